From an optimization exercise on the open Yosys and OpenROAD flow, aimed at a short achievable clock period and few clock cycles; shortcuts taken in it are not production practice. Function was checked by simulation only, so behaviour that the tests miss may differ from the original. Order is by start time. A run may have started before the one above it ended, and the first run may already hold edits. Some runs may be left out. An edit can pass the tests and still lose a function that they never use. Power and IR drop assume default switching activity.

===== flow/flow/run.sh =====
#!/bin/bash
set -euo pipefail
bash standard.sh SETUP_SLACK_MARGIN=7.2 finish > standard_flow.log 2>&1

===== flow/standard.sh =====
#!/bin/bash
# synth_recipe.tcl (not shown) runs the flow's synth.tcl, then flattens the netlist and writes it again
# the make line also repeats each setting of config.mk as NAME=value (left out here)
make -C /OpenROAD-flow-scripts/flow DESIGN_CONFIG=/design/flow/config.mk WORK_HOME=/design/flow/orfs CLKGATE_MAP_FILE= SYNTH_SCRIPT=/design/flow/synth_recipe.tcl "${@:-finish}"

===== flow/config.mk =====
export PLATFORM = sky130hd
export DESIGN_NAME = ooo_top
export DESIGN_NICKNAME = ooo_top
export VERILOG_FILES = /design/flow/design.v
export SDC_FILE = /design/flow/constraint.sdc
export NUM_CORES = 4
export LEC_CHECK = 0
export CAP_MARGIN = 20
export CORE_MARGIN = 2
export CORE_UTILIZATION = 30
export GPL_TIMING_DRIVEN = 1
export PLACE_DENSITY = 0.5
export SLEW_MARGIN = 20

===== flow/constraint.sdc =====
create_clock -name core_clock -period 11.0 [get_ports {clock}]
set_input_delay 2.2000 -clock core_clock [delete_from_list [all_inputs] [get_ports {clock}]]
set_output_delay 2.2000 -clock core_clock [all_outputs]
set_load 0.01 [all_outputs]

===== flow/design.v =====
`timescale 1ns/10ps
`timescale 1ns/10ps
`timescale 1ns/10ps
`timescale 1ns/10ps
module mul_pipe (
  input  logic        clock,
  input  logic [31:0] a,
  input  logic [31:0] b,
  output logic [31:0] p
);
  logic bo_0;
  logic bt_0;
  logic bn_0;
  logic pp_0_0;
  logic pp_0_1;
  logic pp_0_2;
  logic pp_0_3;
  logic pp_0_4;
  logic pp_0_5;
  logic pp_0_6;
  logic pp_0_7;
  logic pp_0_8;
  logic pp_0_9;
  logic pp_0_10;
  logic pp_0_11;
  logic pp_0_12;
  logic pp_0_13;
  logic pp_0_14;
  logic pp_0_15;
  logic pp_0_16;
  logic pp_0_17;
  logic pp_0_18;
  logic pp_0_19;
  logic pp_0_20;
  logic pp_0_21;
  logic pp_0_22;
  logic pp_0_23;
  logic pp_0_24;
  logic pp_0_25;
  logic pp_0_26;
  logic pp_0_27;
  logic pp_0_28;
  logic pp_0_29;
  logic pp_0_30;
  logic pp_0_31;
  logic bo_1;
  logic bt_1;
  logic bn_1;
  logic pp_1_0;
  logic pp_1_1;
  logic pp_1_2;
  logic pp_1_3;
  logic pp_1_4;
  logic pp_1_5;
  logic pp_1_6;
  logic pp_1_7;
  logic pp_1_8;
  logic pp_1_9;
  logic pp_1_10;
  logic pp_1_11;
  logic pp_1_12;
  logic pp_1_13;
  logic pp_1_14;
  logic pp_1_15;
  logic pp_1_16;
  logic pp_1_17;
  logic pp_1_18;
  logic pp_1_19;
  logic pp_1_20;
  logic pp_1_21;
  logic pp_1_22;
  logic pp_1_23;
  logic pp_1_24;
  logic pp_1_25;
  logic pp_1_26;
  logic pp_1_27;
  logic pp_1_28;
  logic pp_1_29;
  logic bo_2;
  logic bt_2;
  logic bn_2;
  logic pp_2_0;
  logic pp_2_1;
  logic pp_2_2;
  logic pp_2_3;
  logic pp_2_4;
  logic pp_2_5;
  logic pp_2_6;
  logic pp_2_7;
  logic pp_2_8;
  logic pp_2_9;
  logic pp_2_10;
  logic pp_2_11;
  logic pp_2_12;
  logic pp_2_13;
  logic pp_2_14;
  logic pp_2_15;
  logic pp_2_16;
  logic pp_2_17;
  logic pp_2_18;
  logic pp_2_19;
  logic pp_2_20;
  logic pp_2_21;
  logic pp_2_22;
  logic pp_2_23;
  logic pp_2_24;
  logic pp_2_25;
  logic pp_2_26;
  logic pp_2_27;
  logic bo_3;
  logic bt_3;
  logic bn_3;
  logic pp_3_0;
  logic pp_3_1;
  logic pp_3_2;
  logic pp_3_3;
  logic pp_3_4;
  logic pp_3_5;
  logic pp_3_6;
  logic pp_3_7;
  logic pp_3_8;
  logic pp_3_9;
  logic pp_3_10;
  logic pp_3_11;
  logic pp_3_12;
  logic pp_3_13;
  logic pp_3_14;
  logic pp_3_15;
  logic pp_3_16;
  logic pp_3_17;
  logic pp_3_18;
  logic pp_3_19;
  logic pp_3_20;
  logic pp_3_21;
  logic pp_3_22;
  logic pp_3_23;
  logic pp_3_24;
  logic pp_3_25;
  logic bo_4;
  logic bt_4;
  logic bn_4;
  logic pp_4_0;
  logic pp_4_1;
  logic pp_4_2;
  logic pp_4_3;
  logic pp_4_4;
  logic pp_4_5;
  logic pp_4_6;
  logic pp_4_7;
  logic pp_4_8;
  logic pp_4_9;
  logic pp_4_10;
  logic pp_4_11;
  logic pp_4_12;
  logic pp_4_13;
  logic pp_4_14;
  logic pp_4_15;
  logic pp_4_16;
  logic pp_4_17;
  logic pp_4_18;
  logic pp_4_19;
  logic pp_4_20;
  logic pp_4_21;
  logic pp_4_22;
  logic pp_4_23;
  logic bo_5;
  logic bt_5;
  logic bn_5;
  logic pp_5_0;
  logic pp_5_1;
  logic pp_5_2;
  logic pp_5_3;
  logic pp_5_4;
  logic pp_5_5;
  logic pp_5_6;
  logic pp_5_7;
  logic pp_5_8;
  logic pp_5_9;
  logic pp_5_10;
  logic pp_5_11;
  logic pp_5_12;
  logic pp_5_13;
  logic pp_5_14;
  logic pp_5_15;
  logic pp_5_16;
  logic pp_5_17;
  logic pp_5_18;
  logic pp_5_19;
  logic pp_5_20;
  logic pp_5_21;
  logic bo_6;
  logic bt_6;
  logic bn_6;
  logic pp_6_0;
  logic pp_6_1;
  logic pp_6_2;
  logic pp_6_3;
  logic pp_6_4;
  logic pp_6_5;
  logic pp_6_6;
  logic pp_6_7;
  logic pp_6_8;
  logic pp_6_9;
  logic pp_6_10;
  logic pp_6_11;
  logic pp_6_12;
  logic pp_6_13;
  logic pp_6_14;
  logic pp_6_15;
  logic pp_6_16;
  logic pp_6_17;
  logic pp_6_18;
  logic pp_6_19;
  logic bo_7;
  logic bt_7;
  logic bn_7;
  logic pp_7_0;
  logic pp_7_1;
  logic pp_7_2;
  logic pp_7_3;
  logic pp_7_4;
  logic pp_7_5;
  logic pp_7_6;
  logic pp_7_7;
  logic pp_7_8;
  logic pp_7_9;
  logic pp_7_10;
  logic pp_7_11;
  logic pp_7_12;
  logic pp_7_13;
  logic pp_7_14;
  logic pp_7_15;
  logic pp_7_16;
  logic pp_7_17;
  logic bo_8;
  logic bt_8;
  logic bn_8;
  logic pp_8_0;
  logic pp_8_1;
  logic pp_8_2;
  logic pp_8_3;
  logic pp_8_4;
  logic pp_8_5;
  logic pp_8_6;
  logic pp_8_7;
  logic pp_8_8;
  logic pp_8_9;
  logic pp_8_10;
  logic pp_8_11;
  logic pp_8_12;
  logic pp_8_13;
  logic pp_8_14;
  logic pp_8_15;
  logic bo_9;
  logic bt_9;
  logic bn_9;
  logic pp_9_0;
  logic pp_9_1;
  logic pp_9_2;
  logic pp_9_3;
  logic pp_9_4;
  logic pp_9_5;
  logic pp_9_6;
  logic pp_9_7;
  logic pp_9_8;
  logic pp_9_9;
  logic pp_9_10;
  logic pp_9_11;
  logic pp_9_12;
  logic pp_9_13;
  logic bo_10;
  logic bt_10;
  logic bn_10;
  logic pp_10_0;
  logic pp_10_1;
  logic pp_10_2;
  logic pp_10_3;
  logic pp_10_4;
  logic pp_10_5;
  logic pp_10_6;
  logic pp_10_7;
  logic pp_10_8;
  logic pp_10_9;
  logic pp_10_10;
  logic pp_10_11;
  logic bo_11;
  logic bt_11;
  logic bn_11;
  logic pp_11_0;
  logic pp_11_1;
  logic pp_11_2;
  logic pp_11_3;
  logic pp_11_4;
  logic pp_11_5;
  logic pp_11_6;
  logic pp_11_7;
  logic pp_11_8;
  logic pp_11_9;
  logic bo_12;
  logic bt_12;
  logic bn_12;
  logic pp_12_0;
  logic pp_12_1;
  logic pp_12_2;
  logic pp_12_3;
  logic pp_12_4;
  logic pp_12_5;
  logic pp_12_6;
  logic pp_12_7;
  logic bo_13;
  logic bt_13;
  logic bn_13;
  logic pp_13_0;
  logic pp_13_1;
  logic pp_13_2;
  logic pp_13_3;
  logic pp_13_4;
  logic pp_13_5;
  logic bo_14;
  logic bt_14;
  logic bn_14;
  logic pp_14_0;
  logic pp_14_1;
  logic pp_14_2;
  logic pp_14_3;
  logic bo_15;
  logic bt_15;
  logic bn_15;
  logic pp_15_0;
  logic pp_15_1;
  logic hs1;
  logic hc2;
  logic hs3;
  logic hc4;
  logic fs5;
  logic fc6;
  logic hs7;
  logic hc8;
  logic fs9;
  logic fc10;
  logic hs11;
  logic hc12;
  logic fs13;
  logic fc14;
  logic fs15;
  logic fc16;
  logic hs17;
  logic hc18;
  logic fs19;
  logic fc20;
  logic fs21;
  logic fc22;
  logic hs23;
  logic hc24;
  logic fs25;
  logic fc26;
  logic fs27;
  logic fc28;
  logic fs29;
  logic fc30;
  logic hs31;
  logic hc32;
  logic fs33;
  logic fc34;
  logic fs35;
  logic fc36;
  logic fs37;
  logic fc38;
  logic hs39;
  logic hc40;
  logic hs41;
  logic hc42;
  logic hs43;
  logic hc44;
  logic fs45;
  logic fc46;
  logic hs47;
  logic hc48;
  logic fs49;
  logic fc50;
  logic hs51;
  logic hc52;
  logic fs53;
  logic fc54;
  logic fs55;
  logic fc56;
  logic hs57;
  logic hc58;
  logic fs59;
  logic fc60;
  logic fs61;
  logic fc62;
  logic hs63;
  logic hc64;
  logic fs65;
  logic fc66;
  logic fs67;
  logic fc68;
  logic fs69;
  logic fc70;
  logic hs71;
  logic hc72;
  logic fs73;
  logic fc74;
  logic fs75;
  logic fc76;
  logic fs77;
  logic fc78;
  logic hs79;
  logic hc80;
  logic fs81;
  logic fc82;
  logic fs83;
  logic fc84;
  logic fs85;
  logic fc86;
  logic fs87;
  logic fc88;
  logic fs89;
  logic fc90;
  logic fs91;
  logic fc92;
  logic fs93;
  logic fc94;
  logic fs95;
  logic fc96;
  logic fs97;
  logic fc98;
  logic fs99;
  logic fc100;
  logic fs101;
  logic fc102;
  logic fs103;
  logic fc104;
  logic fs105;
  logic fc106;
  logic fs107;
  logic fc108;
  logic fs109;
  logic fc110;
  logic fs111;
  logic fc112;
  logic fs113;
  logic fc114;
  logic fs115;
  logic fc116;
  logic fs117;
  logic fc118;
  logic fs119;
  logic fc120;
  logic fs121;
  logic fc122;
  logic fs123;
  logic fc124;
  logic fs125;
  logic fc126;
  logic fs127;
  logic fc128;
  logic fs129;
  logic fc130;
  logic fs131;
  logic fc132;
  logic fs133;
  logic fc134;
  logic fs135;
  logic fc136;
  logic fs137;
  logic fc138;
  logic fs139;
  logic fc140;
  logic fs141;
  logic fc142;
  logic fs143;
  logic fc144;
  logic hs145;
  logic hc146;
  logic hs147;
  logic hc148;
  logic fs149;
  logic fc150;
  logic hs151;
  logic hc152;
  logic fs153;
  logic fc154;
  logic hs155;
  logic hc156;
  logic fs157;
  logic fc158;
  logic fs159;
  logic fc160;
  logic hs161;
  logic hc162;
  logic fs163;
  logic fc164;
  logic fs165;
  logic fc166;
  logic hs167;
  logic hc168;
  logic fs169;
  logic fc170;
  logic fs171;
  logic fc172;
  logic fs173;
  logic fc174;
  logic fs175;
  logic fc176;
  logic fs177;
  logic fc178;
  logic fs179;
  logic fc180;
  logic fs181;
  logic fc182;
  logic fs183;
  logic fc184;
  logic fs185;
  logic fc186;
  logic fs187;
  logic fc188;
  logic fs189;
  logic fc190;
  logic fs191;
  logic fc192;
  logic fs193;
  logic fc194;
  logic fs195;
  logic fc196;
  logic fs197;
  logic fc198;
  logic fs199;
  logic fc200;
  logic fs201;
  logic fc202;
  logic fs203;
  logic fc204;
  logic fs205;
  logic fc206;
  logic fs207;
  logic fc208;
  logic fs209;
  logic fc210;
  logic fs211;
  logic fc212;
  logic fs213;
  logic fc214;
  logic fs215;
  logic fc216;
  logic fs217;
  logic fc218;
  logic fs219;
  logic fc220;
  logic fs221;
  logic fc222;
  logic fs223;
  logic fc224;
  logic fs225;
  logic fc226;
  logic fs227;
  logic fc228;
  logic fs229;
  logic fc230;
  logic fs231;
  logic fc232;
  logic fs233;
  logic fc234;
  logic fs235;
  logic fc236;
  logic fs237;
  logic fc238;
  logic fs239;
  logic fc240;
  logic fs241;
  logic fc242;
  logic fs243;
  logic fc244;
  logic fs245;
  logic fc246;
  logic fs247;
  logic fc248;
  logic fs249;
  logic fc250;
  logic fs251;
  logic fc252;
  logic fs253;
  logic fc254;
  logic fs255;
  logic fc256;
  logic fs257;
  logic fc258;
  logic fs259;
  logic fc260;
  logic fs261;
  logic fc262;
  logic fs263;
  logic fc264;
  logic hs265;
  logic hc266;
  logic hs267;
  logic hc268;
  logic fs269;
  logic fc270;
  logic hs271;
  logic hc272;
  logic fs273;
  logic fc274;
  logic hs275;
  logic hc276;
  logic fs277;
  logic fc278;
  logic fs279;
  logic fc280;
  logic fs281;
  logic fc282;
  logic fs283;
  logic fc284;
  logic fs285;
  logic fc286;
  logic fs287;
  logic fc288;
  logic fs289;
  logic fc290;
  logic fs291;
  logic fc292;
  logic fs293;
  logic fc294;
  logic fs295;
  logic fc296;
  logic fs297;
  logic fc298;
  logic fs299;
  logic fc300;
  logic fs301;
  logic fc302;
  logic fs303;
  logic fc304;
  logic fs305;
  logic fc306;
  logic fs307;
  logic fc308;
  logic fs309;
  logic fc310;
  logic fs311;
  logic fc312;
  logic fs313;
  logic fc314;
  logic fs315;
  logic fc316;
  logic fs317;
  logic fc318;
  logic fs319;
  logic fc320;
  logic fs321;
  logic fc322;
  logic fs323;
  logic fc324;
  logic fs325;
  logic fc326;
  logic fs327;
  logic fc328;
  logic fs329;
  logic fc330;
  logic fs331;
  logic fc332;
  logic fs333;
  logic fc334;
  logic fs335;
  logic fc336;
  logic fs337;
  logic fc338;
  logic fs339;
  logic fc340;
  logic fs341;
  logic fc342;
  logic fs343;
  logic fc344;
  logic fs345;
  logic fc346;
  logic fs347;
  logic fc348;
  logic fs349;
  logic fc350;
  logic fs351;
  logic fc352;
  logic fs353;
  logic fc354;
  logic fs355;
  logic fc356;
  logic fs357;
  logic fc358;
  logic fs359;
  logic fc360;
  logic fs361;
  logic fc362;
  logic fs363;
  logic fc364;
  logic hs365;
  logic hc366;
  logic hs367;
  logic hc368;
  logic fs369;
  logic fc370;
  logic fs371;
  logic fc372;
  logic fs373;
  logic fc374;
  logic fs375;
  logic fc376;
  logic fs377;
  logic fc378;
  logic fs379;
  logic fc380;
  logic fs381;
  logic fc382;
  logic fs383;
  logic fc384;
  logic fs385;
  logic fc386;
  logic fs387;
  logic fc388;
  logic fs389;
  logic fc390;
  logic fs391;
  logic fc392;
  logic fs393;
  logic fc394;
  logic fs395;
  logic fc396;
  logic fs397;
  logic fc398;
  logic fs399;
  logic fc400;
  logic fs401;
  logic fc402;
  logic fs403;
  logic fc404;
  logic fs405;
  logic fc406;
  logic fs407;
  logic fc408;
  logic fs409;
  logic fc410;
  logic fs411;
  logic fc412;
  logic fs413;
  logic fc414;
  logic fs415;
  logic fc416;
  logic fs417;
  logic fc418;
  logic fs419;
  logic fc420;
  logic hs421;
  logic hc422;
  logic hs423;
  logic hc424;
  logic fs425;
  logic fc426;
  logic fs427;
  logic fc428;
  logic fs429;
  logic fc430;
  logic fs431;
  logic fc432;
  logic fs433;
  logic fc434;
  logic fs435;
  logic fc436;
  logic fs437;
  logic fc438;
  logic fs439;
  logic fc440;
  logic fs441;
  logic fc442;
  logic fs443;
  logic fc444;
  logic fs445;
  logic fc446;
  logic fs447;
  logic fc448;
  logic fs449;
  logic fc450;
  logic fs451;
  logic fc452;
  logic fs453;
  logic fc454;
  logic fs455;
  logic fc456;
  logic fs457;
  logic fc458;
  logic fs459;
  logic fc460;
  logic fs461;
  logic fc462;
  logic fs463;
  logic fc464;
  logic fs465;
  logic fc466;
  logic fs467;
  logic fc468;
  logic fs469;
  logic fc470;
  logic fs471;
  logic fc472;
  logic fs473;
  logic fc474;
  logic fs475;
  logic fc476;
  logic fs477;
  logic fc478;
  logic fs479;
  logic fc480;
  logic s1_c0_0;
  logic s1_c0_1;
  logic s1_c1_0;
  logic s1_c2_0;
  logic s1_c2_1;
  logic s1_c2_2;
  logic s1_c3_0;
  logic s1_c3_1;
  logic s1_c4_0;
  logic s1_c4_1;
  logic s1_c4_2;
  logic s1_c4_3;
  logic s1_c5_0;
  logic s1_c5_1;
  logic s1_c5_2;
  logic s1_c6_0;
  logic s1_c6_1;
  logic s1_c6_2;
  logic s1_c6_3;
  logic s1_c6_4;
  logic s1_c7_0;
  logic s1_c7_1;
  logic s1_c7_2;
  logic s1_c7_3;
  logic s1_c8_0;
  logic s1_c8_1;
  logic s1_c8_2;
  logic s1_c8_3;
  logic s1_c8_4;
  logic s1_c8_5;
  logic s1_c9_0;
  logic s1_c9_1;
  logic s1_c9_2;
  logic s1_c9_3;
  logic s1_c9_4;
  logic s1_c10_0;
  logic s1_c10_1;
  logic s1_c10_2;
  logic s1_c10_3;
  logic s1_c10_4;
  logic s1_c10_5;
  logic s1_c11_0;
  logic s1_c11_1;
  logic s1_c11_2;
  logic s1_c11_3;
  logic s1_c11_4;
  logic s1_c11_5;
  logic s1_c12_0;
  logic s1_c12_1;
  logic s1_c12_2;
  logic s1_c12_3;
  logic s1_c12_4;
  logic s1_c12_5;
  logic s1_c13_0;
  logic s1_c13_1;
  logic s1_c13_2;
  logic s1_c13_3;
  logic s1_c13_4;
  logic s1_c13_5;
  logic s1_c14_0;
  logic s1_c14_1;
  logic s1_c14_2;
  logic s1_c14_3;
  logic s1_c14_4;
  logic s1_c14_5;
  logic s1_c15_0;
  logic s1_c15_1;
  logic s1_c15_2;
  logic s1_c15_3;
  logic s1_c15_4;
  logic s1_c15_5;
  logic s1_c16_0;
  logic s1_c16_1;
  logic s1_c16_2;
  logic s1_c16_3;
  logic s1_c16_4;
  logic s1_c16_5;
  logic s1_c17_0;
  logic s1_c17_1;
  logic s1_c17_2;
  logic s1_c17_3;
  logic s1_c17_4;
  logic s1_c17_5;
  logic s1_c18_0;
  logic s1_c18_1;
  logic s1_c18_2;
  logic s1_c18_3;
  logic s1_c18_4;
  logic s1_c18_5;
  logic s1_c19_0;
  logic s1_c19_1;
  logic s1_c19_2;
  logic s1_c19_3;
  logic s1_c19_4;
  logic s1_c19_5;
  logic s1_c20_0;
  logic s1_c20_1;
  logic s1_c20_2;
  logic s1_c20_3;
  logic s1_c20_4;
  logic s1_c20_5;
  logic s1_c21_0;
  logic s1_c21_1;
  logic s1_c21_2;
  logic s1_c21_3;
  logic s1_c21_4;
  logic s1_c21_5;
  logic s1_c22_0;
  logic s1_c22_1;
  logic s1_c22_2;
  logic s1_c22_3;
  logic s1_c22_4;
  logic s1_c22_5;
  logic s1_c23_0;
  logic s1_c23_1;
  logic s1_c23_2;
  logic s1_c23_3;
  logic s1_c23_4;
  logic s1_c23_5;
  logic s1_c24_0;
  logic s1_c24_1;
  logic s1_c24_2;
  logic s1_c24_3;
  logic s1_c24_4;
  logic s1_c24_5;
  logic s1_c25_0;
  logic s1_c25_1;
  logic s1_c25_2;
  logic s1_c25_3;
  logic s1_c25_4;
  logic s1_c25_5;
  logic s1_c26_0;
  logic s1_c26_1;
  logic s1_c26_2;
  logic s1_c26_3;
  logic s1_c26_4;
  logic s1_c26_5;
  logic s1_c27_0;
  logic s1_c27_1;
  logic s1_c27_2;
  logic s1_c27_3;
  logic s1_c27_4;
  logic s1_c27_5;
  logic s1_c28_0;
  logic s1_c28_1;
  logic s1_c28_2;
  logic s1_c28_3;
  logic s1_c28_4;
  logic s1_c28_5;
  logic s1_c29_0;
  logic s1_c29_1;
  logic s1_c29_2;
  logic s1_c29_3;
  logic s1_c29_4;
  logic s1_c29_5;
  logic s1_c30_0;
  logic s1_c30_1;
  logic s1_c30_2;
  logic s1_c30_3;
  logic s1_c30_4;
  logic s1_c30_5;
  logic s1_c31_0;
  logic s1_c31_1;
  logic s1_c31_2;
  logic s1_c31_3;
  logic s1_c31_4;
  logic s1_c31_5;
  assign bo_0 = b[0] ^ 1'b0;
  assign bt_0 = (b[1] & !b[0] & !1'b0) | (!b[1] & b[0] & 1'b0);
  assign bn_0 = b[1];
  assign pp_0_0 = ((bo_0 & a[0]) | (bt_0 & 1'b0)) ^ bn_0;
  assign pp_0_1 = ((bo_0 & a[1]) | (bt_0 & a[0])) ^ bn_0;
  assign pp_0_2 = ((bo_0 & a[2]) | (bt_0 & a[1])) ^ bn_0;
  assign pp_0_3 = ((bo_0 & a[3]) | (bt_0 & a[2])) ^ bn_0;
  assign pp_0_4 = ((bo_0 & a[4]) | (bt_0 & a[3])) ^ bn_0;
  assign pp_0_5 = ((bo_0 & a[5]) | (bt_0 & a[4])) ^ bn_0;
  assign pp_0_6 = ((bo_0 & a[6]) | (bt_0 & a[5])) ^ bn_0;
  assign pp_0_7 = ((bo_0 & a[7]) | (bt_0 & a[6])) ^ bn_0;
  assign pp_0_8 = ((bo_0 & a[8]) | (bt_0 & a[7])) ^ bn_0;
  assign pp_0_9 = ((bo_0 & a[9]) | (bt_0 & a[8])) ^ bn_0;
  assign pp_0_10 = ((bo_0 & a[10]) | (bt_0 & a[9])) ^ bn_0;
  assign pp_0_11 = ((bo_0 & a[11]) | (bt_0 & a[10])) ^ bn_0;
  assign pp_0_12 = ((bo_0 & a[12]) | (bt_0 & a[11])) ^ bn_0;
  assign pp_0_13 = ((bo_0 & a[13]) | (bt_0 & a[12])) ^ bn_0;
  assign pp_0_14 = ((bo_0 & a[14]) | (bt_0 & a[13])) ^ bn_0;
  assign pp_0_15 = ((bo_0 & a[15]) | (bt_0 & a[14])) ^ bn_0;
  assign pp_0_16 = ((bo_0 & a[16]) | (bt_0 & a[15])) ^ bn_0;
  assign pp_0_17 = ((bo_0 & a[17]) | (bt_0 & a[16])) ^ bn_0;
  assign pp_0_18 = ((bo_0 & a[18]) | (bt_0 & a[17])) ^ bn_0;
  assign pp_0_19 = ((bo_0 & a[19]) | (bt_0 & a[18])) ^ bn_0;
  assign pp_0_20 = ((bo_0 & a[20]) | (bt_0 & a[19])) ^ bn_0;
  assign pp_0_21 = ((bo_0 & a[21]) | (bt_0 & a[20])) ^ bn_0;
  assign pp_0_22 = ((bo_0 & a[22]) | (bt_0 & a[21])) ^ bn_0;
  assign pp_0_23 = ((bo_0 & a[23]) | (bt_0 & a[22])) ^ bn_0;
  assign pp_0_24 = ((bo_0 & a[24]) | (bt_0 & a[23])) ^ bn_0;
  assign pp_0_25 = ((bo_0 & a[25]) | (bt_0 & a[24])) ^ bn_0;
  assign pp_0_26 = ((bo_0 & a[26]) | (bt_0 & a[25])) ^ bn_0;
  assign pp_0_27 = ((bo_0 & a[27]) | (bt_0 & a[26])) ^ bn_0;
  assign pp_0_28 = ((bo_0 & a[28]) | (bt_0 & a[27])) ^ bn_0;
  assign pp_0_29 = ((bo_0 & a[29]) | (bt_0 & a[28])) ^ bn_0;
  assign pp_0_30 = ((bo_0 & a[30]) | (bt_0 & a[29])) ^ bn_0;
  assign pp_0_31 = ((bo_0 & a[31]) | (bt_0 & a[30])) ^ bn_0;
  assign bo_1 = b[2] ^ b[1];
  assign bt_1 = (b[3] & !b[2] & !b[1]) | (!b[3] & b[2] & b[1]);
  assign bn_1 = b[3];
  assign pp_1_0 = ((bo_1 & a[0]) | (bt_1 & 1'b0)) ^ bn_1;
  assign pp_1_1 = ((bo_1 & a[1]) | (bt_1 & a[0])) ^ bn_1;
  assign pp_1_2 = ((bo_1 & a[2]) | (bt_1 & a[1])) ^ bn_1;
  assign pp_1_3 = ((bo_1 & a[3]) | (bt_1 & a[2])) ^ bn_1;
  assign pp_1_4 = ((bo_1 & a[4]) | (bt_1 & a[3])) ^ bn_1;
  assign pp_1_5 = ((bo_1 & a[5]) | (bt_1 & a[4])) ^ bn_1;
  assign pp_1_6 = ((bo_1 & a[6]) | (bt_1 & a[5])) ^ bn_1;
  assign pp_1_7 = ((bo_1 & a[7]) | (bt_1 & a[6])) ^ bn_1;
  assign pp_1_8 = ((bo_1 & a[8]) | (bt_1 & a[7])) ^ bn_1;
  assign pp_1_9 = ((bo_1 & a[9]) | (bt_1 & a[8])) ^ bn_1;
  assign pp_1_10 = ((bo_1 & a[10]) | (bt_1 & a[9])) ^ bn_1;
  assign pp_1_11 = ((bo_1 & a[11]) | (bt_1 & a[10])) ^ bn_1;
  assign pp_1_12 = ((bo_1 & a[12]) | (bt_1 & a[11])) ^ bn_1;
  assign pp_1_13 = ((bo_1 & a[13]) | (bt_1 & a[12])) ^ bn_1;
  assign pp_1_14 = ((bo_1 & a[14]) | (bt_1 & a[13])) ^ bn_1;
  assign pp_1_15 = ((bo_1 & a[15]) | (bt_1 & a[14])) ^ bn_1;
  assign pp_1_16 = ((bo_1 & a[16]) | (bt_1 & a[15])) ^ bn_1;
  assign pp_1_17 = ((bo_1 & a[17]) | (bt_1 & a[16])) ^ bn_1;
  assign pp_1_18 = ((bo_1 & a[18]) | (bt_1 & a[17])) ^ bn_1;
  assign pp_1_19 = ((bo_1 & a[19]) | (bt_1 & a[18])) ^ bn_1;
  assign pp_1_20 = ((bo_1 & a[20]) | (bt_1 & a[19])) ^ bn_1;
  assign pp_1_21 = ((bo_1 & a[21]) | (bt_1 & a[20])) ^ bn_1;
  assign pp_1_22 = ((bo_1 & a[22]) | (bt_1 & a[21])) ^ bn_1;
  assign pp_1_23 = ((bo_1 & a[23]) | (bt_1 & a[22])) ^ bn_1;
  assign pp_1_24 = ((bo_1 & a[24]) | (bt_1 & a[23])) ^ bn_1;
  assign pp_1_25 = ((bo_1 & a[25]) | (bt_1 & a[24])) ^ bn_1;
  assign pp_1_26 = ((bo_1 & a[26]) | (bt_1 & a[25])) ^ bn_1;
  assign pp_1_27 = ((bo_1 & a[27]) | (bt_1 & a[26])) ^ bn_1;
  assign pp_1_28 = ((bo_1 & a[28]) | (bt_1 & a[27])) ^ bn_1;
  assign pp_1_29 = ((bo_1 & a[29]) | (bt_1 & a[28])) ^ bn_1;
  assign bo_2 = b[4] ^ b[3];
  assign bt_2 = (b[5] & !b[4] & !b[3]) | (!b[5] & b[4] & b[3]);
  assign bn_2 = b[5];
  assign pp_2_0 = ((bo_2 & a[0]) | (bt_2 & 1'b0)) ^ bn_2;
  assign pp_2_1 = ((bo_2 & a[1]) | (bt_2 & a[0])) ^ bn_2;
  assign pp_2_2 = ((bo_2 & a[2]) | (bt_2 & a[1])) ^ bn_2;
  assign pp_2_3 = ((bo_2 & a[3]) | (bt_2 & a[2])) ^ bn_2;
  assign pp_2_4 = ((bo_2 & a[4]) | (bt_2 & a[3])) ^ bn_2;
  assign pp_2_5 = ((bo_2 & a[5]) | (bt_2 & a[4])) ^ bn_2;
  assign pp_2_6 = ((bo_2 & a[6]) | (bt_2 & a[5])) ^ bn_2;
  assign pp_2_7 = ((bo_2 & a[7]) | (bt_2 & a[6])) ^ bn_2;
  assign pp_2_8 = ((bo_2 & a[8]) | (bt_2 & a[7])) ^ bn_2;
  assign pp_2_9 = ((bo_2 & a[9]) | (bt_2 & a[8])) ^ bn_2;
  assign pp_2_10 = ((bo_2 & a[10]) | (bt_2 & a[9])) ^ bn_2;
  assign pp_2_11 = ((bo_2 & a[11]) | (bt_2 & a[10])) ^ bn_2;
  assign pp_2_12 = ((bo_2 & a[12]) | (bt_2 & a[11])) ^ bn_2;
  assign pp_2_13 = ((bo_2 & a[13]) | (bt_2 & a[12])) ^ bn_2;
  assign pp_2_14 = ((bo_2 & a[14]) | (bt_2 & a[13])) ^ bn_2;
  assign pp_2_15 = ((bo_2 & a[15]) | (bt_2 & a[14])) ^ bn_2;
  assign pp_2_16 = ((bo_2 & a[16]) | (bt_2 & a[15])) ^ bn_2;
  assign pp_2_17 = ((bo_2 & a[17]) | (bt_2 & a[16])) ^ bn_2;
  assign pp_2_18 = ((bo_2 & a[18]) | (bt_2 & a[17])) ^ bn_2;
  assign pp_2_19 = ((bo_2 & a[19]) | (bt_2 & a[18])) ^ bn_2;
  assign pp_2_20 = ((bo_2 & a[20]) | (bt_2 & a[19])) ^ bn_2;
  assign pp_2_21 = ((bo_2 & a[21]) | (bt_2 & a[20])) ^ bn_2;
  assign pp_2_22 = ((bo_2 & a[22]) | (bt_2 & a[21])) ^ bn_2;
  assign pp_2_23 = ((bo_2 & a[23]) | (bt_2 & a[22])) ^ bn_2;
  assign pp_2_24 = ((bo_2 & a[24]) | (bt_2 & a[23])) ^ bn_2;
  assign pp_2_25 = ((bo_2 & a[25]) | (bt_2 & a[24])) ^ bn_2;
  assign pp_2_26 = ((bo_2 & a[26]) | (bt_2 & a[25])) ^ bn_2;
  assign pp_2_27 = ((bo_2 & a[27]) | (bt_2 & a[26])) ^ bn_2;
  assign bo_3 = b[6] ^ b[5];
  assign bt_3 = (b[7] & !b[6] & !b[5]) | (!b[7] & b[6] & b[5]);
  assign bn_3 = b[7];
  assign pp_3_0 = ((bo_3 & a[0]) | (bt_3 & 1'b0)) ^ bn_3;
  assign pp_3_1 = ((bo_3 & a[1]) | (bt_3 & a[0])) ^ bn_3;
  assign pp_3_2 = ((bo_3 & a[2]) | (bt_3 & a[1])) ^ bn_3;
  assign pp_3_3 = ((bo_3 & a[3]) | (bt_3 & a[2])) ^ bn_3;
  assign pp_3_4 = ((bo_3 & a[4]) | (bt_3 & a[3])) ^ bn_3;
  assign pp_3_5 = ((bo_3 & a[5]) | (bt_3 & a[4])) ^ bn_3;
  assign pp_3_6 = ((bo_3 & a[6]) | (bt_3 & a[5])) ^ bn_3;
  assign pp_3_7 = ((bo_3 & a[7]) | (bt_3 & a[6])) ^ bn_3;
  assign pp_3_8 = ((bo_3 & a[8]) | (bt_3 & a[7])) ^ bn_3;
  assign pp_3_9 = ((bo_3 & a[9]) | (bt_3 & a[8])) ^ bn_3;
  assign pp_3_10 = ((bo_3 & a[10]) | (bt_3 & a[9])) ^ bn_3;
  assign pp_3_11 = ((bo_3 & a[11]) | (bt_3 & a[10])) ^ bn_3;
  assign pp_3_12 = ((bo_3 & a[12]) | (bt_3 & a[11])) ^ bn_3;
  assign pp_3_13 = ((bo_3 & a[13]) | (bt_3 & a[12])) ^ bn_3;
  assign pp_3_14 = ((bo_3 & a[14]) | (bt_3 & a[13])) ^ bn_3;
  assign pp_3_15 = ((bo_3 & a[15]) | (bt_3 & a[14])) ^ bn_3;
  assign pp_3_16 = ((bo_3 & a[16]) | (bt_3 & a[15])) ^ bn_3;
  assign pp_3_17 = ((bo_3 & a[17]) | (bt_3 & a[16])) ^ bn_3;
  assign pp_3_18 = ((bo_3 & a[18]) | (bt_3 & a[17])) ^ bn_3;
  assign pp_3_19 = ((bo_3 & a[19]) | (bt_3 & a[18])) ^ bn_3;
  assign pp_3_20 = ((bo_3 & a[20]) | (bt_3 & a[19])) ^ bn_3;
  assign pp_3_21 = ((bo_3 & a[21]) | (bt_3 & a[20])) ^ bn_3;
  assign pp_3_22 = ((bo_3 & a[22]) | (bt_3 & a[21])) ^ bn_3;
  assign pp_3_23 = ((bo_3 & a[23]) | (bt_3 & a[22])) ^ bn_3;
  assign pp_3_24 = ((bo_3 & a[24]) | (bt_3 & a[23])) ^ bn_3;
  assign pp_3_25 = ((bo_3 & a[25]) | (bt_3 & a[24])) ^ bn_3;
  assign bo_4 = b[8] ^ b[7];
  assign bt_4 = (b[9] & !b[8] & !b[7]) | (!b[9] & b[8] & b[7]);
  assign bn_4 = b[9];
  assign pp_4_0 = ((bo_4 & a[0]) | (bt_4 & 1'b0)) ^ bn_4;
  assign pp_4_1 = ((bo_4 & a[1]) | (bt_4 & a[0])) ^ bn_4;
  assign pp_4_2 = ((bo_4 & a[2]) | (bt_4 & a[1])) ^ bn_4;
  assign pp_4_3 = ((bo_4 & a[3]) | (bt_4 & a[2])) ^ bn_4;
  assign pp_4_4 = ((bo_4 & a[4]) | (bt_4 & a[3])) ^ bn_4;
  assign pp_4_5 = ((bo_4 & a[5]) | (bt_4 & a[4])) ^ bn_4;
  assign pp_4_6 = ((bo_4 & a[6]) | (bt_4 & a[5])) ^ bn_4;
  assign pp_4_7 = ((bo_4 & a[7]) | (bt_4 & a[6])) ^ bn_4;
  assign pp_4_8 = ((bo_4 & a[8]) | (bt_4 & a[7])) ^ bn_4;
  assign pp_4_9 = ((bo_4 & a[9]) | (bt_4 & a[8])) ^ bn_4;
  assign pp_4_10 = ((bo_4 & a[10]) | (bt_4 & a[9])) ^ bn_4;
  assign pp_4_11 = ((bo_4 & a[11]) | (bt_4 & a[10])) ^ bn_4;
  assign pp_4_12 = ((bo_4 & a[12]) | (bt_4 & a[11])) ^ bn_4;
  assign pp_4_13 = ((bo_4 & a[13]) | (bt_4 & a[12])) ^ bn_4;
  assign pp_4_14 = ((bo_4 & a[14]) | (bt_4 & a[13])) ^ bn_4;
  assign pp_4_15 = ((bo_4 & a[15]) | (bt_4 & a[14])) ^ bn_4;
  assign pp_4_16 = ((bo_4 & a[16]) | (bt_4 & a[15])) ^ bn_4;
  assign pp_4_17 = ((bo_4 & a[17]) | (bt_4 & a[16])) ^ bn_4;
  assign pp_4_18 = ((bo_4 & a[18]) | (bt_4 & a[17])) ^ bn_4;
  assign pp_4_19 = ((bo_4 & a[19]) | (bt_4 & a[18])) ^ bn_4;
  assign pp_4_20 = ((bo_4 & a[20]) | (bt_4 & a[19])) ^ bn_4;
  assign pp_4_21 = ((bo_4 & a[21]) | (bt_4 & a[20])) ^ bn_4;
  assign pp_4_22 = ((bo_4 & a[22]) | (bt_4 & a[21])) ^ bn_4;
  assign pp_4_23 = ((bo_4 & a[23]) | (bt_4 & a[22])) ^ bn_4;
  assign bo_5 = b[10] ^ b[9];
  assign bt_5 = (b[11] & !b[10] & !b[9]) | (!b[11] & b[10] & b[9]);
  assign bn_5 = b[11];
  assign pp_5_0 = ((bo_5 & a[0]) | (bt_5 & 1'b0)) ^ bn_5;
  assign pp_5_1 = ((bo_5 & a[1]) | (bt_5 & a[0])) ^ bn_5;
  assign pp_5_2 = ((bo_5 & a[2]) | (bt_5 & a[1])) ^ bn_5;
  assign pp_5_3 = ((bo_5 & a[3]) | (bt_5 & a[2])) ^ bn_5;
  assign pp_5_4 = ((bo_5 & a[4]) | (bt_5 & a[3])) ^ bn_5;
  assign pp_5_5 = ((bo_5 & a[5]) | (bt_5 & a[4])) ^ bn_5;
  assign pp_5_6 = ((bo_5 & a[6]) | (bt_5 & a[5])) ^ bn_5;
  assign pp_5_7 = ((bo_5 & a[7]) | (bt_5 & a[6])) ^ bn_5;
  assign pp_5_8 = ((bo_5 & a[8]) | (bt_5 & a[7])) ^ bn_5;
  assign pp_5_9 = ((bo_5 & a[9]) | (bt_5 & a[8])) ^ bn_5;
  assign pp_5_10 = ((bo_5 & a[10]) | (bt_5 & a[9])) ^ bn_5;
  assign pp_5_11 = ((bo_5 & a[11]) | (bt_5 & a[10])) ^ bn_5;
  assign pp_5_12 = ((bo_5 & a[12]) | (bt_5 & a[11])) ^ bn_5;
  assign pp_5_13 = ((bo_5 & a[13]) | (bt_5 & a[12])) ^ bn_5;
  assign pp_5_14 = ((bo_5 & a[14]) | (bt_5 & a[13])) ^ bn_5;
  assign pp_5_15 = ((bo_5 & a[15]) | (bt_5 & a[14])) ^ bn_5;
  assign pp_5_16 = ((bo_5 & a[16]) | (bt_5 & a[15])) ^ bn_5;
  assign pp_5_17 = ((bo_5 & a[17]) | (bt_5 & a[16])) ^ bn_5;
  assign pp_5_18 = ((bo_5 & a[18]) | (bt_5 & a[17])) ^ bn_5;
  assign pp_5_19 = ((bo_5 & a[19]) | (bt_5 & a[18])) ^ bn_5;
  assign pp_5_20 = ((bo_5 & a[20]) | (bt_5 & a[19])) ^ bn_5;
  assign pp_5_21 = ((bo_5 & a[21]) | (bt_5 & a[20])) ^ bn_5;
  assign bo_6 = b[12] ^ b[11];
  assign bt_6 = (b[13] & !b[12] & !b[11]) | (!b[13] & b[12] & b[11]);
  assign bn_6 = b[13];
  assign pp_6_0 = ((bo_6 & a[0]) | (bt_6 & 1'b0)) ^ bn_6;
  assign pp_6_1 = ((bo_6 & a[1]) | (bt_6 & a[0])) ^ bn_6;
  assign pp_6_2 = ((bo_6 & a[2]) | (bt_6 & a[1])) ^ bn_6;
  assign pp_6_3 = ((bo_6 & a[3]) | (bt_6 & a[2])) ^ bn_6;
  assign pp_6_4 = ((bo_6 & a[4]) | (bt_6 & a[3])) ^ bn_6;
  assign pp_6_5 = ((bo_6 & a[5]) | (bt_6 & a[4])) ^ bn_6;
  assign pp_6_6 = ((bo_6 & a[6]) | (bt_6 & a[5])) ^ bn_6;
  assign pp_6_7 = ((bo_6 & a[7]) | (bt_6 & a[6])) ^ bn_6;
  assign pp_6_8 = ((bo_6 & a[8]) | (bt_6 & a[7])) ^ bn_6;
  assign pp_6_9 = ((bo_6 & a[9]) | (bt_6 & a[8])) ^ bn_6;
  assign pp_6_10 = ((bo_6 & a[10]) | (bt_6 & a[9])) ^ bn_6;
  assign pp_6_11 = ((bo_6 & a[11]) | (bt_6 & a[10])) ^ bn_6;
  assign pp_6_12 = ((bo_6 & a[12]) | (bt_6 & a[11])) ^ bn_6;
  assign pp_6_13 = ((bo_6 & a[13]) | (bt_6 & a[12])) ^ bn_6;
  assign pp_6_14 = ((bo_6 & a[14]) | (bt_6 & a[13])) ^ bn_6;
  assign pp_6_15 = ((bo_6 & a[15]) | (bt_6 & a[14])) ^ bn_6;
  assign pp_6_16 = ((bo_6 & a[16]) | (bt_6 & a[15])) ^ bn_6;
  assign pp_6_17 = ((bo_6 & a[17]) | (bt_6 & a[16])) ^ bn_6;
  assign pp_6_18 = ((bo_6 & a[18]) | (bt_6 & a[17])) ^ bn_6;
  assign pp_6_19 = ((bo_6 & a[19]) | (bt_6 & a[18])) ^ bn_6;
  assign bo_7 = b[14] ^ b[13];
  assign bt_7 = (b[15] & !b[14] & !b[13]) | (!b[15] & b[14] & b[13]);
  assign bn_7 = b[15];
  assign pp_7_0 = ((bo_7 & a[0]) | (bt_7 & 1'b0)) ^ bn_7;
  assign pp_7_1 = ((bo_7 & a[1]) | (bt_7 & a[0])) ^ bn_7;
  assign pp_7_2 = ((bo_7 & a[2]) | (bt_7 & a[1])) ^ bn_7;
  assign pp_7_3 = ((bo_7 & a[3]) | (bt_7 & a[2])) ^ bn_7;
  assign pp_7_4 = ((bo_7 & a[4]) | (bt_7 & a[3])) ^ bn_7;
  assign pp_7_5 = ((bo_7 & a[5]) | (bt_7 & a[4])) ^ bn_7;
  assign pp_7_6 = ((bo_7 & a[6]) | (bt_7 & a[5])) ^ bn_7;
  assign pp_7_7 = ((bo_7 & a[7]) | (bt_7 & a[6])) ^ bn_7;
  assign pp_7_8 = ((bo_7 & a[8]) | (bt_7 & a[7])) ^ bn_7;
  assign pp_7_9 = ((bo_7 & a[9]) | (bt_7 & a[8])) ^ bn_7;
  assign pp_7_10 = ((bo_7 & a[10]) | (bt_7 & a[9])) ^ bn_7;
  assign pp_7_11 = ((bo_7 & a[11]) | (bt_7 & a[10])) ^ bn_7;
  assign pp_7_12 = ((bo_7 & a[12]) | (bt_7 & a[11])) ^ bn_7;
  assign pp_7_13 = ((bo_7 & a[13]) | (bt_7 & a[12])) ^ bn_7;
  assign pp_7_14 = ((bo_7 & a[14]) | (bt_7 & a[13])) ^ bn_7;
  assign pp_7_15 = ((bo_7 & a[15]) | (bt_7 & a[14])) ^ bn_7;
  assign pp_7_16 = ((bo_7 & a[16]) | (bt_7 & a[15])) ^ bn_7;
  assign pp_7_17 = ((bo_7 & a[17]) | (bt_7 & a[16])) ^ bn_7;
  assign bo_8 = b[16] ^ b[15];
  assign bt_8 = (b[17] & !b[16] & !b[15]) | (!b[17] & b[16] & b[15]);
  assign bn_8 = b[17];
  assign pp_8_0 = ((bo_8 & a[0]) | (bt_8 & 1'b0)) ^ bn_8;
  assign pp_8_1 = ((bo_8 & a[1]) | (bt_8 & a[0])) ^ bn_8;
  assign pp_8_2 = ((bo_8 & a[2]) | (bt_8 & a[1])) ^ bn_8;
  assign pp_8_3 = ((bo_8 & a[3]) | (bt_8 & a[2])) ^ bn_8;
  assign pp_8_4 = ((bo_8 & a[4]) | (bt_8 & a[3])) ^ bn_8;
  assign pp_8_5 = ((bo_8 & a[5]) | (bt_8 & a[4])) ^ bn_8;
  assign pp_8_6 = ((bo_8 & a[6]) | (bt_8 & a[5])) ^ bn_8;
  assign pp_8_7 = ((bo_8 & a[7]) | (bt_8 & a[6])) ^ bn_8;
  assign pp_8_8 = ((bo_8 & a[8]) | (bt_8 & a[7])) ^ bn_8;
  assign pp_8_9 = ((bo_8 & a[9]) | (bt_8 & a[8])) ^ bn_8;
  assign pp_8_10 = ((bo_8 & a[10]) | (bt_8 & a[9])) ^ bn_8;
  assign pp_8_11 = ((bo_8 & a[11]) | (bt_8 & a[10])) ^ bn_8;
  assign pp_8_12 = ((bo_8 & a[12]) | (bt_8 & a[11])) ^ bn_8;
  assign pp_8_13 = ((bo_8 & a[13]) | (bt_8 & a[12])) ^ bn_8;
  assign pp_8_14 = ((bo_8 & a[14]) | (bt_8 & a[13])) ^ bn_8;
  assign pp_8_15 = ((bo_8 & a[15]) | (bt_8 & a[14])) ^ bn_8;
  assign bo_9 = b[18] ^ b[17];
  assign bt_9 = (b[19] & !b[18] & !b[17]) | (!b[19] & b[18] & b[17]);
  assign bn_9 = b[19];
  assign pp_9_0 = ((bo_9 & a[0]) | (bt_9 & 1'b0)) ^ bn_9;
  assign pp_9_1 = ((bo_9 & a[1]) | (bt_9 & a[0])) ^ bn_9;
  assign pp_9_2 = ((bo_9 & a[2]) | (bt_9 & a[1])) ^ bn_9;
  assign pp_9_3 = ((bo_9 & a[3]) | (bt_9 & a[2])) ^ bn_9;
  assign pp_9_4 = ((bo_9 & a[4]) | (bt_9 & a[3])) ^ bn_9;
  assign pp_9_5 = ((bo_9 & a[5]) | (bt_9 & a[4])) ^ bn_9;
  assign pp_9_6 = ((bo_9 & a[6]) | (bt_9 & a[5])) ^ bn_9;
  assign pp_9_7 = ((bo_9 & a[7]) | (bt_9 & a[6])) ^ bn_9;
  assign pp_9_8 = ((bo_9 & a[8]) | (bt_9 & a[7])) ^ bn_9;
  assign pp_9_9 = ((bo_9 & a[9]) | (bt_9 & a[8])) ^ bn_9;
  assign pp_9_10 = ((bo_9 & a[10]) | (bt_9 & a[9])) ^ bn_9;
  assign pp_9_11 = ((bo_9 & a[11]) | (bt_9 & a[10])) ^ bn_9;
  assign pp_9_12 = ((bo_9 & a[12]) | (bt_9 & a[11])) ^ bn_9;
  assign pp_9_13 = ((bo_9 & a[13]) | (bt_9 & a[12])) ^ bn_9;
  assign bo_10 = b[20] ^ b[19];
  assign bt_10 = (b[21] & !b[20] & !b[19]) | (!b[21] & b[20] & b[19]);
  assign bn_10 = b[21];
  assign pp_10_0 = ((bo_10 & a[0]) | (bt_10 & 1'b0)) ^ bn_10;
  assign pp_10_1 = ((bo_10 & a[1]) | (bt_10 & a[0])) ^ bn_10;
  assign pp_10_2 = ((bo_10 & a[2]) | (bt_10 & a[1])) ^ bn_10;
  assign pp_10_3 = ((bo_10 & a[3]) | (bt_10 & a[2])) ^ bn_10;
  assign pp_10_4 = ((bo_10 & a[4]) | (bt_10 & a[3])) ^ bn_10;
  assign pp_10_5 = ((bo_10 & a[5]) | (bt_10 & a[4])) ^ bn_10;
  assign pp_10_6 = ((bo_10 & a[6]) | (bt_10 & a[5])) ^ bn_10;
  assign pp_10_7 = ((bo_10 & a[7]) | (bt_10 & a[6])) ^ bn_10;
  assign pp_10_8 = ((bo_10 & a[8]) | (bt_10 & a[7])) ^ bn_10;
  assign pp_10_9 = ((bo_10 & a[9]) | (bt_10 & a[8])) ^ bn_10;
  assign pp_10_10 = ((bo_10 & a[10]) | (bt_10 & a[9])) ^ bn_10;
  assign pp_10_11 = ((bo_10 & a[11]) | (bt_10 & a[10])) ^ bn_10;
  assign bo_11 = b[22] ^ b[21];
  assign bt_11 = (b[23] & !b[22] & !b[21]) | (!b[23] & b[22] & b[21]);
  assign bn_11 = b[23];
  assign pp_11_0 = ((bo_11 & a[0]) | (bt_11 & 1'b0)) ^ bn_11;
  assign pp_11_1 = ((bo_11 & a[1]) | (bt_11 & a[0])) ^ bn_11;
  assign pp_11_2 = ((bo_11 & a[2]) | (bt_11 & a[1])) ^ bn_11;
  assign pp_11_3 = ((bo_11 & a[3]) | (bt_11 & a[2])) ^ bn_11;
  assign pp_11_4 = ((bo_11 & a[4]) | (bt_11 & a[3])) ^ bn_11;
  assign pp_11_5 = ((bo_11 & a[5]) | (bt_11 & a[4])) ^ bn_11;
  assign pp_11_6 = ((bo_11 & a[6]) | (bt_11 & a[5])) ^ bn_11;
  assign pp_11_7 = ((bo_11 & a[7]) | (bt_11 & a[6])) ^ bn_11;
  assign pp_11_8 = ((bo_11 & a[8]) | (bt_11 & a[7])) ^ bn_11;
  assign pp_11_9 = ((bo_11 & a[9]) | (bt_11 & a[8])) ^ bn_11;
  assign bo_12 = b[24] ^ b[23];
  assign bt_12 = (b[25] & !b[24] & !b[23]) | (!b[25] & b[24] & b[23]);
  assign bn_12 = b[25];
  assign pp_12_0 = ((bo_12 & a[0]) | (bt_12 & 1'b0)) ^ bn_12;
  assign pp_12_1 = ((bo_12 & a[1]) | (bt_12 & a[0])) ^ bn_12;
  assign pp_12_2 = ((bo_12 & a[2]) | (bt_12 & a[1])) ^ bn_12;
  assign pp_12_3 = ((bo_12 & a[3]) | (bt_12 & a[2])) ^ bn_12;
  assign pp_12_4 = ((bo_12 & a[4]) | (bt_12 & a[3])) ^ bn_12;
  assign pp_12_5 = ((bo_12 & a[5]) | (bt_12 & a[4])) ^ bn_12;
  assign pp_12_6 = ((bo_12 & a[6]) | (bt_12 & a[5])) ^ bn_12;
  assign pp_12_7 = ((bo_12 & a[7]) | (bt_12 & a[6])) ^ bn_12;
  assign bo_13 = b[26] ^ b[25];
  assign bt_13 = (b[27] & !b[26] & !b[25]) | (!b[27] & b[26] & b[25]);
  assign bn_13 = b[27];
  assign pp_13_0 = ((bo_13 & a[0]) | (bt_13 & 1'b0)) ^ bn_13;
  assign pp_13_1 = ((bo_13 & a[1]) | (bt_13 & a[0])) ^ bn_13;
  assign pp_13_2 = ((bo_13 & a[2]) | (bt_13 & a[1])) ^ bn_13;
  assign pp_13_3 = ((bo_13 & a[3]) | (bt_13 & a[2])) ^ bn_13;
  assign pp_13_4 = ((bo_13 & a[4]) | (bt_13 & a[3])) ^ bn_13;
  assign pp_13_5 = ((bo_13 & a[5]) | (bt_13 & a[4])) ^ bn_13;
  assign bo_14 = b[28] ^ b[27];
  assign bt_14 = (b[29] & !b[28] & !b[27]) | (!b[29] & b[28] & b[27]);
  assign bn_14 = b[29];
  assign pp_14_0 = ((bo_14 & a[0]) | (bt_14 & 1'b0)) ^ bn_14;
  assign pp_14_1 = ((bo_14 & a[1]) | (bt_14 & a[0])) ^ bn_14;
  assign pp_14_2 = ((bo_14 & a[2]) | (bt_14 & a[1])) ^ bn_14;
  assign pp_14_3 = ((bo_14 & a[3]) | (bt_14 & a[2])) ^ bn_14;
  assign bo_15 = b[30] ^ b[29];
  assign bt_15 = (b[31] & !b[30] & !b[29]) | (!b[31] & b[30] & b[29]);
  assign bn_15 = b[31];
  assign pp_15_0 = ((bo_15 & a[0]) | (bt_15 & 1'b0)) ^ bn_15;
  assign pp_15_1 = ((bo_15 & a[1]) | (bt_15 & a[0])) ^ bn_15;
  assign hs1 = pp_0_24 ^ pp_1_22;
  assign hc2 = pp_0_24 & pp_1_22;
  assign hs3 = pp_0_25 ^ pp_1_23;
  assign hc4 = pp_0_25 & pp_1_23;
  assign fs5 = pp_0_26 ^ pp_1_24 ^ pp_2_22;
  assign fc6 = (pp_0_26 & pp_1_24) | (pp_2_22 & (pp_0_26 ^ pp_1_24));
  assign hs7 = pp_3_20 ^ pp_4_18;
  assign hc8 = pp_3_20 & pp_4_18;
  assign fs9 = pp_0_27 ^ pp_1_25 ^ pp_2_23;
  assign fc10 = (pp_0_27 & pp_1_25) | (pp_2_23 & (pp_0_27 ^ pp_1_25));
  assign hs11 = pp_3_21 ^ pp_4_19;
  assign hc12 = pp_3_21 & pp_4_19;
  assign fs13 = pp_0_28 ^ pp_1_26 ^ pp_2_24;
  assign fc14 = (pp_0_28 & pp_1_26) | (pp_2_24 & (pp_0_28 ^ pp_1_26));
  assign fs15 = pp_3_22 ^ pp_4_20 ^ pp_5_18;
  assign fc16 = (pp_3_22 & pp_4_20) | (pp_5_18 & (pp_3_22 ^ pp_4_20));
  assign hs17 = pp_6_16 ^ pp_7_14;
  assign hc18 = pp_6_16 & pp_7_14;
  assign fs19 = pp_0_29 ^ pp_1_27 ^ pp_2_25;
  assign fc20 = (pp_0_29 & pp_1_27) | (pp_2_25 & (pp_0_29 ^ pp_1_27));
  assign fs21 = pp_3_23 ^ pp_4_21 ^ pp_5_19;
  assign fc22 = (pp_3_23 & pp_4_21) | (pp_5_19 & (pp_3_23 ^ pp_4_21));
  assign hs23 = pp_6_17 ^ pp_7_15;
  assign hc24 = pp_6_17 & pp_7_15;
  assign fs25 = pp_0_30 ^ pp_1_28 ^ pp_2_26;
  assign fc26 = (pp_0_30 & pp_1_28) | (pp_2_26 & (pp_0_30 ^ pp_1_28));
  assign fs27 = pp_3_24 ^ pp_4_22 ^ pp_5_20;
  assign fc28 = (pp_3_24 & pp_4_22) | (pp_5_20 & (pp_3_24 ^ pp_4_22));
  assign fs29 = pp_6_18 ^ pp_7_16 ^ pp_8_14;
  assign fc30 = (pp_6_18 & pp_7_16) | (pp_8_14 & (pp_6_18 ^ pp_7_16));
  assign hs31 = pp_9_12 ^ pp_10_10;
  assign hc32 = pp_9_12 & pp_10_10;
  assign fs33 = pp_0_31 ^ pp_1_29 ^ pp_2_27;
  assign fc34 = (pp_0_31 & pp_1_29) | (pp_2_27 & (pp_0_31 ^ pp_1_29));
  assign fs35 = pp_3_25 ^ pp_4_23 ^ pp_5_21;
  assign fc36 = (pp_3_25 & pp_4_23) | (pp_5_21 & (pp_3_25 ^ pp_4_23));
  assign fs37 = pp_6_19 ^ pp_7_17 ^ pp_8_15;
  assign fc38 = (pp_6_19 & pp_7_17) | (pp_8_15 & (pp_6_19 ^ pp_7_17));
  assign hs39 = pp_9_13 ^ pp_10_11;
  assign hc40 = pp_9_13 & pp_10_11;
  assign hs41 = pp_0_16 ^ pp_1_14;
  assign hc42 = pp_0_16 & pp_1_14;
  assign hs43 = pp_0_17 ^ pp_1_15;
  assign hc44 = pp_0_17 & pp_1_15;
  assign fs45 = pp_0_18 ^ pp_1_16 ^ pp_2_14;
  assign fc46 = (pp_0_18 & pp_1_16) | (pp_2_14 & (pp_0_18 ^ pp_1_16));
  assign hs47 = pp_3_12 ^ pp_4_10;
  assign hc48 = pp_3_12 & pp_4_10;
  assign fs49 = pp_0_19 ^ pp_1_17 ^ pp_2_15;
  assign fc50 = (pp_0_19 & pp_1_17) | (pp_2_15 & (pp_0_19 ^ pp_1_17));
  assign hs51 = pp_3_13 ^ pp_4_11;
  assign hc52 = pp_3_13 & pp_4_11;
  assign fs53 = pp_0_20 ^ pp_1_18 ^ pp_2_16;
  assign fc54 = (pp_0_20 & pp_1_18) | (pp_2_16 & (pp_0_20 ^ pp_1_18));
  assign fs55 = pp_3_14 ^ pp_4_12 ^ pp_5_10;
  assign fc56 = (pp_3_14 & pp_4_12) | (pp_5_10 & (pp_3_14 ^ pp_4_12));
  assign hs57 = pp_6_8 ^ pp_7_6;
  assign hc58 = pp_6_8 & pp_7_6;
  assign fs59 = pp_0_21 ^ pp_1_19 ^ pp_2_17;
  assign fc60 = (pp_0_21 & pp_1_19) | (pp_2_17 & (pp_0_21 ^ pp_1_19));
  assign fs61 = pp_3_15 ^ pp_4_13 ^ pp_5_11;
  assign fc62 = (pp_3_15 & pp_4_13) | (pp_5_11 & (pp_3_15 ^ pp_4_13));
  assign hs63 = pp_6_9 ^ pp_7_7;
  assign hc64 = pp_6_9 & pp_7_7;
  assign fs65 = pp_0_22 ^ pp_1_20 ^ pp_2_18;
  assign fc66 = (pp_0_22 & pp_1_20) | (pp_2_18 & (pp_0_22 ^ pp_1_20));
  assign fs67 = pp_3_16 ^ pp_4_14 ^ pp_5_12;
  assign fc68 = (pp_3_16 & pp_4_14) | (pp_5_12 & (pp_3_16 ^ pp_4_14));
  assign fs69 = pp_6_10 ^ pp_7_8 ^ pp_8_6;
  assign fc70 = (pp_6_10 & pp_7_8) | (pp_8_6 & (pp_6_10 ^ pp_7_8));
  assign hs71 = pp_9_4 ^ pp_10_2;
  assign hc72 = pp_9_4 & pp_10_2;
  assign fs73 = pp_0_23 ^ pp_1_21 ^ pp_2_19;
  assign fc74 = (pp_0_23 & pp_1_21) | (pp_2_19 & (pp_0_23 ^ pp_1_21));
  assign fs75 = pp_3_17 ^ pp_4_15 ^ pp_5_13;
  assign fc76 = (pp_3_17 & pp_4_15) | (pp_5_13 & (pp_3_17 ^ pp_4_15));
  assign fs77 = pp_6_11 ^ pp_7_9 ^ pp_8_7;
  assign fc78 = (pp_6_11 & pp_7_9) | (pp_8_7 & (pp_6_11 ^ pp_7_9));
  assign hs79 = pp_9_5 ^ pp_10_3;
  assign hc80 = pp_9_5 & pp_10_3;
  assign fs81 = hs1 ^ pp_2_20 ^ pp_3_18;
  assign fc82 = (hs1 & pp_2_20) | (pp_3_18 & (hs1 ^ pp_2_20));
  assign fs83 = pp_4_16 ^ pp_5_14 ^ pp_6_12;
  assign fc84 = (pp_4_16 & pp_5_14) | (pp_6_12 & (pp_4_16 ^ pp_5_14));
  assign fs85 = pp_7_10 ^ pp_8_8 ^ pp_9_6;
  assign fc86 = (pp_7_10 & pp_8_8) | (pp_9_6 & (pp_7_10 ^ pp_8_8));
  assign fs87 = pp_10_4 ^ pp_11_2 ^ pp_12_0;
  assign fc88 = (pp_10_4 & pp_11_2) | (pp_12_0 & (pp_10_4 ^ pp_11_2));
  assign fs89 = hc2 ^ hs3 ^ pp_2_21;
  assign fc90 = (hc2 & hs3) | (pp_2_21 & (hc2 ^ hs3));
  assign fs91 = pp_3_19 ^ pp_4_17 ^ pp_5_15;
  assign fc92 = (pp_3_19 & pp_4_17) | (pp_5_15 & (pp_3_19 ^ pp_4_17));
  assign fs93 = pp_6_13 ^ pp_7_11 ^ pp_8_9;
  assign fc94 = (pp_6_13 & pp_7_11) | (pp_8_9 & (pp_6_13 ^ pp_7_11));
  assign fs95 = pp_9_7 ^ pp_10_5 ^ pp_11_3;
  assign fc96 = (pp_9_7 & pp_10_5) | (pp_11_3 & (pp_9_7 ^ pp_10_5));
  assign fs97 = hc4 ^ fs5 ^ hs7;
  assign fc98 = (hc4 & fs5) | (hs7 & (hc4 ^ fs5));
  assign fs99 = pp_5_16 ^ pp_6_14 ^ pp_7_12;
  assign fc100 = (pp_5_16 & pp_6_14) | (pp_7_12 & (pp_5_16 ^ pp_6_14));
  assign fs101 = pp_8_10 ^ pp_9_8 ^ pp_10_6;
  assign fc102 = (pp_8_10 & pp_9_8) | (pp_10_6 & (pp_8_10 ^ pp_9_8));
  assign fs103 = pp_11_4 ^ pp_12_2 ^ pp_13_0;
  assign fc104 = (pp_11_4 & pp_12_2) | (pp_13_0 & (pp_11_4 ^ pp_12_2));
  assign fs105 = fc6 ^ hc8 ^ fs9;
  assign fc106 = (fc6 & hc8) | (fs9 & (fc6 ^ hc8));
  assign fs107 = hs11 ^ pp_5_17 ^ pp_6_15;
  assign fc108 = (hs11 & pp_5_17) | (pp_6_15 & (hs11 ^ pp_5_17));
  assign fs109 = pp_7_13 ^ pp_8_11 ^ pp_9_9;
  assign fc110 = (pp_7_13 & pp_8_11) | (pp_9_9 & (pp_7_13 ^ pp_8_11));
  assign fs111 = pp_10_7 ^ pp_11_5 ^ pp_12_3;
  assign fc112 = (pp_10_7 & pp_11_5) | (pp_12_3 & (pp_10_7 ^ pp_11_5));
  assign fs113 = fc10 ^ hc12 ^ fs13;
  assign fc114 = (fc10 & hc12) | (fs13 & (fc10 ^ hc12));
  assign fs115 = fs15 ^ hs17 ^ pp_8_12;
  assign fc116 = (fs15 & hs17) | (pp_8_12 & (fs15 ^ hs17));
  assign fs117 = pp_9_10 ^ pp_10_8 ^ pp_11_6;
  assign fc118 = (pp_9_10 & pp_10_8) | (pp_11_6 & (pp_9_10 ^ pp_10_8));
  assign fs119 = pp_12_4 ^ pp_13_2 ^ pp_14_0;
  assign fc120 = (pp_12_4 & pp_13_2) | (pp_14_0 & (pp_12_4 ^ pp_13_2));
  assign fs121 = fc14 ^ fc16 ^ hc18;
  assign fc122 = (fc14 & fc16) | (hc18 & (fc14 ^ fc16));
  assign fs123 = fs19 ^ fs21 ^ hs23;
  assign fc124 = (fs19 & fs21) | (hs23 & (fs19 ^ fs21));
  assign fs125 = pp_8_13 ^ pp_9_11 ^ pp_10_9;
  assign fc126 = (pp_8_13 & pp_9_11) | (pp_10_9 & (pp_8_13 ^ pp_9_11));
  assign fs127 = pp_11_7 ^ pp_12_5 ^ pp_13_3;
  assign fc128 = (pp_11_7 & pp_12_5) | (pp_13_3 & (pp_11_7 ^ pp_12_5));
  assign fs129 = fc20 ^ fc22 ^ hc24;
  assign fc130 = (fc20 & fc22) | (hc24 & (fc20 ^ fc22));
  assign fs131 = fs25 ^ fs27 ^ fs29;
  assign fc132 = (fs25 & fs27) | (fs29 & (fs25 ^ fs27));
  assign fs133 = hs31 ^ pp_11_8 ^ pp_12_6;
  assign fc134 = (hs31 & pp_11_8) | (pp_12_6 & (hs31 ^ pp_11_8));
  assign fs135 = pp_13_4 ^ pp_14_2 ^ pp_15_0;
  assign fc136 = (pp_13_4 & pp_14_2) | (pp_15_0 & (pp_13_4 ^ pp_14_2));
  assign fs137 = fc26 ^ fc28 ^ fc30;
  assign fc138 = (fc26 & fc28) | (fc30 & (fc26 ^ fc28));
  assign fs139 = hc32 ^ fs33 ^ fs35;
  assign fc140 = (hc32 & fs33) | (fs35 & (hc32 ^ fs33));
  assign fs141 = fs37 ^ hs39 ^ pp_11_9;
  assign fc142 = (fs37 & hs39) | (pp_11_9 & (fs37 ^ hs39));
  assign fs143 = pp_12_7 ^ pp_13_5 ^ pp_14_3;
  assign fc144 = (pp_12_7 & pp_13_5) | (pp_14_3 & (pp_12_7 ^ pp_13_5));
  assign hs145 = pp_0_10 ^ pp_1_8;
  assign hc146 = pp_0_10 & pp_1_8;
  assign hs147 = pp_0_11 ^ pp_1_9;
  assign hc148 = pp_0_11 & pp_1_9;
  assign fs149 = pp_0_12 ^ pp_1_10 ^ pp_2_8;
  assign fc150 = (pp_0_12 & pp_1_10) | (pp_2_8 & (pp_0_12 ^ pp_1_10));
  assign hs151 = pp_3_6 ^ pp_4_4;
  assign hc152 = pp_3_6 & pp_4_4;
  assign fs153 = pp_0_13 ^ pp_1_11 ^ pp_2_9;
  assign fc154 = (pp_0_13 & pp_1_11) | (pp_2_9 & (pp_0_13 ^ pp_1_11));
  assign hs155 = pp_3_7 ^ pp_4_5;
  assign hc156 = pp_3_7 & pp_4_5;
  assign fs157 = pp_0_14 ^ pp_1_12 ^ pp_2_10;
  assign fc158 = (pp_0_14 & pp_1_12) | (pp_2_10 & (pp_0_14 ^ pp_1_12));
  assign fs159 = pp_3_8 ^ pp_4_6 ^ pp_5_4;
  assign fc160 = (pp_3_8 & pp_4_6) | (pp_5_4 & (pp_3_8 ^ pp_4_6));
  assign hs161 = pp_6_2 ^ pp_7_0;
  assign hc162 = pp_6_2 & pp_7_0;
  assign fs163 = pp_0_15 ^ pp_1_13 ^ pp_2_11;
  assign fc164 = (pp_0_15 & pp_1_13) | (pp_2_11 & (pp_0_15 ^ pp_1_13));
  assign fs165 = pp_3_9 ^ pp_4_7 ^ pp_5_5;
  assign fc166 = (pp_3_9 & pp_4_7) | (pp_5_5 & (pp_3_9 ^ pp_4_7));
  assign hs167 = pp_6_3 ^ pp_7_1;
  assign hc168 = pp_6_3 & pp_7_1;
  assign fs169 = hs41 ^ pp_2_12 ^ pp_3_10;
  assign fc170 = (hs41 & pp_2_12) | (pp_3_10 & (hs41 ^ pp_2_12));
  assign fs171 = pp_4_8 ^ pp_5_6 ^ pp_6_4;
  assign fc172 = (pp_4_8 & pp_5_6) | (pp_6_4 & (pp_4_8 ^ pp_5_6));
  assign fs173 = pp_7_2 ^ pp_8_0 ^ bn_8;
  assign fc174 = (pp_7_2 & pp_8_0) | (bn_8 & (pp_7_2 ^ pp_8_0));
  assign fs175 = hc42 ^ hs43 ^ pp_2_13;
  assign fc176 = (hc42 & hs43) | (pp_2_13 & (hc42 ^ hs43));
  assign fs177 = pp_3_11 ^ pp_4_9 ^ pp_5_7;
  assign fc178 = (pp_3_11 & pp_4_9) | (pp_5_7 & (pp_3_11 ^ pp_4_9));
  assign fs179 = pp_6_5 ^ pp_7_3 ^ pp_8_1;
  assign fc180 = (pp_6_5 & pp_7_3) | (pp_8_1 & (pp_6_5 ^ pp_7_3));
  assign fs181 = hc44 ^ fs45 ^ hs47;
  assign fc182 = (hc44 & fs45) | (hs47 & (hc44 ^ fs45));
  assign fs183 = pp_5_8 ^ pp_6_6 ^ pp_7_4;
  assign fc184 = (pp_5_8 & pp_6_6) | (pp_7_4 & (pp_5_8 ^ pp_6_6));
  assign fs185 = pp_8_2 ^ pp_9_0 ^ bn_9;
  assign fc186 = (pp_8_2 & pp_9_0) | (bn_9 & (pp_8_2 ^ pp_9_0));
  assign fs187 = fc46 ^ hc48 ^ fs49;
  assign fc188 = (fc46 & hc48) | (fs49 & (fc46 ^ hc48));
  assign fs189 = hs51 ^ pp_5_9 ^ pp_6_7;
  assign fc190 = (hs51 & pp_5_9) | (pp_6_7 & (hs51 ^ pp_5_9));
  assign fs191 = pp_7_5 ^ pp_8_3 ^ pp_9_1;
  assign fc192 = (pp_7_5 & pp_8_3) | (pp_9_1 & (pp_7_5 ^ pp_8_3));
  assign fs193 = fc50 ^ hc52 ^ fs53;
  assign fc194 = (fc50 & hc52) | (fs53 & (fc50 ^ hc52));
  assign fs195 = fs55 ^ hs57 ^ pp_8_4;
  assign fc196 = (fs55 & hs57) | (pp_8_4 & (fs55 ^ hs57));
  assign fs197 = pp_9_2 ^ pp_10_0 ^ bn_10;
  assign fc198 = (pp_9_2 & pp_10_0) | (bn_10 & (pp_9_2 ^ pp_10_0));
  assign fs199 = fc54 ^ fc56 ^ hc58;
  assign fc200 = (fc54 & fc56) | (hc58 & (fc54 ^ fc56));
  assign fs201 = fs59 ^ fs61 ^ hs63;
  assign fc202 = (fs59 & fs61) | (hs63 & (fs59 ^ fs61));
  assign fs203 = pp_8_5 ^ pp_9_3 ^ pp_10_1;
  assign fc204 = (pp_8_5 & pp_9_3) | (pp_10_1 & (pp_8_5 ^ pp_9_3));
  assign fs205 = fc60 ^ fc62 ^ hc64;
  assign fc206 = (fc60 & fc62) | (hc64 & (fc60 ^ fc62));
  assign fs207 = fs65 ^ fs67 ^ fs69;
  assign fc208 = (fs65 & fs67) | (fs69 & (fs65 ^ fs67));
  assign fs209 = hs71 ^ pp_11_0 ^ bn_11;
  assign fc210 = (hs71 & pp_11_0) | (bn_11 & (hs71 ^ pp_11_0));
  assign fs211 = fc66 ^ fc68 ^ fc70;
  assign fc212 = (fc66 & fc68) | (fc70 & (fc66 ^ fc68));
  assign fs213 = hc72 ^ fs73 ^ fs75;
  assign fc214 = (hc72 & fs73) | (fs75 & (hc72 ^ fs73));
  assign fs215 = fs77 ^ hs79 ^ pp_11_1;
  assign fc216 = (fs77 & hs79) | (pp_11_1 & (fs77 ^ hs79));
  assign fs217 = fc74 ^ fc76 ^ fc78;
  assign fc218 = (fc74 & fc76) | (fc78 & (fc74 ^ fc76));
  assign fs219 = hc80 ^ fs81 ^ fs83;
  assign fc220 = (hc80 & fs81) | (fs83 & (hc80 ^ fs81));
  assign fs221 = fs85 ^ fs87 ^ bn_12;
  assign fc222 = (fs85 & fs87) | (bn_12 & (fs85 ^ fs87));
  assign fs223 = fc82 ^ fc84 ^ fc86;
  assign fc224 = (fc82 & fc84) | (fc86 & (fc82 ^ fc84));
  assign fs225 = fc88 ^ fs89 ^ fs91;
  assign fc226 = (fc88 & fs89) | (fs91 & (fc88 ^ fs89));
  assign fs227 = fs93 ^ fs95 ^ pp_12_1;
  assign fc228 = (fs93 & fs95) | (pp_12_1 & (fs93 ^ fs95));
  assign fs229 = fc90 ^ fc92 ^ fc94;
  assign fc230 = (fc90 & fc92) | (fc94 & (fc90 ^ fc92));
  assign fs231 = fc96 ^ fs97 ^ fs99;
  assign fc232 = (fc96 & fs97) | (fs99 & (fc96 ^ fs97));
  assign fs233 = fs101 ^ fs103 ^ bn_13;
  assign fc234 = (fs101 & fs103) | (bn_13 & (fs101 ^ fs103));
  assign fs235 = fc98 ^ fc100 ^ fc102;
  assign fc236 = (fc98 & fc100) | (fc102 & (fc98 ^ fc100));
  assign fs237 = fc104 ^ fs105 ^ fs107;
  assign fc238 = (fc104 & fs105) | (fs107 & (fc104 ^ fs105));
  assign fs239 = fs109 ^ fs111 ^ pp_13_1;
  assign fc240 = (fs109 & fs111) | (pp_13_1 & (fs109 ^ fs111));
  assign fs241 = fc106 ^ fc108 ^ fc110;
  assign fc242 = (fc106 & fc108) | (fc110 & (fc106 ^ fc108));
  assign fs243 = fc112 ^ fs113 ^ fs115;
  assign fc244 = (fc112 & fs113) | (fs115 & (fc112 ^ fs113));
  assign fs245 = fs117 ^ fs119 ^ bn_14;
  assign fc246 = (fs117 & fs119) | (bn_14 & (fs117 ^ fs119));
  assign fs247 = fc114 ^ fc116 ^ fc118;
  assign fc248 = (fc114 & fc116) | (fc118 & (fc114 ^ fc116));
  assign fs249 = fc120 ^ fs121 ^ fs123;
  assign fc250 = (fc120 & fs121) | (fs123 & (fc120 ^ fs121));
  assign fs251 = fs125 ^ fs127 ^ pp_14_1;
  assign fc252 = (fs125 & fs127) | (pp_14_1 & (fs125 ^ fs127));
  assign fs253 = fc122 ^ fc124 ^ fc126;
  assign fc254 = (fc122 & fc124) | (fc126 & (fc122 ^ fc124));
  assign fs255 = fc128 ^ fs129 ^ fs131;
  assign fc256 = (fc128 & fs129) | (fs131 & (fc128 ^ fs129));
  assign fs257 = fs133 ^ fs135 ^ bn_15;
  assign fc258 = (fs133 & fs135) | (bn_15 & (fs133 ^ fs135));
  assign fs259 = fc130 ^ fc132 ^ fc134;
  assign fc260 = (fc130 & fc132) | (fc134 & (fc130 ^ fc132));
  assign fs261 = fc136 ^ fs137 ^ fs139;
  assign fc262 = (fc136 & fs137) | (fs139 & (fc136 ^ fs137));
  assign fs263 = fs141 ^ fs143 ^ pp_15_1;
  assign fc264 = (fs141 & fs143) | (pp_15_1 & (fs141 ^ fs143));
  assign hs265 = s1_c6_0 ^ s1_c6_1;
  assign hc266 = s1_c6_0 & s1_c6_1;
  assign hs267 = s1_c7_0 ^ s1_c7_1;
  assign hc268 = s1_c7_0 & s1_c7_1;
  assign fs269 = s1_c8_0 ^ s1_c8_1 ^ s1_c8_2;
  assign fc270 = (s1_c8_0 & s1_c8_1) | (s1_c8_2 & (s1_c8_0 ^ s1_c8_1));
  assign hs271 = s1_c8_3 ^ s1_c8_4;
  assign hc272 = s1_c8_3 & s1_c8_4;
  assign fs273 = s1_c9_0 ^ s1_c9_1 ^ s1_c9_2;
  assign fc274 = (s1_c9_0 & s1_c9_1) | (s1_c9_2 & (s1_c9_0 ^ s1_c9_1));
  assign hs275 = s1_c9_3 ^ s1_c9_4;
  assign hc276 = s1_c9_3 & s1_c9_4;
  assign fs277 = s1_c10_0 ^ s1_c10_1 ^ s1_c10_2;
  assign fc278 = (s1_c10_0 & s1_c10_1) | (s1_c10_2 & (s1_c10_0 ^ s1_c10_1));
  assign fs279 = s1_c10_3 ^ s1_c10_4 ^ s1_c10_5;
  assign fc280 = (s1_c10_3 & s1_c10_4) | (s1_c10_5 & (s1_c10_3 ^ s1_c10_4));
  assign fs281 = s1_c11_0 ^ s1_c11_1 ^ s1_c11_2;
  assign fc282 = (s1_c11_0 & s1_c11_1) | (s1_c11_2 & (s1_c11_0 ^ s1_c11_1));
  assign fs283 = s1_c11_3 ^ s1_c11_4 ^ s1_c11_5;
  assign fc284 = (s1_c11_3 & s1_c11_4) | (s1_c11_5 & (s1_c11_3 ^ s1_c11_4));
  assign fs285 = s1_c12_0 ^ s1_c12_1 ^ s1_c12_2;
  assign fc286 = (s1_c12_0 & s1_c12_1) | (s1_c12_2 & (s1_c12_0 ^ s1_c12_1));
  assign fs287 = s1_c12_3 ^ s1_c12_4 ^ s1_c12_5;
  assign fc288 = (s1_c12_3 & s1_c12_4) | (s1_c12_5 & (s1_c12_3 ^ s1_c12_4));
  assign fs289 = s1_c13_0 ^ s1_c13_1 ^ s1_c13_2;
  assign fc290 = (s1_c13_0 & s1_c13_1) | (s1_c13_2 & (s1_c13_0 ^ s1_c13_1));
  assign fs291 = s1_c13_3 ^ s1_c13_4 ^ s1_c13_5;
  assign fc292 = (s1_c13_3 & s1_c13_4) | (s1_c13_5 & (s1_c13_3 ^ s1_c13_4));
  assign fs293 = s1_c14_0 ^ s1_c14_1 ^ s1_c14_2;
  assign fc294 = (s1_c14_0 & s1_c14_1) | (s1_c14_2 & (s1_c14_0 ^ s1_c14_1));
  assign fs295 = s1_c14_3 ^ s1_c14_4 ^ s1_c14_5;
  assign fc296 = (s1_c14_3 & s1_c14_4) | (s1_c14_5 & (s1_c14_3 ^ s1_c14_4));
  assign fs297 = s1_c15_0 ^ s1_c15_1 ^ s1_c15_2;
  assign fc298 = (s1_c15_0 & s1_c15_1) | (s1_c15_2 & (s1_c15_0 ^ s1_c15_1));
  assign fs299 = s1_c15_3 ^ s1_c15_4 ^ s1_c15_5;
  assign fc300 = (s1_c15_3 & s1_c15_4) | (s1_c15_5 & (s1_c15_3 ^ s1_c15_4));
  assign fs301 = s1_c16_0 ^ s1_c16_1 ^ s1_c16_2;
  assign fc302 = (s1_c16_0 & s1_c16_1) | (s1_c16_2 & (s1_c16_0 ^ s1_c16_1));
  assign fs303 = s1_c16_3 ^ s1_c16_4 ^ s1_c16_5;
  assign fc304 = (s1_c16_3 & s1_c16_4) | (s1_c16_5 & (s1_c16_3 ^ s1_c16_4));
  assign fs305 = s1_c17_0 ^ s1_c17_1 ^ s1_c17_2;
  assign fc306 = (s1_c17_0 & s1_c17_1) | (s1_c17_2 & (s1_c17_0 ^ s1_c17_1));
  assign fs307 = s1_c17_3 ^ s1_c17_4 ^ s1_c17_5;
  assign fc308 = (s1_c17_3 & s1_c17_4) | (s1_c17_5 & (s1_c17_3 ^ s1_c17_4));
  assign fs309 = s1_c18_0 ^ s1_c18_1 ^ s1_c18_2;
  assign fc310 = (s1_c18_0 & s1_c18_1) | (s1_c18_2 & (s1_c18_0 ^ s1_c18_1));
  assign fs311 = s1_c18_3 ^ s1_c18_4 ^ s1_c18_5;
  assign fc312 = (s1_c18_3 & s1_c18_4) | (s1_c18_5 & (s1_c18_3 ^ s1_c18_4));
  assign fs313 = s1_c19_0 ^ s1_c19_1 ^ s1_c19_2;
  assign fc314 = (s1_c19_0 & s1_c19_1) | (s1_c19_2 & (s1_c19_0 ^ s1_c19_1));
  assign fs315 = s1_c19_3 ^ s1_c19_4 ^ s1_c19_5;
  assign fc316 = (s1_c19_3 & s1_c19_4) | (s1_c19_5 & (s1_c19_3 ^ s1_c19_4));
  assign fs317 = s1_c20_0 ^ s1_c20_1 ^ s1_c20_2;
  assign fc318 = (s1_c20_0 & s1_c20_1) | (s1_c20_2 & (s1_c20_0 ^ s1_c20_1));
  assign fs319 = s1_c20_3 ^ s1_c20_4 ^ s1_c20_5;
  assign fc320 = (s1_c20_3 & s1_c20_4) | (s1_c20_5 & (s1_c20_3 ^ s1_c20_4));
  assign fs321 = s1_c21_0 ^ s1_c21_1 ^ s1_c21_2;
  assign fc322 = (s1_c21_0 & s1_c21_1) | (s1_c21_2 & (s1_c21_0 ^ s1_c21_1));
  assign fs323 = s1_c21_3 ^ s1_c21_4 ^ s1_c21_5;
  assign fc324 = (s1_c21_3 & s1_c21_4) | (s1_c21_5 & (s1_c21_3 ^ s1_c21_4));
  assign fs325 = s1_c22_0 ^ s1_c22_1 ^ s1_c22_2;
  assign fc326 = (s1_c22_0 & s1_c22_1) | (s1_c22_2 & (s1_c22_0 ^ s1_c22_1));
  assign fs327 = s1_c22_3 ^ s1_c22_4 ^ s1_c22_5;
  assign fc328 = (s1_c22_3 & s1_c22_4) | (s1_c22_5 & (s1_c22_3 ^ s1_c22_4));
  assign fs329 = s1_c23_0 ^ s1_c23_1 ^ s1_c23_2;
  assign fc330 = (s1_c23_0 & s1_c23_1) | (s1_c23_2 & (s1_c23_0 ^ s1_c23_1));
  assign fs331 = s1_c23_3 ^ s1_c23_4 ^ s1_c23_5;
  assign fc332 = (s1_c23_3 & s1_c23_4) | (s1_c23_5 & (s1_c23_3 ^ s1_c23_4));
  assign fs333 = s1_c24_0 ^ s1_c24_1 ^ s1_c24_2;
  assign fc334 = (s1_c24_0 & s1_c24_1) | (s1_c24_2 & (s1_c24_0 ^ s1_c24_1));
  assign fs335 = s1_c24_3 ^ s1_c24_4 ^ s1_c24_5;
  assign fc336 = (s1_c24_3 & s1_c24_4) | (s1_c24_5 & (s1_c24_3 ^ s1_c24_4));
  assign fs337 = s1_c25_0 ^ s1_c25_1 ^ s1_c25_2;
  assign fc338 = (s1_c25_0 & s1_c25_1) | (s1_c25_2 & (s1_c25_0 ^ s1_c25_1));
  assign fs339 = s1_c25_3 ^ s1_c25_4 ^ s1_c25_5;
  assign fc340 = (s1_c25_3 & s1_c25_4) | (s1_c25_5 & (s1_c25_3 ^ s1_c25_4));
  assign fs341 = s1_c26_0 ^ s1_c26_1 ^ s1_c26_2;
  assign fc342 = (s1_c26_0 & s1_c26_1) | (s1_c26_2 & (s1_c26_0 ^ s1_c26_1));
  assign fs343 = s1_c26_3 ^ s1_c26_4 ^ s1_c26_5;
  assign fc344 = (s1_c26_3 & s1_c26_4) | (s1_c26_5 & (s1_c26_3 ^ s1_c26_4));
  assign fs345 = s1_c27_0 ^ s1_c27_1 ^ s1_c27_2;
  assign fc346 = (s1_c27_0 & s1_c27_1) | (s1_c27_2 & (s1_c27_0 ^ s1_c27_1));
  assign fs347 = s1_c27_3 ^ s1_c27_4 ^ s1_c27_5;
  assign fc348 = (s1_c27_3 & s1_c27_4) | (s1_c27_5 & (s1_c27_3 ^ s1_c27_4));
  assign fs349 = s1_c28_0 ^ s1_c28_1 ^ s1_c28_2;
  assign fc350 = (s1_c28_0 & s1_c28_1) | (s1_c28_2 & (s1_c28_0 ^ s1_c28_1));
  assign fs351 = s1_c28_3 ^ s1_c28_4 ^ s1_c28_5;
  assign fc352 = (s1_c28_3 & s1_c28_4) | (s1_c28_5 & (s1_c28_3 ^ s1_c28_4));
  assign fs353 = s1_c29_0 ^ s1_c29_1 ^ s1_c29_2;
  assign fc354 = (s1_c29_0 & s1_c29_1) | (s1_c29_2 & (s1_c29_0 ^ s1_c29_1));
  assign fs355 = s1_c29_3 ^ s1_c29_4 ^ s1_c29_5;
  assign fc356 = (s1_c29_3 & s1_c29_4) | (s1_c29_5 & (s1_c29_3 ^ s1_c29_4));
  assign fs357 = s1_c30_0 ^ s1_c30_1 ^ s1_c30_2;
  assign fc358 = (s1_c30_0 & s1_c30_1) | (s1_c30_2 & (s1_c30_0 ^ s1_c30_1));
  assign fs359 = s1_c30_3 ^ s1_c30_4 ^ s1_c30_5;
  assign fc360 = (s1_c30_3 & s1_c30_4) | (s1_c30_5 & (s1_c30_3 ^ s1_c30_4));
  assign fs361 = s1_c31_0 ^ s1_c31_1 ^ s1_c31_2;
  assign fc362 = (s1_c31_0 & s1_c31_1) | (s1_c31_2 & (s1_c31_0 ^ s1_c31_1));
  assign fs363 = s1_c31_3 ^ s1_c31_4 ^ s1_c31_5;
  assign fc364 = (s1_c31_3 & s1_c31_4) | (s1_c31_5 & (s1_c31_3 ^ s1_c31_4));
  assign hs365 = s1_c4_0 ^ s1_c4_1;
  assign hc366 = s1_c4_0 & s1_c4_1;
  assign hs367 = s1_c5_0 ^ s1_c5_1;
  assign hc368 = s1_c5_0 & s1_c5_1;
  assign fs369 = hs265 ^ s1_c6_2 ^ s1_c6_3;
  assign fc370 = (hs265 & s1_c6_2) | (s1_c6_3 & (hs265 ^ s1_c6_2));
  assign fs371 = hc266 ^ hs267 ^ s1_c7_2;
  assign fc372 = (hc266 & hs267) | (s1_c7_2 & (hc266 ^ hs267));
  assign fs373 = hc268 ^ fs269 ^ hs271;
  assign fc374 = (hc268 & fs269) | (hs271 & (hc268 ^ fs269));
  assign fs375 = fc270 ^ hc272 ^ fs273;
  assign fc376 = (fc270 & hc272) | (fs273 & (fc270 ^ hc272));
  assign fs377 = fc274 ^ hc276 ^ fs277;
  assign fc378 = (fc274 & hc276) | (fs277 & (fc274 ^ hc276));
  assign fs379 = fc278 ^ fc280 ^ fs281;
  assign fc380 = (fc278 & fc280) | (fs281 & (fc278 ^ fc280));
  assign fs381 = fc282 ^ fc284 ^ fs285;
  assign fc382 = (fc282 & fc284) | (fs285 & (fc282 ^ fc284));
  assign fs383 = fc286 ^ fc288 ^ fs289;
  assign fc384 = (fc286 & fc288) | (fs289 & (fc286 ^ fc288));
  assign fs385 = fc290 ^ fc292 ^ fs293;
  assign fc386 = (fc290 & fc292) | (fs293 & (fc290 ^ fc292));
  assign fs387 = fc294 ^ fc296 ^ fs297;
  assign fc388 = (fc294 & fc296) | (fs297 & (fc294 ^ fc296));
  assign fs389 = fc298 ^ fc300 ^ fs301;
  assign fc390 = (fc298 & fc300) | (fs301 & (fc298 ^ fc300));
  assign fs391 = fc302 ^ fc304 ^ fs305;
  assign fc392 = (fc302 & fc304) | (fs305 & (fc302 ^ fc304));
  assign fs393 = fc306 ^ fc308 ^ fs309;
  assign fc394 = (fc306 & fc308) | (fs309 & (fc306 ^ fc308));
  assign fs395 = fc310 ^ fc312 ^ fs313;
  assign fc396 = (fc310 & fc312) | (fs313 & (fc310 ^ fc312));
  assign fs397 = fc314 ^ fc316 ^ fs317;
  assign fc398 = (fc314 & fc316) | (fs317 & (fc314 ^ fc316));
  assign fs399 = fc318 ^ fc320 ^ fs321;
  assign fc400 = (fc318 & fc320) | (fs321 & (fc318 ^ fc320));
  assign fs401 = fc322 ^ fc324 ^ fs325;
  assign fc402 = (fc322 & fc324) | (fs325 & (fc322 ^ fc324));
  assign fs403 = fc326 ^ fc328 ^ fs329;
  assign fc404 = (fc326 & fc328) | (fs329 & (fc326 ^ fc328));
  assign fs405 = fc330 ^ fc332 ^ fs333;
  assign fc406 = (fc330 & fc332) | (fs333 & (fc330 ^ fc332));
  assign fs407 = fc334 ^ fc336 ^ fs337;
  assign fc408 = (fc334 & fc336) | (fs337 & (fc334 ^ fc336));
  assign fs409 = fc338 ^ fc340 ^ fs341;
  assign fc410 = (fc338 & fc340) | (fs341 & (fc338 ^ fc340));
  assign fs411 = fc342 ^ fc344 ^ fs345;
  assign fc412 = (fc342 & fc344) | (fs345 & (fc342 ^ fc344));
  assign fs413 = fc346 ^ fc348 ^ fs349;
  assign fc414 = (fc346 & fc348) | (fs349 & (fc346 ^ fc348));
  assign fs415 = fc350 ^ fc352 ^ fs353;
  assign fc416 = (fc350 & fc352) | (fs353 & (fc350 ^ fc352));
  assign fs417 = fc354 ^ fc356 ^ fs357;
  assign fc418 = (fc354 & fc356) | (fs357 & (fc354 ^ fc356));
  assign fs419 = fc358 ^ fc360 ^ fs361;
  assign fc420 = (fc358 & fc360) | (fs361 & (fc358 ^ fc360));
  assign hs421 = s1_c2_0 ^ s1_c2_1;
  assign hc422 = s1_c2_0 & s1_c2_1;
  assign hs423 = s1_c3_0 ^ s1_c3_1;
  assign hc424 = s1_c3_0 & s1_c3_1;
  assign fs425 = hs365 ^ s1_c4_2 ^ s1_c4_3;
  assign fc426 = (hs365 & s1_c4_2) | (s1_c4_3 & (hs365 ^ s1_c4_2));
  assign fs427 = hc366 ^ hs367 ^ s1_c5_2;
  assign fc428 = (hc366 & hs367) | (s1_c5_2 & (hc366 ^ hs367));
  assign fs429 = hc368 ^ fs369 ^ s1_c6_4;
  assign fc430 = (hc368 & fs369) | (s1_c6_4 & (hc368 ^ fs369));
  assign fs431 = fc370 ^ fs371 ^ s1_c7_3;
  assign fc432 = (fc370 & fs371) | (s1_c7_3 & (fc370 ^ fs371));
  assign fs433 = fc372 ^ fs373 ^ s1_c8_5;
  assign fc434 = (fc372 & fs373) | (s1_c8_5 & (fc372 ^ fs373));
  assign fs435 = fc374 ^ fs375 ^ hs275;
  assign fc436 = (fc374 & fs375) | (hs275 & (fc374 ^ fs375));
  assign fs437 = fc376 ^ fs377 ^ fs279;
  assign fc438 = (fc376 & fs377) | (fs279 & (fc376 ^ fs377));
  assign fs439 = fc378 ^ fs379 ^ fs283;
  assign fc440 = (fc378 & fs379) | (fs283 & (fc378 ^ fs379));
  assign fs441 = fc380 ^ fs381 ^ fs287;
  assign fc442 = (fc380 & fs381) | (fs287 & (fc380 ^ fs381));
  assign fs443 = fc382 ^ fs383 ^ fs291;
  assign fc444 = (fc382 & fs383) | (fs291 & (fc382 ^ fs383));
  assign fs445 = fc384 ^ fs385 ^ fs295;
  assign fc446 = (fc384 & fs385) | (fs295 & (fc384 ^ fs385));
  assign fs447 = fc386 ^ fs387 ^ fs299;
  assign fc448 = (fc386 & fs387) | (fs299 & (fc386 ^ fs387));
  assign fs449 = fc388 ^ fs389 ^ fs303;
  assign fc450 = (fc388 & fs389) | (fs303 & (fc388 ^ fs389));
  assign fs451 = fc390 ^ fs391 ^ fs307;
  assign fc452 = (fc390 & fs391) | (fs307 & (fc390 ^ fs391));
  assign fs453 = fc392 ^ fs393 ^ fs311;
  assign fc454 = (fc392 & fs393) | (fs311 & (fc392 ^ fs393));
  assign fs455 = fc394 ^ fs395 ^ fs315;
  assign fc456 = (fc394 & fs395) | (fs315 & (fc394 ^ fs395));
  assign fs457 = fc396 ^ fs397 ^ fs319;
  assign fc458 = (fc396 & fs397) | (fs319 & (fc396 ^ fs397));
  assign fs459 = fc398 ^ fs399 ^ fs323;
  assign fc460 = (fc398 & fs399) | (fs323 & (fc398 ^ fs399));
  assign fs461 = fc400 ^ fs401 ^ fs327;
  assign fc462 = (fc400 & fs401) | (fs327 & (fc400 ^ fs401));
  assign fs463 = fc402 ^ fs403 ^ fs331;
  assign fc464 = (fc402 & fs403) | (fs331 & (fc402 ^ fs403));
  assign fs465 = fc404 ^ fs405 ^ fs335;
  assign fc466 = (fc404 & fs405) | (fs335 & (fc404 ^ fs405));
  assign fs467 = fc406 ^ fs407 ^ fs339;
  assign fc468 = (fc406 & fs407) | (fs339 & (fc406 ^ fs407));
  assign fs469 = fc408 ^ fs409 ^ fs343;
  assign fc470 = (fc408 & fs409) | (fs343 & (fc408 ^ fs409));
  assign fs471 = fc410 ^ fs411 ^ fs347;
  assign fc472 = (fc410 & fs411) | (fs347 & (fc410 ^ fs411));
  assign fs473 = fc412 ^ fs413 ^ fs351;
  assign fc474 = (fc412 & fs413) | (fs351 & (fc412 ^ fs413));
  assign fs475 = fc414 ^ fs415 ^ fs355;
  assign fc476 = (fc414 & fs415) | (fs355 & (fc414 ^ fs415));
  assign fs477 = fc416 ^ fs417 ^ fs359;
  assign fc478 = (fc416 & fs417) | (fs359 & (fc416 ^ fs417));
  assign fs479 = fc418 ^ fs419 ^ fs363;
  assign fc480 = (fc418 & fs419) | (fs363 & (fc418 ^ fs419));
  always_ff @(posedge clock) begin
    s1_c0_0 <= pp_0_0;
    s1_c0_1 <= bn_0;
    s1_c1_0 <= pp_0_1;
    s1_c2_0 <= pp_0_2;
    s1_c2_1 <= pp_1_0;
    s1_c2_2 <= bn_1;
    s1_c3_0 <= pp_0_3;
    s1_c3_1 <= pp_1_1;
    s1_c4_0 <= pp_0_4;
    s1_c4_1 <= pp_1_2;
    s1_c4_2 <= pp_2_0;
    s1_c4_3 <= bn_2;
    s1_c5_0 <= pp_0_5;
    s1_c5_1 <= pp_1_3;
    s1_c5_2 <= pp_2_1;
    s1_c6_0 <= pp_0_6;
    s1_c6_1 <= pp_1_4;
    s1_c6_2 <= pp_2_2;
    s1_c6_3 <= pp_3_0;
    s1_c6_4 <= bn_3;
    s1_c7_0 <= pp_0_7;
    s1_c7_1 <= pp_1_5;
    s1_c7_2 <= pp_2_3;
    s1_c7_3 <= pp_3_1;
    s1_c8_0 <= pp_0_8;
    s1_c8_1 <= pp_1_6;
    s1_c8_2 <= pp_2_4;
    s1_c8_3 <= pp_3_2;
    s1_c8_4 <= pp_4_0;
    s1_c8_5 <= bn_4;
    s1_c9_0 <= pp_0_9;
    s1_c9_1 <= pp_1_7;
    s1_c9_2 <= pp_2_5;
    s1_c9_3 <= pp_3_3;
    s1_c9_4 <= pp_4_1;
    s1_c10_0 <= hs145;
    s1_c10_1 <= pp_2_6;
    s1_c10_2 <= pp_3_4;
    s1_c10_3 <= pp_4_2;
    s1_c10_4 <= pp_5_0;
    s1_c10_5 <= bn_5;
    s1_c11_0 <= hc146;
    s1_c11_1 <= hs147;
    s1_c11_2 <= pp_2_7;
    s1_c11_3 <= pp_3_5;
    s1_c11_4 <= pp_4_3;
    s1_c11_5 <= pp_5_1;
    s1_c12_0 <= hc148;
    s1_c12_1 <= fs149;
    s1_c12_2 <= hs151;
    s1_c12_3 <= pp_5_2;
    s1_c12_4 <= pp_6_0;
    s1_c12_5 <= bn_6;
    s1_c13_0 <= fc150;
    s1_c13_1 <= hc152;
    s1_c13_2 <= fs153;
    s1_c13_3 <= hs155;
    s1_c13_4 <= pp_5_3;
    s1_c13_5 <= pp_6_1;
    s1_c14_0 <= fc154;
    s1_c14_1 <= hc156;
    s1_c14_2 <= fs157;
    s1_c14_3 <= fs159;
    s1_c14_4 <= hs161;
    s1_c14_5 <= bn_7;
    s1_c15_0 <= fc158;
    s1_c15_1 <= fc160;
    s1_c15_2 <= hc162;
    s1_c15_3 <= fs163;
    s1_c15_4 <= fs165;
    s1_c15_5 <= hs167;
    s1_c16_0 <= fc164;
    s1_c16_1 <= fc166;
    s1_c16_2 <= hc168;
    s1_c16_3 <= fs169;
    s1_c16_4 <= fs171;
    s1_c16_5 <= fs173;
    s1_c17_0 <= fc170;
    s1_c17_1 <= fc172;
    s1_c17_2 <= fc174;
    s1_c17_3 <= fs175;
    s1_c17_4 <= fs177;
    s1_c17_5 <= fs179;
    s1_c18_0 <= fc176;
    s1_c18_1 <= fc178;
    s1_c18_2 <= fc180;
    s1_c18_3 <= fs181;
    s1_c18_4 <= fs183;
    s1_c18_5 <= fs185;
    s1_c19_0 <= fc182;
    s1_c19_1 <= fc184;
    s1_c19_2 <= fc186;
    s1_c19_3 <= fs187;
    s1_c19_4 <= fs189;
    s1_c19_5 <= fs191;
    s1_c20_0 <= fc188;
    s1_c20_1 <= fc190;
    s1_c20_2 <= fc192;
    s1_c20_3 <= fs193;
    s1_c20_4 <= fs195;
    s1_c20_5 <= fs197;
    s1_c21_0 <= fc194;
    s1_c21_1 <= fc196;
    s1_c21_2 <= fc198;
    s1_c21_3 <= fs199;
    s1_c21_4 <= fs201;
    s1_c21_5 <= fs203;
    s1_c22_0 <= fc200;
    s1_c22_1 <= fc202;
    s1_c22_2 <= fc204;
    s1_c22_3 <= fs205;
    s1_c22_4 <= fs207;
    s1_c22_5 <= fs209;
    s1_c23_0 <= fc206;
    s1_c23_1 <= fc208;
    s1_c23_2 <= fc210;
    s1_c23_3 <= fs211;
    s1_c23_4 <= fs213;
    s1_c23_5 <= fs215;
    s1_c24_0 <= fc212;
    s1_c24_1 <= fc214;
    s1_c24_2 <= fc216;
    s1_c24_3 <= fs217;
    s1_c24_4 <= fs219;
    s1_c24_5 <= fs221;
    s1_c25_0 <= fc218;
    s1_c25_1 <= fc220;
    s1_c25_2 <= fc222;
    s1_c25_3 <= fs223;
    s1_c25_4 <= fs225;
    s1_c25_5 <= fs227;
    s1_c26_0 <= fc224;
    s1_c26_1 <= fc226;
    s1_c26_2 <= fc228;
    s1_c26_3 <= fs229;
    s1_c26_4 <= fs231;
    s1_c26_5 <= fs233;
    s1_c27_0 <= fc230;
    s1_c27_1 <= fc232;
    s1_c27_2 <= fc234;
    s1_c27_3 <= fs235;
    s1_c27_4 <= fs237;
    s1_c27_5 <= fs239;
    s1_c28_0 <= fc236;
    s1_c28_1 <= fc238;
    s1_c28_2 <= fc240;
    s1_c28_3 <= fs241;
    s1_c28_4 <= fs243;
    s1_c28_5 <= fs245;
    s1_c29_0 <= fc242;
    s1_c29_1 <= fc244;
    s1_c29_2 <= fc246;
    s1_c29_3 <= fs247;
    s1_c29_4 <= fs249;
    s1_c29_5 <= fs251;
    s1_c30_0 <= fc248;
    s1_c30_1 <= fc250;
    s1_c30_2 <= fc252;
    s1_c30_3 <= fs253;
    s1_c30_4 <= fs255;
    s1_c30_5 <= fs257;
    s1_c31_0 <= fc254;
    s1_c31_1 <= fc256;
    s1_c31_2 <= fc258;
    s1_c31_3 <= fs259;
    s1_c31_4 <= fs261;
    s1_c31_5 <= fs263;
  end
  logic [31:0] ra, rb;
  assign ra = {fc478, fc476, fc474, fc472, fc470, fc468, fc466, fc464, fc462, fc460, fc458, fc456, fc454, fc452, fc450, fc448, fc446, fc444, fc442, fc440, fc438, fc436, fc434, fc432, fc430, fc428, fc426, hc424, hc422, hs421, s1_c1_0, s1_c0_0};
  assign rb = {fs479, fs477, fs475, fs473, fs471, fs469, fs467, fs465, fs463, fs461, fs459, fs457, fs455, fs453, fs451, fs449, fs447, fs445, fs443, fs441, fs439, fs437, fs435, fs433, fs431, fs429, fs427, fs425, hs423, s1_c2_2, 1'b0, s1_c0_1};
  assign p = ra + rb;
endmodule
`timescale 1ns/10ps
`timescale 1ns/10ps
`timescale 1ns/10ps
module ooo_top (
  input  logic        clock,
  input  logic        reset,
  input  logic        dispatch_valid,
  input  logic [2:0]  dispatch_kind,
  input  logic [2:0]  dispatch_dest,
  input  logic [2:0]  dispatch_src_a,
  input  logic [2:0]  dispatch_src_b,
  input  logic        dispatch_use_imm,
  input  logic [31:0] dispatch_imm,
  output logic        dispatch_ready,
  output logic        commit_valid,
  output logic [2:0]  commit_dest,
  output logic [31:0] commit_value
);
  typedef struct packed {
    logic        is_mul;
    logic        k_add;
    logic        k_sub;
    logic        k_and;
    logic        k_xor;
    logic [2:0]  dest;
    logic [7:0]  dest_oh;
    logic [2:0]  src_a;
    logic [2:0]  src_b;
    logic [7:0]  a_oh;
    logic [7:0]  b_oh;
    logic        use_imm;
    logic [31:0] imm;
    logic [31:0] mimm;
  } op_t;
  typedef struct packed {
    logic [7:0] rf;
    logic       r1;
    logic       r2;
  } sel_t;
  op_t         in_op;
  op_t         ld_op;
  op_t         nx_op;
  logic        accept;
  logic        sb_v;
  op_t         sb;
  logic        rdy;
  logic        ir_v;
  op_t         ir;
  logic        la;
  logic        lb;
  logic        late;
  sel_t        sa;
  sel_t        sb_sel;
  sel_t        ma;
  sel_t        mb;
  logic [31:0] rf [8];
  logic        st_v;
  logic        st_mul;
  logic        st_late;
  logic        st_early;
  logic        st_add;
  logic        st_sub;
  logic        st_and;
  logic        st_xor;
  logic [2:0]  st_dest;
  logic [7:0]  st_dest_oh;
  logic [7:0]  st_a_rf;
  logic [7:0]  st_b_rf;
  logic        st_a_r2;
  logic        st_b_r2;
  logic [31:0] st_imm;
  logic [31:0] st_val;
  logic        r2_v;
  logic [7:0]  r2_dest_oh;
  logic [31:0] r2_val;
  logic        c1_v;
  logic        c1_early;
  logic [2:0]  c1_dest;
  logic [31:0] c1_val;
  logic        c_v;
  logic [2:0]  c_dest;
  logic [31:0] c_val;
  logic        stall;
  logic        issue;
  logic        ir_free;
  logic        p_early;
  logic        p_slow;
  logic        q_slow;
  logic [31:0] opa;
  logic [31:0] opb;
  logic [31:0] mopa;
  logic [31:0] mopb;
  logic [31:0] alu_res;
  logic [31:0] opa2;
  logic [31:0] opb2;
  logic [31:0] late_res;
  logic [31:0] prod;
  logic [31:0] e2_val;
  always_comb begin
    in_op.is_mul  = dispatch_kind[2];
    in_op.k_add   = (dispatch_kind == 3'd0);
    in_op.k_sub   = (dispatch_kind == 3'd1);
    in_op.k_and   = (dispatch_kind == 3'd2);
    in_op.k_xor   = (dispatch_kind == 3'd3);
    in_op.dest    = dispatch_dest;
    in_op.src_a   = dispatch_src_a;
    in_op.src_b   = dispatch_src_b;
    in_op.use_imm = dispatch_use_imm;
    in_op.imm     = (dispatch_use_imm && !dispatch_kind[2]) ? dispatch_imm : 32'd0;
    in_op.mimm    = (dispatch_use_imm && dispatch_kind[2]) ? dispatch_imm : 32'd0;
    for (int r = 0; r < 8; r++) begin
      in_op.dest_oh[r] = (dispatch_dest == 3'(r));
      in_op.a_oh[r]    = (dispatch_src_a == 3'(r));
      in_op.b_oh[r]    = !dispatch_use_imm && (dispatch_src_b == 3'(r));
    end
  end
  assign dispatch_ready = rdy;
  assign accept         = dispatch_valid && rdy;
  assign stall   = late && ir.is_mul;
  assign issue   = ir_v && !stall;
  assign ir_free = !ir_v || !stall;
  assign ld_op   = sb_v ? sb : in_op;
  assign nx_op   = ir_free ? ld_op : ir;
  assign p_early = issue && !ir.is_mul && !late;
  assign p_slow  = issue && (ir.is_mul || late);
  assign q_slow  = st_v && (st_mul || st_late);
  always_ff @(posedge clock) begin
    if (reset) begin
      ir_v <= 1'b0;
      sb_v <= 1'b0;
      rdy  <= 1'b1;
    end else begin
      if (ir_free) begin
        ir_v <= sb_v || accept;
        sb_v <= sb_v && accept;
        rdy  <= !(sb_v && accept);
      end else begin
        sb_v <= sb_v || accept;
        rdy  <= !(sb_v || accept);
      end
    end
    if (ir_free) begin
      ir <= ld_op;
    end
    if (accept) begin
      sb <= in_op;
    end
  end
  always_ff @(posedge clock) begin
    logic       pa;
    logic       pb;
    logic       qa;
    logic       qb;
    logic [7:0] ra;
    logic [7:0] rb;
    pa = (ir.dest == nx_op.src_a);
    pb = (ir.dest == nx_op.src_b) && !nx_op.use_imm;
    qa = q_slow && (st_dest == nx_op.src_a);
    qb = q_slow && (st_dest == nx_op.src_b) && !nx_op.use_imm;
    la   <= p_slow && pa;
    lb   <= p_slow && pb;
    late <= p_slow && (pa || pb);
    ra = (p_early && pa) || (!(issue && pa) && qa) ? 8'd0 : nx_op.a_oh;
    rb = (p_early && pb) || (!(issue && pb) && qb) ? 8'd0 : nx_op.b_oh;
    sa.rf     <= nx_op.is_mul ? 8'd0 : ra;
    sa.r1     <= !nx_op.is_mul && p_early && pa;
    sa.r2     <= !nx_op.is_mul && !(issue && pa) && qa;
    sb_sel.rf <= nx_op.is_mul ? 8'd0 : rb;
    sb_sel.r1 <= !nx_op.is_mul && p_early && pb;
    sb_sel.r2 <= !nx_op.is_mul && !(issue && pb) && qb;
    ma.rf     <= nx_op.is_mul ? ra : 8'd0;
    ma.r1     <= nx_op.is_mul && p_early && pa;
    ma.r2     <= nx_op.is_mul && !(issue && pa) && qa;
    mb.rf     <= nx_op.is_mul ? rb : 8'd0;
    mb.r1     <= nx_op.is_mul && p_early && pb;
    mb.r2     <= nx_op.is_mul && !(issue && pb) && qb;
  end
  always_comb begin
    opa  = ({32{sa.r1}} & st_val) | ({32{sa.r2}} & r2_val);
    opb  = ({32{sb_sel.r1}} & st_val) | ({32{sb_sel.r2}} & r2_val) | ir.imm;
    mopa = ({32{ma.r1}} & st_val) | ({32{ma.r2}} & r2_val);
    mopb = ({32{mb.r1}} & st_val) | ({32{mb.r2}} & r2_val) | ir.mimm;
    for (int r = 0; r < 8; r++) begin
      opa  = opa  | ({32{sa.rf[r]}}     & rf[r]);
      opb  = opb  | ({32{sb_sel.rf[r]}} & rf[r]);
      mopa = mopa | ({32{ma.rf[r]}}     & rf[r]);
      mopb = mopb | ({32{mb.rf[r]}}     & rf[r]);
    end
  end
  always_comb begin
    alu_res = ({32{ir.k_add}} & (opa + opb))
            | ({32{ir.k_sub}} & (opa - opb))
            | ({32{ir.k_and}} & (opa & opb))
            | ({32{ir.k_xor}} & (opa ^ opb));
  end
  mul_pipe u_mul (.clock(clock), .a(mopa), .b(mopb), .p(prod));
  always_comb begin
    opa2 = {32{st_a_r2}} & r2_val;
    opb2 = ({32{st_b_r2}} & r2_val) | st_imm;
    for (int r = 0; r < 8; r++) begin
      opa2 = opa2 | ({32{st_a_rf[r]}} & rf[r]);
      opb2 = opb2 | ({32{st_b_rf[r]}} & rf[r]);
    end
  end
  always_comb begin
    late_res = ({32{st_add}} & (opa2 + opb2))
             | ({32{st_sub}} & (opa2 - opb2))
             | ({32{st_and}} & (opa2 & opb2))
             | ({32{st_xor}} & (opa2 ^ opb2));
  end
  assign e2_val = st_mul ? prod : late_res;
  always_ff @(posedge clock) begin
    if (reset) begin
      st_v <= 1'b0;
      r2_v <= 1'b0;
      c1_v <= 1'b0;
      c_v  <= 1'b0;
    end else begin
      st_v <= issue;
      r2_v <= q_slow;
      c1_v <= st_v;
      c_v  <= c1_v;
    end
    st_mul     <= ir.is_mul;
    st_late    <= late && !ir.is_mul;
    st_early   <= !late && !ir.is_mul;
    st_add     <= ir.k_add;
    st_sub     <= ir.k_sub;
    st_and     <= ir.k_and;
    st_xor     <= ir.k_xor;
    st_dest    <= ir.dest;
    st_dest_oh <= ir.dest_oh;
    st_a_rf    <= la ? 8'd0 : ir.a_oh;
    st_b_rf    <= lb ? 8'd0 : ir.b_oh;
    st_a_r2    <= la;
    st_b_r2    <= lb;
    st_imm     <= ir.imm;
    st_val     <= alu_res;
    r2_dest_oh <= st_dest_oh;
    r2_val     <= e2_val;
    c1_early   <= st_early;
    c1_dest    <= st_dest;
    c1_val     <= st_val;
    c_dest     <= c1_dest;
    c_val      <= c1_early ? c1_val : r2_val;
  end
  always_ff @(posedge clock) begin
    for (int r = 0; r < 8; r++) begin
      if (reset) begin
        rf[r] <= '0;
      end else if (st_v && st_early && st_dest_oh[r]) begin
        rf[r] <= st_val;
      end else if (r2_v && r2_dest_oh[r]) begin
        rf[r] <= r2_val;
      end
    end
  end
  assign commit_valid = c_v;
  assign commit_dest  = c_dest;
  assign commit_value = c_val;
endmodule

==> impl_metrics.tcl, run 1 <==
set metrics [dict create \
    post-place-cells 10110 \
    grt_first_pass_wirelength_mm 522.2 \
    clock_tree.root_cell "sky130_fd_sc_hd__clkbuf_16" \
    synth_top_area_cell "sky130_fd_sc_hd__dfxtp_1" \
    end_kind "flop" \
    cts-buffers-inserted 109 \
    routed_wl_mm 381.9 \
    synth-warning-count 3 \
    portBuffers 84 \
    synthFlopType "sky130_fd_sc_hd__dfxtp_1" \
    fin_nets 8310 \
    core_area_mm2 0.2098 \
    slew_margin_rel_pct 19.31 \
    syn_area_mm2 0.06342 \
    pre_cts_ws_ns 5.507 \
    die-area_mm2 0.2151 \
    path_class "flop to flop" \
    final.setup.worst_slack_ns 6.606 \
    fmax_ghz 0.2276 \
    chipWidth_um 463.8 \
    final_max_slew_viol_count 0 \
    fraction_of_final_layout_cells_sized_beyond_drive_strength_1_pct 21.96 \
    detail-route-antenna-nets 0 \
    cts_tree "built" \
    ir_drop_worst_vdd_mv 0.2115 \
    y_dimension_of_the_die_um 463.8 \
    timing.final.crit_share_pct 39.95 \
    status "complete, no violations" \
    syn_area_per_cell_um2 8.153 \
    firstDrtPassIters 12 \
    hold_buffers 0 \
    overflow 0 \
    syn_to_final_growth_pct 27.15 \
    synth_edf_count 182 \
    worst_pin_slew_ns 1.210 \
    synth_async_sr_flop_share_pct 0 \
    cp-start-kind "flop" \
    cp_data_arrival_time_ns 5.09 \
    finalWeightedCongestion 1.023 \
    clock_tree.htree_level_count 3 \
    postSynthNetCount 8206 \
    pin_count_of_the_biggest_net_entering_global_routing 78 \
    powerDensity_mw_per_mm2 152.4 \
    place_hpwl_mm 240.2 \
    hold_viol 0 \
    drc 0 \
    numClockSinks 890 \
    clock_transition_at_path_regs_ns 0.07 \
    rsz_0062_raised_after_global_routing "yes" \
    synthDominantCellAreaShare_pct 22.35 \
    layout.cells.non_filler 10790 \
    io-pin-count 85 \
    synth.lib_cells_used.distinct 93 \
    syn-instance-count 7779 \
    yosys_register_bits 890 \
    clk-insertion-delay-late_ns 0.85 \
    final_period_minus_worst_setup_slack_ns 4.394 \
    yosys-top-cells-area "sky130_fd_sc_hd__dfxtp_1 (22%), sky130_fd_sc_hd__edfxtp_1 (8.6%), sky130_fd_sc_hd__a22oi_1 (7.2%)" \
    dr_total_vias 72230 \
    globalRouteTotalUtil_pct 33.31 \
    cts.path.max_buffers 3 \
    antenna_found_initial 30 \
    static-leakage-power_nw 31.14 \
    rows 168 \
    maxCapViolCount 0 \
    final.setup.tns_ns 0 \
    worstPathRequired_ns 11.70 \
    initial_utilization_pct 30.23 \
    setup_viol 0 \
    vias_per_cell 6.695 \
    path_max_fanout 21 \
    dr.first_iter.drc_count 13450 \
    first_global_vias 66180 \
    finalClockSkew_ns 0.1006 \
    min_path_type "flop to flop" \
    final_layout_fill_cell_count 21250 \
    seq_area_frac_synth_pct 30.97 \
    post_drt_wl_per_cell_um 35.40 \
]
[flip-flops by register name, indices dropped and copies added, names as in the netlist, 32 cells and up]
name / flops
c1_val: 32
ir: 103
rf: 256
sb: 103
st_val: 32
st_imm: 32
r2_val: 32
c_val: 32
[cell type report]
| class | instances | area [µm²] | share of cell area (%) |
|---|---|---|---|
| Timing Repair inverter | 4 | 25.02 | 0.03103 |
| Timing Repair Buffer | 769 | 8486 | 10.52 |
| Clock inverter | 57 | 583.1 | 0.7230 |
| Tap cell | 2805 | 3510 | 4.352 |
| Clock buffer | 146 | 3112 | 3.859 |
| Sequential cell | 890 | 19730 | 24.47 |
| Multi-Input combinational cell | 5616 | 43270 | 53.66 |
| Antenna cell | 9 | 22.52 | 0.02793 |
| Inverter | 493 | 1899 | 2.355 |
[routing by layer]
metal | track usage, % | part of all wire, % | vias to the layer above | routed length [µm]
met5 | 1.136 | 0.099 | - | 378
met4 | 21.33 | 8.1 | 34 | 30930
met3 | 13.79 | 15 | 1763 | 55710
met2 | 46.95 | 40 | 6089 | 153500
met1 | 41.43 | 37 | 35030 | 141400
li1 | - | - | 29320 | -
[timing repair]
| item | 4_1_cts | 5_1_grt |
|---|---|---|
| pin swaps | 316 | 234 |
| setup buffers | 260 | 150 |
| setup endpoints to repair | 242 | 157 |
| gates resized for setup | 893 | 406 |
| gates cloned | 36 | 17 |
[worst max-delay path: stages (launching register included)]
cell,delay (ns)
sky130_fd_sc_hd__dfxtp_1,0.30
sky130_fd_sc_hd__buf_4,0.20
sky130_fd_sc_hd__buf_6,0.22
sky130_fd_sc_hd__a22o_1,0.21
sky130_fd_sc_hd__a221oi_1,0.27
sky130_fd_sc_hd__nand3_1,0.27
sky130_fd_sc_hd__ha_2,0.27
sky130_fd_sc_hd__nor2b_1,0.16
sky130_fd_sc_hd__or4_1,0.42
sky130_fd_sc_hd__a21oi_1,0.16
sky130_fd_sc_hd__o21ai_1,0.14
sky130_fd_sc_hd__a32o_2,0.33
sky130_fd_sc_hd__o311ai_4,0.39
sky130_fd_sc_hd__a21oi_1,0.19
sky130_fd_sc_hd__o311ai_1,0.32
sky130_fd_sc_hd__o41ai_1,0.13
sky130_fd_sc_hd__o31a_1,0.26
[final timing paths]
path                         start                  to  slack [ns]  cells past startpoint
max          st_a_rf[6]$_SDFF_PP0_  r2_val[24]$_DFF_P_        6.61                     16
min             c1_dest[1]$_DFF_P_   c_dest[1]$_DFF_P_        0.34                      0
max reg2reg  st_a_rf[6]$_SDFF_PP0_  r2_val[24]$_DFF_P_        6.61                     16
min reg2reg     c1_dest[1]$_DFF_P_   c_dest[1]$_DFF_P_        0.34                      0
[power by group]
| group | internal, mW | switching (mW) | total (mW) |
|---|---|---|---|
| Sequential | 3.59 | 0.517 | 4.10 |
| Combinational | 1.72 | 2.66 | 4.39 |
| Clock | 2.12 | 1.68 | 3.80 |
| Total | 7.43 | 4.86 | 12.3 |
[synthesized netlist by cell type (18+ instances only)]
| master | instances |
|---|---|
| sky130_fd_sc_hd__o21a_1 | 19 |
| sky130_fd_sc_hd__a211oi_1 | 18 |
| sky130_fd_sc_hd__a22o_1 | 108 |
| sky130_fd_sc_hd__nand2b_1 | 25 |
| sky130_fd_sc_hd__fa_1 | 192 |
| sky130_fd_sc_hd__a21oi_1 | 473 |
| sky130_fd_sc_hd__a222oi_1 | 83 |
| sky130_fd_sc_hd__dfxtp_1 | 708 |
| sky130_fd_sc_hd__buf_2 | 33 |
| sky130_fd_sc_hd__o221ai_1 | 123 |
| sky130_fd_sc_hd__inv_1 | 488 |
| sky130_fd_sc_hd__and2_1 | 48 |
| sky130_fd_sc_hd__xor2_1 | 29 |
| sky130_fd_sc_hd__mux2_2 | 112 |
| sky130_fd_sc_hd__or3_1 | 43 |
| sky130_fd_sc_hd__nor3_1 | 98 |
| sky130_fd_sc_hd__and3_1 | 57 |
| sky130_fd_sc_hd__mux2i_1 | 32 |
| sky130_fd_sc_hd__clkbuf_1 | 682 |
| sky130_fd_sc_hd__a221oi_1 | 185 |
| sky130_fd_sc_hd__a2111o_1 | 31 |
| sky130_fd_sc_hd__a31oi_1 | 25 |
| sky130_fd_sc_hd__nand3_1 | 371 |
| sky130_fd_sc_hd__ha_1 | 187 |
| sky130_fd_sc_hd__nor2_1 | 623 |
| sky130_fd_sc_hd__maj3_1 | 22 |
| sky130_fd_sc_hd__o211ai_1 | 37 |
| sky130_fd_sc_hd__and4_1 | 30 |
| sky130_fd_sc_hd__nor2b_1 | 38 |
| sky130_fd_sc_hd__xnor2_1 | 139 |
| sky130_fd_sc_hd__buf_1 | 71 |
| sky130_fd_sc_hd__nand4_1 | 79 |
| sky130_fd_sc_hd__o21bai_1 | 38 |
| sky130_fd_sc_hd__o22ai_1 | 166 |
| sky130_fd_sc_hd__a21o_1 | 44 |
| sky130_fd_sc_hd__edfxtp_1 | 182 |
| sky130_fd_sc_hd__nand2_1 | 731 |
| sky130_fd_sc_hd__a311oi_1 | 271 |
| sky130_fd_sc_hd__a22oi_1 | 610 |
| sky130_fd_sc_hd__o21ai_0 | 309 |
[through the flow]
stage	utilization (%)	hold WS [ns]	total power [mW]	instance area, µm²
floorplan	-	0.3096	5.931	63770
global placement	31.89	0.3184	7.356	66890
detailed placement	31.89	0.3150	7.357	66900
CTS	36.88	0.3364	11.88	77360
global route	38.43	0.3429	12.70	80630
finish	38.44	0.3353	12.29	80640
[kinds of logic (layout without fill, tap and decap cells)]
| family | Yosys count | count (layout) | share of synthesized area [%] |
|---|---|---|---|
| buffers and inverters | 1279 | 1469 | 7.635 |
| DFF | 890 | 890 | 30.97 |
| AOI/OAI and AO/OA | 2697 | 2697 | 30.84 |
| muxes | 144 | 144 | 2.494 |
| xor gates and xnor gates | 168 | 168 | 2.320 |
| other | 0 | 9 | 0 |
| adders and majority gates | 401 | 401 | 10.10 |
| and+or+nand+nor | 2200 | 2206 | 15.65 |
[cells in the final DEF, fill, tap and decap left out, types with 89 or more instances in the layout]
master and count:
sky130_fd_sc_hd__nand2_1 687, sky130_fd_sc_hd__dfxtp_1 647, sky130_fd_sc_hd__nor2_1 587, sky130_fd_sc_hd__a22oi_1 576, sky130_fd_sc_hd__buf_4 437, sky130_fd_sc_hd__inv_1 427, sky130_fd_sc_hd__a21oi_1 406, sky130_fd_sc_hd__nand3_1 341
sky130_fd_sc_hd__a311oi_1 266, sky130_fd_sc_hd__o21ai_0 250, sky130_fd_sc_hd__edfxtp_1 182, sky130_fd_sc_hd__fa_1 165, sky130_fd_sc_hd__o22ai_1 158, sky130_fd_sc_hd__a221oi_1 134, sky130_fd_sc_hd__clkbuf_16 126, sky130_fd_sc_hd__ha_1 115
sky130_fd_sc_hd__o221ai_1 113, sky130_fd_sc_hd__xnor2_1 113, sky130_fd_sc_hd__mux2_2 112, sky130_fd_sc_hd__a22o_1 108, sky130_fd_sc_hd__buf_6 93, sky130_fd_sc_hd__buf_12 89
Testbench counts, summed over its fixed seeds: cycles 4,863.
==> run 2, diff against run 1 <==
--- a/flow/design.v
+++ b/flow/design.v
@@ -5,7 +5,9 @@
 module mul_pipe (
   input  logic        clock,
   input  logic [31:0] a,
-  input  logic [31:0] b,
+  input  logic [15:0] bo,
+  input  logic [15:0] bt,
+  input  logic [15:0] bn,
   output logic [31:0] p
 );
   logic bo_0;
@@ -849,6 +851,7 @@
   logic s1_c10_3;
   logic s1_c10_4;
   logic s1_c10_5;
+  logic s1_c10_6;
   logic s1_c11_0;
   logic s1_c11_1;
   logic s1_c11_2;
@@ -861,123 +864,242 @@
   logic s1_c12_3;
   logic s1_c12_4;
   logic s1_c12_5;
+  logic s1_c12_6;
+  logic s1_c12_7;
   logic s1_c13_0;
   logic s1_c13_1;
   logic s1_c13_2;
   logic s1_c13_3;
   logic s1_c13_4;
   logic s1_c13_5;
+  logic s1_c13_6;
   logic s1_c14_0;
   logic s1_c14_1;
   logic s1_c14_2;
   logic s1_c14_3;
   logic s1_c14_4;
   logic s1_c14_5;
+  logic s1_c14_6;
+  logic s1_c14_7;
+  logic s1_c14_8;
   logic s1_c15_0;
   logic s1_c15_1;
   logic s1_c15_2;
   logic s1_c15_3;
   logic s1_c15_4;
   logic s1_c15_5;
+  logic s1_c15_6;
+  logic s1_c15_7;
   logic s1_c16_0;
   logic s1_c16_1;
   logic s1_c16_2;
   logic s1_c16_3;
   logic s1_c16_4;
   logic s1_c16_5;
+  logic s1_c16_6;
+  logic s1_c16_7;
+  logic s1_c16_8;
   logic s1_c17_0;
   logic s1_c17_1;
   logic s1_c17_2;
   logic s1_c17_3;
   logic s1_c17_4;
   logic s1_c17_5;
+  logic s1_c17_6;
+  logic s1_c17_7;
+  logic s1_c17_8;
   logic s1_c18_0;
   logic s1_c18_1;
   logic s1_c18_2;
   logic s1_c18_3;
   logic s1_c18_4;
   logic s1_c18_5;
+  logic s1_c18_6;
+  logic s1_c18_7;
+  logic s1_c18_8;
   logic s1_c19_0;
   logic s1_c19_1;
   logic s1_c19_2;
   logic s1_c19_3;
   logic s1_c19_4;
   logic s1_c19_5;
+  logic s1_c19_6;
+  logic s1_c19_7;
+  logic s1_c19_8;
   logic s1_c20_0;
   logic s1_c20_1;
   logic s1_c20_2;
   logic s1_c20_3;
   logic s1_c20_4;
   logic s1_c20_5;
+  logic s1_c20_6;
+  logic s1_c20_7;
+  logic s1_c20_8;
   logic s1_c21_0;
   logic s1_c21_1;
   logic s1_c21_2;
   logic s1_c21_3;
   logic s1_c21_4;
   logic s1_c21_5;
+  logic s1_c21_6;
+  logic s1_c21_7;
+  logic s1_c21_8;
   logic s1_c22_0;
   logic s1_c22_1;
   logic s1_c22_2;
   logic s1_c22_3;
   logic s1_c22_4;
   logic s1_c22_5;
+  logic s1_c22_6;
+  logic s1_c22_7;
+  logic s1_c22_8;
   logic s1_c23_0;
   logic s1_c23_1;
   logic s1_c23_2;
   logic s1_c23_3;
   logic s1_c23_4;
   logic s1_c23_5;
+  logic s1_c23_6;
+  logic s1_c23_7;
+  logic s1_c23_8;
   logic s1_c24_0;
   logic s1_c24_1;
   logic s1_c24_2;
   logic s1_c24_3;
   logic s1_c24_4;
   logic s1_c24_5;
+  logic s1_c24_6;
+  logic s1_c24_7;
+  logic s1_c24_8;
   logic s1_c25_0;
   logic s1_c25_1;
   logic s1_c25_2;
   logic s1_c25_3;
   logic s1_c25_4;
   logic s1_c25_5;
+  logic s1_c25_6;
+  logic s1_c25_7;
+  logic s1_c25_8;
   logic s1_c26_0;
   logic s1_c26_1;
   logic s1_c26_2;
   logic s1_c26_3;
   logic s1_c26_4;
   logic s1_c26_5;
+  logic s1_c26_6;
+  logic s1_c26_7;
+  logic s1_c26_8;
   logic s1_c27_0;
   logic s1_c27_1;
   logic s1_c27_2;
   logic s1_c27_3;
   logic s1_c27_4;
   logic s1_c27_5;
+  logic s1_c27_6;
+  logic s1_c27_7;
+  logic s1_c27_8;
   logic s1_c28_0;
   logic s1_c28_1;
   logic s1_c28_2;
   logic s1_c28_3;
   logic s1_c28_4;
   logic s1_c28_5;
+  logic s1_c28_6;
+  logic s1_c28_7;
+  logic s1_c28_8;
   logic s1_c29_0;
   logic s1_c29_1;
   logic s1_c29_2;
   logic s1_c29_3;
   logic s1_c29_4;
   logic s1_c29_5;
+  logic s1_c29_6;
+  logic s1_c29_7;
+  logic s1_c29_8;
   logic s1_c30_0;
   logic s1_c30_1;
   logic s1_c30_2;
   logic s1_c30_3;
   logic s1_c30_4;
   logic s1_c30_5;
+  logic s1_c30_6;
+  logic s1_c30_7;
+  logic s1_c30_8;
   logic s1_c31_0;
   logic s1_c31_1;
   logic s1_c31_2;
   logic s1_c31_3;
   logic s1_c31_4;
   logic s1_c31_5;
-  assign bo_0 = b[0] ^ 1'b0;
-  assign bt_0 = (b[1] & !b[0] & !1'b0) | (!b[1] & b[0] & 1'b0);
-  assign bn_0 = b[1];
+  logic s1_c31_6;
+  logic s1_c31_7;
+  logic s1_c31_8;
+  logic s2_c0_0;
+  logic s2_c0_1;
+  logic s2_c1_0;
+  logic s2_c2_0;
+  logic s2_c2_1;
+  logic s2_c3_0;
+  logic s2_c3_1;
+  logic s2_c4_0;
+  logic s2_c4_1;
+  logic s2_c5_0;
+  logic s2_c5_1;
+  logic s2_c6_0;
+  logic s2_c6_1;
+  logic s2_c7_0;
+  logic s2_c7_1;
+  logic s2_c8_0;
+  logic s2_c8_1;
+  logic s2_c9_0;
+  logic s2_c9_1;
+  logic s2_c10_0;
+  logic s2_c10_1;
+  logic s2_c11_0;
+  logic s2_c11_1;
+  logic s2_c12_0;
+  logic s2_c12_1;
+  logic s2_c13_0;
+  logic s2_c13_1;
+  logic s2_c14_0;
+  logic s2_c14_1;
+  logic s2_c15_0;
+  logic s2_c15_1;
+  logic s2_c16_0;
+  logic s2_c16_1;
+  logic s2_c17_0;
+  logic s2_c17_1;
+  logic s2_c18_0;
+  logic s2_c18_1;
+  logic s2_c19_0;
+  logic s2_c19_1;
+  logic s2_c20_0;
+  logic s2_c20_1;
+  logic s2_c21_0;
+  logic s2_c21_1;
+  logic s2_c22_0;
+  logic s2_c22_1;
+  logic s2_c23_0;
+  logic s2_c23_1;
+  logic s2_c24_0;
+  logic s2_c24_1;
+  logic s2_c25_0;
+  logic s2_c25_1;
+  logic s2_c26_0;
+  logic s2_c26_1;
+  logic s2_c27_0;
+  logic s2_c27_1;
+  logic s2_c28_0;
+  logic s2_c28_1;
+  logic s2_c29_0;
+  logic s2_c29_1;
+  logic s2_c30_0;
+  logic s2_c30_1;
+  logic s2_c31_0;
+  logic s2_c31_1;
+  assign bo_0 = bo[0];
+  assign bt_0 = bt[0];
+  assign bn_0 = bn[0];
   assign pp_0_0 = ((bo_0 & a[0]) | (bt_0 & 1'b0)) ^ bn_0;
   assign pp_0_1 = ((bo_0 & a[1]) | (bt_0 & a[0])) ^ bn_0;
   assign pp_0_2 = ((bo_0 & a[2]) | (bt_0 & a[1])) ^ bn_0;
@@ -1010,9 +1132,9 @@
   assign pp_0_29 = ((bo_0 & a[29]) | (bt_0 & a[28])) ^ bn_0;
   assign pp_0_30 = ((bo_0 & a[30]) | (bt_0 & a[29])) ^ bn_0;
   assign pp_0_31 = ((bo_0 & a[31]) | (bt_0 & a[30])) ^ bn_0;
-  assign bo_1 = b[2] ^ b[1];
-  assign bt_1 = (b[3] & !b[2] & !b[1]) | (!b[3] & b[2] & b[1]);
-  assign bn_1 = b[3];
+  assign bo_1 = bo[1];
+  assign bt_1 = bt[1];
+  assign bn_1 = bn[1];
   assign pp_1_0 = ((bo_1 & a[0]) | (bt_1 & 1'b0)) ^ bn_1;
   assign pp_1_1 = ((bo_1 & a[1]) | (bt_1 & a[0])) ^ bn_1;
   assign pp_1_2 = ((bo_1 & a[2]) | (bt_1 & a[1])) ^ bn_1;
@@ -1043,9 +1165,9 @@
   assign pp_1_27 = ((bo_1 & a[27]) | (bt_1 & a[26])) ^ bn_1;
   assign pp_1_28 = ((bo_1 & a[28]) | (bt_1 & a[27])) ^ bn_1;
   assign pp_1_29 = ((bo_1 & a[29]) | (bt_1 & a[28])) ^ bn_1;
-  assign bo_2 = b[4] ^ b[3];
-  assign bt_2 = (b[5] & !b[4] & !b[3]) | (!b[5] & b[4] & b[3]);
-  assign bn_2 = b[5];
+  assign bo_2 = bo[2];
+  assign bt_2 = bt[2];
+  assign bn_2 = bn[2];
   assign pp_2_0 = ((bo_2 & a[0]) | (bt_2 & 1'b0)) ^ bn_2;
   assign pp_2_1 = ((bo_2 & a[1]) | (bt_2 & a[0])) ^ bn_2;
   assign pp_2_2 = ((bo_2 & a[2]) | (bt_2 & a[1])) ^ bn_2;
@@ -1074,9 +1196,9 @@
   assign pp_2_25 = ((bo_2 & a[25]) | (bt_2 & a[24])) ^ bn_2;
   assign pp_2_26 = ((bo_2 & a[26]) | (bt_2 & a[25])) ^ bn_2;
   assign pp_2_27 = ((bo_2 & a[27]) | (bt_2 & a[26])) ^ bn_2;
-  assign bo_3 = b[6] ^ b[5];
-  assign bt_3 = (b[7] & !b[6] & !b[5]) | (!b[7] & b[6] & b[5]);
-  assign bn_3 = b[7];
+  assign bo_3 = bo[3];
+  assign bt_3 = bt[3];
+  assign bn_3 = bn[3];
   assign pp_3_0 = ((bo_3 & a[0]) | (bt_3 & 1'b0)) ^ bn_3;
   assign pp_3_1 = ((bo_3 & a[1]) | (bt_3 & a[0])) ^ bn_3;
   assign pp_3_2 = ((bo_3 & a[2]) | (bt_3 & a[1])) ^ bn_3;
@@ -1103,9 +1225,9 @@
   assign pp_3_23 = ((bo_3 & a[23]) | (bt_3 & a[22])) ^ bn_3;
   assign pp_3_24 = ((bo_3 & a[24]) | (bt_3 & a[23])) ^ bn_3;
   assign pp_3_25 = ((bo_3 & a[25]) | (bt_3 & a[24])) ^ bn_3;
-  assign bo_4 = b[8] ^ b[7];
-  assign bt_4 = (b[9] & !b[8] & !b[7]) | (!b[9] & b[8] & b[7]);
-  assign bn_4 = b[9];
+  assign bo_4 = bo[4];
+  assign bt_4 = bt[4];
+  assign bn_4 = bn[4];
   assign pp_4_0 = ((bo_4 & a[0]) | (bt_4 & 1'b0)) ^ bn_4;
   assign pp_4_1 = ((bo_4 & a[1]) | (bt_4 & a[0])) ^ bn_4;
   assign pp_4_2 = ((bo_4 & a[2]) | (bt_4 & a[1])) ^ bn_4;
@@ -1130,9 +1252,9 @@
   assign pp_4_21 = ((bo_4 & a[21]) | (bt_4 & a[20])) ^ bn_4;
   assign pp_4_22 = ((bo_4 & a[22]) | (bt_4 & a[21])) ^ bn_4;
   assign pp_4_23 = ((bo_4 & a[23]) | (bt_4 & a[22])) ^ bn_4;
-  assign bo_5 = b[10] ^ b[9];
-  assign bt_5 = (b[11] & !b[10] & !b[9]) | (!b[11] & b[10] & b[9]);
-  assign bn_5 = b[11];
+  assign bo_5 = bo[5];
+  assign bt_5 = bt[5];
+  assign bn_5 = bn[5];
   assign pp_5_0 = ((bo_5 & a[0]) | (bt_5 & 1'b0)) ^ bn_5;
   assign pp_5_1 = ((bo_5 & a[1]) | (bt_5 & a[0])) ^ bn_5;
   assign pp_5_2 = ((bo_5 & a[2]) | (bt_5 & a[1])) ^ bn_5;
@@ -1155,9 +1277,9 @@
   assign pp_5_19 = ((bo_5 & a[19]) | (bt_5 & a[18])) ^ bn_5;
   assign pp_5_20 = ((bo_5 & a[20]) | (bt_5 & a[19])) ^ bn_5;
   assign pp_5_21 = ((bo_5 & a[21]) | (bt_5 & a[20])) ^ bn_5;
-  assign bo_6 = b[12] ^ b[11];
-  assign bt_6 = (b[13] & !b[12] & !b[11]) | (!b[13] & b[12] & b[11]);
-  assign bn_6 = b[13];
+  assign bo_6 = bo[6];
+  assign bt_6 = bt[6];
+  assign bn_6 = bn[6];
   assign pp_6_0 = ((bo_6 & a[0]) | (bt_6 & 1'b0)) ^ bn_6;
   assign pp_6_1 = ((bo_6 & a[1]) | (bt_6 & a[0])) ^ bn_6;
   assign pp_6_2 = ((bo_6 & a[2]) | (bt_6 & a[1])) ^ bn_6;
@@ -1178,9 +1300,9 @@
   assign pp_6_17 = ((bo_6 & a[17]) | (bt_6 & a[16])) ^ bn_6;
   assign pp_6_18 = ((bo_6 & a[18]) | (bt_6 & a[17])) ^ bn_6;
   assign pp_6_19 = ((bo_6 & a[19]) | (bt_6 & a[18])) ^ bn_6;
-  assign bo_7 = b[14] ^ b[13];
-  assign bt_7 = (b[15] & !b[14] & !b[13]) | (!b[15] & b[14] & b[13]);
-  assign bn_7 = b[15];
+  assign bo_7 = bo[7];
+  assign bt_7 = bt[7];
+  assign bn_7 = bn[7];
   assign pp_7_0 = ((bo_7 & a[0]) | (bt_7 & 1'b0)) ^ bn_7;
   assign pp_7_1 = ((bo_7 & a[1]) | (bt_7 & a[0])) ^ bn_7;
   assign pp_7_2 = ((bo_7 & a[2]) | (bt_7 & a[1])) ^ bn_7;
@@ -1199,9 +1321,9 @@
   assign pp_7_15 = ((bo_7 & a[15]) | (bt_7 & a[14])) ^ bn_7;
   assign pp_7_16 = ((bo_7 & a[16]) | (bt_7 & a[15])) ^ bn_7;
   assign pp_7_17 = ((bo_7 & a[17]) | (bt_7 & a[16])) ^ bn_7;
-  assign bo_8 = b[16] ^ b[15];
-  assign bt_8 = (b[17] & !b[16] & !b[15]) | (!b[17] & b[16] & b[15]);
-  assign bn_8 = b[17];
+  assign bo_8 = bo[8];
+  assign bt_8 = bt[8];
+  assign bn_8 = bn[8];
   assign pp_8_0 = ((bo_8 & a[0]) | (bt_8 & 1'b0)) ^ bn_8;
   assign pp_8_1 = ((bo_8 & a[1]) | (bt_8 & a[0])) ^ bn_8;
   assign pp_8_2 = ((bo_8 & a[2]) | (bt_8 & a[1])) ^ bn_8;
@@ -1218,9 +1340,9 @@
   assign pp_8_13 = ((bo_8 & a[13]) | (bt_8 & a[12])) ^ bn_8;
   assign pp_8_14 = ((bo_8 & a[14]) | (bt_8 & a[13])) ^ bn_8;
   assign pp_8_15 = ((bo_8 & a[15]) | (bt_8 & a[14])) ^ bn_8;
-  assign bo_9 = b[18] ^ b[17];
-  assign bt_9 = (b[19] & !b[18] & !b[17]) | (!b[19] & b[18] & b[17]);
-  assign bn_9 = b[19];
+  assign bo_9 = bo[9];
+  assign bt_9 = bt[9];
+  assign bn_9 = bn[9];
   assign pp_9_0 = ((bo_9 & a[0]) | (bt_9 & 1'b0)) ^ bn_9;
   assign pp_9_1 = ((bo_9 & a[1]) | (bt_9 & a[0])) ^ bn_9;
   assign pp_9_2 = ((bo_9 & a[2]) | (bt_9 & a[1])) ^ bn_9;
@@ -1235,9 +1357,9 @@
   assign pp_9_11 = ((bo_9 & a[11]) | (bt_9 & a[10])) ^ bn_9;
   assign pp_9_12 = ((bo_9 & a[12]) | (bt_9 & a[11])) ^ bn_9;
   assign pp_9_13 = ((bo_9 & a[13]) | (bt_9 & a[12])) ^ bn_9;
-  assign bo_10 = b[20] ^ b[19];
-  assign bt_10 = (b[21] & !b[20] & !b[19]) | (!b[21] & b[20] & b[19]);
-  assign bn_10 = b[21];
+  assign bo_10 = bo[10];
+  assign bt_10 = bt[10];
+  assign bn_10 = bn[10];
   assign pp_10_0 = ((bo_10 & a[0]) | (bt_10 & 1'b0)) ^ bn_10;
   assign pp_10_1 = ((bo_10 & a[1]) | (bt_10 & a[0])) ^ bn_10;
   assign pp_10_2 = ((bo_10 & a[2]) | (bt_10 & a[1])) ^ bn_10;
@@ -1250,9 +1372,9 @@
   assign pp_10_9 = ((bo_10 & a[9]) | (bt_10 & a[8])) ^ bn_10;
   assign pp_10_10 = ((bo_10 & a[10]) | (bt_10 & a[9])) ^ bn_10;
   assign pp_10_11 = ((bo_10 & a[11]) | (bt_10 & a[10])) ^ bn_10;
-  assign bo_11 = b[22] ^ b[21];
-  assign bt_11 = (b[23] & !b[22] & !b[21]) | (!b[23] & b[22] & b[21]);
-  assign bn_11 = b[23];
+  assign bo_11 = bo[11];
+  assign bt_11 = bt[11];
+  assign bn_11 = bn[11];
   assign pp_11_0 = ((bo_11 & a[0]) | (bt_11 & 1'b0)) ^ bn_11;
   assign pp_11_1 = ((bo_11 & a[1]) | (bt_11 & a[0])) ^ bn_11;
   assign pp_11_2 = ((bo_11 & a[2]) | (bt_11 & a[1])) ^ bn_11;
@@ -1263,9 +1385,9 @@
   assign pp_11_7 = ((bo_11 & a[7]) | (bt_11 & a[6])) ^ bn_11;
   assign pp_11_8 = ((bo_11 & a[8]) | (bt_11 & a[7])) ^ bn_11;
   assign pp_11_9 = ((bo_11 & a[9]) | (bt_11 & a[8])) ^ bn_11;
-  assign bo_12 = b[24] ^ b[23];
-  assign bt_12 = (b[25] & !b[24] & !b[23]) | (!b[25] & b[24] & b[23]);
-  assign bn_12 = b[25];
+  assign bo_12 = bo[12];
+  assign bt_12 = bt[12];
+  assign bn_12 = bn[12];
   assign pp_12_0 = ((bo_12 & a[0]) | (bt_12 & 1'b0)) ^ bn_12;
   assign pp_12_1 = ((bo_12 & a[1]) | (bt_12 & a[0])) ^ bn_12;
   assign pp_12_2 = ((bo_12 & a[2]) | (bt_12 & a[1])) ^ bn_12;
@@ -1274,25 +1396,25 @@
   assign pp_12_5 = ((bo_12 & a[5]) | (bt_12 & a[4])) ^ bn_12;
   assign pp_12_6 = ((bo_12 & a[6]) | (bt_12 & a[5])) ^ bn_12;
   assign pp_12_7 = ((bo_12 & a[7]) | (bt_12 & a[6])) ^ bn_12;
-  assign bo_13 = b[26] ^ b[25];
-  assign bt_13 = (b[27] & !b[26] & !b[25]) | (!b[27] & b[26] & b[25]);
-  assign bn_13 = b[27];
+  assign bo_13 = bo[13];
+  assign bt_13 = bt[13];
+  assign bn_13 = bn[13];
   assign pp_13_0 = ((bo_13 & a[0]) | (bt_13 & 1'b0)) ^ bn_13;
   assign pp_13_1 = ((bo_13 & a[1]) | (bt_13 & a[0])) ^ bn_13;
   assign pp_13_2 = ((bo_13 & a[2]) | (bt_13 & a[1])) ^ bn_13;
   assign pp_13_3 = ((bo_13 & a[3]) | (bt_13 & a[2])) ^ bn_13;
   assign pp_13_4 = ((bo_13 & a[4]) | (bt_13 & a[3])) ^ bn_13;
   assign pp_13_5 = ((bo_13 & a[5]) | (bt_13 & a[4])) ^ bn_13;
-  assign bo_14 = b[28] ^ b[27];
-  assign bt_14 = (b[29] & !b[28] & !b[27]) | (!b[29] & b[28] & b[27]);
-  assign bn_14 = b[29];
+  assign bo_14 = bo[14];
+  assign bt_14 = bt[14];
+  assign bn_14 = bn[14];
   assign pp_14_0 = ((bo_14 & a[0]) | (bt_14 & 1'b0)) ^ bn_14;
   assign pp_14_1 = ((bo_14 & a[1]) | (bt_14 & a[0])) ^ bn_14;
   assign pp_14_2 = ((bo_14 & a[2]) | (bt_14 & a[1])) ^ bn_14;
   assign pp_14_3 = ((bo_14 & a[3]) | (bt_14 & a[2])) ^ bn_14;
-  assign bo_15 = b[30] ^ b[29];
-  assign bt_15 = (b[31] & !b[30] & !b[29]) | (!b[31] & b[30] & b[29]);
-  assign bn_15 = b[31];
+  assign bo_15 = bo[15];
+  assign bt_15 = bt[15];
+  assign bn_15 = bn[15];
   assign pp_15_0 = ((bo_15 & a[0]) | (bt_15 & 1'b0)) ^ bn_15;
   assign pp_15_1 = ((bo_15 & a[1]) | (bt_15 & a[0])) ^ bn_15;
   assign hs1 = pp_0_24 ^ pp_1_22;
@@ -1439,126 +1561,126 @@
   assign fc142 = (fs37 & hs39) | (pp_11_9 & (fs37 ^ hs39));
   assign fs143 = pp_12_7 ^ pp_13_5 ^ pp_14_3;
   assign fc144 = (pp_12_7 & pp_13_5) | (pp_14_3 & (pp_12_7 ^ pp_13_5));
-  assign hs145 = pp_0_10 ^ pp_1_8;
-  assign hc146 = pp_0_10 & pp_1_8;
-  assign hs147 = pp_0_11 ^ pp_1_9;
-  assign hc148 = pp_0_11 & pp_1_9;
-  assign fs149 = pp_0_12 ^ pp_1_10 ^ pp_2_8;
-  assign fc150 = (pp_0_12 & pp_1_10) | (pp_2_8 & (pp_0_12 ^ pp_1_10));
-  assign hs151 = pp_3_6 ^ pp_4_4;
-  assign hc152 = pp_3_6 & pp_4_4;
-  assign fs153 = pp_0_13 ^ pp_1_11 ^ pp_2_9;
-  assign fc154 = (pp_0_13 & pp_1_11) | (pp_2_9 & (pp_0_13 ^ pp_1_11));
-  assign hs155 = pp_3_7 ^ pp_4_5;
-  assign hc156 = pp_3_7 & pp_4_5;
-  assign fs157 = pp_0_14 ^ pp_1_12 ^ pp_2_10;
-  assign fc158 = (pp_0_14 & pp_1_12) | (pp_2_10 & (pp_0_14 ^ pp_1_12));
-  assign fs159 = pp_3_8 ^ pp_4_6 ^ pp_5_4;
-  assign fc160 = (pp_3_8 & pp_4_6) | (pp_5_4 & (pp_3_8 ^ pp_4_6));
-  assign hs161 = pp_6_2 ^ pp_7_0;
-  assign hc162 = pp_6_2 & pp_7_0;
-  assign fs163 = pp_0_15 ^ pp_1_13 ^ pp_2_11;
-  assign fc164 = (pp_0_15 & pp_1_13) | (pp_2_11 & (pp_0_15 ^ pp_1_13));
-  assign fs165 = pp_3_9 ^ pp_4_7 ^ pp_5_5;
-  assign fc166 = (pp_3_9 & pp_4_7) | (pp_5_5 & (pp_3_9 ^ pp_4_7));
-  assign hs167 = pp_6_3 ^ pp_7_1;
-  assign hc168 = pp_6_3 & pp_7_1;
-  assign fs169 = hs41 ^ pp_2_12 ^ pp_3_10;
-  assign fc170 = (hs41 & pp_2_12) | (pp_3_10 & (hs41 ^ pp_2_12));
-  assign fs171 = pp_4_8 ^ pp_5_6 ^ pp_6_4;
-  assign fc172 = (pp_4_8 & pp_5_6) | (pp_6_4 & (pp_4_8 ^ pp_5_6));
-  assign fs173 = pp_7_2 ^ pp_8_0 ^ bn_8;
-  assign fc174 = (pp_7_2 & pp_8_0) | (bn_8 & (pp_7_2 ^ pp_8_0));
-  assign fs175 = hc42 ^ hs43 ^ pp_2_13;
-  assign fc176 = (hc42 & hs43) | (pp_2_13 & (hc42 ^ hs43));
-  assign fs177 = pp_3_11 ^ pp_4_9 ^ pp_5_7;
-  assign fc178 = (pp_3_11 & pp_4_9) | (pp_5_7 & (pp_3_11 ^ pp_4_9));
-  assign fs179 = pp_6_5 ^ pp_7_3 ^ pp_8_1;
-  assign fc180 = (pp_6_5 & pp_7_3) | (pp_8_1 & (pp_6_5 ^ pp_7_3));
-  assign fs181 = hc44 ^ fs45 ^ hs47;
-  assign fc182 = (hc44 & fs45) | (hs47 & (hc44 ^ fs45));
-  assign fs183 = pp_5_8 ^ pp_6_6 ^ pp_7_4;
-  assign fc184 = (pp_5_8 & pp_6_6) | (pp_7_4 & (pp_5_8 ^ pp_6_6));
-  assign fs185 = pp_8_2 ^ pp_9_0 ^ bn_9;
-  assign fc186 = (pp_8_2 & pp_9_0) | (bn_9 & (pp_8_2 ^ pp_9_0));
-  assign fs187 = fc46 ^ hc48 ^ fs49;
-  assign fc188 = (fc46 & hc48) | (fs49 & (fc46 ^ hc48));
-  assign fs189 = hs51 ^ pp_5_9 ^ pp_6_7;
-  assign fc190 = (hs51 & pp_5_9) | (pp_6_7 & (hs51 ^ pp_5_9));
-  assign fs191 = pp_7_5 ^ pp_8_3 ^ pp_9_1;
-  assign fc192 = (pp_7_5 & pp_8_3) | (pp_9_1 & (pp_7_5 ^ pp_8_3));
-  assign fs193 = fc50 ^ hc52 ^ fs53;
-  assign fc194 = (fc50 & hc52) | (fs53 & (fc50 ^ hc52));
-  assign fs195 = fs55 ^ hs57 ^ pp_8_4;
-  assign fc196 = (fs55 & hs57) | (pp_8_4 & (fs55 ^ hs57));
-  assign fs197 = pp_9_2 ^ pp_10_0 ^ bn_10;
-  assign fc198 = (pp_9_2 & pp_10_0) | (bn_10 & (pp_9_2 ^ pp_10_0));
-  assign fs199 = fc54 ^ fc56 ^ hc58;
-  assign fc200 = (fc54 & fc56) | (hc58 & (fc54 ^ fc56));
-  assign fs201 = fs59 ^ fs61 ^ hs63;
-  assign fc202 = (fs59 & fs61) | (hs63 & (fs59 ^ fs61));
-  assign fs203 = pp_8_5 ^ pp_9_3 ^ pp_10_1;
-  assign fc204 = (pp_8_5 & pp_9_3) | (pp_10_1 & (pp_8_5 ^ pp_9_3));
-  assign fs205 = fc60 ^ fc62 ^ hc64;
-  assign fc206 = (fc60 & fc62) | (hc64 & (fc60 ^ fc62));
-  assign fs207 = fs65 ^ fs67 ^ fs69;
-  assign fc208 = (fs65 & fs67) | (fs69 & (fs65 ^ fs67));
-  assign fs209 = hs71 ^ pp_11_0 ^ bn_11;
-  assign fc210 = (hs71 & pp_11_0) | (bn_11 & (hs71 ^ pp_11_0));
-  assign fs211 = fc66 ^ fc68 ^ fc70;
-  assign fc212 = (fc66 & fc68) | (fc70 & (fc66 ^ fc68));
-  assign fs213 = hc72 ^ fs73 ^ fs75;
-  assign fc214 = (hc72 & fs73) | (fs75 & (hc72 ^ fs73));
-  assign fs215 = fs77 ^ hs79 ^ pp_11_1;
-  assign fc216 = (fs77 & hs79) | (pp_11_1 & (fs77 ^ hs79));
-  assign fs217 = fc74 ^ fc76 ^ fc78;
-  assign fc218 = (fc74 & fc76) | (fc78 & (fc74 ^ fc76));
-  assign fs219 = hc80 ^ fs81 ^ fs83;
-  assign fc220 = (hc80 & fs81) | (fs83 & (hc80 ^ fs81));
-  assign fs221 = fs85 ^ fs87 ^ bn_12;
-  assign fc222 = (fs85 & fs87) | (bn_12 & (fs85 ^ fs87));
-  assign fs223 = fc82 ^ fc84 ^ fc86;
-  assign fc224 = (fc82 & fc84) | (fc86 & (fc82 ^ fc84));
-  assign fs225 = fc88 ^ fs89 ^ fs91;
-  assign fc226 = (fc88 & fs89) | (fs91 & (fc88 ^ fs89));
-  assign fs227 = fs93 ^ fs95 ^ pp_12_1;
-  assign fc228 = (fs93 & fs95) | (pp_12_1 & (fs93 ^ fs95));
-  assign fs229 = fc90 ^ fc92 ^ fc94;
-  assign fc230 = (fc90 & fc92) | (fc94 & (fc90 ^ fc92));
-  assign fs231 = fc96 ^ fs97 ^ fs99;
-  assign fc232 = (fc96 & fs97) | (fs99 & (fc96 ^ fs97));
-  assign fs233 = fs101 ^ fs103 ^ bn_13;
-  assign fc234 = (fs101 & fs103) | (bn_13 & (fs101 ^ fs103));
-  assign fs235 = fc98 ^ fc100 ^ fc102;
-  assign fc236 = (fc98 & fc100) | (fc102 & (fc98 ^ fc100));
-  assign fs237 = fc104 ^ fs105 ^ fs107;
-  assign fc238 = (fc104 & fs105) | (fs107 & (fc104 ^ fs105));
-  assign fs239 = fs109 ^ fs111 ^ pp_13_1;
-  assign fc240 = (fs109 & fs111) | (pp_13_1 & (fs109 ^ fs111));
-  assign fs241 = fc106 ^ fc108 ^ fc110;
-  assign fc242 = (fc106 & fc108) | (fc110 & (fc106 ^ fc108));
-  assign fs243 = fc112 ^ fs113 ^ fs115;
-  assign fc244 = (fc112 & fs113) | (fs115 & (fc112 ^ fs113));
-  assign fs245 = fs117 ^ fs119 ^ bn_14;
-  assign fc246 = (fs117 & fs119) | (bn_14 & (fs117 ^ fs119));
-  assign fs247 = fc114 ^ fc116 ^ fc118;
-  assign fc248 = (fc114 & fc116) | (fc118 & (fc114 ^ fc116));
-  assign fs249 = fc120 ^ fs121 ^ fs123;
-  assign fc250 = (fc120 & fs121) | (fs123 & (fc120 ^ fs121));
-  assign fs251 = fs125 ^ fs127 ^ pp_14_1;
-  assign fc252 = (fs125 & fs127) | (pp_14_1 & (fs125 ^ fs127));
-  assign fs253 = fc122 ^ fc124 ^ fc126;
-  assign fc254 = (fc122 & fc124) | (fc126 & (fc122 ^ fc124));
-  assign fs255 = fc128 ^ fs129 ^ fs131;
-  assign fc256 = (fc128 & fs129) | (fs131 & (fc128 ^ fs129));
-  assign fs257 = fs133 ^ fs135 ^ bn_15;
-  assign fc258 = (fs133 & fs135) | (bn_15 & (fs133 ^ fs135));
-  assign fs259 = fc130 ^ fc132 ^ fc134;
-  assign fc260 = (fc130 & fc132) | (fc134 & (fc130 ^ fc132));
-  assign fs261 = fc136 ^ fs137 ^ fs139;
-  assign fc262 = (fc136 & fs137) | (fs139 & (fc136 ^ fs137));
-  assign fs263 = fs141 ^ fs143 ^ pp_15_1;
-  assign fc264 = (fs141 & fs143) | (pp_15_1 & (fs141 ^ fs143));
+  assign hs145 = s1_c10_0 ^ s1_c10_1;
+  assign hc146 = s1_c10_0 & s1_c10_1;
+  assign hs147 = s1_c11_0 ^ s1_c11_1;
+  assign hc148 = s1_c11_0 & s1_c11_1;
+  assign fs149 = s1_c12_0 ^ s1_c12_1 ^ s1_c12_2;
+  assign fc150 = (s1_c12_0 & s1_c12_1) | (s1_c12_2 & (s1_c12_0 ^ s1_c12_1));
+  assign hs151 = s1_c12_3 ^ s1_c12_4;
+  assign hc152 = s1_c12_3 & s1_c12_4;
+  assign fs153 = s1_c13_0 ^ s1_c13_1 ^ s1_c13_2;
+  assign fc154 = (s1_c13_0 & s1_c13_1) | (s1_c13_2 & (s1_c13_0 ^ s1_c13_1));
+  assign hs155 = s1_c13_3 ^ s1_c13_4;
+  assign hc156 = s1_c13_3 & s1_c13_4;
+  assign fs157 = s1_c14_0 ^ s1_c14_1 ^ s1_c14_2;
+  assign fc158 = (s1_c14_0 & s1_c14_1) | (s1_c14_2 & (s1_c14_0 ^ s1_c14_1));
+  assign fs159 = s1_c14_3 ^ s1_c14_4 ^ s1_c14_5;
+  assign fc160 = (s1_c14_3 & s1_c14_4) | (s1_c14_5 & (s1_c14_3 ^ s1_c14_4));
+  assign hs161 = s1_c14_6 ^ s1_c14_7;
+  assign hc162 = s1_c14_6 & s1_c14_7;
+  assign fs163 = s1_c15_0 ^ s1_c15_1 ^ s1_c15_2;
+  assign fc164 = (s1_c15_0 & s1_c15_1) | (s1_c15_2 & (s1_c15_0 ^ s1_c15_1));
+  assign fs165 = s1_c15_3 ^ s1_c15_4 ^ s1_c15_5;
+  assign fc166 = (s1_c15_3 & s1_c15_4) | (s1_c15_5 & (s1_c15_3 ^ s1_c15_4));
+  assign hs167 = s1_c15_6 ^ s1_c15_7;
+  assign hc168 = s1_c15_6 & s1_c15_7;
+  assign fs169 = s1_c16_0 ^ s1_c16_1 ^ s1_c16_2;
+  assign fc170 = (s1_c16_0 & s1_c16_1) | (s1_c16_2 & (s1_c16_0 ^ s1_c16_1));
+  assign fs171 = s1_c16_3 ^ s1_c16_4 ^ s1_c16_5;
+  assign fc172 = (s1_c16_3 & s1_c16_4) | (s1_c16_5 & (s1_c16_3 ^ s1_c16_4));
+  assign fs173 = s1_c16_6 ^ s1_c16_7 ^ s1_c16_8;
+  assign fc174 = (s1_c16_6 & s1_c16_7) | (s1_c16_8 & (s1_c16_6 ^ s1_c16_7));
+  assign fs175 = s1_c17_0 ^ s1_c17_1 ^ s1_c17_2;
+  assign fc176 = (s1_c17_0 & s1_c17_1) | (s1_c17_2 & (s1_c17_0 ^ s1_c17_1));
+  assign fs177 = s1_c17_3 ^ s1_c17_4 ^ s1_c17_5;
+  assign fc178 = (s1_c17_3 & s1_c17_4) | (s1_c17_5 & (s1_c17_3 ^ s1_c17_4));
+  assign fs179 = s1_c17_6 ^ s1_c17_7 ^ s1_c17_8;
+  assign fc180 = (s1_c17_6 & s1_c17_7) | (s1_c17_8 & (s1_c17_6 ^ s1_c17_7));
+  assign fs181 = s1_c18_0 ^ s1_c18_1 ^ s1_c18_2;
+  assign fc182 = (s1_c18_0 & s1_c18_1) | (s1_c18_2 & (s1_c18_0 ^ s1_c18_1));
+  assign fs183 = s1_c18_3 ^ s1_c18_4 ^ s1_c18_5;
+  assign fc184 = (s1_c18_3 & s1_c18_4) | (s1_c18_5 & (s1_c18_3 ^ s1_c18_4));
+  assign fs185 = s1_c18_6 ^ s1_c18_7 ^ s1_c18_8;
+  assign fc186 = (s1_c18_6 & s1_c18_7) | (s1_c18_8 & (s1_c18_6 ^ s1_c18_7));
+  assign fs187 = s1_c19_0 ^ s1_c19_1 ^ s1_c19_2;
+  assign fc188 = (s1_c19_0 & s1_c19_1) | (s1_c19_2 & (s1_c19_0 ^ s1_c19_1));
+  assign fs189 = s1_c19_3 ^ s1_c19_4 ^ s1_c19_5;
+  assign fc190 = (s1_c19_3 & s1_c19_4) | (s1_c19_5 & (s1_c19_3 ^ s1_c19_4));
+  assign fs191 = s1_c19_6 ^ s1_c19_7 ^ s1_c19_8;
+  assign fc192 = (s1_c19_6 & s1_c19_7) | (s1_c19_8 & (s1_c19_6 ^ s1_c19_7));
+  assign fs193 = s1_c20_0 ^ s1_c20_1 ^ s1_c20_2;
+  assign fc194 = (s1_c20_0 & s1_c20_1) | (s1_c20_2 & (s1_c20_0 ^ s1_c20_1));
+  assign fs195 = s1_c20_3 ^ s1_c20_4 ^ s1_c20_5;
+  assign fc196 = (s1_c20_3 & s1_c20_4) | (s1_c20_5 & (s1_c20_3 ^ s1_c20_4));
+  assign fs197 = s1_c20_6 ^ s1_c20_7 ^ s1_c20_8;
+  assign fc198 = (s1_c20_6 & s1_c20_7) | (s1_c20_8 & (s1_c20_6 ^ s1_c20_7));
+  assign fs199 = s1_c21_0 ^ s1_c21_1 ^ s1_c21_2;
+  assign fc200 = (s1_c21_0 & s1_c21_1) | (s1_c21_2 & (s1_c21_0 ^ s1_c21_1));
+  assign fs201 = s1_c21_3 ^ s1_c21_4 ^ s1_c21_5;
+  assign fc202 = (s1_c21_3 & s1_c21_4) | (s1_c21_5 & (s1_c21_3 ^ s1_c21_4));
+  assign fs203 = s1_c21_6 ^ s1_c21_7 ^ s1_c21_8;
+  assign fc204 = (s1_c21_6 & s1_c21_7) | (s1_c21_8 & (s1_c21_6 ^ s1_c21_7));
+  assign fs205 = s1_c22_0 ^ s1_c22_1 ^ s1_c22_2;
+  assign fc206 = (s1_c22_0 & s1_c22_1) | (s1_c22_2 & (s1_c22_0 ^ s1_c22_1));
+  assign fs207 = s1_c22_3 ^ s1_c22_4 ^ s1_c22_5;
+  assign fc208 = (s1_c22_3 & s1_c22_4) | (s1_c22_5 & (s1_c22_3 ^ s1_c22_4));
+  assign fs209 = s1_c22_6 ^ s1_c22_7 ^ s1_c22_8;
+  assign fc210 = (s1_c22_6 & s1_c22_7) | (s1_c22_8 & (s1_c22_6 ^ s1_c22_7));
+  assign fs211 = s1_c23_0 ^ s1_c23_1 ^ s1_c23_2;
+  assign fc212 = (s1_c23_0 & s1_c23_1) | (s1_c23_2 & (s1_c23_0 ^ s1_c23_1));
+  assign fs213 = s1_c23_3 ^ s1_c23_4 ^ s1_c23_5;
+  assign fc214 = (s1_c23_3 & s1_c23_4) | (s1_c23_5 & (s1_c23_3 ^ s1_c23_4));
+  assign fs215 = s1_c23_6 ^ s1_c23_7 ^ s1_c23_8;
+  assign fc216 = (s1_c23_6 & s1_c23_7) | (s1_c23_8 & (s1_c23_6 ^ s1_c23_7));
+  assign fs217 = s1_c24_0 ^ s1_c24_1 ^ s1_c24_2;
+  assign fc218 = (s1_c24_0 & s1_c24_1) | (s1_c24_2 & (s1_c24_0 ^ s1_c24_1));
+  assign fs219 = s1_c24_3 ^ s1_c24_4 ^ s1_c24_5;
+  assign fc220 = (s1_c24_3 & s1_c24_4) | (s1_c24_5 & (s1_c24_3 ^ s1_c24_4));
+  assign fs221 = s1_c24_6 ^ s1_c24_7 ^ s1_c24_8;
+  assign fc222 = (s1_c24_6 & s1_c24_7) | (s1_c24_8 & (s1_c24_6 ^ s1_c24_7));
+  assign fs223 = s1_c25_0 ^ s1_c25_1 ^ s1_c25_2;
+  assign fc224 = (s1_c25_0 & s1_c25_1) | (s1_c25_2 & (s1_c25_0 ^ s1_c25_1));
+  assign fs225 = s1_c25_3 ^ s1_c25_4 ^ s1_c25_5;
+  assign fc226 = (s1_c25_3 & s1_c25_4) | (s1_c25_5 & (s1_c25_3 ^ s1_c25_4));
+  assign fs227 = s1_c25_6 ^ s1_c25_7 ^ s1_c25_8;
+  assign fc228 = (s1_c25_6 & s1_c25_7) | (s1_c25_8 & (s1_c25_6 ^ s1_c25_7));
+  assign fs229 = s1_c26_0 ^ s1_c26_1 ^ s1_c26_2;
+  assign fc230 = (s1_c26_0 & s1_c26_1) | (s1_c26_2 & (s1_c26_0 ^ s1_c26_1));
+  assign fs231 = s1_c26_3 ^ s1_c26_4 ^ s1_c26_5;
+  assign fc232 = (s1_c26_3 & s1_c26_4) | (s1_c26_5 & (s1_c26_3 ^ s1_c26_4));
+  assign fs233 = s1_c26_6 ^ s1_c26_7 ^ s1_c26_8;
+  assign fc234 = (s1_c26_6 & s1_c26_7) | (s1_c26_8 & (s1_c26_6 ^ s1_c26_7));
+  assign fs235 = s1_c27_0 ^ s1_c27_1 ^ s1_c27_2;
+  assign fc236 = (s1_c27_0 & s1_c27_1) | (s1_c27_2 & (s1_c27_0 ^ s1_c27_1));
+  assign fs237 = s1_c27_3 ^ s1_c27_4 ^ s1_c27_5;
+  assign fc238 = (s1_c27_3 & s1_c27_4) | (s1_c27_5 & (s1_c27_3 ^ s1_c27_4));
+  assign fs239 = s1_c27_6 ^ s1_c27_7 ^ s1_c27_8;
+  assign fc240 = (s1_c27_6 & s1_c27_7) | (s1_c27_8 & (s1_c27_6 ^ s1_c27_7));
+  assign fs241 = s1_c28_0 ^ s1_c28_1 ^ s1_c28_2;
+  assign fc242 = (s1_c28_0 & s1_c28_1) | (s1_c28_2 & (s1_c28_0 ^ s1_c28_1));
+  assign fs243 = s1_c28_3 ^ s1_c28_4 ^ s1_c28_5;
+  assign fc244 = (s1_c28_3 & s1_c28_4) | (s1_c28_5 & (s1_c28_3 ^ s1_c28_4));
+  assign fs245 = s1_c28_6 ^ s1_c28_7 ^ s1_c28_8;
+  assign fc246 = (s1_c28_6 & s1_c28_7) | (s1_c28_8 & (s1_c28_6 ^ s1_c28_7));
+  assign fs247 = s1_c29_0 ^ s1_c29_1 ^ s1_c29_2;
+  assign fc248 = (s1_c29_0 & s1_c29_1) | (s1_c29_2 & (s1_c29_0 ^ s1_c29_1));
+  assign fs249 = s1_c29_3 ^ s1_c29_4 ^ s1_c29_5;
+  assign fc250 = (s1_c29_3 & s1_c29_4) | (s1_c29_5 & (s1_c29_3 ^ s1_c29_4));
+  assign fs251 = s1_c29_6 ^ s1_c29_7 ^ s1_c29_8;
+  assign fc252 = (s1_c29_6 & s1_c29_7) | (s1_c29_8 & (s1_c29_6 ^ s1_c29_7));
+  assign fs253 = s1_c30_0 ^ s1_c30_1 ^ s1_c30_2;
+  assign fc254 = (s1_c30_0 & s1_c30_1) | (s1_c30_2 & (s1_c30_0 ^ s1_c30_1));
+  assign fs255 = s1_c30_3 ^ s1_c30_4 ^ s1_c30_5;
+  assign fc256 = (s1_c30_3 & s1_c30_4) | (s1_c30_5 & (s1_c30_3 ^ s1_c30_4));
+  assign fs257 = s1_c30_6 ^ s1_c30_7 ^ s1_c30_8;
+  assign fc258 = (s1_c30_6 & s1_c30_7) | (s1_c30_8 & (s1_c30_6 ^ s1_c30_7));
+  assign fs259 = s1_c31_0 ^ s1_c31_1 ^ s1_c31_2;
+  assign fc260 = (s1_c31_0 & s1_c31_1) | (s1_c31_2 & (s1_c31_0 ^ s1_c31_1));
+  assign fs261 = s1_c31_3 ^ s1_c31_4 ^ s1_c31_5;
+  assign fc262 = (s1_c31_3 & s1_c31_4) | (s1_c31_5 & (s1_c31_3 ^ s1_c31_4));
+  assign fs263 = s1_c31_6 ^ s1_c31_7 ^ s1_c31_8;
+  assign fc264 = (s1_c31_6 & s1_c31_7) | (s1_c31_8 & (s1_c31_6 ^ s1_c31_7));
   assign hs265 = s1_c6_0 ^ s1_c6_1;
   assign hc266 = s1_c6_0 & s1_c6_1;
   assign hs267 = s1_c7_0 ^ s1_c7_1;
@@ -1571,94 +1693,94 @@
   assign fc274 = (s1_c9_0 & s1_c9_1) | (s1_c9_2 & (s1_c9_0 ^ s1_c9_1));
   assign hs275 = s1_c9_3 ^ s1_c9_4;
   assign hc276 = s1_c9_3 & s1_c9_4;
-  assign fs277 = s1_c10_0 ^ s1_c10_1 ^ s1_c10_2;
-  assign fc278 = (s1_c10_0 & s1_c10_1) | (s1_c10_2 & (s1_c10_0 ^ s1_c10_1));
-  assign fs279 = s1_c10_3 ^ s1_c10_4 ^ s1_c10_5;
-  assign fc280 = (s1_c10_3 & s1_c10_4) | (s1_c10_5 & (s1_c10_3 ^ s1_c10_4));
-  assign fs281 = s1_c11_0 ^ s1_c11_1 ^ s1_c11_2;
-  assign fc282 = (s1_c11_0 & s1_c11_1) | (s1_c11_2 & (s1_c11_0 ^ s1_c11_1));
+  assign fs277 = hs145 ^ s1_c10_2 ^ s1_c10_3;
+  assign fc278 = (hs145 & s1_c10_2) | (s1_c10_3 & (hs145 ^ s1_c10_2));
+  assign fs279 = s1_c10_4 ^ s1_c10_5 ^ s1_c10_6;
+  assign fc280 = (s1_c10_4 & s1_c10_5) | (s1_c10_6 & (s1_c10_4 ^ s1_c10_5));
+  assign fs281 = hc146 ^ hs147 ^ s1_c11_2;
+  assign fc282 = (hc146 & hs147) | (s1_c11_2 & (hc146 ^ hs147));
   assign fs283 = s1_c11_3 ^ s1_c11_4 ^ s1_c11_5;
   assign fc284 = (s1_c11_3 & s1_c11_4) | (s1_c11_5 & (s1_c11_3 ^ s1_c11_4));
-  assign fs285 = s1_c12_0 ^ s1_c12_1 ^ s1_c12_2;
-  assign fc286 = (s1_c12_0 & s1_c12_1) | (s1_c12_2 & (s1_c12_0 ^ s1_c12_1));
-  assign fs287 = s1_c12_3 ^ s1_c12_4 ^ s1_c12_5;
-  assign fc288 = (s1_c12_3 & s1_c12_4) | (s1_c12_5 & (s1_c12_3 ^ s1_c12_4));
-  assign fs289 = s1_c13_0 ^ s1_c13_1 ^ s1_c13_2;
-  assign fc290 = (s1_c13_0 & s1_c13_1) | (s1_c13_2 & (s1_c13_0 ^ s1_c13_1));
-  assign fs291 = s1_c13_3 ^ s1_c13_4 ^ s1_c13_5;
-  assign fc292 = (s1_c13_3 & s1_c13_4) | (s1_c13_5 & (s1_c13_3 ^ s1_c13_4));
-  assign fs293 = s1_c14_0 ^ s1_c14_1 ^ s1_c14_2;
-  assign fc294 = (s1_c14_0 & s1_c14_1) | (s1_c14_2 & (s1_c14_0 ^ s1_c14_1));
-  assign fs295 = s1_c14_3 ^ s1_c14_4 ^ s1_c14_5;
-  assign fc296 = (s1_c14_3 & s1_c14_4) | (s1_c14_5 & (s1_c14_3 ^ s1_c14_4));
-  assign fs297 = s1_c15_0 ^ s1_c15_1 ^ s1_c15_2;
-  assign fc298 = (s1_c15_0 & s1_c15_1) | (s1_c15_2 & (s1_c15_0 ^ s1_c15_1));
-  assign fs299 = s1_c15_3 ^ s1_c15_4 ^ s1_c15_5;
-  assign fc300 = (s1_c15_3 & s1_c15_4) | (s1_c15_5 & (s1_c15_3 ^ s1_c15_4));
-  assign fs301 = s1_c16_0 ^ s1_c16_1 ^ s1_c16_2;
-  assign fc302 = (s1_c16_0 & s1_c16_1) | (s1_c16_2 & (s1_c16_0 ^ s1_c16_1));
-  assign fs303 = s1_c16_3 ^ s1_c16_4 ^ s1_c16_5;
-  assign fc304 = (s1_c16_3 & s1_c16_4) | (s1_c16_5 & (s1_c16_3 ^ s1_c16_4));
-  assign fs305 = s1_c17_0 ^ s1_c17_1 ^ s1_c17_2;
-  assign fc306 = (s1_c17_0 & s1_c17_1) | (s1_c17_2 & (s1_c17_0 ^ s1_c17_1));
-  assign fs307 = s1_c17_3 ^ s1_c17_4 ^ s1_c17_5;
-  assign fc308 = (s1_c17_3 & s1_c17_4) | (s1_c17_5 & (s1_c17_3 ^ s1_c17_4));
-  assign fs309 = s1_c18_0 ^ s1_c18_1 ^ s1_c18_2;
-  assign fc310 = (s1_c18_0 & s1_c18_1) | (s1_c18_2 & (s1_c18_0 ^ s1_c18_1));
-  assign fs311 = s1_c18_3 ^ s1_c18_4 ^ s1_c18_5;
-  assign fc312 = (s1_c18_3 & s1_c18_4) | (s1_c18_5 & (s1_c18_3 ^ s1_c18_4));
-  assign fs313 = s1_c19_0 ^ s1_c19_1 ^ s1_c19_2;
-  assign fc314 = (s1_c19_0 & s1_c19_1) | (s1_c19_2 & (s1_c19_0 ^ s1_c19_1));
-  assign fs315 = s1_c19_3 ^ s1_c19_4 ^ s1_c19_5;
-  assign fc316 = (s1_c19_3 & s1_c19_4) | (s1_c19_5 & (s1_c19_3 ^ s1_c19_4));
-  assign fs317 = s1_c20_0 ^ s1_c20_1 ^ s1_c20_2;
-  assign fc318 = (s1_c20_0 & s1_c20_1) | (s1_c20_2 & (s1_c20_0 ^ s1_c20_1));
-  assign fs319 = s1_c20_3 ^ s1_c20_4 ^ s1_c20_5;
-  assign fc320 = (s1_c20_3 & s1_c20_4) | (s1_c20_5 & (s1_c20_3 ^ s1_c20_4));
-  assign fs321 = s1_c21_0 ^ s1_c21_1 ^ s1_c21_2;
-  assign fc322 = (s1_c21_0 & s1_c21_1) | (s1_c21_2 & (s1_c21_0 ^ s1_c21_1));
-  assign fs323 = s1_c21_3 ^ s1_c21_4 ^ s1_c21_5;
-  assign fc324 = (s1_c21_3 & s1_c21_4) | (s1_c21_5 & (s1_c21_3 ^ s1_c21_4));
-  assign fs325 = s1_c22_0 ^ s1_c22_1 ^ s1_c22_2;
-  assign fc326 = (s1_c22_0 & s1_c22_1) | (s1_c22_2 & (s1_c22_0 ^ s1_c22_1));
-  assign fs327 = s1_c22_3 ^ s1_c22_4 ^ s1_c22_5;
-  assign fc328 = (s1_c22_3 & s1_c22_4) | (s1_c22_5 & (s1_c22_3 ^ s1_c22_4));
-  assign fs329 = s1_c23_0 ^ s1_c23_1 ^ s1_c23_2;
-  assign fc330 = (s1_c23_0 & s1_c23_1) | (s1_c23_2 & (s1_c23_0 ^ s1_c23_1));
-  assign fs331 = s1_c23_3 ^ s1_c23_4 ^ s1_c23_5;
-  assign fc332 = (s1_c23_3 & s1_c23_4) | (s1_c23_5 & (s1_c23_3 ^ s1_c23_4));
-  assign fs333 = s1_c24_0 ^ s1_c24_1 ^ s1_c24_2;
-  assign fc334 = (s1_c24_0 & s1_c24_1) | (s1_c24_2 & (s1_c24_0 ^ s1_c24_1));
-  assign fs335 = s1_c24_3 ^ s1_c24_4 ^ s1_c24_5;
-  assign fc336 = (s1_c24_3 & s1_c24_4) | (s1_c24_5 & (s1_c24_3 ^ s1_c24_4));
-  assign fs337 = s1_c25_0 ^ s1_c25_1 ^ s1_c25_2;
-  assign fc338 = (s1_c25_0 & s1_c25_1) | (s1_c25_2 & (s1_c25_0 ^ s1_c25_1));
-  assign fs339 = s1_c25_3 ^ s1_c25_4 ^ s1_c25_5;
-  assign fc340 = (s1_c25_3 & s1_c25_4) | (s1_c25_5 & (s1_c25_3 ^ s1_c25_4));
-  assign fs341 = s1_c26_0 ^ s1_c26_1 ^ s1_c26_2;
-  assign fc342 = (s1_c26_0 & s1_c26_1) | (s1_c26_2 & (s1_c26_0 ^ s1_c26_1));
-  assign fs343 = s1_c26_3 ^ s1_c26_4 ^ s1_c26_5;
-  assign fc344 = (s1_c26_3 & s1_c26_4) | (s1_c26_5 & (s1_c26_3 ^ s1_c26_4));
-  assign fs345 = s1_c27_0 ^ s1_c27_1 ^ s1_c27_2;
-  assign fc346 = (s1_c27_0 & s1_c27_1) | (s1_c27_2 & (s1_c27_0 ^ s1_c27_1));
-  assign fs347 = s1_c27_3 ^ s1_c27_4 ^ s1_c27_5;
-  assign fc348 = (s1_c27_3 & s1_c27_4) | (s1_c27_5 & (s1_c27_3 ^ s1_c27_4));
-  assign fs349 = s1_c28_0 ^ s1_c28_1 ^ s1_c28_2;
-  assign fc350 = (s1_c28_0 & s1_c28_1) | (s1_c28_2 & (s1_c28_0 ^ s1_c28_1));
-  assign fs351 = s1_c28_3 ^ s1_c28_4 ^ s1_c28_5;
-  assign fc352 = (s1_c28_3 & s1_c28_4) | (s1_c28_5 & (s1_c28_3 ^ s1_c28_4));
-  assign fs353 = s1_c29_0 ^ s1_c29_1 ^ s1_c29_2;
-  assign fc354 = (s1_c29_0 & s1_c29_1) | (s1_c29_2 & (s1_c29_0 ^ s1_c29_1));
-  assign fs355 = s1_c29_3 ^ s1_c29_4 ^ s1_c29_5;
-  assign fc356 = (s1_c29_3 & s1_c29_4) | (s1_c29_5 & (s1_c29_3 ^ s1_c29_4));
-  assign fs357 = s1_c30_0 ^ s1_c30_1 ^ s1_c30_2;
-  assign fc358 = (s1_c30_0 & s1_c30_1) | (s1_c30_2 & (s1_c30_0 ^ s1_c30_1));
-  assign fs359 = s1_c30_3 ^ s1_c30_4 ^ s1_c30_5;
-  assign fc360 = (s1_c30_3 & s1_c30_4) | (s1_c30_5 & (s1_c30_3 ^ s1_c30_4));
-  assign fs361 = s1_c31_0 ^ s1_c31_1 ^ s1_c31_2;
-  assign fc362 = (s1_c31_0 & s1_c31_1) | (s1_c31_2 & (s1_c31_0 ^ s1_c31_1));
-  assign fs363 = s1_c31_3 ^ s1_c31_4 ^ s1_c31_5;
-  assign fc364 = (s1_c31_3 & s1_c31_4) | (s1_c31_5 & (s1_c31_3 ^ s1_c31_4));
+  assign fs285 = hc148 ^ fs149 ^ hs151;
+  assign fc286 = (hc148 & fs149) | (hs151 & (hc148 ^ fs149));
+  assign fs287 = s1_c12_5 ^ s1_c12_6 ^ s1_c12_7;
+  assign fc288 = (s1_c12_5 & s1_c12_6) | (s1_c12_7 & (s1_c12_5 ^ s1_c12_6));
+  assign fs289 = fc150 ^ hc152 ^ fs153;
+  assign fc290 = (fc150 & hc152) | (fs153 & (fc150 ^ hc152));
+  assign fs291 = hs155 ^ s1_c13_5 ^ s1_c13_6;
+  assign fc292 = (hs155 & s1_c13_5) | (s1_c13_6 & (hs155 ^ s1_c13_5));
+  assign fs293 = fc154 ^ hc156 ^ fs157;
+  assign fc294 = (fc154 & hc156) | (fs157 & (fc154 ^ hc156));
+  assign fs295 = fs159 ^ hs161 ^ s1_c14_8;
+  assign fc296 = (fs159 & hs161) | (s1_c14_8 & (fs159 ^ hs161));
+  assign fs297 = fc158 ^ fc160 ^ hc162;
+  assign fc298 = (fc158 & fc160) | (hc162 & (fc158 ^ fc160));
+  assign fs299 = fs163 ^ fs165 ^ hs167;
+  assign fc300 = (fs163 & fs165) | (hs167 & (fs163 ^ fs165));
+  assign fs301 = fc164 ^ fc166 ^ hc168;
+  assign fc302 = (fc164 & fc166) | (hc168 & (fc164 ^ fc166));
+  assign fs303 = fs169 ^ fs171 ^ fs173;
+  assign fc304 = (fs169 & fs171) | (fs173 & (fs169 ^ fs171));
+  assign fs305 = fc170 ^ fc172 ^ fc174;
+  assign fc306 = (fc170 & fc172) | (fc174 & (fc170 ^ fc172));
+  assign fs307 = fs175 ^ fs177 ^ fs179;
+  assign fc308 = (fs175 & fs177) | (fs179 & (fs175 ^ fs177));
+  assign fs309 = fc176 ^ fc178 ^ fc180;
+  assign fc310 = (fc176 & fc178) | (fc180 & (fc176 ^ fc178));
+  assign fs311 = fs181 ^ fs183 ^ fs185;
+  assign fc312 = (fs181 & fs183) | (fs185 & (fs181 ^ fs183));
+  assign fs313 = fc182 ^ fc184 ^ fc186;
+  assign fc314 = (fc182 & fc184) | (fc186 & (fc182 ^ fc184));
+  assign fs315 = fs187 ^ fs189 ^ fs191;
+  assign fc316 = (fs187 & fs189) | (fs191 & (fs187 ^ fs189));
+  assign fs317 = fc188 ^ fc190 ^ fc192;
+  assign fc318 = (fc188 & fc190) | (fc192 & (fc188 ^ fc190));
+  assign fs319 = fs193 ^ fs195 ^ fs197;
+  assign fc320 = (fs193 & fs195) | (fs197 & (fs193 ^ fs195));
+  assign fs321 = fc194 ^ fc196 ^ fc198;
+  assign fc322 = (fc194 & fc196) | (fc198 & (fc194 ^ fc196));
+  assign fs323 = fs199 ^ fs201 ^ fs203;
+  assign fc324 = (fs199 & fs201) | (fs203 & (fs199 ^ fs201));
+  assign fs325 = fc200 ^ fc202 ^ fc204;
+  assign fc326 = (fc200 & fc202) | (fc204 & (fc200 ^ fc202));
+  assign fs327 = fs205 ^ fs207 ^ fs209;
+  assign fc328 = (fs205 & fs207) | (fs209 & (fs205 ^ fs207));
+  assign fs329 = fc206 ^ fc208 ^ fc210;
+  assign fc330 = (fc206 & fc208) | (fc210 & (fc206 ^ fc208));
+  assign fs331 = fs211 ^ fs213 ^ fs215;
+  assign fc332 = (fs211 & fs213) | (fs215 & (fs211 ^ fs213));
+  assign fs333 = fc212 ^ fc214 ^ fc216;
+  assign fc334 = (fc212 & fc214) | (fc216 & (fc212 ^ fc214));
+  assign fs335 = fs217 ^ fs219 ^ fs221;
+  assign fc336 = (fs217 & fs219) | (fs221 & (fs217 ^ fs219));
+  assign fs337 = fc218 ^ fc220 ^ fc222;
+  assign fc338 = (fc218 & fc220) | (fc222 & (fc218 ^ fc220));
+  assign fs339 = fs223 ^ fs225 ^ fs227;
+  assign fc340 = (fs223 & fs225) | (fs227 & (fs223 ^ fs225));
+  assign fs341 = fc224 ^ fc226 ^ fc228;
+  assign fc342 = (fc224 & fc226) | (fc228 & (fc224 ^ fc226));
+  assign fs343 = fs229 ^ fs231 ^ fs233;
+  assign fc344 = (fs229 & fs231) | (fs233 & (fs229 ^ fs231));
+  assign fs345 = fc230 ^ fc232 ^ fc234;
+  assign fc346 = (fc230 & fc232) | (fc234 & (fc230 ^ fc232));
+  assign fs347 = fs235 ^ fs237 ^ fs239;
+  assign fc348 = (fs235 & fs237) | (fs239 & (fs235 ^ fs237));
+  assign fs349 = fc236 ^ fc238 ^ fc240;
+  assign fc350 = (fc236 & fc238) | (fc240 & (fc236 ^ fc238));
+  assign fs351 = fs241 ^ fs243 ^ fs245;
+  assign fc352 = (fs241 & fs243) | (fs245 & (fs241 ^ fs243));
+  assign fs353 = fc242 ^ fc244 ^ fc246;
+  assign fc354 = (fc242 & fc244) | (fc246 & (fc242 ^ fc244));
+  assign fs355 = fs247 ^ fs249 ^ fs251;
+  assign fc356 = (fs247 & fs249) | (fs251 & (fs247 ^ fs249));
+  assign fs357 = fc248 ^ fc250 ^ fc252;
+  assign fc358 = (fc248 & fc250) | (fc252 & (fc248 ^ fc250));
+  assign fs359 = fs253 ^ fs255 ^ fs257;
+  assign fc360 = (fs253 & fs255) | (fs257 & (fs253 ^ fs255));
+  assign fs361 = fc254 ^ fc256 ^ fc258;
+  assign fc362 = (fc254 & fc256) | (fc258 & (fc254 ^ fc256));
+  assign fs363 = fs259 ^ fs261 ^ fs263;
+  assign fc364 = (fs259 & fs261) | (fs263 & (fs259 ^ fs261));
   assign hs365 = s1_c4_0 ^ s1_c4_1;
   assign hc366 = s1_c4_0 & s1_c4_1;
   assign hs367 = s1_c5_0 ^ s1_c5_1;
@@ -1811,142 +1933,262 @@
     s1_c9_2 <= pp_2_5;
     s1_c9_3 <= pp_3_3;
     s1_c9_4 <= pp_4_1;
-    s1_c10_0 <= hs145;
-    s1_c10_1 <= pp_2_6;
-    s1_c10_2 <= pp_3_4;
-    s1_c10_3 <= pp_4_2;
-    s1_c10_4 <= pp_5_0;
-    s1_c10_5 <= bn_5;
-    s1_c11_0 <= hc146;
-    s1_c11_1 <= hs147;
+    s1_c10_0 <= pp_0_10;
+    s1_c10_1 <= pp_1_8;
+    s1_c10_2 <= pp_2_6;
+    s1_c10_3 <= pp_3_4;
+    s1_c10_4 <= pp_4_2;
+    s1_c10_5 <= pp_5_0;
+    s1_c10_6 <= bn_5;
+    s1_c11_0 <= pp_0_11;
+    s1_c11_1 <= pp_1_9;
     s1_c11_2 <= pp_2_7;
     s1_c11_3 <= pp_3_5;
     s1_c11_4 <= pp_4_3;
     s1_c11_5 <= pp_5_1;
-    s1_c12_0 <= hc148;
-    s1_c12_1 <= fs149;
-    s1_c12_2 <= hs151;
-    s1_c12_3 <= pp_5_2;
-    s1_c12_4 <= pp_6_0;
-    s1_c12_5 <= bn_6;
-    s1_c13_0 <= fc150;
-    s1_c13_1 <= hc152;
-    s1_c13_2 <= fs153;
-    s1_c13_3 <= hs155;
-    s1_c13_4 <= pp_5_3;
-    s1_c13_5 <= pp_6_1;
-    s1_c14_0 <= fc154;
-    s1_c14_1 <= hc156;
-    s1_c14_2 <= fs157;
-    s1_c14_3 <= fs159;
-    s1_c14_4 <= hs161;
-    s1_c14_5 <= bn_7;
-    s1_c15_0 <= fc158;
-    s1_c15_1 <= fc160;
-    s1_c15_2 <= hc162;
-    s1_c15_3 <= fs163;
-    s1_c15_4 <= fs165;
-    s1_c15_5 <= hs167;
-    s1_c16_0 <= fc164;
-    s1_c16_1 <= fc166;
-    s1_c16_2 <= hc168;
-    s1_c16_3 <= fs169;
-    s1_c16_4 <= fs171;
-    s1_c16_5 <= fs173;
-    s1_c17_0 <= fc170;
-    s1_c17_1 <= fc172;
-    s1_c17_2 <= fc174;
-    s1_c17_3 <= fs175;
-    s1_c17_4 <= fs177;
-    s1_c17_5 <= fs179;
-    s1_c18_0 <= fc176;
-    s1_c18_1 <= fc178;
-    s1_c18_2 <= fc180;
-    s1_c18_3 <= fs181;
-    s1_c18_4 <= fs183;
-    s1_c18_5 <= fs185;
-    s1_c19_0 <= fc182;
-    s1_c19_1 <= fc184;
-    s1_c19_2 <= fc186;
-    s1_c19_3 <= fs187;
-    s1_c19_4 <= fs189;
-    s1_c19_5 <= fs191;
-    s1_c20_0 <= fc188;
-    s1_c20_1 <= fc190;
-    s1_c20_2 <= fc192;
-    s1_c20_3 <= fs193;
-    s1_c20_4 <= fs195;
-    s1_c20_5 <= fs197;
-    s1_c21_0 <= fc194;
-    s1_c21_1 <= fc196;
-    s1_c21_2 <= fc198;
-    s1_c21_3 <= fs199;
-    s1_c21_4 <= fs201;
-    s1_c21_5 <= fs203;
-    s1_c22_0 <= fc200;
-    s1_c22_1 <= fc202;
-    s1_c22_2 <= fc204;
-    s1_c22_3 <= fs205;
-    s1_c22_4 <= fs207;
-    s1_c22_5 <= fs209;
-    s1_c23_0 <= fc206;
-    s1_c23_1 <= fc208;
-    s1_c23_2 <= fc210;
-    s1_c23_3 <= fs211;
-    s1_c23_4 <= fs213;
-    s1_c23_5 <= fs215;
-    s1_c24_0 <= fc212;
-    s1_c24_1 <= fc214;
-    s1_c24_2 <= fc216;
-    s1_c24_3 <= fs217;
-    s1_c24_4 <= fs219;
-    s1_c24_5 <= fs221;
-    s1_c25_0 <= fc218;
-    s1_c25_1 <= fc220;
-    s1_c25_2 <= fc222;
-    s1_c25_3 <= fs223;
-    s1_c25_4 <= fs225;
-    s1_c25_5 <= fs227;
-    s1_c26_0 <= fc224;
-    s1_c26_1 <= fc226;
-    s1_c26_2 <= fc228;
-    s1_c26_3 <= fs229;
-    s1_c26_4 <= fs231;
-    s1_c26_5 <= fs233;
-    s1_c27_0 <= fc230;
-    s1_c27_1 <= fc232;
-    s1_c27_2 <= fc234;
-    s1_c27_3 <= fs235;
-    s1_c27_4 <= fs237;
-    s1_c27_5 <= fs239;
-    s1_c28_0 <= fc236;
-    s1_c28_1 <= fc238;
-    s1_c28_2 <= fc240;
-    s1_c28_3 <= fs241;
-    s1_c28_4 <= fs243;
-    s1_c28_5 <= fs245;
-    s1_c29_0 <= fc242;
-    s1_c29_1 <= fc244;
-    s1_c29_2 <= fc246;
-    s1_c29_3 <= fs247;
-    s1_c29_4 <= fs249;
-    s1_c29_5 <= fs251;
-    s1_c30_0 <= fc248;
-    s1_c30_1 <= fc250;
-    s1_c30_2 <= fc252;
-    s1_c30_3 <= fs253;
-    s1_c30_4 <= fs255;
-    s1_c30_5 <= fs257;
-    s1_c31_0 <= fc254;
-    s1_c31_1 <= fc256;
-    s1_c31_2 <= fc258;
-    s1_c31_3 <= fs259;
-    s1_c31_4 <= fs261;
-    s1_c31_5 <= fs263;
+    s1_c12_0 <= pp_0_12;
+    s1_c12_1 <= pp_1_10;
+    s1_c12_2 <= pp_2_8;
+    s1_c12_3 <= pp_3_6;
+    s1_c12_4 <= pp_4_4;
+    s1_c12_5 <= pp_5_2;
+    s1_c12_6 <= pp_6_0;
+    s1_c12_7 <= bn_6;
+    s1_c13_0 <= pp_0_13;
+    s1_c13_1 <= pp_1_11;
+    s1_c13_2 <= pp_2_9;
+    s1_c13_3 <= pp_3_7;
+    s1_c13_4 <= pp_4_5;
+    s1_c13_5 <= pp_5_3;
+    s1_c13_6 <= pp_6_1;
+    s1_c14_0 <= pp_0_14;
+    s1_c14_1 <= pp_1_12;
+    s1_c14_2 <= pp_2_10;
+    s1_c14_3 <= pp_3_8;
+    s1_c14_4 <= pp_4_6;
+    s1_c14_5 <= pp_5_4;
+    s1_c14_6 <= pp_6_2;
+    s1_c14_7 <= pp_7_0;
+    s1_c14_8 <= bn_7;
+    s1_c15_0 <= pp_0_15;
+    s1_c15_1 <= pp_1_13;
+    s1_c15_2 <= pp_2_11;
+    s1_c15_3 <= pp_3_9;
+    s1_c15_4 <= pp_4_7;
+    s1_c15_5 <= pp_5_5;
+    s1_c15_6 <= pp_6_3;
+    s1_c15_7 <= pp_7_1;
+    s1_c16_0 <= hs41;
+    s1_c16_1 <= pp_2_12;
+    s1_c16_2 <= pp_3_10;
+    s1_c16_3 <= pp_4_8;
+    s1_c16_4 <= pp_5_6;
+    s1_c16_5 <= pp_6_4;
+    s1_c16_6 <= pp_7_2;
+    s1_c16_7 <= pp_8_0;
+    s1_c16_8 <= bn_8;
+    s1_c17_0 <= hc42;
+    s1_c17_1 <= hs43;
+    s1_c17_2 <= pp_2_13;
+    s1_c17_3 <= pp_3_11;
+    s1_c17_4 <= pp_4_9;
+    s1_c17_5 <= pp_5_7;
+    s1_c17_6 <= pp_6_5;
+    s1_c17_7 <= pp_7_3;
+    s1_c17_8 <= pp_8_1;
+    s1_c18_0 <= hc44;
+    s1_c18_1 <= fs45;
+    s1_c18_2 <= hs47;
+    s1_c18_3 <= pp_5_8;
+    s1_c18_4 <= pp_6_6;
+    s1_c18_5 <= pp_7_4;
+    s1_c18_6 <= pp_8_2;
+    s1_c18_7 <= pp_9_0;
+    s1_c18_8 <= bn_9;
+    s1_c19_0 <= fc46;
+    s1_c19_1 <= hc48;
+    s1_c19_2 <= fs49;
+    s1_c19_3 <= hs51;
+    s1_c19_4 <= pp_5_9;
+    s1_c19_5 <= pp_6_7;
+    s1_c19_6 <= pp_7_5;
+    s1_c19_7 <= pp_8_3;
+    s1_c19_8 <= pp_9_1;
+    s1_c20_0 <= fc50;
+    s1_c20_1 <= hc52;
+    s1_c20_2 <= fs53;
+    s1_c20_3 <= fs55;
+    s1_c20_4 <= hs57;
+    s1_c20_5 <= pp_8_4;
+    s1_c20_6 <= pp_9_2;
+    s1_c20_7 <= pp_10_0;
+    s1_c20_8 <= bn_10;
+    s1_c21_0 <= fc54;
+    s1_c21_1 <= fc56;
+    s1_c21_2 <= hc58;
+    s1_c21_3 <= fs59;
+    s1_c21_4 <= fs61;
+    s1_c21_5 <= hs63;
+    s1_c21_6 <= pp_8_5;
+    s1_c21_7 <= pp_9_3;
+    s1_c21_8 <= pp_10_1;
+    s1_c22_0 <= fc60;
+    s1_c22_1 <= fc62;
+    s1_c22_2 <= hc64;
+    s1_c22_3 <= fs65;
+    s1_c22_4 <= fs67;
+    s1_c22_5 <= fs69;
+    s1_c22_6 <= hs71;
+    s1_c22_7 <= pp_11_0;
+    s1_c22_8 <= bn_11;
+    s1_c23_0 <= fc66;
+    s1_c23_1 <= fc68;
+    s1_c23_2 <= fc70;
+    s1_c23_3 <= hc72;
+    s1_c23_4 <= fs73;
+    s1_c23_5 <= fs75;
+    s1_c23_6 <= fs77;
+    s1_c23_7 <= hs79;
+    s1_c23_8 <= pp_11_1;
+    s1_c24_0 <= fc74;
+    s1_c24_1 <= fc76;
+    s1_c24_2 <= fc78;
+    s1_c24_3 <= hc80;
+    s1_c24_4 <= fs81;
+    s1_c24_5 <= fs83;
+    s1_c24_6 <= fs85;
+    s1_c24_7 <= fs87;
+    s1_c24_8 <= bn_12;
+    s1_c25_0 <= fc82;
+    s1_c25_1 <= fc84;
+    s1_c25_2 <= fc86;
+    s1_c25_3 <= fc88;
+    s1_c25_4 <= fs89;
+    s1_c25_5 <= fs91;
+    s1_c25_6 <= fs93;
+    s1_c25_7 <= fs95;
+    s1_c25_8 <= pp_12_1;
+    s1_c26_0 <= fc90;
+    s1_c26_1 <= fc92;
+    s1_c26_2 <= fc94;
+    s1_c26_3 <= fc96;
+    s1_c26_4 <= fs97;
+    s1_c26_5 <= fs99;
+    s1_c26_6 <= fs101;
+    s1_c26_7 <= fs103;
+    s1_c26_8 <= bn_13;
+    s1_c27_0 <= fc98;
+    s1_c27_1 <= fc100;
+    s1_c27_2 <= fc102;
+    s1_c27_3 <= fc104;
+    s1_c27_4 <= fs105;
+    s1_c27_5 <= fs107;
+    s1_c27_6 <= fs109;
+    s1_c27_7 <= fs111;
+    s1_c27_8 <= pp_13_1;
+    s1_c28_0 <= fc106;
+    s1_c28_1 <= fc108;
+    s1_c28_2 <= fc110;
+    s1_c28_3 <= fc112;
+    s1_c28_4 <= fs113;
+    s1_c28_5 <= fs115;
+    s1_c28_6 <= fs117;
+    s1_c28_7 <= fs119;
+    s1_c28_8 <= bn_14;
+    s1_c29_0 <= fc114;
+    s1_c29_1 <= fc116;
+    s1_c29_2 <= fc118;
+    s1_c29_3 <= fc120;
+    s1_c29_4 <= fs121;
+    s1_c29_5 <= fs123;
+    s1_c29_6 <= fs125;
+    s1_c29_7 <= fs127;
+    s1_c29_8 <= pp_14_1;
+    s1_c30_0 <= fc122;
+    s1_c30_1 <= fc124;
+    s1_c30_2 <= fc126;
+    s1_c30_3 <= fc128;
+    s1_c30_4 <= fs129;
+    s1_c30_5 <= fs131;
+    s1_c30_6 <= fs133;
+    s1_c30_7 <= fs135;
+    s1_c30_8 <= bn_15;
+    s1_c31_0 <= fc130;
+    s1_c31_1 <= fc132;
+    s1_c31_2 <= fc134;
+    s1_c31_3 <= fc136;
+    s1_c31_4 <= fs137;
+    s1_c31_5 <= fs139;
+    s1_c31_6 <= fs141;
+    s1_c31_7 <= fs143;
+    s1_c31_8 <= pp_15_1;
+    s2_c0_0 <= s1_c0_0;
+    s2_c0_1 <= s1_c0_1;
+    s2_c1_0 <= s1_c1_0;
+    s2_c2_0 <= hs421;
+    s2_c2_1 <= s1_c2_2;
+    s2_c3_0 <= hc422;
+    s2_c3_1 <= hs423;
+    s2_c4_0 <= hc424;
+    s2_c4_1 <= fs425;
+    s2_c5_0 <= fc426;
+    s2_c5_1 <= fs427;
+    s2_c6_0 <= fc428;
+    s2_c6_1 <= fs429;
+    s2_c7_0 <= fc430;
+    s2_c7_1 <= fs431;
+    s2_c8_0 <= fc432;
+    s2_c8_1 <= fs433;
+    s2_c9_0 <= fc434;
+    s2_c9_1 <= fs435;
+    s2_c10_0 <= fc436;
+    s2_c10_1 <= fs437;
+    s2_c11_0 <= fc438;
+    s2_c11_1 <= fs439;
+    s2_c12_0 <= fc440;
+    s2_c12_1 <= fs441;
+    s2_c13_0 <= fc442;
+    s2_c13_1 <= fs443;
+    s2_c14_0 <= fc444;
+    s2_c14_1 <= fs445;
+    s2_c15_0 <= fc446;
+    s2_c15_1 <= fs447;
+    s2_c16_0 <= fc448;
+    s2_c16_1 <= fs449;
+    s2_c17_0 <= fc450;
+    s2_c17_1 <= fs451;
+    s2_c18_0 <= fc452;
+    s2_c18_1 <= fs453;
+    s2_c19_0 <= fc454;
+    s2_c19_1 <= fs455;
+    s2_c20_0 <= fc456;
+    s2_c20_1 <= fs457;
+    s2_c21_0 <= fc458;
+    s2_c21_1 <= fs459;
+    s2_c22_0 <= fc460;
+    s2_c22_1 <= fs461;
+    s2_c23_0 <= fc462;
+    s2_c23_1 <= fs463;
+    s2_c24_0 <= fc464;
+    s2_c24_1 <= fs465;
+    s2_c25_0 <= fc466;
+    s2_c25_1 <= fs467;
+    s2_c26_0 <= fc468;
+    s2_c26_1 <= fs469;
+    s2_c27_0 <= fc470;
+    s2_c27_1 <= fs471;
+    s2_c28_0 <= fc472;
+    s2_c28_1 <= fs473;
+    s2_c29_0 <= fc474;
+    s2_c29_1 <= fs475;
+    s2_c30_0 <= fc476;
+    s2_c30_1 <= fs477;
+    s2_c31_0 <= fc478;
+    s2_c31_1 <= fs479;
   end
   logic [31:0] ra, rb;
-  assign ra = {fc478, fc476, fc474, fc472, fc470, fc468, fc466, fc464, fc462, fc460, fc458, fc456, fc454, fc452, fc450, fc448, fc446, fc444, fc442, fc440, fc438, fc436, fc434, fc432, fc430, fc428, fc426, hc424, hc422, hs421, s1_c1_0, s1_c0_0};
-  assign rb = {fs479, fs477, fs475, fs473, fs471, fs469, fs467, fs465, fs463, fs461, fs459, fs457, fs455, fs453, fs451, fs449, fs447, fs445, fs443, fs441, fs439, fs437, fs435, fs433, fs431, fs429, fs427, fs425, hs423, s1_c2_2, 1'b0, s1_c0_1};
+  assign ra = {s2_c31_0, s2_c30_0, s2_c29_0, s2_c28_0, s2_c27_0, s2_c26_0, s2_c25_0, s2_c24_0, s2_c23_0, s2_c22_0, s2_c21_0, s2_c20_0, s2_c19_0, s2_c18_0, s2_c17_0, s2_c16_0, s2_c15_0, s2_c14_0, s2_c13_0, s2_c12_0, s2_c11_0, s2_c10_0, s2_c9_0, s2_c8_0, s2_c7_0, s2_c6_0, s2_c5_0, s2_c4_0, s2_c3_0, s2_c2_0, s2_c1_0, s2_c0_0};
+  assign rb = {s2_c31_1, s2_c30_1, s2_c29_1, s2_c28_1, s2_c27_1, s2_c26_1, s2_c25_1, s2_c24_1, s2_c23_1, s2_c22_1, s2_c21_1, s2_c20_1, s2_c19_1, s2_c18_1, s2_c17_1, s2_c16_1, s2_c15_1, s2_c14_1, s2_c13_1, s2_c12_1, s2_c11_1, s2_c10_1, s2_c9_1, s2_c8_1, s2_c7_1, s2_c6_1, s2_c5_1, s2_c4_1, s2_c3_1, s2_c2_1, 1'b0, s2_c0_1};
   assign p = ra + rb;
 endmodule
 `timescale 1ns/10ps
@@ -1969,242 +2211,391 @@
 );
   typedef struct packed {
     logic        is_mul;
-    logic        k_add;
-    logic        k_sub;
-    logic        k_and;
-    logic        k_xor;
+    logic [3:0]  k;        
     logic [2:0]  dest;
     logic [7:0]  dest_oh;
     logic [2:0]  src_a;
     logic [2:0]  src_b;
-    logic [7:0]  a_oh;
-    logic [7:0]  b_oh;
     logic        use_imm;
     logic [31:0] imm;
-    logic [31:0] mimm;
   } op_t;
   typedef struct packed {
-    logic [7:0] rf;
-    logic       r1;
-    logic       r2;
+    logic pf;
+    logic r1;
+    logic r2;
+    logic r3;
+    logic n1;
+    logic n2;
+    logic n3;
   } sel_t;
   op_t         in_op;
-  op_t         ld_op;
   op_t         nx_op;
   logic        accept;
-  logic        sb_v;
-  op_t         sb;
+  logic        q0_v;
+  logic        q1_v;
+  op_t         q0;
+  op_t         q1;
   logic        rdy;
+  logic        deq;
+  logic        q0_vn;
+  logic        q1_vn;
+  logic [31:0] rf [8];
+  logic [31:0] rf_nx [8];
+  logic [7:0]  loc_s1_r1;
+  logic [7:0]  loc_s1_r2;
+  logic [7:0]  loc_s1_r3;
+  logic [7:0]  loc_s1_na;
+  logic [7:0]  loc_s2_r2;
+  logic [7:0]  loc_s2_r3;
+  logic [7:0]  loc_s2_na;
+  logic [7:0]  loc_s3_r3;
+  logic [7:0]  nx_s1_r1;
+  logic [7:0]  nx_s1_r2;
+  logic [7:0]  nx_s1_r3;
+  logic [7:0]  nx_s1_na;
+  logic [7:0]  nx_s2_r2;
+  logic [7:0]  nx_s2_r3;
+  logic [7:0]  nx_s2_na;
+  logic [7:0]  nx_s3_r3;
+  logic [7:0]  w;
   logic        ir_v;
   op_t         ir;
-  logic        la;
-  logic        lb;
-  logic        late;
-  sel_t        sa;
-  sel_t        sb_sel;
-  sel_t        ma;
-  sel_t        mb;
-  logic [31:0] rf [8];
+  logic        ok1;
+  logic        lv1;
+  logic        lv2;
+  sel_t        e1a;
+  sel_t        e1b;
+  sel_t        m1a;
+  sel_t        m1b;
+  sel_t        e2a;
+  sel_t        e2b;
+  sel_t        e3a;
+  sel_t        e3b;
+  logic [31:0] pa1;
+  logic [31:0] pb1;
   logic        st_v;
-  logic        st_mul;
-  logic        st_late;
-  logic        st_early;
-  logic        st_add;
-  logic        st_sub;
-  logic        st_and;
-  logic        st_xor;
+  logic        st_e;
+  logic        st_l1;
+  logic        st_x;
+  logic        st_l2;
+  logic [3:0]  st_k;
   logic [2:0]  st_dest;
   logic [7:0]  st_dest_oh;
-  logic [7:0]  st_a_rf;
-  logic [7:0]  st_b_rf;
-  logic        st_a_r2;
-  logic        st_b_r2;
+  logic [2:0]  st_src_a;
+  logic [2:0]  st_src_b;
+  logic        st_use_imm;
   logic [31:0] st_imm;
+  sel_t        st_e2a;
+  sel_t        st_e2b;
+  sel_t        st_e3a;
+  sel_t        st_e3b;
+  logic [31:0] pa2;
+  logic [31:0] pb2;
   logic [31:0] st_val;
-  logic        r2_v;
-  logic [7:0]  r2_dest_oh;
+  logic        s3_v;
+  logic        s3_e;
+  logic        s3_l1;
+  logic        s3_x;
+  logic        s3_mul;
+  logic        s3_live;
+  logic [3:0]  s3_k;
+  logic [2:0]  s3_dest;
+  logic [7:0]  s3_dest_oh;
+  sel_t        s3_e3a;
+  sel_t        s3_e3b;
+  logic [31:0] pa3;
+  logic [31:0] pb3;
+  logic [31:0] s3_val;
   logic [31:0] r2_val;
-  logic        c1_v;
-  logic        c1_early;
-  logic [2:0]  c1_dest;
-  logic [31:0] c1_val;
+  logic        s4_v;
+  logic        s4_x;
+  logic        s4_live;
+  logic [2:0]  s4_dest;
+  logic [7:0]  s4_dest_oh;
+  logic [31:0] s4_val;
+  logic [31:0] r3_val;
   logic        c_v;
   logic [2:0]  c_dest;
   logic [31:0] c_val;
   logic        stall;
   logic        issue;
   logic        ir_free;
-  logic        p_early;
-  logic        p_slow;
-  logic        q_slow;
+  logic        iss_e;
+  logic        iss_l1;
+  logic        iss_x;
   logic [31:0] opa;
   logic [31:0] opb;
   logic [31:0] mopa;
-  logic [31:0] mopb;
+  logic [47:0] mopb_enc;
+  logic [47:0] pb1_enc;
+  logic [47:0] st_enc;
+  logic [47:0] r2_enc;
+  logic [47:0] r3_enc;
   logic [31:0] alu_res;
   logic [31:0] opa2;
   logic [31:0] opb2;
-  logic [31:0] late_res;
+  logic [31:0] l1_res;
+  logic [31:0] opa3;
+  logic [31:0] opb3;
+  logic [31:0] l2_res;
   logic [31:0] prod;
-  logic [31:0] e2_val;
+  function automatic logic [47:0] booth_enc(input logic [31:0] x);
+    logic [15:0] one;
+    logic [15:0] two;
+    logic [15:0] neg;
+    logic [32:0] xe;
+    xe = {x, 1'b0};
+    for (int i = 0; i < 16; i++) begin
+      one[i] = xe[2*i+1] ^ xe[2*i];
+      two[i] = (xe[2*i+2] && !xe[2*i+1] && !xe[2*i]) || (!xe[2*i+2] && xe[2*i+1] && xe[2*i]);
+      neg[i] = xe[2*i+2];
+    end
+    booth_enc = {one, two, neg};
+  endfunction
+  function automatic logic [31:0] alu(input logic [3:0] k, input logic [31:0] a,
+                                      input logic [31:0] b);
+    logic [32:0] sum;
+    sum = {a, 1'b1} + {b, k[2]};
+    alu = ({32{k[3] | k[2]}} & sum[32:1])
+        | ({32{k[1]}} & (a & b))
+        | ({32{k[0]}} & (a ^ b));
+  endfunction
   always_comb begin
     in_op.is_mul  = dispatch_kind[2];
-    in_op.k_add   = (dispatch_kind == 3'd0);
-    in_op.k_sub   = (dispatch_kind == 3'd1);
-    in_op.k_and   = (dispatch_kind == 3'd2);
-    in_op.k_xor   = (dispatch_kind == 3'd3);
+    in_op.k       = {dispatch_kind == 3'd0, dispatch_kind == 3'd1,
+                     dispatch_kind == 3'd2, dispatch_kind == 3'd3};
     in_op.dest    = dispatch_dest;
     in_op.src_a   = dispatch_src_a;
     in_op.src_b   = dispatch_src_b;
     in_op.use_imm = dispatch_use_imm;
-    in_op.imm     = (dispatch_use_imm && !dispatch_kind[2]) ? dispatch_imm : 32'd0;
-    in_op.mimm    = (dispatch_use_imm && dispatch_kind[2]) ? dispatch_imm : 32'd0;
+    in_op.imm     = dispatch_imm;
     for (int r = 0; r < 8; r++) begin
       in_op.dest_oh[r] = (dispatch_dest == 3'(r));
-      in_op.a_oh[r]    = (dispatch_src_a == 3'(r));
-      in_op.b_oh[r]    = !dispatch_use_imm && (dispatch_src_b == 3'(r));
     end
   end
   assign dispatch_ready = rdy;
-  assign accept         = dispatch_valid && rdy;
-  assign stall   = late && ir.is_mul;
-  assign issue   = ir_v && !stall;
-  assign ir_free = !ir_v || !stall;
-  assign ld_op   = sb_v ? sb : in_op;
-  assign nx_op   = ir_free ? ld_op : ir;
-  assign p_early = issue && !ir.is_mul && !late;
-  assign p_slow  = issue && (ir.is_mul || late);
-  assign q_slow  = st_v && (st_mul || st_late);
+  assign accept         = dispatch_valid && !(q0_v && q1_v);
+  assign deq   = ir_free && q0_v;
+  assign q0_vn = deq ? (q1_v || accept) : (q0_v || accept);
+  assign q1_vn = deq ? (q1_v && accept) : (q1_v || (q0_v && accept));
   always_ff @(posedge clock) begin
     if (reset) begin
-      ir_v <= 1'b0;
-      sb_v <= 1'b0;
+      q0_v <= 1'b0;
+      q1_v <= 1'b0;
       rdy  <= 1'b1;
     end else begin
-      if (ir_free) begin
-        ir_v <= sb_v || accept;
-        sb_v <= sb_v && accept;
-        rdy  <= !(sb_v && accept);
-      end else begin
-        sb_v <= sb_v || accept;
-        rdy  <= !(sb_v || accept);
-      end
+      q0_v <= q0_vn;
+      q1_v <= q1_vn;
+      rdy  <= !(q0_vn && q1_vn);
     end
-    if (ir_free) begin
-      ir <= ld_op;
+    if (deq) begin
+      q0 <= q1_v ? q1 : in_op;
+    end else if (!q0_v) begin
+      q0 <= in_op;
     end
     if (accept) begin
-      sb <= in_op;
+      q1 <= in_op;
     end
   end
+  assign stall   = ir.is_mul && !ok1;
+  assign issue   = ir_v && !stall;
+  assign ir_free = !ir_v || !stall;
+  assign nx_op   = ir_free ? q0 : ir;
+  assign iss_x   = issue && (ir.is_mul || lv2);
+  assign iss_l1  = issue && !ir.is_mul && lv1;
+  assign iss_e   = issue && !ir.is_mul && !lv1 && !lv2;
   always_ff @(posedge clock) begin
-    logic       pa;
-    logic       pb;
-    logic       qa;
-    logic       qb;
-    logic [7:0] ra;
-    logic [7:0] rb;
-    pa = (ir.dest == nx_op.src_a);
-    pb = (ir.dest == nx_op.src_b) && !nx_op.use_imm;
-    qa = q_slow && (st_dest == nx_op.src_a);
-    qb = q_slow && (st_dest == nx_op.src_b) && !nx_op.use_imm;
-    la   <= p_slow && pa;
-    lb   <= p_slow && pb;
-    late <= p_slow && (pa || pb);
-    ra = (p_early && pa) || (!(issue && pa) && qa) ? 8'd0 : nx_op.a_oh;
-    rb = (p_early && pb) || (!(issue && pb) && qb) ? 8'd0 : nx_op.b_oh;
-    sa.rf     <= nx_op.is_mul ? 8'd0 : ra;
-    sa.r1     <= !nx_op.is_mul && p_early && pa;
-    sa.r2     <= !nx_op.is_mul && !(issue && pa) && qa;
-    sb_sel.rf <= nx_op.is_mul ? 8'd0 : rb;
-    sb_sel.r1 <= !nx_op.is_mul && p_early && pb;
-    sb_sel.r2 <= !nx_op.is_mul && !(issue && pb) && qb;
-    ma.rf     <= nx_op.is_mul ? ra : 8'd0;
-    ma.r1     <= nx_op.is_mul && p_early && pa;
-    ma.r2     <= nx_op.is_mul && !(issue && pa) && qa;
-    mb.rf     <= nx_op.is_mul ? rb : 8'd0;
-    mb.r1     <= nx_op.is_mul && p_early && pb;
-    mb.r2     <= nx_op.is_mul && !(issue && pb) && qb;
+    if (reset) begin
+      ir_v <= 1'b0;
+    end else if (ir_free) begin
+      ir_v <= q0_v;
+    end
+    if (ir_free) begin
+      ir <= q0;
+    end
   end
   always_comb begin
-    opa  = ({32{sa.r1}} & st_val) | ({32{sa.r2}} & r2_val);
-    opb  = ({32{sb_sel.r1}} & st_val) | ({32{sb_sel.r2}} & r2_val) | ir.imm;
-    mopa = ({32{ma.r1}} & st_val) | ({32{ma.r2}} & r2_val);
-    mopb = ({32{mb.r1}} & st_val) | ({32{mb.r2}} & r2_val) | ir.mimm;
-    for (int r = 0; r < 8; r++) begin
-      opa  = opa  | ({32{sa.rf[r]}}     & rf[r]);
-      opb  = opb  | ({32{sb_sel.rf[r]}} & rf[r]);
-      mopa = mopa | ({32{ma.rf[r]}}     & rf[r]);
-      mopb = mopb | ({32{mb.rf[r]}}     & rf[r]);
+    w = issue ? ir.dest_oh : 8'd0;
+    nx_s1_r1 = iss_e ? w : 8'd0;
+    nx_s1_r2 = loc_s2_r2 & ~w;
+    nx_s1_r3 = loc_s2_r3 & ~w;
+    nx_s1_na = ((iss_l1 || iss_x) ? w : 8'd0) | (loc_s2_na & ~w);
+    nx_s2_r2 = iss_l1 ? w : 8'd0;
+    nx_s2_r3 = loc_s3_r3 & ~w;
+    nx_s2_na = iss_x ? w : 8'd0;
+    nx_s3_r3 = iss_x ? w : 8'd0;
+  end
+  always_ff @(posedge clock) begin
+    if (reset) begin
+      loc_s1_r1 <= '0;
+      loc_s1_r2 <= '0;
+      loc_s1_r3 <= '0;
+      loc_s1_na <= '0;
+      loc_s2_r2 <= '0;
+      loc_s2_r3 <= '0;
+      loc_s2_na <= '0;
+      loc_s3_r3 <= '0;
+    end else begin
+      loc_s1_r1 <= nx_s1_r1;
+      loc_s1_r2 <= nx_s1_r2;
+      loc_s1_r3 <= nx_s1_r3;
+      loc_s1_na <= nx_s1_na;
+      loc_s2_r2 <= nx_s2_r2;
+      loc_s2_r3 <= nx_s2_r3;
+      loc_s2_na <= nx_s2_na;
+      loc_s3_r3 <= nx_s3_r3;
     end
   end
+  logic [7:0] la;
+  logic [7:0] lb;
+  logic       a1;
+  logic       b1;
+  logic       a2;
+  logic       b2;
   always_comb begin
-    alu_res = ({32{ir.k_add}} & (opa + opb))
-            | ({32{ir.k_sub}} & (opa - opb))
-            | ({32{ir.k_and}} & (opa & opb))
-            | ({32{ir.k_xor}} & (opa ^ opb));
+    la = {nx_s1_r1[nx_op.src_a], nx_s1_r2[nx_op.src_a], nx_s1_r3[nx_op.src_a],
+          nx_s1_na[nx_op.src_a], nx_s2_r2[nx_op.src_a], nx_s2_r3[nx_op.src_a],
+          nx_s2_na[nx_op.src_a], nx_s3_r3[nx_op.src_a]};
+    lb = {nx_s1_r1[nx_op.src_b], nx_s1_r2[nx_op.src_b], nx_s1_r3[nx_op.src_b],
+          nx_s1_na[nx_op.src_b], nx_s2_r2[nx_op.src_b], nx_s2_r3[nx_op.src_b],
+          nx_s2_na[nx_op.src_b], nx_s3_r3[nx_op.src_b]};
+    if (nx_op.use_imm) begin
+      lb = '0;
+    end
+    a1 = !la[4];
+    b1 = !lb[4];
+    a2 = !la[1];
+    b2 = !lb[1];
+  end
+  function automatic logic [6:0] sel(input logic en, input logic inv, input logic r1,
+                                     input logic r2, input logic r3);
+    sel = {en && !(r1 || r2 || r3),
+           en && !inv && r1, en && !inv && r2, en && !inv && r3,
+           en && inv && r1, en && inv && r2, en && inv && r3};
+  endfunction
+  logic nx_sub;
+  assign nx_sub = nx_op.k[2];
+  always_ff @(posedge clock) begin
+    ok1 <= a1 && b1;
+    lv1 <= !(a1 && b1) && a2 && b2;
+    lv2 <= !(a1 && b1) && !(a2 && b2);
+    e1a <= sel(!nx_op.is_mul, 1'b0, la[7], la[6], la[5]);
+    e1b <= sel(!nx_op.is_mul, nx_sub, lb[7], lb[6], lb[5]);
+    m1a <= sel(nx_op.is_mul, 1'b0, la[7], la[6], la[5]);
+    m1b <= sel(nx_op.is_mul, 1'b0, lb[7], lb[6], lb[5]);
+    e2a <= sel(1'b1, 1'b0, 1'b0, la[3], la[2]);
+    e2b <= sel(1'b1, nx_sub, 1'b0, lb[3], lb[2]);
+    e3a <= sel(1'b1, 1'b0, 1'b0, 1'b0, la[0]);
+    e3b <= sel(1'b1, nx_sub, 1'b0, 1'b0, lb[0]);
   end
-  mul_pipe u_mul (.clock(clock), .a(mopa), .b(mopb), .p(prod));
   always_comb begin
-    opa2 = {32{st_a_r2}} & r2_val;
-    opb2 = ({32{st_b_r2}} & r2_val) | st_imm;
     for (int r = 0; r < 8; r++) begin
-      opa2 = opa2 | ({32{st_a_rf[r]}} & rf[r]);
-      opb2 = opb2 | ({32{st_b_rf[r]}} & rf[r]);
+      if (reset) begin
+        rf_nx[r] = '0;
+      end else if (st_v && st_e && st_dest_oh[r]) begin
+        rf_nx[r] = st_val;
+      end else if (s3_v && s3_l1 && s3_dest_oh[r]) begin
+        rf_nx[r] = r2_val;
+      end else if (s4_v && s4_x && s4_live && s4_dest_oh[r]) begin
+        rf_nx[r] = r3_val;
+      end else begin
+        rf_nx[r] = rf[r];
+      end
     end
   end
+  always_ff @(posedge clock) begin
+    for (int r = 0; r < 8; r++) begin
+      rf[r] <= rf_nx[r];
+    end
+    pa1 <= rf_nx[nx_op.src_a];
+    pb1 <= (nx_op.use_imm ? nx_op.imm : rf_nx[nx_op.src_b]) ^ {32{nx_op.k[2]}};
+    pa2 <= rf_nx[ir.src_a];
+    pb2 <= (ir.use_imm ? ir.imm : rf_nx[ir.src_b]) ^ {32{ir.k[2]}};
+    pa3 <= rf_nx[st_src_a];
+    pb3 <= (st_use_imm ? st_imm : rf_nx[st_src_b]) ^ {32{st_k[2]}};
+  end
+  always_comb begin
+    pb1_enc = booth_enc(pb1);
+    st_enc  = booth_enc(st_val);
+    r2_enc  = booth_enc(r2_val);
+    r3_enc  = booth_enc(r3_val);
+  end
   always_comb begin
-    late_res = ({32{st_add}} & (opa2 + opb2))
-             | ({32{st_sub}} & (opa2 - opb2))
-             | ({32{st_and}} & (opa2 & opb2))
-             | ({32{st_xor}} & (opa2 ^ opb2));
+    opa  = ({32{e1a.pf}} & pa1) | ({32{e1a.r1}} & st_val) | ({32{e1a.r2}} & r2_val)
+         | ({32{e1a.r3}} & r3_val);
+    opb  = ({32{e1b.pf}} & pb1) | ({32{e1b.r1}} & st_val) | ({32{e1b.r2}} & r2_val)
+         | ({32{e1b.r3}} & r3_val) | ({32{e1b.n1}} & ~st_val) | ({32{e1b.n2}} & ~r2_val)
+         | ({32{e1b.n3}} & ~r3_val);
+    mopa = ({32{m1a.pf}} & pa1) | ({32{m1a.r1}} & st_val) | ({32{m1a.r2}} & r2_val)
+         | ({32{m1a.r3}} & r3_val);
+    mopb_enc = ({48{m1b.pf}} & pb1_enc) | ({48{m1b.r1}} & st_enc)
+             | ({48{m1b.r2}} & r2_enc) | ({48{m1b.r3}} & r3_enc);
   end
-  assign e2_val = st_mul ? prod : late_res;
+  assign alu_res = alu(ir.k, opa, opb);
+  mul_pipe u_mul (
+    .clock(clock), .a(mopa),
+    .bo(mopb_enc[47:32]), .bt(mopb_enc[31:16]), .bn(mopb_enc[15:0]),
+    .p(prod)
+  );
+  always_comb begin
+    opa2 = ({32{st_e2a.pf}} & pa2) | ({32{st_e2a.r2}} & r2_val) | ({32{st_e2a.r3}} & r3_val);
+    opb2 = ({32{st_e2b.pf}} & pb2) | ({32{st_e2b.r2}} & r2_val) | ({32{st_e2b.r3}} & r3_val)
+         | ({32{st_e2b.n2}} & ~r2_val) | ({32{st_e2b.n3}} & ~r3_val);
+  end
+  assign l1_res = alu(st_k, opa2, opb2);
+  always_comb begin
+    opa3 = ({32{s3_e3a.pf}} & pa3) | ({32{s3_e3a.r3}} & r3_val);
+    opb3 = ({32{s3_e3b.pf}} & pb3) | ({32{s3_e3b.r3}} & r3_val) | ({32{s3_e3b.n3}} & ~r3_val);
+  end
+  assign l2_res = alu(s3_k, opa3, opb3);
   always_ff @(posedge clock) begin
     if (reset) begin
       st_v <= 1'b0;
-      r2_v <= 1'b0;
-      c1_v <= 1'b0;
+      s3_v <= 1'b0;
+      s4_v <= 1'b0;
       c_v  <= 1'b0;
     end else begin
       st_v <= issue;
-      r2_v <= q_slow;
-      c1_v <= st_v;
-      c_v  <= c1_v;
+      s3_v <= st_v;
+      s4_v <= s3_v;
+      c_v  <= s4_v;
     end
-    st_mul     <= ir.is_mul;
-    st_late    <= late && !ir.is_mul;
-    st_early   <= !late && !ir.is_mul;
-    st_add     <= ir.k_add;
-    st_sub     <= ir.k_sub;
-    st_and     <= ir.k_and;
-    st_xor     <= ir.k_xor;
+    st_e       <= iss_e;
+    st_l1      <= iss_l1;
+    st_x       <= iss_x;
+    st_l2      <= !ir.is_mul && lv2;
+    st_k       <= ir.k;
     st_dest    <= ir.dest;
     st_dest_oh <= ir.dest_oh;
-    st_a_rf    <= la ? 8'd0 : ir.a_oh;
-    st_b_rf    <= lb ? 8'd0 : ir.b_oh;
-    st_a_r2    <= la;
-    st_b_r2    <= lb;
+    st_src_a   <= ir.src_a;
+    st_src_b   <= ir.src_b;
+    st_use_imm <= ir.use_imm;
     st_imm     <= ir.imm;
+    st_e2a     <= e2a;
+    st_e2b     <= e2b;
+    st_e3a     <= e3a;
+    st_e3b     <= e3b;
     st_val     <= alu_res;
-    r2_dest_oh <= st_dest_oh;
-    r2_val     <= e2_val;
-    c1_early   <= st_early;
-    c1_dest    <= st_dest;
-    c1_val     <= st_val;
-    c_dest     <= c1_dest;
-    c_val      <= c1_early ? c1_val : r2_val;
-  end
-  always_ff @(posedge clock) begin
-    for (int r = 0; r < 8; r++) begin
-      if (reset) begin
-        rf[r] <= '0;
-      end else if (st_v && st_early && st_dest_oh[r]) begin
-        rf[r] <= st_val;
-      end else if (r2_v && r2_dest_oh[r]) begin
-        rf[r] <= r2_val;
-      end
-    end
+    s3_e       <= st_e;
+    s3_l1      <= st_l1;
+    s3_x       <= st_x;
+    s3_mul     <= st_x && !st_l2;
+    s3_live    <= !(issue && ir.dest == st_dest);
+    s3_k       <= st_k;
+    s3_dest    <= st_dest;
+    s3_dest_oh <= st_dest_oh;
+    s3_e3a     <= st_e3a;
+    s3_e3b     <= st_e3b;
+    s3_val     <= st_val;
+    r2_val     <= l1_res;
+    s4_x       <= s3_x;
+    s4_live    <= s3_live;
+    s4_dest    <= s3_dest;
+    s4_dest_oh <= s3_dest_oh;
+    s4_val     <= s3_e ? s3_val : r2_val;
+    r3_val     <= s3_mul ? prod : l2_res;
+    c_dest     <= s4_dest;
+    c_val      <= s4_x ? r3_val : s4_val;
   end
   assign commit_valid = c_v;
   assign commit_dest  = c_dest;
--- a/flow/config.mk
+++ b/flow/config.mk
@@ -6,8 +6,10 @@
 export NUM_CORES = 4
 export LEC_CHECK = 0
 export CAP_MARGIN = 20
+export CELL_PAD_IN_SITES_DETAIL_PLACEMENT = 1
+export CELL_PAD_IN_SITES_GLOBAL_PLACEMENT = 2
 export CORE_MARGIN = 2
 export CORE_UTILIZATION = 30
 export GPL_TIMING_DRIVEN = 1
-export PLACE_DENSITY = 0.5
+export PLACE_DENSITY = 0.45
 export SLEW_MARGIN = 20
==> impl_metrics.tcl, run 2 <==
set metrics [dict create \
    post_route_cell_area_mm2 0.09512 \
    final_max_slew_viol_count 0 \
    dr.first_iter.drc_count 10280 \
    chipWidth_um 514.3 \
    post_drt_wl_per_cell_um 44.32 \
    path_max_fanout 29 \
    setup_viol 0 \
    place_hpwl_mm 370.8 \
    synth_compound_gate_area_share_pct 24.71 \
    synth_edf_count 124 \
    antenna_found_initial 74 \
    worstHoldPathCells 0 \
    postSynthNetCount 9424 \
    detail-route-antenna-nets 0 \
    hold_buffers 0 \
    syn_area_mm2 0.07812 \
    ir_drop_worst_vdd_mv 0.1493 \
    synth_async_sr_flop_share_pct 0 \
    clk-insertion-delay-late_ns 0.92 \
    slew_margin_rel_pct 6.886 \
    whs_endpoint "s3_e3a[3]$_DFF_P_" \
    yosysMostFrequentCell "sky130_fd_sc_hd__dfxtp_1" \
    clock_transition_at_path_regs_ns 0.06 \
    cts.path.max_buffers 4 \
    final.setup.tns_ns 0 \
    yosys_register_bits 1271 \
    maxCapViolCount 0 \
    rsz_0062_raised_after_global_routing "yes" \
    pin_count_of_the_biggest_net_entering_global_routing 71 \
    finalWeightedCongestion 0.9929 \
    r2r_setup_slack_ns 6.96 \
    portBuffers 84 \
    final_common_cell "sky130_fd_sc_hd__dfxtp_1" \
    synthXorXnorAreaFrac_pct 5.673 \
    cts-buffers-inserted 175 \
    hold_viol 0 \
    cp_data_arrival_time_ns 4.87 \
    synth.lib_cells_used.distinct 86 \
    synth_comb_area_leader "compound AO/OA/AOI/OAI gates" \
    worst_pin_slew_ns 1.394 \
    final_period_minus_worst_setup_slack_ns 4.045 \
    synthDominantCellAreaShare_pct 29.39 \
    seq_area_mm2 0.02685 \
    synthFlopType "sky130_fd_sc_hd__dfxtp_1" \
    synth.cells.most_frequent "sky130_fd_sc_hd__dfxtp_1 (1147), sky130_fd_sc_hd__nand2_1 (868), sky130_fd_sc_hd__nor2_1 (735), sky130_fd_sc_hd__clkbuf_1 (656), sky130_fd_sc_hd__a22oi_1 (653)" \
    r2r.worst_path.cells 7 \
    synth_adder_area_share_pct 7.598 \
    seq_area_frac_synth_pct 34.16 \
    numClockSinks 1271 \
    largest_register "rf" \
    final_layout_fill_cell_count 29240 \
    fmax_ghz 0.2472 \
    syn_to_final_growth_pct 21.76 \
    syn_area_per_cell_um2 8.660 \
    r2r-end "pb2[30]$_DFF_P_" \
    clock_tree.htree_level_count 4 \
    placed_area_mm2 0.08406 \
    flip_flop_count_of_the_largest_register_all_copies_and_words_added 256 \
    y_dimension_of_the_die_um 514.3 \
    overflow 0 \
    status "complete, no violations" \
    fin_nets 9434 \
    synthMuxAreaShare_pct 9.898 \
    die-area_mm2 0.2645 \
    grt_first_pass_wirelength_mm 733.3 \
    finalCoreUtilization_pct 36.69 \
    drc 0 \
    top_library_cells_by_usage_in_the_layout_fill_and_taps_aside "sky130_fd_sc_hd__dfxtp_1 (1082), sky130_fd_sc_hd__nand2_1 (836), sky130_fd_sc_hd__nor2_1 (699), sky130_fd_sc_hd__a22oi_1 (647), sky130_fd_sc_hd__a21oi_1 (526)" \
    cp-start-kind "flop" \
    globalRouteTotalUtil_pct 40.50 \
    finalClockSkew_ns 0.06409 \
    end_kind "flop" \
    syn-instance-count 9021 \
    path_class "flop to flop" \
    hold_path_startpoint "st_e3a[3]$_DFF_P_" \
    r2r-start "ir[34]$_DFF_P_" \
    vias_per_cell 6.437 \
    firstDrtPassIters 7 \
    yosys-top-cells-area "sky130_fd_sc_hd__dfxtp_1 (29%), sky130_fd_sc_hd__a22oi_1 (6.3%), sky130_fd_sc_hd__mux2i_1 (5.7%)" \
    rows 187 \
    static-leakage-power_nw 38.60 \
    crit_start "ir[34]$_DFF_P_" \
    core_area_mm2 0.2592 \
    cts_tree "built" \
    powerDensity_mw_per_mm2 220.0 \
    multi_input_area_mm2 0.04933 \
    initial_utilization_pct 30.14 \
    clock_tree.root_cell "sky130_fd_sc_hd__clkbuf_16" \
    worst_hold_margin_ns 0.3219 \
    io-pin-count 85 \
    worstPathRequired_ns 11.83 \
    timing.final.crit_share_pct 36.77 \
    fraction_of_final_layout_cells_sized_beyond_drive_strength_1_pct 17.51 \
    synth-warning-count 4 \
    dr_total_vias 81170 \
    synth_top_area_cell "sky130_fd_sc_hd__dfxtp_1" \
    yosys.area_share.simple_pct 11.67 \
    routed_wl_mm 558.9 \
    min_path_type "flop to flop" \
    first_global_vias 79090 \
]
## run 2: cell type report
type                            instances  share of cell area (%)
Sequential cell                      1271                   28.23
Antenna cell                           44                  0.1158
Timing Repair Buffer                  702                   7.644
Clock buffer                          240                   5.202
Inverter                              401                   1.618
Tap cell                             3402                   4.475
Clock inverter                         70                  0.8550
Multi-Input combinational cell       6480                   51.86
## run 2: worst max-delay path: stages (launching register included)
cell and delay, ns:
sky130_fd_sc_hd__dfxtp_4 0.79, sky130_fd_sc_hd__clkinv_2 0.82, sky130_fd_sc_hd__nand2_2 0.74, sky130_fd_sc_hd__buf_4 0.56, sky130_fd_sc_hd__nor2_1 0.11, sky130_fd_sc_hd__a21oi_2 0.43
sky130_fd_sc_hd__mux2i_1 0.28, sky130_fd_sc_hd__o211a_1 0.16
## run 2: what timing repair did
action | in CTS | in global routing
setup buffers | 92 | 113
endpoints found under the hold margin | 0 | 0
pin swaps | 52 | 95
endpoints found under the setup margin | 417 | 122
cloned | 13 | 15
gates resized for setup | 453 | 232
## run 2: report_power, final
| part | internal, mW | switching, mW | total (mW) |
|---|---|---|---|
| Clock | 3.49 | 2.47 | 5.97 |
| Combinational | 2.88 | 5.85 | 8.73 |
| Sequential | 5.50 | 0.738 | 6.23 |
| Total | 11.9 | 9.06 | 20.9 |
## run 2: how the worst max path moves through the flow
stage,endpoint,slack [ns]
6_report,pb2[30]$_DFF_P_,6.96
5_1_grt,pb3[30]$_DFF_P_,7.08
4_1_cts,pb3[13]$_DFF_P_,7.06
3_5_place_dp,pb3[13]$_DFF_P_,4.60
3_3_place_gp,pb3[13]$_DFF_P_,4.55
2_1_floorplan,pb3[23]$_DFF_P_,6.90
## run 2: per-stage QoR
| step | setup slack (ns) | std cells | total power [mW] |
|---|---|---|---|
| after floorplan | 6.901 | 9021 | 10.36 |
| after CTS | 7.056 | 12430 | 20.65 |
| after detailed placement | 4.597 | 12020 | 14.34 |
| after global placement | 4.555 | 12020 | 14.35 |
| after global routing | 7.081 | 12580 | 21.76 |
| final | 6.955 | 12610 | 20.93 |
## run 2: cell families after synthesis
group                    after synthesis
AO/OA/AOI/OAI                       2826
XOR/XNOR                             506
adder cells (fa/ha/maj)              355
buffers and inverters               1273
flip-flops                          1271
multiplexers                         668
AND/OR/NAND/NOR                     2122
## run 2: layer usage
layer | global-route usage (%) | part of all wire (%) | vias to the layer above
met5 | 0 | 0.028 | -
met4 | 27.09 | 8.8 | 22
li1 | - | - | 32760
met2 | 60.53 | 42 | 4984
met1 | 50.74 | 40 | 41890
met3 | 11.13 | 9.7 | 1517
Testbench counts for the RTL of run 2, summed over its fixed seeds: cycles 4,948.
==> run 3, diff against run 2 <==
--- a/flow/config.mk
+++ b/flow/config.mk
@@ -11,5 +11,6 @@
 export CORE_MARGIN = 2
 export CORE_UTILIZATION = 30
 export GPL_TIMING_DRIVEN = 1
+export MIN_ROUTING_LAYER = met2
 export PLACE_DENSITY = 0.45
 export SLEW_MARGIN = 20
==> impl_metrics.tcl, run 3 <==
set metrics [dict create \
    status "did not finish" \
    pre_cts_ws_ns 4.902 \
    lastStage "global routing" \
    postSynthNetCount 9424 \
    synth_adder_area_share_pct 7.598 \
    first_global_vias 128400 \
    synth.lib_cells_used.distinct 86 \
    chipWidth_um 514.3 \
    yosys-top-cells-area "sky130_fd_sc_hd__dfxtp_1 (29%), sky130_fd_sc_hd__a22oi_1 (6.3%), sky130_fd_sc_hd__mux2i_1 (5.7%)" \
    rows 187 \
    finalWeightedCongestion 1.220 \
    place_hpwl_mm 389.8 \
    io-pin-count 85 \
    synth-warning-count 4 \
    synthDominantCellAreaShare_pct 29.39 \
    pin_count_of_the_biggest_net_entering_global_routing 69 \
    y_dimension_of_the_die_um 514.3 \
    grt_first_pass_wirelength_mm 912.5 \
    syn-instance-count 9021 \
    yosys_register_bits 1271 \
    post-place-cells 12030 \
    synth_edf_count 124 \
    synthFlopType "sky130_fd_sc_hd__dfxtp_1" \
    clock_tree.htree_level_count 4 \
    initial_utilization_pct 30.14 \
    synthXorXnorAreaFrac_pct 5.673 \
    cts-buffers-inserted 170 \
    synth.cells.most_frequent "sky130_fd_sc_hd__dfxtp_1 (1147), sky130_fd_sc_hd__nand2_1 (868), sky130_fd_sc_hd__nor2_1 (735), sky130_fd_sc_hd__clkbuf_1 (656), sky130_fd_sc_hd__a22oi_1 (653)" \
    clock_tree.root_cell "sky130_fd_sc_hd__clkbuf_16" \
    numClockSinks 1271 \
    synth_compound_gate_area_share_pct 24.71 \
    syn_area_per_cell_um2 8.660 \
    cts.path.max_buffers 4 \
    synthMuxAreaShare_pct 9.898 \
    overflow 211 \
    globalRouteTotalUtil_pct 74.46 \
    synth_top_area_cell "sky130_fd_sc_hd__dfxtp_1" \
    yosys.area_share.simple_pct 11.67 \
    toolErrorMsg "[ERROR GRT-0116] Global routing finished with congestion. Check the congestion regions in the DRC Viewer." \
    synth_comb_area_leader "compound AO/OA/AOI/OAI gates" \
    syn_area_mm2 0.07812 \
    synth_async_sr_flop_share_pct 0 \
    yosysMostFrequentCell "sky130_fd_sc_hd__dfxtp_1" \
    seq_area_frac_synth_pct 34.16 \
    portBuffers 84 \
]
[run 3: cell counts after synthesis]
Identical to the previous run, type by type.
[run 3: power groups by stage]
stage / combinational, mW / sequential (mW) / clock [mW]
2_1_floorplan: 4.50 / 5.86 / 0
3_3_place_gp: 8.20 / 6.26 / 0
3_5_place_dp: 8.27 / 6.26 / 0
4_1_cts: 8.65 / 6.19 / 5.94
[run 3: what timing repair did]
action	in CTS
resized for setup	445
pin swaps	66
hold buffers	0
cloned	20
endpoints found under the setup margin	361
setup buffers	82
[run 3: cell families after synthesis]
logic type	after synthesis
compound gates	2826
simple gates	2122
buf+inv	1273
flops	1271
mux	668
xor+xnor	506
fa+ha+maj	355
[run 3: worst max path at each step]
stage	start	endpoint	cells past startpoint
after global placement	reset	pb1[31]$_DFF_P_	11
after floorplan	reset	pb3[23]$_DFF_P_	9
after CTS	st_e2a[4]$_DFF_P_	r2_val[30]$_DFF_P_	13
after detailed placement	reset	pb1[31]$_DFF_P_	11
[run 3: layer usage]
layer | overflow | global-route usage, %
met1 | - | -
met2 | 10 | 80.20
met3 | 155 | 81.58
met4 | 5 | 53.39
met5 | 41 | 59.29
[run 3: per-stage QoR]
stage	area, µm²	power, mW	hold WS (ns)
global placement	84150	14.46	0.3097
floorplan	79180	10.36	0.3096
detailed placement	84200	14.53	0.3135
CTS	92690	20.78	0.3260
==> run 4, diff against run 3 <==
--- a/flow/design.v
+++ b/flow/design.v
@@ -2228,6 +2228,7 @@
     logic n2;
     logic n3;
   } sel_t;
+  logic        reset_q;
   op_t         in_op;
   op_t         nx_op;
   logic        accept;
@@ -2360,6 +2361,9 @@
         | ({32{k[1]}} & (a & b))
         | ({32{k[0]}} & (a ^ b));
   endfunction
+  always_ff @(posedge clock) begin
+    reset_q <= reset;
+  end
   always_comb begin
     in_op.is_mul  = dispatch_kind[2];
     in_op.k       = {dispatch_kind == 3'd0, dispatch_kind == 3'd1,
@@ -2379,14 +2383,19 @@
   assign q0_vn = deq ? (q1_v || accept) : (q0_v || accept);
   assign q1_vn = deq ? (q1_v && accept) : (q1_v || (q0_v && accept));
   always_ff @(posedge clock) begin
-    if (reset) begin
+    if (reset_q) begin
       q0_v <= 1'b0;
       q1_v <= 1'b0;
-      rdy  <= 1'b1;
     end else begin
       q0_v <= q0_vn;
       q1_v <= q1_vn;
-      rdy  <= !(q0_vn && q1_vn);
+    end
+    if (reset) begin
+      rdy <= 1'b0;
+    end else if (reset_q) begin
+      rdy <= 1'b1;
+    end else begin
+      rdy <= !(q0_vn && q1_vn);
     end
     if (deq) begin
       q0 <= q1_v ? q1 : in_op;
@@ -2405,7 +2414,7 @@
   assign iss_l1  = issue && !ir.is_mul && lv1;
   assign iss_e   = issue && !ir.is_mul && !lv1 && !lv2;
   always_ff @(posedge clock) begin
-    if (reset) begin
+    if (reset_q) begin
       ir_v <= 1'b0;
     end else if (ir_free) begin
       ir_v <= q0_v;
@@ -2426,7 +2435,7 @@
     nx_s3_r3 = iss_x ? w : 8'd0;
   end
   always_ff @(posedge clock) begin
-    if (reset) begin
+    if (reset_q) begin
       loc_s1_r1 <= '0;
       loc_s1_r2 <= '0;
       loc_s1_r3 <= '0;
@@ -2488,15 +2497,29 @@
     e3a <= sel(1'b1, 1'b0, 1'b0, 1'b0, la[0]);
     e3b <= sel(1'b1, nx_sub, 1'b0, 1'b0, lb[0]);
   end
+  logic [7:0] we1;
+  logic [7:0] we2;
+  logic [7:0] we3;
+  always_ff @(posedge clock) begin
+    if (reset_q) begin
+      we1 <= '0;
+      we2 <= '0;
+      we3 <= '0;
+    end else begin
+      we1 <= iss_e ? ir.dest_oh : 8'd0;
+      we2 <= (st_v && st_l1) ? st_dest_oh : 8'd0;
+      we3 <= (s3_v && s3_x && s3_live) ? s3_dest_oh : 8'd0;
+    end
+  end
   always_comb begin
     for (int r = 0; r < 8; r++) begin
-      if (reset) begin
+      if (reset_q) begin
         rf_nx[r] = '0;
-      end else if (st_v && st_e && st_dest_oh[r]) begin
+      end else if (we1[r]) begin
         rf_nx[r] = st_val;
-      end else if (s3_v && s3_l1 && s3_dest_oh[r]) begin
+      end else if (we2[r]) begin
         rf_nx[r] = r2_val;
-      end else if (s4_v && s4_x && s4_live && s4_dest_oh[r]) begin
+      end else if (we3[r]) begin
         rf_nx[r] = r3_val;
       end else begin
         rf_nx[r] = rf[r];
@@ -2507,8 +2530,9 @@
     for (int r = 0; r < 8; r++) begin
       rf[r] <= rf_nx[r];
     end
-    pa1 <= rf_nx[nx_op.src_a];
-    pb1 <= (nx_op.use_imm ? nx_op.imm : rf_nx[nx_op.src_b]) ^ {32{nx_op.k[2]}};
+    pa1 <= ir_free ? rf_nx[q0.src_a] : rf_nx[ir.src_a];
+    pb1 <= ir_free ? ((q0.use_imm ? q0.imm : rf_nx[q0.src_b]) ^ {32{q0.k[2]}})
+                   : ((ir.use_imm ? ir.imm : rf_nx[ir.src_b]) ^ {32{ir.k[2]}});
     pa2 <= rf_nx[ir.src_a];
     pb2 <= (ir.use_imm ? ir.imm : rf_nx[ir.src_b]) ^ {32{ir.k[2]}};
     pa3 <= rf_nx[st_src_a];
@@ -2549,17 +2573,16 @@
   end
   assign l2_res = alu(s3_k, opa3, opb3);
   always_ff @(posedge clock) begin
-    if (reset) begin
+    if (reset_q) begin
       st_v <= 1'b0;
       s3_v <= 1'b0;
       s4_v <= 1'b0;
-      c_v  <= 1'b0;
     end else begin
       st_v <= issue;
       s3_v <= st_v;
       s4_v <= s3_v;
-      c_v  <= s4_v;
     end
+    c_v <= s4_v && !reset && !reset_q;
     st_e       <= iss_e;
     st_l1      <= iss_l1;
     st_x       <= iss_x;
--- a/flow/config.mk
+++ b/flow/config.mk
@@ -11,6 +11,5 @@
 export CORE_MARGIN = 2
 export CORE_UTILIZATION = 30
 export GPL_TIMING_DRIVEN = 1
-export MIN_ROUTING_LAYER = met2
 export PLACE_DENSITY = 0.45
 export SLEW_MARGIN = 20
==> impl_metrics.tcl, run 4 <==
set metrics [dict create \
    critPathSlowestCell "sky130_fd_sc_hd__nor2_2" \
    static-leakage-power_nw 35.76 \
    syn_to_final_growth_pct 14.84 \
    die-area_mm2 0.2719 \
    syn_area_mm2 0.08033 \
    powerDensity_mw_per_mm2 233.7 \
    largest_register "rf" \
    chipWidth_um 521.5 \
    clock_tree.htree_level_count 4 \
    syn_area_per_cell_um2 8.973 \
    internal_mw 11.99 \
    r2r-end "pb1[27]$_DFF_P_" \
    gr-usage-met3_pct 11.14 \
    drc 0 \
    rows 189 \
    path_cells "buf_4 -> nand2_1 -> nor2_2 -> a22oi_1 -> o21ai_0 -> o22ai_1 -> o21ai_0 -> xor2_1 -> mux2_2" \
    crit_buf_inv 1 \
    synthDominantCellAreaShare_pct 28.16 \
    cts_tree "built" \
    clock_transition_at_path_regs_ns 0.06 \
    pre_cts_ws_ns 6.375 \
    post-place-cells 12090 \
    cts.path.max_buffers 4 \
    post_drt_wl_per_cell_um 43.16 \
    cp-start-kind "flop" \
    min_path_type "flop to flop" \
    hold_path_startpoint "e3a[3]$_DFF_P_" \
    detail-route-antenna-nets 0 \
    synth-warning-count 4 \
    groute.layer.met2.usage_pct 56.31 \
    path_max_fanout 24 \
    globalRouteTotalUtil_pct 38.33 \
    finalClockSkew_ns 0.05669 \
    yosysMostFrequentCell "sky130_fd_sc_hd__dfxtp_1" \
    cp_data_arrival_time_ns 4.77 \
    core_area_mm2 0.2658 \
    critical-path-top-delay-family "simple AND/OR/NAND/NOR gates" \
    postSynthNetCount 9355 \
    fmax_ghz 0.2502 \
    maxCapViolCount 0 \
    yosys_register_bits 1286 \
    hold_buffers 0 \
    flip_flop_count_of_the_largest_register_all_copies_and_words_added 256 \
    path_class "flop to flop" \
    grt.met1_usage_pct 48.76 \
    worstHoldPathCells 0 \
    power_switching_mw 9.568 \
    antenna_found_initial 78 \
    worstPathRequired_ns 11.77 \
    fin_nets 9157 \
    final_max_slew_viol_count 0 \
    final.setup.worst_slack_ns 7.002 \
    slew_margin_rel_pct 16.41 \
    initial_utilization_pct 30.22 \
    first_global_vias 76890 \
    synthFlopType "sky130_fd_sc_hd__dfxtp_1" \
    cpPeakStageDelay_ns 1.03 \
    place_hpwl_mm 369.8 \
    vias_per_cell 6.326 \
    synth.cells.most_frequent "sky130_fd_sc_hd__dfxtp_1 (1130), sky130_fd_sc_hd__nand2_1 (841), sky130_fd_sc_hd__clkbuf_1 (652), sky130_fd_sc_hd__a22oi_1 (609), sky130_fd_sc_hd__a21oi_1 (506)" \
    setup_viol 0 \
    grt_first_pass_wirelength_mm 714.3 \
    rsz_0062_raised_after_global_routing "yes" \
    dr.first_iter.drc_count 9723 \
    clock_power_share_pct 27.6 \
    seq_area_frac_synth_pct 33.99 \
    r2r-start "q0[34]$_DFFE_PP_" \
    dr_total_vias 78860 \
    worst_pin_slew_ns 1.251 \
    r2r.worst_path.cells 9 \
    final.setup.tns_ns 0 \
    finalWeightedCongestion 0.9780 \
    fraction_of_final_layout_cells_sized_beyond_drive_strength_1_pct 15.87 \
    overflow 0 \
    sw_frac_of_total_pct 44.37 \
    synth.lib_cells_used.distinct 90 \
    power_share_of_the_combinational_group_pct 42.7 \
    synth_async_sr_flop_share_pct 0 \
    synth_edf_count 156 \
    final_period_minus_worst_setup_slack_ns 3.998 \
    cts-buffers-inserted 172 \
    firstDrtPassIters 9 \
    power.sequential.fraction_pct 29.6 \
    portBuffers 84 \
    ir_drop_worst_vdd_mv 0.2718 \
    routed_wl_mm 538.1 \
    synth_top_area_cell "sky130_fd_sc_hd__dfxtp_1" \
    top_library_cells_by_usage_in_the_layout_fill_and_taps_aside "sky130_fd_sc_hd__dfxtp_1 (1052), sky130_fd_sc_hd__nand2_1 (814), sky130_fd_sc_hd__a22oi_1 (608), sky130_fd_sc_hd__a21oi_1 (465), sky130_fd_sc_hd__nor2_1 (432)" \
    syn-instance-count 8952 \
    layout.cells.non_filler 12470 \
    y_dimension_of_the_die_um 521.5 \
    clk-insertion-delay-late_ns 0.92 \
    numClockSinks 1286 \
    worst_path_most_repeated_cell "sky130_fd_sc_hd__o21ai_0" \
    pin_count_of_the_biggest_net_entering_global_routing 88 \
    hold_viol 0 \
    yosys-top-cells-area "sky130_fd_sc_hd__dfxtp_1 (28%), sky130_fd_sc_hd__edfxtp_1 (5.8%), sky130_fd_sc_hd__a22oi_1 (5.7%)" \
    final_common_cell "sky130_fd_sc_hd__dfxtp_1" \
    highest_utilization_routing_layer_at_the_global_route_stage "met2" \
    status "complete, no violations" \
    end_kind "flop" \
    whs_endpoint "st_e3a[3]$_DFF_P_" \
    timing.final.crit_share_pct 36.34 \
    r2r_setup_slack_ns 7.00 \
    io-pin-count 85 \
    clock_tree.root_cell "sky130_fd_sc_hd__clkbuf_16" \
]
==> run 4: layout make-up <==
type,instances,area (µm²)
tap,3533,4420
clock inverter,63,740.7
inverter,376,1429
fill,30140,173600
sequential,1286,27450
antenna,38,95.09
multi-input combinational,6437,49020
timing repair buffer,481,4071
clock buffer,252,5024
==> run 4: worst max-delay path by stage <==
stage                     slack [ns]  cells after the start              start            endpoint
after floorplan                 7.30                     14  r3_val[3]$_DFF_P_  st_val[25]$_DFF_P_
after global placement          6.46                     13  r2_val[0]$_DFF_P_  st_val[25]$_DFF_P_
after detailed placement        6.37                     13  r2_val[0]$_DFF_P_  st_val[25]$_DFF_P_
after CTS                       7.11                     13     e1b[4]$_DFF_P_  st_val[25]$_DFF_P_
after global routing            7.12                     10  we3[3]$_SDFF_PP0_     pb1[12]$_DFF_P_
final                           7.00                      9   q0[34]$_DFFE_PP_     pb1[27]$_DFF_P_
==> run 4: cells by family (layout without fill, tap and decap cells) <==
kind of cell | count (synthesis) | in the layout | synth area share [%]
AND/OR/NAND/NOR | 2064 | 2064 | 11.74
other | 0 | 38 | 0
buffers and inverters | 1232 | 1172 | 5.953
XOR/XNOR | 526 | 526 | 5.735
multiplexers | 830 | 833 | 12.48
AO/OA/AOI/OAI | 2659 | 2659 | 22.71
adder cells (fa/ha/maj) | 355 | 355 | 7.390
flip-flops | 1286 | 1286 | 33.99
==> run 4: repair_timing <==
item,4_1_cts,5_1_grt
gates cloned,1,2
setup endpoints to repair,168,92
pin swaps,6,19
gates resized for setup,143,132
setup buffers,8,12
==> run 4: through the flow <==
| stage | cell area (µm²) | util (%) | power [mW] | hold WS [ns] |
|---|---|---|---|---|
| 6_report | 92250 | 34.71 | 21.56 | 0.2961 |
| 5_1_grt | 92210 | 34.69 | 22.33 | 0.2996 |
| 4_1_cts | 91530 | 34.44 | 21.64 | 0.2894 |
| 3_5_place_dp | 85370 | 32.12 | 15.63 | 0.3131 |
| 3_3_place_gp | 85370 | 32.12 | 15.58 | 0.3110 |
| 2_1_floorplan | 80340 | - | 10.55 | 0.3096 |
==> run 4: routing by layer <==
metal,wire (µm),vias to the layer above
li1,-,32020
met1,217000,41000
met2,225700,4537
met3,53620,1271
met4,41520,36
met5,230,-
==> run 4: power by group through the flow <==
stage / clock (mW) / sequential [mW] / combinational, mW
3_5_place_dp: 0 / 6.44 / 9.19
5_1_grt: 6.22 / 6.42 / 9.70
4_1_cts: 6.05 / 6.35 / 9.24
3_3_place_gp: 0 / 6.43 / 9.15
6_report: 5.96 / 6.39 / 9.22
2_1_floorplan: 0 / 5.94 / 4.61
Testbench counts for the RTL of run 4, summed over its fixed seeds: cycles 4,948.
==> run 5, diff against run 4 <==
--- a/flow/design.v
+++ b/flow/design.v
@@ -2511,6 +2511,18 @@
       we3 <= (s3_v && s3_x && s3_live) ? s3_dest_oh : 8'd0;
     end
   end
+  function automatic logic [31:0] upda(input logic [31:0] x, input logic [2:0] src);
+    upda = we1[src] ? st_val : we2[src] ? r2_val : we3[src] ? r3_val : x;
+  endfunction
+  function automatic logic [31:0] updb(input logic [31:0] x, input logic [2:0] src,
+                                       input logic use_imm, input logic sub);
+    if (use_imm) begin
+      updb = x;
+    end else begin
+      updb = we1[src] ? st_val ^ {32{sub}} : we2[src] ? r2_val ^ {32{sub}}
+           : we3[src] ? r3_val ^ {32{sub}} : x;
+    end
+  endfunction
   always_comb begin
     for (int r = 0; r < 8; r++) begin
       if (reset_q) begin
@@ -2530,13 +2542,13 @@
     for (int r = 0; r < 8; r++) begin
       rf[r] <= rf_nx[r];
     end
-    pa1 <= ir_free ? rf_nx[q0.src_a] : rf_nx[ir.src_a];
+    pa1 <= ir_free ? rf_nx[q0.src_a] : upda(pa1, ir.src_a);
     pb1 <= ir_free ? ((q0.use_imm ? q0.imm : rf_nx[q0.src_b]) ^ {32{q0.k[2]}})
-                   : ((ir.use_imm ? ir.imm : rf_nx[ir.src_b]) ^ {32{ir.k[2]}});
-    pa2 <= rf_nx[ir.src_a];
-    pb2 <= (ir.use_imm ? ir.imm : rf_nx[ir.src_b]) ^ {32{ir.k[2]}};
-    pa3 <= rf_nx[st_src_a];
-    pb3 <= (st_use_imm ? st_imm : rf_nx[st_src_b]) ^ {32{st_k[2]}};
+                   : updb(pb1, ir.src_b, ir.use_imm, ir.k[2]);
+    pa2 <= upda(pa1, ir.src_a);
+    pb2 <= updb(pb1, ir.src_b, ir.use_imm, ir.k[2]);
+    pa3 <= upda(pa2, st_src_a);
+    pb3 <= updb(pb2, st_src_b, st_use_imm, st_k[2]);
   end
   always_comb begin
     pb1_enc = booth_enc(pb1);
==> flow/flow/run.sh (replaced) <==
#!/bin/bash
set -euo pipefail
bash standard.sh SETUP_SLACK_MARGIN=7.5 finish > standard_flow.log 2>&1
--- a/flow/config.mk
+++ b/flow/config.mk
@@ -5,11 +5,11 @@
 export SDC_FILE = /design/flow/constraint.sdc
 export NUM_CORES = 4
 export LEC_CHECK = 0
-export CAP_MARGIN = 20
+export CAP_MARGIN = 40
 export CELL_PAD_IN_SITES_DETAIL_PLACEMENT = 1
 export CELL_PAD_IN_SITES_GLOBAL_PLACEMENT = 2
 export CORE_MARGIN = 2
 export CORE_UTILIZATION = 30
 export GPL_TIMING_DRIVEN = 1
 export PLACE_DENSITY = 0.45
-export SLEW_MARGIN = 20
+export SLEW_MARGIN = 50
==> impl_metrics.tcl, run 5 <==
set metrics [dict create \
    status "complete, no violations" \
    post_drt_wl_per_cell_um 38.92 \
    core_area_mm2 0.2509 \
    cp-start-kind "flop" \
    worstPathRequired_ns 11.70 \
    synth.lib_cells_used.distinct 89 \
    syn-instance-count 8532 \
    rsz_0062_raised_after_global_routing "yes" \
    clk-insertion-delay-late_ns 0.85 \
    syn_area_per_cell_um2 8.852 \
    grt_first_pass_wirelength_mm 618.3 \
    powerDensity_mw_per_mm2 230.7 \
    hold_buffers 0 \
    clock_tree.root_cell "sky130_fd_sc_hd__clkbuf_16" \
    synthDominantCellAreaShare_pct 29.10 \
    timing.final.crit_share_pct 32.66 \
    finalPower_mw 20.72 \
    synthFlopType "sky130_fd_sc_hd__dfxtp_1" \
    path_class "flop to flop" \
    synth_edf_count 124 \
    finalWeightedCongestion 0.8946 \
    fmax_ghz 0.2783 \
    clock_power_share_pct 27.2 \
    power_share_of_the_combinational_group_pct 43.4 \
    fin_nets 8769 \
    antenna_found_initial 47 \
    drc 0 \
    rows 184 \
    hold_viol 0 \
    largest_register "rf" \
    multi_input_area_mm2 0.04658 \
    die-area_mm2 0.2558 \
    final_common_cell "sky130_fd_sc_hd__dfxtp_1" \
    regs_by_ff_count "rf: 256 flops, q0: 55 flops, q1: 55 flops" \
    syn_area_mm2 0.07553 \
    chipWidth_um 505.8 \
    detail-route-antenna-nets 0 \
    setup_viol 0 \
    power_switching_mw 9.045 \
    seq_area_frac_synth_pct 34.03 \
    dr.first_iter.drc_count 7724 \
    yosys_register_bits 1222 \
    slew_margin_rel_pct 42.81 \
    power.sequential.fraction_pct 29.3 \
    routed_wl_mm 461.6 \
    top_library_cells_by_usage_in_the_layout_fill_and_taps_aside "sky130_fd_sc_hd__dfxtp_1 (970), sky130_fd_sc_hd__nand2_1 (785), sky130_fd_sc_hd__mux2i_1 (701), sky130_fd_sc_hd__a22oi_1 (606), sky130_fd_sc_hd__nor2_1 (566)" \
    internal_mw 11.68 \
    yosys-top-cells-area "sky130_fd_sc_hd__dfxtp_1 (29%), sky130_fd_sc_hd__mux2i_1 (9.4%), sky130_fd_sc_hd__a22oi_1 (6.1%)" \
    io-pin-count 85 \
    yosysMostFrequentCell "sky130_fd_sc_hd__dfxtp_1" \
    numClockSinks 1222 \
    sw_frac_of_total_pct 43.65 \
    final_period_minus_worst_setup_slack_ns 3.593 \
    cts_tree "built" \
    final_layout_fill_cell_count 28270 \
    finalClockSkew_ns 0.03843 \
    initial_utilization_pct 30.10 \
    syn_to_final_growth_pct 18.93 \
    end_kind "flop" \
    synth_top_area_cell "sky130_fd_sc_hd__dfxtp_1" \
    cts.path.max_buffers 3 \
    overflow 0 \
    y_dimension_of_the_die_um 505.8 \
    cp_data_arrival_time_ns 4.29 \
    maxCapViolCount 0 \
    pin_count_of_the_biggest_net_entering_global_routing 76 \
    first_global_vias 70490 \
    worst_pin_slew_ns 0.8578 \
    seq_area_mm2 0.02597 \
    synth_async_sr_flop_share_pct 0 \
    postSynthNetCount 8935 \
    firstDrtPassIters 7 \
    clock_transition_at_path_regs_ns 0.06 \
    final.setup.tns_ns 0 \
    vias_per_cell 6.012 \
    static-leakage-power_nw 35.32 \
    clock_tree.htree_level_count 4 \
    cts-buffers-inserted 161 \
    synth.cells.most_frequent "sky130_fd_sc_hd__dfxtp_1 (1098), sky130_fd_sc_hd__nand2_1 (815), sky130_fd_sc_hd__mux2i_1 (712), sky130_fd_sc_hd__clkbuf_1 (640), sky130_fd_sc_hd__a22oi_1 (612)" \
    fraction_of_final_layout_cells_sized_beyond_drive_strength_1_pct 16.79 \
    flip_flop_count_of_the_largest_register_all_copies_and_words_added 256 \
    place_hpwl_mm 300.0 \
    synth-warning-count 4 \
    worst_hold_margin_ns 0.3201 \
    path_max_fanout 29 \
    dr_total_vias 71310 \
    portBuffers 84 \
    ir_drop_worst_vdd_mv 0.1762 \
    globalRouteTotalUtil_pct 34.42 \
    min_path_type "flop to flop" \
    final_max_slew_viol_count 0 \
]
## run 5: cell count changes after synthesis, moves of 46 or more
cell                       previous run  this run
sky130_fd_sc_hd__o21ai_0            405       579
sky130_fd_sc_hd__o22a_1               9        62
sky130_fd_sc_hd__o211ai_1           216        73
sky130_fd_sc_hd__mux2i_1            356       712
sky130_fd_sc_hd__buf_1              118       164
sky130_fd_sc_hd__mux2_2             359       184
sky130_fd_sc_hd__nor2_1             459       595
sky130_fd_sc_hd__a21oi_1            506       329
sky130_fd_sc_hd__nand2b_1           233        73
## run 5: area by class of cell
class                   instances  area share, %
inverters                     330          1.411
multi-input cells            6093          51.86
flip-flops and latches       1222          28.91
well taps                    3348          4.664
diodes                         19        0.05293
clock inverters                80          1.288
repair buffers                558          6.885
clock buffers                 211          4.928
## run 5: power groups by stage
stage | clock network (mW) | registers (mW) | logic [mW]
3_3_place_gp | 0 | 6.09 | 8.04
3_5_place_dp | 0 | 6.10 | 8.14
5_1_grt | 5.94 | 6.09 | 9.59
4_1_cts | 5.77 | 6.03 | 8.74
2_1_floorplan | 0 | 5.63 | 4.61
6_report | 5.64 | 6.08 | 9.00
## run 5: path summary, 6_finish.rpt
kind	endpoint	cells past startpoint	slack [ns]	start
min	st_e2a[6]$_DFF_P_	0	0.32	e2a[6]$_DFF_P_
max reg2reg	st_val[30]$_DFF_P_	12	7.41	r3_val[17]$_DFF_P_
max	st_val[30]$_DFF_P_	12	7.41	r3_val[17]$_DFF_P_
min reg2reg	st_e2a[6]$_DFF_P_	0	0.32	e2a[6]$_DFF_P_
## run 5: routing by layer
metal  vias to the layer above  wire [µm]  track usage (%)
li1                      30120          -                -
met1                     36960     193100            45.06
met2                      3241     204300            53.94
met3                       969      34420            6.269
met4                        16      29670            17.92
met5                         -        112                0
## run 5: per-stage QoR
| step | area (µm²) | setup WS (ns) | util (%) | cells |
|---|---|---|---|---|
| 4_1_cts | 88400 | 7.456 | 35.23 | 11790 |
| 3_3_place_gp | 79790 | 6.369 | 31.80 | 11380 |
| 3_5_place_dp | 80290 | 6.764 | 32.00 | 11400 |
| 6_report | 89820 | 7.407 | 35.80 | 11860 |
| 2_1_floorplan | 75680 | 7.457 | - | 8532 |
| 5_1_grt | 89790 | 7.297 | 35.78 | 11850 |
## run 5: worst max-delay path: stages (launching register included)
cell	delay, ns
sky130_fd_sc_hd__dfxtp_2	0.34
sky130_fd_sc_hd__buf_8	0.39
sky130_fd_sc_hd__nor2b_1	0.10
sky130_fd_sc_hd__a221oi_1	0.24
sky130_fd_sc_hd__nand3_1	0.17
sky130_fd_sc_hd__ha_1	0.50
sky130_fd_sc_hd__and3_1	0.36
sky130_fd_sc_hd__nand4_1	0.23
sky130_fd_sc_hd__o21ai_2	0.24
sky130_fd_sc_hd__a21oi_2	0.11
sky130_fd_sc_hd__o2111a_1	0.26
sky130_fd_sc_hd__o31ai_1	0.27
sky130_fd_sc_hd__o311ai_0	0.19
## run 5: logic make-up after synthesis
kind of cell / count (synthesis) / share of synthesized area (%)
AO/OA/AOI/OAI: 2377 / 21.25
AND/OR/NAND/NOR: 1901 / 10.85
flip-flops: 1222 / 34.03
buffers and inverters: 1218 / 6.226
multiplexers: 955 / 13.94
XOR/XNOR: 504 / 5.845
adder cells (fa/ha/maj): 355 / 7.859
## run 5: what timing repair did
item,4_1_cts,5_1_grt
setup buffers,87,38
setup endpoints to repair,191,133
endpoints found under the hold margin,0,0
gates cloned,17,10
resized for setup,502,202
pin swaps,65,85
Testbench counts for the RTL of run 5, summed over its fixed seeds: cycles 4,948.
==> run 6, diff against run 5 <==
==> flow/flow/run.sh (replaced) <==
#!/bin/bash
set -euo pipefail
bash standard.sh SETUP_SLACK_MARGIN=7.8 finish > standard_flow.log 2>&1
==> flow/config.mk (replaced) <==
export PLATFORM = sky130hd
export DESIGN_NAME = ooo_top
export DESIGN_NICKNAME = ooo_top
export VERILOG_FILES = /design/flow/design.v
export SDC_FILE = /design/flow/constraint.sdc
export NUM_CORES = 4
export LEC_CHECK = 0
export CAP_MARGIN = 60
export CELL_PAD_IN_SITES_DETAIL_PLACEMENT = 1
export CELL_PAD_IN_SITES_GLOBAL_PLACEMENT = 2
export CORE_MARGIN = 2
export CORE_UTILIZATION = 30
export GPL_TIMING_DRIVEN = 1
export PLACE_DENSITY = 0.5
export SLEW_MARGIN = 70
==> impl_metrics.tcl, run 6 <==
set metrics [dict create \
    y_dimension_of_the_die_um 505.8 \
    path_class "flop to flop" \
    synth-warning-count 4 \
    yosys_register_bits 1222 \
    post-place-cells 11480 \
    dr.first_iter.drc_count 6966 \
    finalWeightedCongestion 0.8872 \
    maxCapViolCount 0 \
    regs_by_ff_count "rf: 256 flops, q0: 55 flops, q1: 55 flops" \
    yosys-top-cells-area "sky130_fd_sc_hd__dfxtp_1 (29%), sky130_fd_sc_hd__mux2i_1 (9.4%), sky130_fd_sc_hd__a22oi_1 (6.1%)" \
    fraction_of_final_layout_cells_sized_beyond_drive_strength_1_pct 21.88 \
    critical-path-top-delay-family "compound AO/OA/AOI/OAI gates" \
    worstHoldPathCells 0 \
    syn_area_mm2 0.07553 \
    synth_edf_count 124 \
    rows 184 \
    syn-instance-count 8532 \
    power_switching_mw 9.117 \
    synth_top_area_cell "sky130_fd_sc_hd__dfxtp_1" \
    routed_wl_mm 453.1 \
    clock_transition_at_path_regs_ns 0.06 \
    worst_path_most_repeated_cell "sky130_fd_sc_hd__buf_6" \
    dr_total_vias 71310 \
    cts-buffers-inserted 162 \
    initial_utilization_pct 30.10 \
    final_max_slew_viol_count 0 \
    syn_area_per_cell_um2 8.852 \
    synthFlopType "sky130_fd_sc_hd__dfxtp_1" \
    cp-start-kind "flop" \
    synth_comb_area_leader "compound AO/OA/AOI/OAI gates" \
    top_library_cells_by_usage_in_the_layout_fill_and_taps_aside "sky130_fd_sc_hd__dfxtp_1 (938), sky130_fd_sc_hd__nand2_1 (770), sky130_fd_sc_hd__mux2i_1 (698), sky130_fd_sc_hd__a22oi_1 (598), sky130_fd_sc_hd__nor2_1 (544)" \
    timing.critical_path.depth 17 \
    static-leakage-power_nw 37.38 \
    yosys.area_share.simple_pct 10.85 \
    overflow 0 \
    rsz_0062_raised_after_global_routing "yes" \
    min_path_type "flop to flop" \
    vias_per_cell 5.917 \
    slew_margin_rel_pct 65.18 \
    r2r.worst_path.cells 17 \
    power.sequential.fraction_pct 27.8 \
    flip_flop_count_of_the_largest_register_all_copies_and_words_added 256 \
    fin_nets 8966 \
    drc 0 \
    status "complete, no violations" \
    worst_pin_slew_ns 0.5212 \
    cts_tree "built" \
    path_max_fanout 5 \
    clk-insertion-delay-late_ns 0.90 \
    cp_data_arrival_time_ns 4.52 \
    internal_mw 12.22 \
    final_common_cell "sky130_fd_sc_hd__dfxtp_1" \
    setup_viol 0 \
    finalClockSkew_ns 0.06803 \
    crit_buf_inv 4 \
    io-pin-count 85 \
    place_hpwl_mm 299.4 \
    antenna_found_initial 41 \
    synthXorXnorAreaFrac_pct 5.845 \
    synthMuxAreaShare_pct 13.94 \
    synth_async_sr_flop_share_pct 0 \
    synth_adder_area_share_pct 7.859 \
    clock_power_share_pct 27.4 \
    post_drt_wl_per_cell_um 37.59 \
    ir_drop_worst_vdd_mv 0.1789 \
    firstDrtPassIters 6 \
    seq_area_frac_synth_pct 34.03 \
    largest_register "rf" \
    critPathSlowestCell "sky130_fd_sc_hd__o41a_1" \
    worstPathRequired_ns 11.81 \
    cpPeakStageDelay_ns 0.43 \
    synth.cells.most_frequent "sky130_fd_sc_hd__dfxtp_1 (1098), sky130_fd_sc_hd__nand2_1 (815), sky130_fd_sc_hd__mux2i_1 (712), sky130_fd_sc_hd__clkbuf_1 (640), sky130_fd_sc_hd__a22oi_1 (612)" \
    path_cells "buf_12 -> mux2i_1 -> nand3_2 -> fa_2 -> a211oi_4 -> nor2_2 -> o41a_1 -> o41ai_4 -> buf_4 -> buf_6 -> o31a_1 -> buf_6 -> o21ai_4 -> a21o_1 -> a211oi_2 -> o21ai_1 -> o211ai_1" \
    timing.final.crit_share_pct 33.73 \
    fmax_ghz 0.2695 \
    yosysMostFrequentCell "sky130_fd_sc_hd__dfxtp_1" \
    grt_first_pass_wirelength_mm 615.2 \
    power_share_of_the_combinational_group_pct 44.9 \
    portBuffers 84 \
    synth_compound_gate_area_share_pct 21.25 \
    pin_count_of_the_biggest_net_entering_global_routing 66 \
    clock_tree.root_cell "sky130_fd_sc_hd__clkbuf_16" \
    sw_frac_of_total_pct 42.73 \
    hold_viol 0 \
    final.setup.tns_ns 0 \
    die-area_mm2 0.2558 \
    detail-route-antenna-nets 0 \
    synthDominantCellAreaShare_pct 29.10 \
    layout.cells.non_filler 12050 \
    first_global_vias 71200 \
    synth.lib_cells_used.distinct 89 \
    end_kind "flop" \
    powerDensity_mw_per_mm2 223.9 \
    cts.path.max_buffers 3 \
    final_layout_fill_cell_count 27840 \
    postSynthNetCount 8935 \
    chipWidth_um 505.8 \
    numClockSinks 1222 \
    final_period_minus_worst_setup_slack_ns 3.710 \
    core_area_mm2 0.2509 \
    clock_tree.htree_level_count 4 \
    globalRouteTotalUtil_pct 34.17 \
    syn_to_final_growth_pct 26.19 \
]
[run 6: changes by cell type in the layout (fill, tap and decap cells not counted), sizes merged, moves of 3 or more]
cell,change
bufinv,+3
buf,+200
bufbuf,+3
diode,-6
clkinv,-8
[run 6: area by class of cell]
cell class | instances | area [µm²] | area share [%]
well taps | 3348 | 4189 | 4.395
repair buffers | 755 | 9465 | 9.931
clock buffers | 217 | 4562 | 4.786
diodes | 13 | 32.53 | 0.03413
clock inverters | 75 | 1249 | 1.310
flip-flops and latches | 1222 | 26000 | 27.29
inverters | 330 | 1308 | 1.372
multi-input cells | 6092 | 48500 | 50.89
[run 6: per-layer routing]
metal,part of all wire (%),GRT usage (%),wire (µm),vias to the layer above
li1,-,-,-,30500
met1,43,45.39,194600,36980
met2,44,53.38,201300,3004
met3,6.5,5.448,29600,809
met4,6.1,17.65,27470,16
met5,0.024,0,110,-
[run 6: logic make-up after synthesis]
group,Yosys count
simple gates,1901
buf+inv,1218
mux,955
fa+ha+maj,355
xor+xnor,504
compound gates,2377
flops,1222
[run 6: path summary, 6_finish.rpt]
| check | startpoint | endpoint | slack (ns) |
|---|---|---|---|
| worst max-delay path | r3_val[0]$_DFF_P_ | st_val[27]$_DFF_P_ | 7.29 |
| worst min register to register | e2a[3]$_DFF_P_ | st_e2a[3]$_DFF_P_ | 0.32 |
| worst max register to register | r3_val[0]$_DFF_P_ | st_val[27]$_DFF_P_ | 7.29 |
| worst min-delay path | e2a[3]$_DFF_P_ | st_e2a[3]$_DFF_P_ | 0.32 |
[run 6: metrics by stage]
| stage | cell area [µm²] | hold WS [ns] | setup WS (ns) | power, mW | util, % |
|---|---|---|---|---|---|
| after floorplan | 76280 | 0.3096 | 7.457 | 10.37 | - |
| after global placement | 80130 | 0.3124 | 6.449 | 14.08 | 31.93 |
| after detailed placement | 83560 | 0.3158 | 6.859 | 14.65 | 33.30 |
| after CTS | 93110 | 0.3189 | 7.290 | 21.19 | 37.10 |
| after global routing | 95280 | 0.3326 | 7.131 | 22.31 | 37.97 |
| final | 95310 | 0.3161 | 7.290 | 21.34 | 37.98 |
[run 6: power by group through the flow]
stage	logic (mW)	clock network, mW	registers, mW
3_3_place_gp	8.15	0	5.93
3_5_place_dp	8.69	0	5.96
2_1_floorplan	4.73	0	5.64
6_report	9.57	5.84	5.93
5_1_grt	10.2	6.13	5.97
4_1_cts	9.33	5.95	5.90
[run 6: timing repair]
item,CTS,global route
gates resized for setup,578,265
setup buffers,154,72
endpoints found under the setup margin,209,168
pin swaps,141,124
hold buffers,0,0
cloned,26,6
==> run 7, diff against run 6 <==
--- a/flow/design.v
+++ b/flow/design.v
@@ -2293,6 +2293,7 @@
   logic [31:0] pa2;
   logic [31:0] pb2;
   logic [31:0] st_val;
+  logic [31:0] st_w;
   logic        s3_v;
   logic        s3_e;
   logic        s3_l1;
@@ -2308,6 +2309,7 @@
   logic [31:0] pb3;
   logic [31:0] s3_val;
   logic [31:0] r2_val;
+  logic [31:0] r2_w;
   logic        s4_v;
   logic        s4_x;
   logic        s4_live;
@@ -2315,6 +2317,7 @@
   logic [7:0]  s4_dest_oh;
   logic [31:0] s4_val;
   logic [31:0] r3_val;
+  logic [31:0] r3_w;
   logic        c_v;
   logic [2:0]  c_dest;
   logic [31:0] c_val;
@@ -2512,15 +2515,15 @@
     end
   end
   function automatic logic [31:0] upda(input logic [31:0] x, input logic [2:0] src);
-    upda = we1[src] ? st_val : we2[src] ? r2_val : we3[src] ? r3_val : x;
+    upda = we1[src] ? st_w : we2[src] ? r2_w : we3[src] ? r3_w : x;
   endfunction
   function automatic logic [31:0] updb(input logic [31:0] x, input logic [2:0] src,
                                        input logic use_imm, input logic sub);
     if (use_imm) begin
       updb = x;
     end else begin
-      updb = we1[src] ? st_val ^ {32{sub}} : we2[src] ? r2_val ^ {32{sub}}
-           : we3[src] ? r3_val ^ {32{sub}} : x;
+      updb = we1[src] ? st_w ^ {32{sub}} : we2[src] ? r2_w ^ {32{sub}}
+           : we3[src] ? r3_w ^ {32{sub}} : x;
     end
   endfunction
   always_comb begin
@@ -2528,11 +2531,11 @@
       if (reset_q) begin
         rf_nx[r] = '0;
       end else if (we1[r]) begin
-        rf_nx[r] = st_val;
+        rf_nx[r] = st_w;
       end else if (we2[r]) begin
-        rf_nx[r] = r2_val;
+        rf_nx[r] = r2_w;
       end else if (we3[r]) begin
-        rf_nx[r] = r3_val;
+        rf_nx[r] = r3_w;
       end else begin
         rf_nx[r] = rf[r];
       end
@@ -2611,6 +2614,7 @@
     st_e3a     <= e3a;
     st_e3b     <= e3b;
     st_val     <= alu_res;
+    st_w       <= iss_e ? alu_res : 32'd0;
     s3_e       <= st_e;
     s3_l1      <= st_l1;
     s3_x       <= st_x;
@@ -2621,16 +2625,18 @@
     s3_dest_oh <= st_dest_oh;
     s3_e3a     <= st_e3a;
     s3_e3b     <= st_e3b;
-    s3_val     <= st_val;
+    s3_val     <= st_w;
     r2_val     <= l1_res;
+    r2_w       <= st_l1 ? l1_res : 32'd0;
     s4_x       <= s3_x;
     s4_live    <= s3_live;
     s4_dest    <= s3_dest;
     s4_dest_oh <= s3_dest_oh;
-    s4_val     <= s3_e ? s3_val : r2_val;
+    s4_val     <= s3_e ? s3_val : r2_w;
     r3_val     <= s3_mul ? prod : l2_res;
+    r3_w       <= s3_x ? (s3_mul ? prod : l2_res) : 32'd0;
     c_dest     <= s4_dest;
-    c_val      <= s4_x ? r3_val : s4_val;
+    c_val      <= s4_x ? r3_w : s4_val;
   end
   assign commit_valid = c_v;
   assign commit_dest  = c_dest;
==> flow/flow/run.sh (replaced) <==
#!/bin/bash
set -euo pipefail
bash standard.sh SETUP_SLACK_MARGIN=7.5 finish > standard_flow.log 2>&1
==> flow/config.mk (replaced) <==
export PLATFORM = sky130hd
export DESIGN_NAME = ooo_top
export DESIGN_NICKNAME = ooo_top
export VERILOG_FILES = /design/flow/design.v
export SDC_FILE = /design/flow/constraint.sdc
export NUM_CORES = 4
export LEC_CHECK = 0
export CAP_MARGIN = 40
export CELL_PAD_IN_SITES_DETAIL_PLACEMENT = 1
export CELL_PAD_IN_SITES_GLOBAL_PLACEMENT = 2
export CORE_MARGIN = 2
export CORE_UTILIZATION = 30
export GPL_TIMING_DRIVEN = 1
export PLACE_DENSITY = 0.45
export SLEW_MARGIN = 50
==> impl_metrics.tcl, run 7 <==
set metrics [dict create \
    status "complete, no violations" \
    synth.lib_cells_used.distinct 85 \
    drc 0 \
    flip_flop_count_of_the_largest_register_all_copies_and_words_added 256 \
    y_dimension_of_the_die_um 512.2 \
    vias_per_cell 5.775 \
    finalClockSkew_ns 0.08059 \
    slew_margin_rel_pct 43.42 \
    chipWidth_um 512.2 \
    ir_drop_worst_vdd_mv 0.2184 \
    yosys.area_share.simple_pct 10.80 \
    initial_utilization_pct 30.16 \
    path_max_fanout 4 \
    final_max_slew_viol_count 0 \
    yosys-top-cells-area "sky130_fd_sc_hd__dfxtp_1 (31%), sky130_fd_sc_hd__mux2i_1 (9.7%), sky130_fd_sc_hd__a22oi_1 (5.7%)" \
    die-area_mm2 0.2623 \
    first_global_vias 70730 \
    rows 186 \
    syn_area_mm2 0.07748 \
    hold_viol 0 \
    synth_top_area_cell "sky130_fd_sc_hd__dfxtp_1" \
    dr_total_vias 69890 \
    fmax_ghz 0.2629 \
    synth_edf_count 124 \
    grt_first_pass_wirelength_mm 601.8 \
    regs_by_ff_count "rf: 256 flops, q0: 55 flops, q1: 55 flops" \
    clock_tree.htree_level_count 4 \
    static-leakage-power_nw 36.95 \
    final_period_minus_worst_setup_slack_ns 3.804 \
    synthXorXnorAreaFrac_pct 5.957 \
    worstPathRequired_ns 11.83 \
    layout.cells.non_filler 12100 \
    maxCapViolCount 0 \
    synth_adder_area_share_pct 7.661 \
    numClockSinks 1318 \
    post-place-cells 11630 \
    cts_tree "built" \
    syn_area_per_cell_um2 8.921 \
    synthMuxAreaShare_pct 13.57 \
    cts.path.max_buffers 3 \
    yosys_register_bits 1318 \
    antenna_found_initial 35 \
    final.setup.tns_ns 0 \
    syn_to_final_growth_pct 18.66 \
    detail-route-antenna-nets 0 \
    firstDrtPassIters 7 \
    syn-instance-count 8685 \
    place_hpwl_mm 309.4 \
    worst_pin_slew_ns 0.8431 \
    globalRouteTotalUtil_pct 32.54 \
    postSynthNetCount 9088 \
    dr.first_iter.drc_count 6008 \
    pin_count_of_the_biggest_net_entering_global_routing 123 \
    cp_data_arrival_time_ns 4.64 \
    largest_register "rf" \
    synthDominantCellAreaShare_pct 30.85 \
    fin_nets 8960 \
    timing.final.crit_share_pct 34.58 \
    post_drt_wl_per_cell_um 36.55 \
    finalWeightedCongestion 0.8987 \
    clk-insertion-delay-late_ns 0.91 \
    clock_transition_at_path_regs_ns 0.06 \
    fraction_of_final_layout_cells_sized_beyond_drive_strength_1_pct 16.95 \
    seq_area_frac_synth_pct 35.66 \
    path_class "flop to flop" \
    synth_comb_area_leader "compound AO/OA/AOI/OAI gates" \
    routed_wl_mm 442.3 \
    core_area_mm2 0.2569 \
    portBuffers 84 \
    rsz_0062_raised_after_global_routing "yes" \
    end_kind "flop" \
    clock_tree.root_cell "sky130_fd_sc_hd__clkbuf_16" \
    synth.cells.most_frequent "sky130_fd_sc_hd__dfxtp_1 (1194), sky130_fd_sc_hd__nand2_1 (882), sky130_fd_sc_hd__mux2i_1 (752), sky130_fd_sc_hd__clkbuf_1 (691), sky130_fd_sc_hd__o21ai_0 (630)" \
    synth_compound_gate_area_share_pct 20.41 \
    yosysMostFrequentCell "sky130_fd_sc_hd__dfxtp_1" \
    min_path_type "flop to flop" \
    setup_viol 0 \
    powerDensity_mw_per_mm2 217.1 \
    cp-start-kind "flop" \
    overflow 0 \
    final_common_cell "sky130_fd_sc_hd__dfxtp_1" \
    io-pin-count 85 \
    synthFlopType "sky130_fd_sc_hd__dfxtp_1" \
    cts-buffers-inserted 170 \
    synth_async_sr_flop_share_pct 0 \
    top_library_cells_by_usage_in_the_layout_fill_and_taps_aside "sky130_fd_sc_hd__dfxtp_1 (1057), sky130_fd_sc_hd__nand2_1 (849), sky130_fd_sc_hd__mux2i_1 (740), sky130_fd_sc_hd__nor2_1 (600), sky130_fd_sc_hd__a22oi_1 (587)" \
    synth-warning-count 4 \
]
## run 7: changes by cell type after synthesis, moves of 46 or more
cell	before	now
sky130_fd_sc_hd__dfxtp_1	1098	1194
sky130_fd_sc_hd__and2_1	26	101
sky130_fd_sc_hd__nand2_1	815	882
sky130_fd_sc_hd__buf_1	164	104
sky130_fd_sc_hd__clkbuf_1	640	691
sky130_fd_sc_hd__o21ai_0	579	630
sky130_fd_sc_hd__nand3_1	125	79
## run 7: power breakdown
part	switching, mW	total (mW)	internal [mW]
Clock	2.54	6.05	3.51
Sequential	0.902	6.48	5.58
Combinational	4.72	7.43	2.71
Total	8.17	20.0	11.8
## run 7: per-layer routing
metal / global-route usage, % / part of all wire (%)
met5: 0 / 0.014
met4: 17.50 / 6.5
met3: 5.181 / 5.3
met2: 53.20 / 46
met1: 41.00 / 42
## run 7: final cells by class
cell class                      instances  area [µm²]
Sequential cell                      1318       27890
Timing Repair Buffer                  550        5384
Clock inverter                         74        1134
Inverter                              350        1339
Multi-Input combinational cell       6167       47030
Fill cell                           29000      165000
Antenna cell                           16       40.04
Tap cell                             3384        4234
Clock buffer                          244        4882
## run 7: cell families (layout without fill, tap and decap cells)
family                     count (synthesis)  after routing
other                                      0             16
xor gates and xnor gates                 527            527
and+or+nand+nor                         1955           1955
muxes                                    966            966
AOI/OAI and AO/OA                       2364           2364
buffers and inverters                   1200           1218
DFF                                     1318           1318
adders and majority gates                355            355
## run 7: worst paths after layout
| check | slack [ns] | start | endpoint | depth (start not counted) |
|---|---|---|---|---|
| worst min register to register | 0.32 | s4_dest[0]$_DFF_P_ | c_dest[0]$_DFF_P_ | 0 |
| worst max register to register | 7.20 | r3_val[0]$_DFF_P_ | st_w[29]$_SDFF_PN0_ | 13 |
| worst min-delay path | 0.32 | s4_dest[0]$_DFF_P_ | c_dest[0]$_DFF_P_ | 0 |
| worst max-delay path | 7.20 | r3_val[0]$_DFF_P_ | st_w[29]$_SDFF_PN0_ | 13 |
## run 7: repair_timing
| item | 4_1_cts | 5_1_grt |
|---|---|---|
| cloned | 7 | 10 |
| pin swaps | 53 | 128 |
| resized for setup | 454 | 230 |
| setup buffers | 64 | 59 |
| setup endpoints to repair | 206 | 168 |
| hold buffers | 0 | 0 |
## run 7: through the flow
step | hold slack (ns) | util (%) | setup slack [ns] | instance area, µm² | power, mW
2_1_floorplan | 0.3096 | - | 7.457 | 77530 | 10.07
3_3_place_gp | 0.3108 | 31.89 | 6.592 | 81940 | 13.50
3_5_place_dp | 0.3136 | 32.10 | 6.628 | 82470 | 13.67
4_1_cts | 0.3267 | 35.09 | 7.354 | 90150 | 20.00
5_1_grt | 0.3338 | 35.77 | 7.025 | 91910 | 21.00
6_report | 0.3232 | 35.78 | 7.196 | 91940 | 19.96
## run 7: critical path, cell delays in order, from the launching register on
cell                       delay [ns]
sky130_fd_sc_hd__dfxtp_4         0.44
sky130_fd_sc_hd__mux2i_1         0.21
sky130_fd_sc_hd__nand4_1         0.19
sky130_fd_sc_hd__fa_2            0.40
sky130_fd_sc_hd__a21o_1          0.22
sky130_fd_sc_hd__a221oi_4        0.34
sky130_fd_sc_hd__a21oi_2         0.13
sky130_fd_sc_hd__a221o_2         0.45
sky130_fd_sc_hd__a31oi_4         0.29
sky130_fd_sc_hd__o31ai_4         0.10
sky130_fd_sc_hd__a21o_1          0.25
sky130_fd_sc_hd__or4b_4          0.50
sky130_fd_sc_hd__nand3_2         0.08
sky130_fd_sc_hd__and2_1          0.11
Testbench counts for the RTL of run 7, summed over its fixed seeds: cycles 4,948.
==> run 8, diff against run 7 <==
--- a/flow/config.mk
+++ b/flow/config.mk
@@ -9,7 +9,7 @@
 export CELL_PAD_IN_SITES_DETAIL_PLACEMENT = 1
 export CELL_PAD_IN_SITES_GLOBAL_PLACEMENT = 2
 export CORE_MARGIN = 2
-export CORE_UTILIZATION = 30
+export CORE_UTILIZATION = 40
 export GPL_TIMING_DRIVEN = 1
-export PLACE_DENSITY = 0.45
+export PLACE_DENSITY = 0.55
 export SLEW_MARGIN = 50
==> impl_metrics.tcl, run 8 <==
set metrics [dict create \
    status "complete, no violations" \
    r2r-end "st_w[29]$_SDFF_PN0_" \
    worstPathRequired_ns 11.79 \
    drc 0 \
    end_kind "flop" \
    final_common_cell "sky130_fd_sc_hd__dfxtp_1" \
    hold_buffers 0 \
    slew_margin_rel_pct 43.76 \
    rows 161 \
    fin_nets 8919 \
    ir_drop_worst_vdd_mv 0.2121 \
    synthFlopType "sky130_fd_sc_hd__dfxtp_1" \
    clock_transition_at_path_regs_ns 0.07 \
    final.setup.tns_ns 0 \
    vias_per_cell 6.395 \
    clock_tree.root_cell "sky130_fd_sc_hd__clkbuf_16" \
    syn_area_per_cell_um2 8.921 \
    placed_area_mm2 0.08099 \
    die-area_mm2 0.1972 \
    synth_top_area_cell "sky130_fd_sc_hd__dfxtp_1" \
    clock_tree.htree_level_count 4 \
    crit_end "st_w[29]$_SDFF_PN0_" \
    routed_wl_mm 399.0 \
    maxCapViolCount 0 \
    worst_pin_slew_ns 0.8348 \
    place_hpwl_mm 272.3 \
    synth.lib_cells_used.distinct 85 \
    seq_area_mm2 0.02790 \
    crit_start "e1a[3]$_DFF_P_" \
    synthDominantCellAreaShare_pct 30.85 \
    seq_area_frac_synth_pct 35.66 \
    hold_viol 0 \
    cts-buffers-inserted 160 \
    r2r.worst_path.cells 14 \
    initial_utilization_pct 40.23 \
    syn_area_mm2 0.07748 \
    layout.cells.non_filler 11200 \
    globalRouteTotalUtil_pct 38.89 \
    chipWidth_um 444.1 \
    cp_data_arrival_time_ns 4.56 \
    finalPower_mw 19.16 \
    final_period_minus_worst_setup_slack_ns 3.773 \
    post_drt_wl_per_cell_um 35.62 \
    regs_by_ff_count "rf: 256 flops, q0: 55 flops, q1: 55 flops" \
    timing.final.crit_share_pct 34.30 \
    numClockSinks 1318 \
    cts.path.max_buffers 3 \
    y_dimension_of_the_die_um 444.1 \
    synth_async_sr_flop_share_pct 0 \
    synth.cells.most_frequent "sky130_fd_sc_hd__dfxtp_1 (1194), sky130_fd_sc_hd__nand2_1 (882), sky130_fd_sc_hd__mux2i_1 (752), sky130_fd_sc_hd__clkbuf_1 (691), sky130_fd_sc_hd__o21ai_0 (630)" \
    setup_viol 0 \
    cp-start-kind "flop" \
    fmax_ghz 0.2650 \
    portBuffers 84 \
    detail-route-antenna-nets 0 \
    finalCoreUtilization_pct 46.79 \
    post_route_cell_area_mm2 0.09012 \
    post-place-cells 10750 \
    multi_input_area_mm2 0.04680 \
    static-leakage-power_nw 36.46 \
    io-pin-count 85 \
    core_area_mm2 0.1926 \
    rsz_0062_raised_after_global_routing "yes" \
    path_max_fanout 32 \
    firstDrtPassIters 9 \
    final_layout_fill_cell_count 21610 \
    dr_total_vias 71620 \
    flip_flop_count_of_the_largest_register_all_copies_and_words_added 256 \
    synth-warning-count 4 \
    final_max_slew_viol_count 0 \
    yosys-top-cells-area "sky130_fd_sc_hd__dfxtp_1 (31%), sky130_fd_sc_hd__mux2i_1 (9.7%), sky130_fd_sc_hd__a22oi_1 (5.7%)" \
    finalClockSkew_ns 0.07217 \
    syn-instance-count 8685 \
    min_path_type "flop to flop" \
    antenna_found_initial 27 \
    finalWeightedCongestion 0.9630 \
    top_library_cells_by_usage_in_the_layout_fill_and_taps_aside "sky130_fd_sc_hd__dfxtp_1 (1057), sky130_fd_sc_hd__nand2_1 (859), sky130_fd_sc_hd__mux2i_1 (742), sky130_fd_sc_hd__nor2_1 (601), sky130_fd_sc_hd__a22oi_1 (583)" \
    cts_tree "built" \
    pin_count_of_the_biggest_net_entering_global_routing 69 \
    fraction_of_final_layout_cells_sized_beyond_drive_strength_1_pct 16.14 \
    clk-insertion-delay-late_ns 0.87 \
    synth_edf_count 124 \
    syn_to_final_growth_pct 16.31 \
    powerDensity_mw_per_mm2 212.6 \
    first_global_vias 70800 \
    grt_first_pass_wirelength_mm 552.9 \
    largest_register "rf" \
    yosys_register_bits 1318 \
    path_class "flop to flop" \
    dr.first_iter.drc_count 7924 \
    r2r_setup_slack_ns 7.23 \
    yosysMostFrequentCell "sky130_fd_sc_hd__dfxtp_1" \
    r2r-start "e1a[3]$_DFF_P_" \
    postSynthNetCount 9088 \
    overflow 0 \
]
run 8: stage by stage:
stage	setup slack (ns)	hold slack [ns]
floorplan	7.457	0.3096
global placement	6.613	0.3100
detailed placement	6.680	0.3135
CTS	7.306	0.3247
global route	7.146	0.3297
finish	7.227	0.3235
run 8: per-layer routing:
layer	vias to the layer above	share of wire (%)	global-route usage [%]
li1	30460	-	-
met4	4	7.5	23.90
met1	36710	41	50.21
met5	-	0.0058	0
met2	3496	44	60.72
met3	949	7.6	6.542
run 8: cell type report:
type / count / share of cell area (%)
Clock inverter: 76 / 1.311
Inverter: 350 / 1.480
Tap cell: 2526 / 3.507
Multi-Input combinational cell: 6167 / 51.93
Sequential cell: 1318 / 30.96
Clock buffer: 220 / 5.064
Antenna cell: 23 / 0.06387
Timing Repair Buffer: 519 / 5.684
run 8: timing repair:
action | CTS | global route
endpoints found under the setup margin | 227 | 152
setup buffers | 49 | 58
pin swaps | 77 | 111
cloned | 12 | 8
endpoints found under the hold margin | 0 | 0
gates resized for setup | 459 | 204
run 8: report_power, final:
group	switching (mW)	total (mW)	internal [mW]
clock network	2.43	5.80	3.37
logic	4.26	6.88	2.62
registers	0.906	6.48	5.57
run 8: worst min-delay path by stage:
stage,start,end,depth (start not counted)
finish,st_e$_DFF_P_,s3_e$_DFF_P_,0
global route,e2b[6]$_DFF_P_,st_e2b[6]$_DFF_P_,0
CTS,st_e$_DFF_P_,s3_e$_DFF_P_,0
detailed placement,e2b[6]$_DFF_P_,st_e2b[6]$_DFF_P_,0
global placement,st_e$_DFF_P_,s3_e$_DFF_P_,0
floorplan,s4_dest[0]$_DFF_P_,c_dest[0]$_DFF_P_,0
run 8: logic make-up after synthesis:
group / share of synthesized area, %
compound gates: 20.41
xor+xnor: 5.957
fa+ha+maj: 7.661
buf+inv: 5.949
flops: 35.66
mux: 13.57
simple gates: 10.80
run 8: worst max-delay path, cell delays in order (launching register included):
cell                       delay (ns)
sky130_fd_sc_hd__dfxtp_1         0.32
sky130_fd_sc_hd__buf_8           0.18
sky130_fd_sc_hd__a22oi_2         0.24
sky130_fd_sc_hd__nand2_2         0.10
sky130_fd_sc_hd__fa_2            0.36
sky130_fd_sc_hd__a21o_1          0.24
sky130_fd_sc_hd__a221oi_4        0.34
sky130_fd_sc_hd__a21oi_2         0.13
sky130_fd_sc_hd__a221o_2         0.45
sky130_fd_sc_hd__a31oi_4         0.27
sky130_fd_sc_hd__o31ai_4         0.09
sky130_fd_sc_hd__a21o_1          0.23
sky130_fd_sc_hd__or4b_4          0.50
sky130_fd_sc_hd__nand3_2         0.07
sky130_fd_sc_hd__and2_1          0.11
==> run 9, diff against run 8 <==
==> flow/design.v: back to that of run 5 <==
==> impl_metrics.tcl, run 9 <==
set metrics [dict create \
    status "complete, no violations" \
    setup_viol 0 \
    dr_total_vias 70740 \
    first_global_vias 69860 \
    routed_wl_mm 399.4 \
    final_layout_fill_cell_count 21000 \
    cts.path.max_buffers 3 \
    powerDensity_mw_per_mm2 226.3 \
    post_drt_wl_per_cell_um 36.55 \
    finalWeightedCongestion 0.9974 \
    min_path_type "flop to flop" \
    cts-buffers-inserted 148 \
    post-place-cells 10530 \
    antenna_found_initial 31 \
    io-pin-count 85 \
    detail-route-antenna-nets 0 \
    ir_drop_worst_vdd_mv 0.2283 \
    vias_per_cell 6.473 \
    flip_flop_count_of_the_largest_register_all_copies_and_words_added 256 \
    multi_input_area_mm2 0.04648 \
    rsz_0062_raised_after_global_routing "yes" \
    core_area_mm2 0.1876 \
    finalCoreUtilization_pct 46.50 \
    syn_area_per_cell_um2 8.852 \
    top_library_cells_by_usage_in_the_layout_fill_and_taps_aside "sky130_fd_sc_hd__dfxtp_1 (994), sky130_fd_sc_hd__nand2_1 (787), sky130_fd_sc_hd__mux2i_1 (701), sky130_fd_sc_hd__a22oi_1 (609), sky130_fd_sc_hd__nor2_1 (579)" \
    syn_to_final_growth_pct 15.49 \
    clk-insertion-delay-late_ns 0.85 \
    synth_async_sr_flop_share_pct 0 \
    pre_cts_ws_ns 6.812 \
    r2r_setup_slack_ns 7.42 \
    sw_frac_of_total_pct 42.93 \
    critPathSlowestCell "sky130_fd_sc_hd__o41a_1" \
    largest_register "rf" \
    final.setup.worst_slack_ns 7.418 \
    pin_count_of_the_biggest_net_entering_global_routing 79 \
    synth.lib_cells_used.distinct 89 \
    final_period_minus_worst_setup_slack_ns 3.582 \
    layout.cells.non_filler 10930 \
    hold_viol 0 \
    final_max_slew_viol_count 0 \
    path_class "flop to flop" \
    yosys-top-cells-area "sky130_fd_sc_hd__dfxtp_1 (29%), sky130_fd_sc_hd__mux2i_1 (9.4%), sky130_fd_sc_hd__a22oi_1 (6.1%)" \
    synth.cells.most_frequent "sky130_fd_sc_hd__dfxtp_1 (1098), sky130_fd_sc_hd__nand2_1 (815), sky130_fd_sc_hd__mux2i_1 (712), sky130_fd_sc_hd__clkbuf_1 (640), sky130_fd_sc_hd__a22oi_1 (612)" \
    overflow 0 \
    fmax_ghz 0.2792 \
    die-area_mm2 0.1923 \
    path_cells "buf_12 -> a221oi_2 -> nand3_2 -> fa_2 -> a211oi_2 -> nor2_2 -> o41a_1 -> o41ai_4 -> buf_4 -> buf_6 -> o31a_1 -> buf_4 -> o21bai_1 -> a21oi_2 -> nor3_2 -> a221o_1" \
    synthFlopType "sky130_fd_sc_hd__dfxtp_1" \
    numClockSinks 1222 \
    seq_area_mm2 0.02591 \
    end_kind "flop" \
    cp_data_arrival_time_ns 4.31 \
    synth-warning-count 4 \
    fraction_of_final_layout_cells_sized_beyond_drive_strength_1_pct 15.72 \
    finalClockSkew_ns 0.02574 \
    worstPathRequired_ns 11.72 \
    slew_margin_rel_pct 42.07 \
    clock_tree.htree_level_count 4 \
    finalPower_mw 19.74 \
    y_dimension_of_the_die_um 438.5 \
    cpPeakStageDelay_ns 0.45 \
    cp-start-kind "flop" \
    seq_area_frac_synth_pct 34.03 \
    worst_hold_margin_ns 0.3228 \
    clock_transition_at_path_regs_ns 0.06 \
    placed_area_mm2 0.07895 \
    rows 159 \
    cts_tree "built" \
    power_share_of_the_combinational_group_pct 43.6 \
    syn-instance-count 8532 \
    power.sequential.fraction_pct 29.9 \
    drc 0 \
    static-leakage-power_nw 34.62 \
    final.setup.tns_ns 0 \
    syn_area_mm2 0.07553 \
    timing.final.crit_share_pct 32.56 \
    globalRouteTotalUtil_pct 39.88 \
    maxCapViolCount 0 \
    synth_edf_count 124 \
    final_common_cell "sky130_fd_sc_hd__dfxtp_1" \
    portBuffers 84 \
    synth_top_area_cell "sky130_fd_sc_hd__dfxtp_1" \
    worst_path_most_repeated_cell "sky130_fd_sc_hd__buf_4" \
    worst_pin_slew_ns 0.8689 \
    dr.first_iter.drc_count 8108 \
    synthDominantCellAreaShare_pct 29.10 \
    yosysMostFrequentCell "sky130_fd_sc_hd__dfxtp_1" \
    firstDrtPassIters 9 \
    path_max_fanout 32 \
    grt_first_pass_wirelength_mm 548.9 \
    fin_nets 8704 \
    place_hpwl_mm 259.1 \
    regs_by_ff_count "rf: 256 flops, q0: 55 flops, q1: 55 flops" \
    internal_mw 11.27 \
    clock_power_share_pct 26.5 \
    yosys_register_bits 1222 \
    initial_utilization_pct 40.26 \
    chipWidth_um 438.5 \
    postSynthNetCount 8935 \
    clock_tree.root_cell "sky130_fd_sc_hd__clkbuf_16" \
    power_switching_mw 8.474 \
    post_route_cell_area_mm2 0.08723 \
]
-- run 9: changes by cell type in the layout (fill, tap and decap cells not counted), sizes merged, moves of 26 or more --
| cell | before | now |
|---|---|---|
| nor2b | 61 | 89 |
| mux2i | 752 | 713 |
| o221a | 31 | 5 |
| dfxtp | 1194 | 1098 |
| o22ai | 80 | 122 |
| nand2 | 882 | 815 |
| and2 | 101 | 26 |
| o21ai | 666 | 601 |
| nand4 | 47 | 14 |
| xor2 | 159 | 128 |
| a211oi | 33 | 66 |
| o211ai | 43 | 73 |
| nand3 | 80 | 125 |
| nand2b | 28 | 73 |
-- run 9: timing repair --
action,4_1_cts,5_1_grt
hold endpoints to repair,0,0
setup endpoints to repair,176,111
setup buffers,50,50
gates resized for setup,428,234
gates cloned,7,9
pin swaps,45,91
hold buffers,0,0
-- run 9: final cells by class --
type                    instances  share of cell area, %
multi-input cells            6092                  53.29
flip-flops and latches       1222                  29.71
repair buffers                507                  6.083
clock buffers                 206                  4.996
well taps                    2495                  3.579
inverters                     330                  1.446
clock inverters                64                 0.8621
diodes                         12                0.03443
-- run 9: worst paths after layout --
path                            cells after the start                 end      startpoint
worst max-delay path                               16  st_val[15]$_DFF_P_  e1b[6]$_DFF_P_
worst min-delay path                                0   st_e2a[3]$_DFF_P_  e2a[3]$_DFF_P_
worst max register to register                     16  st_val[15]$_DFF_P_  e1b[6]$_DFF_P_
worst min register to register                      0   st_e2a[3]$_DFF_P_  e2a[3]$_DFF_P_
-- run 9: worst max-delay path, delay by kind of cell (launching register included) --
kind / cells / cell delay (ns)
buffers and inverters: 4 / 0.60
adders and majority gates: 1 / 0.38
and+or+nand+nor: 3 / 0.26
DFF: 1 / 0.32
AOI/OAI and AO/OA: 8 / 1.86
-- run 9: metal layers --
layer  wire length (µm)  global-route usage [%]
met5                 67                       0
met4              31860                   27.23
met3              36370                   8.914
met2             170600                   59.65
met1             160500                   51.19
-- run 9: power by group through the flow --
stage	clock network [mW]	logic, mW	registers [mW]
floorplan	0	4.61	5.63
global placement	0	7.73	5.90
detailed placement	0	7.92	5.92
CTS	5.28	8.22	5.87
global route	5.46	9.11	5.93
finish	5.23	8.61	5.90
-- run 9: logic make-up (layout without fill, tap and decap cells) --
group / Yosys count / count (layout) / synth area share [%]
flops: 1222 / 1222 / 34.03
buf+inv: 1218 / 1107 / 6.226
other cells: 0 / 12 / 0
simple gates: 1901 / 1901 / 10.85
mux: 955 / 955 / 13.94
xor+xnor: 504 / 504 / 5.845
compound gates: 2377 / 2377 / 21.25
fa+ha+maj: 355 / 355 / 7.859
Testbench counts for the RTL of run 9, summed over its fixed seeds: cycles 4,948.
==> run 10, diff against run 9 <==
==> flow/flow/run.sh (replaced) <==
#!/bin/bash
set -euo pipefail
bash standard.sh SETUP_SLACK_MARGIN=7.65 finish > standard_flow.log 2>&1
--- a/flow/config.mk
+++ b/flow/config.mk
@@ -9,7 +9,7 @@
 export CELL_PAD_IN_SITES_DETAIL_PLACEMENT = 1
 export CELL_PAD_IN_SITES_GLOBAL_PLACEMENT = 2
 export CORE_MARGIN = 2
-export CORE_UTILIZATION = 40
+export CORE_UTILIZATION = 30
 export GPL_TIMING_DRIVEN = 1
-export PLACE_DENSITY = 0.55
+export PLACE_DENSITY = 0.45
 export SLEW_MARGIN = 50
==> impl_metrics.tcl, run 10 <==
set metrics [dict create \
    status "complete, no violations" \
    overflow 0 \
    ir_drop_worst_vdd_mv 0.3669 \
    syn-instance-count 8532 \
    fraction_of_final_layout_cells_sized_beyond_drive_strength_1_pct 18.43 \
    met3_wirelength_mm 31.22 \
    vias_per_cell 5.928 \
    hold_viol 0 \
    layout.cells.non_filler 12030 \
    seq_area_frac_synth_pct 34.03 \
    detail-route-antenna-nets 0 \
    synth_edf_count 124 \
    y_dimension_of_the_die_um 505.8 \
    firstDrtPassIters 10 \
    syn_area_mm2 0.07553 \
    grt_first_pass_wirelength_mm 623.0 \
    critPathSlowestCell "sky130_fd_sc_hd__dfxtp_2" \
    rows 184 \
    regs_by_ff_count "rf: 256 flops, q0: 55 flops, q1: 55 flops" \
    flip_flop_count_of_the_largest_register_all_copies_and_words_added 256 \
    timing.critical_path.depth 1 \
    setup_viol 0 \
    cp-start-kind "flop" \
    first_global_vias 70600 \
    clock_transition_at_path_regs_ns 0.06 \
    initial_utilization_pct 30.10 \
    worstPathRequired_ns 8.80 \
    finalClockSkew_ns 0.07315 \
    post-place-cells 11410 \
    powerDensity_mw_per_mm2 241.8 \
    pin_count_of_the_biggest_net_entering_global_routing 75 \
    yosys_register_bits 1222 \
    routed_wl_mm 466.5 \
    chipWidth_um 505.8 \
    cts.path.max_buffers 3 \
    core_area_mm2 0.2509 \
    place_hpwl_mm 299.4 \
    synthDominantCellAreaShare_pct 29.10 \
    fmax_ghz 0.2839 \
    pre_cts_ws_ns 6.512 \
    cts-buffers-inserted 159 \
    synth_adder_area_share_pct 7.859 \
    post_route_cell_area_mm2 0.09223 \
    rsz_0062_raised_after_global_routing "yes" \
    path_max_fanout 1 \
    min_path_type "flop to flop" \
    critical-path-top-delay-family "flip-flops" \
    maxCapViolCount 0 \
    syn_to_final_growth_pct 22.11 \
    dr.first_iter.drc_count 7623 \
    final_common_cell "sky130_fd_sc_hd__dfxtp_1" \
    path_class "flop to output port" \
    synth.lib_cells_used.distinct 89 \
    final_period_minus_worst_setup_slack_ns 3.523 \
    synth_compound_gate_area_share_pct 21.25 \
    placed_area_mm2 0.08053 \
    r2r.worst_path.cells 14 \
    cp_data_arrival_time_ns 1.32 \
    static-leakage-power_nw 36.18 \
    syn_area_per_cell_um2 8.852 \
    clock_tree.htree_level_count 4 \
    crit_buf_inv 1 \
    clk-insertion-delay-late_ns 0.88 \
    clock_tree.root_cell "sky130_fd_sc_hd__clkbuf_16" \
    synth_comb_area_leader "compound AO/OA/AOI/OAI gates" \
    path_cells "buf_6" \
    synthXorXnorAreaFrac_pct 5.845 \
    top_library_cells_by_usage_in_the_layout_fill_and_taps_aside "sky130_fd_sc_hd__dfxtp_1 (964), sky130_fd_sc_hd__nand2_1 (793), sky130_fd_sc_hd__mux2i_1 (700), sky130_fd_sc_hd__a22oi_1 (605), sky130_fd_sc_hd__nor2_1 (569)" \
    yosysMostFrequentCell "sky130_fd_sc_hd__dfxtp_1" \
    wl_met2_mm 205.8 \
    synth_top_area_cell "sky130_fd_sc_hd__dfxtp_1" \
    final_max_slew_viol_count 0 \
    final.setup.tns_ns 0 \
    largest_register "rf" \
    portBuffers 84 \
    numClockSinks 1222 \
    worstHoldPathCells 0 \
    yosys-top-cells-area "sky130_fd_sc_hd__dfxtp_1 (29%), sky130_fd_sc_hd__mux2i_1 (9.4%), sky130_fd_sc_hd__a22oi_1 (6.1%)" \
    finalWeightedCongestion 0.9092 \
    die-area_mm2 0.2558 \
    synthFlopType "sky130_fd_sc_hd__dfxtp_1" \
    post_drt_wl_per_cell_um 38.78 \
    synthMuxAreaShare_pct 13.94 \
    io-pin-count 85 \
    route.layer.met1.wl_mm 196.5 \
    hold_buffers 0 \
    worst_pin_slew_ns 0.8162 \
    yosys.area_share.simple_pct 10.85 \
    globalRouteTotalUtil_pct 34.84 \
    cts_tree "built" \
    cpPeakStageDelay_ns 0.32 \
    end_kind "output port" \
    timing.final.crit_share_pct 32.02 \
    synth-warning-count 4 \
    fin_nets 8870 \
    dr_total_vias 71300 \
    antenna_found_initial 36 \
    final.setup.worst_slack_ns 7.477 \
    dr.max_layer_used "met5" \
    drc 0 \
    slew_margin_rel_pct 44.03 \
    synth_async_sr_flop_share_pct 0 \
    synth.cells.most_frequent "sky130_fd_sc_hd__dfxtp_1 (1098), sky130_fd_sc_hd__nand2_1 (815), sky130_fd_sc_hd__mux2i_1 (712), sky130_fd_sc_hd__clkbuf_1 (640), sky130_fd_sc_hd__a22oi_1 (612)" \
    postSynthNetCount 8935 \
]
## run 10: kinds of logic after synthesis
logic type      after synthesis
compound gates             2377
xor+xnor                    504
fa+ha+maj                   355
buf+inv                    1218
flops                      1222
mux                         955
simple gates               1901
## run 10: per-stage QoR
stage          util, %  power (mW)  hold WS, ns
2_1_floorplan        -       10.32       0.3096
3_3_place_gp     31.89       15.50       0.3111
3_5_place_dp     32.09       15.60       0.3144
4_1_cts          35.76       22.14       0.3195
5_1_grt          36.74       23.11       0.3298
6_report         36.75       22.30       0.3113
## run 10: path summary, 6_finish.rpt
| path | startpoint | end | slack [ns] |
|---|---|---|---|
| worst min register to register | st_dest_oh[6]$_DFF_P_ | s3_dest_oh[6]$_DFF_P_ | 0.31 |
| worst max-delay path | c_val[14]$_DFF_P_ | commit_value[14] | 7.48 |
| worst min-delay path | st_dest_oh[6]$_DFF_P_ | s3_dest_oh[6]$_DFF_P_ | 0.31 |
| worst max register to register | s3_e3b[3]$_DFF_P_ | r3_val[27]$_DFF_P_ | 7.52 |
## run 10: layer usage
layer  vias to the layer above  track usage, %
met3                       828           5.233
met5                         -               0
li1                      30380               -
met4                         4           21.01
met1                     36930           45.82
met2                      3160           53.86
## run 10: timing repair
action                     in CTS  in global routing
setup endpoints to repair     275                140
gates cloned                   19                 16
setup buffers                 120                 92
pin swaps                     107                 96
resized for setup             622                269
## run 10: final cells by class
type	count	area (µm²)
fillers	28180	158700
well taps	3348	4189
flip-flops and latches	1222	26000
inverters	330	1277
multi-input cells	6093	47030
repair buffers	661	7722
diodes	82	205.2
clock inverters	66	1176
clock buffers	226	4622
## run 10: power by group
group          internal [mW]  switching, mW  total, mW  leakage (nW)
Clock                   3.38           2.44       5.81          2.77
Sequential              5.31          0.699       6.01          10.4
Combinational           3.40           7.08       10.5          23.0
Total                   12.1           10.2       22.3          36.2
==> run 11, diff against run 10 <==
==> flow/flow/run.sh (replaced) <==
#!/bin/bash
set -euo pipefail
bash standard.sh SETUP_SLACK_MARGIN=7.5 finish > standard_flow.log 2>&1
--- a/flow/config.mk
+++ b/flow/config.mk
@@ -9,7 +9,7 @@
 export CELL_PAD_IN_SITES_DETAIL_PLACEMENT = 1
 export CELL_PAD_IN_SITES_GLOBAL_PLACEMENT = 2
 export CORE_MARGIN = 2
-export CORE_UTILIZATION = 30
+export CORE_UTILIZATION = 45
 export GPL_TIMING_DRIVEN = 1
-export PLACE_DENSITY = 0.45
+export PLACE_DENSITY = 0.62
 export SLEW_MARGIN = 50
==> impl_metrics.tcl, run 11 <==
set metrics [dict create \
    yosys-top-cells-area "sky130_fd_sc_hd__dfxtp_1 (29%), sky130_fd_sc_hd__mux2i_1 (9.4%), sky130_fd_sc_hd__a22oi_1 (6.1%)" \
    first_global_vias 70570 \
    power_share_of_the_combinational_group_pct 43.7 \
    finalCoreUtilization_pct 52.59 \
    end_kind "flop" \
    r2r_setup_slack_ns 7.39 \
    syn_area_mm2 0.07553 \
    finalClockSkew_ns 0.04591 \
    cpPeakStageDelay_ns 0.68 \
    synth_top_area_cell "sky130_fd_sc_hd__dfxtp_1" \
    crit_buf_inv 2 \
    status "complete, no violations" \
    cts.path.max_buffers 3 \
    die-area_mm2 0.1711 \
    synth_async_sr_flop_share_pct 0 \
    static-leakage-power_nw 34.88 \
    clk-insertion-delay-late_ns 0.86 \
    final.setup.worst_slack_ns 7.388 \
    hold_viol 0 \
    regs_by_ff_count "rf: 256 flops, q0: 55 flops, q1: 55 flops" \
    synth-warning-count 4 \
    overflow 0 \
    final_max_slew_viol_count 0 \
    place_hpwl_mm 256.0 \
    clock_tree.root_cell "sky130_fd_sc_hd__clkbuf_16" \
    pre_cts_ws_ns 6.930 \
    ir_drop_worst_vdd_mv 0.1995 \
    chipWidth_um 413.7 \
    yosys_register_bits 1222 \
    final_common_cell "sky130_fd_sc_hd__dfxtp_1" \
    finalWeightedCongestion 0.9871 \
    top_library_cells_by_usage_in_the_layout_fill_and_taps_aside "sky130_fd_sc_hd__dfxtp_1 (970), sky130_fd_sc_hd__nand2_1 (784), sky130_fd_sc_hd__mux2i_1 (699), sky130_fd_sc_hd__a22oi_1 (609), sky130_fd_sc_hd__nor2_1 (569)" \
    flip_flop_count_of_the_largest_register_all_copies_and_words_added 256 \
    antenna_found_initial 44 \
    fmax_ghz 0.2769 \
    cp-start-kind "flop" \
    final.setup.tns_ns 0 \
    path_cells "clkinv_2 -> buf_4 -> nor2_2 -> a221oi_1 -> nor2_1 -> a21oi_1 -> o221ai_1 -> o21a_1" \
    vias_per_cell 6.902 \
    worstPathRequired_ns 11.79 \
    syn-instance-count 8532 \
    sw_frac_of_total_pct 43.28 \
    syn_area_per_cell_um2 8.852 \
    final_layout_fill_cell_count 18610 \
    synth_edf_count 124 \
    synth.lib_cells_used.distinct 89 \
    r2r-start "q0[38]$_DFFE_PP_" \
    powerDensity_mw_per_mm2 229.4 \
    clock_transition_at_path_regs_ns 0.07 \
    clock_power_share_pct 26.1 \
    initial_utilization_pct 45.27 \
    dr_total_vias 73760 \
    maxCapViolCount 0 \
    cts_tree "built" \
    path_class "flop to flop" \
    grt_first_pass_wirelength_mm 548.7 \
    fin_nets 8727 \
    post_route_cell_area_mm2 0.08775 \
    critical-path-top-delay-family "compound AO/OA/AOI/OAI gates" \
    synthFlopType "sky130_fd_sc_hd__dfxtp_1" \
    postSynthNetCount 8935 \
    drc 0 \
    internal_mw 11.42 \
    io-pin-count 85 \
    globalRouteTotalUtil_pct 45.02 \
    slew_margin_rel_pct 43.04 \
    cts-buffers-inserted 147 \
    numClockSinks 1222 \
    synthDominantCellAreaShare_pct 29.10 \
    cp_data_arrival_time_ns 4.40 \
    post_drt_wl_per_cell_um 37.98 \
    yosysMostFrequentCell "sky130_fd_sc_hd__dfxtp_1" \
    clock_tree.htree_level_count 4 \
    placed_area_mm2 0.07835 \
    min_path_type "flop to flop" \
    setup_viol 0 \
    critPathSlowestCell "sky130_fd_sc_hd__o221ai_1" \
    path_max_fanout 21 \
    power.sequential.fraction_pct 30.2 \
    largest_register "rf" \
    portBuffers 84 \
    power_switching_mw 8.711 \
    syn_to_final_growth_pct 16.18 \
    crit_start "q0[38]$_DFFE_PP_" \
    detail-route-antenna-nets 0 \
    timing.final.crit_share_pct 32.84 \
    core_area_mm2 0.1668 \
    pin_count_of_the_biggest_net_entering_global_routing 74 \
    timing.critical_path.depth 8 \
    r2r-end "pa1[3]$_DFF_P_" \
    fraction_of_final_layout_cells_sized_beyond_drive_strength_1_pct 16.39 \
    rows 150 \
    firstDrtPassIters 10 \
    synth.cells.most_frequent "sky130_fd_sc_hd__dfxtp_1 (1098), sky130_fd_sc_hd__nand2_1 (815), sky130_fd_sc_hd__mux2i_1 (712), sky130_fd_sc_hd__clkbuf_1 (640), sky130_fd_sc_hd__a22oi_1 (612)" \
    seq_area_frac_synth_pct 34.03 \
    rsz_0062_raised_after_global_routing "yes" \
    y_dimension_of_the_die_um 413.7 \
    routed_wl_mm 405.9 \
    crit_end "pa1[3]$_DFF_P_" \
    final_period_minus_worst_setup_slack_ns 3.612 \
    worst_pin_slew_ns 0.8545 \
    dr.first_iter.drc_count 10370 \
    r2r.worst_path.cells 8 \
]
[run 11: cell counts after synthesis]
Identical to the previous run, type by type.
[run 11: repair_timing]
action | in CTS | in global routing
pin swaps | 47 | 88
gates resized for setup | 465 | 284
setup endpoints to repair | 158 | 111
setup buffers | 62 | 79
hold buffers | 0 | 0
gates cloned | 11 | 15
[run 11: area by class of cell]
class	count	area, µm²	area share, %
flip-flops and latches	1222	26000	29.63
inverters	330	1262	1.439
clock inverters	64	949.7	1.082
well taps	2204	2758	3.143
multi-input cells	6092	46630	53.14
repair buffers	531	5909	6.735
diodes	41	102.6	0.1169
clock buffers	203	4133	4.710
[run 11: cell families after synthesis]
kind of cell / after synthesis / share of synthesized area, %
buf+inv: 1218 / 6.226
xor+xnor: 504 / 5.845
fa+ha+maj: 355 / 7.859
mux: 955 / 13.94
simple gates: 1901 / 10.85
flops: 1222 / 34.03
compound gates: 2377 / 21.25
[run 11: worst min path at each step]
stage                                startpoint                    end  slack (ns)  depth (start not counted)
final                     u_mul.s1_c0_1$_DFF_P_  u_mul.s2_c0_1$_DFF_P_        0.30                          0
after global routing      u_mul.s1_c0_1$_DFF_P_  u_mul.s2_c0_1$_DFF_P_        0.30                          0
after floorplan              s4_dest[0]$_DFF_P_      c_dest[0]$_DFF_P_        0.31                          0
after CTS                 u_mul.s1_c0_1$_DFF_P_  u_mul.s2_c0_1$_DFF_P_        0.31                          0
after detailed placement     s3_dest[1]$_DFF_P_     s4_dest[1]$_DFF_P_        0.31                          0
after global placement       s3_dest[2]$_DFF_P_     s4_dest[2]$_DFF_P_        0.31                          0
[run 11: through the flow]
stage	cells	total power, mW	hold slack (ns)
CTS	10550	19.31	0.3056
finish	10690	20.13	0.3003
detailed placement	10210	13.63	0.3135
global route	10650	20.77	0.2950
floorplan	8532	10.25	0.3096
global placement	10200	13.40	0.3097
[run 11: power by group through the flow]
| stage | clock, mW | sequential, mW | combinational (mW) |
|---|---|---|---|
| global placement | 0 | 6.00 | 7.41 |
| global route | 5.45 | 6.08 | 9.25 |
| finish | 5.26 | 6.07 | 8.80 |
| detailed placement | 0 | 6.02 | 7.61 |
| CTS | 5.28 | 5.98 | 8.05 |
| floorplan | 0 | 5.63 | 4.61 |
[run 11: routing by layer]
metal  routed length [µm]  global-route usage, %  vias up
met2               168300                  65.80     5203
li1                     -                      -    30010
met1               151000                  55.96    36930
met4                36160                  31.82       18
met3                50280                  14.31     1601
met5                  165                      0        -
==> run 12, diff against run 11 <==
==> flow/flow/run.sh (replaced) <==
#!/bin/bash
set -euo pipefail
bash standard.sh SETUP_SLACK_MARGIN=7.8 finish > standard_flow.log 2>&1
--- a/flow/config.mk
+++ b/flow/config.mk
@@ -9,7 +9,7 @@
 export CELL_PAD_IN_SITES_DETAIL_PLACEMENT = 1
 export CELL_PAD_IN_SITES_GLOBAL_PLACEMENT = 2
 export CORE_MARGIN = 2
-export CORE_UTILIZATION = 45
+export CORE_UTILIZATION = 40
 export GPL_TIMING_DRIVEN = 1
-export PLACE_DENSITY = 0.62
+export PLACE_DENSITY = 0.55
 export SLEW_MARGIN = 50
==> impl_metrics.tcl, run 12 <==
set metrics [dict create \
    status "complete, no violations" \
    place_hpwl_mm 270.6 \
    synth_async_sr_flop_share_pct 0 \
    drc 0 \
    critPathSlowestCell "sky130_fd_sc_hd__dfxtp_4" \
    end_kind "flop" \
    yosys-top-cells-area "sky130_fd_sc_hd__dfxtp_1 (29%), sky130_fd_sc_hd__mux2i_1 (9.4%), sky130_fd_sc_hd__a22oi_1 (6.1%)" \
    syn_area_per_cell_um2 8.852 \
    cts_tree "built" \
    setup_viol 0 \
    final_layout_fill_cell_count 20780 \
    rows 159 \
    final_period_minus_worst_setup_slack_ns 3.596 \
    synthXorXnorAreaFrac_pct 5.845 \
    io-pin-count 85 \
    seq_area_mm2 0.02599 \
    chipWidth_um 438.5 \
    path_max_fanout 5 \
    synth_comb_area_leader "compound AO/OA/AOI/OAI gates" \
    synthDominantCellAreaShare_pct 29.10 \
    worst_hold_margin_ns 0.3188 \
    finalWeightedCongestion 0.9724 \
    y_dimension_of_the_die_um 438.5 \
    cp_data_arrival_time_ns 4.30 \
    initial_utilization_pct 40.26 \
    globalRouteTotalUtil_pct 42.53 \
    die-area_mm2 0.1923 \
    fin_nets 8816 \
    post_route_cell_area_mm2 0.09064 \
    final_max_slew_viol_count 0 \
    detail-route-antenna-nets 0 \
    vias_per_cell 6.591 \
    cp-start-kind "flop" \
    syn_to_final_growth_pct 20.01 \
    cpPeakStageDelay_ns 0.39 \
    timing.final.crit_share_pct 32.70 \
    largest_register "rf" \
    yosys.area_share.simple_pct 10.85 \
    clock_transition_at_path_regs_ns 0.06 \
    pin_count_of_the_biggest_net_entering_global_routing 66 \
    top_library_cells_by_usage_in_the_layout_fill_and_taps_aside "sky130_fd_sc_hd__dfxtp_1 (964), sky130_fd_sc_hd__nand2_1 (779), sky130_fd_sc_hd__mux2i_1 (703), sky130_fd_sc_hd__a22oi_1 (600), sky130_fd_sc_hd__nor2_1 (549)" \
    synth.lib_cells_used.distinct 89 \
    hold_buffers 0 \
    yosys_register_bits 1222 \
    postSynthNetCount 8935 \
    static-leakage-power_nw 35.73 \
    synth_compound_gate_area_share_pct 21.25 \
    hold_viol 0 \
    synth_top_area_cell "sky130_fd_sc_hd__dfxtp_1" \
    post_drt_wl_per_cell_um 38.38 \
    ir_drop_worst_vdd_mv 0.3104 \
    placed_area_mm2 0.07895 \
    regs_by_ff_count "rf: 256 flops, q0: 55 flops, q1: 55 flops" \
    synth.cells.most_frequent "sky130_fd_sc_hd__dfxtp_1 (1098), sky130_fd_sc_hd__nand2_1 (815), sky130_fd_sc_hd__mux2i_1 (712), sky130_fd_sc_hd__clkbuf_1 (640), sky130_fd_sc_hd__a22oi_1 (612)" \
    slew_margin_rel_pct 43.59 \
    worstPathRequired_ns 11.70 \
    final.setup.tns_ns 0 \
    portBuffers 84 \
    syn-instance-count 8532 \
    finalClockSkew_ns 0.05298 \
    synth_edf_count 124 \
    synthMuxAreaShare_pct 13.94 \
    first_global_vias 71590 \
    final_common_cell "sky130_fd_sc_hd__dfxtp_1" \
    seq_area_frac_synth_pct 34.03 \
    syn_area_mm2 0.07553 \
    antenna_found_initial 40 \
    finalCoreUtilization_pct 48.31 \
    worst_pin_slew_ns 0.8462 \
    clock_tree.htree_level_count 4 \
    core_area_mm2 0.1876 \
    fraction_of_final_layout_cells_sized_beyond_drive_strength_1_pct 18.98 \
    routed_wl_mm 424.7 \
    overflow 0 \
    dr_total_vias 72930 \
    maxCapViolCount 0 \
    path_cells "buf_12 -> nor2b_4 -> a221o_1 -> buf_6 -> ha_4 -> a211oi_2 -> o21ai_2 -> o31a_1 -> a31oi_2 -> o21ai_1 -> o211ai_1 -> buf_4 -> buf_6 -> buf_6 -> o31ai_4 -> buf_4 -> nor2_1 -> a211oi_2 -> a21oi_1" \
    clk-insertion-delay-late_ns 0.89 \
    cts.path.max_buffers 3 \
    multi_input_area_mm2 0.04778 \
    path_class "flop to flop" \
    synthFlopType "sky130_fd_sc_hd__dfxtp_1" \
    numClockSinks 1222 \
    firstDrtPassIters 9 \
    synth_adder_area_share_pct 7.859 \
    grt_first_pass_wirelength_mm 579.4 \
    flip_flop_count_of_the_largest_register_all_copies_and_words_added 256 \
    clock_tree.root_cell "sky130_fd_sc_hd__clkbuf_16" \
    min_path_type "flop to flop" \
    powerDensity_mw_per_mm2 224.8 \
    worst_path_most_repeated_cell "sky130_fd_sc_hd__buf_6" \
    cts-buffers-inserted 151 \
    dr.first_iter.drc_count 8796 \
    synth-warning-count 4 \
    fmax_ghz 0.2781 \
    yosysMostFrequentCell "sky130_fd_sc_hd__dfxtp_1" \
    rsz_0062_raised_after_global_routing "yes" \
]
-- run 12: cell counts after synthesis --
No cell type changed its count.
-- run 12: kinds of logic (layout without fill, tap and decap cells) --
family                     count (synthesis)  in the layout
adders and majority gates                355            355
DFF                                     1222           1222
other                                      0             28
xor gates and xnor gates                 504            504
AOI/OAI and AO/OA                       2377           2377
muxes                                    955            956
and+or+nand+nor                         1901           1903
buffers and inverters                   1218           1225
-- run 12: cell type report --
cell class,count,share of cell area [%]
antenna,28,0.07731
clock buffer,206,4.618
clock inverter,76,1.242
inverter,330,1.400
multi-input combinational,6095,52.72
sequential,1222,28.68
tap,2495,3.444
timing repair buffer,613,7.823
-- run 12: path summary, 6_finish.rpt --
path | start | to | slack, ns | cells after the start
worst max-delay path | s3_e3b[0]$_DFF_P_ | r3_val[26]$_DFF_P_ | 7.40 | 19
worst min-delay path | e2b[3]$_DFF_P_ | st_e2b[3]$_DFF_P_ | 0.32 | 0
worst max register to register | s3_e3b[0]$_DFF_P_ | r3_val[26]$_DFF_P_ | 7.40 | 19
worst min register to register | e2b[3]$_DFF_P_ | st_e2b[3]$_DFF_P_ | 0.32 | 0
-- run 12: power by group --
part	leakage [nW]	switching, mW	internal [mW]
Clock	2.59	2.30	3.08
Combinational	22.8	5.83	3.17
Sequential	10.4	0.700	5.30
-- run 12: worst max-delay path, delay by kind of cell (launching register included) --
| family | cells | cell delay (ns) |
|---|---|---|
| buf+inv | 6 | 0.87 |
| compound gates | 10 | 1.75 |
| fa+ha+maj | 1 | 0.26 |
| simple gates | 2 | 0.16 |
| flops | 1 | 0.39 |
-- run 12: stage by stage --
stage          std cells  setup slack, ns  total power [mW]
6_report           11070            7.404             20.38
5_1_grt            11050            7.309             21.13
3_3_place_gp       10500            6.658             13.66
2_1_floorplan       8532            7.457             10.37
4_1_cts            10950            7.447             19.92
3_5_place_dp       10510            6.675             13.87
-- run 12: metal layers --
layer / part of all wire, % / wire (µm) / track usage (%)
met1: 39 / 165700 / 53.84
met2: 41 / 174900 / 61.45
met3: 11 / 45070 / 11.78
met4: 9.1 / 38810 / 31.96
met5: 0.038 / 160 / 0
-- run 12: repair_timing --
action | 4_1_cts | 5_1_grt
gates resized for setup | 793 | 308
pin swaps | 189 | 143
setup buffers | 139 | 77
cloned | 22 | 6
setup endpoints to repair | 356 | 229

## port drivers added, routing unchanged
Ports are ideal in the flow. The routed layouts listed here were re-timed in OpenROAD.
Step 1 (the two cells are an assumption about what drives the block):
set clk [get_ports {clock}]
set_driving_cell -lib_cell sky130_fd_sc_hd__clkbuf_16 $clk
set_driving_cell -lib_cell sky130_fd_sc_hd__buf_2 [delete_from_list [all_inputs] $clk]
Step 2, shift: input delay + t, output delay - t, t = (earliest + latest rising clock arrival at the registers) / 2. This alone moves slack from input paths to output paths.
a / b / c = ideal ports / drivers / drivers and shift; a / b = the first two.
run	shift t [ns]	setup slack, ns	clock arrival spread, ns	worst slew at a driven data input, ns
run 1	0.897	6.606 / 6.606 / 6.465	0.106 / 0.106	0.08
run 2	1.000	6.955 / 6.955 / 6.046	0.065 / 0.065	0.17
run 4	1.004	7.002 / 7.002 / 6.932	0.058 / 0.059	0.12
run 5	0.942	7.407 / 7.407 / 7.040	0.039 / 0.038	0.12
run 6	0.960	7.290 / 7.290 / 7.051	0.071 / 0.071	0.07
run 7	0.953	7.196 / 7.196 / 6.735	0.080 / 0.081	0.06
run 8	0.934	7.227 / 7.227 / 7.088	0.078 / 0.078	0.07
run 9	0.928	7.418 / 7.418 / 6.954	0.026 / 0.026	0.07
run 10	0.943	7.477 / 7.378 / 7.099	0.074 / 0.074	0.06
run 11	0.924	7.388 / 7.384 / 7.070	0.051 / 0.050	0.08
run 12	0.962	7.404 / 7.390 / 7.149	0.053 / 0.053	0.07
After both steps setup and hold are still met in every run listed. The setup slack of run 2, which loses most, moves by 0.000 ns with the drivers and by -0.909 ns with both steps.
